From an optimization exercise on the open Yosys and OpenROAD flow, aimed at small area, a short achievable clock period and few clock cycles per item; shortcuts taken in it are not production practice.
Where RTL was checked, it was by simulation tests only, not by an equivalence proof against the original.
The runs stand in the order in which they began. Some may have run side by side, so a run need not build on the results above it, and the first need not be the original design.
Some runs may be left out. An edit can pass the tests and still lose a function that they never use.
For runs 1, 3, 6 to 9, 14, 21, 24, 26 and 27, only the layout was checked, not whether the RTL still works.
Power and IR drop assume default switching activity.

==> flow/design.v <==
`default_nettype none
package tpq_pkg;
	typedef enum logic {
		OP_ENQ = 1'b0,
		OP_DEQ = 1'b1
	} op_t;
	typedef enum logic [1:0] {
		ST_OK    = 2'd0,
		ST_FULL  = 2'd1,
		ST_EMPTY = 2'd2
	} status_t;
	typedef struct packed {
		logic [7:0]  prio;
		logic [15:0] arrival;
		logic [15:0] service;
		logic [7:0]  dev;
	} entry_t;
	typedef struct packed {
		logic enq;
		logic deq;
	} ctrl_t;
endpackage
`default_nettype wire
`default_nettype none
module tpq_cell (
	input  wire logic   clk,
	input  wire tpq_pkg::ctrl_t  ctrl,
	input  wire logic   occupied,
	input  wire tpq_pkg::entry_t new_entry,
	input  wire tpq_pkg::entry_t left_entry,
	input  wire logic   left_ahead,
	input  wire tpq_pkg::entry_t right_entry,
	output tpq_pkg::entry_t      slot_q,
	output logic        ahead
);
	always_comb begin
		ahead = occupied && ((slot_q.prio > new_entry.prio) ||
			((slot_q.prio == new_entry.prio) && (slot_q.arrival < new_entry.arrival)));
	end
	always_ff @(posedge clk) begin
		if (ctrl.enq) begin
			if (!ahead) begin
				if (left_ahead) begin
					slot_q <= new_entry;
				end else begin
					slot_q <= left_entry;
				end
			end
		end else if (ctrl.deq) begin
			slot_q <= right_entry;
		end
	end
endmodule
`default_nettype wire
`default_nettype none
module task_priority_queue
#(
	parameter int QUEUE_DEPTH = 16
) (
	input  wire logic        clk,
	input  wire logic        arst_n,
	input  wire logic        req_valid,
	output      logic        req_ready,
	input  wire logic        req_operation,
	input  wire logic [7:0]  req_priority_req,
	input  wire logic [15:0] req_arrive_tick,
	input  wire logic [15:0] req_run_cycles,
	input  wire logic [7:0]  req_owner_tag,
	output      logic        rsp_valid,
	input  wire logic        rsp_ready,
	output      logic [1:0]  rsp_status,
	output      logic        rsp_task_valid,
	output      logic [7:0]  rsp_out_priority,
	output      logic [15:0] rsp_out_arrive_tick,
	output      logic [15:0] rsp_out_run_cycles,
	output      logic [7:0]  rsp_out_owner_tag,
	output      logic [4:0]  rsp_occupancy
);
	localparam int CW = $clog2(QUEUE_DEPTH + 1);
	logic [CW-1:0]   count_q;
	logic            fire;
	logic            is_full;
	logic            is_empty;
	tpq_pkg::ctrl_t           ctrl;
	tpq_pkg::entry_t          new_entry;
	logic [QUEUE_DEPTH*48-1:0] slot_v;    
	logic [QUEUE_DEPTH:0]      ahead_v;
	logic [CW-1:0]   count_next;
	logic            ovalid_q;
	tpq_pkg::status_t         status_q;
	logic            tvalid_q;
	tpq_pkg::entry_t          oentry_q;
	logic [4:0]      occ_q;
	assign req_ready = !ovalid_q || rsp_ready;
	assign fire      = req_valid && req_ready;
	assign is_full   = (count_q == CW'(QUEUE_DEPTH));
	assign is_empty  = (count_q == '0);
	assign ctrl.enq = fire && (tpq_pkg::op_t'(req_operation) == tpq_pkg::OP_ENQ) && !is_full;
	assign ctrl.deq = fire && (tpq_pkg::op_t'(req_operation) == tpq_pkg::OP_DEQ) && !is_empty;
	assign new_entry.prio    = req_priority_req;
	assign new_entry.arrival = req_arrive_tick;
	assign new_entry.service = req_run_cycles;
	assign new_entry.dev     = req_owner_tag;
	assign ahead_v[0] = 1'b1;
	for (genvar i = 0; i < QUEUE_DEPTH; i++) begin : g_cell
		tpq_cell u_cell (
			.clk         (clk),
			.ctrl        (ctrl),
			.occupied    (count_q > CW'(i)),
			.new_entry   (new_entry),
			.left_entry  (slot_v[((i == 0) ? 0 : i - 1)*48 +: 48]),
			.left_ahead  (ahead_v[i]),
			.right_entry (slot_v[((i == QUEUE_DEPTH - 1) ? i : i + 1)*48 +: 48]),
			.slot_q      (slot_v[i*48 +: 48]),
			.ahead       (ahead_v[i+1])
		);
	end
	always_comb begin
		count_next = count_q;
		if (ctrl.enq) begin
			count_next = count_q + CW'(1);
		end else if (ctrl.deq) begin
			count_next = count_q - CW'(1);
		end
	end
	always_ff @(posedge clk or negedge arst_n) begin
		if (!arst_n) begin
			count_q  <= '0;
			ovalid_q <= 1'b0;
		end else begin
			count_q <= count_next;
			if (fire) begin
				ovalid_q <= 1'b1;
			end else if (rsp_ready) begin
				ovalid_q <= 1'b0;
			end
		end
	end
	always_ff @(posedge clk) begin
		if (fire) begin
			occ_q    <= 5'(count_next);
			tvalid_q <= ctrl.deq;
			if (ctrl.deq) begin
				oentry_q <= slot_v[47:0];
			end else begin
				oentry_q <= '0;
			end
			if (ctrl.enq || ctrl.deq) begin
				status_q <= tpq_pkg::ST_OK;
			end else if (tpq_pkg::op_t'(req_operation) == tpq_pkg::OP_ENQ) begin
				status_q <= tpq_pkg::ST_FULL;
			end else begin
				status_q <= tpq_pkg::ST_EMPTY;
			end
		end
	end
	assign rsp_valid           = ovalid_q;
	assign rsp_status          = status_q;
	assign rsp_task_valid      = tvalid_q;
	assign rsp_out_priority    = oentry_q.prio;
	assign rsp_out_arrive_tick = oentry_q.arrival;
	assign rsp_out_run_cycles  = oentry_q.service;
	assign rsp_out_owner_tag   = oentry_q.dev;
	assign rsp_occupancy       = occ_q;
endmodule
`default_nettype wire
==> flow/run.sh <==
#!/bin/bash
# synth_recipe.tcl (not shown) runs the flow's synth.tcl, then flattens the netlist and writes it again
# the make line also repeats each setting of config.mk as NAME=value (left out here)
make -C /OpenROAD-flow-scripts/flow DESIGN_CONFIG=/design/flow/config.mk WORK_HOME=/design/flow/orfs CLKGATE_MAP_FILE= SYNTH_SCRIPT=/design/flow/synth_recipe.tcl finish
==> flow/config.mk <==
export PLATFORM = sky130hd
export DESIGN_NAME = task_priority_queue
export DESIGN_NICKNAME = task_priority_queue
export VERILOG_FILES = /design/flow/design.v
export SDC_FILE = /design/flow/constraint.sdc
export NUM_CORES = 4
export LEC_CHECK = 0
export CAP_MARGIN = 20
export CORE_MARGIN = 2
export CORE_UTILIZATION = 40
export SLEW_MARGIN = 20
==> flow/constraint.sdc <==
create_clock -name core_clock -period 3.7 [get_ports {clk}]
set_input_delay 0.7400 -clock core_clock [delete_from_list [all_inputs] [get_ports {clk}]]
set_output_delay 0.7400 -clock core_clock [all_outputs]
set_load 0.01 [all_outputs]
==> results of run 1 <==
[kinds of logic after synthesis]
family,synth area share (%)
DFF,41.9
muxes,3.92
and+or+nand+nor,21.7
AOI/OAI and AO/OA,19.0
adders and majority gates,7.85
buffers and inverters,5.54
xor gates and xnor gates,0.0442
[area by class of cell]
type | count | area [um2] | area share [%]
inverter | 148 | 578 | 0.801
antenna | 1 | 2.50 | 0.00347
clock buffer | 123 | 2680 | 3.72
timing repair buffer | 816 | 9000 | 12.5
tap | 1930 | 2410 | 3.35
clock inverter | 70 | 751 | 1.04
sequential | 830 | 24900 | 34.5
multi-input combinational | 4640 | 31800 | 44.1
[critical path, cell delays in order]
cell and delay, ps:
clkdlybuf4s50_1 510, inv_1 130, ha_1 320, o21ai_0 170, a31oi_1 100, o31ai_1 790
a2111o_1 460, o31ai_4 90, buf_12 150, buf_4 160, buf_12 160, a221oi_1 290
[worst paths after layout]
check / startpoint / end / slack [ps] / cells past startpoint
worst max-delay path: req_arrive_tick[1] / g_cell[3].u_cell.slot_q[26] / 100 / 12
worst min-delay path: arst_n / count_q[3] / 210 / 1
worst max register to register: g_cell[14].u_cell.slot_q[24] / g_cell[15].u_cell.slot_q[24] / 340 / 9
worst min register to register: g_cell[14].u_cell.slot_q[22] / g_cell[15].u_cell.slot_q[22] / 520 / 1
max in group asynchronous: arst_n / count_q[1] / 3260 / 1
min in group core_clock: g_cell[14].u_cell.slot_q[22] / g_cell[15].u_cell.slot_q[22] / 520 / 1
[layout by cell type (no fill, tap or decap), types with 76 or more instances in the layout]
| cell | instances |
|---|---|
| ha_1 | 371 |
| o22ai_1 | 166 |
| o211ai_1 | 76 |
| a21oi_1 | 108 |
| o221ai_1 | 363 |
| nor3_1 | 680 |
| nand2b_1 | 85 |
| o21ai_0 | 106 |
| or3_1 | 203 |
| nor2_1 | 803 |
| edfxtp_1 | 824 |
| and3_1 | 170 |
| a221oi_1 | 79 |
| a311oi_1 | 143 |
| nand2_1 | 282 |
| clkdlybuf4s50_1 | 110 |
| clkbuf_16 | 102 |
| buf_4 | 499 |
| buf_12 | 206 |
| inv_1 | 140 |
| a211oi_1 | 195 |
| mux2_2 | 156 |
[per-stage QoR]
stage                     setup TNS [ps]  util [%]  area, um2
after CTS                              0      48.8      72100
after global placement           -425520      46.5      68700
after floorplan                  -136700         -      59700
final                                  0      48.9      72200
after detailed placement         -456880      46.5      68700
after global routing                   0      48.9      72200
[what timing repair did]
item	in CTS	in global routing
endpoints found under the setup margin	48	0
setup buffers	3	0
hold buffers	0	0
[registers in the layout, indices dropped and copies added (netlist names)]
signal / flops
count_q: 5
g_cell.u_cell.slot_q: 768
occ_q: 5
oentry_q: 48
ovalid_q: 1
status_q: 2
tvalid_q: 1
[power groups by stage]
stage | Clock [W] | Combinational (W) | Sequential (W)
after floorplan | 0 | 0.00807 | 0.0137
after global placement | 0 | 0.0155 | 0.0142
after detailed placement | 0 | 0.0158 | 0.0142
after CTS | 0.0106 | 0.0159 | 0.0141
after global routing | 0.0109 | 0.0171 | 0.0143
final | 0.0105 | 0.0165 | 0.0141
[metal layers]
| metal | wire (um) | share of wire (%) | GRT usage, % | vias up |
|---|---|---|---|---|
| li1 | - | - | - | 25000 |
| met1 | 105000 | 39 | 46.1 | 29100 |
| met2 | 117000 | 43 | 52.3 | 4322 |
| met3 | 32500 | 12 | 8.40 | 908 |
| met4 | 15800 | 5.9 | 18.0 | 4 |
| met5 | 27 | 0.010 | 0 | - |
==> impl_metrics.yaml, run 1 <==
drt:
  drc: 0
  wl_um: 270000
  viasPerCell: 6.94
  wire_per_inst_um: 31.6
  num_vias: 59400
  first_pass_iters: 7
  drtAntennaViolNets: 0
  drt_iter0_drc: 8139
synth:
  synth_most_common_cell: "edfxtp_1"
  avgSynthCellArea_um2: 9.54
  synth_common_cells: "edfxtp_1, nor2_1, nor3_1"
  ys_ff_latch: 830
  synth.top_cell.area_share_pct: 41.6
  syn_area_um2: 59400
  ys.flop_type: "edfxtp_1"
  yosysSeqAreaShare_pct: 41.9
  yosysTopAreaCell: "edfxtp_1"
  synth_area_leaders: "edfxtp_1, ha_1, nor3_1"
  async_reset_ff_share_pct: 0.723
  synth_edf_count: 824
  synthCells: 6228
  yosysWarnings: 2
  ys_types: 87
  synth_fp_nets: 6654
final_layout:
  final_nets: 6964
  drive_gt1_share_pct: 18.3
  fin_cells: 8558
  fillerInstances: 13500
  area_growth_pct: 21.4
clock_tree:
  clock_path_buffers: 3
  cts_tree: "built"
  htreeDepth: 3
  cts_buffers: 102
  path_clk_slew_ps: 60
  clk_latency_ps: 800
  clock-root-buffer: "clkbuf_16"
  cts_resized: 0
  cts.sinks: 830
timing:
  finalClockSkew_ps: 107
  finalSetupViolCount: 0
  fin_ws_ps: 101
  rsz0062_at_grt: "no"
  drv_slew: 0
  fmax_mhz: 278
  fin_crit_sh_pct: 97.3
  slew_headroom_pct: 35.9
  hold_slack_ps: 209
  max_slew.worst_pin.slew_ps: 953
  period_needed_ps: 3600
  hold_violations: 0
worst_setup_path:
  worstPathArrival_ps: 4110
  endpoint_kind: "register"
  critical_path_class: "input pin to register"
  cp.required_ps: 4210
  crit_path_max_fanout: 16
  start_kind: "input pin"
power_and_ir_drop:
  total_power_w: 0.0412
  p_comb_share_pct: 40.1
  p_leak_nw: 26.5
  internal_power_w: 0.0245
  vdd_ir_drop_max_v: 0.000420
  p_clk_share_pct: 25.6
  switching_share_pct: 40.5
  switching_power_w: 0.0167
  p_per_area_nw_per_um2: 571
  p_seq_share_pct: 34.3
hold_path:
  hp-class: "input pin to asynchronous set/reset pin"
die:
  dieArea_um2: 152000
  rows: 141
  core_um2: 148000
  die_w_um: 389
  ioPinCount: 111
  die-height_um: 389
  start_util_pct: 40.2
placed_design:
  dp_slack_ps: -933
  dp.cells: 8360
  gp_congestion: 1.00
  hpwl_um: 189000
  io_buffers: 110
grt:
  antenna_found_initial: 9
  grt_max_degree: 77
  first_global_vias: 57200
  grt_pass1_wl_um: 393000
  grt_util_all_layers_pct: 34.7
  grt_overflow: 0
outcome:
  status: "finished clean"
flow_run:
  cap_viol_max_count: 0
==> run 2: changes to the inputs <==
==> flow/design.v (replaced) <==
`default_nettype none
package tpq_pkg;
	typedef enum logic {
		OP_ENQ = 1'b0,
		OP_DEQ = 1'b1
	} op_t;
	typedef enum logic [1:0] {
		ST_OK    = 2'd0,
		ST_FULL  = 2'd1,
		ST_EMPTY = 2'd2
	} status_t;
	typedef struct packed {
		logic [7:0]  prio;
		logic [15:0] arrival;
		logic [15:0] service;
		logic [7:0]  dev;
	} entry_t;
	typedef struct packed {
		logic enq;
		logic deq;
	} ctrl_t;
endpackage
`default_nettype wire
`default_nettype none
module tpq_cell (
	input  wire logic            clk,
	input  wire logic            we,
	input  wire tpq_pkg::entry_t new_entry,
	output tpq_pkg::entry_t      slot_q,
	output logic                 ahead
);
	assign ahead = (slot_q.prio > new_entry.prio) ||
		((slot_q.prio == new_entry.prio) && (slot_q.arrival < new_entry.arrival));
	always_ff @(posedge clk) begin
		if (we) begin
			slot_q <= new_entry;
		end
	end
endmodule
`default_nettype wire
`default_nettype none
module task_priority_queue
#(
	parameter int QUEUE_DEPTH = 16
) (
	input  wire logic        clk,
	input  wire logic        arst_n,
	input  wire logic        req_valid,
	output      logic        req_ready,
	input  wire logic        req_operation,
	input  wire logic [7:0]  req_priority_req,
	input  wire logic [15:0] req_arrive_tick,
	input  wire logic [15:0] req_run_cycles,
	input  wire logic [7:0]  req_owner_tag,
	output      logic        rsp_valid,
	input  wire logic        rsp_ready,
	output      logic [1:0]  rsp_status,
	output      logic        rsp_task_valid,
	output      logic [7:0]  rsp_out_priority,
	output      logic [15:0] rsp_out_arrive_tick,
	output      logic [15:0] rsp_out_run_cycles,
	output      logic [7:0]  rsp_out_owner_tag,
	output      logic [4:0]  rsp_occupancy
);
	localparam int N  = QUEUE_DEPTH;
	localparam int CW = $clog2(QUEUE_DEPTH + 1);
	logic [CW-1:0]   count_q;
	logic [N-1:0]    valid_q;
	logic [N*48-1:0] slot_v;       
	logic [N-1:0]    ahead;        
	logic [N-1:0][N-1:0] bef_q;   
	logic [N-1:0]    head;         
	logic [N-1:0]    free_oh;      
	logic [N-1:0]    we;
	logic            ovalid_q;
	tpq_pkg::status_t status_q;
	logic            tvalid_q;
	logic [N-1:0]    osel_q;
	logic            fire, is_full, is_empty, enq, deq;
	tpq_pkg::entry_t new_entry;
	assign req_ready = !ovalid_q || rsp_ready;
	assign fire      = req_valid && req_ready;
	assign is_full   = (count_q == CW'(N));
	assign is_empty  = (count_q == '0);
	assign enq       = fire && (tpq_pkg::op_t'(req_operation) == tpq_pkg::OP_ENQ) && !is_full;
	assign deq       = fire && (tpq_pkg::op_t'(req_operation) == tpq_pkg::OP_DEQ) && !is_empty;
	assign new_entry.prio    = req_priority_req;
	assign new_entry.arrival = req_arrive_tick;
	assign new_entry.service = req_run_cycles;
	assign new_entry.dev     = req_owner_tag;
	always_comb begin
		logic seen;
		seen = 1'b0;
		for (int i = 0; i < N; i++) begin
			free_oh[i] = !valid_q[i] && !seen;
			seen = seen || !valid_q[i];
		end
	end
	assign we = enq ? free_oh : '0;
	for (genvar i = 0; i < N; i++) begin : g_cell
		tpq_cell u_cell (
			.clk       (clk),
			.we        (we[i]),
			.new_entry (new_entry),
			.slot_q    (slot_v[i*48 +: 48]),
			.ahead     (ahead[i])
		);
	end
	always_comb begin
		for (int i = 0; i < N; i++) begin
			head[i] = valid_q[i];
			for (int j = 0; j < N; j++) begin
				if (j < i) head[i] = head[i] && (!valid_q[j] || !bef_q[j][i]);
				if (j > i) head[i] = head[i] && (!valid_q[j] || bef_q[i][j]);
			end
		end
	end
	always_ff @(posedge clk) begin
		for (int i = 0; i < N; i++) begin
			for (int j = i + 1; j < N; j++) begin
				if (we[i]) begin
					bef_q[i][j] <= !ahead[j];
				end else if (we[j]) begin
					bef_q[i][j] <= ahead[i];
				end
			end
		end
	end
	always_ff @(posedge clk or negedge arst_n) begin
		if (!arst_n) begin
			count_q  <= '0;
			valid_q  <= '0;
			ovalid_q <= 1'b0;
		end else begin
			if (enq) begin
				count_q <= count_q + CW'(1);
				valid_q <= valid_q | free_oh;
			end else if (deq) begin
				count_q <= count_q - CW'(1);
				valid_q <= valid_q & ~head;
			end
			if (fire) begin
				ovalid_q <= 1'b1;
			end else if (rsp_ready) begin
				ovalid_q <= 1'b0;
			end
		end
	end
	always_ff @(posedge clk) begin
		if (fire) begin
			tvalid_q <= deq;
			osel_q   <= deq ? head : '0;
			if (enq || deq) begin
				status_q <= tpq_pkg::ST_OK;
			end else if (tpq_pkg::op_t'(req_operation) == tpq_pkg::OP_ENQ) begin
				status_q <= tpq_pkg::ST_FULL;
			end else begin
				status_q <= tpq_pkg::ST_EMPTY;
			end
		end
	end
	tpq_pkg::entry_t oentry;
	always_comb begin
		oentry = '0;
		for (int i = 0; i < N; i++) begin
			oentry = oentry | (slot_v[i*48 +: 48] & {48{osel_q[i]}});
		end
	end
	assign rsp_valid           = ovalid_q;
	assign rsp_status          = status_q;
	assign rsp_task_valid      = tvalid_q;
	assign rsp_out_priority    = oentry.prio;
	assign rsp_out_arrive_tick = oentry.arrival;
	assign rsp_out_run_cycles  = oentry.service;
	assign rsp_out_owner_tag   = oentry.dev;
	assign rsp_occupancy       = count_q;
endmodule
`default_nettype wire
==> run 2 against run 1 <==
The layout now fails its checks (negative setup slack). Die area fell by 27%. Worst setup slack worse by 110 ps. Via count decreased by 47%. Sequential cell count rose by 99. Largest cell class is now registers.
==> impl_metrics.yaml, run 2 <==
drt:
  drt_iter0_drc: 4335
  wire_per_inst_um: 31.7
  wl_um: 156000
  first_pass_iters: 5
  viasPerCell: 6.37
  num_vias: 31400
  drc: 0
  drtAntennaViolNets: 0
timing:
  fin_ws_ps: -6.90
  hold_slack_ps: 441
  fin_crit_sh_pct: 100
  max_slew.worst_pin.slew_ps: 799
  rsz0062_at_grt: "no"
  drv_slew: 0
  period_needed_ps: 3710
  fmax_mhz: 270
  hold_violations: 0
  finalSetupViolCount: 1
  finalClockSkew_ps: 52.2
  slew_headroom_pct: 46.6
die:
  dieArea_um2: 111000
  rows: 120
  core_um2: 107000
  die_w_um: 333
  die-height_um: 333
  start_util_pct: 40.4
  ioPinCount: 111
grt:
  grt_util_all_layers_pct: 27.6
  first_global_vias: 30200
  grt_pass1_wl_um: 220000
  antenna_found_initial: 4
  grt_overflow: 0
  grt_max_degree: 49
synth:
  yosysSeqAreaShare_pct: 64.3
  ys_types: 76
  synth-simple-area-share_pct: 6.35
  synth_common_cells: "edfxtp_1, ha_1, nand2_1"
  synth_fp_nets: 3494
  synth_area_leaders: "edfxtp_1, ha_1, a221oi_1"
  async_reset_ff_share_pct: 2.37
  syn_area_um2: 43200
  yosysTopAreaCell: "edfxtp_1"
  synthAdderAreaFrac_pct: 10.8
  synth_xor_area_share_pct: 0.0811
  ys.flop_type: "edfxtp_1"
  synth_edf_count: 907
  synth_most_common_cell: "edfxtp_1"
  synth.top_cell.area_share_pct: 63.0
  synth_compound_area_share_pct: 16.1
  synthMuxAreaShare_pct: 0.107
  ys_ff_latch: 929
  synthCells: 3069
  synth_comb_area_leader: "compound AO/OA/AOI/OAI gates"
  yosysWarnings: 2
  avgSynthCellArea_um2: 14.1
worst_setup_path:
  cp.required_ps: 2960
  worstPathArrival_ps: 2970
  critical_path_class: "register to output pin"
  crit_path_max_fanout: 16
  endpoint_kind: "output pin"
  worst-r2r-cell-count: 10
  rr_endpoint: "bef_q[158]"
  reg2reg_from: "g_cell[9].u_cell.slot_q[31]"
  start_kind: "register"
  ff2ff_setup_slack_ps: 570
final_layout:
  area_growth_pct: 20.0
  fillerInstances: 9215
  final_nets: 3856
  largest-register: "g_cell.u_cell.slot_q"
  drive_gt1_share_pct: 13.6
  top_regs: "g_cell.u_cell.slot_q: 768 flops, bef_q: 120 flops"
  final_common_cell: "edfxtp_1"
  fin_cells: 4921
  multi_input_area_um2: 14500
  postLayoutCoreUtil_pct: 48.5
  largest_register_ffs: 768
  ff_latch_area_um2: 27800
  final_cell_mix: "edfxtp_1, ha_1, buf_4"
flow_run:
  cap_viol_max_count: 0
placed_design:
  dp.cells: 4716
  gp_congestion: 0.978
  dp_slack_ps: -511
  io_buffers: 110
  hpwl_um: 104000
power_and_ir_drop:
  p_per_area_nw_per_um2: 450
  p_clk_share_pct: 42.3
  total_power_w: 0.0233
  internal_power_w: 0.0178
  vdd_ir_drop_max_v: 0.000392
  p_comb_share_pct: 7.8
  p_seq_share_pct: 49.9
  p_leak_nw: 19.5
  switching_power_w: 0.00549
  switching_share_pct: 23.6
clock_tree:
  htreeDepth: 3
  clock_path_buffers: 3
  clk_latency_ps: 720
  path_clk_slew_ps: 60
  cts.sinks: 929
  cts_tree: "built"
  clock-root-buffer: "clkbuf_16"
  cts_buffers: 101
outcome:
  failed_checks: "negative setup slack"
  status: "failed layout checks"
hold_path:
  hp-class: "input pin to asynchronous set/reset pin"
run 2: changes by cell type in the layout (fill, tap and decap cells not counted), moves of 196 or more:
cell / previous run / this run
buf_4: 499 / 228
nor3_1: 680 / 26
nor2_1: 803 / 83
or3_1: 203 / 7
a22o_1: 0 / 196
o221ai_1: 363 / 21
run 2: cells by family (layout without fill, tap and decap cells):
kind of cell,Yosys count,in the layout
buffers and inverters,247,695
and+or+nand+nor,561,561
xor gates and xnor gates,4,4
DFF,929,929
muxes,4,4
adders and majority gates,372,372
other,0,1
AOI/OAI and AO/OA,952,952
run 2: metal layers:
layer  wire [um]  vias to the layer above  track usage [%]
li1            -                    13300                -
met1       64100                    15800             38.3
met2       70400                     1877             43.0
met3       14100                      349             4.37
met4        7310                        6             11.7
met5          35                        -                0
run 2: power by group through the flow:
stage	Sequential, W	Clock, W	Combinational (W)
3_3_place_gp	0.0119	0	0.00171
4_1_cts	0.0116	0.00995	0.00179
2_1_floorplan	0.0119	0	0.000805
6_report	0.0116	0.00987	0.00181
5_1_grt	0.0116	0.0104	0.00194
3_5_place_dp	0.0119	0	0.00174
run 2: repair_timing:
item                                    CTS  global route
endpoints found under the setup margin   48            10
hold buffers                              0             0
setup buffers                            14             1
gates resized for setup                   4             3
pin swaps                                 2             1
run 2: cell type report:
cell class	instances	area share (%)
Antenna cell	1	0.00482
Multi-Input combinational cell	1893	27.9
Inverter	96	0.736
Sequential cell	929	53.6
Tap cell	1403	3.38
Timing Repair Buffer	410	8.20
Clock inverter	62	1.10
Clock buffer	127	5.10
run 2: metrics by stage:
| step | setup TNS [ps] | area [um2] |
|---|---|---|
| after floorplan | 0 | 43200 |
| after global placement | -25880 | 48400 |
| after detailed placement | -25570 | 48500 |
| after CTS | -120 | 51800 |
| after global routing | 0 | 51900 |
| final | -6.90 | 51900 |
run 2: worst max-delay path by stage:
stage	from	end	slack (ps)	depth (start not counted)
2_1_floorplan	req_valid	g_cell[14].u_cell.slot_q[0]	120	8
3_3_place_gp	req_priority_req[1]	bef_q[42]	-530	14
3_5_place_dp	req_priority_req[1]	bef_q[47]	-510	14
4_1_cts	osel_q[1]	rsp_out_priority[6]	-120	6
5_1_grt	osel_q[11]	rsp_out_run_cycles[9]	0.9	6
6_report	osel_q[14]	rsp_out_arrive_tick[7]	-7	5
run 2: critical path, stage by stage (launching register included):
cell and delay, ps:
edfxtp_1 370, buf_4 250, a22o_1 250, a221oi_1 430
nand4_1 380, clkdlybuf4s50_1 590
Testbench counts for the RTL of run 2, summed over its fixed seeds: cycles 12,008, items 12,000.
==> run 3: changes to the inputs <==
--- a/flow/design.v
+++ b/flow/design.v
@@ -69,13 +69,16 @@
 	logic [N*48-1:0] slot_v;       
 	logic [N-1:0]    ahead;        
 	logic [N-1:0][N-1:0] bef_q;   
-	logic [N-1:0]    head;         
+	logic [N-1:0]    head_q;       
+	logic [N-1:0]    second;       
+	logic            head_ahead;   
 	logic [N-1:0]    free_oh;      
 	logic [N-1:0]    we;
 	logic            ovalid_q;
 	tpq_pkg::status_t status_q;
 	logic            tvalid_q;
-	logic [N-1:0]    osel_q;
+	tpq_pkg::entry_t oentry_q;
+	tpq_pkg::entry_t head_entry;
 	logic            fire, is_full, is_empty, enq, deq;
 	tpq_pkg::entry_t new_entry;
 	assign req_ready = !ovalid_q || rsp_ready;
@@ -108,11 +111,18 @@
 	end
 	always_comb begin
 		for (int i = 0; i < N; i++) begin
-			head[i] = valid_q[i];
+			second[i] = valid_q[i] && !head_q[i];
 			for (int j = 0; j < N; j++) begin
-				if (j < i) head[i] = head[i] && (!valid_q[j] || !bef_q[j][i]);
-				if (j > i) head[i] = head[i] && (!valid_q[j] || bef_q[i][j]);
+				if (j < i) second[i] = second[i] && (!valid_q[j] || head_q[j] || !bef_q[j][i]);
+				if (j > i) second[i] = second[i] && (!valid_q[j] || head_q[j] || bef_q[i][j]);
 			end
+		end
+	end
+	assign head_ahead = |(ahead & head_q);
+	always_comb begin
+		head_entry = '0;
+		for (int i = 0; i < N; i++) begin
+			head_entry = head_entry | (slot_v[i*48 +: 48] & {48{head_q[i]}});
 		end
 	end
 	always_ff @(posedge clk) begin
@@ -130,14 +140,19 @@
 		if (!arst_n) begin
 			count_q  <= '0;
 			valid_q  <= '0;
+			head_q   <= '0;
 			ovalid_q <= 1'b0;
 		end else begin
 			if (enq) begin
 				count_q <= count_q + CW'(1);
 				valid_q <= valid_q | free_oh;
+				if (!head_ahead) begin
+					head_q <= free_oh;
+				end
 			end else if (deq) begin
 				count_q <= count_q - CW'(1);
-				valid_q <= valid_q & ~head;
+				valid_q <= valid_q & ~head_q;
+				head_q  <= second;
 			end
 			if (fire) begin
 				ovalid_q <= 1'b1;
@@ -149,7 +164,7 @@
 	always_ff @(posedge clk) begin
 		if (fire) begin
 			tvalid_q <= deq;
-			osel_q   <= deq ? head : '0;
+			oentry_q <= deq ? head_entry : '0;
 			if (enq || deq) begin
 				status_q <= tpq_pkg::ST_OK;
 			end else if (tpq_pkg::op_t'(req_operation) == tpq_pkg::OP_ENQ) begin
@@ -159,20 +174,13 @@
 			end
 		end
 	end
-	tpq_pkg::entry_t oentry;
-	always_comb begin
-		oentry = '0;
-		for (int i = 0; i < N; i++) begin
-			oentry = oentry | (slot_v[i*48 +: 48] & {48{osel_q[i]}});
-		end
-	end
 	assign rsp_valid           = ovalid_q;
 	assign rsp_status          = status_q;
 	assign rsp_task_valid      = tvalid_q;
-	assign rsp_out_priority    = oentry.prio;
-	assign rsp_out_arrive_tick = oentry.arrival;
-	assign rsp_out_run_cycles  = oentry.service;
-	assign rsp_out_owner_tag   = oentry.dev;
+	assign rsp_out_priority    = oentry_q.prio;
+	assign rsp_out_arrive_tick = oentry_q.arrival;
+	assign rsp_out_run_cycles  = oentry_q.service;
+	assign rsp_out_owner_tag   = oentry_q.dev;
 	assign rsp_occupancy       = count_q;
 endmodule
 `default_nettype wire
--- a/flow/config.mk
+++ b/flow/config.mk
@@ -8,4 +8,5 @@
 export CAP_MARGIN = 20
 export CORE_MARGIN = 2
 export CORE_UTILIZATION = 40
+export SETUP_SLACK_MARGIN = 1.5
 export SLEW_MARGIN = 20
==> run 3 against run 2 <==
Now clean on timing, DRC and antenna. Sequential share of layout area is 8.3 points lower. Synthesized area up 5.0%. Count of clock-buffer cells in the layout did not move. Power grew 35%. Worst setup slack improved by 250 ps. Clock power grew about 10%. Clock skew up 10 ps. Critical path type is now register to register. Largest cell class unchanged. Highest routed layer unchanged.
==> impl_metrics.yaml, run 3 <==
outcome:
  status: "finished clean"
clock_tree:
  cts_buffers: 105
  cts.sinks: 977
  clock_path_buffers: 3
  htreeDepth: 3
  clock-root-buffer: "clkbuf_16"
  path_clk_slew_ps: 60
  clk_latency_ps: 770
  cts_tree: "built"
synth:
  synth_most_common_cell: "edfxtp_1"
  yosysSeqAreaShare_pct: 64.2
  ys_types: 82
  ys.flop_type: "edfxtp_1"
  synth_area_leaders: "edfxtp_1, ha_1, a221oi_1"
  avgSynthCellArea_um2: 13.9
  ys_ff_latch: 977
  yosysTopAreaCell: "edfxtp_1"
  async_reset_ff_share_pct: 3.89
  syn_area_um2: 45400
  synthCells: 3275
  yosysWarnings: 2
  synth.top_cell.area_share_pct: 62.1
  synth_common_cells: "edfxtp_1, ha_1, nand2_1"
  synth_edf_count: 939
  synth_fp_nets: 3700
placed_design:
  gp_congestion: 0.984
  io_buffers: 110
  hpwl_um: 113000
  dp.cells: 5131
  dpl_cell_area_um2: 52000
timing:
  finalClockSkew_ps: 62.6
  max_slew.worst_pin.slew_ps: 950
  hold_violations: 0
  fmax_mhz: 289
  drv_slew: 0
  period_needed_ps: 3460
  rsz0062_at_grt: "yes"
  slew_headroom_pct: 36.7
  finalSetupViolCount: 0
  finalSetupTns_ps: 0
  fin_crit_sh_pct: 93.5
grt:
  first_global_vias: 33600
  grt.busiest_layer: "met2"
  grt_util_all_layers_pct: 29.1
  grt_use_met3_pct: 6.71
  met2_usage_pct: 45.6
  grt_max_degree: 52
  met1_usage_pct: 39.3
  antenna_found_initial: 14
  grt_pass1_wl_um: 243000
  grt_overflow: 0
worst_setup_path:
  ff2ff_setup_slack_ps: 240
  endpoint_kind: "register"
  critical_path_class: "register to register"
  start_kind: "register"
  endpoint: "head_q[5]"
  rr_endpoint: "head_q[5]"
  worst-r2r-cell-count: 11
  startpoint: "g_cell[4].u_cell.slot_q[42]"
  reg2reg_from: "g_cell[4].u_cell.slot_q[42]"
  cp.required_ps: 4300
  worstPathArrival_ps: 4060
  crit_path_max_fanout: 7
drt:
  num_vias: 36800
  first_pass_iters: 8
  drtAntennaViolNets: 0
  wl_um: 196000
  viasPerCell: 6.47
  drc: 0
  drt_iter0_drc: 5438
  wire_per_inst_um: 34.5
final_layout:
  multi_input_area_um2: 18100
  postLayoutCoreUtil_pct: 57.3
  top_regs: "g_cell.u_cell.slot_q: 768 flops, bef_q: 120 flops, oentry_q: 48 flops"
  drive_gt1_share_pct: 34.5
  largest-register: "g_cell.u_cell.slot_q"
  ff_latch_area_um2: 29200
  largest_register_ffs: 768
  fin_cells: 5683
  fillerInstances: 8589
  area_growth_pct: 42.1
  final_common_cell: "edfxtp_1"
  final_nets: 4519
  final_area_um2: 64500
  final_cell_mix: "edfxtp_1, buf_4, ha_1"
die:
  start_util_pct: 40.3
  rows: 123
  core_um2: 112000
  ioPinCount: 111
  dieArea_um2: 116000
  die-height_um: 341
  die_w_um: 341
hold_path:
  hp-class: "input pin to asynchronous set/reset pin"
power_and_ir_drop:
  internal_power_w: 0.0220
  p_leak_nw: 24.3
  p_clk_share_pct: 34.7
  switching_power_w: 0.00951
  vdd_ir_drop_max_v: 0.000420
  total_power_w: 0.0315
  p_per_area_nw_per_um2: 489
  switching_share_pct: 30.2
  p_comb_share_pct: 23.0
  p_seq_share_pct: 42.3
flow_run:
  cap_viol_max_count: 0
[run 3: final cells by class]
| type | count | share of cell area, % |
|---|---|---|
| sequential | 977 | 45.3 |
| timing repair inverter | 8 | 0.196 |
| multi-input combinational | 2047 | 28.1 |
| antenna | 3 | 0.0116 |
| clock buffer | 127 | 4.31 |
| clock inverter | 66 | 1.19 |
| tap | 1500 | 2.91 |
| timing repair buffer | 879 | 17.1 |
| inverter | 76 | 0.838 |
[run 3: kinds of logic after synthesis]
logic type / share of synthesized area (%)
AO/OA/AOI/OAI: 16.3
XOR/XNOR: 0.0772
adder cells (fa/ha/maj): 10.3
buffers and inverters: 2.14
flip-flops: 64.2
multiplexers: 0.469
AND/OR/NAND/NOR: 6.52
[run 3: worst max-delay path, stage by stage (launching register included)]
cell,delay [ps]
edfxtp_1,430
ha_4,300
nand4_1,230
nor4_4,320
nand4_1,160
a2bb2oi_2,170
a211o_1,330
a2111o_1,330
nor4_4,340
a31oi_4,210
clkbuf_16,220
mux2_4,290
[run 3: how the worst min path moves through the flow]
stage | cells after the start | startpoint | to
2_1_floorplan | 0 | arst_n | count_q[0]
3_3_place_gp | 2 | valid_q[15] | valid_q[15]
3_5_place_dp | 2 | valid_q[15] | valid_q[15]
4_1_cts | 1 | arst_n | count_q[2]
5_1_grt | 1 | arst_n | ovalid_q
6_report | 1 | arst_n | ovalid_q
[run 3: what timing repair did]
action / in CTS / in global routing
gates resized for setup: 310 / 830
setup endpoints to repair: 1141 / 1151
gates cloned: 7 / 101
pin swaps: 71 / 117
setup buffers: 66 / 182
hold buffers: 0 / 0
[run 3: power by group through the flow]
stage	registers (W)	logic, W	clock network [W]
after global routing	0.0134	0.00748	0.0114
after CTS	0.0133	0.00554	0.0110
after detailed placement	0.0136	0.00522	0
after floorplan	0.0133	0.00274	0
after global placement	0.0136	0.00520	0
final	0.0133	0.00725	0.0109
[run 3: metal layers]
layer / routed length, um / share of wire [%]
met5: 186 / 0.095
met1: 72700 / 37
met3: 24400 / 12
met4: 13300 / 6.8
met2: 85300 / 44
[run 3: per-stage QoR]
stage,hold WS [ps],setup WS [ps]
final,19.1,240
after global routing,56.1,181
after CTS,203,387
after detailed placement,569,-957
after global placement,549,-917
after floorplan,444,120
==> run 4: changes to the inputs <==
--- a/flow/design.v
+++ b/flow/design.v
@@ -29,8 +29,30 @@
 	output tpq_pkg::entry_t      slot_q,
 	output logic                 ahead
 );
-	assign ahead = (slot_q.prio > new_entry.prio) ||
-		((slot_q.prio == new_entry.prio) && (slot_q.arrival < new_entry.arrival));
+	logic [23:0] ks, kn;
+	assign ks = {slot_q.prio, ~slot_q.arrival};
+	assign kn = {new_entry.prio, ~new_entry.arrival};
+	logic [23:0] g0, l0;
+	assign g0 = ks & ~kn;
+	assign l0 = ~ks & kn;
+	logic [11:0] g1, l1;
+	logic [5:0]  g2, l2;
+	logic [2:0]  g3, l3;
+	always_comb begin
+		for (int k = 0; k < 12; k++) begin
+			g1[k] = g0[2*k+1] | (!l0[2*k+1] & g0[2*k]);
+			l1[k] = l0[2*k+1] | (!g0[2*k+1] & l0[2*k]);
+		end
+		for (int k = 0; k < 6; k++) begin
+			g2[k] = g1[2*k+1] | (!l1[2*k+1] & g1[2*k]);
+			l2[k] = l1[2*k+1] | (!g1[2*k+1] & l1[2*k]);
+		end
+		for (int k = 0; k < 3; k++) begin
+			g3[k] = g2[2*k+1] | (!l2[2*k+1] & g2[2*k]);
+			l3[k] = l2[2*k+1] | (!g2[2*k+1] & l2[2*k]);
+		end
+		ahead = g3[2] | (!l3[2] & (g3[1] | (!l3[1] & g3[0])));
+	end
 	always_ff @(posedge clk) begin
 		if (we) begin
 			slot_q <= new_entry;
@@ -69,9 +91,7 @@
 	logic [N*48-1:0] slot_v;       
 	logic [N-1:0]    ahead;        
 	logic [N-1:0][N-1:0] bef_q;   
-	logic [N-1:0]    head_q;       
-	logic [N-1:0]    second;       
-	logic            head_ahead;   
+	logic [N-1:0]    head;         
 	logic [N-1:0]    free_oh;      
 	logic [N-1:0]    we;
 	logic            ovalid_q;
@@ -111,18 +131,11 @@
 	end
 	always_comb begin
 		for (int i = 0; i < N; i++) begin
-			second[i] = valid_q[i] && !head_q[i];
+			head[i] = valid_q[i];
 			for (int j = 0; j < N; j++) begin
-				if (j < i) second[i] = second[i] && (!valid_q[j] || head_q[j] || !bef_q[j][i]);
-				if (j > i) second[i] = second[i] && (!valid_q[j] || head_q[j] || bef_q[i][j]);
-			end
-		end
-	end
-	assign head_ahead = |(ahead & head_q);
-	always_comb begin
-		head_entry = '0;
-		for (int i = 0; i < N; i++) begin
-			head_entry = head_entry | (slot_v[i*48 +: 48] & {48{head_q[i]}});
+				if (j < i) head[i] = head[i] && (!valid_q[j] || !bef_q[j][i]);
+				if (j > i) head[i] = head[i] && (!valid_q[j] || bef_q[i][j]);
+			end
 		end
 	end
 	always_ff @(posedge clk) begin
@@ -140,19 +153,14 @@
 		if (!arst_n) begin
 			count_q  <= '0;
 			valid_q  <= '0;
-			head_q   <= '0;
 			ovalid_q <= 1'b0;
 		end else begin
 			if (enq) begin
 				count_q <= count_q + CW'(1);
 				valid_q <= valid_q | free_oh;
-				if (!head_ahead) begin
-					head_q <= free_oh;
-				end
 			end else if (deq) begin
 				count_q <= count_q - CW'(1);
-				valid_q <= valid_q & ~head_q;
-				head_q  <= second;
+				valid_q <= valid_q & ~head;
 			end
 			if (fire) begin
 				ovalid_q <= 1'b1;
@@ -174,6 +182,12 @@
 			end
 		end
 	end
+	always_comb begin
+		head_entry = '0;
+		for (int i = 0; i < N; i++) begin
+			head_entry = head_entry | (slot_v[i*48 +: 48] & {48{head[i]}});
+		end
+	end
 	assign rsp_valid           = ovalid_q;
 	assign rsp_status          = status_q;
 	assign rsp_task_valid      = tvalid_q;
--- a/flow/config.mk
+++ b/flow/config.mk
@@ -5,8 +5,9 @@
 export SDC_FILE = /design/flow/constraint.sdc
 export NUM_CORES = 4
 export LEC_CHECK = 0
+export ABC_CLOCK_PERIOD_IN_PS = 2000
 export CAP_MARGIN = 20
 export CORE_MARGIN = 2
 export CORE_UTILIZATION = 40
-export SETUP_SLACK_MARGIN = 1.5
+export SETUP_SLACK_MARGIN = 1.2
 export SLEW_MARGIN = 20
==> run 4 against run 3 <==
Routed wire length up 16%. Largest power group unchanged. Utilization up 6.1 points. Highest routed layer unchanged. Still clean on timing, DRC and antenna. Critical endpoint is now bef_q[14]. Sequential share of layout area down 3.0 points.
==> impl_metrics.yaml, run 4 <==
placed_design:
  hpwl_um: 112000
  dp.cells: 5084
  gp_congestion: 0.993
  io_buffers: 110
  dp_slack_ps: -586
final_layout:
  drive_gt1_share_pct: 42.7
  final_common_cell: "edfxtp_1"
  area_growth_pct: 57.1
  largest-register: "g_cell.u_cell.slot_q"
  ff_latch_area_um2: 28800
  final_nets: 4480
  multi_input_area_um2: 17000
  fin_cells: 5911
  fillerInstances: 7463
  largest_register_ffs: 768
  top_regs: "g_cell.u_cell.slot_q: 768 flops, bef_q: 120 flops, oentry_q: 48 flops"
  final_cell_mix: "edfxtp_1, buf_4, buf_6"
timing:
  finalSetupTns_ps: 0
  hold_violations: 0
  finalSetupViolCount: 0
  rsz0062_at_grt: "yes"
  max_slew.worst_pin.slew_ps: 898
  fin_crit_sh_pct: 83.3
  hold_slack_ps: 340
  slew_headroom_pct: 40.1
  drv_slew: 0
  period_needed_ps: 3080
  fmax_mhz: 324
  fin_ws_ps: 617
  finalClockSkew_ps: 71.8
drt:
  drt-met1-wl_um: 76700
  wl_met2_um: 92300
  num_vias: 40700
  wire_per_inst_um: 38.4
  first_pass_iters: 10
  met3WireLength_um: 36900
  top_layer: "met5"
  drt_iter0_drc: 7324
  drc: 0
  wl_um: 227000
  viasPerCell: 6.88
  drtAntennaViolNets: 0
synth:
  synth_fp_nets: 3405
  async_reset_ff_share_pct: 2.29
  synth_most_common_cell: "edfxtp_1"
  ys.flop_type: "edfxtp_1"
  synth_edf_count: 939
  yosysWarnings: 2
  yosysSeqAreaShare_pct: 66.4
  syn_area_um2: 43300
  synth_area_leaders: "edfxtp_1, a221oi_1, a22o_1"
  avgSynthCellArea_um2: 12.9
  synth.top_cell.area_share_pct: 65.1
  ys_ff_latch: 961
  yosysTopAreaCell: "edfxtp_1"
  ys_types: 82
  synth_common_cells: "edfxtp_1, nand2_1, a21oi_1"
  synthCells: 3348
clock_tree:
  clock_path_buffers: 3
  path_clk_slew_ps: 60
  clock-root-buffer: "clkbuf_16"
  clk_latency_ps: 760
  ctsHoldBuffers: 0
  htreeDepth: 3
  cts_tree: "built"
  cts_buffers: 101
  cts.sinks: 961
die:
  dieArea_um2: 111000
  die_w_um: 333
  ioPinCount: 111
  rows: 120
  start_util_pct: 40.4
  core_um2: 107000
  die-height_um: 333
power_and_ir_drop:
  p_leak_nw: 24.5
  p_per_area_nw_per_um2: 459
  total_power_w: 0.0312
  vdd_ir_drop_max_v: 0.000444
worst_setup_path:
  reg2reg_from: "g_cell[0].u_cell.slot_q[42]"
  critical_path_class: "register to register"
  startpoint: "g_cell[0].u_cell.slot_q[42]"
  cp.required_ps: 4200
  endpoint_kind: "register"
  start_kind: "register"
  crit_path_max_fanout: 7
  worstPathArrival_ps: 3590
grt:
  grt_overflow: 0
  grt_max_degree: 53
  first_global_vias: 37600
  grt_util_all_layers_pct: 37.9
  grt_pass1_wl_um: 296000
  antenna_found_initial: 4
hold_path:
  hp-class: "input pin to register"
  holdCritStartpoint: "req_arrive_tick[14]"
flow_run:
  cap_viol_max_count: 0
outcome:
  status: "finished clean"
## run 4: power breakdown
group,switching (W),internal (W)
registers,0.000359,0.0125
logic,0.00434,0.00347
clock network,0.00472,0.00581
total,0.00942,0.0218
## run 4: through the flow
step	area (um2)	util, %
2_1_floorplan	43700	-
3_3_place_gp	49900	46.6
3_5_place_dp	49900	46.6
4_1_cts	64700	60.4
5_1_grt	68000	63.4
6_report	68000	63.4
## run 4: layer usage
metal / GRT usage (%) / up-vias
met3: 12.7 / 1223
met1: 49.0 / 19800
met5: 0.434 / -
met4: 25.9 / 8
met2: 53.5 / 4008
li1: - / 15600
## run 4: critical path, stage by stage, from the launching register on
cell,delay [ps]
edfxtp_1,390
nor2b_4,140
maj3_2,350
maj3_2,320
maj3_2,290
maj3_2,310
maj3_2,300
a211o_1,270
a31oi_4,250
clkbuf_16,220
a21oi_2,40
## run 4: path summary, 6_finish.rpt
path | endpoint | slack (ps) | cells past startpoint
min | g_cell[5].u_cell.slot_q[38] | 340 | 1
max | bef_q[14] | 620 | 10
max reg2reg | bef_q[14] | 620 | 10
max in group asynchronous | count_q[1] | 3010 | 2
min in group asynchronous | valid_q[1] | 400 | 2
min reg2reg | count_q[4] | 640 | 2
## run 4: cell families after synthesis
group | after synthesis | synth area share [%]
flip-flops | 961 | 66.4
adder cells (fa/ha/maj) | 117 | 2.76
AND/OR/NAND/NOR | 671 | 7.42
XOR/XNOR | 4 | 0.0809
AO/OA/AOI/OAI | 1204 | 19.7
buffers and inverters | 376 | 3.34
multiplexers | 15 | 0.350
## run 4: repair_timing
action                                 in CTS  in global routing
endpoints found under the hold margin       0                  0
setup buffers                             384                 97
cloned                                    136                 22
pin swaps                                 276                196
resized for setup                        1135                433
setup endpoints to repair                 906                963
## run 4: cell type report
| class | count | area share, % |
|---|---|---|
| repair buffers | 1195 | 24.0 |
| diodes | 6 | 0.0221 |
| repair inverters | 7 | 0.171 |
| clock inverters | 65 | 1.06 |
| flip-flops and latches | 961 | 42.3 |
| multi-input cells | 2011 | 25.0 |
| well taps | 1403 | 2.58 |
| inverters | 146 | 1.10 |
| clock buffers | 117 | 3.80 |
Testbench counts for the RTL of run 4, summed over its fixed seeds: cycles 12,008, items 12,000.
==> run 5: changes to the inputs <==
--- a/flow/config.mk
+++ b/flow/config.mk
@@ -5,9 +5,7 @@
 export SDC_FILE = /design/flow/constraint.sdc
 export NUM_CORES = 4
 export LEC_CHECK = 0
-export ABC_CLOCK_PERIOD_IN_PS = 2000
 export CAP_MARGIN = 20
 export CORE_MARGIN = 2
 export CORE_UTILIZATION = 40
-export SETUP_SLACK_MARGIN = 1.2
 export SLEW_MARGIN = 20
==> run 5 against run 4 <==
Clock power is essentially flat. Power down 11%. Count of clock-buffer cells in the layout increased by 15. Hold slack better by 59 ps. Synthesized cell count did not move. Via count fell by 16%. Routed wire length is 25% lower. Non-clock buffer count fell by 635. Critical endpoint is now oentry_q[44].
==> impl_metrics.yaml, run 5 <==
die:
  rows: 120
  core_um2: 107000
  die-height_um: 333
  die_w_um: 333
  start_util_pct: 40.4
  ioPinCount: 111
  dieArea_um2: 111000
flow_run:
  cap_viol_max_count: 0
timing:
  rsz0062_at_grt: "no"
  drv_slew: 0
  period_needed_ps: 3590
  hold_slack_ps: 399
  fmax_mhz: 279
  fin_crit_sh_pct: 97.0
  hold_violations: 0
  finalClockSkew_ps: 42.4
  slew_headroom_pct: 31.8
  max_slew.worst_pin.slew_ps: 1010
  finalSetupViolCount: 0
drt:
  drc: 0
  first_pass_iters: 6
  wire_per_inst_um: 32.3
  num_vias: 34200
  wl_um: 171000
  drtAntennaViolNets: 0
  viasPerCell: 6.48
  drt_iter0_drc: 5194
final_layout:
  largest_register_ffs: 768
  top_regs: "g_cell.u_cell.slot_q: 768 flops, bef_q: 120 flops, oentry_q: 48 flops"
  fin_cells: 5274
  final_cell_mix: "edfxtp_1, buf_4, nand2_1"
  fillerInstances: 9268
  largest-register: "g_cell.u_cell.slot_q"
  final_area_um2: 53200
  final_common_cell: "edfxtp_1"
  area_growth_pct: 23.0
  final_nets: 3840
  drive_gt1_share_pct: 17.3
synth:
  yosysSeqAreaShare_pct: 66.4
  yosysTopAreaCell: "edfxtp_1"
  synthCells: 3348
  avgSynthCellArea_um2: 12.9
  synth_edf_count: 939
  synthMuxAreaShare_pct: 0.350
  synth_most_common_cell: "edfxtp_1"
  async_reset_ff_share_pct: 2.29
  synth-simple-area-share_pct: 7.42
  synth_xor_area_share_pct: 0.0809
  ys.flop_type: "edfxtp_1"
  synth_comb_area_leader: "compound AO/OA/AOI/OAI gates"
  synth.top_cell.area_share_pct: 65.1
  ys_types: 82
  synth_fp_nets: 3405
  synth_compound_area_share_pct: 19.7
  synthAdderAreaFrac_pct: 2.76
  synth_common_cells: "edfxtp_1, nand2_1, a21oi_1"
  syn_area_um2: 43300
  yosysWarnings: 2
  ys_ff_latch: 961
  synth_area_leaders: "edfxtp_1, a221oi_1, a22o_1"
clock_tree:
  cts_buffers: 103
  clock_path_buffers: 3
  clock-root-buffer: "clkbuf_16"
  cts_tree: "built"
  cts.sinks: 961
  htreeDepth: 3
  clk_latency_ps: 730
  path_clk_slew_ps: 70
worst_setup_path:
  reg2reg_from: "valid_q[11]"
  crit_path_max_fanout: 25
  worstPathArrival_ps: 4190
  critical_path_class: "register to register"
  ff2ff_setup_slack_ps: 110
  start_kind: "register"
  rr_endpoint: "oentry_q[44]"
  slowest_delay_ps: 890
  crit_chain: "inv_1 > o22ai_1 > or3_1 > nor4_2 > buf_12 > a221oi_1 > a31oi_1 > buf_4"
  endpoint_kind: "register"
  worst-r2r-cell-count: 8
  slowest_stage: "nor4_2"
  cp.required_ps: 4300
power_and_ir_drop:
  p_per_area_nw_per_um2: 524
  p_clk_share_pct: 37.9
  p_comb_share_pct: 15.9
  p_seq_share_pct: 46.2
  switching_share_pct: 27.7
  p_leak_nw: 18.5
  internal_power_w: 0.0202
  vdd_ir_drop_max_v: 0.000401
  switching_power_w: 0.00774
hold_path:
  hp-class: "input pin to asynchronous set/reset pin"
placed_design:
  hpwl_um: 112000
  dpl_cell_area_um2: 49800
  dp.cells: 5081
  gp_congestion: 1.01
  io_buffers: 110
grt:
  grt_overflow: 0
  first_global_vias: 32100
  grt_pass1_wl_um: 239000
  grt_util_all_layers_pct: 30.0
  grt_max_degree: 53
  antenna_found_initial: 4
outcome:
  status: "finished clean"
-- run 5: cell counts after synthesis --
No cell type changed its count.
-- run 5: how the worst max path moves through the flow --
stage	from	to	cells after the start
after global routing	req_arrive_tick[7]	bef_q[59]	15
after detailed placement	req_arrive_tick[12]	bef_q[239]	12
after CTS	req_arrive_tick[0]	bef_q[55]	15
final	valid_q[11]	oentry_q[44]	8
after global placement	req_arrive_tick[12]	bef_q[239]	12
after floorplan	rsp_ready	g_cell[15].u_cell.slot_q[0]	13
-- run 5: layout make-up --
class / instances / area [um2] / area share, %
Antenna cell: 2 / 5.00 / 0.00940
Clock buffer: 132 / 2710 / 5.08
Clock inverter: 59 / 726 / 1.36
Inverter: 146 / 589 / 1.11
Multi-Input combinational cell: 2011 / 13300 / 24.9
Sequential cell: 961 / 28700 / 54.0
Tap cell: 1403 / 1760 / 3.30
Timing Repair Buffer: 560 / 5440 / 10.2
-- run 5: logic make-up (layout without fill, tap and decap cells) --
family	Yosys count	count (layout)
XOR/XNOR	4	4
AO/OA/AOI/OAI	1204	1204
adder cells (fa/ha/maj)	117	117
flip-flops	961	961
multiplexers	15	15
other	0	2
buffers and inverters	376	897
AND/OR/NAND/NOR	671	671
-- run 5: per-stage QoR --
step / total power (W) / worst slack, ps / utilization (%) / TNS, ps
after CTS: 0.0279 / 20.0 / 49.7 / 0
final: 0.0279 / 112 / 49.7 / 0
after global routing: 0.0286 / 8.19 / 49.7 / 0
after global placement: 0.0174 / -866 / 46.5 / -59090
after floorplan: 0.0150 / -442 / - / -59340
after detailed placement: 0.0174 / -1020 / 46.5 / -63580
-- run 5: layer usage --
layer	wire (um)	track usage (%)	vias up
met1	67900	42.2	17100
met2	74600	45.0	2443
met4	7500	12.3	8
met3	20500	6.72	435
met5	53	0	-
li1	-	-	14200
-- run 5: power groups by stage --
| stage | sequential [W] | combinational [W] | clock, W |
|---|---|---|---|
| finish | 0.0129 | 0.00444 | 0.0106 |
| detailed placement | 0.0131 | 0.00429 | 0 |
| floorplan | 0.0130 | 0.00207 | 0 |
| CTS | 0.0129 | 0.00431 | 0.0107 |
| global route | 0.0129 | 0.00464 | 0.0111 |
| global placement | 0.0131 | 0.00427 | 0 |
-- run 5: worst max-delay path, delay by kind of cell (launching register included) --
kind	cells	cell delay, ps
AND/OR/NAND/NOR	2	1290
buffers and inverters	3	970
AO/OA/AOI/OAI	3	810
flip-flops	1	380
-- run 5: timing repair --
item                                   4_1_cts  5_1_grt
setup buffers                                0        0
endpoints found under the hold margin        0        0
resized for setup                            2        3
hold buffers                                 0        0
setup endpoints to repair                   15       26
==> run 6: changes to the inputs <==
--- a/flow/design.v
+++ b/flow/design.v
@@ -88,22 +88,32 @@
 	localparam int CW = $clog2(QUEUE_DEPTH + 1);
 	logic [CW-1:0]   count_q;
 	logic [N-1:0]    valid_q;
+	logic [N-1:0]    alloc_q;      
 	logic [N*48-1:0] slot_v;       
 	logic [N-1:0]    ahead;        
-	logic [N-1:0][N-1:0] bef_q;   
+	logic [N-1:0][N-1:0] bef_q;    
 	logic [N-1:0]    head;         
-	logic [N-1:0]    free_oh;      
 	logic [N-1:0]    we;
+	logic [N-1:0]    valid_next;
+	logic [N-1:0]    alloc_next;
+	logic            res_v_q;
+	tpq_pkg::status_t res_status_q;
+	logic            res_tvalid_q;
+	logic [CW-1:0]   res_occ_q;
+	logic [N-1:0]    res_sel_q;    
 	logic            ovalid_q;
 	tpq_pkg::status_t status_q;
 	logic            tvalid_q;
+	logic [CW-1:0]   occ_q;
 	tpq_pkg::entry_t oentry_q;
-	tpq_pkg::entry_t head_entry;
-	logic            fire, is_full, is_empty, enq, deq;
+	tpq_pkg::entry_t sel_entry;
+	logic            adv, fire, is_full, is_empty, enq, deq;
+	logic [CW-1:0]   count_next;
 	tpq_pkg::entry_t new_entry;
-	assign req_ready = !ovalid_q || rsp_ready;
+	assign adv       = !ovalid_q || rsp_ready;
+	assign req_ready = !res_v_q || adv;
 	assign fire      = req_valid && req_ready;
-	assign is_full   = (count_q == CW'(N));
+	assign is_full   = count_q[CW-1];
 	assign is_empty  = (count_q == '0);
 	assign enq       = fire && (tpq_pkg::op_t'(req_operation) == tpq_pkg::OP_ENQ) && !is_full;
 	assign deq       = fire && (tpq_pkg::op_t'(req_operation) == tpq_pkg::OP_DEQ) && !is_empty;
@@ -111,15 +121,7 @@
 	assign new_entry.arrival = req_arrive_tick;
 	assign new_entry.service = req_run_cycles;
 	assign new_entry.dev     = req_owner_tag;
-	always_comb begin
-		logic seen;
-		seen = 1'b0;
-		for (int i = 0; i < N; i++) begin
-			free_oh[i] = !valid_q[i] && !seen;
-			seen = seen || !valid_q[i];
-		end
-	end
-	assign we = enq ? free_oh : '0;
+	assign we = enq ? alloc_q : '0;
 	for (genvar i = 0; i < N; i++) begin : g_cell
 		tpq_cell u_cell (
 			.clk       (clk),
@@ -138,6 +140,25 @@
 			end
 		end
 	end
+	always_comb begin
+		valid_next = valid_q;
+		count_next = count_q;
+		if (enq) begin
+			valid_next = valid_q | alloc_q;
+			count_next = count_q + CW'(1);
+		end else if (deq) begin
+			valid_next = valid_q & ~head;
+			count_next = count_q - CW'(1);
+		end
+	end
+	always_comb begin
+		logic seen;
+		seen = 1'b0;
+		for (int i = 0; i < N; i++) begin
+			alloc_next[i] = !valid_next[i] && !seen;
+			seen = seen || !valid_next[i];
+		end
+	end
 	always_ff @(posedge clk) begin
 		for (int i = 0; i < N; i++) begin
 			for (int j = i + 1; j < N; j++) begin
@@ -153,39 +174,49 @@
 		if (!arst_n) begin
 			count_q  <= '0;
 			valid_q  <= '0;
+			alloc_q  <= N'(1);
+			res_v_q  <= 1'b0;
 			ovalid_q <= 1'b0;
 		end else begin
-			if (enq) begin
-				count_q <= count_q + CW'(1);
-				valid_q <= valid_q | free_oh;
-			end else if (deq) begin
-				count_q <= count_q - CW'(1);
-				valid_q <= valid_q & ~head;
-			end
+			count_q <= count_next;
+			valid_q <= valid_next;
+			alloc_q <= alloc_next;
 			if (fire) begin
-				ovalid_q <= 1'b1;
-			end else if (rsp_ready) begin
-				ovalid_q <= 1'b0;
+				res_v_q <= 1'b1;
+			end else if (adv) begin
+				res_v_q <= 1'b0;
+			end
+			if (adv) begin
+				ovalid_q <= res_v_q;
 			end
 		end
 	end
 	always_ff @(posedge clk) begin
 		if (fire) begin
-			tvalid_q <= deq;
-			oentry_q <= deq ? head_entry : '0;
+			res_tvalid_q <= deq;
+			res_sel_q    <= deq ? head : '0;
+			res_occ_q    <= count_next;
 			if (enq || deq) begin
-				status_q <= tpq_pkg::ST_OK;
+				res_status_q <= tpq_pkg::ST_OK;
 			end else if (tpq_pkg::op_t'(req_operation) == tpq_pkg::OP_ENQ) begin
-				status_q <= tpq_pkg::ST_FULL;
+				res_status_q <= tpq_pkg::ST_FULL;
 			end else begin
-				status_q <= tpq_pkg::ST_EMPTY;
-			end
-		end
-	end
-	always_comb begin
-		head_entry = '0;
-		for (int i = 0; i < N; i++) begin
-			head_entry = head_entry | (slot_v[i*48 +: 48] & {48{head[i]}});
+				res_status_q <= tpq_pkg::ST_EMPTY;
+			end
+		end
+	end
+	always_comb begin
+		sel_entry = '0;
+		for (int i = 0; i < N; i++) begin
+			sel_entry = sel_entry | (slot_v[i*48 +: 48] & {48{res_sel_q[i]}});
+		end
+	end
+	always_ff @(posedge clk) begin
+		if (adv && res_v_q) begin
+			status_q <= res_status_q;
+			tvalid_q <= res_tvalid_q;
+			occ_q    <= res_occ_q;
+			oentry_q <= sel_entry;
 		end
 	end
 	assign rsp_valid           = ovalid_q;
@@ -195,6 +226,6 @@
 	assign rsp_out_arrive_tick = oentry_q.arrival;
 	assign rsp_out_run_cycles  = oentry_q.service;
 	assign rsp_out_owner_tag   = oentry_q.dev;
-	assign rsp_occupancy       = count_q;
+	assign rsp_occupancy       = occ_q;
 endmodule
 `default_nettype wire
--- a/flow/config.mk
+++ b/flow/config.mk
@@ -8,4 +8,5 @@
 export CAP_MARGIN = 20
 export CORE_MARGIN = 2
 export CORE_UTILIZATION = 40
+export SETUP_SLACK_MARGIN = 1.0
 export SLEW_MARGIN = 20
==> run 6 against run 5 <==
Register-to-register slack gained 280 ps. Critical path depth grew 5. Critical endpoint is now bef_q[74]. Highest routed layer unchanged. Clock skew grew 34 ps. Non-clock buffer count grew 65. Clock power is essentially flat. First-iteration DRC count shrank 11%. Synthesized area grew 3.0%. Final area grew 7.6%. Still clean. Hold slack lost 240 ps. Synthesized cell count grew 1.4%. Worst setup slack gained 280 ps. Sequential cell count grew 46.
==> impl_metrics.yaml, run 6 <==
outcome:
  status: "finished clean"
synth:
  syn_area_um2: 44600
  yosysWarnings: 2
  synth_most_common_cell: "edfxtp_1"
  synthCells: 3395
  yosysSeqAreaShare_pct: 67.4
  synth_fp_nets: 3450
  ys.flop_type: "edfxtp_1"
  ys_types: 84
  yosysTopAreaCell: "edfxtp_1"
  synth_area_leaders: "edfxtp_1, a221oi_1, a22o_1"
  synth_edf_count: 968
  synth.top_cell.area_share_pct: 65.2
  avgSynthCellArea_um2: 13.1
  ys_ff_latch: 1007
  async_reset_ff_share_pct: 3.87
  synth_common_cells: "edfxtp_1, nand2_1, a221oi_1"
timing:
  rsz0062_at_grt: "yes"
  finalClockSkew_ps: 76.6
  drv_slew: 0
  fin_crit_sh_pct: 89.4
  max_slew.worst_pin.slew_ps: 1120
  hold_violations: 0
  period_needed_ps: 3310
  slew_headroom_pct: 25.7
  hold_slack_ps: 155
  finalSetupViolCount: 0
  fmax_mhz: 302
  fin_ws_ps: 392
worst_setup_path:
  crit_path_max_fanout: 5
  critical_path_class: "register to register"
  start_kind: "register"
  startpoint: "g_cell[10].u_cell.slot_q[36]"
  worstPathArrival_ps: 3760
  cp.required_ps: 4160
  endpoint_kind: "register"
  reg2reg_from: "g_cell[10].u_cell.slot_q[36]"
clock_tree:
  htreeDepth: 3
  clk_latency_ps: 750
  cts.sinks: 1007
  clock-root-buffer: "clkbuf_16"
  cts_tree: "built"
  ctsHoldBuffers: 0
  cts_buffers: 108
  clock_path_buffers: 3
  path_clk_slew_ps: 60
drt:
  viasPerCell: 6.32
  drt_iter0_drc: 4601
  drt-met1-wl_um: 68300
  drc: 0
  top_layer: "met5"
  num_vias: 34700
  drtAntennaViolNets: 0
  met3WireLength_um: 17700
  wl_met2_um: 76300
  first_pass_iters: 9
  wire_per_inst_um: 30.9
  wl_um: 169000
power_and_ir_drop:
  vdd_ir_drop_max_v: 0.000487
  p_per_area_nw_per_um2: 478
  p_leak_nw: 20.5
  total_power_w: 0.0274
die:
  start_util_pct: 40.3
  core_um2: 111000
  dieArea_um2: 114000
  ioPinCount: 111
  die_w_um: 338
  die-height_um: 338
  rows: 122
grt:
  antenna_found_initial: 6
  first_global_vias: 32600
  grt_util_all_layers_pct: 29.0
  grt_pass1_wl_um: 238000
  grt_max_degree: 62
  grt_overflow: 0
final_layout:
  fin_cells: 5485
  final_common_cell: "edfxtp_1"
  top_regs: "g_cell.u_cell.slot_q: 768 flops, bef_q: 120 flops, oentry_q: 48 flops"
  area_growth_pct: 28.5
  final_cell_mix: "edfxtp_1, buf_4, nand2_1"
  largest_register_ffs: 768
  final_nets: 3960
  largest-register: "g_cell.u_cell.slot_q"
  final_area_um2: 57300
  drive_gt1_share_pct: 27.0
placed_design:
  dpl_cell_area_um2: 50400
  dp.cells: 5129
  io_buffers: 110
  gp_congestion: 0.972
  hpwl_um: 105000
  dp_slack_ps: -985
hold_path:
  hp-class: "input pin to asynchronous set/reset pin"
flow_run:
  cap_viol_max_count: 0
run 6: changes by cell type after synthesis, moves of 16 or more:
cell	before	now
a221oi_1	161	215
a22o_1	149	202
a22oi_1	154	26
a31oi_1	74	27
and3_1	50	2
dfrtp_1	22	38
edfxtp_1	939	968
maj3_1	108	87
nand2_1	268	287
nand4_1	22	59
o21a_1	12	28
o21ai_0	184	205
run 6: logic make-up after synthesis:
group	count (synthesis)	synth area share [%]
AO/OA/AOI/OAI	1206	19.4
flip-flops	1007	67.4
AND/OR/NAND/NOR	682	7.21
buffers and inverters	383	3.33
adder cells (fa/ha/maj)	102	2.34
multiplexers	12	0.272
XOR/XNOR	3	0.0589
run 6: timing repair:
action                                  in CTS  in global routing
pin swaps                                   91                148
endpoints found under the setup margin     213                550
setup buffers                               53                 85
cloned                                      10                  5
resized for setup                          319                267
run 6: per-layer routing:
layer | vias up | track usage [%]
li1 | 14600 | -
met1 | 17500 | 41.0
met2 | 2194 | 44.8
met3 | 396 | 5.38
met4 | 10 | 10.4
met5 | - | 0
run 6: cell type report:
type / instances / area, um2
timing repair buffer: 625 / 6320
clock inverter: 60 / 588
sequential: 1007 / 30000
tap: 1488 / 1860
antenna: 1 / 2.50
fill: 9301 / 53400
clock buffer: 141 / 2880
multi-input combinational: 2007 / 14900
inverter: 156 / 656
run 6: final timing paths:
kind                       depth (start not counted)  slack (ps)                          end
max                                               13         390                    bef_q[74]
min                                                1         150                  valid_q[15]
max reg2reg                                       13         390                    bef_q[74]
min reg2reg                                        0         420                     occ_q[3]
max in group asynchronous                          1        2850                   count_q[0]
min in group core_clock                            2         410  g_cell[9].u_cell.slot_q[26]
run 6: power breakdown:
group | total [W] | switching (W) | internal [W] | leakage, nW
Clock | 0.0106 | 0.00473 | 0.00588 | 1.68
Sequential | 0.0132 | 0.000315 | 0.0129 | 9.09
Combinational | 0.00352 | 0.00211 | 0.00140 | 9.69
run 6: per-stage QoR:
| step | util (%) | setup TNS [ps] |
|---|---|---|
| 2_1_floorplan | - | 0 |
| 3_3_place_gp | 45.5 | -58270 |
| 3_5_place_dp | 45.6 | -61700 |
| 4_1_cts | 50.3 | 0 |
| 5_1_grt | 51.8 | 0 |
| 6_report | 51.8 | 0 |
run 6: worst max-delay path, cell delays in order (launching register included):
cell and delay, ps:
edfxtp_1 460, buf_6 160, a21o_1 150, a222oi_1 320, a21oi_2 140, maj3_2 360
o31ai_4 360, maj3_2 280, a221oi_4 70, a311oi_4 360, buf_6 170, buf_16 110
buf_6 90, a21oi_2 40
==> run 7: changes to the inputs <==
--- a/flow/design.v
+++ b/flow/design.v
@@ -162,10 +162,8 @@
 	always_ff @(posedge clk) begin
 		for (int i = 0; i < N; i++) begin
 			for (int j = i + 1; j < N; j++) begin
-				if (we[i]) begin
-					bef_q[i][j] <= !ahead[j];
-				end else if (we[j]) begin
-					bef_q[i][j] <= ahead[i];
+				if (enq && (alloc_q[i] || alloc_q[j])) begin
+					bef_q[i][j] <= alloc_q[i] ? !ahead[j] : ahead[i];
 				end
 			end
 		end
--- a/flow/config.mk
+++ b/flow/config.mk
@@ -8,5 +8,4 @@
 export CAP_MARGIN = 20
 export CORE_MARGIN = 2
 export CORE_UTILIZATION = 40
-export SETUP_SLACK_MARGIN = 1.0
 export SLEW_MARGIN = 20
==> run 7 against run 6 <==
Clock skew shrank 13 ps. Count of clock-buffer cells in the layout is 3 higher. Non-clock buffer count shrank 88. Maximum frequency shrank 6.3%. Critical endpoint is now bef_q[95]. Largest power group unchanged. Highest routed layer unchanged.
==> impl_metrics.yaml, run 7 <==
grt:
  grt_overflow: 0
  antenna_found_initial: 3
  grt_max_degree: 49
  grt_pass1_wl_um: 241000
  first_global_vias: 32800
  grt_util_all_layers_pct: 29.6
  met2_usage_pct: 44.3
  grt_use_met3_pct: 6.21
  grt.busiest_layer: "met2"
  met1_usage_pct: 42.0
final_layout:
  final_common_cell: "edfxtp_1"
  final_nets: 3833
  final_area_um2: 53700
  top_regs: "g_cell.u_cell.slot_q: 768 flops, bef_q: 120 flops, oentry_q: 48 flops"
  area_growth_pct: 20.6
  largest_register_ffs: 768
  drive_gt1_share_pct: 16.7
  final_cell_mix: "edfxtp_1, buf_4, nand2_1"
  largest-register: "g_cell.u_cell.slot_q"
drt:
  wl_um: 170000
  wire_per_inst_um: 31.8
  drt_iter0_drc: 5448
  drtAntennaViolNets: 0
  drc: 0
  viasPerCell: 6.37
  num_vias: 34100
  first_pass_iters: 6
worst_setup_path:
  crit_path_max_fanout: 7
  reg2reg_from: "g_cell[13].u_cell.slot_q[32]"
  rr_endpoint: "bef_q[141]"
  ff2ff_setup_slack_ps: 300
  crit_chain: "clkdlybuf4s50_1 > buf_4 > nor2_1 > and2_1 > a2111oi_0 > o22ai_1 > o21ai_0 > a21oi_1 > maj3_2 > nor2_2 > a21oi_1"
  start_kind: "input pin"
  cpMostUsedCell: "a21oi_1"
  endpoint_kind: "register"
  worst-r2r-cell-count: 9
  slowest_stage: "clkdlybuf4s50_1"
  slowest_delay_ps: 580
  cp.required_ps: 4120
  worstPathArrival_ps: 3950
  critical_path_class: "input pin to register"
synth:
  synth_common_cells: "edfxtp_1, nand2_1, a221oi_1"
  synthMuxAreaShare_pct: 0.733
  yosysSeqAreaShare_pct: 67.4
  synthAdderAreaFrac_pct: 1.81
  async_reset_ff_share_pct: 3.87
  synth_area_leaders: "edfxtp_1, a221oi_1, a22o_1"
  synth_xor_area_share_pct: 0.0590
  avgSynthCellArea_um2: 13.3
  yosysWarnings: 2
  syn_area_um2: 44500
  ys_types: 88
  synthCells: 3350
  synth_most_common_cell: "edfxtp_1"
  synth-simple-area-share_pct: 7.33
  ys_ff_latch: 1007
  synth_fp_nets: 3405
  synth_comb_area_leader: "compound AO/OA/AOI/OAI gates"
  synth_compound_area_share_pct: 19.6
  ys.flop_type: "edfxtp_1"
  synth.top_cell.area_share_pct: 65.3
  yosysTopAreaCell: "edfxtp_1"
  synth_edf_count: 968
timing:
  rsz0062_at_grt: "no"
  hold_slack_ps: 191
  max_slew.worst_pin.slew_ps: 1190
  finalClockSkew_ps: 63.7
  hold_violations: 0
  fmax_mhz: 283
  period_needed_ps: 3530
  finalSetupViolCount: 0
  fin_crit_sh_pct: 95.4
  slew_headroom_pct: 20.8
  finalSetupTns_ps: 0
  drv_slew: 0
placed_design:
  dpl_cell_area_um2: 50400
  gp_congestion: 0.993
  hpwl_um: 110000
  io_buffers: 110
clock_tree:
  postCtsSetupBuffers: 0
  cts_tree: "built"
  ctsHoldBuffers: 0
  clock_path_buffers: 3
  cts_resized: 0
  cts_buffers: 104
  cts.sinks: 1007
  htreeDepth: 3
  clock-root-buffer: "clkbuf_16"
  path_clk_slew_ps: 60
  clk_latency_ps: 740
power_and_ir_drop:
  total_power_w: 0.0273
  vdd_ir_drop_max_v: 0.000515
  p_per_area_nw_per_um2: 508
  p_leak_nw: 19.1
die:
  ioPinCount: 111
  core_um2: 111000
  dieArea_um2: 114000
  die_w_um: 338
  rows: 122
  die-height_um: 338
  start_util_pct: 40.3
hold_path:
  hp-class: "input pin to asynchronous set/reset pin"
outcome:
  status: "finished clean"
flow_run:
  cap_viol_max_count: 0
-- run 7: how the worst max path moves through the flow --
| stage | from | end | slack, ps | depth (start not counted) |
|---|---|---|---|---|
| detailed placement | req_arrive_tick[0] | bef_q[54] | -540 | 11 |
| global placement | req_arrive_tick[1] | bef_q[207] | -450 | 11 |
| finish | req_priority_req[1] | bef_q[95] | 170 | 11 |
| global route | req_arrive_tick[0] | bef_q[53] | 40 | 11 |
| CTS | req_arrive_tick[0] | bef_q[53] | 180 | 11 |
| floorplan | rsp_ready | alloc_q[15] | 30 | 11 |
-- run 7: layer usage --
metal | vias to the layer above | wire length [um]
li1 | 14300 | -
met1 | 17100 | 69300
met2 | 2369 | 74300
met3 | 381 | 19000
met4 | 2 | 7660
met5 | - | 8
-- run 7: area by class of cell --
class | instances | area (um2)
flip-flops and latches | 1007 | 30000
fillers | 9790 | 56800
clock buffers | 144 | 2870
clock inverters | 47 | 514
repair buffers | 537 | 4760
multi-input cells | 1992 | 13200
diodes | 2 | 5.00
well taps | 1488 | 1860
inverters | 136 | 534
-- run 7: metrics by stage --
stage               instances  setup slack [ps]  util [%]
floorplan                3350              29.3         -
global placement         5160              -447      45.6
detailed placement       5160              -535      45.6
CTS                      5351               177      48.6
global route             5351              38.9      48.6
finish                   5353               170      48.6
-- run 7: worst max-delay path: cells and delay by family --
kind,cells,cell delay (ps)
buf+inv,2,730
simple gates,3,560
fa+ha+maj,1,400
compound gates,5,1510
-- run 7: report_power, final --
group	internal, W	total (W)	switching (W)	leakage [nW]
clock	0.00581	0.0104	0.00461	1.63
sequential	0.0130	0.0135	0.000455	9.10
combinational	0.00126	0.00340	0.00215	8.40
total	0.0201	0.0273	0.00721	19.1
-- run 7: cells by family (layout without fill, tap and decap cells) --
logic type               Yosys count  after routing
AO/OA/AOI/OAI                   1199           1199
flip-flops                      1007           1007
AND/OR/NAND/NOR                  678            678
buffers and inverters            351            864
adder cells (fa/ha/maj)           80             80
multiplexers                      32             32
XOR/XNOR                           3              3
other                              0              2
==> run 8: changes to the inputs <==
--- a/flow/design.v
+++ b/flow/design.v
@@ -26,38 +26,51 @@
 	input  wire logic            clk,
 	input  wire logic            we,
 	input  wire tpq_pkg::entry_t new_entry,
+	input  wire logic [23:0]     new_key_x,  
 	output tpq_pkg::entry_t      slot_q,
 	output logic                 ahead
 );
-	logic [23:0] ks, kn;
-	assign ks = {slot_q.prio, ~slot_q.arrival};
-	assign kn = {new_entry.prio, ~new_entry.arrival};
-	logic [23:0] g0, l0;
-	assign g0 = ks & ~kn;
-	assign l0 = ~ks & kn;
-	logic [11:0] g1, l1;
-	logic [5:0]  g2, l2;
-	logic [2:0]  g3, l3;
-	always_comb begin
-		for (int k = 0; k < 12; k++) begin
-			g1[k] = g0[2*k+1] | (!l0[2*k+1] & g0[2*k]);
-			l1[k] = l0[2*k+1] | (!g0[2*k+1] & l0[2*k]);
-		end
-		for (int k = 0; k < 6; k++) begin
-			g2[k] = g1[2*k+1] | (!l1[2*k+1] & g1[2*k]);
-			l2[k] = l1[2*k+1] | (!g1[2*k+1] & l1[2*k]);
-		end
-		for (int k = 0; k < 3; k++) begin
-			g3[k] = g2[2*k+1] | (!l2[2*k+1] & g2[2*k]);
-			l3[k] = l2[2*k+1] | (!g2[2*k+1] & l2[2*k]);
-		end
-		ahead = g3[2] | (!l3[2] & (g3[1] | (!l3[1] & g3[0])));
-	end
+	tpq_cmp u_cmp (
+		.sp (slot_q.prio),
+		.sa (slot_q.arrival),
+		.xp (new_key_x[23:16]),
+		.xa (new_key_x[15:0]),
+		.gt (ahead)
+	);
 	always_ff @(posedge clk) begin
 		if (we) begin
 			slot_q <= new_entry;
 		end
 	end
+endmodule
+module tpq_cmp (
+	input  wire logic [7:0]  sp,
+	input  wire logic [15:0] sa,
+	input  wire logic [7:0]  xp,
+	input  wire logic [15:0] xa,
+	output logic             gt
+);
+	logic [23:0] g0, e0;
+	logic [11:0] g1, e1;
+	logic [5:0]  g2, e2;
+	logic [2:0]  g3, e3;
+	assign g0 = {sp & xp, ~(sa | xa)};
+	assign e0 = {sp ^ xp, sa ^ xa};
+	always_comb begin
+		for (int k = 0; k < 12; k++) begin
+			g1[k] = g0[2*k+1] | (e0[2*k+1] & g0[2*k]);
+			e1[k] = e0[2*k+1] & e0[2*k];
+		end
+		for (int k = 0; k < 6; k++) begin
+			g2[k] = g1[2*k+1] | (e1[2*k+1] & g1[2*k]);
+			e2[k] = e1[2*k+1] & e1[2*k];
+		end
+		for (int k = 0; k < 3; k++) begin
+			g3[k] = g2[2*k+1] | (e2[2*k+1] & g2[2*k]);
+			e3[k] = e2[2*k+1] & e2[2*k];
+		end
+	end
+	assign gt = g3[2] | (e3[2] & (g3[1] | (e3[1] & g3[0])));
 endmodule
 `default_nettype wire
 `default_nettype none
@@ -110,6 +123,7 @@
 	logic            adv, fire, is_full, is_empty, enq, deq;
 	logic [CW-1:0]   count_next;
 	tpq_pkg::entry_t new_entry;
+	logic [23:0]     new_key_x;
 	assign adv       = !ovalid_q || rsp_ready;
 	assign req_ready = !res_v_q || adv;
 	assign fire      = req_valid && req_ready;
@@ -121,12 +135,14 @@
 	assign new_entry.arrival = req_arrive_tick;
 	assign new_entry.service = req_run_cycles;
 	assign new_entry.dev     = req_owner_tag;
+	assign new_key_x = ~{req_priority_req, req_arrive_tick};
 	assign we = enq ? alloc_q : '0;
 	for (genvar i = 0; i < N; i++) begin : g_cell
 		tpq_cell u_cell (
 			.clk       (clk),
 			.we        (we[i]),
 			.new_entry (new_entry),
+			.new_key_x (new_key_x),
 			.slot_q    (slot_v[i*48 +: 48]),
 			.ahead     (ahead[i])
 		);
--- a/flow/config.mk
+++ b/flow/config.mk
@@ -8,4 +8,7 @@
 export CAP_MARGIN = 20
 export CORE_MARGIN = 2
 export CORE_UTILIZATION = 40
+export SETUP_SLACK_MARGIN = 1.3
 export SLEW_MARGIN = 20
+export SYNTH_HIERARCHICAL = 1
+export SYNTH_MINIMUM_KEEP_SIZE = 0
==> run 8 against run 7 <==
Sequential power is essentially flat. Non-clock buffer count grew 7. Count of clock-buffer cells in the layout shrank 18. Highest routed layer unchanged. First-iteration DRC count shrank 20%. Hold slack lost 6.6 ps. Register-to-register slack gained 460 ps. Global-route usage shrank 2.4 points. Final cell count grew 8.4%. Critical path depth shrank 3. Sequential cell count is the same.
==> impl_metrics.yaml, run 8 <==
final_layout:
  area_growth_pct: 28.0
  top_regs: "g_cell.u_cell.slot_q: 768 flops, bef_q: 120 flops, oentry_q: 48 flops"
  final_common_cell: "edfxtp_1"
  largest_register_ffs: 768
  fin_cells: 5803
  final_cell_mix: "edfxtp_1, inv_1, ha_1"
  postLayoutCoreUtil_pct: 51.4
  ff_latch_area_um2: 30100
  largest-register: "g_cell.u_cell.slot_q"
  multi_input_area_um2: 17000
  final_nets: 4596
  drive_gt1_share_pct: 26.1
  fillerInstances: 9823
timing:
  finalSetupViolCount: 0
  fin_crit_sh_pct: 79.3
  slew_headroom_pct: 28.7
  fin_ws_ps: 764
  max_slew.worst_pin.slew_ps: 1070
  fmax_mhz: 341
  drv_slew: 0
  period_needed_ps: 2940
  finalClockSkew_ps: 54.8
  hold_violations: 0
  rsz0062_at_grt: "yes"
power_and_ir_drop:
  switching_power_w: 0.00784
  p_comb_share_pct: 15.8
  p_clk_share_pct: 37.5
  internal_power_w: 0.0211
  switching_share_pct: 27.1
  vdd_ir_drop_max_v: 0.000470
  p_seq_share_pct: 46.7
  p_leak_nw: 23.9
  p_per_area_nw_per_um2: 478
clock_tree:
  path_clk_slew_ps: 60
  clock-root-buffer: "clkbuf_16"
  cts_buffers: 104
  cts.sinks: 1007
  cts_tree: "built"
  clock_path_buffers: 3
  htreeDepth: 3
  clk_latency_ps: 730
grt:
  grt.busiest_layer: "met2"
  grt_overflow: 0
  grt_util_all_layers_pct: 27.2
  met2_usage_pct: 42.1
  grt_use_met3_pct: 4.58
  met1_usage_pct: 38.1
  grt_pass1_wl_um: 239000
  antenna_found_initial: 7
  grt_max_degree: 49
  first_global_vias: 34200
drt:
  drtAntennaViolNets: 0
  drc: 0
  viasPerCell: 6.00
  wl_um: 169000
  num_vias: 34800
  drt_iter0_drc: 4371
  wire_per_inst_um: 29.1
  first_pass_iters: 5
worst_setup_path:
  endpoint: "alloc_q[11]"
  worstPathArrival_ps: 3510
  worst-r2r-cell-count: 8
  rr_endpoint: "alloc_q[11]"
  crit_path_max_fanout: 12
  reg2reg_from: "valid_q[11]"
  critical_path_class: "register to register"
  start_kind: "register"
  startpoint: "valid_q[11]"
  endpoint_kind: "register"
  cp.required_ps: 4280
  ff2ff_setup_slack_ps: 760
synth:
  synthCells: 3670
  synth_common_cells: "edfxtp_1, inv_1, ha_1"
  ys.flop_type: "edfxtp_1"
  synth.top_cell.area_share_pct: 61.4
  yosysTopAreaCell: "edfxtp_1"
  synth_area_leaders: "edfxtp_1, ha_1, inv_1"
  ys_ff_latch: 1007
  synth_fp_nets: 4093
  synth_most_common_cell: "edfxtp_1"
  yosysWarnings: 9
  async_reset_ff_share_pct: 3.87
  synth_edf_count: 968
  avgSynthCellArea_um2: 12.9
  yosysSeqAreaShare_pct: 63.5
  ys_types: 65
  syn_area_um2: 47300
placed_design:
  dp.cells: 5439
  hpwl_um: 105000
  io_buffers: 110
  gp_congestion: 0.979
  dp_slack_ps: -894
flow_run:
  cap_viol_max_count: 0
die:
  start_util_pct: 40.2
  core_um2: 118000
  rows: 126
  ioPinCount: 111
  die_w_um: 348
  die-height_um: 348
  dieArea_um2: 121000
hold_path:
  hp-class: "input pin to asynchronous set/reset pin"
outcome:
  status: "finished clean"
## run 8: cell count changes after synthesis, sizes merged, moves of 62 or more
cell,before,now
a21oi,191,253
ha,2,370
inv,132,589
maj3,78,0
nand2b,94,30
o21ai,192,118
## run 8: cells by family after synthesis
logic type / synth area share, %
buf+inv: 5.89
simple gates: 6.30
compound gates: 14.5
fa+ha+maj: 9.78
xor+xnor: 0.0555
flops: 63.5
mux: 0.0211
## run 8: worst min path at each step
| stage | startpoint | end | slack (ps) | depth (start not counted) |
|---|---|---|---|---|
| global route | arst_n | valid_q[12] | 260 | 1 |
| detailed placement | res_occ_q[1] | occ_q[1] | 410 | 0 |
| floorplan | res_occ_q[0] | occ_q[0] | 400 | 0 |
| finish | arst_n | valid_q[12] | 180 | 1 |
| CTS | arst_n | valid_q[10] | 180 | 1 |
| global placement | res_occ_q[1] | occ_q[1] | 400 | 0 |
## run 8: stage by stage
| stage | hold slack, ps | TNS, ps | total power, W | cell area (um2) |
|---|---|---|---|---|
| 6_report | 185 | 0 | 0.0290 | 60600 |
| 5_1_grt | 257 | 0 | 0.0298 | 60600 |
| 4_1_cts | 183 | 0 | 0.0286 | 59100 |
| 3_5_place_dp | 406 | -60150 | 0.0171 | 52500 |
| 3_3_place_gp | 404 | -57070 | 0.0170 | 52500 |
| 2_1_floorplan | 400 | 0 | 0.0153 | 47500 |
## run 8: Yosys stat by module, one instance, submodules excluded
module | area (um2) | flip-flops and latches | cells
task_priority_queue | 14600 | 239 | 1462
tpq_cmp | 604 | 0 | 90
tpq_cell | 1440 | 48 | 48
## run 8: critical path, cell delays in order, from the launching register on
cell	delay [ps]
dfrtp_1	620
clkinvlp_4	430
o2111ai_1	340
or4_1	220
o21ba_2	190
o2111ai_4	110
or4_4	490
buf_12	170
nor4b_4	250
## run 8: cell type report
class / count / area share [%]
clock inverters: 71 / 1.35
multi-input cells: 1925 / 28.1
inverters: 591 / 3.89
flip-flops and latches: 1007 / 49.6
well taps: 1536 / 3.17
diodes: 3 / 0.0124
repair buffers: 544 / 9.40
clock buffers: 126 / 4.45
## run 8: what timing repair did
item | 4_1_cts | 5_1_grt
cloned | 13 | 5
setup endpoints to repair | 257 | 650
pin swaps | 188 | 102
setup buffers | 92 | 54
resized for setup | 544 | 194
hold buffers | 0 | 0
## run 8: power by group through the flow
stage	Clock, W	Combinational [W]	Sequential, W
4_1_cts	0.0109	0.00416	0.0135
5_1_grt	0.0114	0.00484	0.0136
3_5_place_dp	0	0.00336	0.0137
3_3_place_gp	0	0.00332	0.0137
2_1_floorplan	0	0.00189	0.0134
6_report	0.0109	0.00457	0.0135
## run 8: per-layer routing
metal,vias up,part of all wire [%]
li1,14900,-
met1,17500,41
met2,1999,45
met3,355,9.6
met4,6,4.1
met5,-,0.022
==> run 9: changes to the inputs <==
--- a/flow/config.mk
+++ b/flow/config.mk
@@ -8,7 +8,7 @@
 export CAP_MARGIN = 20
 export CORE_MARGIN = 2
 export CORE_UTILIZATION = 40
-export SETUP_SLACK_MARGIN = 1.3
+export SETUP_SLACK_MARGIN = 0.8
 export SLEW_MARGIN = 20
 export SYNTH_HIERARCHICAL = 1
 export SYNTH_MINIMUM_KEEP_SIZE = 0
==> run 9 against run 8 <==
Power is 1.6% lower. Largest cell class unchanged. Still clean on timing, DRC and antenna. Sequential share of layout area is 2.1 points higher. Clock power hardly changed. Hold slack worse by 22 ps. Clock skew is 30 ps higher.
==> impl_metrics.yaml, run 9 <==
hold_path:
  hp-class: "input pin to asynchronous set/reset pin"
synth:
  ys_ff_latch: 1007
  yosysTopAreaCell: "edfxtp_1"
  async_reset_ff_share_pct: 3.87
  synthCells: 3670
  yosysWarnings: 9
  synth_edf_count: 968
  synth_fp_nets: 4093
  synth.top_cell.area_share_pct: 61.4
  syn_area_um2: 47300
  synth_most_common_cell: "edfxtp_1"
  avgSynthCellArea_um2: 12.9
  synth_common_cells: "edfxtp_1, inv_1, ha_1"
  ys_types: 65
  synth_area_leaders: "edfxtp_1, ha_1, inv_1"
  yosysSeqAreaShare_pct: 63.5
  ys.flop_type: "edfxtp_1"
power_and_ir_drop:
  switching_power_w: 0.00754
  total_power_w: 0.0285
  internal_power_w: 0.0210
  p_per_area_nw_per_um2: 491
  p_comb_share_pct: 13.8
  switching_share_pct: 26.5
  p_clk_share_pct: 38.7
  vdd_ir_drop_max_v: 0.000383
  p_seq_share_pct: 47.5
  p_leak_nw: 23.2
worst_setup_path:
  critical_path_class: "register to register"
  worst-r2r-cell-count: 7
  endpoint: "alloc_q[13]"
  reg2reg_from: "valid_q[0]"
  crit_path_max_fanout: 17
  worstPathArrival_ps: 3530
  endpoint_kind: "register"
  ff2ff_setup_slack_ps: 790
  cp.required_ps: 4320
  start_kind: "register"
  rr_endpoint: "alloc_q[13]"
  startpoint: "valid_q[0]"
timing:
  max_slew.worst_pin.slew_ps: 1110
  period_needed_ps: 2910
  hold_violations: 0
  slew_headroom_pct: 25.8
  fin_crit_sh_pct: 78.6
  hold_slack_ps: 163
  drv_slew: 0
  fmax_mhz: 344
  finalClockSkew_ps: 85.0
  finalSetupViolCount: 0
  rsz0062_at_grt: "yes"
grt:
  grt.busiest_layer: "met2"
  grt_util_all_layers_pct: 26.1
  grt_max_degree: 49
  grt_overflow: 0
  first_global_vias: 33100
  met2_usage_pct: 41.7
  grt_use_met3_pct: 4.47
  met1_usage_pct: 36.2
  grt_pass1_wl_um: 231000
  antenna_found_initial: 5
drt:
  drtAntennaViolNets: 0
  viasPerCell: 6.00
  num_vias: 34200
  drt_iter0_drc: 4189
  wire_per_inst_um: 28.6
  first_pass_iters: 8
  wl_um: 163000
  drc: 0
final_layout:
  largest_register_ffs: 768
  drive_gt1_share_pct: 18.0
  area_growth_pct: 22.7
  postLayoutCoreUtil_pct: 49.3
  top_regs: "g_cell.u_cell.slot_q: 768 flops, bef_q: 120 flops, oentry_q: 48 flops"
  final_cell_mix: "edfxtp_1, inv_1, ha_1"
  fin_cells: 5698
  final_nets: 4497
  final_common_cell: "edfxtp_1"
  largest-register: "g_cell.u_cell.slot_q"
clock_tree:
  cts_tree: "built"
  htreeDepth: 3
  cts.sinks: 1007
  clock-root-buffer: "clkbuf_16"
  cts_buffers: 105
  ctsHoldBuffers: 0
  path_clk_slew_ps: 60
  clk_latency_ps: 730
  clock_path_buffers: 3
die:
  die-height_um: 348
  dieArea_um2: 121000
  ioPinCount: 111
  rows: 126
  start_util_pct: 40.2
  core_um2: 118000
  die_w_um: 348
outcome:
  status: "finished clean"
placed_design:
  dp.cells: 5434
  hpwl_um: 104000
  gp_congestion: 0.997
  io_buffers: 110
flow_run:
  cap_viol_max_count: 0
## run 9: cell types whose count changed in the layout (fill, tap and decap cells not counted), sizes merged
cell           before  now
diode               3    2
inv               570  573
dlygate4sd2         6    7
nor2              116  117
bufinv             14   16
clkinv             54   49
buf               440  334
clkbuf            134  130
dlymetal6s2s        7    3
clkdlybuf4s15       2    0
clkdlybuf4s50      81   91
## run 9: worst min-delay path by stage
stage                            start     endpoint  slack (ps)
after global placement    res_occ_q[3]     occ_q[3]         400
after CTS                       arst_n  alloc_q[10]         170
after global routing            arst_n   alloc_q[9]         240
final                           arst_n  alloc_q[10]         160
after floorplan           res_occ_q[0]     occ_q[0]         400
after detailed placement  res_occ_q[3]     occ_q[3]         410
## run 9: per-stage QoR
stage / cell area, um2 / setup WS (ps) / setup TNS (ps)
detailed placement: 52600 / -517 / -36340
global placement: 52600 / -448 / -34600
finish: 58100 / 793 / 0
floorplan: 47500 / 439 / 0
global route: 58100 / 742 / 0
CTS: 57100 / 787 / 0
## run 9: worst max-delay path: stages, from the launching register on
cell and delay [ps]:
dfrtp_1 660, a22oi_1 310, o211ai_1 210, a2111oi_0 560, nand4_1 310, a21boi_0 230, or3_1 400, nor3_1 130
## run 9: routing by layer
layer | wire (um) | vias to the layer above | share of wire (%)
met5 | 23 | - | 0.014
met4 | 5850 | 4 | 3.6
met3 | 15900 | 314 | 9.7
met2 | 74500 | 1961 | 46
met1 | 66700 | 17100 | 41
li1 | - | 14800 | -
## run 9: final cells by class
type | count | area (um2)
Tap cell | 1536 | 1920
Clock inverter | 71 | 898
Multi-Input combinational cell | 1926 | 15500
Timing Repair Buffer | 443 | 4660
Clock buffer | 122 | 2690
Inverter | 591 | 2310
Sequential cell | 1007 | 30100
Antenna cell | 2 | 5.00
Fill cell | 10100 | 59700
## run 9: cell families after synthesis
group                      share of synthesized area (%)
buffers and inverters                               5.89
adders and majority gates                           9.78
DFF                                                 63.5
xor gates and xnor gates                          0.0555
AOI/OAI and AO/OA                                   14.5
muxes                                             0.0211
and+or+nand+nor                                     6.30
## run 9: power by group through the flow
stage	registers, W	clock network [W]	logic [W]
after CTS	0.0135	0.0111	0.00357
final	0.0135	0.0110	0.00393
after global routing	0.0136	0.0116	0.00418
after floorplan	0.0134	0	0.00189
after detailed placement	0.0137	0	0.00331
after global placement	0.0137	0	0.00325
## run 9: modules after synthesis, one instance, submodules excluded
module / times used / flip-flops and latches
task_priority_queue: 1 / 239
tpq_cell: 16 / 48
tpq_cmp: 16 / 0
## run 9: what timing repair did
action	in CTS	in global routing
cloned	3	8
setup endpoints to repair	129	125
gates resized for setup	159	160
pin swaps	28	64
setup buffers	35	23
==> run 10: changes to the inputs <==
--- a/flow/design.v
+++ b/flow/design.v
@@ -50,27 +50,46 @@
 	input  wire logic [15:0] xa,
 	output logic             gt
 );
-	logic [23:0] g0, e0;
-	logic [11:0] g1, e1;
-	logic [5:0]  g2, e2;
-	logic [2:0]  g3, e3;
-	assign g0 = {sp & xp, ~(sa | xa)};
-	assign e0 = {sp ^ xp, sa ^ xa};
-	always_comb begin
-		for (int k = 0; k < 12; k++) begin
-			g1[k] = g0[2*k+1] | (e0[2*k+1] & g0[2*k]);
-			e1[k] = e0[2*k+1] & e0[2*k];
-		end
-		for (int k = 0; k < 6; k++) begin
-			g2[k] = g1[2*k+1] | (e1[2*k+1] & g1[2*k]);
-			e2[k] = e1[2*k+1] & e1[2*k];
-		end
-		for (int k = 0; k < 3; k++) begin
-			g3[k] = g2[2*k+1] | (e2[2*k+1] & g2[2*k]);
-			e3[k] = e2[2*k+1] & e2[2*k];
-		end
-	end
-	assign gt = g3[2] | (e3[2] & (g3[1] | (e3[1] & g3[0])));
+	logic [7:0]  pg0, pe0;
+	logic [3:0]  pg1, pe1;
+	logic [1:0]  pg2, pe2;
+	logic        pg3, pe3;
+	logic [15:0] aw0, ae0;
+	logic [7:0]  aw1, ae1;
+	logic [3:0]  aw2, ae2;
+	logic [1:0]  aw3, ae3;
+	logic        aw4, ae4;
+	assign pg0 = sp & xp;
+	assign pe0 = sp ^ xp;
+	assign aw0 = sa & xa;
+	assign ae0 = sa ^ xa;
+	always_comb begin
+		for (int k = 0; k < 4; k++) begin
+			pg1[k] = pg0[2*k+1] | (pe0[2*k+1] & pg0[2*k]);
+			pe1[k] = pe0[2*k+1] & pe0[2*k];
+		end
+		for (int k = 0; k < 2; k++) begin
+			pg2[k] = pg1[2*k+1] | (pe1[2*k+1] & pg1[2*k]);
+			pe2[k] = pe1[2*k+1] & pe1[2*k];
+		end
+		pg3 = pg2[1] | (pe2[1] & pg2[0]);
+		pe3 = pe2[1] & pe2[0];
+		for (int k = 0; k < 8; k++) begin
+			aw1[k] = aw0[2*k+1] | (ae0[2*k+1] & aw0[2*k]);
+			ae1[k] = ae0[2*k+1] & ae0[2*k];
+		end
+		for (int k = 0; k < 4; k++) begin
+			aw2[k] = aw1[2*k+1] | (ae1[2*k+1] & aw1[2*k]);
+			ae2[k] = ae1[2*k+1] & ae1[2*k];
+		end
+		for (int k = 0; k < 2; k++) begin
+			aw3[k] = aw2[2*k+1] | (ae2[2*k+1] & aw2[2*k]);
+			ae3[k] = ae2[2*k+1] & ae2[2*k];
+		end
+		aw4 = aw3[1] | (ae3[1] & aw3[0]);
+		ae4 = ae3[1] & ae3[0];
+	end
+	assign gt = pg3 | (pe3 & !aw4 & !ae4);
 endmodule
 `default_nettype wire
 `default_nettype none
@@ -167,12 +186,27 @@
 			count_next = count_q - CW'(1);
 		end
 	end
+	logic [N-1:0] alloc_enq;
+	logic [N-1:0] below_alloc;
 	always_comb begin
 		logic seen;
 		seen = 1'b0;
 		for (int i = 0; i < N; i++) begin
-			alloc_next[i] = !valid_next[i] && !seen;
-			seen = seen || !valid_next[i];
+			alloc_enq[i] = !(valid_q[i] || alloc_q[i]) && !seen;
+			seen = seen || !(valid_q[i] || alloc_q[i]);
+		end
+		seen = 1'b1;
+		for (int i = 0; i < N; i++) begin
+			seen = seen && valid_q[i];
+			below_alloc[i] = seen;
+		end
+	end
+	always_comb begin
+		alloc_next = alloc_q;
+		if (enq) begin
+			alloc_next = alloc_enq;
+		end else if (deq && |(head & below_alloc)) begin
+			alloc_next = head;
 		end
 	end
 	always_ff @(posedge clk) begin
--- a/flow/config.mk
+++ b/flow/config.mk
@@ -8,7 +8,7 @@
 export CAP_MARGIN = 20
 export CORE_MARGIN = 2
 export CORE_UTILIZATION = 40
-export SETUP_SLACK_MARGIN = 0.8
+export SETUP_SLACK_MARGIN = 1.4
 export SLEW_MARGIN = 20
 export SYNTH_HIERARCHICAL = 1
 export SYNTH_MINIMUM_KEEP_SIZE = 0
==> run 10 against run 9 <==
Final area up 5.9%. Critical path depth increased by 9. Die area shrank 2.2%. Synthesized cell count shrank 11%. Routed wire length rose by 11%. Clock skew down 0.88 ps. Sequential cell count unchanged. Clock power grew 4%. Sequential power up 13%. Hold slack better by 4.3 ps. Critical path type is now input pin to register. Critical endpoint is now bef_q[23]. Largest power group unchanged.
==> impl_metrics.yaml, run 10 <==
timing:
  finalSetupViolCount: 0
  period_needed_ps: 2640
  fmax_mhz: 379
  fin_ws_ps: 1060
  rsz0062_at_grt: "yes"
  finalClockSkew_ps: 84.1
  hold_violations: 0
  fin_crit_sh_pct: 71.4
  max_slew.worst_pin.slew_ps: 1010
  slew_headroom_pct: 32.9
  drv_slew: 0
worst_setup_path:
  path_buf_inv: 9
  slowest_stage: "ha_4"
  start_kind: "input pin"
  cp.required_ps: 4170
  startpoint: "req_arrive_tick[14]"
  crit_chain: "buf_8 > clkinvlp_4 > buf_12 > buf_12 > buf_8 > buf_6 > ha_4 > nand4_1 > nor2_4 > o311a_4 > o31ai_2 > buf_4 > nor2_4 > buf_12 > buf_16 > a21oi_2"
  crit_path_max_fanout: 7
  reg2reg_from: "g_cell[5].u_cell.slot_q[41]"
  cpMostUsedCell: "buf_12"
  path_delay_family: "buffers and inverters"
  critical_path_class: "input pin to register"
  slowest_delay_ps: 270
  endpoint_kind: "register"
  worstPathArrival_ps: 3110
grt:
  grt_pass1_wl_um: 252000
  antenna_found_initial: 3
  grt_max_degree: 49
  first_global_vias: 33700
  grt_util_all_layers_pct: 29.9
  grt_overflow: 0
synth:
  async_reset_ff_share_pct: 3.87
  synth.top_cell.area_share_pct: 62.8
  syn_area_um2: 46300
  synth_common_cells: "edfxtp_1, ha_1, nand2_1"
  yosysTopAreaCell: "edfxtp_1"
  synth_fp_nets: 3692
  avgSynthCellArea_um2: 14.2
  synth_edf_count: 968
  ys_types: 59
  synth_most_common_cell: "edfxtp_1"
  synth_area_leaders: "edfxtp_1, ha_1, a221oi_1"
  yosysSeqAreaShare_pct: 64.9
  synthCells: 3253
  ys_ff_latch: 1007
  ys.flop_type: "edfxtp_1"
  yosysWarnings: 9
final_layout:
  top_regs: "g_cell.u_cell.slot_q: 768 flops, bef_q: 120 flops, oentry_q: 48 flops"
  postLayoutCoreUtil_pct: 53.7
  largest-register: "g_cell.u_cell.slot_q"
  drive_gt1_share_pct: 31.3
  fin_cells: 5496
  fillerInstances: 9347
  largest_register_ffs: 768
  final_common_cell: "edfxtp_1"
  final_cell_mix: "edfxtp_1, buf_4, ha_1"
  final_nets: 4329
  area_growth_pct: 32.8
placed_design:
  io_buffers: 110
  hpwl_um: 116000
  dp_slack_ps: -351
  gp_congestion: 0.993
  dp.cells: 5050
outcome:
  status: "finished clean"
die:
  die_w_um: 344
  dieArea_um2: 118000
  ioPinCount: 111
  start_util_pct: 40.4
  rows: 124
  core_um2: 115000
  die-height_um: 344
power_and_ir_drop:
  vdd_ir_drop_max_v: 0.000439
  p_leak_nw: 22.8
  p_per_area_nw_per_um2: 563
clock_tree:
  cts_buffers: 109
  cts_tree: "built"
  clk_latency_ps: 760
  path_clk_slew_ps: 60
  clock_path_buffers: 3
  htreeDepth: 3
  cts.sinks: 1007
  clock-root-buffer: "clkbuf_16"
drt:
  first_pass_iters: 6
  drc: 0
  wire_per_inst_um: 32.9
  num_vias: 35300
  wl_um: 181000
  viasPerCell: 6.42
  drtAntennaViolNets: 0
  drt_iter0_drc: 4711
hold_path:
  hp-class: "input pin to asynchronous set/reset pin"
flow_run:
  cap_viol_max_count: 0
-- run 10: cell count changes in the layout (fill, tap and decap cells not counted), sizes merged, moves of 32 or more --
cell / before / now
a21o: 2 / 48
and4: 1 / 33
clkdlybuf4s50: 91 / 27
buf: 334 / 589
inv: 573 / 48
nand2b: 30 / 71
dlygate4sd2: 7 / 58
nand3: 7 / 43
o21ai: 118 / 69
-- run 10: what timing repair did --
| action | in CTS | in global routing |
|---|---|---|
| setup buffers | 164 | 58 |
| hold buffers | 0 | 0 |
| cloned | 17 | 2 |
| gates resized for setup | 573 | 188 |
| endpoints found under the setup margin | 648 | 189 |
| pin swaps | 163 | 86 |
| endpoints found under the hold margin | 0 | 0 |
-- run 10: where the power goes --
part	leakage [nW]	internal, W	total, W	switching (W)
clock	1.79	0.00663	0.0114	0.00480
combinational	11.8	0.00311	0.00790	0.00480
sequential	9.15	0.0143	0.0153	0.00100
-- run 10: modules after synthesis (local to each module, per instance) --
module,copies in the design,flip-flops and latches
task_priority_queue,1,239
tpq_cell,16,48
tpq_cmp,16,0
-- run 10: cell type report --
type	count	area, um2	share of cell area [%]
multi-input combinational	2012	18200	29.6
antenna	1	2.50	0.00407
tap	1512	1890	3.08
clock buffer	140	2910	4.73
clock inverter	64	835	1.36
sequential	1007	30100	48.9
inverter	72	395	0.643
timing repair buffer	688	7190	11.7
-- run 10: path summary, 6_finish.rpt --
path	to	slack, ps	cells past startpoint
max	bef_q[23]	1060	16
min	valid_q[10]	170	1
max reg2reg	bef_q[87]	1130	10
min reg2reg	occ_q[0]	420	0
max in group asynchronous	valid_q[3]	2730	1
min in group core_clock	g_cell[11].u_cell.slot_q[41]	390	2
-- run 10: logic make-up (layout without fill, tap and decap cells) --
logic type | after synthesis | in the layout | synth area share (%)
DFF | 1007 | 1007 | 64.9
AOI/OAI and AO/OA | 924 | 924 | 14.9
other | 0 | 1 | 0
xor gates and xnor gates | 3 | 3 | 0.0568
buffers and inverters | 236 | 964 | 2.04
and+or+nand+nor | 697 | 699 | 7.63
adders and majority gates | 386 | 386 | 10.4
-- run 10: worst register-to-register path, stage by stage (launching register included) --
cell and delay [ps]:
edfxtp_1 450, ha_4 260, a21oi_1 260, o21ai_2 140
a221oi_2 280, buf_4 200, o31ai_4 90, buf_12 150
nor2_4 200, clkbuf_16 210, a21oi_2 40
-- run 10: routing by layer --
metal / up-vias / part of all wire (%) / track usage [%]
met5: - / 0.014 / 0
met4: 4 / 5.2 / 12.1
met3: 492 / 11 / 5.74
met2: 2377 / 44 / 46.0
met1: 17800 / 40 / 41.9
li1: 14600 / - / -
-- run 10: stage by stage --
step / setup TNS (ps) / hold WS, ps / instance area (um2) / power [W]
finish: 0 / 168 / 61500 / 0.0346
global route: 0 / 223 / 61500 / 0.0356
CTS: 0 / 161 / 60000 / 0.0340
detailed placement: -22540 / 405 / 52600 / 0.0216
global placement: -20540 / 401 / 52600 / 0.0215
floorplan: 0 / 400 / 47100 / 0.0183
Testbench counts for the RTL of run 10, summed over its fixed seeds: cycles 12,016, items 12,000.
==> run 11: changes to the inputs <==
--- a/flow/config.mk
+++ b/flow/config.mk
@@ -7,8 +7,8 @@
 export LEC_CHECK = 0
 export CAP_MARGIN = 20
 export CORE_MARGIN = 2
-export CORE_UTILIZATION = 40
-export SETUP_SLACK_MARGIN = 1.4
+export CORE_UTILIZATION = 60
+export SETUP_SLACK_MARGIN = 1.0
 export SLEW_MARGIN = 20
 export SYNTH_HIERARCHICAL = 1
 export SYNTH_MINIMUM_KEEP_SIZE = 0
==> run 11 against run 10 <==
Non-clock buffer count is 215 lower. Hold slack better by 250 ps. Final cell count is 13% lower. Maximum frequency is 2.7% lower. Critical path type unchanged. Power is 5.9% lower. Via count is 1.2% higher. Still clean.
==> impl_metrics.yaml, run 11 <==
grt:
  antenna_found_initial: 6
  first_global_vias: 34900
  grt_util_all_layers_pct: 44.8
  grt_overflow: 0
  grt_pass1_wl_um: 249000
  grt_max_degree: 50
clock_tree:
  htreeDepth: 3
  cts_tree: "built"
  clk_latency_ps: 730
  clock-root-buffer: "clkbuf_16"
  cts.sinks: 1007
  path_clk_slew_ps: 60
  cts_buffers: 101
  clock_path_buffers: 3
final_layout:
  top_regs: "g_cell.u_cell.slot_q: 768 flops, bef_q: 120 flops, oentry_q: 48 flops"
  largest-register: "g_cell.u_cell.slot_q"
  fin_cells: 4783
  final_common_cell: "edfxtp_1"
  drive_gt1_share_pct: 20.4
  area_growth_pct: 21.8
  postLayoutCoreUtil_pct: 74.0
  final_area_um2: 56400
  final_cell_mix: "edfxtp_1, ha_1, buf_4"
  final_nets: 4105
  largest_register_ffs: 768
synth:
  async_reset_ff_share_pct: 3.87
  synth_most_common_cell: "edfxtp_1"
  synth_fp_nets: 3692
  syn_area_um2: 46300
  synth_area_leaders: "edfxtp_1, ha_1, a221oi_1"
  synth.top_cell.area_share_pct: 62.8
  synth_edf_count: 968
  synthCells: 3253
  synth_common_cells: "edfxtp_1, ha_1, nand2_1"
  ys.flop_type: "edfxtp_1"
  ys_types: 59
  yosysSeqAreaShare_pct: 64.9
  yosysTopAreaCell: "edfxtp_1"
  yosysWarnings: 9
  avgSynthCellArea_um2: 14.2
  ys_ff_latch: 1007
power_and_ir_drop:
  p_leak_nw: 21.2
  total_power_w: 0.0326
  p_per_area_nw_per_um2: 578
  vdd_ir_drop_max_v: 0.000614
drt:
  drc: 0
  viasPerCell: 7.47
  drt_iter0_drc: 5424
  drtAntennaViolNets: 0
  first_pass_iters: 6
  wire_per_inst_um: 37.2
  wl_um: 178000
  num_vias: 35700
placed_design:
  dpl_cell_area_um2: 51600
  hpwl_um: 116000
  dp.cells: 4549
  gp_congestion: 1.02
  io_buffers: 110
timing:
  slew_headroom_pct: 16.2
  rsz0062_at_grt: "yes"
  period_needed_ps: 2710
  finalSetupViolCount: 0
  hold_violations: 0
  drv_slew: 0
  max_slew.worst_pin.slew_ps: 1260
  finalClockSkew_ps: 66.0
  fmax_mhz: 368
  finalSetupTns_ps: 0
  fin_crit_sh_pct: 73.3
worst_setup_path:
  crit_path_max_fanout: 8
  crit_chain: "dlygate4sd2_1 > inv_1 > buf_4 > ha_1 > o21ai_0 > nor2_1 > o311a_1 > o31ai_1 > buf_4 > nor2_4 > buf_12 > a21oi_1"
  start_kind: "input pin"
  critical_path_class: "input pin to register"
  cp.required_ps: 4230
  endpoint_kind: "register"
  slowest_delay_ps: 370
  cpMostUsedCell: "buf_4"
  slowest_stage: "o311a_1"
  worstPathArrival_ps: 3240
flow_run:
  cap_viol_max_count: 0
die:
  core_um2: 76200
  die-height_um: 282
  start_util_pct: 60.7
  rows: 101
  ioPinCount: 111
  dieArea_um2: 79400
  die_w_um: 282
hold_path:
  hp-class: "register to register"
outcome:
  status: "finished clean"
run 11: cell counts after synthesis:
No cell type changed its count.
run 11: where the power goes:
| group | switching, W | leakage [nW] | internal (W) | total, W |
|---|---|---|---|---|
| clock network | 0.00466 | 1.66 | 0.00591 | 0.0106 |
| registers | 0.00108 | 9.15 | 0.0143 | 0.0154 |
| logic | 0.00431 | 10.4 | 0.00234 | 0.00665 |
| total | 0.0100 | 21.2 | 0.0225 | 0.0326 |
run 11: cell families after synthesis:
kind of cell | after synthesis | share of synthesized area (%)
compound gates | 924 | 14.9
xor+xnor | 3 | 0.0568
fa+ha+maj | 386 | 10.4
buf+inv | 236 | 2.04
flops | 1007 | 64.9
simple gates | 697 | 7.63
run 11: worst paths after layout:
kind	startpoint	end	slack (ps)	depth (start not counted)
min in group asynchronous	arst_n	valid_q[3]	510	2
worst min register to register	res_occ_q[3]	occ_q[3]	420	0
worst max-delay path	req_arrive_tick[1]	bef_q[110]	990	12
worst max register to register	res_sel_q[14]	oentry_q[33]	1000	4
worst min-delay path	res_occ_q[3]	occ_q[3]	420	0
max in group asynchronous	arst_n	alloc_q[0]	2650	3
run 11: worst max-delay path, delay by kind of cell:
kind,cells,cell delay [ps]
adder cells (fa/ha/maj),1,240
AND/OR/NAND/NOR,2,240
AO/OA/AOI/OAI,4,1000
buffers and inverters,5,1010
run 11: repair_timing:
action                                  4_1_cts  5_1_grt
resized for setup                           206       65
hold buffers                                  0        1
endpoints found under the hold margin         0       11
setup buffers                                23       11
endpoints found under the setup margin      137      131
pin swaps                                    50       23
cloned                                        5        1
run 11: through the flow:
stage	setup slack, ps	hold slack (ps)
after CTS	1000	260
after global placement	-250	403
final	986	416
after floorplan	846	400
after detailed placement	-307	405
after global routing	990	434
run 11: routing by layer:
metal	vias to the layer above	part of all wire (%)	track usage, %
li1	14100	-	-
met1	17400	35	59.3
met2	3450	44	67.2
met3	707	14	12.4
met4	4	6.5	25.3
met5	-	0.015	0
run 11: area by class of cell:
type,instances,area [um2]
clock buffers,111,2560
fillers,4780,19800
well taps,1030,1290
diodes,4,10.0
repair buffers,473,4760
flip-flops and latches,1007,30100
clock inverters,75,842
multi-input cells,2011,16500
inverters,72,364
run 11: per-module statistics from Yosys (local to each module, per instance):
module               flops+latches  cell area (um2)
task_priority_queue            239            15300
tpq_cell                        48             1440
tpq_cmp                          0              494
==> run 12: changes to the inputs <==
--- a/flow/config.mk
+++ b/flow/config.mk
@@ -8,7 +8,7 @@
 export CAP_MARGIN = 20
 export CORE_MARGIN = 2
 export CORE_UTILIZATION = 60
-export SETUP_SLACK_MARGIN = 1.0
+export SETUP_SLACK_MARGIN = 1.2
 export SLEW_MARGIN = 20
 export SYNTH_HIERARCHICAL = 1
 export SYNTH_MINIMUM_KEEP_SIZE = 0
==> run 12 against run 11 <==
Global-route usage is 0.19 points higher. Sequential share of layout area is 3.3 points lower. Still clean. Count of clock-buffer cells in the layout is 6 higher. Routed wire length is 3.6% higher.
==> impl_metrics.yaml, run 12 <==
worst_setup_path:
  slowest_delay_ps: 370
  crit_path_max_fanout: 8
  path_delay_family: "compound AO/OA/AOI/OAI gates"
  crit_chain: "buf_8 > clkinvlp_4 > buf_6 > ha_1 > and4_4 > nand4_1 > a221o_1 > o31ai_4 > buf_12 > nor2_4 > buf_12 > a21oi_2"
  slowest_stage: "a221o_1"
  critical_path_class: "input pin to register"
  endpoint_kind: "register"
  worst-r2r-cell-count: 9
  cp.required_ps: 4240
  cpMostUsedCell: "buf_12"
  worstPathArrival_ps: 3190
  rr_endpoint: "bef_q[123]"
  start_kind: "input pin"
  path_buf_inv: 5
  reg2reg_from: "g_cell[7].u_cell.slot_q[47]"
  ff2ff_setup_slack_ps: 1050
grt:
  met2_usage_pct: 66.4
  grt_pass1_wl_um: 250000
  met1_usage_pct: 60.1
  grt_use_met3_pct: 13.7
  grt_max_degree: 49
  grt_util_all_layers_pct: 45.0
  antenna_found_initial: 9
  grt_overflow: 0
  first_global_vias: 35400
  grt.busiest_layer: "met2"
timing:
  hold_violations: 0
  max_slew.worst_pin.slew_ps: 1250
  drv_slew: 0
  finalClockSkew_ps: 36.1
  fin_ws_ps: 1050
  finalSetupViolCount: 0
  fmax_mhz: 377
  rsz0062_at_grt: "yes"
  slew_headroom_pct: 16.7
  fin_crit_sh_pct: 71.7
  period_needed_ps: 2650
power_and_ir_drop:
  p_per_area_nw_per_um2: 560
  p_leak_nw: 22.3
  internal_power_w: 0.0231
  p_seq_share_pct: 45.7
  p_comb_share_pct: 23.4
  p_clk_share_pct: 30.9
  switching_power_w: 0.0106
  vdd_ir_drop_max_v: 0.000754
  switching_share_pct: 31.5
  total_power_w: 0.0336
final_layout:
  final_cell_mix: "edfxtp_1, buf_4, ha_1"
  area_growth_pct: 29.7
  fillerInstances: 4317
  multi_input_area_um2: 18200
  largest-register: "g_cell.u_cell.slot_q"
  final_common_cell: "edfxtp_1"
  drive_gt1_share_pct: 30.1
  largest_register_ffs: 768
  ff_latch_area_um2: 30100
  final_nets: 4283
  top_regs: "g_cell.u_cell.slot_q: 768 flops, bef_q: 120 flops, oentry_q: 48 flops"
drt:
  first_pass_iters: 9
  drc: 0
  wl_um: 184000
  viasPerCell: 7.45
  drt_iter0_drc: 5981
  wire_per_inst_um: 37.2
  num_vias: 36900
  drtAntennaViolNets: 0
synth:
  yosysSeqAreaShare_pct: 64.9
  avgSynthCellArea_um2: 14.2
  yosysWarnings: 9
  ys_ff_latch: 1007
  synth_fp_nets: 3692
  syn_area_um2: 46300
  yosysTopAreaCell: "edfxtp_1"
  synthCells: 3253
  synth_edf_count: 968
  synth_area_leaders: "edfxtp_1, ha_1, a221oi_1"
  synth.top_cell.area_share_pct: 62.8
  synth_common_cells: "edfxtp_1, ha_1, nand2_1"
  async_reset_ff_share_pct: 3.87
  ys_types: 59
  synth_most_common_cell: "edfxtp_1"
  ys.flop_type: "edfxtp_1"
die:
  ioPinCount: 111
  die_w_um: 282
  rows: 101
  core_um2: 76200
  dieArea_um2: 79400
  start_util_pct: 60.7
  die-height_um: 282
clock_tree:
  ctsHoldBuffers: 0
  clock-root-buffer: "clkbuf_16"
  clk_latency_ps: 710
  htreeDepth: 3
  cts_buffers: 100
  cts_tree: "built"
  path_clk_slew_ps: 60
  clock_path_buffers: 3
  cts.sinks: 1007
placed_design:
  dp_slack_ps: -425
  hpwl_um: 112000
  gp_congestion: 1.04
  io_buffers: 110
flow_run:
  cap_viol_max_count: 0
outcome:
  status: "finished clean"
hold_path:
  hp-class: "input pin to asynchronous set/reset pin"
## run 12: cell counts after synthesis
Identical to the previous run, type by type.
## run 12: how the worst max path moves through the flow
stage                                     start                    endpoint  cells after the start
CTS                 g_cell[6].u_cell.slot_q[45]                  bef_q[106]                     10
detailed placement           req_arrive_tick[8]                  bef_q[106]                     11
global route                         alloc_q[5]                 alloc_q[14]                      7
finish                      req_priority_req[5]                  bef_q[123]                     12
global placement             req_arrive_tick[8]                  bef_q[106]                     11
floorplan                             rsp_ready  g_cell[0].u_cell.slot_q[0]                      7
## run 12: metal layers
layer / share of wire (%) / vias up
li1: - / 14500
met1: 35 / 18200
met2: 43 / 3408
met3: 15 / 835
met4: 7.0 / 10
met5: 0.037 / -
## run 12: cell families (layout without fill, tap and decap cells)
group | count (synthesis) | after routing | synth area share [%]
other | 0 | 3 | 0
AOI/OAI and AO/OA | 924 | 924 | 14.9
adders and majority gates | 386 | 386 | 10.4
xor gates and xnor gates | 3 | 3 | 0.0568
and+or+nand+nor | 697 | 698 | 7.63
DFF | 1007 | 1007 | 64.9
buffers and inverters | 236 | 908 | 2.04
## run 12: area by class of cell
cell class,count,share of cell area [%]
clock inverters,67,1.23
diodes,3,0.0125
multi-input cells,2011,30.3
repair buffers,650,11.2
well taps,1030,2.15
inverters,72,0.706
clock buffers,117,4.31
flip-flops and latches,1007,50.1
repair inverters,2,0.0250
## run 12: stage by stage
step,TNS [ps],cells,hold slack [ps],utilization [%],instance area (um2)
after global routing,0,4956,287,78.8,60000
final,0,4959,205,78.8,60000
after detailed placement,-27040,4528,405,67.5,51500
after CTS,0,4874,232,75.8,57700
after floorplan,0,3253,400,-,47100
after global placement,-24340,4528,405,67.5,51500
## run 12: per-module statistics from Yosys, one instance, submodules excluded
module / cells / cell area (um2) / times used
tpq_cmp: 57 / 494 / 16
tpq_cell: 48 / 1440 / 16
task_priority_queue: 1573 / 15300 / 1
## run 12: what timing repair did
action                                  in CTS  in global routing
gates resized for setup                    424                279
setup buffers                              154                 74
cloned                                       8                  8
pin swaps                                  113                133
endpoints found under the setup margin     372                151
## run 12: worst reg2reg max path, cell delays in order, from the launching register on
cell and delay (ps):
edfxtp_1 470, ha_4 340, and4_4 280, nand4_1 240
a221o_1 370, o31ai_4 320, buf_12 170, nor2_4 40
buf_12 150, a21oi_2 110
## run 12: power by group through the flow
stage	clock (W)	sequential [W]	combinational (W)
after CTS	0.0103	0.0152	0.00683
after global placement	0	0.0154	0.00583
after global routing	0.0108	0.0154	0.00815
after detailed placement	0	0.0154	0.00599
after floorplan	0	0.0149	0.00338
final	0.0104	0.0154	0.00788
==> run 13: changes to the inputs <==
--- a/flow/config.mk
+++ b/flow/config.mk
@@ -7,8 +7,8 @@
 export LEC_CHECK = 0
 export CAP_MARGIN = 20
 export CORE_MARGIN = 2
-export CORE_UTILIZATION = 60
-export SETUP_SLACK_MARGIN = 1.2
+export CORE_UTILIZATION = 40
+export SETUP_SLACK_MARGIN = 1.0
 export SLEW_MARGIN = 20
 export SYNTH_HIERARCHICAL = 1
 export SYNTH_MINIMUM_KEEP_SIZE = 0
==> run 13 against run 12 <==
Sequential power is essentially flat. Synthesized cell count is the same. Final area shrank 4.9%. Clock power grew 11%. Synthesized area is the same. Sequential share of layout area grew 2.6 points. Critical endpoint is now alloc_q[7]. Highest routed layer unchanged. Critical path depth shrank 2. Combinational power shrank 19%. Register-to-register slack lost 100 ps. Worst setup slack lost 100 ps.
==> impl_metrics.yaml, run 13 <==
clock_tree:
  htreeDepth: 3
  clock-root-buffer: "clkbuf_16"
  cts.sinks: 1007
  cts_tree: "built"
  clock_path_buffers: 3
  clk_latency_ps: 770
  cts_buffers: 109
  path_clk_slew_ps: 60
final_layout:
  fin_cells: 5305
  area_growth_pct: 23.4
  drive_gt1_share_pct: 19.7
  final_nets: 4136
  largest-register: "g_cell.u_cell.slot_q"
  top_regs: "g_cell.u_cell.slot_q: 768 flops, bef_q: 120 flops, oentry_q: 48 flops"
  fillerInstances: 9837
  ff_latch_area_um2: 30100
  final_common_cell: "edfxtp_1"
  largest_register_ffs: 768
  multi_input_area_um2: 16100
  final_cell_mix: "edfxtp_1, ha_1, buf_4"
timing:
  hold_violations: 0
  drv_slew: 0
  slew_headroom_pct: 15.8
  finalSetupViolCount: 0
  fin_ws_ps: 943
  fmax_mhz: 363
  period_needed_ps: 2760
  fin_crit_sh_pct: 74.5
  max_slew.worst_pin.slew_ps: 1260
  hold_slack_ps: 155
  rsz0062_at_grt: "yes"
  finalClockSkew_ps: 105
die:
  rows: 124
  core_um2: 115000
  die_w_um: 344
  start_util_pct: 40.4
  ioPinCount: 111
  die-height_um: 344
  dieArea_um2: 118000
drt:
  drt-met1-wl_um: 69300
  wl_um: 171000
  wire_per_inst_um: 32.3
  first_pass_iters: 6
  top_layer: "met5"
  viasPerCell: 6.38
  num_vias: 33800
  met3WireLength_um: 16900
  drt_iter0_drc: 4047
  wl_met2_um: 77500
  drtAntennaViolNets: 0
  drc: 0
grt:
  first_global_vias: 32700
  grt_util_all_layers_pct: 28.6
  grt_max_degree: 50
  grt_overflow: 0
  antenna_found_initial: 6
  grt_pass1_wl_um: 241000
hold_path:
  hp-class: "input pin to asynchronous set/reset pin"
synth:
  synthCells: 3253
  yosysTopAreaCell: "edfxtp_1"
  yosysWarnings: 9
  synth_area_leaders: "edfxtp_1, ha_1, a221oi_1"
  synth_common_cells: "edfxtp_1, ha_1, nand2_1"
  synth_fp_nets: 3692
  async_reset_ff_share_pct: 3.87
  yosysSeqAreaShare_pct: 64.9
  avgSynthCellArea_um2: 14.2
  ys_types: 59
  ys.flop_type: "edfxtp_1"
  ys_ff_latch: 1007
  synth.top_cell.area_share_pct: 62.8
  synth_edf_count: 968
  synth_most_common_cell: "edfxtp_1"
  syn_area_um2: 46300
placed_design:
  dp.cells: 5047
  gp_congestion: 0.994
  hpwl_um: 114000
  io_buffers: 110
  dp_slack_ps: -440
worst_setup_path:
  cp.required_ps: 4350
  critical_path_class: "register to register"
  worst-r2r-cell-count: 10
  crit_path_max_fanout: 13
  worstPathArrival_ps: 3400
  endpoint_kind: "register"
  start_kind: "register"
outcome:
  status: "finished clean"
power_and_ir_drop:
  total_power_w: 0.0331
  p_leak_nw: 21.5
  p_per_area_nw_per_um2: 580
  vdd_ir_drop_max_v: 0.000391
flow_run:
  cap_viol_max_count: 0
run 13: final timing paths:
path                              start           to  slack (ps)
max in group asynchronous        arst_n   valid_q[1]        2830
max                          valid_q[2]   alloc_q[7]         940
min in group core_clock    res_occ_q[4]     occ_q[4]         420
min reg2reg                res_occ_q[4]     occ_q[4]         420
max reg2reg                  valid_q[2]   alloc_q[7]         940
min                              arst_n  alloc_q[12]         150
run 13: per-layer routing:
metal	up-vias	GRT usage (%)
met5	-	0
met4	4	11.4
met3	386	5.64
met2	2067	44.5
met1	17200	39.4
li1	14200	-
run 13: logic make-up after synthesis:
kind of cell	count (synthesis)	share of synthesized area (%)
AO/OA/AOI/OAI	924	14.9
XOR/XNOR	3	0.0568
adder cells (fa/ha/maj)	386	10.4
buffers and inverters	236	2.04
flip-flops	1007	64.9
AND/OR/NAND/NOR	697	7.63
run 13: stage by stage:
stage,utilization [%],instance area (um2),TNS (ps)
after floorplan,-,47000,0
after CTS,49.6,56800,0
after detailed placement,45.8,52400,-28680
after global routing,49.9,57100,0
after global placement,45.7,52300,-24750
final,49.9,57100,0
run 13: final cells by class:
class	instances	share of cell area, %
multi-input cells	2010	28.1
clock inverters	82	1.75
well taps	1512	3.31
repair inverters	1	0.00876
repair buffers	496	8.58
clock buffers	122	4.88
diodes	3	0.0131
inverters	72	0.655
flip-flops and latches	1007	52.7
run 13: what timing repair did:
action | in CTS | in global routing
setup buffers | 31 | 17
gates resized for setup | 98 | 77
pin swaps | 12 | 14
setup endpoints to repair | 137 | 133
gates cloned | 2 | 1
hold buffers | 0 | 0
run 13: per-module statistics from Yosys, one instance, submodules excluded:
module / flip-flops and latches / area [um2] / times used / cells
task_priority_queue: 239 / 15300 / 1 / 1573
tpq_cell: 48 / 1440 / 16 / 48
tpq_cmp: 0 / 494 / 16 / 57
run 13: critical path, cell delays in order (launching register included):
cell      delay (ps)
dfrtp_2          460
a22oi_1          420
o211ai_1         170
nor4_1           490
buf_4            230
a211oi_1          60
o21ai_1          230
buf_4            170
o31ai_4           80
buf_12           160
a32oi_1          170
run 13: power by group:
| part | total [W] | switching (W) | internal, W |
|---|---|---|---|
| sequential | 0.0152 | 0.000952 | 0.0143 |
| combinational | 0.00635 | 0.00408 | 0.00227 |
| clock | 0.0115 | 0.00483 | 0.00671 |
==> run 14: changes to the inputs <==
--- a/flow/design.v
+++ b/flow/design.v
@@ -128,23 +128,16 @@
 	logic [N-1:0]    we;
 	logic [N-1:0]    valid_next;
 	logic [N-1:0]    alloc_next;
-	logic            res_v_q;
-	tpq_pkg::status_t res_status_q;
-	logic            res_tvalid_q;
-	logic [CW-1:0]   res_occ_q;
-	logic [N-1:0]    res_sel_q;    
 	logic            ovalid_q;
 	tpq_pkg::status_t status_q;
 	logic            tvalid_q;
-	logic [CW-1:0]   occ_q;
-	tpq_pkg::entry_t oentry_q;
+	logic [N-1:0]    sel_q;        
 	tpq_pkg::entry_t sel_entry;
-	logic            adv, fire, is_full, is_empty, enq, deq;
+	logic            fire, is_full, is_empty, enq, deq;
 	logic [CW-1:0]   count_next;
 	tpq_pkg::entry_t new_entry;
 	logic [23:0]     new_key_x;
-	assign adv       = !ovalid_q || rsp_ready;
-	assign req_ready = !res_v_q || adv;
+	assign req_ready = !ovalid_q || rsp_ready;
 	assign fire      = req_valid && req_ready;
 	assign is_full   = count_q[CW-1];
 	assign is_empty  = (count_q == '0);
@@ -223,57 +216,44 @@
 			count_q  <= '0;
 			valid_q  <= '0;
 			alloc_q  <= N'(1);
-			res_v_q  <= 1'b0;
 			ovalid_q <= 1'b0;
 		end else begin
 			count_q <= count_next;
 			valid_q <= valid_next;
 			alloc_q <= alloc_next;
 			if (fire) begin
-				res_v_q <= 1'b1;
-			end else if (adv) begin
-				res_v_q <= 1'b0;
-			end
-			if (adv) begin
-				ovalid_q <= res_v_q;
+				ovalid_q <= 1'b1;
+			end else if (rsp_ready) begin
+				ovalid_q <= 1'b0;
 			end
 		end
 	end
 	always_ff @(posedge clk) begin
 		if (fire) begin
-			res_tvalid_q <= deq;
-			res_sel_q    <= deq ? head : '0;
-			res_occ_q    <= count_next;
+			tvalid_q <= deq;
+			sel_q    <= deq ? head : '0;
 			if (enq || deq) begin
-				res_status_q <= tpq_pkg::ST_OK;
+				status_q <= tpq_pkg::ST_OK;
 			end else if (tpq_pkg::op_t'(req_operation) == tpq_pkg::OP_ENQ) begin
-				res_status_q <= tpq_pkg::ST_FULL;
+				status_q <= tpq_pkg::ST_FULL;
 			end else begin
-				res_status_q <= tpq_pkg::ST_EMPTY;
+				status_q <= tpq_pkg::ST_EMPTY;
 			end
 		end
 	end
 	always_comb begin
 		sel_entry = '0;
 		for (int i = 0; i < N; i++) begin
-			sel_entry = sel_entry | (slot_v[i*48 +: 48] & {48{res_sel_q[i]}});
-		end
-	end
-	always_ff @(posedge clk) begin
-		if (adv && res_v_q) begin
-			status_q <= res_status_q;
-			tvalid_q <= res_tvalid_q;
-			occ_q    <= res_occ_q;
-			oentry_q <= sel_entry;
+			sel_entry = sel_entry | (slot_v[i*48 +: 48] & {48{sel_q[i]}});
 		end
 	end
 	assign rsp_valid           = ovalid_q;
 	assign rsp_status          = status_q;
 	assign rsp_task_valid      = tvalid_q;
-	assign rsp_out_priority    = oentry_q.prio;
-	assign rsp_out_arrive_tick = oentry_q.arrival;
-	assign rsp_out_run_cycles  = oentry_q.service;
-	assign rsp_out_owner_tag   = oentry_q.dev;
-	assign rsp_occupancy       = occ_q;
+	assign rsp_out_priority    = sel_entry.prio;
+	assign rsp_out_arrive_tick = sel_entry.arrival;
+	assign rsp_out_run_cycles  = sel_entry.service;
+	assign rsp_out_owner_tag   = sel_entry.dev;
+	assign rsp_occupancy       = count_q;
 endmodule
 `default_nettype wire
==> run 14 against run 13 <==
Non-clock buffer count increased by 157. Final area is 2.2% higher. Final cell count rose by 0.53%. Highest routed layer unchanged.
==> impl_metrics.yaml, run 14 <==
synth:
  synth.top_cell.area_share_pct: 61.1
  async_reset_ff_share_pct: 4.02
  synth_fp_nets: 3606
  synth_most_common_cell: "edfxtp_1"
  ys_types: 65
  synth_common_cells: "edfxtp_1, ha_1, nand2_1"
  syn_area_um2: 44600
  yosysWarnings: 9
  avgSynthCellArea_um2: 14.1
  ys_ff_latch: 945
  ys.flop_type: "edfxtp_1"
  yosysSeqAreaShare_pct: 63.2
  synth_area_leaders: "edfxtp_1, ha_1, a221oi_1"
  synthCells: 3165
  yosysTopAreaCell: "edfxtp_1"
  synth_edf_count: 907
worst_setup_path:
  cpMostUsedCell: "buf_12"
  endpoint_kind: "output pin"
  critical_path_class: "register to output pin"
  slowest_stage: "edfxtp_1"
  crit_chain: "buf_12 > buf_12 > a22o_1 > a221oi_2 > nand4_1 > buf_2"
  worstPathArrival_ps: 2720
  slowest_delay_ps: 480
  start_kind: "register"
  cp.required_ps: 2960
  crit_path_max_fanout: 6
grt:
  first_global_vias: 32100
  grt_util_all_layers_pct: 31.4
  antenna_found_initial: 9
  grt_pass1_wl_um: 249000
  grt_max_degree: 49
  grt_overflow: 0
clock_tree:
  clock_path_buffers: 3
  clk_latency_ps: 740
  cts.sinks: 945
  ctsHoldBuffers: 0
  htreeDepth: 3
  path_clk_slew_ps: 80
  cts_buffers: 99
  clock-root-buffer: "clkbuf_16"
  cts_tree: "built"
final_layout:
  largest-register: "g_cell.u_cell.slot_q"
  drive_gt1_share_pct: 28.8
  multi_input_area_um2: 17400
  fillerInstances: 9231
  ff_latch_area_um2: 28200
  area_growth_pct: 31.0
  largest_register_ffs: 768
  top_regs: "g_cell.u_cell.slot_q: 768 flops, bef_q: 120 flops"
  final_cell_mix: "edfxtp_1, ha_1, buf_4"
  final_nets: 4201
  final_common_cell: "edfxtp_1"
timing:
  fmax_mhz: 289
  finalSetupViolCount: 0
  fin_crit_sh_pct: 93.6
  drv_slew: 0
  slew_headroom_pct: 34.4
  finalSetupTns_ps: 0
  rsz0062_at_grt: "yes"
  period_needed_ps: 3460
  finalClockSkew_ps: 51.3
  hold_slack_ps: 171
  max_slew.worst_pin.slew_ps: 983
  hold_violations: 0
die:
  dieArea_um2: 114000
  ioPinCount: 111
  die-height_um: 338
  die_w_um: 338
  core_um2: 111000
  rows: 122
  start_util_pct: 40.3
power_and_ir_drop:
  vdd_ir_drop_max_v: 0.000396
  p_leak_nw: 22.5
  total_power_w: 0.0261
  p_per_area_nw_per_um2: 448
drt:
  first_pass_iters: 8
  viasPerCell: 6.54
  drc: 0
  wire_per_inst_um: 35.9
  wl_um: 192000
  drtAntennaViolNets: 0
  drt_iter0_drc: 5102
  num_vias: 34900
placed_design:
  hpwl_um: 110000
  gp_congestion: 1.04
  io_buffers: 110
hold_path:
  hp-class: "input pin to asynchronous set/reset pin"
flow_run:
  cap_viol_max_count: 0
outcome:
  status: "finished clean"
[run 14: cell types whose count changed after synthesis, sizes merged, moves of 13 or more]
cell,change
clkbuf,+13
nand2b,-14
mux2,+15
nand4,-13
edfxtp,-61
o21ai,-18
inv,-14
buf,-18
[run 14: logic make-up (layout without fill, tap and decap cells)]
logic type / count (synthesis) / in the layout / share of synthesized area [%]
adder cells (fa/ha/maj): 388 / 388 / 10.9
XOR/XNOR: 3 / 3 / 0.0590
other: 0 / 3 / 0
AND/OR/NAND/NOR: 679 / 679 / 7.86
AO/OA/AOI/OAI: 912 / 912 / 15.3
multiplexers: 20 / 20 / 0.542
flip-flops: 945 / 945 / 63.2
buffers and inverters: 218 / 895 / 2.09
[run 14: worst paths after layout]
check,from,end,slack [ps],depth (start not counted)
min in group core_clock,req_priority_req[1],g_cell[5].u_cell.slot_q[41],470,2
max,sel_q[10],rsp_out_arrive_tick[12],240,6
max in group asynchronous,arst_n,valid_q[4],2800,1
min reg2reg,ovalid_q,ovalid_q,560,2
min,arst_n,valid_q[7],170,1
max reg2reg,valid_q[1],alloc_q[9],910,9
[run 14: worst max-delay path, delay by kind of cell, from the launching register on]
family                 cells  cell delay (ps)
AOI/OAI and AO/OA          2              480
buffers and inverters      3              680
and+or+nand+nor            1              340
DFF                        1              480
[run 14: Yosys stat by module, one instance, submodules excluded]
module | cells inside | copies in the design
task_priority_queue | 1485 | 1
tpq_cell | 48 | 16
tpq_cmp | 57 | 16
[run 14: report_power, final]
group / total [W] / switching [W] / internal (W)
clock network: 0.0104 / 0.00447 / 0.00590
logic: 0.00345 / 0.00207 / 0.00138
registers: 0.0123 / 0.000238 / 0.0121
total: 0.0261 / 0.00679 / 0.0193
[run 14: area by class of cell]
cell class	count	share of cell area [%]
Sequential cell	945	48.3
Multi-Input combinational cell	2002	29.7
Timing Repair Buffer	653	12.5
Clock buffer	123	4.56
Tap cell	1488	3.19
Clock inverter	60	1.17
Inverter	59	0.525
Antenna cell	3	0.0129
[run 14: stage by stage]
stage / utilization (%) / area (um2) / cells / worst slack (ps)
after CTS: 50.4 / 55700 / 5204 / 288
final: 52.8 / 58400 / 5333 / 235
after floorplan: - / 45000 / 3165 / 965
after global routing: 52.8 / 58400 / 5331 / 230
after global placement: 45.5 / 50300 / 4923 / -617
after detailed placement: 45.5 / 50300 / 4923 / -690
[run 14: repair_timing]
action	CTS	global route
endpoints found under the setup margin	184	185
cloned	19	22
setup buffers	79	104
pin swaps	59	121
gates resized for setup	384	322
[run 14: per-layer routing]
metal	vias up	share of wire (%)	track usage, %
met3	540	14	8.97
met4	4	5.6	12.4
met5	-	0.094	0
met2	2716	43	46.9
li1	14200	-	-
met1	17500	38	43.2
==> run 15: changes to the inputs <==
==> flow/design.v: back to that of run 10 <==
--- a/flow/config.mk
+++ b/flow/config.mk
@@ -8,6 +8,7 @@
 export CAP_MARGIN = 20
 export CORE_MARGIN = 2
 export CORE_UTILIZATION = 40
+export CTS_BUF_LIST = sky130_fd_sc_hd__clkbuf_4 sky130_fd_sc_hd__clkbuf_8
 export SETUP_SLACK_MARGIN = 1.0
 export SLEW_MARGIN = 20
 export SYNTH_HIERARCHICAL = 1
==> run 15 against run 14 <==
Power increased by 22%. Utilization shrank 3.3 points. Clock power about the same. Non-clock buffer count fell by 158. Synthesized cell count up 2.8%. Largest cell class unchanged. Via count decreased by 2.0%. Sequential share of layout area grew 4.7 points. Routed wire length down 10%. Critical path depth is 5 higher. Global-route usage is 2.7 points lower. Still clean on timing, DRC and antenna. Final cell count grew 1.4%. Die area increased by 3.8%.
==> impl_metrics.yaml, run 15 <==
outcome:
  status: "finished clean"
synth:
  ys_ff_latch: 1007
  ys_types: 59
  ys.flop_type: "edfxtp_1"
  synth.top_cell.area_share_pct: 62.8
  synth_edf_count: 968
  synth_fp_nets: 3692
  yosysTopAreaCell: "edfxtp_1"
  synthCells: 3253
  synth_common_cells: "edfxtp_1, ha_1, nand2_1"
  yosysWarnings: 9
  synth_most_common_cell: "edfxtp_1"
  syn_area_um2: 46300
  async_reset_ff_share_pct: 3.87
  yosysSeqAreaShare_pct: 64.9
  synth_area_leaders: "edfxtp_1, ha_1, a221oi_1"
  avgSynthCellArea_um2: 14.2
timing:
  hold_violations: 0
  finalClockSkew_ps: 53.1
  finalSetupViolCount: 0
  drv_slew: 0
  rsz0062_at_grt: "yes"
  slew_headroom_pct: 14.5
  fmax_mhz: 365
  period_needed_ps: 2740
  fin_crit_sh_pct: 74.0
  max_slew.worst_pin.slew_ps: 1280
worst_setup_path:
  reg2reg_from: "valid_q[6]"
  rr_endpoint: "alloc_q[7]"
  slowest_stage: "clkdlybuf4s50_1"
  startpoint: "req_arrive_tick[4]"
  ff2ff_setup_slack_ps: 1010
  slowest_delay_ps: 510
  cp.required_ps: 4300
  worstPathArrival_ps: 3340
  start_kind: "input pin"
  worst-r2r-cell-count: 8
  endpoint_kind: "register"
  crit_path_max_fanout: 8
  cpMostUsedCell: "buf_4"
  crit_chain: "clkdlybuf4s50_1 > inv_2 > buf_4 > ha_1 > a21oi_1 > o21ai_0 > buf_4 > a221o_1 > o31ai_4 > buf_4 > a21oi_1"
  endpoint: "bef_q[18]"
  critical_path_class: "input pin to register"
hold_path:
  hp-class: "input pin to register"
  hold_path_depth: 2
final_layout:
  final_area_um2: 56700
  largest_register_ffs: 768
  fin_cells: 5407
  final_common_cell: "edfxtp_1"
  fillerInstances: 9924
  final_cell_mix: "edfxtp_1, ha_1, buf_4"
  ff_latch_area_um2: 30100
  largest-register: "g_cell.u_cell.slot_q"
  drive_gt1_share_pct: 21.1
  postLayoutCoreUtil_pct: 49.5
  area_growth_pct: 22.5
  top_regs: "g_cell.u_cell.slot_q: 768 flops, bef_q: 120 flops, oentry_q: 48 flops"
  multi_input_area_um2: 16000
  final_nets: 4198
drt:
  first_pass_iters: 6
  num_vias: 34200
  drt_iter0_drc: 4179
  drc: 0
  wire_per_inst_um: 31.8
  drtAntennaViolNets: 0
  wl_um: 172000
  viasPerCell: 6.33
clock_tree:
  clk_latency_ps: 880
  htreeDepth: 4
  clock_path_buffers: 3
  cts_buffers: 172
  cts.sinks: 1007
  cts_tree: "built"
  path_clk_slew_ps: 60
  clock-root-buffer: "clkbuf_8"
power_and_ir_drop:
  p_comb_share_pct: 19.8
  p_leak_nw: 21.4
  switching_share_pct: 30.9
  vdd_ir_drop_max_v: 0.000356
  internal_power_w: 0.0220
  p_per_area_nw_per_um2: 562
  p_seq_share_pct: 47.9
  p_clk_share_pct: 32.3
  switching_power_w: 0.00985
die:
  dieArea_um2: 118000
  start_util_pct: 40.4
  rows: 124
  core_um2: 115000
  ioPinCount: 111
  die-height_um: 344
  die_w_um: 344
grt:
  grt_max_degree: 50
  first_global_vias: 33300
  grt_pass1_wl_um: 242000
  grt_overflow: 0
  grt_util_all_layers_pct: 28.7
  antenna_found_initial: 4
placed_design:
  hpwl_um: 114000
  dpl_cell_area_um2: 52400
  gp_congestion: 0.994
  io_buffers: 110
  dp.cells: 5047
flow_run:
  cap_viol_max_count: 0
-- run 15: timing repair --
item,CTS,global route
setup buffers,26,20
setup endpoints to repair,137,146
gates cloned,1,2
pin swaps,9,9
hold buffers,1,0
resized for setup,68,58
hold endpoints to repair,14,0
-- run 15: power groups by stage --
stage          combinational [W]  clock (W)  sequential [W]
2_1_floorplan            0.00334          0          0.0149
3_3_place_gp             0.00589          0          0.0154
3_5_place_dp             0.00599          0          0.0154
4_1_cts                  0.00612     0.0105          0.0152
5_1_grt                  0.00672     0.0109          0.0153
6_report                 0.00631     0.0103          0.0152
-- run 15: layout make-up --
type                       instances  share of cell area, %
antenna                            4                 0.0177
clock buffer                     226                   4.96
clock inverter                    80                   1.14
inverter                          72                  0.647
multi-input combinational       2011                   28.2
sequential                      1007                   53.1
tap                             1512                   3.34
timing repair buffer             495                   8.60
-- run 15: kinds of logic (layout without fill, tap and decap cells) --
group | count (synthesis) | after routing | synth area share [%]
AND/OR/NAND/NOR | 697 | 698 | 7.63
other | 0 | 4 | 0
flip-flops | 1007 | 1007 | 64.9
XOR/XNOR | 3 | 3 | 0.0568
buffers and inverters | 236 | 873 | 2.04
AO/OA/AOI/OAI | 924 | 924 | 14.9
adder cells (fa/ha/maj) | 386 | 386 | 10.4
-- run 15: Yosys stat by module (local to each module, per instance) --
module               area [um2]  copies in the design
tpq_cmp                     494                    16
task_priority_queue       15300                     1
tpq_cell                   1440                    16
-- run 15: worst min-delay path by stage --
| stage | startpoint | to | slack, ps |
|---|---|---|---|
| after floorplan | res_occ_q[0] | occ_q[0] | 400 |
| after global placement | res_status_q[0] | status_q[0] | 400 |
| after detailed placement | res_occ_q[3] | occ_q[3] | 400 |
| after CTS | res_occ_q[4] | occ_q[4] | 420 |
| after global routing | req_arrive_tick[15] | g_cell[1].u_cell.slot_q[39] | 340 |
| final | req_arrive_tick[15] | g_cell[10].u_cell.slot_q[39] | 380 |
-- run 15: per-layer routing --
layer  up-vias  share of wire (%)  GRT usage (%)
met5         -              0.013              0
met4         4                4.8           12.5
met3       423                 10           6.29
met2      2193                 45           44.5
met1     17200                 40           39.0
li1      14400                  -              -
-- run 15: per-stage QoR --
stage | setup slack (ps) | TNS, ps | hold slack, ps | power (W)
after floorplan | 846 | 0 | 400 | 0.0183
after global placement | -393 | -24750 | 401 | 0.0213
after detailed placement | -440 | -28680 | 405 | 0.0214
after CTS | 958 | 0 | 421 | 0.0318
after global routing | 984 | 0 | 343 | 0.0330
final | 962 | 0 | 378 | 0.0319
-- run 15: critical path: cells and delay by family --
family,cells,cell delay (ps)
buffers and inverters,5,1180
adders and majority gates,1,180
AOI/OAI and AO/OA,5,1240
Testbench counts for the RTL of run 15, summed over its fixed seeds: cycles 12,016, items 12,000.
==> run 16: changes to the inputs <==
--- a/flow/design.v
+++ b/flow/design.v
@@ -128,6 +128,9 @@
 	logic [N-1:0]    we;
 	logic [N-1:0]    valid_next;
 	logic [N-1:0]    alloc_next;
+	logic            pend_v_q;
+	logic [N-1:0]    pend_q;         
+	logic [N-1:0]    pend_ahead_q;   
 	logic            res_v_q;
 	tpq_pkg::status_t res_status_q;
 	logic            res_tvalid_q;
@@ -166,12 +169,23 @@
 			.ahead     (ahead[i])
 		);
 	end
+	logic [N-1:0] skip;       
+	logic         pend_best;  
+	assign skip      = ~valid_q | (pend_v_q ? pend_q : '0);
+	assign pend_best = !(|(pend_ahead_q & valid_q & ~pend_q));
 	always_comb begin
 		for (int i = 0; i < N; i++) begin
 			head[i] = valid_q[i];
 			for (int j = 0; j < N; j++) begin
-				if (j < i) head[i] = head[i] && (!valid_q[j] || !bef_q[j][i]);
-				if (j > i) head[i] = head[i] && (!valid_q[j] || bef_q[i][j]);
+				if (j < i) head[i] = head[i] && (skip[j] || !bef_q[j][i]);
+				if (j > i) head[i] = head[i] && (skip[j] || bef_q[i][j]);
+			end
+			if (pend_v_q) begin
+				if (pend_q[i]) begin
+					head[i] = valid_q[i] && pend_best;
+				end else begin
+					head[i] = head[i] && pend_ahead_q[i];
+				end
 			end
 		end
 	end
@@ -187,48 +201,48 @@
 		end
 	end
 	logic [N-1:0] alloc_enq;
-	logic [N-1:0] below_alloc;
 	always_comb begin
 		logic seen;
 		seen = 1'b0;
 		for (int i = 0; i < N; i++) begin
 			alloc_enq[i] = !(valid_q[i] || alloc_q[i]) && !seen;
 			seen = seen || !(valid_q[i] || alloc_q[i]);
-		end
-		seen = 1'b1;
-		for (int i = 0; i < N; i++) begin
-			seen = seen && valid_q[i];
-			below_alloc[i] = seen;
 		end
 	end
 	always_comb begin
 		alloc_next = alloc_q;
 		if (enq) begin
 			alloc_next = alloc_enq;
-		end else if (deq && |(head & below_alloc)) begin
+		end else if (deq && is_full) begin
 			alloc_next = head;
 		end
 	end
 	always_ff @(posedge clk) begin
 		for (int i = 0; i < N; i++) begin
 			for (int j = i + 1; j < N; j++) begin
-				if (enq && (alloc_q[i] || alloc_q[j])) begin
-					bef_q[i][j] <= alloc_q[i] ? !ahead[j] : ahead[i];
+				if (pend_v_q && (pend_q[i] || pend_q[j])) begin
+					bef_q[i][j] <= pend_q[i] ? !pend_ahead_q[j] : pend_ahead_q[i];
 				end
 			end
 		end
+	end
+	always_ff @(posedge clk) begin
+		pend_q       <= alloc_q;
+		pend_ahead_q <= ahead;
 	end
 	always_ff @(posedge clk or negedge arst_n) begin
 		if (!arst_n) begin
 			count_q  <= '0;
 			valid_q  <= '0;
 			alloc_q  <= N'(1);
+			pend_v_q <= 1'b0;
 			res_v_q  <= 1'b0;
 			ovalid_q <= 1'b0;
 		end else begin
-			count_q <= count_next;
-			valid_q <= valid_next;
-			alloc_q <= alloc_next;
+			count_q  <= count_next;
+			valid_q  <= valid_next;
+			alloc_q  <= alloc_next;
+			pend_v_q <= enq;
 			if (fire) begin
 				res_v_q <= 1'b1;
 			end else if (adv) begin
--- a/flow/config.mk
+++ b/flow/config.mk
@@ -8,8 +8,7 @@
 export CAP_MARGIN = 20
 export CORE_MARGIN = 2
 export CORE_UTILIZATION = 40
-export CTS_BUF_LIST = sky130_fd_sc_hd__clkbuf_4 sky130_fd_sc_hd__clkbuf_8
-export SETUP_SLACK_MARGIN = 1.0
+export SETUP_SLACK_MARGIN = 1.2
 export SLEW_MARGIN = 20
 export SYNTH_HIERARCHICAL = 1
 export SYNTH_MINIMUM_KEEP_SIZE = 0
==> run 16 against run 15 <==
Still clean. Hold slack worse by 230 ps. Worst setup slack better by 190 ps. Sequential cell count is 33 higher. First-iteration DRC count is 5.4% higher. Register-to-register slack better by 140 ps. Critical path type is now register to register. Critical endpoint is now alloc_q[7]. Largest cell class unchanged.
==> impl_metrics.yaml, run 16 <==
worst_setup_path:
  slowest_delay_ps: 580
  cp.required_ps: 4350
  path_buf_inv: 2
  endpoint_kind: "register"
  crit_chain: "buf_4 > a21boi_0 > buf_4 > a221oi_1 > nand4_1 > a21boi_0 > o21ai_0"
  critical_path_class: "register to register"
  crit_path_max_fanout: 13
  slowest_stage: "a221oi_1"
  worstPathArrival_ps: 3200
  path_delay_family: "compound AO/OA/AOI/OAI gates"
  start_kind: "register"
clock_tree:
  clock_path_buffers: 3
  htreeDepth: 3
  cts.sinks: 1040
  path_clk_slew_ps: 70
  clock-root-buffer: "clkbuf_16"
  cts_tree: "built"
  cts_buffers: 110
  ctsHoldBuffers: 0
  clk_latency_ps: 750
timing:
  finalClockSkew_ps: 81.9
  fin_crit_sh_pct: 68.8
  finalSetupViolCount: 0
  drv_slew: 0
  period_needed_ps: 2550
  max_slew.worst_pin.slew_ps: 1180
  rsz0062_at_grt: "yes"
  finalSetupTns_ps: 0
  fmax_mhz: 393
  slew_headroom_pct: 21.2
  hold_violations: 0
drt:
  viasPerCell: 6.53
  first_pass_iters: 6
  drtAntennaViolNets: 0
  wl_um: 174000
  num_vias: 33700
  drt_iter0_drc: 4405
  drc: 0
  wire_per_inst_um: 33.7
final_layout:
  antennaDiodeCount: 0
  largest_register_ffs: 768
  top_regs: "g_cell.u_cell.slot_q: 768 flops, bef_q: 120 flops, oentry_q: 48 flops"
  drive_gt1_share_pct: 12.4
  postLayoutCoreUtil_pct: 47.6
  final_nets: 3982
  final_cell_mix: "edfxtp_1, ha_1, a21oi_1"
  final_area_um2: 55400
  largest-register: "g_cell.u_cell.slot_q"
  area_growth_pct: 17.5
  final_common_cell: "edfxtp_1"
synth:
  synth_edf_count: 968
  syn_area_um2: 47200
  ys_types: 64
  synth_common_cells: "edfxtp_1, ha_1, a21oi_1, a221oi_1, nand2_1"
  avgSynthCellArea_um2: 14.3
  synth.top_cell.area_share_pct: 61.6
  synth_most_common_cell: "edfxtp_1"
  synth_area_leaders: "edfxtp_1, ha_1, a221oi_1"
  ys_ff_latch: 1040
  synthCells: 3289
  async_reset_ff_share_pct: 3.85
  yosysWarnings: 9
  synth_fp_nets: 3728
  yosysSeqAreaShare_pct: 65.1
  yosysTopAreaCell: "edfxtp_1"
  ys.flop_type: "edfxtp_1"
grt:
  antenna_found_initial: 3
  grt_overflow: 0
  first_global_vias: 32800
  grt_pass1_wl_um: 245000
  grt_max_degree: 50
  grt_util_all_layers_pct: 28.3
power_and_ir_drop:
  vdd_ir_drop_max_v: 0.000400
  total_power_w: 0.0304
  p_leak_nw: 20.4
  p_per_area_nw_per_um2: 548
flow_run:
  cap_viol_max_count: 0
outcome:
  status: "finished clean"
die:
  rows: 125
  die-height_um: 347
  dieArea_um2: 121000
  ioPinCount: 111
  die_w_um: 347
  core_um2: 117000
  start_util_pct: 40.5
placed_design:
  io_buffers: 110
  hpwl_um: 111000
  gp_congestion: 1.03
  dpl_cell_area_um2: 51100
hold_path:
  hp-class: "input pin to asynchronous set/reset pin"
==> run 16: changes by cell type in the layout (fill, tap and decap cells not counted), moves of 33 or more <==
| cell | previous run | this run |
|---|---|---|
| buf_4 | 311 | 154 |
| clkbuf_16 | 1 | 111 |
| clkbuf_4 | 48 | 0 |
| clkbuf_8 | 178 | 1 |
| nand2_1 | 236 | 202 |
| nand2b_1 | 71 | 12 |
| nor2_1 | 75 | 108 |
==> run 16: power by group <==
part	internal (W)	leakage, nW	switching, W
combinational	0.00171	9.24	0.00313
sequential	0.0137	9.44	0.000753
clock	0.00613	1.73	0.00490
==> run 16: layer usage <==
layer,up-vias,routed length [um],global-route usage [%]
met4,6,8860,12.9
met1,17100,70400,38.6
met2,1988,79300,44.5
met3,440,15500,4.48
li1,14100,-,-
met5,-,34,0
==> run 16: area by class of cell <==
type | count | area, um2
Inverter | 53 | 268
Clock inverter | 71 | 687
Timing Repair Buffer | 306 | 3050
Tap cell | 1524 | 1910
Sequential cell | 1040 | 30700
Clock buffer | 134 | 2870
Multi-Input combinational cell | 2032 | 15900
Fill cell | 10100 | 61100
==> run 16: path summary, 6_finish.rpt <==
kind                               from  slack [ps]  depth (start not counted)         end
setup / recovery               pend_v_q        1150                          7  alloc_q[7]
hold / removal                   arst_n         150                          1    ovalid_q
setup reg to reg               pend_v_q        1150                          7  alloc_q[7]
hold reg to reg            res_occ_q[0]         420                          0    occ_q[0]
max in group asynchronous        arst_n        2820                          1    pend_v_q
min in group core_clock    res_occ_q[0]         420                          0    occ_q[0]
==> run 16: worst register-to-register path, stage by stage, from the launching register on <==
cell and delay (ps):
dfrtp_4 490, buf_4 200, a21boi_0 110, buf_4 240
a221oi_1 590, nand4_1 360, a21boi_0 280, o21ai_0 220
==> run 16: metrics by stage <==
stage / worst slack (ps) / cells / hold WS [ps]
floorplan: 1200 / 3289 / 382
global placement: 226 / 4910 / 404
detailed placement: 199 / 4910 / 406
CTS: 1180 / 5142 / 158
global route: 1200 / 5160 / 210
finish: 1150 / 5160 / 153
==> run 16: timing repair <==
item / 4_1_cts / 5_1_grt
setup endpoints to repair: 57 / 49
resized for setup: 33 / 46
pin swaps: 2 / 10
setup buffers: 27 / 18
==> run 16: Yosys stat by module (local to each module, per instance) <==
| module | cell area [um2] | flip-flops and latches | cells inside |
|---|---|---|---|
| task_priority_queue | 16200 | 272 | 1609 |
| tpq_cell | 1440 | 48 | 48 |
| tpq_cmp | 494 | 0 | 57 |
==> run 16: kinds of logic after synthesis <==
family          synth area share (%)
compound gates                  15.9
xor+xnor                      0.0743
fa+ha+maj                       10.2
buf+inv                         1.76
flops                           65.1
simple gates                    6.89
Testbench counts for the RTL of run 16, summed over its fixed seeds: cycles 12,016, items 12,000.
==> run 17: changes to the inputs <==
--- a/flow/config.mk
+++ b/flow/config.mk
@@ -8,6 +8,8 @@
 export CAP_MARGIN = 20
 export CORE_MARGIN = 2
 export CORE_UTILIZATION = 40
+export CTS_CLUSTER_DIAMETER = 90
+export CTS_CLUSTER_SIZE = 22
 export SETUP_SLACK_MARGIN = 1.2
 export SLEW_MARGIN = 20
 export SYNTH_HIERARCHICAL = 1
==> run 17 against run 16 <==
Hold slack better by 2.3 ps. Worst setup slack worse by 45 ps. Maximum frequency down 1.7%. Power down 12%. Still clean on timing, DRC and antenna. Final cell count down 1.3%.
==> impl_metrics.yaml, run 17 <==
timing:
  drv_slew: 0
  fmax_mhz: 386
  hold_violations: 0
  slew_headroom_pct: 19.9
  finalClockSkew_ps: 82.8
  fin_crit_sh_pct: 70.0
  rsz0062_at_grt: "yes"
  hold_slack_ps: 156
  period_needed_ps: 2590
  finalSetupTns_ps: 0
  max_slew.worst_pin.slew_ps: 1200
  finalSetupViolCount: 0
synth:
  synth_comb_area_leader: "compound AO/OA/AOI/OAI gates"
  synth-simple-area-share_pct: 6.89
  synthCells: 3289
  yosysWarnings: 9
  synth_common_cells: "edfxtp_1, ha_1, a21oi_1, a221oi_1, nand2_1"
  avgSynthCellArea_um2: 14.3
  synth_xor_area_share_pct: 0.0743
  synth_area_leaders: "edfxtp_1, ha_1, a221oi_1"
  synthAdderAreaFrac_pct: 10.2
  syn_area_um2: 47200
  yosysSeqAreaShare_pct: 65.1
  synth_compound_area_share_pct: 15.9
  yosysTopAreaCell: "edfxtp_1"
  ys.flop_type: "edfxtp_1"
  async_reset_ff_share_pct: 3.85
  ys_types: 64
  synth.top_cell.area_share_pct: 61.6
  synth_fp_nets: 3728
  synth_edf_count: 968
  synth_most_common_cell: "edfxtp_1"
  synthMuxAreaShare_pct: 0
  ys_ff_latch: 1040
die:
  dieArea_um2: 121000
  core_um2: 117000
  die_w_um: 347
  ioPinCount: 111
  start_util_pct: 40.5
  rows: 125
  die-height_um: 347
drt:
  drt-met1-wl_um: 70100
  num_vias: 33400
  wire_per_inst_um: 33.9
  wl_met2_um: 77800
  first_pass_iters: 5
  top_layer: "met5"
  drt_iter0_drc: 4362
  viasPerCell: 6.55
  wl_um: 173000
  met3WireLength_um: 15400
  drtAntennaViolNets: 0
  drc: 0
placed_design:
  io_buffers: 110
  hpwl_um: 111000
  gp_congestion: 1.03
  dp.cells: 4910
final_layout:
  final_cell_mix: "edfxtp_1, ha_1, a21oi_1"
  postLayoutCoreUtil_pct: 46.2
  final_nets: 3958
  ff_latch_area_um2: 30700
  fin_cells: 5093
  top_regs: "g_cell.u_cell.slot_q: 768 flops, bef_q: 120 flops, oentry_q: 48 flops"
  largest_register_ffs: 768
  fillerInstances: 10200
  largest-register: "g_cell.u_cell.slot_q"
  multi_input_area_um2: 15900
  area_growth_pct: 14.3
  drive_gt1_share_pct: 11.5
  final_common_cell: "edfxtp_1"
worst_setup_path:
  ff2ff_setup_slack_ps: 1110
  endpoint_kind: "register"
  path_depth: 7
  crit_path_max_fanout: 11
  crit_chain: "buf_4 > a21bo_2 > o22ai_1 > a211oi_2 > nand3_1 > o32a_1 > o22a_1"
  critical_path_class: "register to register"
  start_kind: "register"
  cp.required_ps: 4320
  rr_endpoint: "valid_q[11]"
  reg2reg_from: "pend_v_q"
  worst-r2r-cell-count: 7
  path_buf_inv: 1
  path_delay_family: "compound AO/OA/AOI/OAI gates"
  slowest_stage: "dfrtp_4"
  worstPathArrival_ps: 3210
  slowest_delay_ps: 500
  endpoint: "valid_q[11]"
  startpoint: "pend_v_q"
grt:
  grt_max_degree: 50
  grt_overflow: 0
  first_global_vias: 32400
  grt_util_all_layers_pct: 28.0
  grt_pass1_wl_um: 242000
  antenna_found_initial: 5
clock_tree:
  ctsHoldBuffers: 0
  clk_latency_ps: 740
  clock-root-buffer: "clkbuf_16"
  clock_path_buffers: 3
  cts.sinks: 1040
  htreeDepth: 2
  path_clk_slew_ps: 100
  cts_tree: "built"
  cts_buffers: 58
power_and_ir_drop:
  p_leak_nw: 19.7
  total_power_w: 0.0266
  vdd_ir_drop_max_v: 0.000419
  p_per_area_nw_per_um2: 494
flow_run:
  cap_viol_max_count: 0
outcome:
  status: "finished clean"
hold_path:
  hp-class: "input pin to asynchronous set/reset pin"
-- run 17: cell type report --
type                    count  share of cell area, %
clock buffers              94                   3.02
multi-input cells        2033                   29.5
well taps                1524                   3.54
inverters                  53                  0.511
clock inverters            15                  0.360
repair buffers            333                   5.99
diodes                      1                0.00464
flip-flops and latches   1040                   57.0
-- run 17: routing by layer --
metal	track usage, %	vias up
li1	-	14000
met1	38.1	16900
met2	44.0	1981
met3	4.44	434
met4	13.0	6
met5	0	-
-- run 17: power by group --
group	leakage [nW]	total, W	internal [W]	switching, W
Clock	0.871	0.00723	0.00313	0.00410
Combinational	9.37	0.00491	0.00175	0.00316
Sequential	9.44	0.0145	0.0137	0.000750
Total	19.7	0.0266	0.0186	0.00801
-- run 17: cell families (layout without fill, tap and decap cells) --
| logic type | Yosys count | count (layout) |
|---|---|---|
| simple gates | 641 | 641 |
| buf+inv | 217 | 495 |
| other cells | 0 | 1 |
| fa+ha+maj | 386 | 386 |
| flops | 1040 | 1040 |
| compound gates | 1001 | 1002 |
| xor+xnor | 4 | 4 |
-- run 17: worst min path at each step --
stage,startpoint,endpoint,depth (start not counted)
detailed placement,res_status_q[1],status_q[1],0
finish,arst_n,count_q[0],1
floorplan,alloc_q[10],pend_q[10],0
global placement,res_occ_q[0],occ_q[0],0
global route,arst_n,count_q[0],1
CTS,arst_n,count_q[0],1
-- run 17: repair_timing --
action / in CTS / in global routing
gates resized for setup: 38 / 45
gates cloned: 0 / 1
pin swaps: 5 / 6
endpoints found under the setup margin: 57 / 46
setup buffers: 40 / 32
-- run 17: Yosys stat by module (local to each module, per instance) --
| module | cells inside | flip-flops and latches | copies in the design | area (um2) |
|---|---|---|---|---|
| tpq_cmp | 57 | 0 | 16 | 494 |
| tpq_cell | 48 | 48 | 16 | 1440 |
| task_priority_queue | 1609 | 272 | 1 | 16200 |
-- run 17: through the flow --
| stage | instance area, um2 | setup slack, ps |
|---|---|---|
| final | 53900 | 1110 |
| after global routing | 53900 | 1130 |
| after CTS | 53400 | 1210 |
| after detailed placement | 51100 | 199 |
| after global placement | 51100 | 226 |
| after floorplan | 47300 | 1200 |
==> run 18: changes to the inputs <==
--- a/flow/config.mk
+++ b/flow/config.mk
@@ -12,5 +12,3 @@
 export CTS_CLUSTER_SIZE = 22
 export SETUP_SLACK_MARGIN = 1.2
 export SLEW_MARGIN = 20
-export SYNTH_HIERARCHICAL = 1
-export SYNTH_MINIMUM_KEEP_SIZE = 0
==> run 18 against run 17 <==
Sequential share of layout area shrank 0.51 points. Sequential cell count is the same. Count of clock-buffer cells in the layout shrank 16. Worst setup slack lost 13 ps. Critical path depth shrank 3. Via count shrank 0.41%. Critical endpoint is now oentry_q[30]. Die area shrank 0.24%. First-iteration DRC count grew 1.7%. Clock skew grew 8.3 ps. Routed wire length shrank 2.7%. Non-clock buffer count grew 55. Final area grew 0.88%.
==> impl_metrics.yaml, run 18 <==
outcome:
  status: "finished clean"
clock_tree:
  clock-root-buffer: "clkbuf_16"
  path_clk_slew_ps: 100
  cts_buffers: 55
  cts_tree: "built"
  clk_latency_ps: 750
  cts.sinks: 1040
  htreeDepth: 2
  clock_path_buffers: 3
synth:
  synth_area_leaders: "edfxtp_1, ha_1, a221oi_1"
  synth_common_cells: "edfxtp_1, ha_1, a221oi_1"
  synth.top_cell.area_share_pct: 61.8
  yosysSeqAreaShare_pct: 65.3
  async_reset_ff_share_pct: 3.85
  syn_area_um2: 47000
  yosysWarnings: 3
  synth_most_common_cell: "edfxtp_1"
  yosysTopAreaCell: "edfxtp_1"
  ys.flop_type: "edfxtp_1"
  synth_fp_nets: 3707
  ys_ff_latch: 1040
  synthCells: 3268
  synth_edf_count: 968
  avgSynthCellArea_um2: 14.4
  ys_types: 70
worst_setup_path:
  start_kind: "register"
  ff2ff_setup_slack_ps: 1100
  critical_path_class: "register to register"
  cp.required_ps: 3980
  path_buf_inv: 1
  worst-r2r-cell-count: 4
  crit_path_max_fanout: 35
  worstPathArrival_ps: 2880
  path_delay_family: "compound AO/OA/AOI/OAI gates"
  slowest_stage: "edfxtp_1"
  path_depth: 4
  slowest_delay_ps: 580
  endpoint_kind: "register"
  crit_chain: "buf_4 > a22o_1 > a221oi_1 > nand4_1"
die:
  start_util_pct: 40.4
  dieArea_um2: 120000
  rows: 125
  ioPinCount: 111
  core_um2: 116000
  die-height_um: 347
  die_w_um: 347
placed_design:
  gp_congestion: 1.05
  dpl_cell_area_um2: 51400
  dp.cells: 4934
  hpwl_um: 111000
  io_buffers: 110
drt:
  drt_iter0_drc: 4438
  wl_um: 168000
  num_vias: 33200
  first_pass_iters: 6
  drtAntennaViolNets: 0
  wire_per_inst_um: 32.9
  drc: 0
  viasPerCell: 6.51
timing:
  slew_headroom_pct: 25.3
  fmax_mhz: 384
  max_slew.worst_pin.slew_ps: 1120
  rsz0062_at_grt: "yes"
  period_needed_ps: 2600
  finalSetupViolCount: 0
  fin_crit_sh_pct: 70.4
  finalClockSkew_ps: 91.2
  hold_violations: 0
  drv_slew: 0
  finalSetupTns_ps: 0
final_layout:
  largest_register_ffs: 768
  area_growth_pct: 15.6
  drive_gt1_share_pct: 13.7
  fin_cells: 5105
  final_cell_mix: "edfxtp_1, ha_1, buf_4"
  top_regs: "g_cell.u_cell.slot_q: 768 flops, bef_q: 120 flops, oentry_q: 48 flops"
  ff_latch_area_um2: 30700
  final_common_cell: "edfxtp_1"
  fillerInstances: 10300
  largest-register: "g_cell.u_cell.slot_q"
  final_nets: 3985
  multi_input_area_um2: 15900
  final_area_um2: 54400
power_and_ir_drop:
  switching_share_pct: 29.7
  p_clk_share_pct: 26.2
  p_comb_share_pct: 18.5
  p_seq_share_pct: 55.3
  p_per_area_nw_per_um2: 487
  internal_power_w: 0.0186
  p_leak_nw: 20.0
  vdd_ir_drop_max_v: 0.000457
  switching_power_w: 0.00785
hold_path:
  hold_path_depth: 0
  hp-class: "register to register"
grt:
  grt_pass1_wl_um: 237000
  grt_max_degree: 49
  antenna_found_initial: 6
  grt_overflow: 0
  grt_util_all_layers_pct: 27.3
  first_global_vias: 32000
flow_run:
  cap_viol_max_count: 0
## run 18: power groups by stage
| stage | logic, W | clock network, W | registers [W] |
|---|---|---|---|
| floorplan | 0.00266 | 0 | 0.0145 |
| global placement | 0.00449 | 0 | 0.0149 |
| detailed placement | 0.00452 | 0 | 0.0149 |
| CTS | 0.00468 | 0.00701 | 0.0146 |
| global route | 0.00518 | 0.00739 | 0.0147 |
| finish | 0.00489 | 0.00694 | 0.0146 |
## run 18: path summary, 6_finish.rpt
check                             start      endpoint
setup / recovery           res_sel_q[5]  oentry_q[30]
hold / removal               alloc_q[8]     pend_q[8]
setup reg to reg           res_sel_q[5]  oentry_q[30]
hold reg to reg              alloc_q[8]     pend_q[8]
max in group asynchronous        arst_n   alloc_q[13]
min in group asynchronous        arst_n      pend_v_q
## run 18: cell type report
cell class | count | area share (%)
clock buffers | 78 | 2.80
diodes | 2 | 0.00921
inverters | 70 | 0.635
well taps | 1524 | 3.51
clock inverters | 12 | 0.292
multi-input cells | 1991 | 29.3
repair buffers | 388 | 6.94
flip-flops and latches | 1040 | 56.5
## run 18: per-layer routing
metal | wire [um] | GRT usage [%]
met3 | 17600 | 5.39
met2 | 74900 | 42.2
met5 | 34 | 0
met1 | 69800 | 38.9
met4 | 5890 | 8.17
## run 18: cell families after synthesis
family	synth area share (%)
multiplexers	0.0213
XOR/XNOR	0.0559
adder cells (fa/ha/maj)	10.3
buffers and inverters	2.00
flip-flops	65.3
AND/OR/NAND/NOR	5.91
AO/OA/AOI/OAI	16.5
## run 18: what timing repair did
| item | 4_1_cts | 5_1_grt |
|---|---|---|
| setup buffers | 45 | 30 |
| hold buffers | 0 | 1 |
| endpoints found under the setup margin | 67 | 87 |
| pin swaps | 7 | 12 |
| gates resized for setup | 102 | 60 |
| gates cloned | 1 | 1 |
| hold endpoints to repair | 0 | 9 |
## run 18: through the flow
step / hold slack (ps) / setup slack [ps] / power [W] / util, %
after floorplan: 381 / 885 / 0.0171 / -
after global placement: 402 / -1030 / 0.0194 / 44.1
after detailed placement: 405 / -171 / 0.0194 / 44.2
after CTS: 184 / 1190 / 0.0263 / 46.3
after global routing: 408 / 1140 / 0.0273 / 46.7
final: 357 / 1100 / 0.0265 / 46.7
## run 18: worst reg2reg max path: stages, from the launching register on
cell	delay, ps
edfxtp_1	580
buf_4	410
a22o_1	340
a221oi_1	380
nand4_1	430
==> run 19: changes to the inputs <==
--- a/flow/config.mk
+++ b/flow/config.mk
@@ -10,5 +10,7 @@
 export CORE_UTILIZATION = 40
 export CTS_CLUSTER_DIAMETER = 90
 export CTS_CLUSTER_SIZE = 22
-export SETUP_SLACK_MARGIN = 1.2
+export SETUP_SLACK_MARGIN = 1.5
 export SLEW_MARGIN = 20
+export SYNTH_HIERARCHICAL = 1
+export SYNTH_MINIMUM_KEEP_SIZE = 0
==> run 19 against run 18 <==
Critical path depth up 2. Final area rose by 3.2%. Worst setup slack gained 200 ps. Utilization up 1.4 points. Hold slack lost 200 ps. Global-route usage is 1.3 points higher. Clock skew is 23 ps lower. Clock power rose by 3.3%. Maximum frequency is 8.3% higher. Via count rose by 2.9%. Power up 4.1%.
==> impl_metrics.yaml, run 19 <==
grt:
  grt_max_degree: 50
  grt_util_all_layers_pct: 28.6
  grt_pass1_wl_um: 247000
  grt_overflow: 0
  antenna_found_initial: 10
  first_global_vias: 32900
synth:
  synth_comb_area_leader: "compound AO/OA/AOI/OAI gates"
  synth.top_cell.area_share_pct: 61.6
  synthAdderAreaFrac_pct: 10.2
  avgSynthCellArea_um2: 14.3
  synth_fp_nets: 3728
  yosysWarnings: 9
  synth_area_leaders: "edfxtp_1, ha_1, a221oi_1"
  synth_xor_area_share_pct: 0.0743
  synth_most_common_cell: "edfxtp_1"
  ys_ff_latch: 1040
  synthMuxAreaShare_pct: 0
  async_reset_ff_share_pct: 3.85
  synth_common_cells: "edfxtp_1, ha_1, a21oi_1, a221oi_1, nand2_1"
  yosysTopAreaCell: "edfxtp_1"
  yosysSeqAreaShare_pct: 65.1
  syn_area_um2: 47200
  synthCells: 3289
  synth_compound_area_share_pct: 15.9
  ys_types: 64
  ys.flop_type: "edfxtp_1"
  synth_edf_count: 968
  synth-simple-area-share_pct: 6.89
die:
  die_w_um: 347
  rows: 125
  dieArea_um2: 121000
  start_util_pct: 40.5
  die-height_um: 347
  ioPinCount: 111
  core_um2: 117000
worst_setup_path:
  start_kind: "register"
  crit_path_max_fanout: 7
  cpMostUsedCell: "or4_4"
  path_delay_family: "simple AND/OR/NAND/NOR gates"
  slowest_stage: "dfrtp_4"
  worst-r2r-cell-count: 6
  ff2ff_setup_slack_ps: 1300
  critical_path_class: "register to register"
  worstPathArrival_ps: 2940
  reg2reg_from: "pend_v_q"
  rr_endpoint: "res_sel_q[0]"
  slowest_delay_ps: 560
  path_depth: 6
  path_buf_inv: 1
  crit_chain: "buf_8 > a21bo_4 > o22ai_2 > or4_4 > or4_4 > a21oi_2"
  cp.required_ps: 4240
  endpoint_kind: "register"
outcome:
  status: "finished clean"
timing:
  fmax_mhz: 416
  finalSetupTns_ps: 0
  max_slew.worst_pin.slew_ps: 1060
  period_needed_ps: 2400
  hold_violations: 0
  drv_slew: 0
  finalSetupViolCount: 0
  finalClockSkew_ps: 68.0
  hold_slack_ps: 161
  slew_headroom_pct: 29.3
  fin_crit_sh_pct: 65.0
  rsz0062_at_grt: "yes"
drt:
  wl_um: 178000
  first_pass_iters: 5
  viasPerCell: 6.57
  drtAntennaViolNets: 0
  num_vias: 34200
  wire_per_inst_um: 34.2
  drc: 0
  drt_iter0_drc: 4563
power_and_ir_drop:
  vdd_ir_drop_max_v: 0.000411
  total_power_w: 0.0276
  p_per_area_nw_per_um2: 491
  p_leak_nw: 20.6
hold_path:
  hp-class: "input pin to asynchronous set/reset pin"
final_layout:
  final_nets: 4070
  top_regs: "g_cell.u_cell.slot_q: 768 flops, bef_q: 120 flops, oentry_q: 48 flops"
  drive_gt1_share_pct: 17.5
  largest_register_ffs: 768
  area_growth_pct: 19.0
  final_cell_mix: "edfxtp_1, ha_1, buf_4"
  final_common_cell: "edfxtp_1"
  largest-register: "g_cell.u_cell.slot_q"
clock_tree:
  ctsHoldBuffers: 0
  clk_latency_ps: 740
  clock-root-buffer: "clkbuf_16"
  path_clk_slew_ps: 100
  cts_buffers: 56
  cts_tree: "built"
  htreeDepth: 2
  cts.sinks: 1040
  clock_path_buffers: 3
flow_run:
  cap_viol_max_count: 0
placed_design:
  io_buffers: 110
  gp_congestion: 1.02
  hpwl_um: 115000
run 19: cell count changes in the layout (fill, tap and decap cells not counted), sizes merged, moves of 21 or more:
cell           previous run  this run
buf                     274       337
clkdlybuf4s50            86        26
dlygate4sd2               9        66
and4                      2        33
a21o                     84        57
nand3                    27        52
o21ai                    94        71
o21a                     22         0
inv                      51        30
nor2                     90       111
run 19: logic make-up after synthesis:
family	after synthesis
flops	1040
xor+xnor	4
fa+ha+maj	386
buf+inv	217
simple gates	641
compound gates	1001
run 19: power breakdown:
group / switching (W) / internal, W / leakage [nW]
combinational: 0.00363 / 0.00235 / 10.4
clock: 0.00405 / 0.00313 / 0.853
sequential: 0.000681 / 0.0137 / 9.43
run 19: how the worst max path moves through the flow:
stage	slack, ps	from	endpoint
finish	1300	pend_v_q	res_sel_q[0]
global route	1300	pend_v_q	res_sel_q[4]
CTS	1300	pend_v_q	res_sel_q[0]
detailed placement	70	req_priority_req[1]	pend_ahead_q[1]
global placement	80	req_priority_req[1]	pend_ahead_q[1]
floorplan	1230	rsp_ready	g_cell[9].u_cell.slot_q[0]
run 19: routing by layer:
layer	global-route usage (%)	routed length [um]
met1	38.7	70900
met2	45.2	80400
met3	3.99	16300
met4	14.3	10500
met5	0	83
run 19: per-stage QoR:
stage | utilization (%) | area [um2] | setup slack [ps] | instances
floorplan | - | 47300 | 1230 | 3289
global placement | 44.1 | 51400 | 79.4 | 4924
detailed placement | 44.2 | 51400 | 70.8 | 4927
CTS | 47.3 | 55100 | 1300 | 5157
global route | 48.2 | 56100 | 1300 | 5203
finish | 48.2 | 56100 | 1300 | 5204
run 19: cell type report:
type	count	area (um2)
Timing Repair Buffer	448	4750
Multi-Input combinational cell	2032	16600
Tap cell	1524	1910
Antenna cell	1	2.50
Clock buffer	95	1610
Clock inverter	11	176
Inverter	53	312
Sequential cell	1040	30700
Fill cell	10000	60400
run 19: timing repair:
item,4_1_cts,5_1_grt
cloned,4,6
setup buffers,120,40
resized for setup,284,120
pin swaps,52,36
setup endpoints to repair,677,372
run 19: per-module statistics from Yosys (local to each module, per instance):
| module | cells | flip-flops and latches | cell area (um2) | times used |
|---|---|---|---|---|
| task_priority_queue | 1609 | 272 | 16200 | 1 |
| tpq_cell | 48 | 48 | 1440 | 16 |
| tpq_cmp | 57 | 0 | 494 | 16 |
==> run 20: changes to the inputs <==
--- a/flow/config.mk
+++ b/flow/config.mk
@@ -10,7 +10,7 @@
 export CORE_UTILIZATION = 40
 export CTS_CLUSTER_DIAMETER = 90
 export CTS_CLUSTER_SIZE = 22
-export SETUP_SLACK_MARGIN = 1.5
+export SETUP_SLACK_MARGIN = 1.8
 export SLEW_MARGIN = 20
 export SYNTH_HIERARCHICAL = 1
 export SYNTH_MINIMUM_KEEP_SIZE = 0
==> run 20 against run 19 <==
Sequential share of layout area fell by 5.5 points. Synthesized area did not move. Clock skew rose by 29 ps. Hold slack got worse by 4.0 ps. Final area rose by 11%. Combinational power rose by 18%. Critical endpoint unchanged. Highest routed layer unchanged.
==> impl_metrics.yaml, run 20 <==
outcome:
  status: "finished clean"
synth:
  synth.top_cell.area_share_pct: 61.6
  ys_ff_latch: 1040
  synth_edf_count: 968
  synthAdderAreaFrac_pct: 10.2
  avgSynthCellArea_um2: 14.3
  synth_most_common_cell: "edfxtp_1"
  synth_common_cells: "edfxtp_1, ha_1, a21oi_1, a221oi_1, nand2_1"
  synth_compound_area_share_pct: 15.9
  yosysWarnings: 9
  synth-simple-area-share_pct: 6.89
  ys.flop_type: "edfxtp_1"
  synth_comb_area_leader: "compound AO/OA/AOI/OAI gates"
  syn_area_um2: 47200
  async_reset_ff_share_pct: 3.85
  yosysSeqAreaShare_pct: 65.1
  synthCells: 3289
  synthMuxAreaShare_pct: 0
  synth_area_leaders: "edfxtp_1, ha_1, a221oi_1"
  synth_xor_area_share_pct: 0.0743
  yosysTopAreaCell: "edfxtp_1"
  synth_fp_nets: 3728
  ys_types: 64
placed_design:
  dp_slack_ps: 177
  hpwl_um: 113000
  dpl_cell_area_um2: 51700
  io_buffers: 110
  gp_congestion: 0.988
die:
  core_um2: 117000
  start_util_pct: 40.5
  die-height_um: 347
  die_w_um: 347
  rows: 125
  dieArea_um2: 121000
  ioPinCount: 111
worst_setup_path:
  rr_endpoint: "res_sel_q[0]"
  reg2reg_from: "pend_v_q"
  endpoint_kind: "register"
  cp.required_ps: 4240
  critical_path_class: "register to register"
  ff2ff_setup_slack_ps: 1300
  worst-r2r-cell-count: 6
  start_kind: "register"
  worstPathArrival_ps: 2940
  crit_path_max_fanout: 10
final_layout:
  largest-register: "g_cell.u_cell.slot_q"
  fillerInstances: 9329
  ff_latch_area_um2: 30800
  area_growth_pct: 32.5
  largest_register_ffs: 768
  final_cell_mix: "edfxtp_1, ha_1, buf_4"
  final_area_um2: 62500
  multi_input_area_um2: 18300
  final_common_cell: "edfxtp_1"
  top_regs: "g_cell.u_cell.slot_q: 768 flops, bef_q: 120 flops, oentry_q: 48 flops"
  final_nets: 4347
  drive_gt1_share_pct: 31.6
grt:
  grt_overflow: 0
  grt_util_all_layers_pct: 31.7
  grt_pass1_wl_um: 270000
  grt_use_met3_pct: 6.22
  first_global_vias: 34500
  grt_max_degree: 49
  met1_usage_pct: 41.1
  met2_usage_pct: 48.7
  grt.busiest_layer: "met2"
  antenna_found_initial: 11
timing:
  max_slew.worst_pin.slew_ps: 1020
  fin_crit_sh_pct: 64.8
  hold_slack_ps: 157
  finalClockSkew_ps: 96.5
  slew_headroom_pct: 31.9
  rsz0062_at_grt: "yes"
  hold_violations: 0
  drv_slew: 0
  fmax_mhz: 417
  period_needed_ps: 2400
  finalSetupViolCount: 0
  fin_ws_ps: 1300
  finalSetupTns_ps: 0
drt:
  wl_um: 206000
  first_pass_iters: 8
  drtAntennaViolNets: 0
  drc: 0
  drt_iter0_drc: 5452
  num_vias: 37100
  viasPerCell: 6.77
  wire_per_inst_um: 37.6
clock_tree:
  htreeDepth: 2
  clock_path_buffers: 3
  clk_latency_ps: 750
  path_clk_slew_ps: 90
  cts_buffers: 57
  clock-root-buffer: "clkbuf_16"
  cts_tree: "built"
  cts.sinks: 1040
flow_run:
  cap_viol_max_count: 0
power_and_ir_drop:
  p_leak_nw: 23.1
  vdd_ir_drop_max_v: 0.000394
  p_per_area_nw_per_um2: 461
hold_path:
  hp-class: "input pin to asynchronous set/reset pin"
[run 20: how the worst max path moves through the flow]
| stage | startpoint | endpoint | slack, ps | depth (start not counted) |
|---|---|---|---|---|
| global route | pend_v_q | valid_q[9] | 1290 | 10 |
| finish | pend_v_q | res_sel_q[0] | 1300 | 6 |
| CTS | pend_v_q | res_sel_q[0] | 1320 | 6 |
| global placement | req_arrive_tick[15] | pend_ahead_q[0] | 170 | 8 |
| floorplan | rsp_ready | g_cell[9].u_cell.slot_q[0] | 1230 | 5 |
| detailed placement | req_arrive_tick[15] | pend_ahead_q[0] | 180 | 8 |
[run 20: logic make-up (layout without fill, tap and decap cells)]
family | Yosys count | count (layout)
compound gates | 1001 | 1002
xor+xnor | 4 | 4
fa+ha+maj | 386 | 386
buf+inv | 217 | 871
flops | 1040 | 1040
other cells | 0 | 3
simple gates | 641 | 641
[run 20: stage by stage]
step | std cells | utilization [%] | total power, W
2_1_floorplan | 3289 | - | 0.0171
3_3_place_gp | 4924 | 44.3 | 0.0192
3_5_place_dp | 4926 | 44.4 | 0.0193
4_1_cts | 5329 | 50.7 | 0.0277
5_1_grt | 5468 | 53.6 | 0.0295
6_report | 5471 | 53.6 | 0.0288
[run 20: critical path: stages (launching register included)]
cell,delay [ps]
dfrtp_4,540
buf_12,170
a21bo_4,190
o22ai_1,90
or4_1,510
or4_4,540
a21oi_2,160
[run 20: area by class of cell]
| cell class | count | area share, % |
|---|---|---|
| diodes | 3 | 0.0120 |
| flip-flops and latches | 1040 | 49.2 |
| clock inverters | 15 | 0.318 |
| multi-input cells | 2033 | 29.4 |
| well taps | 1524 | 3.05 |
| repair inverters | 2 | 0.0240 |
| clock buffers | 80 | 2.49 |
| repair buffers | 721 | 15.0 |
| inverters | 53 | 0.516 |
[run 20: modules after synthesis, one instance, submodules excluded]
module | cells inside | flops+latches | copies in the design | area [um2]
task_priority_queue | 1609 | 272 | 1 | 16200
tpq_cmp | 57 | 0 | 16 | 494
tpq_cell | 48 | 48 | 16 | 1440
[run 20: report_power, final]
part,switching [W],internal (W)
logic,0.00404,0.00303
registers,0.000772,0.0137
clock network,0.00413,0.00308
total,0.00895,0.0199
[run 20: repair_timing]
action / CTS / global route
resized for setup: 806 / 337
setup buffers: 245 / 99
gates cloned: 63 / 40
hold endpoints to repair: 0 / 0
pin swaps: 99 / 126
hold buffers: 0 / 0
endpoints found under the setup margin: 1051 / 939
[run 20: metal layers]
layer	part of all wire [%]	vias up
met5	0.084	-
met4	8.2	18
met3	11	774
met2	44	2787
met1	37	18600
li1	-	14900
==> run 21: changes to the inputs <==
--- a/flow/design.v
+++ b/flow/design.v
@@ -91,6 +91,48 @@
 	end
 	assign gt = pg3 | (pe3 & !aw4 & !ae4);
 endmodule
+module tpq_head (
+	input  wire logic [15:0]          valid,
+	input  wire logic [15:0][15:0]    bef,         
+	input  wire logic                 pend_v,
+	input  wire logic [15:0]          pend,        
+	input  wire logic [15:0]          pend_ahead,  
+	output logic      [15:0]          head
+);
+	localparam int N = 16;
+	logic [N-1:0] skip;       
+	logic         pend_best;  
+	assign skip      = ~valid | (pend_v ? pend : '0);
+	assign pend_best = !(|(pend_ahead & valid & ~pend));
+	always_comb begin
+		for (int i = 0; i < N; i++) begin
+			head[i] = valid[i];
+			for (int j = 0; j < N; j++) begin
+				if (j < i) head[i] = head[i] && (skip[j] || !bef[j][i]);
+				if (j > i) head[i] = head[i] && (skip[j] || bef[i][j]);
+			end
+			if (pend_v) begin
+				if (pend[i]) begin
+					head[i] = valid[i] && pend_best;
+				end else begin
+					head[i] = head[i] && pend_ahead[i];
+				end
+			end
+		end
+	end
+endmodule
+module tpq_omux (
+	input  wire logic [16*48-1:0] slots,  
+	input  wire logic [15:0]      sel,
+	output logic      [47:0]      entry
+);
+	always_comb begin
+		entry = '0;
+		for (int i = 0; i < 16; i++) begin
+			entry = entry | (slots[i*48 +: 48] & {48{sel[i]}});
+		end
+	end
+endmodule
 `default_nettype wire
 `default_nettype none
 module task_priority_queue
@@ -169,26 +211,14 @@
 			.ahead     (ahead[i])
 		);
 	end
-	logic [N-1:0] skip;       
-	logic         pend_best;  
-	assign skip      = ~valid_q | (pend_v_q ? pend_q : '0);
-	assign pend_best = !(|(pend_ahead_q & valid_q & ~pend_q));
-	always_comb begin
-		for (int i = 0; i < N; i++) begin
-			head[i] = valid_q[i];
-			for (int j = 0; j < N; j++) begin
-				if (j < i) head[i] = head[i] && (skip[j] || !bef_q[j][i]);
-				if (j > i) head[i] = head[i] && (skip[j] || bef_q[i][j]);
-			end
-			if (pend_v_q) begin
-				if (pend_q[i]) begin
-					head[i] = valid_q[i] && pend_best;
-				end else begin
-					head[i] = head[i] && pend_ahead_q[i];
-				end
-			end
-		end
-	end
+	tpq_head u_head (
+		.valid      (valid_q),
+		.bef        (bef_q),
+		.pend_v     (pend_v_q),
+		.pend       (pend_q),
+		.pend_ahead (pend_ahead_q),
+		.head       (head)
+	);
 	always_comb begin
 		valid_next = valid_q;
 		count_next = count_q;
@@ -267,12 +297,11 @@
 			end
 		end
 	end
-	always_comb begin
-		sel_entry = '0;
-		for (int i = 0; i < N; i++) begin
-			sel_entry = sel_entry | (slot_v[i*48 +: 48] & {48{res_sel_q[i]}});
-		end
-	end
+	tpq_omux u_omux (
+		.slots (slot_v),
+		.sel   (res_sel_q),
+		.entry (sel_entry)
+	);
 	always_ff @(posedge clk) begin
 		if (adv && res_v_q) begin
 			status_q <= res_status_q;
--- a/flow/config.mk
+++ b/flow/config.mk
@@ -10,7 +10,7 @@
 export CORE_UTILIZATION = 40
 export CTS_CLUSTER_DIAMETER = 90
 export CTS_CLUSTER_SIZE = 22
-export SETUP_SLACK_MARGIN = 1.8
+export SETUP_SLACK_MARGIN = 1.5
 export SLEW_MARGIN = 20
 export SYNTH_HIERARCHICAL = 1
 export SYNTH_MINIMUM_KEEP_SIZE = 0
==> run 21 against run 20 <==
Critical path depth is 5 higher. Global-route usage is 5.8 points lower. Register-to-register slack better by 30 ps. Largest cell class unchanged. Critical endpoint is now alloc_q[8]. Final cell count is 3.9% lower. Sequential share of layout area is 5.3 points higher. Synthesized area is 2.0% higher. Sequential power is 3% higher. Via count is 10% lower. Synthesized cell count is 1.2% higher. Worst setup slack better by 32 ps. Non-clock buffer count is 335 lower. Largest power group unchanged.
==> impl_metrics.yaml, run 21 <==
outcome:
  status: "finished clean"
placed_design:
  dp.cells: 5021
  hpwl_um: 104000
  io_buffers: 110
  dp_slack_ps: -93.1
  gp_congestion: 0.976
timing:
  drv_slew: 0
  max_slew.worst_pin.slew_ps: 1170
  hold_violations: 0
  fin_crit_sh_pct: 63.9
  period_needed_ps: 2360
  slew_headroom_pct: 21.5
  fin_ws_ps: 1340
  finalClockSkew_ps: 59.3
  finalSetupViolCount: 0
  rsz0062_at_grt: "yes"
  fmax_mhz: 423
synth:
  avgSynthCellArea_um2: 14.5
  synthCells: 3327
  yosysWarnings: 283
  synth_fp_nets: 3766
  syn_area_um2: 48100
clock_tree:
  clock-root-buffer: "clkbuf_16"
  clk_latency_ps: 740
  cts_tree: "built"
  cts.sinks: 1040
  path_clk_slew_ps: 90
  htreeDepth: 2
  cts_buffers: 56
  clock_path_buffers: 3
  ctsHoldBuffers: 0
final_layout:
  fin_cells: 5258
  largest_register_ffs: 768
  drive_gt1_share_pct: 16.7
  area_growth_pct: 17.2
  final_nets: 4035
  final_cell_mix: "edfxtp_1, ha_1, a21oi_1"
  top_regs: "g_cell.u_cell.slot_q: 768 flops, bef_q: 120 flops, oentry_q: 48 flops"
  final_common_cell: "edfxtp_1"
  largest-register: "g_cell.u_cell.slot_q"
  postLayoutCoreUtil_pct: 47.1
grt:
  first_global_vias: 32200
  grt_util_all_layers_pct: 25.8
  grt_pass1_wl_um: 229000
  grt_overflow: 0
  grt_max_degree: 61
  antenna_found_initial: 10
power_and_ir_drop:
  p_clk_share_pct: 23.9
  internal_power_w: 0.0197
  vdd_ir_drop_max_v: 0.000450
  p_leak_nw: 19.5
  p_comb_share_pct: 24.8
  switching_share_pct: 32.7
  p_seq_share_pct: 51.2
  switching_power_w: 0.00957
  p_per_area_nw_per_um2: 520
die:
  start_util_pct: 40.2
  core_um2: 120000
  die-height_um: 351
  die_w_um: 351
  dieArea_um2: 123000
  rows: 127
  ioPinCount: 111
worst_setup_path:
  endpoint_kind: "register"
  cp.required_ps: 4350
  critical_path_class: "register to register"
  ff2ff_setup_slack_ps: 1340
  worstPathArrival_ps: 3010
  start_kind: "register"
  crit_path_max_fanout: 6
drt:
  wl_um: 162000
  num_vias: 33300
  drc: 0
  drt_iter0_drc: 4507
  viasPerCell: 6.33
  wire_per_inst_um: 30.9
  drtAntennaViolNets: 0
  first_pass_iters: 6
hold_path:
  hp-class: "input pin to asynchronous set/reset pin"
flow_run:
  cap_viol_max_count: 0
## run 21: changes by cell type in the layout (fill, tap and decap cells not counted), sizes merged, moves of 16 or more
cell	before	now
a221o	23	1
and3	33	16
o311a	16	0
and4	33	17
o21a	0	152
o22ai	34	57
nor3	35	5
clkbuf	121	96
nand3	52	30
a21oi	224	267
nand2	205	118
dlygate4sd2	4	53
buf	646	278
## run 21: power groups by stage
stage          combinational [W]  sequential [W]  clock (W)
6_report                 0.00728          0.0150    0.00701
5_1_grt                  0.00766          0.0150    0.00750
4_1_cts                  0.00662          0.0149    0.00710
3_5_place_dp             0.00597          0.0152          0
3_3_place_gp             0.00589          0.0152          0
2_1_floorplan            0.00372          0.0148          0
## run 21: timing repair
item                                    4_1_cts  5_1_grt
setup buffers                                83       39
pin swaps                                    36       67
resized for setup                           278      133
endpoints found under the setup margin      183      314
gates cloned                                  4        2
## run 21: layout make-up
type                       count  area (um2)
antenna                        2        5.00
clock buffer                  93        1550
fill                       10300       63300
tap                         1612        2020
sequential                  1040       30700
clock inverter                13         178
multi-input combinational   2076       17600
inverter                      36         223
timing repair buffer         386        4050
## run 21: worst paths after layout
path / end / cells past startpoint / from
max reg2reg: alloc_q[8] / 11 / pend_v_q
max: alloc_q[8] / 11 / pend_v_q
min in group core_clock: occ_q[1] / 0 / res_occ_q[1]
min: ovalid_q / 1 / arst_n
max in group asynchronous: valid_q[3] / 1 / arst_n
min reg2reg: occ_q[1] / 0 / res_occ_q[1]
## run 21: worst max-delay path: stages (launching register included)
cell       delay, ps
dfrtp_4          480
buf_12           140
buf_6             90
a21boi_2          40
buf_6            150
buf_4            140
o2bb2ai_1        120
a221oi_2         280
o2111ai_1        270
o22ai_4          270
o22ai_2          110
a211oi_2         190
## run 21: per-stage QoR
step	setup TNS, ps	hold WS, ps	total power (W)	cell area (um2)
floorplan	0	368	0.0186	48100
global route	0	221	0.0302	56400
finish	0	138	0.0293	56400
global placement	-83.8	405	0.0211	51900
detailed placement	-111	403	0.0211	51900
CTS	0	161	0.0286	55300
## run 21: routing by layer
layer  GRT usage (%)  vias up  routed length, um
met5               0        -                 32
met4            8.26        6               5900
met3            4.54      377              14400
met2            41.5     1778              75400
met1            35.6    16800              66600
li1                -    14300                  -
==> run 22: changes to the inputs <==
--- a/flow/design.v
+++ b/flow/design.v
@@ -94,7 +94,6 @@
 module tpq_head (
 	input  wire logic [15:0]          valid,
 	input  wire logic [15:0][15:0]    bef,         
-	input  wire logic                 pend_v,
 	input  wire logic [15:0]          pend,        
 	input  wire logic [15:0]          pend_ahead,  
 	output logic      [15:0]          head
@@ -102,7 +101,7 @@
 	localparam int N = 16;
 	logic [N-1:0] skip;       
 	logic         pend_best;  
-	assign skip      = ~valid | (pend_v ? pend : '0);
+	assign skip      = ~valid | pend;
 	assign pend_best = !(|(pend_ahead & valid & ~pend));
 	always_comb begin
 		for (int i = 0; i < N; i++) begin
@@ -111,12 +110,10 @@
 				if (j < i) head[i] = head[i] && (skip[j] || !bef[j][i]);
 				if (j > i) head[i] = head[i] && (skip[j] || bef[i][j]);
 			end
-			if (pend_v) begin
-				if (pend[i]) begin
-					head[i] = valid[i] && pend_best;
-				end else begin
-					head[i] = head[i] && pend_ahead[i];
-				end
+			if (pend[i]) begin
+				head[i] = valid[i] && pend_best;
+			end else begin
+				head[i] = head[i] && pend_ahead[i];
 			end
 		end
 	end
@@ -170,7 +167,6 @@
 	logic [N-1:0]    we;
 	logic [N-1:0]    valid_next;
 	logic [N-1:0]    alloc_next;
-	logic            pend_v_q;
 	logic [N-1:0]    pend_q;         
 	logic [N-1:0]    pend_ahead_q;   
 	logic            res_v_q;
@@ -214,7 +210,6 @@
 	tpq_head u_head (
 		.valid      (valid_q),
 		.bef        (bef_q),
-		.pend_v     (pend_v_q),
 		.pend       (pend_q),
 		.pend_ahead (pend_ahead_q),
 		.head       (head)
@@ -250,29 +245,28 @@
 	always_ff @(posedge clk) begin
 		for (int i = 0; i < N; i++) begin
 			for (int j = i + 1; j < N; j++) begin
-				if (pend_v_q && (pend_q[i] || pend_q[j])) begin
+				if (pend_q[i] || pend_q[j]) begin
 					bef_q[i][j] <= pend_q[i] ? !pend_ahead_q[j] : pend_ahead_q[i];
 				end
 			end
 		end
 	end
 	always_ff @(posedge clk) begin
-		pend_q       <= alloc_q;
-		pend_ahead_q <= ahead;
+		pend_ahead_q <= enq ? ahead : '1;
 	end
 	always_ff @(posedge clk or negedge arst_n) begin
 		if (!arst_n) begin
 			count_q  <= '0;
 			valid_q  <= '0;
 			alloc_q  <= N'(1);
-			pend_v_q <= 1'b0;
+			pend_q   <= '0;
 			res_v_q  <= 1'b0;
 			ovalid_q <= 1'b0;
 		end else begin
 			count_q  <= count_next;
 			valid_q  <= valid_next;
 			alloc_q  <= alloc_next;
-			pend_v_q <= enq;
+			pend_q   <= enq ? alloc_q : '0;
 			if (fire) begin
 				res_v_q <= 1'b1;
 			end else if (adv) begin
--- a/flow/config.mk
+++ b/flow/config.mk
@@ -14,3 +14,4 @@
 export SLEW_MARGIN = 20
 export SYNTH_HIERARCHICAL = 1
 export SYNTH_MINIMUM_KEEP_SIZE = 0
+export TNS_END_PERCENT = 0
==> run 22 against run 21 <==
Critical path depth fell by 2. Combinational power fell by 26%. Die area fell by 0.26%. Worst setup slack got worse by 110 ps. Highest routed layer unchanged. Register-to-register slack got worse by 95 ps. Still clean on timing, DRC and antenna. Hold slack got worse by 130 ps. Maximum frequency fell by 4.6%. Synthesized cell count fell by 0.84%. Final area fell by 1.8%. Clock skew fell by 1.4 ps. Largest power group unchanged. Non-clock buffer count fell by 40. Clock power fell by 0.9%.
==> impl_metrics.yaml, run 22 <==
outcome:
  status: "finished clean"
final_layout:
  drive_gt1_share_pct: 17.2
  area_growth_pct: 15.4
  final_common_cell: "edfxtp_1"
  largest_register_ffs: 768
  top_regs: "g_cell.u_cell.slot_q: 768 flops, bef_q: 120 flops, oentry_q: 48 flops"
  postLayoutCoreUtil_pct: 46.3
  largest-register: "g_cell.u_cell.slot_q"
  final_cell_mix: "edfxtp_1, ha_1, a21oi_1"
  final_nets: 3985
  antennaDiodeCount: 0
die:
  core_um2: 119000
  start_util_pct: 40.1
  die_w_um: 350
  rows: 127
  die-height_um: 350
  dieArea_um2: 123000
  ioPinCount: 111
worst_setup_path:
  critical_path_class: "input pin to register"
  cp.required_ps: 4290
  worst-r2r-cell-count: 4
  start_kind: "input pin"
  crit_path_max_fanout: 5
  endpoint_kind: "register"
  worstPathArrival_ps: 3070
power_and_ir_drop:
  p_comb_share_pct: 19.9
  p_clk_share_pct: 25.8
  p_per_area_nw_per_um2: 487
  switching_power_w: 0.00813
  vdd_ir_drop_max_v: 0.000369
  internal_power_w: 0.0188
  switching_share_pct: 30.2
  p_seq_share_pct: 54.3
  p_leak_nw: 19.5
placed_design:
  hpwl_um: 106000
  io_buffers: 110
  gp_congestion: 0.971
  dp_slack_ps: -191
clock_tree:
  clock-root-buffer: "clkbuf_16"
  clk_latency_ps: 720
  htreeDepth: 2
  cts.sinks: 1039
  cts_buffers: 55
  cts_tree: "built"
  path_clk_slew_ps: 100
  ctsHoldBuffers: 0
  clock_path_buffers: 3
timing:
  rsz0062_at_grt: "yes"
  period_needed_ps: 2480
  fin_ws_ps: 1220
  finalSetupViolCount: 0
  hold_slack_ps: 11.9
  max_slew.worst_pin.slew_ps: 988
  slew_headroom_pct: 33.9
  hold_violations: 0
  fin_crit_sh_pct: 67.0
  finalClockSkew_ps: 57.9
  fmax_mhz: 403
  drv_slew: 0
grt:
  antenna_found_initial: 12
  grt_overflow: 0
  first_global_vias: 31500
  grt_pass1_wl_um: 223000
  grt_max_degree: 49
  grt_util_all_layers_pct: 25.0
drt:
  viasPerCell: 6.21
  drc: 0
  first_pass_iters: 6
  wl_um: 157000
  num_vias: 32300
  wire_per_inst_um: 30.1
  drt_iter0_drc: 3954
  drtAntennaViolNets: 0
synth:
  synthCells: 3299
  avgSynthCellArea_um2: 14.5
  yosysWarnings: 283
  syn_area_um2: 48000
  synth_fp_nets: 3738
hold_path:
  hp-class: "input pin to asynchronous set/reset pin"
flow_run:
  cap_viol_max_count: 0
-- run 22: routing by layer --
| layer | track usage (%) | part of all wire, % | vias up |
|---|---|---|---|
| li1 | - | - | 14000 |
| met4 | 7.45 | 3.5 | 18 |
| met1 | 35.0 | 42 | 16600 |
| met2 | 39.3 | 45 | 1462 |
| met3 | 4.99 | 8.8 | 282 |
| met5 | 0 | 0.079 | - |
-- run 22: what timing repair did --
item / CTS / global route
gates resized for setup: 108 / 67
setup endpoints to repair: 889 / 628
cloned: 0 / 2
pin swaps: 10 / 13
setup buffers: 52 / 37
-- run 22: critical path, cell delays in order --
cell and delay [ps]:
clkdlybuf4s50_1 530, clkinvlp_4 220, buf_6 200, ha_1 320
nand4_4 140, nor4_4 420, o21a_4 270, o31ai_1 80
nand2b_1 150
-- run 22: power groups by stage --
stage | Clock (W) | Combinational (W) | Sequential (W)
3_5_place_dp | 0 | 0.00486 | 0.0149
5_1_grt | 0.00743 | 0.00571 | 0.0147
3_3_place_gp | 0 | 0.00483 | 0.0149
4_1_cts | 0.00707 | 0.00506 | 0.0146
2_1_floorplan | 0 | 0.00295 | 0.0145
6_report | 0.00695 | 0.00537 | 0.0146
-- run 22: cell type report --
| type | count | area (um2) |
|---|---|---|
| inverter | 35 | 220 |
| multi-input combinational | 2069 | 17000 |
| clock buffer | 95 | 1570 |
| clock inverter | 9 | 154 |
| timing repair buffer | 346 | 3630 |
| tap | 1612 | 2020 |
| sequential | 1039 | 30800 |
| fill | 10600 | 64200 |
-- run 22: through the flow --
step | cells | total power, W | TNS (ps) | area, um2
finish | 5205 | 0.0269 | 0 | 55300
global route | 5205 | 0.0278 | 0 | 55300
CTS | 5166 | 0.0267 | 0 | 54600
detailed placement | 5010 | 0.0197 | -191 | 51900
global placement | 5010 | 0.0197 | -176 | 51900
floorplan | 3299 | 0.0175 | 0 | 48000
-- run 22: worst paths after layout --
path	startpoint	endpoint	slack, ps
max	req_arrive_tick[12]	pend_ahead_q[6]	1220
min	arst_n	alloc_q[13]	10
max reg2reg	res_sel_q[13]	oentry_q[46]	1240
min reg2reg	res_status_q[1]	status_q[1]	430
max in group asynchronous	arst_n	pend_q[6]	3070
min in group core_clock	res_status_q[1]	status_q[1]	430
Testbench counts for the RTL of run 22, summed over its fixed seeds: cycles 12,016, items 12,000.
==> run 23: changes to the inputs <==
--- a/flow/config.mk
+++ b/flow/config.mk
@@ -14,4 +14,3 @@
 export SLEW_MARGIN = 20
 export SYNTH_HIERARCHICAL = 1
 export SYNTH_MINIMUM_KEEP_SIZE = 0
-export TNS_END_PERCENT = 0
==> run 23 against run 22 <==
Still clean. Worst setup slack improved by 160 ps. Clock power rose by 1%. First-iteration DRC count fell by 2.1%. Register-to-register slack improved by 140 ps. Synthesized cell count did not move. Maximum frequency rose by 6.8%. Final cell count rose by 2.2%.
==> impl_metrics.yaml, run 23 <==
outcome:
  status: "finished clean"
power_and_ir_drop:
  switching_power_w: 0.00835
  switching_share_pct: 30.2
  p_clk_share_pct: 25.5
  vdd_ir_drop_max_v: 0.000354
  p_seq_share_pct: 52.9
  p_comb_share_pct: 21.5
  p_per_area_nw_per_um2: 490
  total_power_w: 0.0276
  p_leak_nw: 20.1
  internal_power_w: 0.0193
drt:
  drt_iter0_drc: 3871
  drc: 0
  drt-met1-wl_um: 67000
  drtAntennaViolNets: 0
  first_pass_iters: 6
  top_layer: "met5"
  met3WireLength_um: 13800
  wire_per_inst_um: 30.0
  num_vias: 32800
  viasPerCell: 6.16
  wl_um: 160000
  wl_met2_um: 73900
worst_setup_path:
  cp.required_ps: 4310
  path_delay_family: "simple AND/OR/NAND/NOR gates"
  critical_path_class: "register to register"
  worst-r2r-cell-count: 7
  path_buf_inv: 1
  ff2ff_setup_slack_ps: 1380
  slowest_delay_ps: 700
  reg2reg_from: "valid_q[5]"
  slowest_stage: "or4_4"
  crit_chain: "nand3b_1 > nand4_1 > or4_4 > o22ai_4 > buf_4 > and2_1 > nor2_1"
  endpoint_kind: "register"
  path_depth: 7
  worstPathArrival_ps: 2930
  start_kind: "register"
  rr_endpoint: "valid_q[12]"
  crit_path_max_fanout: 8
final_layout:
  fillerInstances: 10500
  drive_gt1_share_pct: 21.3
  top_regs: "g_cell.u_cell.slot_q: 768 flops, bef_q: 120 flops, oentry_q: 48 flops"
  final_nets: 4095
  largest_register_ffs: 768
  area_growth_pct: 17.4
  largest-register: "g_cell.u_cell.slot_q"
  fin_cells: 5317
  ff_latch_area_um2: 30800
  postLayoutCoreUtil_pct: 47.1
  final_cell_mix: "edfxtp_1, ha_1, buf_4"
  final_common_cell: "edfxtp_1"
  multi_input_area_um2: 17100
die:
  die-height_um: 350
  die_w_um: 350
  ioPinCount: 111
  start_util_pct: 40.1
  dieArea_um2: 123000
  core_um2: 119000
  rows: 127
synth:
  yosysWarnings: 283
  synth_fp_nets: 3738
  avgSynthCellArea_um2: 14.5
  synthCells: 3299
  syn_area_um2: 48000
timing:
  rsz0062_at_grt: "yes"
  fmax_mhz: 431
  max_slew.worst_pin.slew_ps: 1130
  hold_slack_ps: 5.82
  period_needed_ps: 2320
  fin_crit_sh_pct: 62.7
  finalClockSkew_ps: 44.7
  drv_slew: 0
  hold_violations: 0
  finalSetupTns_ps: 0
  finalSetupViolCount: 0
  slew_headroom_pct: 24.4
clock_tree:
  clock_path_buffers: 3
  path_clk_slew_ps: 100
  clk_latency_ps: 720
  htreeDepth: 2
  clock-root-buffer: "clkbuf_16"
  ctsHoldBuffers: 0
  cts.sinks: 1039
  cts_buffers: 56
  cts_tree: "built"
grt:
  antenna_found_initial: 8
  grt_overflow: 0
  grt_pass1_wl_um: 227000
  grt_max_degree: 49
  first_global_vias: 31700
  grt_util_all_layers_pct: 25.5
placed_design:
  io_buffers: 110
  gp_congestion: 0.985
  hpwl_um: 107000
  dp.cells: 5022
hold_path:
  hp-class: "input pin to asynchronous set/reset pin"
flow_run:
  cap_viol_max_count: 0
==> run 23: worst max-delay path by stage <==
stage / start / end / slack [ps]
finish: valid_q[5] / valid_q[12] / 1380
CTS: ovalid_q / req_ready / 1370
detailed placement: req_arrive_tick[15] / pend_ahead_q[6] / -370
floorplan: rsp_ready / g_cell[0].u_cell.slot_q[0] / 1200
global route: valid_q[12] / alloc_q[11] / 1340
global placement: req_arrive_tick[15] / pend_ahead_q[11] / -310
==> run 23: metal layers <==
layer / vias to the layer above / GRT usage, %
met3: 268 / 4.44
met1: 16700 / 35.5
met4: 12 / 7.13
met5: - / 0
li1: 14200 / -
met2: 1605 / 41.0
==> run 23: power by group through the flow <==
stage	Clock (W)	Sequential (W)	Combinational (W)
5_1_grt	0.00754	0.0147	0.00629
4_1_cts	0.00716	0.0146	0.00553
3_5_place_dp	0	0.0149	0.00490
3_3_place_gp	0	0.0149	0.00487
6_report	0.00705	0.0146	0.00595
2_1_floorplan	0	0.0145	0.00295
==> run 23: cell type report <==
class                      count  share of cell area, %
clock inverter                12                  0.295
antenna                        1                0.00444
timing repair inverter         6                 0.0755
sequential                  1039                   54.7
clock buffer                  94                   2.80
tap                         1612                   3.58
inverter                      35                  0.398
timing repair buffer         449                   7.78
multi-input combinational   2069                   30.3
==> run 23: repair_timing <==
item | CTS | global route
gates cloned | 7 | 1
pin swaps | 42 | 33
setup buffers | 142 | 38
setup endpoints to repair | 928 | 119
resized for setup | 288 | 93
==> run 23: through the flow <==
step,worst slack (ps),area (um2)
2_1_floorplan,1200,48100
3_3_place_gp,-309,52000
3_5_place_dp,-372,52000
4_1_cts,1370,55700
5_1_grt,1340,56300
6_report,1380,56300
==> run 24: changes to the inputs <==
--- a/flow/design.v
+++ b/flow/design.v
@@ -50,46 +50,27 @@
 	input  wire logic [15:0] xa,
 	output logic             gt
 );
-	logic [7:0]  pg0, pe0;
-	logic [3:0]  pg1, pe1;
-	logic [1:0]  pg2, pe2;
-	logic        pg3, pe3;
-	logic [15:0] aw0, ae0;
-	logic [7:0]  aw1, ae1;
-	logic [3:0]  aw2, ae2;
-	logic [1:0]  aw3, ae3;
-	logic        aw4, ae4;
-	assign pg0 = sp & xp;
-	assign pe0 = sp ^ xp;
-	assign aw0 = sa & xa;
-	assign ae0 = sa ^ xa;
-	always_comb begin
-		for (int k = 0; k < 4; k++) begin
-			pg1[k] = pg0[2*k+1] | (pe0[2*k+1] & pg0[2*k]);
-			pe1[k] = pe0[2*k+1] & pe0[2*k];
-		end
-		for (int k = 0; k < 2; k++) begin
-			pg2[k] = pg1[2*k+1] | (pe1[2*k+1] & pg1[2*k]);
-			pe2[k] = pe1[2*k+1] & pe1[2*k];
-		end
-		pg3 = pg2[1] | (pe2[1] & pg2[0]);
-		pe3 = pe2[1] & pe2[0];
-		for (int k = 0; k < 8; k++) begin
-			aw1[k] = aw0[2*k+1] | (ae0[2*k+1] & aw0[2*k]);
-			ae1[k] = ae0[2*k+1] & ae0[2*k];
-		end
-		for (int k = 0; k < 4; k++) begin
-			aw2[k] = aw1[2*k+1] | (ae1[2*k+1] & aw1[2*k]);
-			ae2[k] = ae1[2*k+1] & ae1[2*k];
-		end
-		for (int k = 0; k < 2; k++) begin
-			aw3[k] = aw2[2*k+1] | (ae2[2*k+1] & aw2[2*k]);
-			ae3[k] = ae2[2*k+1] & ae2[2*k];
+	logic [23:0] g0, p0;
+	logic [11:0] g1, p1;
+	logic [5:0]  g2, p2;
+	logic [2:0]  g3, p3;
+	assign g0 = {sp & xp, ~(sa | xa)};
+	assign p0 = {sp | xp, ~(sa & xa)};
+	always_comb begin
+		for (int k = 0; k < 12; k++) begin
+			g1[k] = g0[2*k+1] | (p0[2*k+1] & g0[2*k]);
+			p1[k] = p0[2*k+1] & p0[2*k];
+		end
+		for (int k = 0; k < 6; k++) begin
+			g2[k] = g1[2*k+1] | (p1[2*k+1] & g1[2*k]);
+			p2[k] = p1[2*k+1] & p1[2*k];
+		end
+		for (int k = 0; k < 3; k++) begin
+			g3[k] = g2[2*k+1] | (p2[2*k+1] & g2[2*k]);
+			p3[k] = p2[2*k+1] & p2[2*k];
 		end
-		aw4 = aw3[1] | (ae3[1] & aw3[0]);
-		ae4 = ae3[1] & ae3[0];
 	end
-	assign gt = pg3 | (pe3 & !aw4 & !ae4);
+	assign gt = g3[2] | (p3[2] & (g3[1] | (p3[1] & g3[0])));
 endmodule
 module tpq_head (
 	input  wire logic [15:0]          valid,
@@ -118,18 +99,6 @@
 		end
 	end
 endmodule
-module tpq_omux (
-	input  wire logic [16*48-1:0] slots,  
-	input  wire logic [15:0]      sel,
-	output logic      [47:0]      entry
-);
-	always_comb begin
-		entry = '0;
-		for (int i = 0; i < 16; i++) begin
-			entry = entry | (slots[i*48 +: 48] & {48{sel[i]}});
-		end
-	end
-endmodule
 `default_nettype wire
 `default_nettype none
 module task_priority_queue
@@ -291,11 +260,12 @@
 			end
 		end
 	end
-	tpq_omux u_omux (
-		.slots (slot_v),
-		.sel   (res_sel_q),
-		.entry (sel_entry)
-	);
+	always_comb begin
+		sel_entry = '0;
+		for (int i = 0; i < N; i++) begin
+			sel_entry = sel_entry | (slot_v[i*48 +: 48] & {48{res_sel_q[i]}});
+		end
+	end
 	always_ff @(posedge clk) begin
 		if (adv && res_v_q) begin
 			status_q <= res_status_q;
==> run 24 against run 23 <==
Maximum frequency increased by 0.21%. Power is essentially flat. Via count increased by 4.8%. Count of clock-buffer cells in the layout fell by 15. Non-clock buffer count grew 66. Register-to-register slack is essentially flat. Synthesized area shrank 6.2%. Clock skew fell by 3.9 ps. Utilization rose by 1.1 points. Critical endpoint is now res_sel_q[8]. Largest cell class unchanged. Highest routed layer unchanged.
==> impl_metrics.yaml, run 24 <==
placed_design:
  gp_congestion: 0.978
  hpwl_um: 104000
  dpl_cell_area_um2: 49400
  io_buffers: 110
grt:
  antenna_found_initial: 6
  grt_max_degree: 50
  grt_util_all_layers_pct: 27.9
  grt_pass1_wl_um: 235000
  grt_overflow: 0
  first_global_vias: 31800
power_and_ir_drop:
  total_power_w: 0.0276
  switching_power_w: 0.00839
  p_leak_nw: 18.0
  internal_power_w: 0.0192
  p_clk_share_pct: 25.4
  p_comb_share_pct: 21.3
  p_per_area_nw_per_um2: 512
  vdd_ir_drop_max_v: 0.000391
  p_seq_share_pct: 53.3
  switching_share_pct: 30.4
worst_setup_path:
  endpoint_kind: "register"
  start_kind: "register"
  reg2reg_from: "pend_ahead_q[4]"
  worstPathArrival_ps: 2900
  worst-r2r-cell-count: 7
  crit_path_max_fanout: 8
  startpoint: "pend_ahead_q[4]"
  cp.required_ps: 4280
  critical_path_class: "register to register"
synth:
  synth_fp_nets: 3209
  yosysWarnings: 282
  synthCells: 3154
  syn_area_um2: 45000
  avgSynthCellArea_um2: 14.3
final_layout:
  drive_gt1_share_pct: 23.4
  ff_latch_area_um2: 30800
  largest-register: "g_cell.u_cell.slot_q"
  multi_input_area_um2: 14100
  final_cell_mix: "edfxtp_1, buf_4, a221oi_1"
  final_common_cell: "edfxtp_1"
  area_growth_pct: 20.0
  antennaDiodeCount: 0
  top_regs: "g_cell.u_cell.slot_q: 768 flops, bef_q: 120 flops, oentry_q: 48 flops"
  final_area_um2: 54000
  fillerInstances: 9859
  largest_register_ffs: 768
  final_nets: 3624
timing:
  hold_violations: 0
  rsz0062_at_grt: "yes"
  finalSetupTns_ps: 0
  period_needed_ps: 2320
  fin_crit_sh_pct: 62.6
  finalSetupViolCount: 0
  max_slew.worst_pin.slew_ps: 1140
  slew_headroom_pct: 24.0
  finalClockSkew_ps: 40.8
  fmax_mhz: 432
  drv_slew: 0
clock_tree:
  cts_buffers: 56
  htreeDepth: 2
  clock_path_buffers: 3
  clk_latency_ps: 740
  cts.sinks: 1039
  path_clk_slew_ps: 90
  cts_tree: "built"
  clock-root-buffer: "clkbuf_16"
hold_path:
  hold_path_depth: 3
  holdCritStartpoint: "rsp_ready"
  hp-class: "input pin to register"
flow_run:
  cap_viol_max_count: 0
drt:
  wl_um: 167000
  drtAntennaViolNets: 0
  wire_per_inst_um: 32.8
  num_vias: 34300
  first_pass_iters: 7
  viasPerCell: 6.73
  drc: 0
  drt_iter0_drc: 5849
die:
  start_util_pct: 40.2
  dieArea_um2: 115000
  die-height_um: 339
  rows: 123
  ioPinCount: 111
  core_um2: 112000
  die_w_um: 339
outcome:
  status: "finished clean"
-- run 24: path summary, 6_finish.rpt --
path / endpoint / slack (ps)
max in group asynchronous: valid_q[12] / 2330
worst max register to register: res_sel_q[8] / 1380
worst min-delay path: ovalid_q / 350
worst min register to register: occ_q[1] / 430
min in group asynchronous: pend_q[2] / 520
worst max-delay path: res_sel_q[8] / 1380
-- run 24: what timing repair did --
action	CTS	global route
hold endpoints to repair	11	0
setup endpoints to repair	521	260
setup buffers	101	76
gates resized for setup	241	138
pin swaps	36	76
gates cloned	12	10
hold buffers	1	0
-- run 24: critical path, stage by stage (launching register included) --
cell and delay (ps):
dfxtp_1 500, nand3b_4 190, nand4_4 110, or4_4 710, o32ai_4 260, buf_4 190, buf_6 100, and2_4 120
-- run 24: power by group through the flow --
stage                     logic (W)  registers, W  clock network (W)
after global routing        0.00616        0.0148            0.00745
after detailed placement    0.00491        0.0150                  0
final                       0.00589        0.0147            0.00702
after CTS                   0.00535        0.0147            0.00709
after global placement      0.00489        0.0150                  0
after floorplan             0.00286        0.0146                  0
-- run 24: area by class of cell --
type                    count  area share [%]
inverters                  39           0.373
flip-flops and latches   1039            57.0
repair buffers            515            9.75
clock buffers              79            2.86
well taps                1500            3.48
clock inverters            14           0.355
repair inverters            1          0.0139
multi-input cells        1917            26.1
-- run 24: through the flow --
stage | instances | worst slack [ps] | hold slack (ps) | utilization [%]
3_3_place_gp | 4811 | 158 | 403 | 44.1
6_report | 5104 | 1380 | 350 | 48.2
2_1_floorplan | 3154 | 1050 | 400 | -
3_5_place_dp | 4811 | 209 | 408 | 44.1
4_1_cts | 5018 | 1310 | 430 | 47.0
5_1_grt | 5104 | 1370 | 378 | 48.2
-- run 24: per-layer routing --
layer	track usage [%]	part of all wire, %
met4	9.57	3.9
met2	40.7	43
met5	0	0.044
met1	40.7	40
met3	6.61	12
==> run 25: changes to the inputs <==
--- a/flow/design.v
+++ b/flow/design.v
@@ -96,6 +96,18 @@
 			end else begin
 				head[i] = head[i] && pend_ahead[i];
 			end
+		end
+	end
+endmodule
+module tpq_omux (
+	input  wire logic [16*48-1:0] slots,  
+	input  wire logic [15:0]      sel,
+	output logic      [47:0]      entry
+);
+	always_comb begin
+		entry = '0;
+		for (int i = 0; i < 16; i++) begin
+			entry = entry | (slots[i*48 +: 48] & {48{sel[i]}});
 		end
 	end
 endmodule
@@ -260,12 +272,11 @@
 			end
 		end
 	end
-	always_comb begin
-		sel_entry = '0;
-		for (int i = 0; i < N; i++) begin
-			sel_entry = sel_entry | (slot_v[i*48 +: 48] & {48{res_sel_q[i]}});
-		end
-	end
+	tpq_omux u_omux (
+		.slots (slot_v),
+		.sel   (res_sel_q),
+		.entry (sel_entry)
+	);
 	always_ff @(posedge clk) begin
 		if (adv && res_v_q) begin
 			status_q <= res_status_q;
==> run 25 against run 24 <==
Utilization is 0.60 points lower. Maximum frequency is 0.10% higher. Global-route usage fell by 3.7 points. Via count decreased by 4.6%. Power fell by 3.5%. Sequential power is essentially flat. Non-clock buffer count down 68. Highest routed layer unchanged.
==> impl_metrics.yaml, run 25 <==
grt:
  grt_overflow: 0
  antenna_found_initial: 4
  grt_pass1_wl_um: 209000
  grt_max_degree: 51
  met1_usage_pct: 34.7
  grt.busiest_layer: "met2"
  grt_use_met3_pct: 4.53
  grt_util_all_layers_pct: 24.1
  first_global_vias: 30500
  met2_usage_pct: 36.8
drt:
  wire_per_inst_um: 29.0
  wl_um: 146000
  first_pass_iters: 8
  drc: 0
  viasPerCell: 6.50
  drtAntennaViolNets: 0
  num_vias: 32800
  drt_iter0_drc: 4602
clock_tree:
  cts.sinks: 1039
  clock_path_buffers: 3
  cts_tree: "built"
  clock-root-buffer: "clkbuf_16"
  cts_buffers: 54
  htreeDepth: 2
  clk_latency_ps: 710
  ctsHoldBuffers: 0
  path_clk_slew_ps: 90
final_layout:
  largest_register_ffs: 768
  final_nets: 3559
  area_growth_pct: 18.5
  top_regs: "g_cell.u_cell.slot_q: 768 flops, bef_q: 120 flops, oentry_q: 48 flops"
  largest-register: "g_cell.u_cell.slot_q"
  final_cell_mix: "edfxtp_1, buf_4, a221oi_1"
  final_common_cell: "edfxtp_1"
  drive_gt1_share_pct: 21.7
power_and_ir_drop:
  p_per_area_nw_per_um2: 499
  vdd_ir_drop_max_v: 0.000377
  p_leak_nw: 17.7
flow_run:
  cap_viol_max_count: 0
worst_setup_path:
  worstPathArrival_ps: 2930
  endpoint_kind: "register"
  crit_path_max_fanout: 7
  critical_path_class: "register to register"
  start_kind: "register"
  cp.required_ps: 4310
die:
  die_w_um: 340
  ioPinCount: 111
  rows: 123
  die-height_um: 340
  start_util_pct: 40.2
  dieArea_um2: 115000
  core_um2: 112000
timing:
  max_slew.worst_pin.slew_ps: 1100
  slew_headroom_pct: 26.7
  drv_slew: 0
  hold_violations: 0
  rsz0062_at_grt: "yes"
  hold_slack_ps: 132
  finalSetupViolCount: 0
  fmax_mhz: 432
  fin_crit_sh_pct: 62.5
  finalClockSkew_ps: 21.9
  finalSetupTns_ps: 0
  period_needed_ps: 2310
synth:
  yosysWarnings: 283
  syn_area_um2: 45100
  synth_fp_nets: 3210
  avgSynthCellArea_um2: 14.3
  synthCells: 3155
placed_design:
  gp_congestion: 0.982
  io_buffers: 110
  hpwl_um: 89000
outcome:
  status: "finished clean"
hold_path:
  hp-class: "input pin to asynchronous set/reset pin"
run 25: cell type report:
class / instances / area (um2)
Fill cell: 9660 / 58800
Sequential cell: 1039 / 30800
Multi-Input combinational cell: 1925 / 14100
Timing Repair Buffer: 447 / 4830
Tap cell: 1500 / 1880
Clock buffer: 86 / 1490
Inverter: 35 / 186
Clock inverter: 8 / 98.8
Timing Repair inverter: 2 / 15.0
Antenna cell: 1 / 2.50
run 25: worst max-delay path, stage by stage, from the launching register on:
cell	delay [ps]
dfrtp_2	490
nand3b_1	170
nand4_1	200
or4_4	700
o32ai_4	310
o22ai_1	130
a211oi_1	220
run 25: power breakdown:
group          internal [W]  switching (W)  total (W)  leakage [nW]
registers            0.0139       0.000802     0.0147          9.37
clock network       0.00282        0.00384    0.00666         0.761
logic               0.00210        0.00324    0.00534          7.56
run 25: final timing paths:
check / start / end / slack (ps) / cells after the start
max: valid_q[5] / alloc_q[8] / 1390 / 6
min: arst_n / ovalid_q / 130 / 1
max reg2reg: valid_q[5] / alloc_q[8] / 1390 / 6
min reg2reg: res_tvalid_q / tvalid_q / 430 / 0
max in group asynchronous: arst_n / pend_q[6] / 2680 / 2
min in group core_clock: rsp_ready / ovalid_q / 350 / 3
run 25: metal layers:
| metal | vias up | part of all wire, % |
|---|---|---|
| met3 | 304 | 9.3 |
| met1 | 16600 | 42 |
| met2 | 1868 | 45 |
| met4 | 6 | 3.9 |
| li1 | 14000 | - |
| met5 | - | 0.023 |
run 25: what timing repair did:
item	in CTS	in global routing
setup buffers	86	74
gates cloned	16	14
setup endpoints to repair	925	217
pin swaps	46	86
gates resized for setup	231	153
run 25: per-stage QoR:
step | total power, W | setup WS, ps | utilization [%] | instance area [um2] | instances
6_report | 0.0267 | 1390 | 47.6 | 53400 | 5043
3_3_place_gp | 0.0193 | 314 | 43.6 | 48900 | 4757
5_1_grt | 0.0275 | 1350 | 47.6 | 53400 | 5042
4_1_cts | 0.0263 | 1280 | 46.4 | 52100 | 4953
3_5_place_dp | 0.0194 | 293 | 43.6 | 48900 | 4757
2_1_floorplan | 0.0173 | 1040 | - | 45200 | 3155
Testbench counts for the RTL of run 25, summed over its fixed seeds: cycles 12,016, items 12,000.
==> run 26: changes to the inputs <==
--- a/flow/design.v
+++ b/flow/design.v
@@ -96,18 +96,6 @@
 			end else begin
 				head[i] = head[i] && pend_ahead[i];
 			end
-		end
-	end
-endmodule
-module tpq_omux (
-	input  wire logic [16*48-1:0] slots,  
-	input  wire logic [15:0]      sel,
-	output logic      [47:0]      entry
-);
-	always_comb begin
-		entry = '0;
-		for (int i = 0; i < 16; i++) begin
-			entry = entry | (slots[i*48 +: 48] & {48{sel[i]}});
 		end
 	end
 endmodule
@@ -272,11 +260,12 @@
 			end
 		end
 	end
-	tpq_omux u_omux (
-		.slots (slot_v),
-		.sel   (res_sel_q),
-		.entry (sel_entry)
-	);
+	always_comb begin
+		sel_entry = '0;
+		for (int i = 0; i < N; i++) begin
+			sel_entry = sel_entry | (slot_v[i*48 +: 48] & {48{res_sel_q[i]}});
+		end
+	end
 	always_ff @(posedge clk) begin
 		if (adv && res_v_q) begin
 			status_q <= res_status_q;
--- a/flow/config.mk
+++ b/flow/config.mk
@@ -10,7 +10,7 @@
 export CORE_UTILIZATION = 40
 export CTS_CLUSTER_DIAMETER = 90
 export CTS_CLUSTER_SIZE = 22
-export SETUP_SLACK_MARGIN = 1.5
+export SETUP_SLACK_MARGIN = 1.3
 export SLEW_MARGIN = 20
 export SYNTH_HIERARCHICAL = 1
 export SYNTH_MINIMUM_KEEP_SIZE = 0
==> run 26 against run 25 <==
Final cell count shrank 0.77%. Global-route usage grew 3.0 points. Highest routed layer unchanged. Power grew 1.7%. Utilization shrank 0.78 points. Final area shrank 1.8%. Synthesized cell count is essentially flat. Routed wire length grew 12%. Critical path type unchanged. Hold slack gained 230 ps. Sequential share of layout area grew 1.0 points.
==> impl_metrics.yaml, run 26 <==
outcome:
  status: "finished clean"
die:
  die-height_um: 339
  ioPinCount: 111
  dieArea_um2: 115000
  rows: 123
  start_util_pct: 40.2
  die_w_um: 339
  core_um2: 112000
clock_tree:
  htreeDepth: 2
  cts_buffers: 57
  path_clk_slew_ps: 90
  clk_latency_ps: 730
  clock-root-buffer: "clkbuf_16"
  clock_path_buffers: 3
  cts_tree: "built"
  cts.sinks: 1039
placed_design:
  io_buffers: 110
  dp.cells: 4813
  gp_congestion: 0.997
  hpwl_um: 103000
power_and_ir_drop:
  p_seq_share_pct: 54.4
  vdd_ir_drop_max_v: 0.000505
  internal_power_w: 0.0189
  switching_power_w: 0.00825
  p_clk_share_pct: 25.6
  p_comb_share_pct: 20.0
  p_per_area_nw_per_um2: 517
  p_leak_nw: 17.3
  switching_share_pct: 30.4
timing:
  hold_violations: 0
  slew_headroom_pct: 28.1
  period_needed_ps: 2540
  drv_slew: 0
  fin_crit_sh_pct: 68.8
  max_slew.worst_pin.slew_ps: 1080
  finalSetupTns_ps: 0
  rsz0062_at_grt: "yes"
  finalSetupViolCount: 0
  finalClockSkew_ps: 49.8
  fmax_mhz: 393
worst_setup_path:
  start_kind: "register"
  slowest_delay_ps: 660
  crit_chain: "nor2b_2 > a22oi_1 > o2111ai_1 > o22ai_2 > nand3_1 > o22ai_1 > a22oi_1 > o21ai_1"
  reg2reg_from: "valid_q[3]"
  cpMostUsedCell: "a22oi_1"
  worst-r2r-cell-count: 8
  crit_path_max_fanout: 10
  endpoint_kind: "register"
  path_buf_inv: 0
  critical_path_class: "register to register"
  cp.required_ps: 4260
  slowest_stage: "nor2b_2"
  worstPathArrival_ps: 3110
  ff2ff_setup_slack_ps: 1160
  rr_endpoint: "alloc_q[15]"
  path_delay_family: "compound AO/OA/AOI/OAI gates"
drt:
  drt_iter0_drc: 5711
  num_vias: 33700
  first_pass_iters: 12
  drtAntennaViolNets: 0
  wire_per_inst_um: 32.6
  wl_um: 163000
  viasPerCell: 6.73
  drc: 0
flow_run:
  cap_viol_max_count: 0
hold_path:
  hold_path_depth: 3
  hp-class: "input pin to register"
  hold-path-endpoint: "ovalid_q"
  holdCritStartpoint: "rsp_ready"
grt:
  grt_pass1_wl_um: 228000
  grt_max_degree: 51
  grt_util_all_layers_pct: 27.1
  antenna_found_initial: 8
  grt_overflow: 0
  first_global_vias: 31000
final_layout:
  largest-register: "g_cell.u_cell.slot_q"
  antennaDiodeCount: 0
  postLayoutCoreUtil_pct: 46.8
  fillerInstances: 9944
  final_nets: 3523
  fin_cells: 5004
  final_common_cell: "edfxtp_1"
  drive_gt1_share_pct: 18.9
  final_cell_mix: "edfxtp_1, buf_4, a221oi_1"
  largest_register_ffs: 768
  area_growth_pct: 16.6
  top_regs: "g_cell.u_cell.slot_q: 768 flops, bef_q: 120 flops, oentry_q: 48 flops"
synth:
  avgSynthCellArea_um2: 14.3
  yosysWarnings: 282
  syn_area_um2: 45000
  synth_fp_nets: 3209
  synthCells: 3154
## run 26: power by group through the flow
stage / logic, W / registers, W / clock network [W]
after floorplan: 0.00286 / 0.0146 / 0
after global placement: 0.00495 / 0.0150 / 0
after detailed placement: 0.00496 / 0.0150 / 0
after CTS: 0.00513 / 0.0147 / 0.00707
after global routing: 0.00568 / 0.0148 / 0.00742
final: 0.00544 / 0.0147 / 0.00695
## run 26: cell type report
cell class	count	area [um2]	area share (%)
multi-input cells	1917	13700	26.2
flip-flops and latches	1039	30800	58.7
clock inverters	18	203	0.386
inverters	39	199	0.379
well taps	1500	1880	3.58
repair inverters	3	17.5	0.0334
repair buffers	411	4140	7.89
clock buffers	77	1500	2.86
## run 26: timing repair
| item | in CTS | in global routing |
|---|---|---|
| gates resized for setup | 80 | 80 |
| pin swaps | 30 | 16 |
| setup buffers | 52 | 32 |
| setup endpoints to repair | 64 | 49 |
| hold buffers | 1 | 0 |
| gates cloned | 4 | 7 |
| hold endpoints to repair | 16 | 0 |
## run 26: how the worst max path moves through the flow
stage | from | endpoint | slack, ps | cells after the start
after floorplan | req_priority_req[2] | pend_ahead_q[0] | 1050 | 8
after CTS | rsp_ready | req_ready | 1140 | 4
after global routing | pend_q[3] | alloc_q[7] | 1140 | 7
after detailed placement | req_arrive_tick[14] | pend_ahead_q[9] | 40 | 10
final | valid_q[3] | alloc_q[15] | 1160 | 8
after global placement | req_arrive_tick[14] | pend_ahead_q[9] | -2 | 10
## run 26: routing by layer
| layer | wire [um] | vias up | GRT usage [%] |
|---|---|---|---|
| li1 | - | 13900 | - |
| met1 | 68900 | 17100 | 40.3 |
| met2 | 69800 | 2389 | 39.6 |
| met3 | 19600 | 312 | 6.47 |
| met4 | 4970 | 4 | 7.35 |
| met5 | 30 | - | 0 |
## run 26: stage by stage
stage | hold WS [ps] | setup WS [ps] | instance area, um2 | total power, W
2_1_floorplan | 400 | 1050 | 45100 | 0.0175
3_3_place_gp | 401 | -1.71 | 49400 | 0.0199
3_5_place_dp | 407 | 39.3 | 49400 | 0.0199
4_1_cts | 430 | 1140 | 51800 | 0.0269
5_1_grt | 355 | 1140 | 52500 | 0.0279
6_report | 359 | 1160 | 52500 | 0.0271
## run 26: tightest hold or removal path: stages
cell	delay, ps
dlymetal6s2s_1	90
nand2b_1	130
nand2b_1	60
==> run 27: changes to the inputs <==
--- a/flow/config.mk
+++ b/flow/config.mk
@@ -10,7 +10,7 @@
 export CORE_UTILIZATION = 40
 export CTS_CLUSTER_DIAMETER = 90
 export CTS_CLUSTER_SIZE = 22
-export SETUP_SLACK_MARGIN = 1.3
+export SETUP_SLACK_MARGIN = 1.7
 export SLEW_MARGIN = 20
 export SYNTH_HIERARCHICAL = 1
 export SYNTH_MINIMUM_KEEP_SIZE = 0
==> run 27 against run 26 <==
Largest power group unchanged. Utilization up 3.6 points. Critical endpoint is now alloc_q[11]. Hold slack worse by 190 ps. Critical path type unchanged. Non-clock buffer count up 242. Register-to-register slack better by 210 ps. First-iteration DRC count up 12%. Combinational power up 22%.
==> impl_metrics.yaml, run 27 <==
outcome:
  status: "finished clean"
placed_design:
  gp_congestion: 0.992
  io_buffers: 110
  dp.cells: 4809
  hpwl_um: 106000
  dp_slack_ps: 2.21
synth:
  synth_fp_nets: 3209
  yosysWarnings: 282
  synthCells: 3154
  avgSynthCellArea_um2: 14.3
  syn_area_um2: 45000
die:
  die_w_um: 339
  rows: 123
  ioPinCount: 111
  start_util_pct: 40.2
  die-height_um: 339
  dieArea_um2: 115000
  core_um2: 112000
worst_setup_path:
  reg2reg_from: "valid_q[4]"
  endpoint_kind: "register"
  start_kind: "register"
  rr_endpoint: "alloc_q[11]"
  crit_path_max_fanout: 10
  ff2ff_setup_slack_ps: 1370
  worst-r2r-cell-count: 8
  cp.required_ps: 4330
  critical_path_class: "register to register"
  worstPathArrival_ps: 2960
clock_tree:
  cts_tree: "built"
  path_clk_slew_ps: 100
  htreeDepth: 2
  ctsHoldBuffers: 0
  cts.sinks: 1039
  clk_latency_ps: 720
  clock-root-buffer: "clkbuf_16"
  cts_buffers: 55
  clock_path_buffers: 3
timing:
  fin_crit_sh_pct: 63.0
  fin_ws_ps: 1370
  fmax_mhz: 429
  slew_headroom_pct: 32.4
  rsz0062_at_grt: "yes"
  finalSetupViolCount: 0
  finalClockSkew_ps: 31.5
  max_slew.worst_pin.slew_ps: 1010
  finalSetupTns_ps: 0
  hold_violations: 0
  drv_slew: 0
  period_needed_ps: 2330
drt:
  viasPerCell: 6.77
  drt_iter0_drc: 6382
  num_vias: 35500
  wl_um: 179000
  drtAntennaViolNets: 0
  first_pass_iters: 9
  wire_per_inst_um: 34.1
  drc: 0
grt:
  grt_overflow: 0
  grt_max_degree: 57
  antenna_found_initial: 9
  grt_util_all_layers_pct: 29.1
  grt_pass1_wl_um: 243000
  first_global_vias: 32500
power_and_ir_drop:
  p_leak_nw: 19.2
  vdd_ir_drop_max_v: 0.000329
  p_per_area_nw_per_um2: 501
final_layout:
  area_growth_pct: 25.4
  final_nets: 3762
  final_cell_mix: "edfxtp_1, buf_4, a21oi_1"
  largest-register: "g_cell.u_cell.slot_q"
  top_regs: "g_cell.u_cell.slot_q: 768 flops, bef_q: 120 flops, oentry_q: 48 flops"
  final_common_cell: "edfxtp_1"
  fin_cells: 5242
  drive_gt1_share_pct: 30.6
  largest_register_ffs: 768
flow_run:
  cap_viol_max_count: 0
hold_path:
  hp-class: "input pin to asynchronous set/reset pin"
-- run 27: routing by layer --
layer / up-vias / part of all wire [%] / global-route usage, %
li1: 14400 / - / -
met1: 17900 / 40 / 42.4
met2: 2731 / 42 / 42.0
met3: 431 / 14 / 7.73
met4: 10 / 4.1 / 9.64
met5: - / 0.036 / 0
-- run 27: final cells by class --
type	count	area (um2)
timing repair buffer	653	7120
clock buffer	78	1470
multi-input combinational	1917	14800
clock inverter	13	164
timing repair inverter	2	13.8
tap	1500	1880
inverter	39	211
sequential	1039	30800
fill	9545	55600
antenna	1	2.50
-- run 27: through the flow --
stage	hold slack (ps)	cell area, um2	util, %	total power, W
CTS	186	54800	48.9	0.0275
detailed placement	405	49500	44.2	0.0199
floorplan	400	45200	-	0.0175
global route	201	56400	50.4	0.0290
global placement	401	49500	44.1	0.0199
finish	168	56400	50.4	0.0283
-- run 27: worst max-delay path: stages (launching register included) --
cell and delay, ps:
dfrtp_1 370, buf_4 190, nand3b_4 120, nand4_4 140, or4_4 710, buf_6 180
o32ai_4 190, nand3_1 130, a32oi_1 200
-- run 27: report_power, final --
| group | switching (W) | total [W] | internal, W |
|---|---|---|---|
| sequential | 0.000827 | 0.0148 | 0.0139 |
| clock | 0.00395 | 0.00685 | 0.00290 |
| combinational | 0.00396 | 0.00665 | 0.00269 |
-- run 27: worst max path at each step --
stage / slack, ps / depth (start not counted) / to / start
final: 1370 / 8 / alloc_q[11] / valid_q[4]
after global routing: 1350 / 7 / alloc_q[8] / pend_q[7]
after CTS: 1390 / 7 / alloc_q[9] / pend_q[13]
after detailed placement: 2 / 10 / pend_ahead_q[8] / req_arrive_tick[15]
after global placement: 60 / 10 / pend_ahead_q[8] / req_arrive_tick[15]
after floorplan: 1050 / 8 / pend_ahead_q[0] / req_priority_req[2]
-- run 27: repair_timing --
| item | in CTS | in global routing |
|---|---|---|
| setup buffers | 222 | 71 |
| pin swaps | 116 | 95 |
| setup endpoints to repair | 981 | 197 |
| resized for setup | 648 | 145 |
| gates cloned | 31 | 17 |
==> run 28: changes to the inputs <==
--- a/flow/design.v
+++ b/flow/design.v
@@ -83,7 +83,7 @@
 	logic [N-1:0] skip;       
 	logic         pend_best;  
 	assign skip      = ~valid | pend;
-	assign pend_best = !(|(pend_ahead & valid & ~pend));
+	assign pend_best = !(|pend_ahead);
 	always_comb begin
 		for (int i = 0; i < N; i++) begin
 			head[i] = valid[i];
@@ -221,7 +221,7 @@
 		end
 	end
 	always_ff @(posedge clk) begin
-		pend_ahead_q <= enq ? ahead : '1;
+		pend_ahead_q <= enq ? (ahead & valid_q) : '1;
 	end
 	always_ff @(posedge clk or negedge arst_n) begin
 		if (!arst_n) begin
--- a/flow/config.mk
+++ b/flow/config.mk
@@ -7,10 +7,10 @@
 export LEC_CHECK = 0
 export CAP_MARGIN = 20
 export CORE_MARGIN = 2
-export CORE_UTILIZATION = 40
+export CORE_UTILIZATION = 55
 export CTS_CLUSTER_DIAMETER = 90
 export CTS_CLUSTER_SIZE = 22
-export SETUP_SLACK_MARGIN = 1.7
+export SETUP_SLACK_MARGIN = 1.5
 export SLEW_MARGIN = 20
 export SYNTH_HIERARCHICAL = 1
 export SYNTH_MINIMUM_KEEP_SIZE = 0
==> run 28 against run 27 <==
Routed wire length down 3.3%. Highest routed layer unchanged. Non-clock buffer count down 60. Final area down 4.1%. Sequential power about the same. First-iteration DRC count down 9.4%. Via count up 0.39%. Global-route usage up 11 points. Still clean on timing, DRC and antenna. Die area down 27%. Utilization up 17 points. Count of clock-buffer cells in the layout down 7. Critical endpoint is now pend_ahead_q[8].
==> impl_metrics.yaml, run 28 <==
outcome:
  status: "finished clean"
worst_setup_path:
  worst-r2r-cell-count: 8
  cp.required_ps: 4290
  ff2ff_setup_slack_ps: 1440
  path_buf_inv: 5
  slowest_delay_ps: 450
  crit_chain: "buf_6 > clkinv_4 > buf_8 > buf_4 > buf_4 > a21oi_1 > o2111a_2 > o21ai_2 > o211ai_1 > a2111oi_2 > nor2_1 > nand2_1 > nand2_1"
  start_kind: "input pin"
  worstPathArrival_ps: 2940
  slowest_stage: "a21oi_1"
  endpoint_kind: "register"
  critical_path_class: "input pin to register"
  crit_path_max_fanout: 5
  reg2reg_from: "g_cell[9].u_cell.slot_q[39]"
  rr_endpoint: "pend_ahead_q[9]"
  path_delay_family: "compound AO/OA/AOI/OAI gates"
timing:
  hold_violations: 0
  fin_crit_sh_pct: 63.5
  slew_headroom_pct: 26.6
  finalSetupViolCount: 0
  finalClockSkew_ps: 59.0
  rsz0062_at_grt: "yes"
  finalSetupTns_ps: 0
  period_needed_ps: 2350
  fmax_mhz: 426
  drv_slew: 0
  max_slew.worst_pin.slew_ps: 1100
placed_design:
  gp_congestion: 1.02
  dpl_cell_area_um2: 48600
  io_buffers: 110
  hpwl_um: 105000
grt:
  met1_usage_pct: 55.2
  grt_util_all_layers_pct: 40.5
  grt_overflow: 0
  grt.busiest_layer: "met2"
  grt_pass1_wl_um: 241000
  grt_use_met3_pct: 8.75
  grt_max_degree: 51
  met2_usage_pct: 61.5
  antenna_found_initial: 3
  first_global_vias: 33500
final_layout:
  multi_input_area_um2: 14100
  final_common_cell: "edfxtp_1"
  drive_gt1_share_pct: 25.9
  largest_register_ffs: 768
  area_growth_pct: 21.0
  final_nets: 3693
  postLayoutCoreUtil_pct: 67.2
  top_regs: "g_cell.u_cell.slot_q: 768 flops, bef_q: 120 flops, oentry_q: 48 flops"
  final_area_um2: 54100
  largest-register: "g_cell.u_cell.slot_q"
  fillerInstances: 5734
  final_cell_mix: "edfxtp_1, buf_4, a221oi_1"
  ff_latch_area_um2: 30800
clock_tree:
  htreeDepth: 2
  cts.sinks: 1039
  cts_tree: "built"
  clk_latency_ps: 710
  clock_path_buffers: 3
  path_clk_slew_ps: 100
  clock-root-buffer: "clkbuf_16"
  cts_buffers: 55
power_and_ir_drop:
  p_per_area_nw_per_um2: 512
  vdd_ir_drop_max_v: 0.000429
  p_leak_nw: 18.6
die:
  die-height_um: 289
  rows: 104
  core_um2: 80500
  die_w_um: 289
  dieArea_um2: 83700
  start_util_pct: 55.6
  ioPinCount: 111
hold_path:
  hp-class: "input pin to asynchronous set/reset pin"
drt:
  wl_um: 173000
  drc: 0
  drtAntennaViolNets: 0
  first_pass_iters: 9
  wire_per_inst_um: 36.6
  viasPerCell: 7.53
  drt_iter0_drc: 5783
  num_vias: 35600
flow_run:
  cap_viol_max_count: 0
synth:
  yosysWarnings: 282
  synth_fp_nets: 3206
  syn_area_um2: 44800
  synthCells: 3151
  avgSynthCellArea_um2: 14.2
[run 28: stage by stage]
stage,instances,setup slack [ps],hold slack [ps],power (W)
after CTS,4598,1330,132,0.0271
after floorplan,3151,1060,400,0.0176
after global routing,4725,1320,176,0.0283
after global placement,4363,168,409,0.0200
after detailed placement,4364,130,411,0.0201
final,4726,1350,120,0.0277
[run 28: cell type report]
class	instances	share of cell area (%)
sequential	1039	56.9
clock buffer	71	2.65
timing repair inverter	2	0.0231
inverter	42	0.398
tap	1060	2.45
multi-input combinational	1905	26.0
antenna	1	0.00462
timing repair buffer	593	11.3
clock inverter	13	0.310
[run 28: repair_timing]
| action | in CTS | in global routing |
|---|---|---|
| cloned | 22 | 3 |
| pin swaps | 68 | 95 |
| hold buffers | 0 | 0 |
| setup buffers | 128 | 124 |
| gates resized for setup | 329 | 146 |
| endpoints found under the setup margin | 480 | 158 |
[run 28: worst max-delay path by stage]
stage                             start                to  slack [ps]  cells past startpoint
global placement     req_arrive_tick[8]  pend_ahead_q[11]         170                     11
floorplan           req_priority_req[2]  pend_ahead_q[14]        1060                      9
finish               req_arrive_tick[8]   pend_ahead_q[8]        1350                     13
CTS                           rsp_ready         req_ready        1330                      3
global route         req_arrive_tick[8]   pend_ahead_q[8]        1320                     13
detailed placement   req_arrive_tick[7]  pend_ahead_q[10]         130                     12
[run 28: power breakdown]
group	switching, W	internal [W]	leakage, nW	total (W)
Sequential	0.000850	0.0140	9.40	0.0148
Combinational	0.00384	0.00240	8.42	0.00625
Clock	0.00382	0.00280	0.773	0.00663
Total	0.00852	0.0192	18.6	0.0277
[run 28: routing by layer]
metal	part of all wire [%]	routed length [um]
met5	0.025	44
met2	45	77500
met4	6.2	10800
met1	37	63100
met3	12	21400
Testbench counts for the RTL of run 28, summed over its fixed seeds: cycles 12,016, items 12,000.
==> run 29: changes to the inputs <==
--- a/flow/config.mk
+++ b/flow/config.mk
@@ -7,7 +7,7 @@
 export LEC_CHECK = 0
 export CAP_MARGIN = 20
 export CORE_MARGIN = 2
-export CORE_UTILIZATION = 55
+export CORE_UTILIZATION = 40
 export CTS_CLUSTER_DIAMETER = 90
 export CTS_CLUSTER_SIZE = 22
 export SETUP_SLACK_MARGIN = 1.5
==> run 29 against run 28 <==
Combinational power is 6.9% lower. Highest routed layer unchanged. Largest power group unchanged. Final cell count is 7.0% higher. Critical path depth is 4 lower.
==> impl_metrics.yaml, run 29 <==
timing:
  finalSetupTns_ps: 0
  hold_slack_ps: 116
  period_needed_ps: 2300
  hold_violations: 0
  drv_slew: 0
  max_slew.worst_pin.slew_ps: 1140
  fmax_mhz: 435
  fin_crit_sh_pct: 62.2
  slew_headroom_pct: 23.5
  rsz0062_at_grt: "yes"
  finalClockSkew_ps: 60.6
  finalSetupViolCount: 0
die:
  die-height_um: 339
  start_util_pct: 40.4
  die_w_um: 339
  core_um2: 111000
  ioPinCount: 111
  dieArea_um2: 115000
  rows: 122
grt:
  grt_max_degree: 51
  antenna_found_initial: 3
  grt_pass1_wl_um: 235000
  first_global_vias: 32000
  grt_util_all_layers_pct: 27.9
  grt_overflow: 0
power_and_ir_drop:
  p_leak_nw: 18.0
  vdd_ir_drop_max_v: 0.000457
  internal_power_w: 0.0190
  p_per_area_nw_per_um2: 511
  switching_power_w: 0.00833
  p_comb_share_pct: 21.3
  p_seq_share_pct: 54.1
  switching_share_pct: 30.5
  p_clk_share_pct: 24.6
worst_setup_path:
  endpoint_kind: "register"
  path_buf_inv: 1
  slowest_stage: "o211ai_1"
  critical_path_class: "register to register"
  cpMostUsedCell: "nand2_1"
  crit_path_max_fanout: 3
  startpoint: "g_cell[13].u_cell.slot_q[39]"
  reg2reg_from: "g_cell[13].u_cell.slot_q[39]"
  crit_chain: "a222oi_1 > buf_4 > o2111a_1 > o21ai_2 > o211ai_1 > a2111oi_2 > nor2_1 > nand2_1 > nand2_1"
  cp.required_ps: 4320
  start_kind: "register"
  worstPathArrival_ps: 2920
  slowest_delay_ps: 540
  path_delay_family: "compound AO/OA/AOI/OAI gates"
placed_design:
  hpwl_um: 102000
  gp_congestion: 0.971
  io_buffers: 110
clock_tree:
  cts_buffers: 55
  ctsHoldBuffers: 0
  htreeDepth: 2
  cts.sinks: 1039
  path_clk_slew_ps: 100
  cts_tree: "built"
  clock_path_buffers: 3
  clk_latency_ps: 710
  clock-root-buffer: "clkbuf_16"
drt:
  first_pass_iters: 10
  wl_um: 166000
  num_vias: 34200
  viasPerCell: 6.75
  drt_iter0_drc: 5914
  wire_per_inst_um: 32.8
  drc: 0
  drtAntennaViolNets: 0
outcome:
  status: "finished clean"
final_layout:
  drive_gt1_share_pct: 22.4
  top_regs: "g_cell.u_cell.slot_q: 768 flops, bef_q: 120 flops, oentry_q: 48 flops"
  final_cell_mix: "edfxtp_1, buf_4, a221oi_1"
  fillerInstances: 9633
  largest-register: "g_cell.u_cell.slot_q"
  final_nets: 3598
  antennaDiodeCount: 0
  final_common_cell: "edfxtp_1"
  largest_register_ffs: 768
  area_growth_pct: 19.4
  postLayoutCoreUtil_pct: 48.2
synth:
  yosysWarnings: 282
  avgSynthCellArea_um2: 14.2
  synth_fp_nets: 3206
  synthCells: 3151
  syn_area_um2: 44800
hold_path:
  hp-class: "input pin to asynchronous set/reset pin"
flow_run:
  cap_viol_max_count: 0
run 29: cell type report:
class	count	area, um2	share of cell area, %
sequential	1039	30800	57.6
multi-input combinational	1906	13700	25.7
timing repair buffer	498	5250	9.83
tap	1488	1860	3.48
clock buffer	70	1430	2.68
inverter	42	191	0.358
clock inverter	15	163	0.304
timing repair inverter	1	7.51	0.0140
run 29: through the flow:
step                      cell area, um2  power (W)  setup WS [ps]  instances
after floorplan                    44900     0.0176           1060       3151
after global routing               53400     0.0281           1350       5059
after global placement             49100     0.0199            104       4781
after detailed placement           49100     0.0200            102       4783
after CTS                          52600     0.0269           1310       4989
final                              53400     0.0273           1400       5059
run 29: power groups by stage:
stage	clock, W	sequential [W]	combinational, W
after floorplan	0	0.0147	0.00290
after global placement	0	0.0150	0.00490
after detailed placement	0	0.0150	0.00493
after CTS	0.00677	0.0147	0.00544
after global routing	0.00715	0.0148	0.00609
final	0.00672	0.0148	0.00582
run 29: worst paths after layout:
check	endpoint	slack, ps	depth (start not counted)
worst max register to register	pend_ahead_q[13]	1400	9
max in group asynchronous	pend_q[6]	2710	2
min in group core_clock	ovalid_q	370	3
worst min register to register	occ_q[4]	430	0
worst min-delay path	valid_q[10]	120	1
worst max-delay path	pend_ahead_q[13]	1400	9
run 29: repair_timing:
item,CTS,global route
endpoints found under the setup margin,626,117
gates cloned,22,3
resized for setup,252,95
pin swaps,55,51
setup buffers,99,67
run 29: per-layer routing:
layer	up-vias	track usage [%]	share of wire [%]
li1	14000	-	-
met1	17400	39.4	40
met2	2367	43.9	46
met3	385	4.81	11
met4	2	8.74	3.8
met5	-	0	0.0097
==> run 30: changes to the inputs <==
--- a/flow/design.v
+++ b/flow/design.v
@@ -136,7 +136,8 @@
 	logic [N-1:0]    we;
 	logic [N-1:0]    valid_next;
 	logic [N-1:0]    alloc_next;
-	logic [N-1:0]    pend_q;         
+	logic [N-1:0]    pend_n_q;       
+	logic [N-1:0]    pend_q;
 	logic [N-1:0]    pend_ahead_q;   
 	logic            res_v_q;
 	tpq_pkg::status_t res_status_q;
@@ -222,20 +223,20 @@
 	end
 	always_ff @(posedge clk) begin
 		pend_ahead_q <= enq ? (ahead & valid_q) : '1;
-	end
+		pend_n_q     <= enq ? ~alloc_q : '1;
+	end
+	assign pend_q = ~pend_n_q;
 	always_ff @(posedge clk or negedge arst_n) begin
 		if (!arst_n) begin
 			count_q  <= '0;
 			valid_q  <= '0;
 			alloc_q  <= N'(1);
-			pend_q   <= '0;
 			res_v_q  <= 1'b0;
 			ovalid_q <= 1'b0;
 		end else begin
 			count_q  <= count_next;
 			valid_q  <= valid_next;
 			alloc_q  <= alloc_next;
-			pend_q   <= enq ? alloc_q : '0;
 			if (fire) begin
 				res_v_q <= 1'b1;
 			end else if (adv) begin
--- a/flow/config.mk
+++ b/flow/config.mk
@@ -8,8 +8,8 @@
 export CAP_MARGIN = 20
 export CORE_MARGIN = 2
 export CORE_UTILIZATION = 40
-export CTS_CLUSTER_DIAMETER = 90
-export CTS_CLUSTER_SIZE = 22
+export CTS_CLUSTER_DIAMETER = 100
+export CTS_CLUSTER_SIZE = 26
 export SETUP_SLACK_MARGIN = 1.5
 export SLEW_MARGIN = 20
 export SYNTH_HIERARCHICAL = 1
==> run 30 against run 29 <==
Still clean on timing, DRC and antenna. Synthesized area is 0.78% lower. Count of clock-buffer cells in the layout is 3 lower. Global-route usage is 0.57 points higher. Utilization hardly changed. Worst setup slack better by 18 ps. Die area is 0.77% lower. Sequential power is 4% lower. Combinational power is 34% lower. Critical path depth stayed put. Sequential share of layout area is 0.14 points higher. Routed wire length is 1.1% higher.
==> impl_metrics.yaml, run 30 <==
flow_run:
  cap_viol_max_count: 0
worst_setup_path:
  reg2reg_from: "res_sel_q[1]"
  endpoint_kind: "register"
  critical_path_class: "input pin to register"
  slowest_delay_ps: 710
  path_depth: 9
  startpoint: "req_priority_req[7]"
  path_delay_family: "simple AND/OR/NAND/NOR gates"
  crit_path_max_fanout: 10
  rr_endpoint: "oentry_q[32]"
  slowest_stage: "nor3_1"
  endpoint: "pend_ahead_q[7]"
  path_buf_inv: 2
  worstPathArrival_ps: 2950
  cp.required_ps: 4360
  start_kind: "input pin"
  ff2ff_setup_slack_ps: 1430
  worst-r2r-cell-count: 4
  crit_chain: "clkdlybuf4s50_1 > inv_2 > nor2_1 > nor3_1 > a221o_1 > a2111oi_2 > nor2_1 > nand2_1 > nand2_1"
die:
  dieArea_um2: 114000
  rows: 122
  ioPinCount: 111
  die-height_um: 337
  core_um2: 110000
  start_util_pct: 40.2
  die_w_um: 337
placed_design:
  gp_congestion: 0.959
  dp.cells: 4814
  hpwl_um: 98700
  io_buffers: 110
final_layout:
  area_growth_pct: 19.7
  final_nets: 3609
  largest_register_ffs: 768
  top_regs: "g_cell.u_cell.slot_q: 768 flops, bef_q: 120 flops, oentry_q: 48 flops"
  final_cell_mix: "edfxtp_1, buf_4, nand2_1"
  fin_cells: 5071
  fillerInstances: 9514
  final_common_cell: "edfxtp_1"
  drive_gt1_share_pct: 19.0
  largest-register: "g_cell.u_cell.slot_q"
power_and_ir_drop:
  p_leak_nw: 18.3
  p_per_area_nw_per_um2: 459
  p_seq_share_pct: 58.1
  p_clk_share_pct: 26.2
  vdd_ir_drop_max_v: 0.000361
  switching_power_w: 0.00682
  internal_power_w: 0.0176
  switching_share_pct: 27.9
  p_comb_share_pct: 15.6
clock_tree:
  clk_latency_ps: 710
  htreeDepth: 2
  cts_tree: "built"
  path_clk_slew_ps: 120
  clock-root-buffer: "clkbuf_16"
  cts.sinks: 1039
  clock_path_buffers: 3
  cts_buffers: 47
timing:
  period_needed_ps: 2280
  fmax_mhz: 438
  slew_headroom_pct: 29.6
  drv_slew: 0
  finalSetupTns_ps: 0
  fin_crit_sh_pct: 61.7
  rsz0062_at_grt: "yes"
  max_slew.worst_pin.slew_ps: 1060
  hold_violations: 0
  finalClockSkew_ps: 65.8
  finalSetupViolCount: 0
grt:
  antenna_found_initial: 8
  grt_max_degree: 49
  grt_pass1_wl_um: 234000
  grt_overflow: 0
  grt_util_all_layers_pct: 28.4
  first_global_vias: 31900
drt:
  viasPerCell: 6.73
  drc: 0
  wire_per_inst_um: 33.1
  wl_um: 168000
  drtAntennaViolNets: 0
  first_pass_iters: 10
  drt_iter0_drc: 5444
  num_vias: 34100
synth:
  yosysWarnings: 282
  synthCells: 3192
  syn_area_um2: 44400
  avgSynthCellArea_um2: 13.9
  synth_fp_nets: 3247
hold_path:
  hp-class: "input pin to asynchronous set/reset pin"
outcome:
  status: "finished clean"
run 30: routing by layer:
| layer | up-vias | global-route usage (%) | part of all wire (%) |
|---|---|---|---|
| li1 | 14000 | - | - |
| met1 | 17300 | 39.3 | 39 |
| met2 | 2396 | 44.8 | 46 |
| met3 | 388 | 5.84 | 11 |
| met4 | 10 | 9.30 | 3.7 |
| met5 | - | 0 | 0.037 |
run 30: layout make-up:
cell class,instances,area [um2],area share (%)
Multi-Input combinational cell,1901,13500,25.4
Inverter,84,420,0.791
Clock buffer,67,1320,2.47
Sequential cell,1039,30700,57.8
Tap cell,1488,1860,3.50
Timing Repair Buffer,477,5210,9.79
Timing Repair inverter,4,30.0,0.0565
Antenna cell,2,5.00,0.00941
Clock inverter,9,118,0.221
run 30: metrics by stage:
step	util (%)	area, um2	hold WS (ps)	power, W	setup WS [ps]
6_report	48.2	53200	192	0.0244	1420
5_1_grt	48.2	53200	245	0.0251	1340
4_1_cts	47.2	52000	209	0.0242	1280
3_5_place_dp	44.2	48800	410	0.0177	231
3_3_place_gp	44.2	48800	408	0.0177	248
2_1_floorplan	-	44600	400	0.0160	1060
run 30: how the worst min path moves through the flow:
stage | start | endpoint | slack, ps | depth (start not counted)
after floorplan | res_occ_q[0] | occ_q[0] | 400 | 0
after CTS | arst_n | count_q[0] | 210 | 1
after global routing | arst_n | ovalid_q | 240 | 1
after detailed placement | res_occ_q[0] | occ_q[0] | 410 | 0
final | arst_n | res_v_q | 190 | 1
after global placement | res_occ_q[0] | occ_q[0] | 410 | 0
run 30: worst register-to-register path: stages, from the launching register on:
cell and delay, ps:
edfxtp_1 370, buf_4 400, a22o_1 420, a221oi_1 660, nand4_1 190
run 30: repair_timing:
action,CTS,global route
gates resized for setup,270,114
setup endpoints to repair,901,222
setup buffers,82,63
hold buffers,0,0
cloned,25,9
pin swaps,52,76
run 30: power by group through the flow:
| stage | registers (W) | logic (W) | clock network [W] |
|---|---|---|---|
| 6_report | 0.0142 | 0.00382 | 0.00641 |
| 5_1_grt | 0.0143 | 0.00400 | 0.00682 |
| 4_1_cts | 0.0142 | 0.00359 | 0.00644 |
| 3_5_place_dp | 0.0145 | 0.00324 | 0 |
| 3_3_place_gp | 0.0145 | 0.00322 | 0 |
| 2_1_floorplan | 0.0142 | 0.00180 | 0 |
Testbench counts for the RTL of run 30, summed over its fixed seeds: cycles 12,016, items 12,000.
==> run 31: changes to the inputs <==
--- a/flow/config.mk
+++ b/flow/config.mk
@@ -8,8 +8,8 @@
 export CAP_MARGIN = 20
 export CORE_MARGIN = 2
 export CORE_UTILIZATION = 40
-export CTS_CLUSTER_DIAMETER = 100
-export CTS_CLUSTER_SIZE = 26
+export CTS_CLUSTER_DIAMETER = 90
+export CTS_CLUSTER_SIZE = 22
 export SETUP_SLACK_MARGIN = 1.5
 export SLEW_MARGIN = 20
 export SYNTH_HIERARCHICAL = 1
==> run 31 against run 30 <==
Count of clock-buffer cells in the layout is 12 higher. Final cell count hardly changed. Final area is 0.14% lower. Synthesized area stayed put. Combinational power is 1% lower. Routed wire length is 0.73% lower. Die area stayed put. Clock skew is 9.2 ps higher. Clock power is 5.8% higher. Synthesized cell count stayed put. Critical endpoint is now pend_ahead_q[0].
==> impl_metrics.yaml, run 31 <==
outcome:
  status: "finished clean"
timing:
  slew_headroom_pct: 30.3
  finalSetupViolCount: 0
  finalSetupTns_ps: 0
  fin_crit_sh_pct: 61.3
  fin_ws_ps: 1430
  max_slew.worst_pin.slew_ps: 1050
  fmax_mhz: 441
  hold_violations: 0
  rsz0062_at_grt: "yes"
  drv_slew: 0
  hold_slack_ps: 333
  finalClockSkew_ps: 75.0
  period_needed_ps: 2270
final_layout:
  top_regs: "g_cell.u_cell.slot_q: 768 flops, bef_q: 120 flops, oentry_q: 48 flops"
  area_growth_pct: 19.6
  final_common_cell: "edfxtp_1"
  final_area_um2: 53100
  largest-register: "g_cell.u_cell.slot_q"
  final_nets: 3602
  largest_register_ffs: 768
  final_cell_mix: "edfxtp_1, buf_4, a221oi_1"
  drive_gt1_share_pct: 18.7
  fillerInstances: 9565
die:
  rows: 122
  ioPinCount: 111
  core_um2: 110000
  dieArea_um2: 114000
  die-height_um: 337
  start_util_pct: 40.2
  die_w_um: 337
hold_path:
  holdCritStartpoint: "rsp_ready"
  hp-class: "input pin to register"
  hold-path-endpoint: "ovalid_q"
  hold_path_depth: 3
grt:
  antenna_found_initial: 7
  first_global_vias: 31900
  grt_pass1_wl_um: 233000
  grt_util_all_layers_pct: 28.4
  grt_max_degree: 49
  grt_overflow: 0
placed_design:
  gp_congestion: 0.959
  io_buffers: 110
  hpwl_um: 98700
  dp_slack_ps: 231
  dpl_cell_area_um2: 48800
worst_setup_path:
  path_buf_inv: 5
  slowest_delay_ps: 400
  reg2reg_from: "g_cell[8].u_cell.slot_q[39]"
  crit_chain: "buf_4 > clkinvlp_4 > buf_6 > buf_4 > buf_16 > a31oi_1 > nor2_1 > maj3_2 > a221o_1 > a2111oi_2 > nor2_1 > nand2_1 > nand2_1"
  path_delay_family: "compound AO/OA/AOI/OAI gates"
  start_kind: "input pin"
  critical_path_class: "input pin to register"
  cp.required_ps: 4330
  worst-r2r-cell-count: 9
  rr_endpoint: "pend_ahead_q[8]"
  slowest_stage: "a221o_1"
  endpoint_kind: "register"
  ff2ff_setup_slack_ps: 1440
  crit_path_max_fanout: 24
  worstPathArrival_ps: 2900
clock_tree:
  htreeDepth: 2
  path_clk_slew_ps: 100
  clock-root-buffer: "clkbuf_16"
  cts.sinks: 1039
  clk_latency_ps: 730
  clock_path_buffers: 3
  cts_buffers: 55
  cts_tree: "built"
drt:
  num_vias: 34000
  drtAntennaViolNets: 0
  drc: 0
  wire_per_inst_um: 32.8
  viasPerCell: 6.71
  first_pass_iters: 9
  wl_um: 166000
  drt_iter0_drc: 5131
synth:
  synthCells: 3192
  synth_fp_nets: 3247
  avgSynthCellArea_um2: 13.9
  yosysWarnings: 282
  syn_area_um2: 44400
power_and_ir_drop:
  p_per_area_nw_per_um2: 466
  vdd_ir_drop_max_v: 0.000409
  p_leak_nw: 18.2
flow_run:
  cap_viol_max_count: 0
[run 31: layout make-up]
type | count | area [um2] | share of cell area [%]
Tap cell | 1488 | 1860 | 3.51
Antenna cell | 1 | 2.50 | 0.00471
Inverter | 84 | 420 | 0.792
Clock inverter | 10 | 149 | 0.280
Sequential cell | 1039 | 30700 | 57.8
Multi-Input combinational cell | 1902 | 13400 | 25.3
Timing Repair inverter | 4 | 27.5 | 0.0518
Timing Repair Buffer | 461 | 5010 | 9.44
Clock buffer | 79 | 1480 | 2.78
[run 31: what timing repair did]
item / 4_1_cts / 5_1_grt
hold buffers: 0 / 1
hold endpoints to repair: 0 / 14
gates resized for setup: 268 / 104
cloned: 22 / 8
setup buffers: 83 / 49
pin swaps: 56 / 66
setup endpoints to repair: 893 / 378
[run 31: worst max path at each step]
stage / start / endpoint / slack [ps] / cells after the start
5_1_grt: g_cell[5].u_cell.slot_q[39] / pend_ahead_q[5] / 1300 / 9
4_1_cts: rsp_ready / req_ready / 1280 / 4
3_3_place_gp: req_arrive_tick[15] / pend_ahead_q[8] / 250 / 11
2_1_floorplan: req_priority_req[2] / pend_ahead_q[6] / 1060 / 9
3_5_place_dp: req_arrive_tick[13] / pend_ahead_q[15] / 230 / 11
6_report: req_priority_req[2] / pend_ahead_q[0] / 1430 / 13
[run 31: routing by layer]
layer,vias up,part of all wire [%],track usage [%]
met4,10,3.7,9.85
li1,14000,-,-
met3,385,11,5.15
met2,2361,46,44.7
met5,-,0.035,0
met1,17200,40,39.5
[run 31: where the power goes]
group / internal, W / leakage (nW) / switching [W]
clock: 0.00284 / 0.780 / 0.00394
combinational: 0.00139 / 8.18 / 0.00239
sequential: 0.0137 / 9.28 / 0.000562
[run 31: worst min-delay path, delay by kind of cell]
kind | cells | cell delay, ps
buffers and inverters | 1 | 100
and+or+nand+nor | 2 | 170
[run 31: stage by stage]
step | power [W] | cells | util [%]
4_1_cts | 0.0246 | 5008 | 47.3
5_1_grt | 0.0255 | 5067 | 48.1
6_report | 0.0248 | 5068 | 48.1
3_3_place_gp | 0.0177 | 4814 | 44.2
2_1_floorplan | 0.0160 | 3192 | -
3_5_place_dp | 0.0177 | 4814 | 44.2
==> run 32: changes to the inputs <==
--- a/flow/design.v
+++ b/flow/design.v
@@ -27,15 +27,19 @@
 	input  wire logic            we,
 	input  wire tpq_pkg::entry_t new_entry,
 	input  wire logic [23:0]     new_key_x,  
+	input  wire logic            valid,
+	input  wire logic            enq,
 	output tpq_pkg::entry_t      slot_q,
 	output logic                 ahead
 );
 	tpq_cmp u_cmp (
-		.sp (slot_q.prio),
-		.sa (slot_q.arrival),
-		.xp (new_key_x[23:16]),
-		.xa (new_key_x[15:0]),
-		.gt (ahead)
+		.sp    (slot_q.prio),
+		.sa    (slot_q.arrival),
+		.xp    (new_key_x[23:16]),
+		.xa    (new_key_x[15:0]),
+		.en    (valid),
+		.force1(!enq),
+		.gt    (ahead)
 	);
 	always_ff @(posedge clk) begin
 		if (we) begin
@@ -48,6 +52,8 @@
 	input  wire logic [15:0] sa,
 	input  wire logic [7:0]  xp,
 	input  wire logic [15:0] xa,
+	input  wire logic        en,
+	input  wire logic        force1,
 	output logic             gt
 );
 	logic [23:0] g0, p0;
@@ -70,7 +76,7 @@
 			p3[k] = p2[2*k+1] & p2[2*k];
 		end
 	end
-	assign gt = g3[2] | (p3[2] & (g3[1] | (p3[1] & g3[0])));
+	assign gt = force1 | (en & (g3[2] | (p3[2] & (g3[1] | (p3[1] & g3[0])))));
 endmodule
 module tpq_head (
 	input  wire logic [15:0]          valid,
@@ -173,6 +179,8 @@
 			.we        (we[i]),
 			.new_entry (new_entry),
 			.new_key_x (new_key_x),
+			.valid     (valid_q[i]),
+			.enq       (enq),
 			.slot_q    (slot_v[i*48 +: 48]),
 			.ahead     (ahead[i])
 		);
@@ -222,7 +230,7 @@
 		end
 	end
 	always_ff @(posedge clk) begin
-		pend_ahead_q <= enq ? (ahead & valid_q) : '1;
+		pend_ahead_q <= ahead;
 		pend_n_q     <= enq ? ~alloc_q : '1;
 	end
 	assign pend_q = ~pend_n_q;
==> run 32 against run 31 <==
Still clean on timing, DRC and antenna. Largest power group unchanged. Sequential power is essentially flat. Utilization decreased by 0.66 points. Via count is essentially flat. Sequential share of layout area grew 1.4 points. Power down 0.86%. Critical endpoint is now pend_ahead_q[5]. Global-route usage grew 0.75 points. Largest cell class unchanged.
==> impl_metrics.yaml, run 32 <==
outcome:
  status: "finished clean"
synth:
  avgSynthCellArea_um2: 14.0
  synthCells: 3149
  syn_area_um2: 44200
  yosysWarnings: 282
  synth_fp_nets: 3204
final_layout:
  final_nets: 3523
  drive_gt1_share_pct: 16.7
  ff_latch_area_um2: 30700
  final_common_cell: "edfxtp_1"
  area_growth_pct: 17.3
  antennaDiodeCount: 0
  final_cell_mix: "edfxtp_1, buf_4, a221oi_1"
  fillerInstances: 9703
  largest_register_ffs: 768
  multi_input_area_um2: 12900
  top_regs: "g_cell.u_cell.slot_q: 768 flops, bef_q: 120 flops, oentry_q: 48 flops"
  largest-register: "g_cell.u_cell.slot_q"
  postLayoutCoreUtil_pct: 47.5
clock_tree:
  clock_path_buffers: 3
  path_clk_slew_ps: 100
  cts.sinks: 1039
  clk_latency_ps: 720
  htreeDepth: 2
  cts_tree: "built"
  clock-root-buffer: "clkbuf_16"
  cts_buffers: 56
grt:
  grt_overflow: 0
  grt_max_degree: 49
  grt_pass1_wl_um: 237000
  grt_util_all_layers_pct: 29.1
  antenna_found_initial: 8
  first_global_vias: 31800
power_and_ir_drop:
  p_leak_nw: 17.5
  p_seq_share_pct: 57.4
  p_per_area_nw_per_um2: 473
  switching_power_w: 0.00676
  internal_power_w: 0.0178
  switching_share_pct: 27.5
  p_clk_share_pct: 28.5
  vdd_ir_drop_max_v: 0.000489
  p_comb_share_pct: 14.1
drt:
  drc: 0
  drt_iter0_drc: 5478
  first_pass_iters: 11
  wire_per_inst_um: 33.9
  wl_um: 169000
  drtAntennaViolNets: 0
  num_vias: 34000
  viasPerCell: 6.81
placed_design:
  gp_congestion: 0.986
  hpwl_um: 104000
  dp_slack_ps: -228
  io_buffers: 110
worst_setup_path:
  start_kind: "input pin"
  cp.required_ps: 4270
  critical_path_class: "input pin to register"
  worstPathArrival_ps: 2890
  worst-r2r-cell-count: 4
  endpoint_kind: "register"
  crit_path_max_fanout: 19
timing:
  max_slew.worst_pin.slew_ps: 1110
  finalSetupViolCount: 0
  rsz0062_at_grt: "yes"
  slew_headroom_pct: 26.0
  period_needed_ps: 2320
  finalSetupTns_ps: 0
  fin_ws_ps: 1380
  finalClockSkew_ps: 58.7
  fmax_mhz: 432
  hold_slack_ps: 47.1
  fin_crit_sh_pct: 62.6
  hold_violations: 0
  drv_slew: 0
flow_run:
  cap_viol_max_count: 0
hold_path:
  hp-class: "input pin to asynchronous set/reset pin"
die:
  core_um2: 109000
  die_w_um: 336
  die-height_um: 336
  rows: 121
  ioPinCount: 111
  start_util_pct: 40.4
  dieArea_um2: 113000
==> run 32: worst max-delay path, cell delays in order <==
cell and delay, ps:
clkdlybuf4s50_1 530, buf_4 290, clkinvlp_2 370, a31oi_1 240
o32ai_1 120, o21ai_2 420, o211ai_1 150
==> run 32: area by class of cell <==
| cell class | count | area share [%] |
|---|---|---|
| Clock buffer | 94 | 3.06 |
| Clock inverter | 12 | 0.297 |
| Inverter | 135 | 1.30 |
| Multi-Input combinational cell | 1806 | 24.8 |
| Sequential cell | 1039 | 59.2 |
| Tap cell | 1476 | 3.56 |
| Timing Repair Buffer | 418 | 7.63 |
| Timing Repair inverter | 12 | 0.145 |
==> run 32: repair_timing <==
| item | in CTS | in global routing |
|---|---|---|
| setup buffers | 73 | 29 |
| pin swaps | 13 | 30 |
| gates resized for setup | 227 | 97 |
| setup endpoints to repair | 865 | 169 |
| hold buffers | 0 | 0 |
| gates cloned | 13 | 3 |
==> run 32: final timing paths <==
| kind | startpoint | end | slack [ps] |
|---|---|---|---|
| worst max-delay path | req_priority_req[7] | pend_ahead_q[5] | 1380 |
| worst min-delay path | arst_n | valid_q[1] | 50 |
| worst max register to register | res_sel_q[11] | oentry_q[33] | 1440 |
| worst min register to register | res_status_q[1] | status_q[1] | 390 |
| max in group asynchronous | arst_n | valid_q[15] | 3160 |
| min in group core_clock | res_status_q[1] | status_q[1] | 390 |
==> run 32: through the flow <==
| stage | total power (W) | cells | area (um2) |
|---|---|---|---|
| floorplan | 0.0159 | 3149 | 44400 |
| global placement | 0.0174 | 4768 | 48500 |
| detailed placement | 0.0175 | 4768 | 48500 |
| CTS | 0.0244 | 4960 | 51300 |
| global route | 0.0252 | 4992 | 51900 |
| finish | 0.0246 | 4992 | 51900 |
==> run 32: power by group through the flow <==
| stage | Combinational [W] | Clock, W | Sequential, W |
|---|---|---|---|
| after floorplan | 0.00171 | 0 | 0.0141 |
| after global placement | 0.00311 | 0 | 0.0143 |
| after detailed placement | 0.00313 | 0 | 0.0143 |
| after CTS | 0.00329 | 0.00707 | 0.0141 |
| after global routing | 0.00363 | 0.00746 | 0.0141 |
| final | 0.00346 | 0.00699 | 0.0141 |
==> run 32: layer usage <==
layer / wire [um] / track usage [%] / vias to the layer above
li1: - / - / 13900
met1: 65400 / 39.7 / 17000
met3: 18400 / 5.18 / 497
met5: 73 / 0 / -
met4: 10400 / 15.3 / 12
met2: 75000 / 44.5 / 2575
Testbench counts for the RTL of run 32, summed over its fixed seeds: cycles 12,016, items 12,000.
==> run 33: changes to the inputs <==
--- a/flow/config.mk
+++ b/flow/config.mk
@@ -10,7 +10,7 @@
 export CORE_UTILIZATION = 40
 export CTS_CLUSTER_DIAMETER = 90
 export CTS_CLUSTER_SIZE = 22
-export SETUP_SLACK_MARGIN = 1.5
+export SETUP_SLACK_MARGIN = 1.4
 export SLEW_MARGIN = 20
 export SYNTH_HIERARCHICAL = 1
 export SYNTH_MINIMUM_KEEP_SIZE = 0
==> run 33 against run 32 <==
Count of clock-buffer cells in the layout decreased by 16. Sequential share of layout area increased by 0.45 points. Hold slack improved by 11 ps. Critical path type unchanged. Critical endpoint is now pend_ahead_q[7]. Routed wire length decreased by 1.0%. Maximum frequency down 4.2%. Via count fell by 1.1%. Still clean. Critical path depth rose by 1.
==> impl_metrics.yaml, run 33 <==
worst_setup_path:
  slowest_delay_ps: 480
  worstPathArrival_ps: 2980
  slowest_stage: "o21ai_1"
  cp.required_ps: 4260
  crit_path_max_fanout: 48
  crit_chain: "clkdlybuf4s50_1 > clkinvlp_4 > buf_8 > o22ai_1 > a211o_1 > a32o_1 > o21ai_1 > o211ai_1"
  endpoint_kind: "register"
  startpoint: "req_arrive_tick[13]"
  start_kind: "input pin"
  reg2reg_from: "valid_q[1]"
  critical_path_class: "input pin to register"
synth:
  syn_area_um2: 44200
  avgSynthCellArea_um2: 14.0
  synth_fp_nets: 3204
  synthCells: 3149
  yosysWarnings: 282
final_layout:
  final_common_cell: "edfxtp_1"
  ff_latch_area_um2: 30700
  largest_register_ffs: 768
  area_growth_pct: 16.4
  final_cell_mix: "edfxtp_1, buf_4, a221oi_1"
  fillerInstances: 9754
  top_regs: "g_cell.u_cell.slot_q: 768 flops, bef_q: 120 flops, oentry_q: 48 flops"
  largest-register: "g_cell.u_cell.slot_q"
  postLayoutCoreUtil_pct: 47.1
  multi_input_area_um2: 12800
  final_area_um2: 51500
  drive_gt1_share_pct: 14.9
  final_nets: 3488
die:
  core_um2: 109000
  start_util_pct: 40.4
  ioPinCount: 111
  rows: 121
  dieArea_um2: 113000
  die-height_um: 336
  die_w_um: 336
grt:
  grt_pass1_wl_um: 235000
  first_global_vias: 31400
  grt_overflow: 0
  grt_util_all_layers_pct: 28.9
  grt_max_degree: 49
  antenna_found_initial: 6
placed_design:
  dpl_cell_area_um2: 48500
  io_buffers: 110
  hpwl_um: 107000
  gp_congestion: 1.02
clock_tree:
  htreeDepth: 2
  cts.sinks: 1039
  clk_latency_ps: 730
  cts_buffers: 56
  clock-root-buffer: "clkbuf_16"
  ctsHoldBuffers: 0
  cts_tree: "built"
  path_clk_slew_ps: 100
  clock_path_buffers: 3
outcome:
  status: "finished clean"
power_and_ir_drop:
  internal_power_w: 0.0177
  switching_share_pct: 27.5
  p_per_area_nw_per_um2: 475
  p_seq_share_pct: 57.6
  p_leak_nw: 17.3
  p_clk_share_pct: 28.4
  total_power_w: 0.0245
  switching_power_w: 0.00673
  vdd_ir_drop_max_v: 0.000465
  p_comb_share_pct: 14.0
timing:
  rsz0062_at_grt: "yes"
  fmax_mhz: 414
  finalClockSkew_ps: 49.5
  finalSetupViolCount: 0
  drv_slew: 0
  slew_headroom_pct: 30.9
  hold_slack_ps: 57.8
  fin_crit_sh_pct: 65.3
  hold_violations: 0
  max_slew.worst_pin.slew_ps: 1030
  finalSetupTns_ps: 0
  period_needed_ps: 2420
drt:
  wl_um: 167000
  drt_iter0_drc: 5272
  viasPerCell: 6.80
  drtAntennaViolNets: 0
  drc: 0
  wire_per_inst_um: 33.9
  first_pass_iters: 8
  num_vias: 33600
hold_path:
  hp-class: "input pin to asynchronous set/reset pin"
flow_run:
  cap_viol_max_count: 0
run 33: cell type report:
class | count | area share [%]
Tap cell | 1476 | 3.59
Clock inverter | 13 | 0.328
Sequential cell | 1039 | 59.6
Antenna cell | 1 | 0.00486
Inverter | 135 | 1.27
Timing Repair inverter | 5 | 0.0729
Clock buffer | 78 | 2.99
Multi-Input combinational cell | 1805 | 24.8
Timing Repair Buffer | 391 | 7.26
run 33: per-stage QoR:
stage,std cells,setup slack (ps)
6_report,4943,1280
5_1_grt,4942,1330
4_1_cts,4913,1300
3_5_place_dp,4767,27.6
3_3_place_gp,4767,58.3
2_1_floorplan,3149,1020
run 33: final timing paths:
check	endpoint	slack, ps	cells after the start
setup / recovery	pend_ahead_q[7]	1280	8
hold / removal	count_q[1]	60	1
setup reg to reg	alloc_q[12]	1390	7
hold reg to reg	occ_q[3]	430	0
max in group asynchronous	valid_q[10]	3200	1
min in group core_clock	occ_q[3]	430	0
run 33: critical path, delay by kind of cell:
kind | cells | cell delay, ps
AO/OA/AOI/OAI | 5 | 1360
buffers and inverters | 3 | 880
run 33: routing by layer:
layer  share of wire, %  vias to the layer above  global-route usage [%]
li1                   -                    13800                       -
met1                 39                    16900                    39.8
met2                 45                     2455                    44.8
met3                 10                      459                    4.58
met4                5.6                        8                    13.9
met5              0.030                        -                       0
run 33: power groups by stage:
stage / clock, W / combinational, W / sequential [W]
finish: 0.00694 / 0.00343 / 0.0141
global route: 0.00742 / 0.00361 / 0.0141
CTS: 0.00702 / 0.00326 / 0.0141
detailed placement: 0 / 0.00315 / 0.0144
global placement: 0 / 0.00313 / 0.0143
floorplan: 0 / 0.00171 / 0.0141
run 33: timing repair:
action,CTS,global route
resized for setup,146,80
setup buffers,50,29
gates cloned,5,0
pin swaps,2,18
setup endpoints to repair,848,206
==> run 34: changes to the inputs <==
--- a/flow/config.mk
+++ b/flow/config.mk
@@ -10,7 +10,7 @@
 export CORE_UTILIZATION = 40
 export CTS_CLUSTER_DIAMETER = 90
 export CTS_CLUSTER_SIZE = 22
-export SETUP_SLACK_MARGIN = 1.4
+export SETUP_SLACK_MARGIN = 1.6
 export SLEW_MARGIN = 20
 export SYNTH_HIERARCHICAL = 1
 export SYNTH_MINIMUM_KEEP_SIZE = 0
==> run 34 against run 33 <==
Sequential power hardly changed. Non-clock buffer count is 103 higher. Sequential cell count stayed put. Worst setup slack better by 190 ps. Utilization is 1.8 points higher. Highest routed layer unchanged. Clock skew is 18 ps lower. Hold slack worse by 32 ps. Critical path type is now register to output pin. Combinational power is 12% higher. Maximum frequency is 8.5% higher. Sequential share of layout area is 2.1 points lower. Via count is 3.7% higher. Final cell count is 2.2% higher.
==> impl_metrics.yaml, run 34 <==
timing:
  rsz0062_at_grt: "yes"
  period_needed_ps: 2230
  fin_crit_sh_pct: 60.2
  fin_ws_ps: 1470
  hold_violations: 0
  finalSetupTns_ps: 0
  finalSetupViolCount: 0
  max_slew.worst_pin.slew_ps: 1080
  finalClockSkew_ps: 31.1
  drv_slew: 0
  fmax_mhz: 449
  slew_headroom_pct: 27.5
clock_tree:
  htreeDepth: 2
  cts.sinks: 1039
  cts_buffers: 55
  clock_path_buffers: 3
  cts_tree: "built"
  path_clk_slew_ps: 90
  clk_latency_ps: 710
  ctsHoldBuffers: 0
  clock-root-buffer: "clkbuf_16"
synth:
  avgSynthCellArea_um2: 14.0
  syn_area_um2: 44200
  synth_fp_nets: 3204
  yosysWarnings: 282
  synthCells: 3149
worst_setup_path:
  path_depth: 3
  crit_chain: "and3b_2 > clkinv_8 > buf_6"
  slowest_delay_ps: 350
  endpoint: "req_ready"
  worst-r2r-cell-count: 10
  cp.required_ps: 2960
  reg2reg_from: "valid_q[6]"
  critical_path_class: "register to output pin"
  slowest_stage: "dfrtp_1"
  path_buf_inv: 2
  ff2ff_setup_slack_ps: 1480
  rr_endpoint: "alloc_q[13]"
  path_delay_family: "flip-flops"
  crit_path_max_fanout: 3
  worstPathArrival_ps: 1490
  endpoint_kind: "output pin"
  start_kind: "register"
  startpoint: "ovalid_q"
die:
  dieArea_um2: 113000
  core_um2: 109000
  die_w_um: 336
  die-height_um: 336
  ioPinCount: 111
  start_util_pct: 40.4
  rows: 121
drt:
  wire_per_inst_um: 34.9
  drtAntennaViolNets: 0
  viasPerCell: 6.90
  drc: 0
  first_pass_iters: 10
  num_vias: 34900
  drt_iter0_drc: 6142
  wl_um: 176000
hold_path:
  hp-class: "input pin to asynchronous set/reset pin"
final_layout:
  multi_input_area_um2: 13100
  largest-register: "g_cell.u_cell.slot_q"
  largest_register_ffs: 768
  final_cell_mix: "edfxtp_1, buf_4, a22o_1"
  fillerInstances: 9519
  final_common_cell: "edfxtp_1"
  top_regs: "g_cell.u_cell.slot_q: 768 flops, bef_q: 120 flops, oentry_q: 48 flops"
  ff_latch_area_um2: 30700
  final_nets: 3593
  drive_gt1_share_pct: 20.9
  area_growth_pct: 20.7
placed_design:
  io_buffers: 110
  gp_congestion: 1.01
  dp_slack_ps: 333
  hpwl_um: 103000
grt:
  first_global_vias: 32600
  grt_pass1_wl_um: 242000
  grt_max_degree: 49
  antenna_found_initial: 5
  grt_util_all_layers_pct: 29.8
  grt_overflow: 0
flow_run:
  cap_viol_max_count: 0
power_and_ir_drop:
  total_power_w: 0.0248
  vdd_ir_drop_max_v: 0.000411
  p_per_area_nw_per_um2: 465
  p_leak_nw: 18.2
outcome:
  status: "finished clean"
-- run 34: changes by cell type in the layout (fill, tap and decap cells not counted), moves of 14 or more --
cell,previous run,this run
dlygate4sd2_1,57,8
buf_2,0,33
buf_4,224,259
buf_6,15,38
clkbuf_16,57,71
buf_16,1,22
-- run 34: repair_timing --
item	in CTS	in global routing
cloned	20	19
endpoints found under the setup margin	910	583
setup buffers	92	59
pin swaps	30	68
resized for setup	390	141
-- run 34: per-layer routing --
metal	share of wire, %	track usage, %	wire length (um)	vias to the layer above
li1	-	-	-	14000
met1	37	40.4	65100	17400
met2	44	44.9	77400	2911
met3	12	6.26	22000	556
met4	6.6	16.5	11600	2
met5	0.0062	0	11	-
-- run 34: where the power goes --
group / switching (W) / leakage [nW] / internal (W)
Sequential: 0.000529 / 9.26 / 0.0136
Combinational: 0.00243 / 8.17 / 0.00142
Clock: 0.00389 / 0.805 / 0.00295
-- run 34: cell type report --
class | instances | share of cell area [%]
Timing Repair inverter | 6 | 0.0703
Clock inverter | 10 | 0.244
Multi-Input combinational cell | 1807 | 24.6
Clock buffer | 79 | 2.89
Sequential cell | 1039 | 57.5
Timing Repair Buffer | 494 | 9.93
Antenna cell | 5 | 0.0234
Inverter | 135 | 1.24
Tap cell | 1476 | 3.46
-- run 34: worst reg2reg max path, cell delays in order, from the launching register on --
cell	delay, ps
dfrtp_2	490
nor2b_4	160
buf_6	140
buf_4	130
a22oi_2	200
nand4_1	220
o31ai_4	310
nand3_1	140
o22ai_2	140
a222oi_1	90
a21oi_1	130
-- run 34: per-stage QoR --
step,utilization [%],instances,cell area (um2),hold slack [ps]
3_5_place_dp,44.4,4767,48500,410
2_1_floorplan,-,3149,44400,400
3_3_place_gp,44.4,4766,48500,404
6_report,48.8,5051,53400,26.2
4_1_cts,47.6,4968,52000,233
5_1_grt,48.8,5046,53400,53.6
-- run 34: worst min-delay path by stage --
| stage | slack [ps] | from | endpoint |
|---|---|---|---|
| after floorplan | 400 | res_occ_q[0] | occ_q[0] |
| after global placement | 400 | res_occ_q[0] | occ_q[0] |
| after CTS | 230 | arst_n | count_q[2] |
| final | 30 | arst_n | ovalid_q |
| after global routing | 50 | arst_n | ovalid_q |
| after detailed placement | 410 | res_occ_q[3] | occ_q[3] |
==> run 35: changes to the inputs <==
--- a/flow/config.mk
+++ b/flow/config.mk
@@ -10,7 +10,7 @@
 export CORE_UTILIZATION = 40
 export CTS_CLUSTER_DIAMETER = 90
 export CTS_CLUSTER_SIZE = 22
-export SETUP_SLACK_MARGIN = 1.6
+export SETUP_SLACK_MARGIN = 1.75
 export SLEW_MARGIN = 20
 export SYNTH_HIERARCHICAL = 1
 export SYNTH_MINIMUM_KEEP_SIZE = 0
==> run 35 against run 34 <==
Hold slack worse by 9.1 ps. Final area is 11% higher. Sequential power hardly changed. Maximum frequency is 2.0% lower. Largest power group unchanged.
==> impl_metrics.yaml, run 35 <==
clock_tree:
  clk_latency_ps: 740
  path_clk_slew_ps: 90
  clock-root-buffer: "clkbuf_16"
  cts_tree: "built"
  cts.sinks: 1039
  cts_buffers: 56
  htreeDepth: 2
  clock_path_buffers: 3
synth:
  synth_fp_nets: 3204
  avgSynthCellArea_um2: 14.0
  yosysWarnings: 282
  synthCells: 3149
  syn_area_um2: 44200
die:
  dieArea_um2: 113000
  start_util_pct: 40.4
  rows: 121
  ioPinCount: 111
  core_um2: 109000
  die-height_um: 336
  die_w_um: 336
worst_setup_path:
  crit_path_max_fanout: 7
  worstPathArrival_ps: 2720
  endpoint_kind: "register"
  critical_path_class: "register to register"
  start_kind: "register"
  cp.required_ps: 4150
final_layout:
  largest_register_ffs: 768
  final_area_um2: 59300
  final_cell_mix: "edfxtp_1, buf_4, a22o_1"
  final_common_cell: "edfxtp_1"
  drive_gt1_share_pct: 31.4
  largest-register: "g_cell.u_cell.slot_q"
  area_growth_pct: 34.0
  final_nets: 3880
  top_regs: "g_cell.u_cell.slot_q: 768 flops, bef_q: 120 flops, oentry_q: 48 flops"
timing:
  finalClockSkew_ps: 58.4
  slew_headroom_pct: 23.0
  fmax_mhz: 440
  finalSetupViolCount: 0
  rsz0062_at_grt: "yes"
  hold_violations: 0
  fin_crit_sh_pct: 61.4
  period_needed_ps: 2270
  hold_slack_ps: 17.1
  max_slew.worst_pin.slew_ps: 1150
  drv_slew: 0
drt:
  wire_per_inst_um: 36.4
  drc: 0
  first_pass_iters: 12
  drtAntennaViolNets: 0
  drt_iter0_drc: 6909
  num_vias: 37000
  wl_um: 194000
  viasPerCell: 6.93
grt:
  first_global_vias: 33700
  grt_util_all_layers_pct: 32.3
  antenna_found_initial: 7
  grt_overflow: 0
  grt_max_degree: 49
  grt_pass1_wl_um: 260000
placed_design:
  hpwl_um: 107000
  dpl_cell_area_um2: 48600
  io_buffers: 110
  gp_congestion: 1.01
flow_run:
  cap_viol_max_count: 0
outcome:
  status: "finished clean"
hold_path:
  hp-class: "input pin to asynchronous set/reset pin"
power_and_ir_drop:
  vdd_ir_drop_max_v: 0.000392
  p_per_area_nw_per_um2: 442
  p_leak_nw: 20.9
run 35: worst max-delay path, cell delays in order (launching register included):
cell and delay (ps):
dfrtp_1 400, and3b_2 260, clkinv_8 60, buf_6 90, buf_6 90, nand3_4 150, inv_8 150, buf_6 110
buf_12 110, nand2_8 50, clkinvlp_4 100, buf_12 160, buf_6 130, buf_16 140
run 35: layer usage:
layer | part of all wire [%] | routed length [um] | GRT usage (%)
met1 | 36 | 70000 | 43.6
met4 | 7.3 | 14300 | 16.9
met5 | 0.014 | 27 | 0
met2 | 44 | 84700 | 50.0
met3 | 13 | 25400 | 5.78
run 35: metrics by stage:
stage / setup slack (ps) / power [W] / util (%) / setup TNS [ps] / std cells
global route: 1370 / 0.0268 / 54.2 / 0 / 5335
global placement: -182 / 0.0175 / 44.5 / -182 / 4790
detailed placement: -198 / 0.0175 / 44.5 / -198 / 4790
finish: 1430 / 0.0262 / 54.2 / 0 / 5338
CTS: 1420 / 0.0256 / 51.9 / 0 / 5208
floorplan: 1020 / 0.0159 / - / 0 / 3149
run 35: power by group:
part           internal (W)  total [W]  switching [W]
sequential           0.0136     0.0142       0.000595
combinational       0.00211    0.00493        0.00282
clock               0.00309    0.00710        0.00401
total                0.0188     0.0262        0.00743
run 35: area by class of cell:
cell class                      instances  area [um2]
Timing Repair Buffer                  779       10000
Clock buffer                           80        1530
Timing Repair inverter                  7        53.8
Sequential cell                      1039       30800
Clock inverter                         12         208
Fill cell                            8822       50000
Multi-Input combinational cell       1807       14100
Antenna cell                            3        7.51
Tap cell                             1476        1850
Inverter                              135         707
run 35: timing repair:
action                                 CTS  global route
resized for setup                      852           261
endpoints found under the hold margin    0             0
hold buffers                             0             0
setup endpoints to repair              969           924
setup buffers                          239            98
pin swaps                              107           109
cloned                                  87            29
run 35: worst paths after layout:
path                         startpoint                      endpoint  slack [ps]  depth (start not counted)
hold reg to reg            res_occ_q[2]                      occ_q[2]         420                          0
max in group asynchronous        arst_n                   valid_q[15]        3250                          1
setup reg to reg               ovalid_q  g_cell[10].u_cell.slot_q[16]        1430                         13
min in group core_clock    res_occ_q[2]                      occ_q[2]         420                          0
hold / removal                   arst_n                      ovalid_q          20                          1
setup / recovery               ovalid_q  g_cell[10].u_cell.slot_q[16]        1430                         13
==> run 36: changes to the inputs <==
--- a/flow/design.v
+++ b/flow/design.v
@@ -135,6 +135,8 @@
 	logic [CW-1:0]   count_q;
 	logic [N-1:0]    valid_q;
 	logic [N-1:0]    alloc_q;      
+	logic            alloc_sel_q;  
+	logic [N-1:0]    alloc;        
 	logic [N*48-1:0] slot_v;       
 	logic [N-1:0]    ahead;        
 	logic [N-1:0][N-1:0] bef_q;    
@@ -172,7 +174,8 @@
 	assign new_entry.service = req_run_cycles;
 	assign new_entry.dev     = req_owner_tag;
 	assign new_key_x = ~{req_priority_req, req_arrive_tick};
-	assign we = enq ? alloc_q : '0;
+	assign alloc = alloc_sel_q ? res_sel_q : alloc_q;
+	assign we    = enq ? alloc : '0;
 	for (genvar i = 0; i < N; i++) begin : g_cell
 		tpq_cell u_cell (
 			.clk       (clk),
@@ -196,7 +199,7 @@
 		valid_next = valid_q;
 		count_next = count_q;
 		if (enq) begin
-			valid_next = valid_q | alloc_q;
+			valid_next = valid_q | alloc;
 			count_next = count_q + CW'(1);
 		end else if (deq) begin
 			valid_next = valid_q & ~head;
@@ -208,18 +211,11 @@
 		logic seen;
 		seen = 1'b0;
 		for (int i = 0; i < N; i++) begin
-			alloc_enq[i] = !(valid_q[i] || alloc_q[i]) && !seen;
-			seen = seen || !(valid_q[i] || alloc_q[i]);
-		end
-	end
-	always_comb begin
-		alloc_next = alloc_q;
-		if (enq) begin
-			alloc_next = alloc_enq;
-		end else if (deq && is_full) begin
-			alloc_next = head;
-		end
-	end
+			alloc_enq[i] = !(valid_q[i] || alloc[i]) && !seen;
+			seen = seen || !(valid_q[i] || alloc[i]);
+		end
+	end
+	assign alloc_next = enq ? alloc_enq : alloc;
 	always_ff @(posedge clk) begin
 		for (int i = 0; i < N; i++) begin
 			for (int j = i + 1; j < N; j++) begin
@@ -231,7 +227,7 @@
 	end
 	always_ff @(posedge clk) begin
 		pend_ahead_q <= ahead;
-		pend_n_q     <= enq ? ~alloc_q : '1;
+		pend_n_q     <= enq ? ~alloc : '1;
 	end
 	assign pend_q = ~pend_n_q;
 	always_ff @(posedge clk or negedge arst_n) begin
@@ -239,12 +235,14 @@
 			count_q  <= '0;
 			valid_q  <= '0;
 			alloc_q  <= N'(1);
+			alloc_sel_q <= 1'b0;
 			res_v_q  <= 1'b0;
 			ovalid_q <= 1'b0;
 		end else begin
 			count_q  <= count_next;
 			valid_q  <= valid_next;
 			alloc_q  <= alloc_next;
+			alloc_sel_q <= deq && is_full;
 			if (fire) begin
 				res_v_q <= 1'b1;
 			end else if (adv) begin
--- a/flow/config.mk
+++ b/flow/config.mk
@@ -10,7 +10,7 @@
 export CORE_UTILIZATION = 40
 export CTS_CLUSTER_DIAMETER = 90
 export CTS_CLUSTER_SIZE = 22
-export SETUP_SLACK_MARGIN = 1.75
+export SETUP_SLACK_MARGIN = 1.6
 export SLEW_MARGIN = 20
 export SYNTH_HIERARCHICAL = 1
 export SYNTH_MINIMUM_KEEP_SIZE = 0
==> run 36 against run 35 <==
Clock power down 3%. Maximum frequency is 4.5% higher. Combinational power is 18% lower. Via count down 7.3%. First-iteration DRC count shrank 12%. Register-to-register slack better by 98 ps. Routed wire length shrank 11%. Sequential power barely moved. Utilization is 5.9 points lower. Critical endpoint is now oentry_q[22].
==> impl_metrics.yaml, run 36 <==
power_and_ir_drop:
  p_clk_share_pct: 27.8
  p_seq_share_pct: 55.9
  switching_power_w: 0.00696
  p_comb_share_pct: 16.3
  p_per_area_nw_per_um2: 471
  internal_power_w: 0.0179
  p_leak_nw: 18.1
  total_power_w: 0.0249
  vdd_ir_drop_max_v: 0.000348
  switching_share_pct: 28.0
synth:
  avgSynthCellArea_um2: 14.1
  synth_fp_nets: 3183
  yosysWarnings: 282
  syn_area_um2: 44100
  synthCells: 3128
final_layout:
  largest-register: "g_cell.u_cell.slot_q"
  top_regs: "g_cell.u_cell.slot_q: 768 flops, bef_q: 120 flops, oentry_q: 48 flops"
  drive_gt1_share_pct: 20.4
  area_growth_pct: 19.6
  final_cell_mix: "edfxtp_1, buf_4, a22o_1"
  final_common_cell: "edfxtp_1"
  largest_register_ffs: 768
  final_nets: 3564
  fin_cells: 5034
  fillerInstances: 9526
drt:
  wire_per_inst_um: 34.3
  drc: 0
  num_vias: 34300
  first_pass_iters: 13
  viasPerCell: 6.81
  drtAntennaViolNets: 0
  wl_um: 172000
  drt_iter0_drc: 6078
worst_setup_path:
  endpoint_kind: "register"
  critical_path_class: "register to register"
  worstPathArrival_ps: 2540
  crit_path_max_fanout: 24
  start_kind: "register"
  cp.required_ps: 4070
timing:
  finalClockSkew_ps: 49.2
  drv_slew: 0
  rsz0062_at_grt: "yes"
  hold_violations: 0
  max_slew.worst_pin.slew_ps: 984
  finalSetupViolCount: 0
  finalSetupTns_ps: 0
  period_needed_ps: 2180
  fin_crit_sh_pct: 58.8
  fmax_mhz: 460
  slew_headroom_pct: 34.2
placed_design:
  hpwl_um: 108000
  gp_congestion: 1.03
  io_buffers: 110
  dp.cells: 4754
die:
  ioPinCount: 111
  rows: 121
  core_um2: 109000
  dieArea_um2: 113000
  start_util_pct: 40.4
  die_w_um: 336
  die-height_um: 336
clock_tree:
  cts.sinks: 1040
  cts_buffers: 55
  ctsHoldBuffers: 0
  path_clk_slew_ps: 90
  htreeDepth: 2
  cts_tree: "built"
  clock_path_buffers: 3
  clk_latency_ps: 730
  clock-root-buffer: "clkbuf_16"
grt:
  grt_util_all_layers_pct: 29.7
  grt_max_degree: 51
  grt_overflow: 0
  grt_pass1_wl_um: 240000
  first_global_vias: 32200
  antenna_found_initial: 9
outcome:
  status: "finished clean"
hold_path:
  hp-class: "input pin to asynchronous set/reset pin"
flow_run:
  cap_viol_max_count: 0
==> run 36: layout make-up <==
| class | instances | area, um2 | area share [%] |
|---|---|---|---|
| clock inverters | 11 | 138 | 0.261 |
| well taps | 1476 | 1850 | 3.50 |
| diodes | 2 | 5.00 | 0.00948 |
| repair buffers | 484 | 4710 | 8.92 |
| clock buffers | 93 | 1570 | 2.98 |
| flip-flops and latches | 1040 | 30700 | 58.2 |
| inverters | 127 | 586 | 1.11 |
| multi-input cells | 1798 | 13200 | 25.0 |
| repair inverters | 3 | 20.0 | 0.0379 |
==> run 36: repair_timing <==
item	in CTS	in global routing
setup buffers	104	57
hold endpoints to repair	0	0
endpoints found under the setup margin	915	368
resized for setup	378	139
gates cloned	10	3
pin swaps	52	49
==> run 36: metal layers <==
metal  track usage (%)  wire length [um]  vias up
met5                 0                80        -
met4              14.1              9610       12
li1                  -                 -    13900
met1              40.5             67300    17300
met2              44.9             76100     2578
met3              6.78             19500      515
==> run 36: per-stage QoR <==
stage | setup WS (ps) | util, % | hold WS [ps] | area [um2]
after floorplan | 1010 | - | 400 | 44300
after global placement | 155 | 44.4 | 402 | 48500
after detailed placement | 162 | 44.4 | 405 | 48500
after CTS | 1400 | 47.5 | 198 | 51800
after global routing | 1510 | 48.4 | 54.8 | 52800
final | 1520 | 48.4 | 22.7 | 52800
==> run 36: final timing paths <==
path                                       from  slack (ps)  depth (start not counted)            to
worst max register to register     res_sel_q[0]        1520                          5  oentry_q[22]
worst min register to register  res_status_q[1]         410                          0   status_q[1]
worst min-delay path                     arst_n          20                          1    valid_q[3]
worst max-delay path               res_sel_q[0]        1520                          5  oentry_q[22]
min in group core_clock               rsp_ready         370                          3      ovalid_q
max in group asynchronous                arst_n        3220                          1   valid_q[14]
==> run 36: power by group through the flow <==
stage / Combinational (W) / Sequential [W] / Clock [W]
finish: 0.00404 / 0.0139 / 0.00692
global route: 0.00421 / 0.0139 / 0.00741
CTS: 0.00369 / 0.0139 / 0.00700
detailed placement: 0.00334 / 0.0141 / 0
global placement: 0.00333 / 0.0141 / 0
floorplan: 0.00180 / 0.0140 / 0
==> run 36: critical path: stages (launching register included) <==
cell and delay [ps]:
edfxtp_1 500, buf_4 200, buf_4 270, a22o_1 260
a221oi_1 260, nand4_1 320
Testbench counts for the RTL of run 36, summed over its fixed seeds: cycles 12,016, items 12,000.
==> run 37: changes to the inputs <==
--- a/flow/config.mk
+++ b/flow/config.mk
@@ -10,7 +10,7 @@
 export CORE_UTILIZATION = 40
 export CTS_CLUSTER_DIAMETER = 90
 export CTS_CLUSTER_SIZE = 22
-export SETUP_SLACK_MARGIN = 1.6
+export SETUP_SLACK_MARGIN = 1.7
 export SLEW_MARGIN = 20
 export SYNTH_HIERARCHICAL = 1
 export SYNTH_MINIMUM_KEEP_SIZE = 0
==> run 37 against run 36 <==
Utilization rose by 1.4 points. Highest routed layer unchanged. Non-clock buffer count rose by 71. Synthesized area did not move. Largest cell class unchanged.
==> impl_metrics.yaml, run 37 <==
drt:
  drtAntennaViolNets: 0
  viasPerCell: 6.83
  wl_um: 178000
  first_pass_iters: 14
  drt_iter0_drc: 5924
  num_vias: 34900
  drc: 0
  wire_per_inst_um: 34.9
timing:
  finalSetupViolCount: 0
  fmax_mhz: 472
  hold_violations: 0
  max_slew.worst_pin.slew_ps: 955
  finalClockSkew_ps: 56.3
  slew_headroom_pct: 36.1
  rsz0062_at_grt: "yes"
  fin_crit_sh_pct: 57.3
  drv_slew: 0
  finalSetupTns_ps: 0
  hold_slack_ps: 17.9
  period_needed_ps: 2120
power_and_ir_drop:
  p_leak_nw: 18.8
  p_per_area_nw_per_um2: 465
  total_power_w: 0.0252
  vdd_ir_drop_max_v: 0.000345
final_layout:
  postLayoutCoreUtil_pct: 49.7
  final_nets: 3636
  fin_cells: 5107
  final_cell_mix: "edfxtp_1, buf_4, a22o_1"
  largest-register: "g_cell.u_cell.slot_q"
  final_common_cell: "edfxtp_1"
  top_regs: "g_cell.u_cell.slot_q: 768 flops, bef_q: 120 flops, oentry_q: 48 flops"
  drive_gt1_share_pct: 25.0
  area_growth_pct: 23.0
  largest_register_ffs: 768
placed_design:
  io_buffers: 110
  dp.cells: 4754
  gp_congestion: 1.03
  hpwl_um: 108000
clock_tree:
  clock-root-buffer: "clkbuf_16"
  path_clk_slew_ps: 100
  cts_tree: "built"
  clock_path_buffers: 3
  cts_buffers: 55
  clk_latency_ps: 740
  htreeDepth: 2
  ctsHoldBuffers: 0
  cts.sinks: 1040
synth:
  yosysWarnings: 282
  syn_area_um2: 44100
  synth_fp_nets: 3183
  synthCells: 3128
  avgSynthCellArea_um2: 14.1
grt:
  grt_max_degree: 51
  first_global_vias: 32800
  grt_util_all_layers_pct: 30.4
  grt_pass1_wl_um: 246000
  antenna_found_initial: 13
  grt_overflow: 0
worst_setup_path:
  start_kind: "register"
  cpMostUsedCell: "buf_12"
  cp.required_ps: 4140
  crit_chain: "buf_12 > buf_8 > mux2_4 > buf_4 > buf_6 > nand2_4 > clkinvlp_4 > buf_12 > buf_16"
  worstPathArrival_ps: 2560
  critical_path_class: "register to register"
  ff2ff_setup_slack_ps: 1580
  slowest_stage: "dfrtp_4"
  crit_path_max_fanout: 8
  endpoint_kind: "register"
  slowest_delay_ps: 510
die:
  ioPinCount: 111
  start_util_pct: 40.4
  rows: 121
  dieArea_um2: 113000
  die-height_um: 336
  die_w_um: 336
  core_um2: 109000
outcome:
  status: "finished clean"
hold_path:
  hp-class: "input pin to asynchronous set/reset pin"
flow_run:
  cap_viol_max_count: 0
[run 37: power breakdown]
| group | internal, W | total (W) | switching (W) |
|---|---|---|---|
| Combinational | 0.00166 | 0.00438 | 0.00273 |
| Clock | 0.00297 | 0.00693 | 0.00396 |
| Sequential | 0.0135 | 0.0139 | 0.000433 |
| Total | 0.0181 | 0.0252 | 0.00712 |
[run 37: critical path, delay by kind of cell (launching register included)]
kind | cells | cell delay (ps)
buf+inv | 7 | 980
simple gates | 1 | 60
mux | 1 | 300
flops | 1 | 510
[run 37: per-layer routing]
metal / wire length [um] / vias up / global-route usage, %
met5: 99 / - / 0
met1: 67700 / 17500 / 41.4
li1: - / 14100 / -
met3: 21900 / 556 / 7.12
met2: 78000 / 2741 / 45.9
met4: 10300 / 14 / 15.0
[run 37: per-stage QoR]
stage,worst slack [ps],instance area (um2)
floorplan,1010,44300
detailed placement,162,48500
CTS,1570,53000
finish,1580,54300
global placement,155,48500
global route,1550,54300
[run 37: cell type report]
cell class                 instances  area (um2)
timing repair buffer             555        5640
tap                             1476        1850
clock inverter                    11         138
timing repair inverter             2        15.0
sequential                      1040       30700
fill                            9390       54900
clock buffer                      93        1570
inverter                         127         592
antenna                            3        7.51
multi-input combinational       1800       13700
[run 37: path summary, 6_finish.rpt]
check                                 from                     endpoint  cells past startpoint
max                            alloc_sel_q  g_cell[0].u_cell.slot_q[30]                      9
min                                 arst_n                   valid_q[3]                      1
max reg2reg                    alloc_sel_q  g_cell[0].u_cell.slot_q[30]                      9
min reg2reg                res_status_q[1]                  status_q[1]                      0
max in group asynchronous           arst_n                  valid_q[14]                      1
min in group core_clock    res_status_q[1]                  status_q[1]                      0
[run 37: repair_timing]
item / CTS / global route
resized for setup: 570 / 179
gates cloned: 19 / 9
hold endpoints to repair: 0 / 0
setup endpoints to repair: 979 / 308
setup buffers: 170 / 48
pin swaps: 84 / 69
==> run 38: changes to the inputs <==
--- a/flow/config.mk
+++ b/flow/config.mk
@@ -14,3 +14,4 @@
 export SLEW_MARGIN = 20
 export SYNTH_HIERARCHICAL = 1
 export SYNTH_MINIMUM_KEEP_SIZE = 0
+export TNS_END_PERCENT = 60
==> run 38 against run 37 <==
Routed wire length grew 2.4%. Largest power group unchanged. Final area is 1.1% higher. Non-clock buffer count decreased by 10. Critical endpoint is now req_ready. Combinational power is 4% higher. Highest routed layer unchanged. Global-route usage fell by 0.67 points.
==> impl_metrics.yaml, run 38 <==
placed_design:
  hpwl_um: 100000
  dpl_cell_area_um2: 48300
  gp_congestion: 1.02
  io_buffers: 110
clock_tree:
  clock_path_buffers: 3
  clk_latency_ps: 700
  htreeDepth: 2
  cts_tree: "built"
  clock-root-buffer: "clkbuf_16"
  cts_buffers: 54
  path_clk_slew_ps: 100
  cts.sinks: 1040
worst_setup_path:
  worst-r2r-cell-count: 11
  startpoint: "ovalid_q"
  rr_endpoint: "g_cell[7].u_cell.slot_q[37]"
  crit_path_max_fanout: 3
  start_kind: "register"
  slowest_stage: "dfrtp_1"
  path_buf_inv: 2
  endpoint: "req_ready"
  crit_chain: "nand3b_1 > buf_6 > buf_6"
  reg2reg_from: "ovalid_q"
  critical_path_class: "register to output pin"
  cpMostUsedCell: "buf_6"
  cp.required_ps: 2960
  worstPathArrival_ps: 1430
  path_depth: 3
  ff2ff_setup_slack_ps: 1600
  path_delay_family: "flip-flops"
  slowest_delay_ps: 370
  endpoint_kind: "output pin"
die:
  rows: 121
  die_w_um: 336
  dieArea_um2: 113000
  die-height_um: 336
  core_um2: 109000
  ioPinCount: 111
  start_util_pct: 40.4
drt:
  drc: 0
  viasPerCell: 7.01
  drt_iter0_drc: 7364
  drtAntennaViolNets: 0
  first_pass_iters: 14
  wl_um: 182000
  wire_per_inst_um: 35.9
  num_vias: 35700
final_layout:
  top_regs: "g_cell.u_cell.slot_q: 768 flops, bef_q: 120 flops, oentry_q: 48 flops"
  largest_register_ffs: 768
  fillerInstances: 9155
  final_nets: 3628
  ff_latch_area_um2: 30800
  final_common_cell: "edfxtp_1"
  final_area_um2: 54900
  multi_input_area_um2: 13600
  final_cell_mix: "edfxtp_1, buf_4, a22o_1"
  drive_gt1_share_pct: 24.4
  postLayoutCoreUtil_pct: 50.3
  largest-register: "g_cell.u_cell.slot_q"
  area_growth_pct: 24.3
synth:
  avgSynthCellArea_um2: 14.1
  yosysWarnings: 282
  synthCells: 3128
  syn_area_um2: 44100
  synth_fp_nets: 3183
timing:
  period_needed_ps: 2170
  finalSetupTns_ps: 0
  finalSetupViolCount: 0
  fin_crit_sh_pct: 58.5
  max_slew.worst_pin.slew_ps: 859
  fmax_mhz: 462
  hold_violations: 0
  slew_headroom_pct: 42.5
  hold_slack_ps: 40.3
  finalClockSkew_ps: 54.3
  rsz0062_at_grt: "yes"
  drv_slew: 0
power_and_ir_drop:
  vdd_ir_drop_max_v: 0.000392
  p_per_area_nw_per_um2: 459
  p_leak_nw: 19.0
grt:
  grt_max_degree: 57
  grt_use_met3_pct: 8.41
  met2_usage_pct: 44.2
  grt_pass1_wl_um: 241000
  first_global_vias: 32500
  grt.busiest_layer: "met2"
  antenna_found_initial: 13
  grt_overflow: 0
  grt_util_all_layers_pct: 29.8
  met1_usage_pct: 40.0
hold_path:
  hp-class: "input pin to asynchronous set/reset pin"
flow_run:
  cap_viol_max_count: 0
outcome:
  status: "finished clean"
[run 38: timing repair]
action                     in CTS  in global routing
setup buffers                 123                 72
cloned                         28                 39
resized for setup             523                246
hold buffers                    0                  0
pin swaps                      81                 92
setup endpoints to repair     996                654
[run 38: layout make-up]
cell class	instances	share of cell area [%]
Timing Repair inverter	6	0.0684
Timing Repair Buffer	545	11.7
Tap cell	1476	3.37
Antenna cell	4	0.0182
Clock inverter	6	0.178
Clock buffer	83	2.72
Inverter	127	1.10
Multi-Input combinational cell	1799	24.8
Sequential cell	1040	56.1
[run 38: stage by stage]
stage	total power, W	std cells	worst slack (ps)
3_5_place_dp	0.0174	4731	265
4_1_cts	0.0245	4971	1510
2_1_floorplan	0.0158	3128	1010
3_3_place_gp	0.0174	4731	280
5_1_grt	0.0257	5084	1460
6_report	0.0252	5086	1530
[run 38: metal layers]
layer | vias up | routed length (um)
li1 | 14000 | -
met1 | 17700 | 66000
met2 | 3188 | 77900
met3 | 742 | 26600
met4 | 14 | 11700
met5 | - | 167
[run 38: worst min-delay path by stage]
stage,start,to,cells past startpoint
2_1_floorplan,res_occ_q[0],occ_q[0],0
3_3_place_gp,res_status_q[1],status_q[1],0
3_5_place_dp,res_status_q[1],status_q[1],0
4_1_cts,arst_n,valid_q[5],1
5_1_grt,arst_n,valid_q[5],1
6_report,arst_n,count_q[3],1
[run 38: power by group]
group	leakage [nW]	internal, W	total (W)	switching [W]
registers	9.31	0.0135	0.0139	0.000441
clock network	0.761	0.00283	0.00672	0.00389
logic	8.90	0.00174	0.00454	0.00281
total	19.0	0.0180	0.0252	0.00714
[run 38: worst register-to-register path, stage by stage (launching register included)]
cell and delay [ps]:
dfrtp_1 400, nand3b_1 140, buf_4 130, buf_6 90
buf_6 120, nand2_8 80, buf_4 180, clkbuf_16 160
nor2_4 120, buf_4 170, clkbuf_16 150, buf_4 110
==> run 39: changes to the inputs <==
--- a/flow/config.mk
+++ b/flow/config.mk
@@ -7,11 +7,10 @@
 export LEC_CHECK = 0
 export CAP_MARGIN = 20
 export CORE_MARGIN = 2
-export CORE_UTILIZATION = 40
+export CORE_UTILIZATION = 50
 export CTS_CLUSTER_DIAMETER = 90
 export CTS_CLUSTER_SIZE = 22
 export SETUP_SLACK_MARGIN = 1.7
 export SLEW_MARGIN = 20
 export SYNTH_HIERARCHICAL = 1
 export SYNTH_MINIMUM_KEEP_SIZE = 0
-export TNS_END_PERCENT = 60
==> run 39 against run 38 <==
Final area fell by 0.98%. Hold slack improved by 13 ps. Clock power rose by 1%. Power rose by 0.58%. Critical path depth rose by 1. Count of clock-buffer cells in the layout did not move. Register-to-register slack got worse by 40 ps. First-iteration DRC count fell by 17%. Largest power group unchanged. Global-route usage rose by 10 points. Maximum frequency rose by 1.0%. Critical path type is now register to register.
==> impl_metrics.yaml, run 39 <==
final_layout:
  ff_latch_area_um2: 30700
  final_cell_mix: "edfxtp_1, buf_4, a22o_1"
  fin_cells: 4793
  multi_input_area_um2: 13700
  final_nets: 3654
  postLayoutCoreUtil_pct: 62.3
  largest-register: "g_cell.u_cell.slot_q"
  area_growth_pct: 23.1
  final_common_cell: "edfxtp_1"
  top_regs: "g_cell.u_cell.slot_q: 768 flops, bef_q: 120 flops, oentry_q: 48 flops"
  drive_gt1_share_pct: 25.6
  largest_register_ffs: 768
  fillerInstances: 6597
worst_setup_path:
  reg2reg_from: "res_sel_q[15]"
  start_kind: "register"
  crit_path_max_fanout: 24
  startpoint: "res_sel_q[15]"
  cp.required_ps: 3960
  ff2ff_setup_slack_ps: 1560
  path_buf_inv: 2
  endpoint_kind: "register"
  path_delay_family: "buffers and inverters"
  critical_path_class: "register to register"
  cpMostUsedCell: "buf_4"
  worstPathArrival_ps: 2400
  slowest_delay_ps: 460
  crit_chain: "buf_4 > buf_4 > a221oi_2 > nand4_1"
  slowest_stage: "nand4_1"
timing:
  drv_slew: 0
  max_slew.worst_pin.slew_ps: 958
  hold_violations: 0
  finalSetupTns_ps: 0
  fmax_mhz: 467
  fin_crit_sh_pct: 57.9
  finalSetupViolCount: 0
  slew_headroom_pct: 35.9
  period_needed_ps: 2140
  finalClockSkew_ps: 31.7
  rsz0062_at_grt: "yes"
synth:
  synthCells: 3128
  yosysWarnings: 282
  synth_fp_nets: 3183
  avgSynthCellArea_um2: 14.1
  syn_area_um2: 44100
drt:
  wire_per_inst_um: 39.2
  first_pass_iters: 14
  drtAntennaViolNets: 0
  drt_iter0_drc: 6103
  drc: 0
  viasPerCell: 7.45
  num_vias: 35700
  wl_um: 188000
grt:
  grt_pass1_wl_um: 257000
  antenna_found_initial: 7
  grt_overflow: 0
  grt_max_degree: 50
  first_global_vias: 33700
  grt_util_all_layers_pct: 40.1
placed_design:
  hpwl_um: 112000
  io_buffers: 110
  gp_congestion: 1.05
  dp.cells: 4450
flow_run:
  cap_viol_max_count: 0
clock_tree:
  clk_latency_ps: 700
  cts.sinks: 1040
  htreeDepth: 2
  cts_buffers: 55
  ctsHoldBuffers: 0
  cts_tree: "built"
  path_clk_slew_ps: 100
  clock_path_buffers: 3
  clock-root-buffer: "clkbuf_16"
power_and_ir_drop:
  vdd_ir_drop_max_v: 0.000413
  p_per_area_nw_per_um2: 466
  total_power_w: 0.0253
  p_leak_nw: 19.0
die:
  dieArea_um2: 90600
  die_w_um: 301
  start_util_pct: 50.6
  ioPinCount: 111
  die-height_um: 301
  rows: 108
  core_um2: 87200
hold_path:
  hp-class: "input pin to asynchronous set/reset pin"
outcome:
  status: "finished clean"
-- run 39: final timing paths --
| path | to | depth (start not counted) |
|---|---|---|
| max | oentry_q[46] | 4 |
| min | valid_q[5] | 1 |
| max reg2reg | oentry_q[46] | 4 |
| min reg2reg | status_q[1] | 0 |
| max in group asynchronous | alloc_sel_q | 1 |
| min in group core_clock | status_q[1] | 0 |
-- run 39: stage by stage --
step	worst slack, ps	hold slack (ps)	cell area (um2)
after floorplan	1010	400	44300
after global placement	-81.1	403	48200
after detailed placement	-88.6	407	48200
after CTS	1610	259	52900
after global routing	1520	81.6	54300
final	1560	53.8	54300
-- run 39: power breakdown --
part           internal (W)  switching (W)  total, W  leakage [nW]
sequential           0.0135       0.000447    0.0139          9.31
clock               0.00288        0.00393   0.00681         0.786
combinational       0.00175        0.00285   0.00460          8.89
-- run 39: repair_timing --
action / 4_1_cts / 5_1_grt
pin swaps: 83 / 76
endpoints found under the hold margin: 0 / 0
setup buffers: 149 / 56
resized for setup: 590 / 180
cloned: 27 / 14
endpoints found under the setup margin: 973 / 471
-- run 39: final cells by class --
type,count,area share (%)
Clock buffer,83,2.77
Inverter,127,1.08
Antenna cell,1,0.00461
Timing Repair inverter,1,0.00921
Timing Repair Buffer,576,11.3
Tap cell,1155,2.66
Clock inverter,12,0.279
Multi-Input combinational cell,1798,25.3
Sequential cell,1040,56.6
-- run 39: routing by layer --
layer	wire length, um	track usage (%)	up-vias
li1	-	-	14100
met1	68800	54.4	18000
met2	82200	60.5	2964
met3	25300	10.6	667
met4	11600	18.9	8
met5	51	0	-
==> run 40: changes to the inputs <==
--- a/flow/config.mk
+++ b/flow/config.mk
@@ -7,9 +7,10 @@
 export LEC_CHECK = 0
 export CAP_MARGIN = 20
 export CORE_MARGIN = 2
-export CORE_UTILIZATION = 50
+export CORE_UTILIZATION = 40
 export CTS_CLUSTER_DIAMETER = 90
 export CTS_CLUSTER_SIZE = 22
+export GPL_ROUTABILITY_DRIVEN = 0
 export SETUP_SLACK_MARGIN = 1.7
 export SLEW_MARGIN = 20
 export SYNTH_HIERARCHICAL = 1
==> run 40 against run 39 <==
Register-to-register slack about the same. Hold slack worse by 40 ps. Final area up 0.35%. Power down 0.47%. First-iteration DRC count up 16%. Non-clock buffer count down 39. Combinational power down 2%. Clock power about the same. Routed wire length down 5.1%. Utilization down 12 points. Worst setup slack better by 8.9 ps. Sequential cell count unchanged.
==> impl_metrics.yaml, run 40 <==
timing:
  finalSetupViolCount: 0
  hold_violations: 0
  drv_slew: 0
  max_slew.worst_pin.slew_ps: 924
  rsz0062_at_grt: "yes"
  fin_crit_sh_pct: 57.7
  finalSetupTns_ps: 0
  period_needed_ps: 2130
  fmax_mhz: 468
  finalClockSkew_ps: 42.9
  slew_headroom_pct: 38.2
synth:
  synth_fp_nets: 3183
  avgSynthCellArea_um2: 14.1
  yosysWarnings: 282
  synthCells: 3128
  syn_area_um2: 44100
final_layout:
  area_growth_pct: 23.6
  drive_gt1_share_pct: 24.9
  largest_register_ffs: 768
  final_common_cell: "edfxtp_1"
  fillerInstances: 9223
  final_nets: 3618
  final_cell_mix: "edfxtp_1, buf_4, a22o_1"
  fin_cells: 5077
  top_regs: "g_cell.u_cell.slot_q: 768 flops, bef_q: 120 flops, oentry_q: 48 flops"
  largest-register: "g_cell.u_cell.slot_q"
worst_setup_path:
  ff2ff_setup_slack_ps: 1570
  worstPathArrival_ps: 2430
  endpoint_kind: "register"
  cp.required_ps: 3990
  crit_path_max_fanout: 48
  startpoint: "res_sel_q[2]"
  rr_endpoint: "oentry_q[46]"
  critical_path_class: "register to register"
  start_kind: "register"
  reg2reg_from: "res_sel_q[2]"
  worst-r2r-cell-count: 3
hold_path:
  hp-class: "input pin to asynchronous set/reset pin"
placed_design:
  hpwl_um: 101000
  io_buffers: 110
  dp.cells: 4738
power_and_ir_drop:
  p_leak_nw: 18.8
  p_per_area_nw_per_um2: 462
  vdd_ir_drop_max_v: 0.000354
drt:
  drc: 0
  viasPerCell: 6.99
  drt_iter0_drc: 7090
  wire_per_inst_um: 35.1
  first_pass_iters: 12
  wl_um: 178000
  num_vias: 35500
  drtAntennaViolNets: 0
clock_tree:
  clk_latency_ps: 720
  ctsHoldBuffers: 0
  cts.sinks: 1040
  htreeDepth: 2
  clock-root-buffer: "clkbuf_16"
  cts_buffers: 55
  cts_tree: "built"
  path_clk_slew_ps: 90
  clock_path_buffers: 3
grt:
  grt_max_degree: 50
  grt_overflow: 0
  antenna_found_initial: 6
  grt_util_all_layers_pct: 30.1
  first_global_vias: 32700
  grt_pass1_wl_um: 244000
die:
  rows: 121
  start_util_pct: 40.4
  dieArea_um2: 113000
  core_um2: 109000
  ioPinCount: 111
  die_w_um: 336
  die-height_um: 336
outcome:
  status: "finished clean"
flow_run:
  cap_viol_max_count: 0
## run 40: changes by cell type in the layout (fill, tap and decap cells not counted), sizes merged
| cell | before | now |
|---|---|---|
| buf | 501 | 460 |
| and3 | 21 | 22 |
| dlygate4sd2 | 15 | 11 |
| clkbuf | 96 | 100 |
| clkinv | 9 | 5 |
| diode | 1 | 3 |
| inv | 111 | 107 |
| dlymetal6s2s | 3 | 8 |
| clkinvlp | 20 | 27 |
| clkdlybuf4s50 | 28 | 25 |
## run 40: worst max-delay path: stages, from the launching register on
cell      delay [ps]
edfxtp_1         480
buf_12           220
a221oi_2         420
nand4_1          400
## run 40: what timing repair did
item	CTS	global route
cloned	29	14
setup buffers	139	62
setup endpoints to repair	965	494
hold endpoints to repair	0	0
pin swaps	77	96
gates resized for setup	578	208
## run 40: where the power goes
part | leakage, nW | internal (W) | switching, W
clock network | 0.782 | 0.00287 | 0.00394
registers | 9.31 | 0.0135 | 0.000416
logic | 8.72 | 0.00172 | 0.00280
total | 18.8 | 0.0181 | 0.00715
## run 40: worst max path at each step
stage               slack, ps  depth (start not counted)                          end
floorplan                1010                          6  g_cell[11].u_cell.slot_q[0]
finish                   1570                          3                 oentry_q[46]
CTS                      1570                          2                    req_ready
global route             1540                          2                    req_ready
global placement          190                          8              pend_ahead_q[4]
detailed placement        200                          7              pend_ahead_q[4]
## run 40: layer usage
| metal | share of wire, % | wire, um | GRT usage (%) | up-vias |
|---|---|---|---|---|
| met4 | 6.0 | 10700 | 14.6 | 6 |
| li1 | - | - | - | 14000 |
| met2 | 43 | 76700 | 44.5 | 3133 |
| met5 | 0.023 | 41 | 0 | - |
| met1 | 37 | 66100 | 41.0 | 17700 |
| met3 | 14 | 24800 | 7.96 | 694 |
## run 40: per-stage QoR
stage	worst slack, ps	total power [W]	hold slack (ps)	instance area, um2	utilization (%)
3_5_place_dp	199	0.0174	405	48300	44.3
5_1_grt	1540	0.0258	53.9	54500	49.9
2_1_floorplan	1010	0.0158	400	44300	-
4_1_cts	1570	0.0247	202	52800	48.4
6_report	1570	0.0252	14.2	54500	49.9
3_3_place_gp	191	0.0174	400	48300	44.3
## run 40: final cells by class
type                    count  area [um2]  share of cell area (%)
diodes                      3        7.51                  0.0138
clock inverters             9         120                   0.220
clock buffers              83        1500                    2.75
flip-flops and latches   1040       30700                    56.4
multi-input cells        1799       13800                    25.4
well taps                1476        1850                    3.39
repair inverters            3        20.0                  0.0367
repair buffers            537        5870                    10.8
inverters                 127         589                    1.08

## separate check: timing with driven ports
In the flow no input, the clock included, has a driving cell. The finished layouts below were timed again as built, in two steps.
Step 1: set_driving_cell puts a clkbuf_16 on clk and a buf_2 on each other input, an assumption about the parent block.
Step 2 times the ports against the registers' clock, not the clock port: input delays grow and output delays shrink by t, the midpoint of the rising clock arrivals with the driver on.
Slacks: ideal ports / drivers / drivers and shift; pairs: ideal ports / drivers.
run	t (ns)	slack for setup (ns)	worst hold slack (ns)	latest minus earliest clock arrival (ns)	slew at the worst register clock pin (ns)
run 1	0.828	0.101 / 0.150 / -0.678	0.209 / 0.155 / 0.516	0.108 / 0.108	0.07 / 0.07
run 2	0.764	-0.007 / -0.081 / -0.615	0.441 / 0.393 / 0.561	0.053 / 0.053	0.06 / 0.06
run 3	0.815	0.240 / 0.240 / -0.497	0.019 / -0.038 / 0.606	0.074 / 0.074	0.07 / 0.07
run 4	0.804	0.617 / 0.617 / -0.048	0.340 / 0.283 / 0.640	0.072 / 0.072	0.08 / 0.08
run 5	0.780	0.112 / 0.112 / -0.616	0.399 / 0.353 / 0.550	0.043 / 0.043	0.07 / 0.07
run 6	0.787	0.392 / 0.392 / -0.172	0.155 / 0.109 / 0.418	0.076 / 0.077	0.07 / 0.07
run 7	0.783	0.170 / 0.165 / -0.618	0.191 / 0.146 / 0.422	0.068 / 0.068	0.07 / 0.07
run 8	0.770	0.764 / 0.764 / 0.141	0.185 / 0.141 / 0.418	0.057 / 0.057	0.07 / 0.07
run 9	0.758	0.793 / 0.793 / 0.061	0.163 / 0.117 / 0.419	0.085 / 0.085	0.07 / 0.07
run 10	0.779	1.060 / 1.050 / 0.270	0.168 / 0.127 / 0.418	0.091 / 0.091	0.07 / 0.07
run 11	0.766	0.986 / 1.004 / 0.263	0.416 / 0.416 / 0.416	0.068 / 0.068	0.07 / 0.07
run 12	0.762	1.046 / 1.050 / 0.301	0.205 / 0.165 / 0.415	0.039 / 0.039	0.07 / 0.07
run 13	0.794	0.943 / 0.943 / 0.218	0.155 / 0.107 / 0.419	0.107 / 0.107	0.07 / 0.07
run 14	0.789	0.235 / 0.156 / 0.286	0.171 / 0.117 / 0.563	0.052 / 0.052	0.08 / 0.08
run 15	0.925	0.962 / 0.954 / 0.029	0.378 / 0.352 / 0.421	0.056 / 0.056	0.07 / 0.07
run 16	0.790	1.155 / 1.155 / 0.465	0.153 / 0.098 / 0.421	0.082 / 0.082	0.07 / 0.07
run 17	0.773	1.109 / 1.109 / 0.383	0.156 / 0.104 / 0.425	0.083 / 0.083	0.11 / 0.11
run 18	0.776	1.096 / 1.096 / 0.456	0.357 / 0.346 / 0.357	0.092 / 0.092	0.10 / 0.10
run 19	0.778	1.295 / 1.295 / 0.735	0.161 / 0.114 / 0.419	0.084 / 0.085	0.10 / 0.10
run 20	0.785	1.303 / 1.303 / 0.782	0.157 / 0.106 / 0.431	0.099 / 0.099	0.11 / 0.11
run 21	0.783	1.335 / 1.335 / 0.748	0.138 / 0.093 / 0.435	0.063 / 0.063	0.11 / 0.11
run 22	0.764	1.221 / 1.238 / 0.505	0.012 / -0.028 / 0.432	0.061 / 0.061	0.11 / 0.11
run 23	0.774	1.379 / 1.308 / 0.750	0.006 / -0.036 / 0.427	0.045 / 0.044	0.10 / 0.10
run 24	0.788	1.384 / 1.384 / 0.757	0.350 / 0.302 / 0.429	0.042 / 0.042	0.11 / 0.11
run 25	0.760	1.386 / 1.381 / 0.749	0.132 / 0.124 / 0.428	0.028 / 0.028	0.10 / 0.10
run 26	0.776	1.156 / 1.156 / 0.535	0.359 / 0.312 / 0.423	0.064 / 0.065	0.10 / 0.10
run 27	0.774	1.370 / 1.370 / 0.694	0.168 / 0.124 / 0.429	0.036 / 0.037	0.10 / 0.10
run 28	0.743	1.352 / 1.379 / 0.636	0.120 / 0.088 / 0.427	0.063 / 0.062	0.10 / 0.10
run 29	0.752	1.399 / 1.399 / 0.745	0.116 / 0.070 / 0.429	0.065 / 0.065	0.11 / 0.11
run 30	0.749	1.417 / 1.377 / 0.679	0.192 / 0.139 / 0.434	0.074 / 0.074	0.12 / 0.12
run 31	0.766	1.432 / 1.364 / 0.650	0.333 / 0.305 / 0.430	0.087 / 0.087	0.10 / 0.10
run 32	0.763	1.384 / 1.381 / 0.663	0.047 / 0.003 / 0.388	0.059 / 0.060	0.10 / 0.10
run 33	0.774	1.282 / 1.332 / 0.558	0.058 / 0.011 / 0.429	0.053 / 0.052	0.10 / 0.10
run 34	0.767	1.472 / 1.399 / 0.846	0.026 / -0.023 / 0.428	0.032 / 0.032	0.10 / 0.10
run 35	0.784	1.426 / 1.364 / 0.760	0.017 / -0.034 / 0.424	0.061 / 0.060	0.10 / 0.10
run 36	0.777	1.524 / 1.509 / 0.827	0.023 / -0.028 / 0.414	0.060 / 0.060	0.11 / 0.11
run 37	0.780	1.580 / 1.513 / 0.857	0.018 / -0.033 / 0.410	0.065 / 0.065	0.11 / 0.11
run 38	0.750	1.535 / 1.460 / 0.955	0.040 / -0.010 / 0.405	0.056 / 0.055	0.10 / 0.10
run 39	0.756	1.557 / 1.536 / 0.947	0.054 / 0.004 / 0.430	0.036 / 0.036	0.10 / 0.10
run 40	0.769	1.565 / 1.509 / 0.906	0.014 / -0.023 / 0.423	0.043 / 0.044	0.10 / 0.10
With both steps, setup timing fails in 6 of these runs, where it was met with ideal ports. The setup slack of run 15, which loses most, moves by -0.008 ns with the drivers and by -0.933 ns with both steps.
